This design comes from an exercise in tuning for small area, a short achievable clock period and few clock cycles per item on the open sky130 flow, not from production work. RTL that was checked went through simulation tests only; none was proved equivalent to the original. Runs are listed by start time; runs that overlapped did not see each other's results, and the first one shown may already differ from the original design. Some runs may be left out. An edit can pass the tests and still lose a function that they never use. No functional check of the RTL was part of runs 3, 12 and 20.

--- design/flow/run.sh ---
#!/bin/bash
# synth_recipe.tcl (not shown) runs the flow's synth.tcl, then flattens the netlist and writes it again
# the make line also repeats each setting of config.mk as NAME=value (left out here)
make -C /OpenROAD-flow-scripts/flow DESIGN_CONFIG=/design/flow/config.mk WORK_HOME=/design/flow/orfs CLKGATE_MAP_FILE= SYNTH_SCRIPT=/design/flow/synth_recipe.tcl finish
--- design/flow/config.mk ---
export PLATFORM = sky130hd
export DESIGN_NAME = md4_iter_core
export DESIGN_NICKNAME = md4_iter_core
export VERILOG_FILES = /design/flow/design.v
export SDC_FILE = /design/flow/constraint.sdc
export NUM_CORES = 4
export LEC_CHECK = 0
export CAP_MARGIN = 20
export CORE_MARGIN = 2
export CORE_UTILIZATION = 40
export SLEW_MARGIN = 20
--- design/flow/constraint.sdc ---
create_clock -name core_clock -period 12.0 [get_ports {clk}]
set_input_delay 2.4000 -clock core_clock [delete_from_list [all_inputs] [get_ports {clk}]]
set_output_delay 2.4000 -clock core_clock [all_outputs]
set_load 0.01 [all_outputs]
--- design/flow/design.v ---
module md4_iter_core #(
   parameter int STEPS_PER_CYCLE = 1
) (
   input  logic         clk,
   input  logic         rst,
   input  logic         start,
   input  logic         init_sel,
   input  logic [511:0] block_in,
   input  logic [127:0] chain_in,
   output logic         ready,
   output logic         busy,
   output logic         done,
   output logic [127:0] digest
);
   localparam int         S      = STEPS_PER_CYCLE;
   localparam logic [5:0] S6     = 6'(S);
   localparam logic [5:0] LAST_T = 6'(48 - S);
   localparam logic [127:0] MD4_IV = 128'h10325476_98badcfe_efcdab89_67452301;
   if (!(S == 1 || S == 2 || S == 4 || S == 8 || S == 16)) begin : g_bad_steps
      $error("md4_iter_core: STEPS_PER_CYCLE must be 1, 2, 4, 8 or 16");
   end
   typedef enum logic [1:0] {
      IDLE  = 2'd0,
      RUN   = 2'd1,
      FINAL = 2'd2
   } state_t;
   function automatic logic [31:0] rotl32(input logic [31:0] x, input logic [4:0] s);
      logic [63:0] w;
      w = {x, x} << s;
      rotl32 = w[63:32];
   endfunction
   function automatic logic [4:0] shift_amt(input logic [5:0] t);
      logic [4:0] s;
      case (t[5:4])
         2'd0: case (t[1:0])
                  2'd0:    s = 5'd3;
                  2'd1:    s = 5'd7;
                  2'd2:    s = 5'd11;
                  default: s = 5'd19;
               endcase
         2'd1: case (t[1:0])
                  2'd0:    s = 5'd3;
                  2'd1:    s = 5'd5;
                  2'd2:    s = 5'd9;
                  default: s = 5'd13;
               endcase
         default: case (t[1:0])
                  2'd0:    s = 5'd3;
                  2'd1:    s = 5'd9;
                  2'd2:    s = 5'd11;
                  default: s = 5'd15;
               endcase
      endcase
      shift_amt = s;
   endfunction
   function automatic logic [3:0] msg_idx(input logic [5:0] t);
      logic [3:0] j;
      logic [3:0] k;
      j = t[3:0];
      case (t[5:4])
         2'd0:    k = j;
         2'd1:    k = {j[1:0], j[3:2]};
         default: k = {j[0], j[1], j[2], j[3]};
      endcase
      msg_idx = k;
   endfunction
   function automatic logic [31:0] round_f(input logic [1:0] r, input logic [31:0] b,
                                           input logic [31:0] c, input logic [31:0] d);
      logic [31:0] f;
      case (r)
         2'd0:    f = (b & c) | (~b & d);
         2'd1:    f = (b & c) | (b & d) | (c & d);
         default: f = b ^ c ^ d;
      endcase
      round_f = f;
   endfunction
   function automatic logic [31:0] round_k(input logic [1:0] r);
      logic [31:0] k;
      case (r)
         2'd0:    k = 32'h0000_0000;
         2'd1:    k = 32'h5a82_7999;
         default: k = 32'h6ed9_eba1;
      endcase
      round_k = k;
   endfunction
   state_t        state_q, state_d;
   logic [5:0]    t_q, t_d;
   logic          done_q, done_d;
   logic [127:0]  digest_q, digest_d;
   logic [31:0]   a_q, b_q, c_q, d_q;
   logic [31:0]   a_d, b_d, c_d, d_d;
   logic [31:0]   oa_q, ob_q, oc_q, od_q;
   logic [31:0]   oa_d, ob_d, oc_d, od_d;
   logic [15:0][31:0] x_q;
   logic [15:0][31:0] x_d;
   always_comb begin : next_state
      logic [127:0] cv;
      logic [31:0]  sa, sb, sc, sd, sn;
      logic [5:0]   st;
      state_d  = state_q;
      t_d      = t_q;
      done_d   = 1'b0;
      digest_d = digest_q;
      a_d      = a_q;
      b_d      = b_q;
      c_d      = c_q;
      d_d      = d_q;
      oa_d     = oa_q;
      ob_d     = ob_q;
      oc_d     = oc_q;
      od_d     = od_q;
      x_d      = x_q;
      cv = init_sel ? MD4_IV : chain_in;
      sa = a_q;
      sb = b_q;
      sc = c_q;
      sd = d_q;
      sn = '0;
      st = t_q;
      for (int i = 0; i < S; i++) begin
         st = t_q + 6'(i);
         sn = rotl32(sa + round_f(st[5:4], sb, sc, sd) + x_q[msg_idx(st)]
                     + round_k(st[5:4]), shift_amt(st));
         sa = sd;
         sd = sc;
         sc = sb;
         sb = sn;
      end
      case (state_q)
         IDLE: begin
            if (start) begin
               state_d = RUN;
               t_d     = '0;
               for (int w = 0; w < 16; w++) begin
                  x_d[w] = block_in[32*w +: 32];
               end
               a_d  = cv[31:0];
               b_d  = cv[63:32];
               c_d  = cv[95:64];
               d_d  = cv[127:96];
               oa_d = cv[31:0];
               ob_d = cv[63:32];
               oc_d = cv[95:64];
               od_d = cv[127:96];
            end
         end
         RUN: begin
            a_d = sa;
            b_d = sb;
            c_d = sc;
            d_d = sd;
            t_d = t_q + S6;
            if (t_q == LAST_T) begin
               state_d = FINAL;
            end
         end
         FINAL: begin
            digest_d = {d_q + od_q, c_q + oc_q, b_q + ob_q, a_q + oa_q};
            done_d   = 1'b1;
            state_d  = IDLE;
         end
         default: begin
            state_d = IDLE;
         end
      endcase
   end
   always_ff @(posedge clk or posedge rst) begin
      if (rst) begin
         state_q  <= IDLE;
         t_q      <= '0;
         done_q   <= 1'b0;
         digest_q <= '0;
      end else begin
         state_q  <= state_d;
         t_q      <= t_d;
         done_q   <= done_d;
         digest_q <= digest_d;
      end
   end
   always_ff @(posedge clk) begin
      a_q  <= a_d;
      b_q  <= b_d;
      c_q  <= c_d;
      d_q  <= d_d;
      oa_q <= oa_d;
      ob_q <= ob_d;
      oc_q <= oc_d;
      od_q <= od_d;
      x_q  <= x_d;
   end
   assign busy   = (state_q != IDLE);
   assign ready  = ~busy;
   assign done   = done_q;
   assign digest = digest_q;
endmodule
==> results of run 1 <==
-- cell usage after synthesis, drive strengths merged (25+ instances only) --
cell type / n / area, um2
nor2: 287 / 1080
buf: 35 / 165
inv: 117 / 439
nand2: 515 / 1930
mux4: 124 / 2790
mux2i: 83 / 831
edfxtp: 768 / 23100
a211oi: 42 / 325
dfrtp: 137 / 3430
nor3: 26 / 130
and2: 32 / 200
clkbuf: 148 / 556
fa: 91 / 1820
ha: 167 / 2090
a21oi: 244 / 1220
nor2b: 78 / 488
or2: 69 / 434
nand2b: 25 / 156
o211ai: 26 / 219
xnor2: 77 / 693
o21ai: 225 / 1140
xor2: 65 / 569
nand3: 52 / 260
a21o: 77 / 578
-- stage by stage --
stage	utilization (%)	cell area (um2)	hold slack (ns)
after floorplan	-	46800	0.507
after global placement	48.4	56100	0.454
after detailed placement	48.4	56100	0.458
after CTS	51.2	59500	0.472
after global routing	51.3	59500	0.494
final	51.3	59500	0.471
-- metal layers --
metal,global-route usage [%],up-vias,share of wire [%]
met2,45.8,1309,50
met1,34.9,16400,41
met4,6.96,16,2.7
met3,5.46,218,6.9
li1,-,15400,-
met5,0,-,0.067
-- worst min-delay path by stage --
stage	start	endpoint	slack [ns]
floorplan	digest_q[100]$_DFFE_PP0P_	digest_q[100]$_DFFE_PP0P_	0.51
global placement	digest_q[100]$_DFFE_PP0P_	digest_q[100]$_DFFE_PP0P_	0.45
detailed placement	digest_q[100]$_DFFE_PP0P_	digest_q[100]$_DFFE_PP0P_	0.46
CTS	digest_q[100]$_DFFE_PP0P_	digest_q[100]$_DFFE_PP0P_	0.47
global route	digest_q[100]$_DFFE_PP0P_	digest_q[100]$_DFFE_PP0P_	0.49
finish	digest_q[106]$_DFFE_PP0P_	digest_q[106]$_DFFE_PP0P_	0.47
-- sequential cells by signal, indices dropped and copies added (netlist names) --
name,flops
ob_q,32
d_q,32
a_q,32
state_q,2
oa_q,32
digest_q,128
x_q,512
done_q,1
b_q,32
oc_q,32
t_q,6
od_q,32
c_q,32
-- final cells by class --
type	instances	area, um2	area share, %
antenna	13	32.5	0.0547
sequential	905	26500	44.5
clock inverter	66	778	1.31
clock buffer	118	2560	4.30
tap	1524	1910	3.20
multi-input combinational	2576	19200	32.3
timing repair buffer	808	8040	13.5
inverter	118	452	0.759
-- critical path, stage by stage, from the launching register on --
cell and delay, ns:
sky130_fd_sc_hd__dfrtp_1 0.49, sky130_fd_sc_hd__mux2i_1 0.21, sky130_fd_sc_hd__o21a_4 0.51, sky130_fd_sc_hd__buf_4 0.75, sky130_fd_sc_hd__mux4_2 0.58, sky130_fd_sc_hd__and2_1 0.16
sky130_fd_sc_hd__a211oi_1 0.34, sky130_fd_sc_hd__a21oi_1 0.22, sky130_fd_sc_hd__fa_1 0.47, sky130_fd_sc_hd__fa_1 0.46, sky130_fd_sc_hd__ha_1 0.42, sky130_fd_sc_hd__a21o_1 0.29
sky130_fd_sc_hd__a21o_1 0.21, sky130_fd_sc_hd__a221oi_1 0.30, sky130_fd_sc_hd__o31a_1 0.35, sky130_fd_sc_hd__a21oi_1 0.11, sky130_fd_sc_hd__a211oi_1 0.63, sky130_fd_sc_hd__mux2i_1 0.15
sky130_fd_sc_hd__o21ai_0 0.36, sky130_fd_sc_hd__mux2i_1 0.18, sky130_fd_sc_hd__a221oi_1 0.33
-- layout by cell type (no fill, tap or decap), drive strengths merged, types with 65 or more instances in the layout --
cell           Yosys  final
a21o              77     77
a21oi            244    244
clkbuf           148    118
clkdlybuf4s50      0    773
dfrtp            137    137
edfxtp           768    768
fa                91     91
ha               167    167
inv              117    119
mux2i             83     83
mux4             124    124
nand2            515    515
nor2             287    287
nor2b             78     78
o21ai            225    225
or2               69     69
xnor2             77     77
xor2              65     65
-- cell families after synthesis --
| group | Yosys count |
|---|---|
| flip-flops | 905 |
| XOR/XNOR | 142 |
| AND/OR/NAND/NOR | 1159 |
| adder cells (fa/ha/maj) | 258 |
| AO/OA/AOI/OAI | 797 |
| multiplexers | 220 |
| buffers and inverters | 301 |
==> report_table.html, run 1 <==
<table>
<tr><th>Metric</th><th>Value</th></tr>
<tr><th colspan="2">Global route</th></tr>
<tr><td>Global-route wire length before repair</td><td>233 mm</td></tr>
<tr><td>Largest net degree at the start of global routing</td><td>176</td></tr>
<tr><td>Overall track demand over capacity in global routing</td><td>26.8%</td></tr>
<tr><td>Via count of the first global-routing pass</td><td>33000</td></tr>
<tr><td>Number of antenna violations at the first check in global routing</td><td>26</td></tr>
<tr><td>GRT Residual Overflow</td><td>0</td></tr>
<tr><th colspan="2">Routing</th></tr>
<tr><td>Sum of routed wire length over all layers</td><td>163 mm</td></tr>
<tr><td>Residual antenna-violating net count after detailed routing</td><td>0</td></tr>
<tr><td>Vias per cell</td><td>5.43</td></tr>
<tr><td>Initial DRC count</td><td>roughly 2800</td></tr>
<tr><td>DRC violations left</td><td>0</td></tr>
<tr><td>Routed length per instance</td><td>26.6 um</td></tr>
<tr><td>Via Count</td><td>33300</td></tr>
<tr><td>Number of detailed-routing iterations run before antenna repair</td><td>6</td></tr>
<tr><th colspan="2">Placement</th></tr>
<tr><td>Sum of net half-perimeters after detailed placement</td><td>126 mm</td></tr>
<tr><td>Worst slack, placed</td><td>4.10 ns</td></tr>
<tr><td>Number of buffers added on ports</td><td>774</td></tr>
<tr><td>Global placement routability congestion</td><td>between 0.9 and 1</td></tr>
<tr><td>Number of placed instances with taps included</td><td>slightly below 6000</td></tr>
<tr><th colspan="2">Setup path</th></tr>
<tr><td>Setup crit end</td><td>b_q[15]$_DFFE_PP_</td></tr>
<tr><td>End of the worst register-to-register path</td><td>b_q[15]$_DFFE_PP_</td></tr>
<tr><td>Nature of the critical path endpoint</td><td>flop</td></tr>
<tr><td>Required time of the critical path</td><td>12.50 ns</td></tr>
<tr><td>Crit Reg-Reg Startpoint</td><td>t_q[0]$_DFFE_PP0P_</td></tr>
<tr><td>R2r setup slk</td><td>4.20 ns</td></tr>
<tr><td>Crit path arrival time</td><td>roughly 8.3 ns</td></tr>
<tr><td>WS Path Type</td><td>flop to flop</td></tr>
<tr><td>CP Launch Type</td><td>flop</td></tr>
<tr><td>Startpoint of the worst setup timing path</td><td>t_q[0]$_DFFE_PP0P_</td></tr>
<tr><td>Largest driver fanout on the critical path</td><td>44</td></tr>
<tr><td>Cells on worst reg2reg path</td><td>20</td></tr>
<tr><th colspan="2">STA</th></tr>
<tr><td>Slew headroom</td><td>18.8%</td></tr>
<tr><td>Final worst setup slack</td><td>4.20 ns</td></tr>
<tr><td>Highest Clock Rate</td><td>128 MHz</td></tr>
<tr><td>Total count of hold-check failures in the final report</td><td>0</td></tr>
<tr><td>Count of endpoints failing setup in the final report</td><td>0</td></tr>
<tr><td>Slew @ Worst Pin</td><td>1.20 ns</td></tr>
<tr><td>Setup repair after global routing missed its margin</td><td>false</td></tr>
<tr><td>Max-slew violation count</td><td>0</td></tr>
<tr><td>Final critical delay including setup and external delays</td><td>7.80 ns</td></tr>
<tr><td>Final total negative setup slack</td><td>0 ns</td></tr>
<tr><td>Clock skew</td><td>0.0456 ns</td></tr>
<tr><td>Share of the clock period used by the worst path</td><td>65.0%</td></tr>
<tr><th colspan="2">Floorplan</th></tr>
<tr><td>FP Rows</td><td>between 100 and 150</td></tr>
<tr><td>Core Region</td><td>0.116 mm2</td></tr>
<tr><td>Starting utilization of the core area</td><td>roughly 40%</td></tr>
<tr><td>Die X-Extent</td><td>346 um</td></tr>
<tr><td>Die Span Y</td><td>346 um</td></tr>
<tr><td>Die Area</td><td>0.120 mm2</td></tr>
<tr><td>Boundary Pins</td><td>775</td></tr>
<tr><th colspan="2">CTS</th></tr>
<tr><td>CTS-repair resized insts</td><td>0</td></tr>
<tr><td>Clk latency of the worst-skew pair</td><td>about 0.73 ns</td></tr>
<tr><td>Hold buffer count at cts</td><td>0</td></tr>
<tr><td>Num CTS Buffers</td><td>99</td></tr>
<tr><td>TritonCTS clock tree</td><td>built</td></tr>
<tr><td>Buffer depth of the longest clock path</td><td>3</td></tr>
<tr><td>Number of H-tree branching levels</td><td>3</td></tr>
<tr><td>Clock Tree Root</td><td>sky130_fd_sc_hd__clkbuf_16</td></tr>
<tr><td>CTS sink count</td><td>between 900 and 1000</td></tr>
<tr><td>Clock edge transition at the registers on the reported setup and hold paths</td><td>0.07 ns</td></tr>
<tr><td>Post-CTS Repair Setup Buffers</td><td>0</td></tr>
<tr><th colspan="2">Synthesis</th></tr>
<tr><td>Post-synthesis share of cell area spent on full adders, half adders and majority gates</td><td>8.36%</td></tr>
<tr><td>Largest family of logic cells by synthesized area</td><td>simple AND/OR/NAND/NOR gates</td></tr>
<tr><td>Fraction of synthesized area in multiplexers</td><td>around 8.1%</td></tr>
<tr><td>Most instantiated flip-flop cell in the synthesis netlist</td><td>sky130_fd_sc_hd__edfxtp_1</td></tr>
<tr><td>Count of flip-flops with a built-in enable after synthesis</td><td>about 770</td></tr>
<tr><td>Share of the yosys chip area belonging to registers</td><td>56.6%</td></tr>
<tr><td>Area share of and/or/nand/nor cells after synthesis</td><td>11.1%</td></tr>
<tr><td>Unique masters post-synth</td><td>90</td></tr>
<tr><td>Post-synthesis compound-gate area fraction</td><td>10.7%</td></tr>
<tr><td>Synthesized netlist cell count</td><td>3782</td></tr>
<tr><td>Mean cell area of the mapped netlist</td><td>12.4 um2</td></tr>
<tr><td>Number of flip-flops and latches in the synthesized netlist</td><td>905</td></tr>
<tr><td>XOR/XNOR share of the synthesized area</td><td>2.70%</td></tr>
<tr><td>Share of synthesized registers carrying an async set or reset</td><td>15.1%</td></tr>
<tr><td>Post-synthesis instance area</td><td>approximately 0.047 mm2</td></tr>
<tr><td>Number of warnings printed during yosys synthesis</td><td>1</td></tr>
<tr><th colspan="2">Cells and area</th></tr>
<tr><td>Filler-free cell count of the finished design</td><td>6128</td></tr>
<tr><td>Area overhead of the layout relative to synthesis</td><td>27.2%</td></tr>
<tr><td>Final Net Count</td><td>between 5000 and 6000</td></tr>
<tr><td>Fillers</td><td>10200</td></tr>
<tr><td>Layout cell share with drive strength beyond 1</td><td>9.24%</td></tr>
<tr><th colspan="2">Hold path</th></tr>
<tr><td>Cells on Worst Hold Path</td><td>2</td></tr>
<tr><td>Worst min path class</td><td>flop to flop</td></tr>
<tr><th colspan="2">Status</th></tr>
<tr><td>Outcome</td><td>finished clean</td></tr>
<tr><th colspan="2">Job</th></tr>
<tr><td>Maxcap violations</td><td>0</td></tr>
</table>
Testbench counts, summed over its fixed seeds: cycles 25,600, blocks 512.
Power of run 1 is not shown: the default activity estimate is doubtful for this run.
==> run 2: changes to the inputs <==
==> design/flow/design.v (replaced) <==
module md4_iter_core (
   input  logic         clk,
   input  logic         rst,
   input  logic         start,
   input  logic         init_sel,
   input  logic [511:0] block_in,
   input  logic [127:0] chain_in,
   output logic         ready,
   output logic         busy,
   output logic         done,
   output logic [127:0] digest
);
   localparam logic [127:0] MD4_IV = 128'h10325476_98badcfe_efcdab89_67452301;
   localparam logic [31:0]  K2 = 32'h5a827999;
   localparam logic [31:0]  K3 = 32'h6ed9eba1;
   logic         busy_q, fin_q, done_q;
   logic [4:0]   cyc_q;
   logic [127:0] digest_q;
   logic [31:0]  b_q, c_q, d_q, p0_q, p1_q, oa_q, ob_q, oc_q, od_q;
   logic [15:0][31:0] x_q;
   logic [2:0]  rnd_q;
   logic [2:0]  rs0_q;    
   logic [5:0]  rs1_q;    
   logic [8:0]  xs0_q;    
   logic [7:0]  xs1_q;    
   logic [1:0]  ks_q;     
   logic [30:0] sel_d;
   function automatic logic [30:0] sel_tbl(input logic [4:0] c);
      case (c)
         5'd0: sel_tbl = 31'b00_01000000_001000000_000010_001_001;
         5'd1: sel_tbl = 31'b00_00000100_000100000_100000_100_001;
         5'd2: sel_tbl = 31'b00_00010000_000000100_000010_001_001;
         5'd3: sel_tbl = 31'b00_00000100_000010000_100000_100_001;
         5'd4: sel_tbl = 31'b00_00010000_010000000_000010_001_001;
         5'd5: sel_tbl = 31'b00_00010000_000001000_100000_100_001;
         5'd6: sel_tbl = 31'b00_01000000_000100000_000010_001_001;
         5'd7: sel_tbl = 31'b01_00100000_100000000_100000_100_001;
         5'd8: sel_tbl = 31'b01_10000000_000010000_000001_001_010;
         5'd9: sel_tbl = 31'b01_00000100_100000000_001000_010_010;
         5'd10: sel_tbl = 31'b01_00010000_010000000_000001_001_010;
         5'd11: sel_tbl = 31'b01_01000000_000100000_001000_010_010;
         5'd12: sel_tbl = 31'b01_00100000_010000000_000001_001_010;
         5'd13: sel_tbl = 31'b01_00001000_100000000_001000_010_010;
         5'd14: sel_tbl = 31'b01_01000000_000010000_000001_001_010;
         5'd15: sel_tbl = 31'b10_10000000_100000000_001000_010_010;
         5'd16: sel_tbl = 31'b10_00010000_000100000_000100_001_100;
         5'd17: sel_tbl = 31'b10_01000000_000100000_010000_100_100;
         5'd18: sel_tbl = 31'b10_00100000_000000100_000100_001_100;
         5'd19: sel_tbl = 31'b10_00000100_000000100_010000_100_100;
         5'd20: sel_tbl = 31'b10_00010000_000000100_000100_001_100;
         5'd21: sel_tbl = 31'b10_10000000_100000000_010000_100_100;
         5'd22: sel_tbl = 31'b10_01000000_000010000_000100_001_100;
         5'd23: sel_tbl = 31'b00_00000010_000000001_010000_100_100;
         5'd24: sel_tbl = 31'b00_00000001_000000010_000001_001_001;
         default: sel_tbl = 31'b00_01000000_001000000_000010_001_001;
      endcase
   endfunction
   assign sel_d = sel_tbl(busy_q ? cyc_q + 5'd1 : 5'd0);
   function automatic logic [31:0] fsel(input logic [2:0] r, input logic [31:0] b,
                                        input logic [31:0] c, input logic [31:0] d);
      fsel = ({32{r[0]}} & ((b & c) | (~b & d)))
           | ({32{r[1]}} & ((b & c) | (b & d) | (c & d)))
           | ({32{r[2]}} & (b ^ c ^ d));
   endfunction
   function automatic logic [31:0] rotl(input logic [31:0] v, input int s);
      rotl = (v << s) | (v >> (32 - s));
   endfunction
   logic [127:0] cv;
   assign cv = init_sel ? MD4_IV : chain_in;
   logic [31:0] f0, s0, n0, f1, s1, n1;
   assign f0 = fsel(rnd_q, b_q, c_q, d_q);
   assign s0 = f0 + p0_q;
   assign n0 = ({32{rs0_q[0]}} & rotl(s0, 3))
             | ({32{rs0_q[1]}} & rotl(s0, 9))
             | ({32{rs0_q[2]}} & rotl(s0, 11));
   assign f1 = fsel(rnd_q, n0, b_q, c_q);
   assign s1 = f1 + p1_q;
   assign n1 = ({32{rs1_q[0]}} & rotl(s1, 5))
             | ({32{rs1_q[1]}} & rotl(s1, 7))
             | ({32{rs1_q[2]}} & rotl(s1, 9))
             | ({32{rs1_q[3]}} & rotl(s1, 13))
             | ({32{rs1_q[4]}} & rotl(s1, 15))
             | ({32{rs1_q[5]}} & rotl(s1, 19));
   logic [31:0] xr0, xr1, ao0, ao1, xo0, xo1, ko, q0, q1;
   assign xr0 = ({32{xs0_q[0]}} & oa_q)
              | ({32{xs0_q[1]}} & oc_q)
              | ({32{xs0_q[2]}} & x_q[10])
              | ({32{xs0_q[3]}} & x_q[12])
              | ({32{xs0_q[4]}} & x_q[13])
              | ({32{xs0_q[5]}} & x_q[14])
              | ({32{xs0_q[6]}} & x_q[2])
              | ({32{xs0_q[7]}} & x_q[5])
              | ({32{xs0_q[8]}} & x_q[6]);
   assign xr1 = ({32{xs1_q[0]}} & ob_q)
              | ({32{xs1_q[1]}} & od_q)
              | ({32{xs1_q[2]}} & x_q[1])
              | ({32{xs1_q[3]}} & x_q[11])
              | ({32{xs1_q[4]}} & x_q[13])
              | ({32{xs1_q[5]}} & x_q[14])
              | ({32{xs1_q[6]}} & x_q[3])
              | ({32{xs1_q[7]}} & x_q[8]);
   assign ao0 = busy_q ? c_q : cv[31:0];
   assign ao1 = busy_q ? b_q : cv[127:96];
   assign xo0 = busy_q ? xr0 : block_in[31:0];
   assign xo1 = busy_q ? xr1 : block_in[63:32];
   assign ko  = busy_q ? (({32{ks_q[0]}} & K2) | ({32{ks_q[1]}} & K3)) : 32'd0;
   assign q0 = ao0 + xo0 + ko;
   assign q1 = ao1 + xo1 + ko;
   logic acc;
   assign acc = start & ~busy_q;
   always_ff @(posedge clk or posedge rst) begin
      if (rst) begin
         busy_q   <= 1'b0;
         fin_q    <= 1'b0;
         done_q   <= 1'b0;
         cyc_q    <= '0;
         digest_q <= '0;
      end else begin
         done_q <= 1'b0;
         if (acc) begin
            busy_q <= 1'b1;
            cyc_q  <= '0;
         end else if (busy_q) begin
            cyc_q <= cyc_q + 5'd1;
            if (cyc_q == 5'd23) fin_q <= 1'b1;
            if (fin_q) begin
               fin_q    <= 1'b0;
               busy_q   <= 1'b0;
               done_q   <= 1'b1;
               digest_q <= {p1_q, q0, q1, p0_q};
            end
         end
      end
   end
   always_ff @(posedge clk) begin
      {ks_q, xs1_q, xs0_q, rs1_q, rs0_q, rnd_q} <= sel_d;
      p0_q <= q0;
      p1_q <= q1;
      if (!busy_q) begin
         x_q <= block_in;
         b_q <= cv[63:32];
         c_q <= cv[95:64];
         d_q <= cv[127:96];
         oa_q <= cv[31:0];
         ob_q <= cv[63:32];
         oc_q <= cv[95:64];
         od_q <= cv[127:96];
      end else begin
         x_q[0] <= x_q[6];
         x_q[1] <= x_q[5];
         x_q[2] <= x_q[14];
         x_q[3] <= x_q[10];
         x_q[4] <= x_q[2];
         x_q[5] <= x_q[15];
         x_q[6] <= x_q[1];
         x_q[7] <= x_q[8];
         x_q[8] <= x_q[11];
         x_q[9] <= x_q[3];
         x_q[10] <= x_q[0];
         x_q[11] <= x_q[13];
         x_q[12] <= x_q[7];
         x_q[13] <= x_q[12];
         x_q[14] <= x_q[4];
         x_q[15] <= x_q[9];
         b_q <= n1;
         c_q <= n0;
         d_q <= b_q;
      end
   end
   assign busy   = busy_q;
   assign ready  = ~busy_q;
   assign done   = done_q;
   assign digest = digest_q;
endmodule
==> run 2 against run 1 <==
Effect of this change:
- still clean on timing, DRC and antenna
- first-iteration DRC count up 100%
- flip-flop and latch count up 59
- wire length up 35%
- sequential share of layout area down 9.1 points
- register-to-register slack worse by 1.4 ns
- cell count up 7.8%
- clock-buffer cell count up 38
- utilization down 0.19 points
- die area up 1.2%
- setup slack worse by 1.4 ns
- maximum frequency down 15%
- clock skew up 0.022 ns
==> report_table.html, run 2 <==
<table>
<tr><th>Metric</th><th>Value</th></tr>
<tr><th colspan="2">Floorplan</th></tr>
<tr><td>Die Area</td><td>0.121 mm2 (+1.2%)</td></tr>
<tr><td>FP Rows</td><td>126 (+0.80%)</td></tr>
<tr><td>Boundary Pins</td><td>775 (unchanged)</td></tr>
<tr><td>Starting utilization of the core area</td><td>40.2% (-0.12 points)</td></tr>
<tr><td>Die X-Extent</td><td>348 um (+0.58%)</td></tr>
<tr><td>Die Span Y</td><td>348 um (+0.58%)</td></tr>
<tr><td>Core Region</td><td>0.118 mm2 (+1.5%)</td></tr>
<tr><th colspan="2">Cells and area</th></tr>
<tr><td>Most common library cell in the layout ignoring fill and taps</td><td>sky130_fd_sc_hd__clkdlybuf4s50_1</td></tr>
<tr><td>Flip-flop count of the largest register, all copies and words added</td><td>512 (unchanged)</td></tr>
<tr><td>Top reg by flops</td><td>x_q</td></tr>
<tr><td>Layout cell share with drive strength beyond 1</td><td>20.3% (+11 points)</td></tr>
<tr><td>Largest registers</td><td>x_q: 512 flops, digest_q: 128 flops</td></tr>
<tr><td>Area overhead of the layout relative to synthesis</td><td>27.1% (about the same)</td></tr>
<tr><td>Commonest non-fill, non-tap cells in the layout</td><td>773 x sky130_fd_sc_hd__clkdlybuf4s50_1, 681 x sky130_fd_sc_hd__dfxtp_1, 673 x sky130_fd_sc_hd__mux2_2</td></tr>
<tr><td>Final Net Count</td><td>5862 (+8.4%)</td></tr>
<tr><th colspan="2">Setup path</th></tr>
<tr><td>CP Launch Type</td><td>flop</td></tr>
<tr><td>Max incr delay on CP</td><td>0.91 ns (+0.16 ns)</td></tr>
<tr><td>Setup crit end</td><td>b_q[17]$_DFF_P_</td></tr>
<tr><td>End of the worst register-to-register path</td><td>b_q[17]$_DFF_P_</td></tr>
<tr><td>Cell type with the highest occurrence count on the critical path</td><td>sky130_fd_sc_hd__fa_1</td></tr>
<tr><td>Slowest cell on the critical path</td><td>sky130_fd_sc_hd__a222oi_1</td></tr>
<tr><td>R2r setup slk</td><td>2.84 ns (-1.37 ns)</td></tr>
<tr><td>Largest driver fanout on the critical path</td><td>6 (-86%)</td></tr>
<tr><td>Crit Reg-Reg Startpoint</td><td>c_q[1]$_DFF_P_</td></tr>
<tr><td>Nature of the critical path endpoint</td><td>flop</td></tr>
<tr><td>Crit path arrival time</td><td>9.65 ns (+1.35 ns)</td></tr>
<tr><td>Required time of the critical path</td><td>12.49 ns (about the same)</td></tr>
<tr><td>Startpoint of the worst setup timing path</td><td>c_q[1]$_DFF_P_</td></tr>
<tr><td>Cells on worst reg2reg path</td><td>30 (+50%)</td></tr>
<tr><td>WS Path Type</td><td>flop to flop</td></tr>
<tr><th colspan="2">Synthesis</th></tr>
<tr><td>Top-count cell post-synth</td><td>sky130_fd_sc_hd__dfxtp_1</td></tr>
<tr><td>Synthesized netlist cell count</td><td>4278 (+13%)</td></tr>
<tr><td>Commonest cells in the synthesized netlist</td><td>700 x sky130_fd_sc_hd__dfxtp_1, 673 x sky130_fd_sc_hd__mux2_2, 227 x sky130_fd_sc_hd__inv_1, 223 x sky130_fd_sc_hd__clkbuf_1, 214 x sky130_fd_sc_hd__a21oi_1</td></tr>
<tr><td>Top area cells in the synthesized netlist</td><td>sky130_fd_sc_hd__dfxtp_1 30%, sky130_fd_sc_hd__mux2_2 16%, sky130_fd_sc_hd__edfxtp_1 8.1%</td></tr>
<tr><td>Number of warnings printed during yosys synthesis</td><td>1 (unchanged)</td></tr>
<tr><td>Share of synthesized registers carrying an async set or reset</td><td>14.1% (-1.0 points)</td></tr>
<tr><td>Count of flip-flops with a built-in enable after synthesis</td><td>128 (-83%)</td></tr>
<tr><td>Post-synthesis instance area</td><td>0.0473 mm2 (+1.2%)</td></tr>
<tr><td>Number of flip-flops and latches in the synthesized netlist</td><td>964 (+6.5%)</td></tr>
<tr><td>Mean cell area of the mapped netlist</td><td>11.1 um2 (-11%)</td></tr>
<tr><td>Share of Yosys cell area claimed by the top area cell type</td><td>29.6% (-20 points)</td></tr>
<tr><td>Most instantiated flip-flop cell in the synthesis netlist</td><td>sky130_fd_sc_hd__dfxtp_1</td></tr>
<tr><td>Share of the yosys chip area belonging to registers</td><td>44.9% (-12 points)</td></tr>
<tr><td>Unique masters post-synth</td><td>93 (+3.3%)</td></tr>
<tr><td>Top cell type by total area after synthesis</td><td>sky130_fd_sc_hd__dfxtp_1</td></tr>
<tr><th colspan="2">STA</th></tr>
<tr><td>Share of the clock period used by the worst path</td><td>76.4% (+11 points)</td></tr>
<tr><td>Clock skew</td><td>0.0676 ns (+0.0219 ns)</td></tr>
<tr><td>Slew @ Worst Pin</td><td>1.13 ns (-0.0726 ns)</td></tr>
<tr><td>Final critical delay including setup and external delays</td><td>9.16 ns (+1.37 ns)</td></tr>
<tr><td>Highest Clock Rate</td><td>109 MHz (-15%)</td></tr>
<tr><td>Total count of hold-check failures in the final report</td><td>0 (unchanged)</td></tr>
<tr><td>Max-slew violation count</td><td>0 (unchanged)</td></tr>
<tr><td>Setup repair after global routing missed its margin</td><td>false</td></tr>
<tr><td>Final total negative setup slack</td><td>0 ns (unchanged)</td></tr>
<tr><td>Slew headroom</td><td>24.0% (+5.1 points)</td></tr>
<tr><td>Count of endpoints failing setup in the final report</td><td>0 (unchanged)</td></tr>
<tr><th colspan="2">Status</th></tr>
<tr><td>Outcome</td><td>finished clean</td></tr>
<tr><th colspan="2">Routing</th></tr>
<tr><td>Via Count</td><td>39600 (+19%)</td></tr>
<tr><td>Routed length per instance</td><td>33.3 um (+25%)</td></tr>
<tr><td>DRC violations left</td><td>0 (unchanged)</td></tr>
<tr><td>Vias per cell</td><td>5.99 (+10%)</td></tr>
<tr><td>Initial DRC count</td><td>5705 (+100%)</td></tr>
<tr><td>Sum of routed wire length over all layers</td><td>220 mm (+35%)</td></tr>
<tr><td>Residual antenna-violating net count after detailed routing</td><td>0 (unchanged)</td></tr>
<tr><td>Number of detailed-routing iterations run before antenna repair</td><td>9 (+3)</td></tr>
<tr><th colspan="2">Global route</th></tr>
<tr><td>Global-route wire length before repair</td><td>300 mm (+29%)</td></tr>
<tr><td>Number of antenna violations at the first check in global routing</td><td>53 (+100%)</td></tr>
<tr><td>Via count of the first global-routing pass</td><td>37400 (+14%)</td></tr>
<tr><td>Largest net degree at the start of global routing</td><td>183 (+4.0%)</td></tr>
<tr><td>GRT Residual Overflow</td><td>0 (unchanged)</td></tr>
<tr><td>Overall track demand over capacity in global routing</td><td>35.1% (+8.3 points)</td></tr>
<tr><th colspan="2">CTS</th></tr>
<tr><td>Buffer depth of the longest clock path</td><td>3 (unchanged)</td></tr>
<tr><td>Clk latency of the worst-skew pair</td><td>0.75 ns (+0.02 ns)</td></tr>
<tr><td>Number of H-tree branching levels</td><td>3 (unchanged)</td></tr>
<tr><td>Post-CTS Repair Setup Buffers</td><td>0 (unchanged)</td></tr>
<tr><td>TritonCTS clock tree</td><td>built</td></tr>
<tr><td>CTS-repair resized insts</td><td>0 (unchanged)</td></tr>
<tr><td>Num CTS Buffers</td><td>105 (+6.1%)</td></tr>
<tr><td>Hold buffer count at cts</td><td>0 (unchanged)</td></tr>
<tr><td>Clock edge transition at the registers on the reported setup and hold paths</td><td>0.06 ns (about the same)</td></tr>
<tr><td>CTS sink count</td><td>964 (+6.5%)</td></tr>
<tr><td>Clock Tree Root</td><td>sky130_fd_sc_hd__clkbuf_16</td></tr>
<tr><th colspan="2">Placement</th></tr>
<tr><td>Number of buffers added on ports</td><td>774 (unchanged)</td></tr>
<tr><td>Sum of net half-perimeters after detailed placement</td><td>172 mm (+36%)</td></tr>
<tr><td>Global placement routability congestion</td><td>1.02 (+7.4%)</td></tr>
<tr><th colspan="2">Job</th></tr>
<tr><td>Maxcap violations</td><td>0 (unchanged)</td></tr>
<tr><th colspan="2">Hold path</th></tr>
<tr><td>Worst min path class</td><td>flop to flop</td></tr>
</table>
==> run 2: cells by family (layout without fill, tap and decap cells) <==
family                     Yosys count  after routing  synth area share (%)
and+or+nand+nor                    703            703                  7.15
DFF                                964            964                  44.9
buffers and inverters              492           1260                  4.20
AOI/OAI and AO/OA                 1026           1026                  16.0
adders and majority gates          261            261                  8.74
other                                0             25                     0
xor gates and xnor gates           125            125                  2.31
muxes                              707            707                  16.7
==> run 2: area by class of cell <==
type                            count  area, um2
Fill cell                       10600      57600
Multi-Input combinational cell   2822      24100
Inverter                          229        875
Clock buffer                      156       3170
Tap cell                         1536       1920
Timing Repair Buffer              835       8210
Clock inverter                     40        539
Sequential cell                   964      21300
Antenna cell                       25       62.6
==> run 2: how the worst min path moves through the flow <==
stage | start | endpoint | slack [ns] | cells after the start
finish | x_q[144]$_DFF_P_ | x_q[464]$_DFF_P_ | 0.44 | 1
CTS | x_q[144]$_DFF_P_ | x_q[464]$_DFF_P_ | 0.44 | 1
detailed placement | x_q[148]$_DFF_P_ | x_q[468]$_DFF_P_ | 0.44 | 1
floorplan | x_q[480]$_DFF_P_ | x_q[160]$_DFF_P_ | 0.43 | 1
global placement | x_q[297]$_DFF_P_ | x_q[489]$_DFF_P_ | 0.44 | 1
global route | x_q[144]$_DFF_P_ | x_q[464]$_DFF_P_ | 0.44 | 1
==> run 2: per-stage QoR <==
step | instances | utilization, % | instance area (um2) | worst slack (ns) | hold slack (ns)
after detailed placement | 6386 | 47.9 | 56400 | 3.08 | 0.439
after global placement | 6384 | 47.9 | 56400 | 3.06 | 0.435
after CTS | 6582 | 51.0 | 60100 | 2.98 | 0.441
after floorplan | 4278 | - | 47300 | 3.66 | 0.433
after global routing | 6599 | 51.1 | 60100 | 2.40 | 0.441
final | 6607 | 51.1 | 60200 | 2.84 | 0.443
==> run 2: critical path, delay by kind of cell, from the launching register on <==
| family | cells | cell delay, ns |
|---|---|---|
| fa+ha+maj | 5 | 1.92 |
| compound gates | 19 | 5.63 |
| simple gates | 2 | 0.42 |
| buf+inv | 2 | 0.22 |
| xor+xnor | 2 | 0.30 |
| flops | 1 | 0.41 |
==> run 2: metal layers <==
layer / vias to the layer above / global-route usage [%] / wire length (um)
met5: - / 0 / 175
met4: 28 / 12.8 / 9010
li1: 17200 / - / -
met1: 19600 / 49.9 / 94500
met2: 2362 / 51.6 / 93300
met3: 390 / 8.48 / 23000
Testbench counts for the RTL of run 2, summed over its fixed seeds: cycles 13,312, blocks 512.
Power of run 2 is left out: the tool's default activity adds up to more than one toggle a clock period on the data nets, which glitch-free logic cannot reach.
==> run 3: changes to the inputs <==
--- a/design/flow/design.v
+++ b/design/flow/design.v
@@ -57,3 +57,5 @@
    endfunction
-   assign sel_d = sel_tbl(busy_q ? cyc_q + 5'd1 : 5'd0);
+   logic go;
+   assign go = busy_q ? ~fin_q : start;
+   assign sel_d = go ? sel_tbl(busy_q ? cyc_q + 5'd1 : 5'd0) : '0;
    function automatic logic [31:0] fsel(input logic [2:0] r, input logic [31:0] b,
@@ -69,5 +71,30 @@
    assign cv = init_sel ? MD4_IV : chain_in;
-   logic [31:0] f0, s0, n0, f1, s1, n1;
-   assign f0 = fsel(rnd_q, b_q, c_q, d_q);
-   assign s0 = f0 + p0_q;
+   function automatic logic [63:0] fg(input logic [2:0] r, input logic [31:0] c,
+                                      input logic [31:0] d);
+      logic [31:0] g1, g0;
+      g1 = ({32{r[0]}} & c) | ({32{r[1]}} & (c | d)) | ({32{r[2]}} & ~(c ^ d));
+      g0 = ({32{r[0]}} & d) | ({32{r[1]}} & (c & d)) | ({32{r[2]}} & (c ^ d));
+      fg = {g1, g0};
+   endfunction
+   function automatic logic [31:0] stepadd(input logic [31:0] b, input logic [63:0] g,
+                                           input logic [31:0] p);
+      logic [31:0] pp, gg, p0, gn, pn;
+      pp = ({32{b}} & (g[63:32] ^ p)) | (~{32{b}} & (g[31:0] ^ p));
+      gg = ({32{b}} & (g[63:32] & p)) | (~{32{b}} & (g[31:0] & p));
+      p0 = pp;
+      for (int l = 1; l < 32; l = l * 2) begin
+         gn = gg;
+         pn = pp;
+         for (int i = l; i < 32; i++) begin
+            gn[i] = gg[i] | (pp[i] & gg[i - l]);
+            pn[i] = pp[i] & pp[i - l];
+         end
+         gg = gn;
+         pp = pn;
+      end
+      stepadd = p0 ^ {gg[30:0], 1'b0};
+   endfunction
+   logic [31:0] s0, n0, s1, n1, b_d, c_d;
+   logic ld_q;    
+   assign s0 = stepadd(b_q, fg(rnd_q, c_q, d_q), p0_q);
    assign n0 = ({32{rs0_q[0]}} & rotl(s0, 3))
@@ -75,4 +102,3 @@
              | ({32{rs0_q[2]}} & rotl(s0, 11));
-   assign f1 = fsel(rnd_q, n0, b_q, c_q);
-   assign s1 = f1 + p1_q;
+   assign s1 = stepadd(n0, fg(rnd_q, b_q, c_q), p1_q);
    assign n1 = ({32{rs1_q[0]}} & rotl(s1, 5))
@@ -117,4 +143,8 @@
          digest_q <= '0;
+         {ks_q, xs1_q, xs0_q, rs1_q, rs0_q, rnd_q} <= '0;
+         ld_q     <= 1'b1;
       end else begin
          done_q <= 1'b0;
+         {ks_q, xs1_q, xs0_q, rs1_q, rs0_q, rnd_q} <= sel_d;
+         ld_q   <= ~go;
          if (acc) begin
@@ -135,9 +165,8 @@
    always_ff @(posedge clk) begin
-      {ks_q, xs1_q, xs0_q, rs1_q, rs0_q, rnd_q} <= sel_d;
       p0_q <= q0;
       p1_q <= q1;
+      b_q <= n1 | ({32{ld_q}} & cv[63:32]);
+      c_q <= n0 | ({32{ld_q}} & cv[95:64]);
       if (!busy_q) begin
          x_q <= block_in;
-         b_q <= cv[63:32];
-         c_q <= cv[95:64];
          d_q <= cv[127:96];
@@ -164,4 +193,2 @@
          x_q[15] <= x_q[9];
-         b_q <= n1;
-         c_q <= n0;
          d_q <= b_q;
--- a/design/flow/config.mk
+++ b/design/flow/config.mk
@@ -10,2 +10,3 @@
 export CORE_UTILIZATION = 40
+export SETUP_SLACK_MARGIN = 4
 export SLEW_MARGIN = 20
==> run 3 against run 2 <==
Effect of this change:
- register-to-register slack improved by 1.3 ns
- wire length up 9.3%
- critical path depth decreased by 4
- worst hold slack got worse by 0.0038 ns
- final area up 8.2%
- non-clock buffer count is 22 higher
- critical path type unchanged
- maximum frequency grew 16%
==> report_table.html, run 3 <==
<table>
<tr><th>Metric</th><th>Value</th></tr>
<tr><th colspan="2">Cells and area</th></tr>
<tr><td>Total area of multi-input combinational cells</td><td>0.0280 mm2 (+16%)</td></tr>
<tr><td>Commonest non-fill, non-tap cells in the layout</td><td>773 x sky130_fd_sc_hd__clkdlybuf4s50_1, 684 x sky130_fd_sc_hd__mux2_2, 669 x sky130_fd_sc_hd__dfxtp_1</td></tr>
<tr><td>Area overhead of the layout relative to synthesis</td><td>26.7%</td></tr>
<tr><td>Area taken by flip-flops and latches</td><td>0.0215 mm2 (+0.78%)</td></tr>
<tr><td>Final Net Count</td><td>6525 (+11%)</td></tr>
<tr><td>Most common library cell in the layout ignoring fill and taps</td><td>sky130_fd_sc_hd__clkdlybuf4s50_1</td></tr>
<tr><td>Flip-flop count of the largest register, all copies and words added</td><td>512 (unchanged)</td></tr>
<tr><td>Largest registers</td><td>x_q: 512 flops, digest_q: 128 flops</td></tr>
<tr><td>Layout cell share with drive strength beyond 1</td><td>19.8% (-0.48 points)</td></tr>
<tr><td>Fillers</td><td>11500 (+8.4%)</td></tr>
<tr><td>Top reg by flops</td><td>x_q</td></tr>
<tr><th colspan="2">Routing</th></tr>
<tr><td>DRC violations left</td><td>0 (unchanged)</td></tr>
<tr><td>Residual antenna-violating net count after detailed routing</td><td>0 (unchanged)</td></tr>
<tr><td>Via Count</td><td>44100 (+11%)</td></tr>
<tr><td>Sum of routed wire length over all layers</td><td>240 mm (+9.3%)</td></tr>
<tr><td>Routed length per instance</td><td>32.9 um (-1.2%)</td></tr>
<tr><td>Initial DRC count</td><td>6090 (+6.7%)</td></tr>
<tr><td>Number of detailed-routing iterations run before antenna repair</td><td>8 (-1)</td></tr>
<tr><td>Vias per cell</td><td>6.03 (+0.72%)</td></tr>
<tr><th colspan="2">STA</th></tr>
<tr><td>Share of the clock period used by the worst path</td><td>65.9% (-10 points)</td></tr>
<tr><td>Clock skew</td><td>0.0525 ns (-0.0151 ns)</td></tr>
<tr><td>Slew @ Worst Pin</td><td>1.15 ns (+0.0170 ns)</td></tr>
<tr><td>Setup repair after global routing missed its margin</td><td>true</td></tr>
<tr><td>Final total negative setup slack</td><td>0 ns (unchanged)</td></tr>
<tr><td>Highest Clock Rate</td><td>126 MHz (+16%)</td></tr>
<tr><td>Total count of hold-check failures in the final report</td><td>0 (unchanged)</td></tr>
<tr><td>Hold Slack</td><td>0.439 ns (-0.00376 ns)</td></tr>
<tr><td>Slew headroom</td><td>22.8% (-1.2 points)</td></tr>
<tr><td>Final critical delay including setup and external delays</td><td>7.91 ns (-1.25 ns)</td></tr>
<tr><td>Count of endpoints failing setup in the final report</td><td>0 (unchanged)</td></tr>
<tr><td>Max-slew violation count</td><td>0 (unchanged)</td></tr>
<tr><th colspan="2">Synthesis</th></tr>
<tr><td>Post-synthesis instance area</td><td>0.0513 mm2 (+8.5%)</td></tr>
<tr><td>Share of synthesized registers carrying an async set or reset</td><td>17.1% (+3.0 points)</td></tr>
<tr><td>Commonest cells in the synthesized netlist</td><td>684 x sky130_fd_sc_hd__mux2_2, 672 x sky130_fd_sc_hd__dfxtp_1, 331 x sky130_fd_sc_hd__ha_1, 298 x sky130_fd_sc_hd__inv_1, 265 x sky130_fd_sc_hd__nand2_1</td></tr>
<tr><td>Synthesized netlist cell count</td><td>4800 (+12%)</td></tr>
<tr><td>Top-count cell post-synth</td><td>sky130_fd_sc_hd__mux2_2</td></tr>
<tr><td>Number of flip-flops and latches in the synthesized netlist</td><td>965 (+0.10%)</td></tr>
<tr><td>Mean cell area of the mapped netlist</td><td>10.7 um2 (-3.3%)</td></tr>
<tr><td>Count of flip-flops with a built-in enable after synthesis</td><td>128 (unchanged)</td></tr>
<tr><td>Unique masters post-synth</td><td>95 (+2.2%)</td></tr>
<tr><td>Most instantiated flip-flop cell in the synthesis netlist</td><td>sky130_fd_sc_hd__dfxtp_1</td></tr>
<tr><td>Top area cells in the synthesized netlist</td><td>sky130_fd_sc_hd__dfxtp_1 26%, sky130_fd_sc_hd__mux2_2 15%, sky130_fd_sc_hd__ha_1 8.1%</td></tr>
<tr><td>Number of warnings printed during yosys synthesis</td><td>1 (unchanged)</td></tr>
<tr><td>Top cell type by total area after synthesis</td><td>sky130_fd_sc_hd__dfxtp_1</td></tr>
<tr><td>Share of Yosys cell area claimed by the top area cell type</td><td>26.2% (-3.4 points)</td></tr>
<tr><td>Share of the yosys chip area belonging to registers</td><td>41.7% (-3.2 points)</td></tr>
<tr><th colspan="2">Global route</th></tr>
<tr><td>Overall track demand over capacity in global routing</td><td>35.3% (+0.23 points)</td></tr>
<tr><td>Largest net degree at the start of global routing</td><td>157 (-14%)</td></tr>
<tr><td>Global-route wire length before repair</td><td>328 mm (+9.5%)</td></tr>
<tr><td>Number of antenna violations at the first check in global routing</td><td>72 (+36%)</td></tr>
<tr><td>Via count of the first global-routing pass</td><td>42000 (+12%)</td></tr>
<tr><td>GRT Residual Overflow</td><td>0 (unchanged)</td></tr>
<tr><th colspan="2">Floorplan</th></tr>
<tr><td>Starting utilization of the core area</td><td>40.3% (+0.065 points)</td></tr>
<tr><td>FP Rows</td><td>131 (+4.0%)</td></tr>
<tr><td>Core Region</td><td>0.128 mm2 (+8.3%)</td></tr>
<tr><td>Die Span Y</td><td>362 um (+4.1%)</td></tr>
<tr><td>Die Area</td><td>0.131 mm2 (+8.4%)</td></tr>
<tr><td>Boundary Pins</td><td>775 (unchanged)</td></tr>
<tr><td>Die X-Extent</td><td>362 um (+4.1%)</td></tr>
<tr><th colspan="2">CTS</th></tr>
<tr><td>Num CTS Buffers</td><td>108 (+2.9%)</td></tr>
<tr><td>Buffer depth of the longest clock path</td><td>3 (unchanged)</td></tr>
<tr><td>Clk latency of the worst-skew pair</td><td>0.75 ns (about the same)</td></tr>
<tr><td>Clock edge transition at the registers on the reported setup and hold paths</td><td>0.07 ns (about the same)</td></tr>
<tr><td>CTS sink count</td><td>965 (+0.10%)</td></tr>
<tr><td>Number of H-tree branching levels</td><td>3 (unchanged)</td></tr>
<tr><td>Hold buffer count at cts</td><td>0 (unchanged)</td></tr>
<tr><td>TritonCTS clock tree</td><td>built</td></tr>
<tr><td>Clock Tree Root</td><td>sky130_fd_sc_hd__clkbuf_16</td></tr>
<tr><th colspan="2">Setup path</th></tr>
<tr><td>Startpoint of the worst setup timing path</td><td>rnd_q[1]$_DFF_PP0_</td></tr>
<tr><td>Largest delay contributor family on the critical path</td><td>compound AO/OA/AOI/OAI gates</td></tr>
<tr><td>Cell type with the highest occurrence count on the critical path</td><td>sky130_fd_sc_hd__o211ai_1</td></tr>
<tr><td>Crit path arrival time</td><td>8.57 ns (-1.08 ns)</td></tr>
<tr><td>Slowest cell on the critical path</td><td>sky130_fd_sc_hd__xor2_1</td></tr>
<tr><td>Required time of the critical path</td><td>12.66 ns (+0.17 ns)</td></tr>
<tr><td>Crit Reg-Reg Startpoint</td><td>rnd_q[1]$_DFF_PP0_</td></tr>
<tr><td>CP Launch Type</td><td>flop</td></tr>
<tr><td>Nature of the critical path endpoint</td><td>flop</td></tr>
<tr><td>Max incr delay on CP</td><td>0.67 ns (-0.24 ns)</td></tr>
<tr><td>WS Path Type</td><td>flop to flop</td></tr>
<tr><td>Largest driver fanout on the critical path</td><td>65 (+59)</td></tr>
<tr><td>CP bufs+invs</td><td>3 (+1)</td></tr>
<tr><th colspan="2">Placement</th></tr>
<tr><td>Sum of net half-perimeters after detailed placement</td><td>189 mm (+10%)</td></tr>
<tr><td>Number of buffers added on ports</td><td>774 (unchanged)</td></tr>
<tr><td>Global placement routability congestion</td><td>1.02 (+0.45%)</td></tr>
<tr><th colspan="2">Hold path</th></tr>
<tr><td>Hold wc startpoint</td><td>x_q[4]$_DFF_P_</td></tr>
<tr><td>Worst min path class</td><td>flop to flop</td></tr>
<tr><th colspan="2">Job</th></tr>
<tr><td>Maxcap violations</td><td>0 (unchanged)</td></tr>
<tr><th colspan="2">Status</th></tr>
<tr><td>Outcome</td><td>finished clean</td></tr>
</table>
-- run 3: area by class of cell --
type                            count  area share, %
Tap cell                         1662           3.20
Inverter                          302           1.77
Clock buffer                      165           5.03
Timing Repair Buffer              857           13.0
Antenna cell                       51          0.196
Multi-Input combinational cell   3266           43.1
Sequential cell                   965           33.0
Clock inverter                     37          0.727
-- run 3: path summary, 6_finish.rpt --
check,to,slack (ns),cells past startpoint
worst max-delay path,b_q[31]$_DFF_P_,4.09,26
worst min-delay path,x_q[324]$_DFF_P_,0.44,1
min in group asynchronous,digest_q[71]$_DFFE_PP0P_,2.09,2
worst min register to register,x_q[324]$_DFF_P_,0.44,1
worst max register to register,b_q[31]$_DFF_P_,4.09,26
max in group asynchronous,busy_q$_DFF_PP0_,8.56,3
-- run 3: kinds of logic after synthesis --
group,count (synthesis),share of synthesized area [%]
compound gates,1075,16.0
mux,825,17.8
simple gates,864,8.25
xor+xnor,121,2.06
fa+ha+maj,381,10.0
flops,965,41.7
buf+inv,569,4.18
-- run 3: per-stage QoR --
| stage | util, % | area [um2] | setup WS (ns) | instances |
|---|---|---|---|---|
| floorplan | - | 51300 | 4.02 | 4800 |
| CTS | 50.7 | 64700 | 3.95 | 7253 |
| global placement | 47.7 | 60900 | 3.13 | 7051 |
| detailed placement | 47.7 | 60900 | 3.06 | 7051 |
| global route | 51.0 | 65000 | 3.89 | 7284 |
| finish | 51.0 | 65100 | 4.09 | 7305 |
-- run 3: repair_timing --
action	CTS	global route
resized for setup	5	60
pin swaps	0	6
setup buffers	0	1
setup endpoints to repair	9	43
-- run 3: routing by layer --
metal | part of all wire [%] | wire length [um] | GRT usage [%]
met1 | 41 | 99600 | 47.5
met2 | 43 | 104000 | 53.4
met3 | 9.7 | 23300 | 8.21
met4 | 5.3 | 12800 | 17.1
met5 | 0.058 | 140 | 0
Power of run 3 is left out for the same reason.
==> run 4: changes to the inputs <==
==> design/flow/design.v: back to that of run 2 <==
==> run 4 against run 3 <==
Effect of this change:
- still clean
- area after synthesis fell by 7.8%
- global-route usage up 0.21 points
- non-clock buffer count rose by 14
- sequential share of layout area rose by 1.9 points
- final area decreased by 6.1%
- cell count fell by 9.0%
==> report_table.html, run 4 <==
<table>
<tr><th>Metric</th><th>Value</th></tr>
<tr><th colspan="2">CTS</th></tr>
<tr><td>Clock Tree Root</td><td>sky130_fd_sc_hd__clkbuf_16</td></tr>
<tr><td>Clk latency of the worst-skew pair</td><td>0.73 ns (-0.02 ns)</td></tr>
<tr><td>CTS sink count</td><td>964 (-0.10%)</td></tr>
<tr><td>TritonCTS clock tree</td><td>built</td></tr>
<tr><td>Number of H-tree branching levels</td><td>3 (unchanged)</td></tr>
<tr><td>Num CTS Buffers</td><td>105 (-2.8%)</td></tr>
<tr><td>Hold buffer count at cts</td><td>0 (unchanged)</td></tr>
<tr><td>Buffer depth of the longest clock path</td><td>3 (unchanged)</td></tr>
<tr><td>Clock edge transition at the registers on the reported setup and hold paths</td><td>0.06 ns (about the same)</td></tr>
<tr><th colspan="2">Placement</th></tr>
<tr><td>Number of buffers added on ports</td><td>774 (unchanged)</td></tr>
<tr><td>Global placement routability congestion</td><td>0.992 (-2.9%)</td></tr>
<tr><td>Placed cell area</td><td>0.0564 mm2 (-7.3%)</td></tr>
<tr><td>Number of placed instances with taps included</td><td>6385 (-9.4%)</td></tr>
<tr><td>Sum of net half-perimeters after detailed placement</td><td>173 mm (-8.8%)</td></tr>
<tr><th colspan="2">STA</th></tr>
<tr><td>Max-slew violation count</td><td>0 (unchanged)</td></tr>
<tr><td>Hold Slack</td><td>0.444 ns (+0.00523 ns)</td></tr>
<tr><td>Total count of hold-check failures in the final report</td><td>0 (unchanged)</td></tr>
<tr><td>Share of the clock period used by the worst path</td><td>65.1% (-0.86 points)</td></tr>
<tr><td>Setup repair after global routing missed its margin</td><td>true</td></tr>
<tr><td>Slew headroom</td><td>23.5% (+0.66 points)</td></tr>
<tr><td>Final critical delay including setup and external delays</td><td>7.81 ns (-0.103 ns)</td></tr>
<tr><td>Final total negative setup slack</td><td>0 ns (unchanged)</td></tr>
<tr><td>Highest Clock Rate</td><td>128 MHz (+1.3%)</td></tr>
<tr><td>Slew @ Worst Pin</td><td>1.14 ns (-0.00932 ns)</td></tr>
<tr><td>Clock skew</td><td>0.0587 ns (+0.00623 ns)</td></tr>
<tr><td>Count of endpoints failing setup in the final report</td><td>0 (unchanged)</td></tr>
<tr><th colspan="2">Floorplan</th></tr>
<tr><td>Die Area</td><td>0.121 mm2 (-7.7%)</td></tr>
<tr><td>Boundary Pins</td><td>775 (unchanged)</td></tr>
<tr><td>Die Span Y</td><td>348 um (-3.9%)</td></tr>
<tr><td>Die X-Extent</td><td>348 um (-3.9%)</td></tr>
<tr><td>Core Region</td><td>0.118 mm2 (-7.6%)</td></tr>
<tr><td>FP Rows</td><td>126 (-3.8%)</td></tr>
<tr><td>Starting utilization of the core area</td><td>40.2% (-0.065 points)</td></tr>
<tr><th colspan="2">Hold path</th></tr>
<tr><td>Worst min path class</td><td>flop to flop</td></tr>
<tr><th colspan="2">Routing</th></tr>
<tr><td>DRC violations left</td><td>0 (unchanged)</td></tr>
<tr><td>Via Count</td><td>39800 (-9.7%)</td></tr>
<tr><td>Residual antenna-violating net count after detailed routing</td><td>0 (unchanged)</td></tr>
<tr><td>Routed length per instance</td><td>33.5 um (+1.9%)</td></tr>
<tr><td>Number of detailed-routing iterations run before antenna repair</td><td>8 (unchanged)</td></tr>
<tr><td>Sum of routed wire length over all layers</td><td>223 mm (-7.4%)</td></tr>
<tr><td>Initial DRC count</td><td>5329 (-12%)</td></tr>
<tr><td>Vias per cell</td><td>5.99 (-0.68%)</td></tr>
<tr><th colspan="2">Synthesis</th></tr>
<tr><td>Top area cells in the synthesized netlist</td><td>sky130_fd_sc_hd__dfxtp_1 30%, sky130_fd_sc_hd__mux2_2 16%, sky130_fd_sc_hd__edfxtp_1 8.1%</td></tr>
<tr><td>Share of the yosys chip area belonging to registers</td><td>44.9% (+3.2 points)</td></tr>
<tr><td>Synthesized netlist cell count</td><td>4278 (-11%)</td></tr>
<tr><td>Post-synthesis instance area</td><td>0.0473 mm2 (-7.8%)</td></tr>
<tr><td>Mean cell area of the mapped netlist</td><td>11.1 um2 (+3.5%)</td></tr>
<tr><td>Most instantiated flip-flop cell in the synthesis netlist</td><td>sky130_fd_sc_hd__dfxtp_1</td></tr>
<tr><td>Top cell type by total area after synthesis</td><td>sky130_fd_sc_hd__dfxtp_1</td></tr>
<tr><td>Commonest cells in the synthesized netlist</td><td>700 x sky130_fd_sc_hd__dfxtp_1, 673 x sky130_fd_sc_hd__mux2_2, 227 x sky130_fd_sc_hd__inv_1, 223 x sky130_fd_sc_hd__clkbuf_1, 214 x sky130_fd_sc_hd__a21oi_1</td></tr>
<tr><td>Number of flip-flops and latches in the synthesized netlist</td><td>964 (-0.10%)</td></tr>
<tr><td>Share of Yosys cell area claimed by the top area cell type</td><td>29.6% (+3.4 points)</td></tr>
<tr><td>Number of warnings printed during yosys synthesis</td><td>1 (unchanged)</td></tr>
<tr><td>Count of flip-flops with a built-in enable after synthesis</td><td>128 (unchanged)</td></tr>
<tr><td>Top-count cell post-synth</td><td>sky130_fd_sc_hd__dfxtp_1</td></tr>
<tr><td>Share of synthesized registers carrying an async set or reset</td><td>14.1% (-3.0 points)</td></tr>
<tr><td>Unique masters post-synth</td><td>93 (-2.1%)</td></tr>
<tr><th colspan="2">Cells and area</th></tr>
<tr><td>Layout cell share with drive strength beyond 1</td><td>22.6% (+2.8 points)</td></tr>
<tr><td>Commonest non-fill, non-tap cells in the layout</td><td>773 x sky130_fd_sc_hd__clkdlybuf4s50_1, 673 x sky130_fd_sc_hd__mux2_2, 668 x sky130_fd_sc_hd__dfxtp_1</td></tr>
<tr><td>Area overhead of the layout relative to synthesis</td><td>29.1%</td></tr>
<tr><td>Final Net Count</td><td>5898 (-9.6%)</td></tr>
<tr><td>Post-route standard cell area excluding fillers</td><td>0.0611 mm2 (-6.1%)</td></tr>
<tr><td>Flip-flop count of the largest register, all copies and words added</td><td>512 (unchanged)</td></tr>
<tr><td>Most common library cell in the layout ignoring fill and taps</td><td>sky130_fd_sc_hd__clkdlybuf4s50_1</td></tr>
<tr><td>Top reg by flops</td><td>x_q</td></tr>
<tr><td>Total area of multi-input combinational cells</td><td>0.0246 mm2 (-12%)</td></tr>
<tr><td>Filler-free cell count of the finished design</td><td>6644 (-9.0%)</td></tr>
<tr><td>Area taken by flip-flops and latches</td><td>0.0213 mm2 (-0.69%)</td></tr>
<tr><td>Fillers</td><td>10600 (-8.3%)</td></tr>
<tr><td>Largest registers</td><td>x_q: 512 flops, digest_q: 128 flops</td></tr>
<tr><th colspan="2">Setup path</th></tr>
<tr><td>Required time of the critical path</td><td>12.56 ns (-0.10 ns)</td></tr>
<tr><td>Slowest cell on the critical path</td><td>sky130_fd_sc_hd__fa_1</td></tr>
<tr><td>Cell type with the highest occurrence count on the critical path</td><td>sky130_fd_sc_hd__fa_1</td></tr>
<tr><td>CP bufs+invs</td><td>2 (-1)</td></tr>
<tr><td>WS Path Type</td><td>flop to flop</td></tr>
<tr><td>Largest delay contributor family on the critical path</td><td>compound AO/OA/AOI/OAI gates</td></tr>
<tr><td>Largest driver fanout on the critical path</td><td>6 (-91%)</td></tr>
<tr><td>CP Launch Type</td><td>flop</td></tr>
<tr><td>Crit path arrival time</td><td>8.37 ns (-0.20 ns)</td></tr>
<tr><td>Max incr delay on CP</td><td>0.51 ns (-0.16 ns)</td></tr>
<tr><td>Nature of the critical path endpoint</td><td>flop</td></tr>
<tr><th colspan="2">Job</th></tr>
<tr><td>Maxcap violations</td><td>0 (unchanged)</td></tr>
<tr><th colspan="2">Global route</th></tr>
<tr><td>Overall track demand over capacity in global routing</td><td>35.5% (+0.21 points)</td></tr>
<tr><td>Largest net degree at the start of global routing</td><td>182 (+16%)</td></tr>
<tr><td>Number of antenna violations at the first check in global routing</td><td>56 (-22%)</td></tr>
<tr><td>Global-route wire length before repair</td><td>304 mm (-7.6%)</td></tr>
<tr><td>GRT Residual Overflow</td><td>0 (unchanged)</td></tr>
<tr><td>Via count of the first global-routing pass</td><td>37700 (-10%)</td></tr>
<tr><th colspan="2">Status</th></tr>
<tr><td>Outcome</td><td>finished clean</td></tr>
</table>
## run 4: worst paths after layout
kind / cells past startpoint / end / slack, ns / from
worst max-delay path: 27 / b_q[17]$_DFF_P_ / 4.19 / b_q[7]$_DFF_P_
worst min-delay path: 1 / x_q[322]$_DFF_P_ / 0.44 / x_q[2]$_DFF_P_
worst max register to register: 27 / b_q[17]$_DFF_P_ / 4.19 / b_q[7]$_DFF_P_
worst min register to register: 1 / x_q[322]$_DFF_P_ / 0.44 / x_q[2]$_DFF_P_
max in group asynchronous: 3 / busy_q$_DFF_PP0_ / 8.31 / rst
min in group asynchronous: 2 / digest_q[69]$_DFFE_PP0P_ / 2.19 / rst
## run 4: what timing repair did
action | 4_1_cts | 5_1_grt
resized for setup | 28 | 90
pin swaps | 11 | 26
setup buffers | 14 | 22
endpoints found under the setup margin | 32 | 33
endpoints found under the hold margin | 0 | 0
## run 4: metal layers
metal	share of wire, %	up-vias	GRT usage [%]
met2	42	2327	51.7
met5	0.10	-	0
li1	-	17200	-
met4	4.7	34	15.3
met3	9.9	407	8.61
met1	43	19800	50.1
## run 4: metrics by stage
step | setup slack [ns] | utilization, %
2_1_floorplan | 4.21 | -
3_3_place_gp | 2.91 | 47.9
3_5_place_dp | 2.89 | 47.9
4_1_cts | 3.99 | 51.3
5_1_grt | 3.89 | 51.9
6_report | 4.19 | 51.9
## run 4: logic make-up (layout without fill, tap and decap cells)
group | count (synthesis) | in the layout | synth area share (%)
AO/OA/AOI/OAI | 1026 | 1026 | 16.0
flip-flops | 964 | 964 | 44.9
multiplexers | 707 | 707 | 16.7
AND/OR/NAND/NOR | 703 | 703 | 7.15
buffers and inverters | 492 | 1297 | 4.20
adder cells (fa/ha/maj) | 261 | 261 | 8.74
XOR/XNOR | 125 | 125 | 2.31
other | 0 | 25 | 0
## run 4: layout make-up
cell class | instances | share of cell area (%)
diodes | 25 | 0.102
clock buffers | 153 | 5.21
clock inverters | 44 | 0.893
inverters | 229 | 1.43
multi-input cells | 2822 | 40.3
flip-flops and latches | 964 | 34.9
well taps | 1536 | 3.15
repair buffers | 871 | 14.0
Testbench counts for the RTL of run 4, summed over its fixed seeds: cycles 13,312, blocks 512.
Power of run 4 is left out for the same reason.
==> run 5: changes to the inputs <==
--- a/design/flow/config.mk
+++ b/design/flow/config.mk
@@ -10,3 +10,3 @@
 export CORE_UTILIZATION = 40
-export SETUP_SLACK_MARGIN = 4
+export SETUP_SLACK_MARGIN = 5
 export SLEW_MARGIN = 20
==> run 5 against run 4 <==
Effect of this change:
- still clean on timing, DRC and antenna
- worst hold slack got worse by 0.0052 ns
- synthesized cell count did not move
- register-to-register slack improved by 0.24 ns
- sequential share of layout area fell by 1.1 points
- clock-buffer cell count rose by 6
- area after synthesis did not move
- utilization rose by 1.7 points
- critical path type unchanged
==> report_table.html, run 5 <==
<table>
<tr><th>Metric</th><th>Value</th></tr>
<tr><th colspan="2">Status</th></tr>
<tr><td>Outcome</td><td>finished clean</td></tr>
<tr><th colspan="2">Synthesis</th></tr>
<tr><td>Top cell type by total area after synthesis</td><td>sky130_fd_sc_hd__dfxtp_1</td></tr>
<tr><td>Most instantiated flip-flop cell in the synthesis netlist</td><td>sky130_fd_sc_hd__dfxtp_1</td></tr>
<tr><td>Share of Yosys cell area claimed by the top area cell type</td><td>29.6% (unchanged)</td></tr>
<tr><td>Mean cell area of the mapped netlist</td><td>11.1 um2 (unchanged)</td></tr>
<tr><td>Unique masters post-synth</td><td>93 (unchanged)</td></tr>
<tr><td>Top-count cell post-synth</td><td>sky130_fd_sc_hd__dfxtp_1</td></tr>
<tr><td>Commonest cells in the synthesized netlist</td><td>700 x sky130_fd_sc_hd__dfxtp_1, 673 x sky130_fd_sc_hd__mux2_2, 227 x sky130_fd_sc_hd__inv_1, 223 x sky130_fd_sc_hd__clkbuf_1, 214 x sky130_fd_sc_hd__a21oi_1</td></tr>
<tr><td>Number of flip-flops and latches in the synthesized netlist</td><td>964 (unchanged)</td></tr>
<tr><td>Number of warnings printed during yosys synthesis</td><td>1 (unchanged)</td></tr>
<tr><td>Share of the yosys chip area belonging to registers</td><td>44.9% (unchanged)</td></tr>
<tr><td>Synthesized netlist cell count</td><td>4278 (unchanged)</td></tr>
<tr><td>Share of synthesized registers carrying an async set or reset</td><td>14.1% (unchanged)</td></tr>
<tr><td>Count of flip-flops with a built-in enable after synthesis</td><td>128 (unchanged)</td></tr>
<tr><td>Post-synthesis instance area</td><td>0.0473 mm2 (unchanged)</td></tr>
<tr><td>Top area cells in the synthesized netlist</td><td>sky130_fd_sc_hd__dfxtp_1 30%, sky130_fd_sc_hd__mux2_2 16%, sky130_fd_sc_hd__edfxtp_1 8.1%</td></tr>
<tr><th colspan="2">Global route</th></tr>
<tr><td>GRT Residual Overflow</td><td>0 (unchanged)</td></tr>
<tr><td>Overall track demand over capacity in global routing</td><td>35.5% (-0.043 points)</td></tr>
<tr><td>Number of antenna violations at the first check in global routing</td><td>45 (-20%)</td></tr>
<tr><td>Via count of the first global-routing pass</td><td>38600 (+2.3%)</td></tr>
<tr><td>Largest net degree at the start of global routing</td><td>165 (-9.3%)</td></tr>
<tr><td>Global-route wire length before repair</td><td>304 mm (+0.28%)</td></tr>
<tr><th colspan="2">CTS</th></tr>
<tr><td>CTS sink count</td><td>964 (unchanged)</td></tr>
<tr><td>Clock edge transition at the registers on the reported setup and hold paths</td><td>0.06 ns (about the same)</td></tr>
<tr><td>Hold buffer count at cts</td><td>0 (unchanged)</td></tr>
<tr><td>Buffer depth of the longest clock path</td><td>3 (unchanged)</td></tr>
<tr><td>Number of H-tree branching levels</td><td>3 (unchanged)</td></tr>
<tr><td>Num CTS Buffers</td><td>107 (+1.9%)</td></tr>
<tr><td>Clock Tree Root</td><td>sky130_fd_sc_hd__clkbuf_16</td></tr>
<tr><td>TritonCTS clock tree</td><td>built</td></tr>
<tr><td>Clk latency of the worst-skew pair</td><td>0.74 ns (about the same)</td></tr>
<tr><th colspan="2">Cells and area</th></tr>
<tr><td>Final Net Count</td><td>5974 (+1.3%)</td></tr>
<tr><td>Flip-flop count of the largest register, all copies and words added</td><td>512 (unchanged)</td></tr>
<tr><td>Area overhead of the layout relative to synthesis</td><td>33.2%</td></tr>
<tr><td>Top reg by flops</td><td>x_q</td></tr>
<tr><td>Most common library cell in the layout ignoring fill and taps</td><td>sky130_fd_sc_hd__clkdlybuf4s50_1</td></tr>
<tr><td>Layout cell share with drive strength beyond 1</td><td>26.5% (+3.9 points)</td></tr>
<tr><td>Commonest non-fill, non-tap cells in the layout</td><td>772 x sky130_fd_sc_hd__clkdlybuf4s50_1, 673 x sky130_fd_sc_hd__mux2_2, 669 x sky130_fd_sc_hd__dfxtp_1</td></tr>
<tr><td>Fillers</td><td>10400 (-1.7%)</td></tr>
<tr><td>Largest registers</td><td>x_q: 512 flops, digest_q: 128 flops</td></tr>
<tr><th colspan="2">STA</th></tr>
<tr><td>Final critical delay including setup and external delays</td><td>7.57 ns (-0.238 ns)</td></tr>
<tr><td>Max-slew violation count</td><td>0 (unchanged)</td></tr>
<tr><td>Slew headroom</td><td>16.7% (-6.7 points)</td></tr>
<tr><td>Final total negative setup slack</td><td>0 ns (unchanged)</td></tr>
<tr><td>Hold Slack</td><td>0.439 ns (-0.00523 ns)</td></tr>
<tr><td>Total count of hold-check failures in the final report</td><td>0 (unchanged)</td></tr>
<tr><td>Highest Clock Rate</td><td>132 MHz (+3.1%)</td></tr>
<tr><td>Clock skew</td><td>0.0710 ns (+0.0123 ns)</td></tr>
<tr><td>Share of the clock period used by the worst path</td><td>63.1% (-2.0 points)</td></tr>
<tr><td>Count of endpoints failing setup in the final report</td><td>0 (unchanged)</td></tr>
<tr><td>Setup repair after global routing missed its margin</td><td>true</td></tr>
<tr><td>Slew @ Worst Pin</td><td>1.25 ns (+0.109 ns)</td></tr>
<tr><th colspan="2">Setup path</th></tr>
<tr><td>CP Launch Type</td><td>flop</td></tr>
<tr><td>Max incr delay on CP</td><td>0.54 ns (+0.03 ns)</td></tr>
<tr><td>Crit path arrival time</td><td>8.16 ns (-0.21 ns)</td></tr>
<tr><td>Slowest cell on the critical path</td><td>sky130_fd_sc_hd__fa_1</td></tr>
<tr><td>Largest driver fanout on the critical path</td><td>6 (unchanged)</td></tr>
<tr><td>Cell type with the highest occurrence count on the critical path</td><td>sky130_fd_sc_hd__buf_4</td></tr>
<tr><td>Largest delay contributor family on the critical path</td><td>compound AO/OA/AOI/OAI gates</td></tr>
<tr><td>Nature of the critical path endpoint</td><td>flop</td></tr>
<tr><td>Required time of the critical path</td><td>12.59 ns (+0.03 ns)</td></tr>
<tr><td>WS Path Type</td><td>flop to flop</td></tr>
<tr><td>CP bufs+invs</td><td>6 (+4)</td></tr>
<tr><th colspan="2">Floorplan</th></tr>
<tr><td>Die X-Extent</td><td>348 um (unchanged)</td></tr>
<tr><td>FP Rows</td><td>126 (unchanged)</td></tr>
<tr><td>Core Region</td><td>0.118 mm2 (unchanged)</td></tr>
<tr><td>Boundary Pins</td><td>775 (unchanged)</td></tr>
<tr><td>Die Area</td><td>0.121 mm2 (unchanged)</td></tr>
<tr><td>Starting utilization of the core area</td><td>40.2% (unchanged)</td></tr>
<tr><td>Die Span Y</td><td>348 um (unchanged)</td></tr>
<tr><th colspan="2">Routing</th></tr>
<tr><td>Vias per cell</td><td>6.02 (+0.44%)</td></tr>
<tr><td>Met3 Wirelength</td><td>22.5 mm (+1.6%)</td></tr>
<tr><td>Sum of routed wire length over all layers</td><td>224 mm (+0.52%)</td></tr>
<tr><td>Routed length per instance</td><td>33.3 um (-0.78%)</td></tr>
<tr><td>Residual antenna-violating net count after detailed routing</td><td>0 (unchanged)</td></tr>
<tr><td>Number of detailed-routing iterations run before antenna repair</td><td>10 (+2)</td></tr>
<tr><td>Top sig layer</td><td>met5</td></tr>
<tr><td>Via Count</td><td>40500 (+1.8%)</td></tr>
<tr><td>Met1 wire length</td><td>97.0 mm (+1.1%)</td></tr>
<tr><td>Initial DRC count</td><td>5594 (+5.0%)</td></tr>
<tr><td>Met2 Routed Length</td><td>95.3 mm (+1.5%)</td></tr>
<tr><td>DRC violations left</td><td>0 (unchanged)</td></tr>
<tr><th colspan="2">Placement</th></tr>
<tr><td>Global placement routability congestion</td><td>1.02 (+2.5%)</td></tr>
<tr><td>Number of buffers added on ports</td><td>774 (unchanged)</td></tr>
<tr><td>Sum of net half-perimeters after detailed placement</td><td>173 mm (about the same)</td></tr>
<tr><th colspan="2">Job</th></tr>
<tr><td>Maxcap violations</td><td>0 (unchanged)</td></tr>
<tr><th colspan="2">Hold path</th></tr>
<tr><td>Worst min path class</td><td>flop to flop</td></tr>
</table>
==> run 5: changes by cell type in the layout (fill, tap and decap cells not counted), sizes merged, moves of 2 or more <==
cell      previous run  this run
buf                 98       171
bufinv               8         4
clkbuf             153       160
clkinv              31        29
clkinvlp             1         4
diode               25        35
==> run 5: worst paths after layout <==
| kind | start | end | slack, ns | cells past startpoint |
|---|---|---|---|---|
| worst max-delay path | c_q[4]$_DFF_P_ | b_q[12]$_DFF_P_ | 4.43 | 31 |
| worst min-delay path | x_q[26]$_DFF_P_ | x_q[346]$_DFF_P_ | 0.44 | 1 |
| worst max register to register | c_q[4]$_DFF_P_ | b_q[12]$_DFF_P_ | 4.43 | 31 |
| worst min register to register | x_q[26]$_DFF_P_ | x_q[346]$_DFF_P_ | 0.44 | 1 |
| max in group asynchronous | rst | busy_q$_DFF_PP0_ | 8.41 | 3 |
| min in group asynchronous | rst | digest_q[95]$_DFFE_PP0P_ | 2.22 | 2 |
==> run 5: cell families after synthesis <==
kind of cell,share of synthesized area (%)
AOI/OAI and AO/OA,16.0
DFF,44.9
muxes,16.7
and+or+nand+nor,7.15
buffers and inverters,4.20
adders and majority gates,8.74
xor gates and xnor gates,2.31
==> run 5: worst reg2reg max path, delay by kind of cell (launching register included) <==
kind | cells | cell delay [ns]
AO/OA/AOI/OAI | 16 | 3.26
AND/OR/NAND/NOR | 3 | 0.68
XOR/XNOR | 2 | 0.64
adder cells (fa/ha/maj) | 4 | 1.53
buffers and inverters | 6 | 0.88
flip-flops | 1 | 0.44
==> run 5: cell type report <==
class,instances,area (um2),area share (%)
Tap cell,1536,1920,3.05
Multi-Input combinational cell,2822,26000,41.3
Clock buffer,159,3240,5.14
Antenna cell,35,87.6,0.139
Inverter,229,878,1.39
Clock inverter,41,453,0.718
Sequential cell,964,21300,33.8
Timing Repair Buffer,945,9150,14.5
==> run 5: per-layer routing <==
metal  GRT usage [%]  vias up
li1                -    17400
met1            50.2    20300
met2            52.3     2373
met3            9.00      382
met4            12.7       18
met5               0        -
==> run 5: metrics by stage <==
| stage | cells | utilization, % | setup slack [ns] | instance area [um2] |
|---|---|---|---|---|
| after global placement | 6384 | 47.9 | 3.15 | 56400 |
| after CTS | 6665 | 52.7 | 4.60 | 62000 |
| after detailed placement | 6384 | 47.9 | 3.12 | 56400 |
| after global routing | 6714 | 53.5 | 4.23 | 63000 |
| after floorplan | 4278 | - | 5.24 | 47300 |
| final | 6731 | 53.5 | 4.43 | 63100 |
==> run 5: repair_timing <==
| action | 4_1_cts | 5_1_grt |
|---|---|---|
| hold endpoints to repair | 0 | 0 |
| resized for setup | 240 | 123 |
| cloned | 0 | 1 |
| pin swaps | 110 | 102 |
| setup buffers | 81 | 30 |
| endpoints found under the setup margin | 61 | 54 |
Power of run 5 is left out for the same reason.
==> run 6: changes to the inputs <==
--- a/design/flow/design.v
+++ b/design/flow/design.v
@@ -18,3 +18,3 @@
    logic [127:0] digest_q;
-   logic [31:0]  b_q, c_q, d_q, p0_q, p1_q, oa_q, ob_q, oc_q, od_q;
+   logic [31:0]  b_q, c_q, g1_q, g0_q, p0_q, p1_q, oa_q, ob_q, oc_q, od_q;
    logic [15:0][31:0] x_q;
@@ -57,3 +57,5 @@
    endfunction
-   assign sel_d = sel_tbl(busy_q ? cyc_q + 5'd1 : 5'd0);
+   logic go;
+   assign go = busy_q ? ~fin_q : start;
+   assign sel_d = go ? sel_tbl(busy_q ? cyc_q + 5'd1 : 5'd0) : '0;
    function automatic logic [31:0] fsel(input logic [2:0] r, input logic [31:0] b,
@@ -69,5 +71,30 @@
    assign cv = init_sel ? MD4_IV : chain_in;
-   logic [31:0] f0, s0, n0, f1, s1, n1;
-   assign f0 = fsel(rnd_q, b_q, c_q, d_q);
-   assign s0 = f0 + p0_q;
+   function automatic logic [63:0] fg(input logic [2:0] r, input logic [31:0] c,
+                                      input logic [31:0] d);
+      logic [31:0] g1, g0;
+      g1 = ({32{r[0]}} & c) | ({32{r[1]}} & (c | d)) | ({32{r[2]}} & ~(c ^ d));
+      g0 = ({32{r[0]}} & d) | ({32{r[1]}} & (c & d)) | ({32{r[2]}} & (c ^ d));
+      fg = {g1, g0};
+   endfunction
+   function automatic logic [31:0] stepadd(input logic [31:0] b, input logic [63:0] g,
+                                           input logic [31:0] p);
+      logic [31:0] pp, gg, p0, gn, pn;
+      pp = ({32{b}} & (g[63:32] ^ p)) | (~{32{b}} & (g[31:0] ^ p));
+      gg = ({32{b}} & (g[63:32] & p)) | (~{32{b}} & (g[31:0] & p));
+      p0 = pp;
+      for (int l = 1; l < 32; l = l * 2) begin
+         gn = gg;
+         pn = pp;
+         for (int i = l; i < 32; i++) begin
+            gn[i] = gg[i] | (pp[i] & gg[i - l]);
+            pn[i] = pp[i] & pp[i - l];
+         end
+         gg = gn;
+         pp = pn;
+      end
+      stepadd = p0 ^ {gg[30:0], 1'b0};
+   endfunction
+   logic [31:0] s0, n0, s1, n1, b_d, c_d;
+   logic ld_q;    
+   assign s0 = stepadd(b_q, {g1_q, g0_q}, p0_q);
    assign n0 = ({32{rs0_q[0]}} & rotl(s0, 3))
@@ -75,4 +102,3 @@
              | ({32{rs0_q[2]}} & rotl(s0, 11));
-   assign f1 = fsel(rnd_q, n0, b_q, c_q);
-   assign s1 = f1 + p1_q;
+   assign s1 = stepadd(n0, fg(rnd_q, b_q, c_q), p1_q);
    assign n1 = ({32{rs1_q[0]}} & rotl(s1, 5))
@@ -83,2 +109,4 @@
              | ({32{rs1_q[5]}} & rotl(s1, 19));
+   logic [63:0] gnext;
+   assign gnext = ld_q ? {cv[95:64], cv[127:96]} : fg(sel_d[2:0], n0, b_q);
    logic [31:0] xr0, xr1, ao0, ao1, xo0, xo1, ko, q0, q1;
@@ -101,7 +129,7 @@
               | ({32{xs1_q[7]}} & x_q[8]);
-   assign ao0 = busy_q ? c_q : cv[31:0];
-   assign ao1 = busy_q ? b_q : cv[127:96];
-   assign xo0 = busy_q ? xr0 : block_in[31:0];
-   assign xo1 = busy_q ? xr1 : block_in[63:32];
-   assign ko  = busy_q ? (({32{ks_q[0]}} & K2) | ({32{ks_q[1]}} & K3)) : 32'd0;
+   assign ao0 = ld_q ? cv[31:0] : c_q;
+   assign ao1 = ld_q ? cv[127:96] : b_q;
+   assign xo0 = ld_q ? block_in[31:0] : xr0;
+   assign xo1 = ld_q ? block_in[63:32] : xr1;
+   assign ko  = ({32{ks_q[0]}} & K2) | ({32{ks_q[1]}} & K3);
    assign q0 = ao0 + xo0 + ko;
@@ -117,4 +145,8 @@
          digest_q <= '0;
+         {ks_q, xs1_q, xs0_q, rs1_q, rs0_q, rnd_q} <= '0;
+         ld_q     <= 1'b1;
       end else begin
          done_q <= 1'b0;
+         {ks_q, xs1_q, xs0_q, rs1_q, rs0_q, rnd_q} <= sel_d;
+         ld_q   <= ~go;
          if (acc) begin
@@ -135,10 +167,9 @@
    always_ff @(posedge clk) begin
-      {ks_q, xs1_q, xs0_q, rs1_q, rs0_q, rnd_q} <= sel_d;
       p0_q <= q0;
       p1_q <= q1;
+      b_q <= n1 | ({32{ld_q}} & cv[63:32]);
+      c_q <= n0 | ({32{ld_q}} & cv[95:64]);
+      {g1_q, g0_q} <= gnext;
       if (!busy_q) begin
          x_q <= block_in;
-         b_q <= cv[63:32];
-         c_q <= cv[95:64];
-         d_q <= cv[127:96];
          oa_q <= cv[31:0];
@@ -164,5 +195,2 @@
          x_q[15] <= x_q[9];
-         b_q <= n1;
-         c_q <= n0;
-         d_q <= b_q;
       end
==> run 6 against run 5 <==
Effect of this change:
- clock skew fell by 0.0096 ns
- first-iteration DRC count rose by 25%
- clock-buffer cell count rose by 6
- cell count rose by 13%
- via count rose by 16%
- area after synthesis rose by 10%
- flip-flop and latch count rose by 33
- critical path depth fell by 13
- wire length rose by 24%
- synthesized cell count rose by 17%
==> report_table.html, run 6 <==
<table>
<tr><th>Metric</th><th>Value</th></tr>
<tr><th colspan="2">Status</th></tr>
<tr><td>Outcome</td><td>finished clean</td></tr>
<tr><th colspan="2">Global route</th></tr>
<tr><td>Largest net degree at the start of global routing</td><td>193 (+17%)</td></tr>
<tr><td>Via count of the first global-routing pass</td><td>44000 (+14%)</td></tr>
<tr><td>Overall track demand over capacity in global routing</td><td>40.1% (+4.6 points)</td></tr>
<tr><td>Number of antenna violations at the first check in global routing</td><td>97 (+120%)</td></tr>
<tr><td>GRT Residual Overflow</td><td>0 (unchanged)</td></tr>
<tr><td>Global-route wire length before repair</td><td>369 mm (+21%)</td></tr>
<tr><th colspan="2">Cells and area</th></tr>
<tr><td>Area taken by flip-flops and latches</td><td>0.0221 mm2 (+3.7%)</td></tr>
<tr><td>Top reg by flops</td><td>x_q</td></tr>
<tr><td>Most common library cell in the layout ignoring fill and taps</td><td>sky130_fd_sc_hd__clkdlybuf4s50_1</td></tr>
<tr><td>Area overhead of the layout relative to synthesis</td><td>27.4%</td></tr>
<tr><td>Final Net Count</td><td>6715 (+12%)</td></tr>
<tr><td>Fillers</td><td>11900 (+15%)</td></tr>
<tr><td>Commonest non-fill, non-tap cells in the layout</td><td>771 x sky130_fd_sc_hd__clkdlybuf4s50_1, 700 x sky130_fd_sc_hd__dfxtp_1, 693 x sky130_fd_sc_hd__mux2_2</td></tr>
<tr><td>Filler-free cell count of the finished design</td><td>7589 (+13%)</td></tr>
<tr><td>Flip-flop count of the largest register, all copies and words added</td><td>512 (unchanged)</td></tr>
<tr><td>Post-route standard cell area excluding fillers</td><td>0.0666 mm2 (+5.6%)</td></tr>
<tr><td>Largest registers</td><td>x_q: 512 flops, digest_q: 128 flops</td></tr>
<tr><td>Layout cell share with drive strength beyond 1</td><td>20.5% (-6.0 points)</td></tr>
<tr><td>Total area of multi-input combinational cells</td><td>0.0286 mm2 (+9.8%)</td></tr>
<tr><th colspan="2">Routing</th></tr>
<tr><td>Initial DRC count</td><td>6997 (+25%)</td></tr>
<tr><td>DRC violations left</td><td>0 (unchanged)</td></tr>
<tr><td>Residual antenna-violating net count after detailed routing</td><td>0 (unchanged)</td></tr>
<tr><td>Vias per cell</td><td>6.17 (+2.5%)</td></tr>
<tr><td>Via Count</td><td>46800 (+16%)</td></tr>
<tr><td>Number of detailed-routing iterations run before antenna repair</td><td>9 (-1)</td></tr>
<tr><td>Sum of routed wire length over all layers</td><td>278 mm (+24%)</td></tr>
<tr><td>Routed length per instance</td><td>36.6 um (+10%)</td></tr>
<tr><th colspan="2">Placement</th></tr>
<tr><td>Sum of net half-perimeters after detailed placement</td><td>220 mm (+28%)</td></tr>
<tr><td>Placed cell area</td><td>0.0619 mm2 (+9.8%)</td></tr>
<tr><td>Number of placed instances with taps included</td><td>7288 (+14%)</td></tr>
<tr><td>Global placement routability congestion</td><td>1.07 (+4.8%)</td></tr>
<tr><td>Number of buffers added on ports</td><td>774 (unchanged)</td></tr>
<tr><th colspan="2">Setup path</th></tr>
<tr><td>Crit path arrival time</td><td>7.53 ns (-0.63 ns)</td></tr>
<tr><td>Required time of the critical path</td><td>12.56 ns (-0.03 ns)</td></tr>
<tr><td>Setup crit end</td><td>b_q[8]$_DFF_P_</td></tr>
<tr><td>WS Path Type</td><td>flop to flop</td></tr>
<tr><td>Crit Reg-Reg Startpoint</td><td>b_q[9]$_DFF_P_</td></tr>
<tr><td>Startpoint of the worst setup timing path</td><td>b_q[9]$_DFF_P_</td></tr>
<tr><td>R2r setup slk</td><td>5.03 ns (+0.60 ns)</td></tr>
<tr><td>Nature of the critical path endpoint</td><td>flop</td></tr>
<tr><td>Cells on worst reg2reg path</td><td>18 (-42%)</td></tr>
<tr><td>CP Launch Type</td><td>flop</td></tr>
<tr><td>Largest driver fanout on the critical path</td><td>9 (+3)</td></tr>
<tr><td>End of the worst register-to-register path</td><td>b_q[8]$_DFF_P_</td></tr>
<tr><th colspan="2">STA</th></tr>
<tr><td>Count of endpoints failing setup in the final report</td><td>0 (unchanged)</td></tr>
<tr><td>Share of the clock period used by the worst path</td><td>58.1% (-5.0 points)</td></tr>
<tr><td>Slew @ Worst Pin</td><td>1.33 ns (+0.0768 ns)</td></tr>
<tr><td>Highest Clock Rate</td><td>143 MHz (+8.6%)</td></tr>
<tr><td>Clock skew</td><td>0.0614 ns (-0.00964 ns)</td></tr>
<tr><td>Slew headroom</td><td>11.4% (-5.3 points)</td></tr>
<tr><td>Setup repair after global routing missed its margin</td><td>false</td></tr>
<tr><td>Final critical delay including setup and external delays</td><td>6.97 ns (-0.602 ns)</td></tr>
<tr><td>Final total negative setup slack</td><td>0 ns (unchanged)</td></tr>
<tr><td>Max-slew violation count</td><td>0 (unchanged)</td></tr>
<tr><td>Total count of hold-check failures in the final report</td><td>0 (unchanged)</td></tr>
<tr><th colspan="2">CTS</th></tr>
<tr><td>Number of H-tree branching levels</td><td>3 (unchanged)</td></tr>
<tr><td>Buffer depth of the longest clock path</td><td>3 (unchanged)</td></tr>
<tr><td>TritonCTS clock tree</td><td>built</td></tr>
<tr><td>Clock edge transition at the registers on the reported setup and hold paths</td><td>0.07 ns (about the same)</td></tr>
<tr><td>CTS sink count</td><td>997 (+3.4%)</td></tr>
<tr><td>Clk latency of the worst-skew pair</td><td>0.77 ns (+0.03 ns)</td></tr>
<tr><td>Num CTS Buffers</td><td>111 (+3.7%)</td></tr>
<tr><td>Hold buffer count at cts</td><td>0 (unchanged)</td></tr>
<tr><td>Clock Tree Root</td><td>sky130_fd_sc_hd__clkbuf_16</td></tr>
<tr><th colspan="2">Floorplan</th></tr>
<tr><td>Die X-Extent</td><td>365 um (+5.0%)</td></tr>
<tr><td>Starting utilization of the core area</td><td>40.3% (+0.12 points)</td></tr>
<tr><td>FP Rows</td><td>132 (+4.8%)</td></tr>
<tr><td>Die Area</td><td>0.134 mm2 (+10%)</td></tr>
<tr><td>Core Region</td><td>0.130 mm2 (+10%)</td></tr>
<tr><td>Boundary Pins</td><td>775 (unchanged)</td></tr>
<tr><td>Die Span Y</td><td>365 um (+5.0%)</td></tr>
<tr><th colspan="2">Synthesis</th></tr>
<tr><td>Count of flip-flops with a built-in enable after synthesis</td><td>128 (unchanged)</td></tr>
<tr><td>Most instantiated flip-flop cell in the synthesis netlist</td><td>sky130_fd_sc_hd__dfxtp_1</td></tr>
<tr><td>Mean cell area of the mapped netlist</td><td>10.5 um2 (-5.3%)</td></tr>
<tr><td>Share of Yosys cell area claimed by the top area cell type</td><td>27.0% (-2.6 points)</td></tr>
<tr><td>Post-synthesis instance area</td><td>0.0523 mm2 (+10%)</td></tr>
<tr><td>Synthesized netlist cell count</td><td>4986 (+17%)</td></tr>
<tr><td>Share of the yosys chip area belonging to registers</td><td>42.2% (-2.7 points)</td></tr>
<tr><td>Share of synthesized registers carrying an async set or reset</td><td>16.5% (+2.4 points)</td></tr>
<tr><td>Top cell type by total area after synthesis</td><td>sky130_fd_sc_hd__dfxtp_1</td></tr>
<tr><td>Commonest cells in the synthesized netlist</td><td>704 x sky130_fd_sc_hd__dfxtp_1, 695 x sky130_fd_sc_hd__mux2_2, 333 x sky130_fd_sc_hd__nand2_1, 331 x sky130_fd_sc_hd__ha_1, 268 x sky130_fd_sc_hd__clkbuf_1</td></tr>
<tr><td>Top area cells in the synthesized netlist</td><td>sky130_fd_sc_hd__dfxtp_1 27%, sky130_fd_sc_hd__mux2_2 15%, sky130_fd_sc_hd__ha_1 7.9%</td></tr>
<tr><td>Number of warnings printed during yosys synthesis</td><td>1 (unchanged)</td></tr>
<tr><td>Number of flip-flops and latches in the synthesized netlist</td><td>997 (+3.4%)</td></tr>
<tr><td>Top-count cell post-synth</td><td>sky130_fd_sc_hd__dfxtp_1</td></tr>
<tr><td>Unique masters post-synth</td><td>93 (unchanged)</td></tr>
<tr><th colspan="2">Hold path</th></tr>
<tr><td>Worst min path class</td><td>flop to flop</td></tr>
<tr><th colspan="2">Job</th></tr>
<tr><td>Maxcap violations</td><td>0 (unchanged)</td></tr>
</table>
-- run 6: how the worst min path moves through the flow --
stage	startpoint	to	slack [ns]	cells after the start
after CTS	x_q[133]$_DFF_P_	x_q[453]$_DFF_P_	0.44	1
after global routing	x_q[133]$_DFF_P_	x_q[453]$_DFF_P_	0.45	1
after detailed placement	x_q[232]$_DFF_P_	x_q[392]$_DFF_P_	0.44	1
after global placement	x_q[15]$_DFF_P_	x_q[335]$_DFF_P_	0.44	1
after floorplan	x_q[223]$_DFF_P_	x_q[31]$_DFF_P_	0.43	2
final	x_q[292]$_DFF_P_	x_q[484]$_DFF_P_	0.45	1
-- run 6: layout make-up --
type	count	share of cell area, %
antenna	59	0.222
clock buffer	165	4.90
clock inverter	46	0.654
inverter	270	1.55
multi-input combinational	3411	42.9
sequential	997	33.2
tap	1742	3.27
timing repair buffer	899	13.3
-- run 6: cells by family after synthesis --
logic type | synth area share, %
and+or+nand+nor | 8.51
adders and majority gates | 9.84
buffers and inverters | 4.18
muxes | 17.6
xor gates and xnor gates | 1.99
AOI/OAI and AO/OA | 15.7
DFF | 42.2
-- run 6: critical path: stages (launching register included) --
cell	delay, ns
sky130_fd_sc_hd__dfxtp_1	0.75
sky130_fd_sc_hd__mux2i_1	0.51
sky130_fd_sc_hd__o21ai_0	0.17
sky130_fd_sc_hd__a21oi_1	0.26
sky130_fd_sc_hd__and2_1	0.22
sky130_fd_sc_hd__o211ai_1	0.16
sky130_fd_sc_hd__and4_1	0.26
sky130_fd_sc_hd__nor4_1	0.95
sky130_fd_sc_hd__nor2_1	0.19
sky130_fd_sc_hd__a21oi_1	0.52
sky130_fd_sc_hd__o21ai_2	0.13
sky130_fd_sc_hd__nand2b_4	0.17
sky130_fd_sc_hd__o22a_1	0.19
sky130_fd_sc_hd__o21a_1	0.31
sky130_fd_sc_hd__o31a_4	0.47
sky130_fd_sc_hd__o21ai_1	0.21
sky130_fd_sc_hd__mux2i_1	0.62
sky130_fd_sc_hd__a221oi_1	0.18
sky130_fd_sc_hd__o21ai_1	0.45
-- run 6: what timing repair did --
action / in CTS / in global routing
endpoints found under the setup margin: 46 / 46
gates resized for setup: 26 / 79
cloned: 0 / 5
pin swaps: 2 / 36
setup buffers: 1 / 24
-- run 6: routing by layer --
layer	vias up	global-route usage [%]	routed length, um
met4	37	25.8	20400
met5	-	0	245
li1	19900	-	-
met2	2943	60.2	120000
met3	678	11.7	31300
met1	23200	50.2	106000
-- run 6: stage by stage --
stage | setup WS, ns | hold slack [ns] | util, %
final | 5.03 | 0.446 | 51.4
after global routing | 4.98 | 0.455 | 51.3
after CTS | 5.00 | 0.439 | 50.7
after detailed placement | 3.44 | 0.440 | 47.8
after global placement | 3.49 | 0.436 | 47.7
after floorplan | 4.97 | 0.426 | -
Testbench counts for the RTL of run 6, summed over its fixed seeds: cycles 13,312, blocks 512.
Power of run 6 is left out for the same reason.
==> run 7: changes to the inputs <==
==> design/flow/flow/run.sh (new file) <==
#!/bin/bash
set -euo pipefail
bash standard.sh 'BUFFER_PORTS_ARGS=-buffer_cell sky130_fd_sc_hd__buf_1' finish > standard_flow.log 2>&1
==> design/flow/standard.sh (new file) <==
#!/bin/bash
# synth_recipe.tcl (not shown) runs the flow's synth.tcl, then flattens the netlist and writes it again
# the make line also repeats each setting of config.mk as NAME=value (left out here)
make -C /OpenROAD-flow-scripts/flow DESIGN_CONFIG=/design/flow/config.mk WORK_HOME=/design/flow/orfs CLKGATE_MAP_FILE= SYNTH_SCRIPT=/design/flow/synth_recipe.tcl "${@:-finish}"
removed: design/flow/run.sh
==> run 7 against run 6 <==
Effect of this change:
- first-iteration DRC count up 0.73%
- flip-flop and latch count unchanged
- setup slack worse by 0.011 ns
- synthesized cell count unchanged
- sequential share of layout area up 2.8 points
- clock skew up 0.013 ns
- critical path depth unchanged
- clock-buffer cell count down 8
- largest cell class unchanged
- final area down 7.8%
- maximum frequency down 0.16%
- die area unchanged
- highest routed layer unchanged
==> report_table.html, run 7 <==
<table>
<tr><th>Metric</th><th>Value</th></tr>
<tr><th colspan="2">Status</th></tr>
<tr><td>Outcome</td><td>finished clean</td></tr>
<tr><th colspan="2">Synthesis</th></tr>
<tr><td>Top area cells in the synthesized netlist</td><td>sky130_fd_sc_hd__dfxtp_1 27%, sky130_fd_sc_hd__mux2_2 15%, sky130_fd_sc_hd__ha_1 7.9%</td></tr>
<tr><td>Top-count cell post-synth</td><td>sky130_fd_sc_hd__dfxtp_1</td></tr>
<tr><td>Post-synthesis instance area</td><td>0.0523 mm2 (unchanged)</td></tr>
<tr><td>Number of warnings printed during yosys synthesis</td><td>1 (unchanged)</td></tr>
<tr><td>Synthesized netlist cell count</td><td>4986 (unchanged)</td></tr>
<tr><td>Share of Yosys cell area claimed by the top area cell type</td><td>27.0% (unchanged)</td></tr>
<tr><td>Commonest cells in the synthesized netlist</td><td>704 x sky130_fd_sc_hd__dfxtp_1, 695 x sky130_fd_sc_hd__mux2_2, 333 x sky130_fd_sc_hd__nand2_1, 331 x sky130_fd_sc_hd__ha_1, 268 x sky130_fd_sc_hd__clkbuf_1</td></tr>
<tr><td>Mean cell area of the mapped netlist</td><td>10.5 um2 (unchanged)</td></tr>
<tr><td>Unique masters post-synth</td><td>93 (unchanged)</td></tr>
<tr><td>Top cell type by total area after synthesis</td><td>sky130_fd_sc_hd__dfxtp_1</td></tr>
<tr><td>Share of the yosys chip area belonging to registers</td><td>42.2% (unchanged)</td></tr>
<tr><td>Most instantiated flip-flop cell in the synthesis netlist</td><td>sky130_fd_sc_hd__dfxtp_1</td></tr>
<tr><td>Count of flip-flops with a built-in enable after synthesis</td><td>128 (unchanged)</td></tr>
<tr><td>Share of synthesized registers carrying an async set or reset</td><td>16.5% (unchanged)</td></tr>
<tr><td>Number of flip-flops and latches in the synthesized netlist</td><td>997 (unchanged)</td></tr>
<tr><th colspan="2">CTS</th></tr>
<tr><td>CTS sink count</td><td>997 (unchanged)</td></tr>
<tr><td>Clk latency of the worst-skew pair</td><td>0.78 ns (about the same)</td></tr>
<tr><td>TritonCTS clock tree</td><td>built</td></tr>
<tr><td>Clock Tree Root</td><td>sky130_fd_sc_hd__clkbuf_16</td></tr>
<tr><td>Clock edge transition at the registers on the reported setup and hold paths</td><td>0.06 ns (about the same)</td></tr>
<tr><td>Num CTS Buffers</td><td>111 (unchanged)</td></tr>
<tr><td>Number of H-tree branching levels</td><td>3 (unchanged)</td></tr>
<tr><td>Buffer depth of the longest clock path</td><td>3 (unchanged)</td></tr>
<tr><th colspan="2">Global route</th></tr>
<tr><td>Number of antenna violations at the first check in global routing</td><td>73 (-25%)</td></tr>
<tr><td>Overall track demand over capacity in global routing</td><td>38.0% (-2.1 points)</td></tr>
<tr><td>Global-route wire length before repair</td><td>353 mm (-4.3%)</td></tr>
<tr><td>Via count of the first global-routing pass</td><td>43700 (-0.70%)</td></tr>
<tr><td>Largest net degree at the start of global routing</td><td>120 (-38%)</td></tr>
<tr><td>GRT Residual Overflow</td><td>0 (unchanged)</td></tr>
<tr><th colspan="2">Cells and area</th></tr>
<tr><td>Filler-free cell count of the finished design</td><td>7531 (-0.76%)</td></tr>
<tr><td>Final Net Count</td><td>6680 (-0.52%)</td></tr>
<tr><td>Fillers</td><td>12400 (+4.2%)</td></tr>
<tr><td>Most common library cell in the layout ignoring fill and taps</td><td>sky130_fd_sc_hd__buf_1</td></tr>
<tr><td>Top reg by flops</td><td>x_q</td></tr>
<tr><td>Area overhead of the layout relative to synthesis</td><td>17.4%</td></tr>
<tr><td>Layout cell share with drive strength beyond 1</td><td>19.7% (-0.85 points)</td></tr>
<tr><td>Flip-flop count of the largest register, all copies and words added</td><td>512 (unchanged)</td></tr>
<tr><td>Commonest non-fill, non-tap cells in the layout</td><td>773 x sky130_fd_sc_hd__buf_1, 698 x sky130_fd_sc_hd__dfxtp_1, 694 x sky130_fd_sc_hd__mux2_2</td></tr>
<tr><td>Largest registers</td><td>x_q: 512 flops, digest_q: 128 flops</td></tr>
<tr><th colspan="2">Hold path</th></tr>
<tr><td>Worst min path class</td><td>flop to flop</td></tr>
<tr><th colspan="2">Routing</th></tr>
<tr><td>Residual antenna-violating net count after detailed routing</td><td>0 (unchanged)</td></tr>
<tr><td>Routed length per instance</td><td>35.0 um (-4.4%)</td></tr>
<tr><td>Sum of routed wire length over all layers</td><td>264 mm (-5.1%)</td></tr>
<tr><td>DRC violations left</td><td>0 (unchanged)</td></tr>
<tr><td>Number of detailed-routing iterations run before antenna repair</td><td>13 (+4)</td></tr>
<tr><td>Vias per cell</td><td>6.20 (+0.45%)</td></tr>
<tr><td>Via Count</td><td>46700 (-0.32%)</td></tr>
<tr><td>Initial DRC count</td><td>7048 (+0.73%)</td></tr>
<tr><th colspan="2">Setup path</th></tr>
<tr><td>Cell-by-cell trace of the critical path</td><td>ha_1 &gt; mux2i_2 &gt; nor4_1 &gt; a211oi_1 &gt; nor2_1 &gt; mux2_2 &gt; a311o_1 &gt; a221o_1 &gt; mux2i_1 &gt; or2_2 &gt; o221a_2 &gt; o22a_1 &gt; o21a_1 &gt; o31a_4 &gt; o21ai_1 &gt; mux2_2 &gt; nand2b_1 &gt; a221o_1</td></tr>
<tr><td>Crit path arrival time</td><td>7.54 ns (about the same)</td></tr>
<tr><td>Slowest cell on the critical path</td><td>sky130_fd_sc_hd__a221o_1</td></tr>
<tr><td>Setup crit end</td><td>b_q[12]$_DFF_P_</td></tr>
<tr><td>CP Launch Type</td><td>flop</td></tr>
<tr><td>Max incr delay on CP</td><td>0.52 ns (-0.43 ns)</td></tr>
<tr><td>Largest driver fanout on the critical path</td><td>8 (-1)</td></tr>
<tr><td>Nature of the critical path endpoint</td><td>flop</td></tr>
<tr><td>WS Path Type</td><td>flop to flop</td></tr>
<tr><td>R2r setup slk</td><td>5.02 ns (about the same)</td></tr>
<tr><td>End of the worst register-to-register path</td><td>b_q[12]$_DFF_P_</td></tr>
<tr><td>Startpoint of the worst setup timing path</td><td>p0_q[21]$_DFF_P_</td></tr>
<tr><td>Cells on worst reg2reg path</td><td>18 (unchanged)</td></tr>
<tr><td>Required time of the critical path</td><td>12.56 ns (about the same)</td></tr>
<tr><td>Crit Reg-Reg Startpoint</td><td>p0_q[21]$_DFF_P_</td></tr>
<tr><th colspan="2">STA</th></tr>
<tr><td>Share of the clock period used by the worst path</td><td>58.2% (+0.093 points)</td></tr>
<tr><td>Max-slew violation count</td><td>0 (unchanged)</td></tr>
<tr><td>Total count of hold-check failures in the final report</td><td>0 (unchanged)</td></tr>
<tr><td>Highest Clock Rate</td><td>143 MHz (-0.16%)</td></tr>
<tr><td>Final critical delay including setup and external delays</td><td>6.98 ns (+0.0112 ns)</td></tr>
<tr><td>Count of endpoints failing setup in the final report</td><td>0 (unchanged)</td></tr>
<tr><td>Setup repair after global routing missed its margin</td><td>false</td></tr>
<tr><td>Slew headroom</td><td>11.0% (-0.45 points)</td></tr>
<tr><td>Hold Slack</td><td>0.453 ns (+0.00789 ns)</td></tr>
<tr><td>Slew @ Worst Pin</td><td>1.33 ns (+0.00674 ns)</td></tr>
<tr><td>Final total negative setup slack</td><td>0 ns (unchanged)</td></tr>
<tr><td>Final worst setup slack</td><td>5.02 ns (-0.0112 ns)</td></tr>
<tr><td>Clock skew</td><td>0.0740 ns (+0.0126 ns)</td></tr>
<tr><th colspan="2">Floorplan</th></tr>
<tr><td>Die Span Y</td><td>365 um (unchanged)</td></tr>
<tr><td>Boundary Pins</td><td>775 (unchanged)</td></tr>
<tr><td>Starting utilization of the core area</td><td>40.3% (unchanged)</td></tr>
<tr><td>Core Region</td><td>0.130 mm2 (unchanged)</td></tr>
<tr><td>FP Rows</td><td>132 (unchanged)</td></tr>
<tr><td>Die X-Extent</td><td>365 um (unchanged)</td></tr>
<tr><td>Die Area</td><td>0.134 mm2 (unchanged)</td></tr>
<tr><th colspan="2">Placement</th></tr>
<tr><td>Worst slack, placed</td><td>3.80 ns (+0.367 ns)</td></tr>
<tr><td>Sum of net half-perimeters after detailed placement</td><td>210 mm (-4.5%)</td></tr>
<tr><td>Number of buffers added on ports</td><td>774 (unchanged)</td></tr>
<tr><td>Number of placed instances with taps included</td><td>7278 (-0.14%)</td></tr>
<tr><td>Global placement routability congestion</td><td>1.04 (-2.1%)</td></tr>
<tr><th colspan="2">Job</th></tr>
<tr><td>Maxcap violations</td><td>0 (unchanged)</td></tr>
</table>
run 7: what timing repair did:
item	CTS	global route
pin swaps	0	5
hold buffers	0	0
setup buffers	0	4
setup endpoints to repair	28	33
gates cloned	0	2
resized for setup	23	42
run 7: area by class of cell:
class	count	area, um2	area share (%)
antenna	37	92.6	0.151
clock buffer	157	3200	5.22
clock inverter	53	704	1.15
inverter	270	1030	1.68
multi-input combinational	3411	28400	46.2
sequential	997	22100	36.0
tap	1742	2180	3.55
timing repair buffer	864	3690	6.02
run 7: metrics by stage:
step	util [%]	area, um2
after global routing	47.3	61300
final	47.3	61400
after global placement	44.0	57000
after detailed placement	44.0	57000
after floorplan	-	52400
after CTS	47.0	61000
run 7: worst min-delay path by stage:
stage,start,endpoint,slack [ns],cells past startpoint
after CTS,x_q[233]$_DFF_P_,x_q[393]$_DFF_P_,0.45,1
after global placement,x_q[159]$_DFF_P_,x_q[479]$_DFF_P_,0.44,1
after floorplan,x_q[223]$_DFF_P_,x_q[31]$_DFF_P_,0.43,2
after detailed placement,x_q[237]$_DFF_P_,x_q[397]$_DFF_P_,0.44,1
final,x_q[11]$_DFF_P_,x_q[331]$_DFF_P_,0.45,1
after global routing,x_q[305]$_DFF_P_,x_q[497]$_DFF_P_,0.46,1
run 7: kinds of logic (layout without fill, tap and decap cells):
group / count (synthesis) / count (layout) / synth area share, %
adder cells (fa/ha/maj): 381 / 381 / 9.84
AO/OA/AOI/OAI: 1129 / 1129 / 15.7
other: 0 / 37 / 0
XOR/XNOR: 118 / 118 / 1.99
flip-flops: 997 / 997 / 42.2
multiplexers: 830 / 830 / 17.6
AND/OR/NAND/NOR: 953 / 953 / 8.51
buffers and inverters: 578 / 1344 / 4.18
run 7: worst max-delay path: cells and delay by family (launching register included):
| family | cells | cell delay [ns] |
|---|---|---|
| AOI/OAI and AO/OA | 9 | 3.38 |
| adders and majority gates | 1 | 0.31 |
| DFF | 1 | 0.51 |
| muxes | 4 | 1.60 |
| and+or+nand+nor | 4 | 0.93 |
run 7: layer usage:
layer  GRT usage [%]  vias up  share of wire (%)
li1                -    19800                  -
met1            47.3    23000                 38
met2            56.9     3189                 43
met3            10.8      661                 11
met4            26.2       28                7.8
met5               0        -              0.064
Power of run 7 is left out for the same reason.
==> run 8: changes to the inputs <==
--- a/design/flow/config.mk
+++ b/design/flow/config.mk
@@ -9,3 +9,4 @@
 export CORE_MARGIN = 2
-export CORE_UTILIZATION = 40
+export CORE_UTILIZATION = 55
+export CTS_BUF_LIST = sky130_fd_sc_hd__clkbuf_4 sky130_fd_sc_hd__clkbuf_8
 export SETUP_SLACK_MARGIN = 5
==> run 8 against run 7 <==
Effect of this change:
- critical path depth increased by 1
- via count increased by 2.0%
- maximum frequency decreased by 0.95%
- cell count decreased by 5.2%
- worst hold slack got worse by 0.0059 ns
- clock skew decreased by 0.021 ns
- register-to-register slack got worse by 0.07 ns
- die area decreased by 27%
- final area decreased by 1.7%
- critical endpoint unchanged
- highest routed layer unchanged
==> report_table.html, run 8 <==
<table>
<tr><th>Metric</th><th>Value</th></tr>
<tr><th colspan="2">Status</th></tr>
<tr><td>Outcome</td><td>finished clean</td></tr>
<tr><th colspan="2">Synthesis</th></tr>
<tr><td>Share of Yosys cell area claimed by the top area cell type</td><td>27.0% (unchanged)</td></tr>
<tr><td>Post-synthesis instance area</td><td>0.0523 mm2 (unchanged)</td></tr>
<tr><td>Number of warnings printed during yosys synthesis</td><td>1 (unchanged)</td></tr>
<tr><td>Post-synthesis share of cell area spent on full adders, half adders and majority gates</td><td>9.84% (unchanged)</td></tr>
<tr><td>Share of the yosys chip area belonging to registers</td><td>42.2% (unchanged)</td></tr>
<tr><td>Number of flip-flops and latches in the synthesized netlist</td><td>997 (unchanged)</td></tr>
<tr><td>Area share of and/or/nand/nor cells after synthesis</td><td>8.51% (unchanged)</td></tr>
<tr><td>Fraction of synthesized area in multiplexers</td><td>17.6% (unchanged)</td></tr>
<tr><td>Unique masters post-synth</td><td>93 (unchanged)</td></tr>
<tr><td>Share of synthesized registers carrying an async set or reset</td><td>16.5% (unchanged)</td></tr>
<tr><td>Post-synthesis compound-gate area fraction</td><td>15.7% (unchanged)</td></tr>
<tr><td>Top cell type by total area after synthesis</td><td>sky130_fd_sc_hd__dfxtp_1</td></tr>
<tr><td>Count of flip-flops with a built-in enable after synthesis</td><td>128 (unchanged)</td></tr>
<tr><td>Mean cell area of the mapped netlist</td><td>10.5 um2 (unchanged)</td></tr>
<tr><td>Top-count cell post-synth</td><td>sky130_fd_sc_hd__dfxtp_1</td></tr>
<tr><td>Most instantiated flip-flop cell in the synthesis netlist</td><td>sky130_fd_sc_hd__dfxtp_1</td></tr>
<tr><td>Synthesized netlist cell count</td><td>4986 (unchanged)</td></tr>
<tr><td>XOR/XNOR share of the synthesized area</td><td>1.99% (unchanged)</td></tr>
<tr><td>Commonest cells in the synthesized netlist</td><td>704 x sky130_fd_sc_hd__dfxtp_1, 695 x sky130_fd_sc_hd__mux2_2, 333 x sky130_fd_sc_hd__nand2_1, 331 x sky130_fd_sc_hd__ha_1, 268 x sky130_fd_sc_hd__clkbuf_1</td></tr>
<tr><td>Largest family of logic cells by synthesized area</td><td>multiplexers</td></tr>
<tr><td>Top area cells in the synthesized netlist</td><td>sky130_fd_sc_hd__dfxtp_1 27%, sky130_fd_sc_hd__mux2_2 15%, sky130_fd_sc_hd__ha_1 7.9%</td></tr>
<tr><th colspan="2">STA</th></tr>
<tr><td>Count of endpoints failing setup in the final report</td><td>0 (unchanged)</td></tr>
<tr><td>Max-slew violation count</td><td>0 (unchanged)</td></tr>
<tr><td>Share of the clock period used by the worst path</td><td>58.7% (+0.56 points)</td></tr>
<tr><td>Slew headroom</td><td>14.1% (+3.1 points)</td></tr>
<tr><td>Slew @ Worst Pin</td><td>1.29 ns (-0.0471 ns)</td></tr>
<tr><td>Highest Clock Rate</td><td>142 MHz (-0.95%)</td></tr>
<tr><td>Final total negative setup slack</td><td>0 ns (unchanged)</td></tr>
<tr><td>Total count of hold-check failures in the final report</td><td>0 (unchanged)</td></tr>
<tr><td>Setup repair after global routing missed its margin</td><td>false</td></tr>
<tr><td>Final critical delay including setup and external delays</td><td>7.05 ns (+0.0666 ns)</td></tr>
<tr><td>Clock skew</td><td>0.0533 ns (-0.0207 ns)</td></tr>
<tr><th colspan="2">Setup path</th></tr>
<tr><td>Required time of the critical path</td><td>12.71 ns (+0.15 ns)</td></tr>
<tr><td>Largest driver fanout on the critical path</td><td>7 (-1)</td></tr>
<tr><td>Crit path arrival time</td><td>7.76 ns (+0.22 ns)</td></tr>
<tr><td>WS Path Type</td><td>flop to flop</td></tr>
<tr><td>Nature of the critical path endpoint</td><td>flop</td></tr>
<tr><td>CP Launch Type</td><td>flop</td></tr>
<tr><th colspan="2">Placement</th></tr>
<tr><td>Global placement routability congestion</td><td>1.11 (+6.1%)</td></tr>
<tr><td>Sum of net half-perimeters after detailed placement</td><td>199 mm (-5.5%)</td></tr>
<tr><td>Number of placed instances with taps included</td><td>6799 (-6.6%)</td></tr>
<tr><td>Number of buffers added on ports</td><td>774 (unchanged)</td></tr>
<tr><th colspan="2">Routing</th></tr>
<tr><td>Residual antenna-violating net count after detailed routing</td><td>0 (unchanged)</td></tr>
<tr><td>Vias per cell</td><td>6.67 (+7.7%)</td></tr>
<tr><td>Routed length per instance</td><td>35.2 um (+0.57%)</td></tr>
<tr><td>Initial DRC count</td><td>7619 (+8.1%)</td></tr>
<tr><td>Via Count</td><td>47600 (+2.0%)</td></tr>
<tr><td>Number of detailed-routing iterations run before antenna repair</td><td>13 (unchanged)</td></tr>
<tr><td>DRC violations left</td><td>0 (unchanged)</td></tr>
<tr><td>Sum of routed wire length over all layers</td><td>251 mm (-4.7%)</td></tr>
<tr><th colspan="2">Floorplan</th></tr>
<tr><td>Starting utilization of the core area</td><td>55.3% (+15 points)</td></tr>
<tr><td>Die Span Y</td><td>312 um (-15%)</td></tr>
<tr><td>Boundary Pins</td><td>775 (unchanged)</td></tr>
<tr><td>Die Area</td><td>0.0975 mm2 (-27%)</td></tr>
<tr><td>Core Region</td><td>0.0946 mm2 (-27%)</td></tr>
<tr><td>Die X-Extent</td><td>312 um (-15%)</td></tr>
<tr><td>FP Rows</td><td>113 (-14%)</td></tr>
<tr><th colspan="2">Global route</th></tr>
<tr><td>Largest net degree at the start of global routing</td><td>166 (+38%)</td></tr>
<tr><td>GRT Residual Overflow</td><td>0 (unchanged)</td></tr>
<tr><td>Overall track demand over capacity in global routing</td><td>49.6% (+12 points)</td></tr>
<tr><td>Via count of the first global-routing pass</td><td>44300 (+1.3%)</td></tr>
<tr><td>Global-route wire length before repair</td><td>340 mm (-3.5%)</td></tr>
<tr><td>Number of antenna violations at the first check in global routing</td><td>50 (-32%)</td></tr>
<tr><th colspan="2">CTS</th></tr>
<tr><td>TritonCTS clock tree</td><td>built</td></tr>
<tr><td>Number of H-tree branching levels</td><td>4 (+1)</td></tr>
<tr><td>Clock edge transition at the registers on the reported setup and hold paths</td><td>0.06 ns (about the same)</td></tr>
<tr><td>Buffer depth of the longest clock path</td><td>3 (unchanged)</td></tr>
<tr><td>Num CTS Buffers</td><td>167 (+50%)</td></tr>
<tr><td>Clock Tree Root</td><td>sky130_fd_sc_hd__clkbuf_8</td></tr>
<tr><td>CTS sink count</td><td>997 (unchanged)</td></tr>
<tr><td>Clk latency of the worst-skew pair</td><td>0.91 ns (+0.13 ns)</td></tr>
<tr><th colspan="2">Cells and area</th></tr>
<tr><td>Commonest non-fill, non-tap cells in the layout</td><td>773 x sky130_fd_sc_hd__buf_1, 703 x sky130_fd_sc_hd__dfxtp_1, 694 x sky130_fd_sc_hd__mux2_2</td></tr>
<tr><td>Top reg by flops</td><td>x_q</td></tr>
<tr><td>Final Net Count</td><td>6734 (+0.81%)</td></tr>
<tr><td>Filler-free cell count of the finished design</td><td>7137 (-5.2%)</td></tr>
<tr><td>Layout cell share with drive strength beyond 1</td><td>21.0% (+1.3 points)</td></tr>
<tr><td>Total area of multi-input combinational cells</td><td>0.0283 mm2 (-0.22%)</td></tr>
<tr><td>Most common library cell in the layout ignoring fill and taps</td><td>sky130_fd_sc_hd__buf_1</td></tr>
<tr><td>Area taken by flip-flops and latches</td><td>0.0221 mm2 (about the same)</td></tr>
<tr><td>Largest registers</td><td>x_q: 512 flops, digest_q: 128 flops</td></tr>
<tr><td>Area overhead of the layout relative to synthesis</td><td>15.4%</td></tr>
<tr><td>Flip-flop count of the largest register, all copies and words added</td><td>512 (unchanged)</td></tr>
<tr><td>Fillers</td><td>7934 (-36%)</td></tr>
<tr><th colspan="2">Job</th></tr>
<tr><td>Maxcap violations</td><td>0 (unchanged)</td></tr>
<tr><th colspan="2">Hold path</th></tr>
<tr><td>Worst min path class</td><td>flop to flop</td></tr>
</table>
## run 8: cells by family after synthesis
group	after synthesis
fa+ha+maj	381
xor+xnor	118
buf+inv	578
flops	997
compound gates	1129
mux	830
simple gates	953
## run 8: worst max-delay path: stages, from the launching register on
cell                       delay (ns)
sky130_fd_sc_hd__dfxtp_1         0.52
sky130_fd_sc_hd__ha_1            0.22
sky130_fd_sc_hd__mux2_2          0.24
sky130_fd_sc_hd__ha_1            0.20
sky130_fd_sc_hd__o211ai_1        0.18
sky130_fd_sc_hd__a2111o_1        0.46
sky130_fd_sc_hd__a211o_1         0.38
sky130_fd_sc_hd__a41o_1          0.25
sky130_fd_sc_hd__a311o_1         0.37
sky130_fd_sc_hd__a221o_1         0.58
sky130_fd_sc_hd__mux2i_1         0.36
sky130_fd_sc_hd__or2_2           0.40
sky130_fd_sc_hd__o221a_2         0.29
sky130_fd_sc_hd__o22a_1          0.21
sky130_fd_sc_hd__o21a_1          0.28
sky130_fd_sc_hd__o31a_4          0.45
sky130_fd_sc_hd__o21ai_1         0.32
sky130_fd_sc_hd__mux2_2          0.39
sky130_fd_sc_hd__nand2b_1        0.30
sky130_fd_sc_hd__a221o_1         0.48
## run 8: final timing paths
kind / start / endpoint / slack (ns) / cells after the start
worst min-delay path: x_q[237]$_DFF_P_ / x_q[397]$_DFF_P_ / 0.45 / 1
worst max-delay path: p0_q[0]$_DFF_P_ / b_q[12]$_DFF_P_ / 4.95 / 19
worst max register to register: p0_q[0]$_DFF_P_ / b_q[12]$_DFF_P_ / 4.95 / 19
min in group asynchronous: rst / done_q$_DFF_PP0_ / 1.61 / 2
worst min register to register: x_q[237]$_DFF_P_ / x_q[397]$_DFF_P_ / 0.45 / 1
max in group asynchronous: rst / busy_q$_DFF_PP0_ / 8.46 / 4
## run 8: area by class of cell
type / instances / share of cell area [%]
clock inverters: 37 / 0.591
clock buffers: 263 / 5.34
repair buffers: 862 / 6.06
inverters: 270 / 1.71
diodes: 32 / 0.133
flip-flops and latches: 997 / 36.6
well taps: 1265 / 2.62
multi-input cells: 3411 / 46.9
## run 8: stage by stage
stage	utilization (%)	hold slack (ns)	instance area [um2]	setup WS, ns
6_report	63.8	0.448	60300	4.95
5_1_grt	63.7	0.452	60300	5.00
4_1_cts	63.4	0.443	60000	5.02
3_5_place_dp	59.6	0.439	56400	3.71
3_3_place_gp	59.6	0.434	56400	3.78
2_1_floorplan	-	0.426	52400	4.97
## run 8: routing by layer
layer,vias up,share of wire [%],GRT usage [%]
li1,19900,-,-
met1,23100,36,61.8
met2,3735,41,70.8
met3,869,13,15.9
met4,20,9.5,39.4
met5,-,0.053,0
## run 8: repair_timing
item                       in CTS  in global routing
resized for setup              10                 38
cloned                          0                  1
setup buffers                   0                  3
hold buffers                    0                  0
pin swaps                       0                  4
setup endpoints to repair      17                 34
Power of run 8 is left out for the same reason.
==> run 9: changes to the inputs <==
==> design/flow/flow/run.sh (replaced) <==
#!/bin/bash
set -euo pipefail
bash standard.sh 'BUFFER_PORTS_ARGS=-buffer_cell sky130_fd_sc_hd__buf_1' SETUP_SLACK_MARGIN=3 finish > standard_flow.log 2>&1
--- a/design/flow/config.mk
+++ b/design/flow/config.mk
@@ -9,5 +9,4 @@
 export CORE_MARGIN = 2
-export CORE_UTILIZATION = 55
+export CORE_UTILIZATION = 40
 export CTS_BUF_LIST = sky130_fd_sc_hd__clkbuf_4 sky130_fd_sc_hd__clkbuf_8
-export SETUP_SLACK_MARGIN = 5
 export SLEW_MARGIN = 20
==> run 9 against run 8 <==
Effect of this change:
- still clean on timing, DRC and antenna
- via count shrank 3.6%
- clock skew grew 0.033 ns
- flip-flop and latch count is the same
- register-to-register slack lost 1.1 ns
- area after synthesis is the same
- synthesized cell count is the same
- clock-buffer cell count grew 1
- worst hold slack lost 0.020 ns
- cell count grew 7.0%
- die area grew 37%
- critical path depth grew 5
- global-route usage shrank 15 points
- largest cell class unchanged
==> report_table.html, run 9 <==
<table>
<tr><th>Metric</th><th>Value</th></tr>
<tr><th colspan="2">CTS</th></tr>
<tr><td>TritonCTS clock tree</td><td>built</td></tr>
<tr><td>CTS-repair resized insts</td><td>0 (-10)</td></tr>
<tr><td>Clock Tree Root</td><td>sky130_fd_sc_hd__clkbuf_8</td></tr>
<tr><td>Clk latency of the worst-skew pair</td><td>0.97 ns (+0.06 ns)</td></tr>
<tr><td>Num CTS Buffers</td><td>174 (+4.2%)</td></tr>
<tr><td>Hold buffer count at cts</td><td>0 (unchanged)</td></tr>
<tr><td>Clock edge transition at the registers on the reported setup and hold paths</td><td>0.06 ns (about the same)</td></tr>
<tr><td>Post-CTS Repair Setup Buffers</td><td>0 (unchanged)</td></tr>
<tr><td>CTS sink count</td><td>997 (unchanged)</td></tr>
<tr><td>Buffer depth of the longest clock path</td><td>3 (unchanged)</td></tr>
<tr><td>Number of H-tree branching levels</td><td>4 (unchanged)</td></tr>
<tr><th colspan="2">Cells and area</th></tr>
<tr><td>Largest registers</td><td>x_q: 512 flops, digest_q: 128 flops</td></tr>
<tr><td>Layout cell share with drive strength beyond 1</td><td>20.4% (-0.55 points)</td></tr>
<tr><td>Most common library cell in the layout ignoring fill and taps</td><td>sky130_fd_sc_hd__buf_1</td></tr>
<tr><td>Fillers</td><td>12500 (+57%)</td></tr>
<tr><td>Final Net Count</td><td>6741 (+0.10%)</td></tr>
<tr><td>Total area of multi-input combinational cells</td><td>0.0280 mm2 (-1.0%)</td></tr>
<tr><td>Top reg by flops</td><td>x_q</td></tr>
<tr><td>Flip-flop count of the largest register, all copies and words added</td><td>512 (unchanged)</td></tr>
<tr><td>Area taken by flip-flops and latches</td><td>0.0221 mm2 (about the same)</td></tr>
<tr><td>Area overhead of the layout relative to synthesis</td><td>16.8%</td></tr>
<tr><td>Commonest non-fill, non-tap cells in the layout</td><td>773 x sky130_fd_sc_hd__buf_1, 704 x sky130_fd_sc_hd__dfxtp_1, 695 x sky130_fd_sc_hd__mux2_2</td></tr>
<tr><th colspan="2">Floorplan</th></tr>
<tr><td>FP Rows</td><td>132 (+17%)</td></tr>
<tr><td>Die X-Extent</td><td>365 um (+17%)</td></tr>
<tr><td>Starting utilization of the core area</td><td>40.3% (-15 points)</td></tr>
<tr><td>Core Region</td><td>0.130 mm2 (+37%)</td></tr>
<tr><td>Die Area</td><td>0.134 mm2 (+37%)</td></tr>
<tr><td>Die Span Y</td><td>365 um (+17%)</td></tr>
<tr><td>Boundary Pins</td><td>775 (unchanged)</td></tr>
<tr><th colspan="2">Global route</th></tr>
<tr><td>Via count of the first global-routing pass</td><td>43200 (-2.5%)</td></tr>
<tr><td>Global-route wire length before repair</td><td>326 mm (-4.2%)</td></tr>
<tr><td>Number of antenna violations at the first check in global routing</td><td>53 (+6.0%)</td></tr>
<tr><td>Largest net degree at the start of global routing</td><td>170 (+2.4%)</td></tr>
<tr><td>GRT Residual Overflow</td><td>0 (unchanged)</td></tr>
<tr><td>Overall track demand over capacity in global routing</td><td>34.6% (-15 points)</td></tr>
<tr><th colspan="2">STA</th></tr>
<tr><td>Slew @ Worst Pin</td><td>1.31 ns (+0.0269 ns)</td></tr>
<tr><td>Setup repair after global routing missed its margin</td><td>false</td></tr>
<tr><td>Final critical delay including setup and external delays</td><td>8.30 ns (+1.26 ns)</td></tr>
<tr><td>Share of the clock period used by the worst path</td><td>69.2% (+10 points)</td></tr>
<tr><td>Final total negative setup slack</td><td>0 ns (unchanged)</td></tr>
<tr><td>Highest Clock Rate</td><td>120 MHz (-15%)</td></tr>
<tr><td>Slew headroom</td><td>12.3% (-1.8 points)</td></tr>
<tr><td>Count of endpoints failing setup in the final report</td><td>0 (unchanged)</td></tr>
<tr><td>Clock skew</td><td>0.0861 ns (+0.0328 ns)</td></tr>
<tr><td>Total count of hold-check failures in the final report</td><td>0 (unchanged)</td></tr>
<tr><td>Max-slew violation count</td><td>0 (unchanged)</td></tr>
<tr><th colspan="2">Setup path</th></tr>
<tr><td>WS Path Type</td><td>input port to flop</td></tr>
<tr><td>Nature of the critical path endpoint</td><td>flop</td></tr>
<tr><td>Crit path arrival time</td><td>9.11 ns (+1.35 ns)</td></tr>
<tr><td>Largest driver fanout on the critical path</td><td>3 (-4)</td></tr>
<tr><td>Required time of the critical path</td><td>12.80 ns (+0.09 ns)</td></tr>
<tr><td>End of the worst register-to-register path</td><td>b_q[5]$_DFF_P_</td></tr>
<tr><td>R2r setup slk</td><td>3.89 ns (-1.06 ns)</td></tr>
<tr><td>Crit Reg-Reg Startpoint</td><td>p0_q[11]$_DFF_P_</td></tr>
<tr><td>CP Launch Type</td><td>input port</td></tr>
<tr><td>Cells on worst reg2reg path</td><td>24 (+5)</td></tr>
<tr><th colspan="2">Synthesis</th></tr>
<tr><td>Synthesized netlist cell count</td><td>4986 (unchanged)</td></tr>
<tr><td>Top area cells in the synthesized netlist</td><td>sky130_fd_sc_hd__dfxtp_1 27%, sky130_fd_sc_hd__mux2_2 15%, sky130_fd_sc_hd__ha_1 7.9%</td></tr>
<tr><td>Most instantiated flip-flop cell in the synthesis netlist</td><td>sky130_fd_sc_hd__dfxtp_1</td></tr>
<tr><td>Top cell type by total area after synthesis</td><td>sky130_fd_sc_hd__dfxtp_1</td></tr>
<tr><td>Share of synthesized registers carrying an async set or reset</td><td>16.5% (unchanged)</td></tr>
<tr><td>Mean cell area of the mapped netlist</td><td>10.5 um2 (unchanged)</td></tr>
<tr><td>Number of flip-flops and latches in the synthesized netlist</td><td>997 (unchanged)</td></tr>
<tr><td>Number of warnings printed during yosys synthesis</td><td>1 (unchanged)</td></tr>
<tr><td>Commonest cells in the synthesized netlist</td><td>704 x sky130_fd_sc_hd__dfxtp_1, 695 x sky130_fd_sc_hd__mux2_2, 333 x sky130_fd_sc_hd__nand2_1, 331 x sky130_fd_sc_hd__ha_1, 268 x sky130_fd_sc_hd__clkbuf_1</td></tr>
<tr><td>Share of the yosys chip area belonging to registers</td><td>42.2% (unchanged)</td></tr>
<tr><td>Unique masters post-synth</td><td>93 (unchanged)</td></tr>
<tr><td>Post-synthesis instance area</td><td>0.0523 mm2 (unchanged)</td></tr>
<tr><td>Count of flip-flops with a built-in enable after synthesis</td><td>128 (unchanged)</td></tr>
<tr><td>Top-count cell post-synth</td><td>sky130_fd_sc_hd__dfxtp_1</td></tr>
<tr><td>Share of Yosys cell area claimed by the top area cell type</td><td>27.0% (unchanged)</td></tr>
<tr><th colspan="2">Routing</th></tr>
<tr><td>Via Count</td><td>45900 (-3.6%)</td></tr>
<tr><td>Vias per cell</td><td>6.01 (-9.9%)</td></tr>
<tr><td>DRC violations left</td><td>0 (unchanged)</td></tr>
<tr><td>Initial DRC count</td><td>6616 (-13%)</td></tr>
<tr><td>Number of detailed-routing iterations run before antenna repair</td><td>8 (-5)</td></tr>
<tr><td>Residual antenna-violating net count after detailed routing</td><td>0 (unchanged)</td></tr>
<tr><td>Sum of routed wire length over all layers</td><td>240 mm (-4.6%)</td></tr>
<tr><td>Routed length per instance</td><td>31.4 um (-11%)</td></tr>
<tr><th colspan="2">Hold path</th></tr>
<tr><td>Hold endpoint</td><td>x_q[402]$_DFF_P_</td></tr>
<tr><td>Cells on Worst Hold Path</td><td>1 (unchanged)</td></tr>
<tr><td>Worst min path class</td><td>flop to flop</td></tr>
<tr><td>Hold wc startpoint</td><td>x_q[242]$_DFF_P_</td></tr>
<tr><th colspan="2">Placement</th></tr>
<tr><td>Sum of net half-perimeters after detailed placement</td><td>188 mm (-5.6%)</td></tr>
<tr><td>Global placement routability congestion</td><td>0.989 (-11%)</td></tr>
<tr><td>Number of buffers added on ports</td><td>774 (unchanged)</td></tr>
<tr><th colspan="2">Job</th></tr>
<tr><td>Maxcap violations</td><td>0 (unchanged)</td></tr>
<tr><th colspan="2">Status</th></tr>
<tr><td>Outcome</td><td>finished clean</td></tr>
</table>
[run 9: cell counts after synthesis]
Identical to the previous run, type by type.
[run 9: kinds of logic (layout without fill, tap and decap cells)]
| group | Yosys count | count (layout) | synth area share [%] |
|---|---|---|---|
| AOI/OAI and AO/OA | 1129 | 1129 | 15.7 |
| and+or+nand+nor | 953 | 953 | 8.51 |
| DFF | 997 | 997 | 42.2 |
| muxes | 830 | 830 | 17.6 |
| adders and majority gates | 381 | 381 | 9.84 |
| xor gates and xnor gates | 118 | 118 | 1.99 |
| buffers and inverters | 578 | 1458 | 4.18 |
| other | 0 | 32 | 0 |
[run 9: per-layer routing]
layer  wire length [um]  global-route usage, %  vias to the layer above  share of wire [%]
li1                   -                      -                    20000                  -
met2             102000                   50.7                     2880                 42
met4              10800                   15.2                       20                4.5
met3              25800                   8.80                      465                 11
met5                119                      0                        -              0.050
met1             101000                   47.8                    22600                 42
[run 9: worst max path at each step]
stage                                           to  slack (ns)  cells past startpoint    startpoint
final                     digest_q[63]$_DFFE_PP0P_        3.70                     24  block_in[32]
after CTS                 digest_q[63]$_DFFE_PP0P_        3.77                     24  block_in[32]
after global routing      digest_q[63]$_DFFE_PP0P_        3.36                     24  block_in[32]
after floorplan           digest_q[63]$_DFFE_PP0P_        3.99                     26      init_sel
after detailed placement  digest_q[63]$_DFFE_PP0P_        2.78                     24  block_in[32]
after global placement    digest_q[63]$_DFFE_PP0P_        2.73                     24  block_in[32]
[run 9: through the flow]
step | area (um2) | hold WS [ns] | cells | utilization [%] | setup slack (ns)
2_1_floorplan | 52300 | 0.426 | 4986 | - | 3.99
3_3_place_gp | 56900 | 0.436 | 7281 | 43.9 | 2.73
3_5_place_dp | 56900 | 0.440 | 7281 | 43.9 | 2.78
4_1_cts | 60900 | 0.432 | 7607 | 47.0 | 3.77
5_1_grt | 61000 | 0.445 | 7629 | 47.0 | 3.36
6_report | 61000 | 0.427 | 7640 | 47.1 | 3.70
[run 9: cell type report]
cell class                      count  share of cell area, %
Antenna cell                       32                  0.131
Inverter                          270                   1.69
Sequential cell                   997                   36.2
Multi-Input combinational cell   3411                   45.9
Clock buffer                      264                   5.53
Tap cell                         1742                   3.57
Timing Repair Buffer              862                   5.91
Clock inverter                     62                   1.06
[run 9: critical path: stages]
cell                        delay, ns
sky130_fd_sc_hd__buf_1           0.14
sky130_fd_sc_hd__o21ai_1         0.66
sky130_fd_sc_hd__fa_1            0.31
sky130_fd_sc_hd__inv_1           0.09
sky130_fd_sc_hd__ha_1            0.24
sky130_fd_sc_hd__fa_1            0.46
sky130_fd_sc_hd__a21o_1          0.17
sky130_fd_sc_hd__a21oi_1         0.21
sky130_fd_sc_hd__o21bai_1        0.09
sky130_fd_sc_hd__a21oi_1         0.32
sky130_fd_sc_hd__o21bai_1        0.11
sky130_fd_sc_hd__a21oi_1         0.30
sky130_fd_sc_hd__o21ai_0         0.28
sky130_fd_sc_hd__o41ai_1         0.44
sky130_fd_sc_hd__o21ai_0         0.29
sky130_fd_sc_hd__o41ai_1         0.67
sky130_fd_sc_hd__o2111ai_1       0.30
sky130_fd_sc_hd__a21o_1          0.26
sky130_fd_sc_hd__a21o_1          0.20
sky130_fd_sc_hd__a211oi_1        0.43
sky130_fd_sc_hd__o21ai_0         0.15
sky130_fd_sc_hd__a21oi_1         0.20
sky130_fd_sc_hd__xnor2_1         0.10
sky130_fd_sc_hd__mux2_2          0.27
Power of run 9 is left out for the same reason.
==> run 10: changes to the inputs <==
==> design/flow/flow/run.sh (replaced) <==
#!/bin/bash
set -euo pipefail
bash standard.sh 'BUFFER_PORTS_ARGS=-buffer_cell sky130_fd_sc_hd__buf_1' SETUP_SLACK_MARGIN=8 finish > standard_flow.log 2>&1
==> run 10 against run 9 <==
Effect of this change:
- highest routed layer unchanged
- die area stayed put
- via count rose by 6.9%
- wire length is 17% higher
- still clean on timing, DRC and antenna
- synthesized cell count unchanged
- global-route usage rose by 6.2 points
- final area is 12% higher
- utilization rose by 5.4 points
- worst hold slack improved by 0.011 ns
- register-to-register slack gained 2.0 ns
==> report_table.html, run 10 <==
<table>
<tr><th>Metric</th><th>Value</th></tr>
<tr><th colspan="2">Status</th></tr>
<tr><td>Outcome</td><td>finished clean</td></tr>
<tr><th colspan="2">Cells and area</th></tr>
<tr><td>Largest registers</td><td>x_q: 512 flops, digest_q: 128 flops</td></tr>
<tr><td>Post-route standard cell area excluding fillers</td><td>0.0681 mm2 (+12%)</td></tr>
<tr><td>Fillers</td><td>11800 (-5.1%)</td></tr>
<tr><td>Area overhead of the layout relative to synthesis</td><td>30.3%</td></tr>
<tr><td>Commonest non-fill, non-tap cells in the layout</td><td>747 x sky130_fd_sc_hd__buf_1, 673 x sky130_fd_sc_hd__dfxtp_1, 660 x sky130_fd_sc_hd__mux2_2</td></tr>
<tr><td>Top reg by flops</td><td>x_q</td></tr>
<tr><td>Flip-flop count of the largest register, all copies and words added</td><td>512 (unchanged)</td></tr>
<tr><td>Layout cell share with drive strength beyond 1</td><td>33.4% (+13 points)</td></tr>
<tr><td>Final Net Count</td><td>7031 (+4.3%)</td></tr>
<tr><td>Most common library cell in the layout ignoring fill and taps</td><td>sky130_fd_sc_hd__buf_1</td></tr>
<tr><th colspan="2">Synthesis</th></tr>
<tr><td>Mean cell area of the mapped netlist</td><td>10.5 um2 (unchanged)</td></tr>
<tr><td>Top cell type by total area after synthesis</td><td>sky130_fd_sc_hd__dfxtp_1</td></tr>
<tr><td>Post-synthesis instance area</td><td>0.0523 mm2 (unchanged)</td></tr>
<tr><td>Top area cells in the synthesized netlist</td><td>sky130_fd_sc_hd__dfxtp_1 27%, sky130_fd_sc_hd__mux2_2 15%, sky130_fd_sc_hd__ha_1 7.9%</td></tr>
<tr><td>Share of the yosys chip area belonging to registers</td><td>42.2% (unchanged)</td></tr>
<tr><td>Top-count cell post-synth</td><td>sky130_fd_sc_hd__dfxtp_1</td></tr>
<tr><td>Share of synthesized registers carrying an async set or reset</td><td>16.5% (unchanged)</td></tr>
<tr><td>Synthesized netlist cell count</td><td>4986 (unchanged)</td></tr>
<tr><td>Share of Yosys cell area claimed by the top area cell type</td><td>27.0% (unchanged)</td></tr>
<tr><td>Most instantiated flip-flop cell in the synthesis netlist</td><td>sky130_fd_sc_hd__dfxtp_1</td></tr>
<tr><td>Count of flip-flops with a built-in enable after synthesis</td><td>128 (unchanged)</td></tr>
<tr><td>Number of warnings printed during yosys synthesis</td><td>1 (unchanged)</td></tr>
<tr><td>Commonest cells in the synthesized netlist</td><td>704 x sky130_fd_sc_hd__dfxtp_1, 695 x sky130_fd_sc_hd__mux2_2, 333 x sky130_fd_sc_hd__nand2_1, 331 x sky130_fd_sc_hd__ha_1, 268 x sky130_fd_sc_hd__clkbuf_1</td></tr>
<tr><td>Number of flip-flops and latches in the synthesized netlist</td><td>997 (unchanged)</td></tr>
<tr><td>Unique masters post-synth</td><td>93 (unchanged)</td></tr>
<tr><th colspan="2">Setup path</th></tr>
<tr><td>Nature of the critical path endpoint</td><td>flop</td></tr>
<tr><td>CP bufs+invs</td><td>4 (+2)</td></tr>
<tr><td>CP Launch Type</td><td>input port</td></tr>
<tr><td>Crit Reg-Reg Startpoint</td><td>ld_q$_DFF_PP1_</td></tr>
<tr><td>Cell-by-cell trace of the critical path</td><td>clkbuf_16 &gt; buf_6 &gt; buf_12 &gt; nor2_2 &gt; nand2_1 &gt; o21ai_2 &gt; fa_1 &gt; inv_1 &gt; ha_1 &gt; nor3_1 &gt; nor2_1 &gt; o41ai_2 &gt; o21ai_1 &gt; o41ai_2 &gt; o2111ai_1 &gt; a21o_1 &gt; a21o_1 &gt; a211oi_4 &gt; o21bai_1 &gt; a21oi_2 &gt; xnor2_1 &gt; mux2_4</td></tr>
<tr><td>Max incr delay on CP</td><td>0.52 ns (-0.15 ns)</td></tr>
<tr><td>Slowest cell on the critical path</td><td>sky130_fd_sc_hd__fa_1</td></tr>
<tr><td>WS Path Type</td><td>input port to flop</td></tr>
<tr><td>R2r setup slk</td><td>5.89 ns (+2.00 ns)</td></tr>
<tr><td>Largest delay contributor family on the critical path</td><td>compound AO/OA/AOI/OAI gates</td></tr>
<tr><td>Largest driver fanout on the critical path</td><td>5 (+2)</td></tr>
<tr><td>Required time of the critical path</td><td>12.83 ns (+0.03 ns)</td></tr>
<tr><td>Cells on worst reg2reg path</td><td>24 (unchanged)</td></tr>
<tr><td>Crit path arrival time</td><td>7.17 ns (-1.94 ns)</td></tr>
<tr><td>End of the worst register-to-register path</td><td>digest_q[61]$_DFFE_PP0P_</td></tr>
<tr><th colspan="2">Routing</th></tr>
<tr><td>Via Count</td><td>49100 (+6.9%)</td></tr>
<tr><td>Residual antenna-violating net count after detailed routing</td><td>0 (unchanged)</td></tr>
<tr><td>DRC violations left</td><td>0 (unchanged)</td></tr>
<tr><td>Vias per cell</td><td>6.18 (+2.8%)</td></tr>
<tr><td>Initial DRC count</td><td>7343 (+11%)</td></tr>
<tr><td>Number of detailed-routing iterations run before antenna repair</td><td>11 (+3)</td></tr>
<tr><td>Sum of routed wire length over all layers</td><td>281 mm (+17%)</td></tr>
<tr><td>Routed length per instance</td><td>35.4 um (+13%)</td></tr>
<tr><th colspan="2">Global route</th></tr>
<tr><td>Largest net degree at the start of global routing</td><td>170 (unchanged)</td></tr>
<tr><td>GRT Residual Overflow</td><td>0 (unchanged)</td></tr>
<tr><td>Overall track demand over capacity in global routing</td><td>40.7% (+6.2 points)</td></tr>
<tr><td>Global-route wire length before repair</td><td>376 mm (+15%)</td></tr>
<tr><td>Number of antenna violations at the first check in global routing</td><td>75 (+42%)</td></tr>
<tr><td>Via count of the first global-routing pass</td><td>46500 (+7.8%)</td></tr>
<tr><th colspan="2">Hold path</th></tr>
<tr><td>Hold wc startpoint</td><td>x_q[347]$_DFF_P_</td></tr>
<tr><td>Cells on Worst Hold Path</td><td>1 (unchanged)</td></tr>
<tr><td>Hold endpoint</td><td>x_q[123]$_DFF_P_</td></tr>
<tr><td>Worst min path class</td><td>flop to flop</td></tr>
<tr><th colspan="2">CTS</th></tr>
<tr><td>Hold buffer count at cts</td><td>0 (unchanged)</td></tr>
<tr><td>Buffer depth of the longest clock path</td><td>3 (unchanged)</td></tr>
<tr><td>CTS sink count</td><td>997 (unchanged)</td></tr>
<tr><td>TritonCTS clock tree</td><td>built</td></tr>
<tr><td>Clk latency of the worst-skew pair</td><td>0.97 ns (about the same)</td></tr>
<tr><td>Num CTS Buffers</td><td>174 (unchanged)</td></tr>
<tr><td>Number of H-tree branching levels</td><td>4 (unchanged)</td></tr>
<tr><td>Clock Tree Root</td><td>sky130_fd_sc_hd__clkbuf_8</td></tr>
<tr><td>Clock edge transition at the registers on the reported setup and hold paths</td><td>0.07 ns (about the same)</td></tr>
<tr><th colspan="2">STA</th></tr>
<tr><td>Max-slew violation count</td><td>0 (unchanged)</td></tr>
<tr><td>Final critical delay including setup and external delays</td><td>6.34 ns (-1.97 ns)</td></tr>
<tr><td>Share of the clock period used by the worst path</td><td>52.8% (-16 points)</td></tr>
<tr><td>Slew @ Worst Pin</td><td>1.31 ns (-0.00343 ns)</td></tr>
<tr><td>Setup repair after global routing missed its margin</td><td>true</td></tr>
<tr><td>Highest Clock Rate</td><td>158 MHz (+31%)</td></tr>
<tr><td>Total count of hold-check failures in the final report</td><td>0 (unchanged)</td></tr>
<tr><td>Slew headroom</td><td>12.1% (-0.18 points)</td></tr>
<tr><td>Count of endpoints failing setup in the final report</td><td>0 (unchanged)</td></tr>
<tr><td>Hold Slack</td><td>0.438 ns (+0.0112 ns)</td></tr>
<tr><td>Final total negative setup slack</td><td>0 ns (unchanged)</td></tr>
<tr><td>Clock skew</td><td>0.0648 ns (-0.0213 ns)</td></tr>
<tr><th colspan="2">Floorplan</th></tr>
<tr><td>Die Span Y</td><td>365 um (unchanged)</td></tr>
<tr><td>Core Region</td><td>0.130 mm2 (unchanged)</td></tr>
<tr><td>Boundary Pins</td><td>775 (unchanged)</td></tr>
<tr><td>Die X-Extent</td><td>365 um (unchanged)</td></tr>
<tr><td>Starting utilization of the core area</td><td>40.3% (unchanged)</td></tr>
<tr><td>Die Area</td><td>0.134 mm2 (unchanged)</td></tr>
<tr><td>FP Rows</td><td>132 (unchanged)</td></tr>
<tr><th colspan="2">Placement</th></tr>
<tr><td>Placed cell area</td><td>0.0579 mm2 (+1.7%)</td></tr>
<tr><td>Global placement routability congestion</td><td>1.05 (+6.5%)</td></tr>
<tr><td>Number of buffers added on ports</td><td>774 (unchanged)</td></tr>
<tr><td>Sum of net half-perimeters after detailed placement</td><td>217 mm (+16%)</td></tr>
<tr><th colspan="2">Job</th></tr>
<tr><td>Maxcap violations</td><td>0 (unchanged)</td></tr>
</table>
==> run 10: cell counts after synthesis <==
No cell type changed its count.
==> run 10: cell type report <==
| type | count | area [um2] | area share, % |
|---|---|---|---|
| multi-input cells | 3413 | 32000 | 47.1 |
| flip-flops and latches | 997 | 22200 | 32.5 |
| repair buffers | 1149 | 6600 | 9.70 |
| clock buffers | 285 | 3500 | 5.14 |
| well taps | 1742 | 2180 | 3.20 |
| inverters | 270 | 1070 | 1.57 |
| clock inverters | 37 | 400 | 0.588 |
| diodes | 54 | 135 | 0.198 |
| repair inverters | 1 | 7.51 | 0.0110 |
==> run 10: logic make-up (layout without fill, tap and decap cells) <==
group           after synthesis  after routing  synth area share (%)
xor+xnor                    118            118                  1.99
compound gates             1129           1129                  15.7
buf+inv                     578           1742                  4.18
simple gates                953            954                  8.51
mux                         830            831                  17.6
other cells                   0             54                     0
flops                       997            997                  42.2
fa+ha+maj                   381            381                  9.84
==> run 10: how the worst max path moves through the flow <==
stage                                          end     start  slack [ns]  cells past startpoint
final                     digest_q[61]$_DFFE_PP0P_  init_sel        5.66                     22
after global routing      digest_q[61]$_DFFE_PP0P_  init_sel        5.64                     25
after CTS                 digest_q[95]$_DFFE_PP0P_  init_sel        5.95                     26
after detailed placement  digest_q[95]$_DFFE_PP0P_  init_sel        4.01                     26
after global placement    digest_q[95]$_DFFE_PP0P_  init_sel        4.10                     26
after floorplan           digest_q[61]$_DFFE_PP0P_  init_sel        4.97                     26
==> run 10: metal layers <==
layer	track usage [%]	vias up	part of all wire (%)
met5	0	-	0.050
met4	33.0	22	9.3
met3	11.7	872	12
met2	59.5	3383	42
met1	49.9	24300	37
li1	-	20500	-
==> run 10: timing repair <==
action | 4_1_cts | 5_1_grt
setup buffers | 194 | 89
pin swaps | 124 | 154
endpoints found under the hold margin | 0 | 0
resized for setup | 522 | 257
setup endpoints to repair | 315 | 263
gates cloned | 9 | 0
==> run 10: per-stage QoR <==
| stage | setup slack, ns | std cells | utilization (%) |
|---|---|---|---|
| 2_1_floorplan | 4.97 | 4986 | - |
| 4_1_cts | 5.95 | 7805 | 50.9 |
| 3_5_place_dp | 4.01 | 7280 | 44.6 |
| 6_report | 5.66 | 7948 | 52.5 |
| 3_3_place_gp | 4.10 | 7280 | 44.6 |
| 5_1_grt | 5.64 | 7935 | 52.5 |
Power of run 10 is left out for the same reason.
==> run 11: changes to the inputs <==
==> design/flow/flow/run.sh (replaced) <==
#!/bin/bash
set -euo pipefail
bash standard.sh 'BUFFER_PORTS_ARGS=-buffer_cell sky130_fd_sc_hd__buf_1' SETUP_SLACK_MARGIN=7 finish > standard_flow.log 2>&1
==> run 11 against run 10 <==
Effect of this change:
- still clean on timing, DRC and antenna
- synthesized cell count unchanged
- via count decreased by 3.3%
- global-route usage decreased by 4.0 points
- cell count decreased by 1.6%
- die area unchanged
- critical path depth increased by 2
- clock-buffer cell count decreased by 20
- non-clock buffer count decreased by 102
- setup slack got worse by 0.032 ns
- flip-flop and latch count unchanged
- clock skew increased by 0.0046 ns
- critical endpoint unchanged
==> report_table.html, run 11 <==
<table>
<tr><th>Metric</th><th>Value</th></tr>
<tr><th colspan="2">Status</th></tr>
<tr><td>Outcome</td><td>finished clean</td></tr>
<tr><th colspan="2">Synthesis</th></tr>
<tr><td>Top-count cell post-synth</td><td>sky130_fd_sc_hd__dfxtp_1</td></tr>
<tr><td>Share of synthesized registers carrying an async set or reset</td><td>16.5% (unchanged)</td></tr>
<tr><td>Mean cell area of the mapped netlist</td><td>10.5 um2 (unchanged)</td></tr>
<tr><td>Count of flip-flops with a built-in enable after synthesis</td><td>128 (unchanged)</td></tr>
<tr><td>Post-synthesis instance area</td><td>0.0523 mm2 (unchanged)</td></tr>
<tr><td>Top area cells in the synthesized netlist</td><td>sky130_fd_sc_hd__dfxtp_1 27%, sky130_fd_sc_hd__mux2_2 15%, sky130_fd_sc_hd__ha_1 7.9%</td></tr>
<tr><td>Top cell type by total area after synthesis</td><td>sky130_fd_sc_hd__dfxtp_1</td></tr>
<tr><td>Most instantiated flip-flop cell in the synthesis netlist</td><td>sky130_fd_sc_hd__dfxtp_1</td></tr>
<tr><td>Number of flip-flops and latches in the synthesized netlist</td><td>997 (unchanged)</td></tr>
<tr><td>Share of Yosys cell area claimed by the top area cell type</td><td>27.0% (unchanged)</td></tr>
<tr><td>Share of the yosys chip area belonging to registers</td><td>42.2% (unchanged)</td></tr>
<tr><td>Synthesized netlist cell count</td><td>4986 (unchanged)</td></tr>
<tr><td>Commonest cells in the synthesized netlist</td><td>704 x sky130_fd_sc_hd__dfxtp_1, 695 x sky130_fd_sc_hd__mux2_2, 333 x sky130_fd_sc_hd__nand2_1, 331 x sky130_fd_sc_hd__ha_1, 268 x sky130_fd_sc_hd__clkbuf_1</td></tr>
<tr><td>Number of warnings printed during yosys synthesis</td><td>1 (unchanged)</td></tr>
<tr><td>Unique masters post-synth</td><td>93 (unchanged)</td></tr>
<tr><th colspan="2">CTS</th></tr>
<tr><td>Clock edge transition at the registers on the reported setup and hold paths</td><td>0.06 ns (about the same)</td></tr>
<tr><td>Number of H-tree branching levels</td><td>4 (unchanged)</td></tr>
<tr><td>Num CTS Buffers</td><td>174 (unchanged)</td></tr>
<tr><td>Hold buffer count at cts</td><td>0 (unchanged)</td></tr>
<tr><td>Clock Tree Root</td><td>sky130_fd_sc_hd__clkbuf_8</td></tr>
<tr><td>Buffer depth of the longest clock path</td><td>3 (unchanged)</td></tr>
<tr><td>Clk latency of the worst-skew pair</td><td>0.97 ns (about the same)</td></tr>
<tr><td>TritonCTS clock tree</td><td>built</td></tr>
<tr><td>CTS sink count</td><td>997 (unchanged)</td></tr>
<tr><th colspan="2">STA</th></tr>
<tr><td>Clock skew</td><td>0.0694 ns (+0.00455 ns)</td></tr>
<tr><td>Count of endpoints failing setup in the final report</td><td>0 (unchanged)</td></tr>
<tr><td>Setup repair after global routing missed its margin</td><td>true</td></tr>
<tr><td>Slew @ Worst Pin</td><td>1.25 ns (-0.0571 ns)</td></tr>
<tr><td>Slew headroom</td><td>16.4% (+4.2 points)</td></tr>
<tr><td>Share of the clock period used by the worst path</td><td>53.1% (+0.26 points)</td></tr>
<tr><td>Total count of hold-check failures in the final report</td><td>0 (unchanged)</td></tr>
<tr><td>Highest Clock Rate</td><td>157 MHz (-0.50%)</td></tr>
<tr><td>Max-slew violation count</td><td>0 (unchanged)</td></tr>
<tr><td>Final total negative setup slack</td><td>0 ns (unchanged)</td></tr>
<tr><td>Final critical delay including setup and external delays</td><td>6.37 ns (+0.0316 ns)</td></tr>
<tr><th colspan="2">Cells and area</th></tr>
<tr><td>Core Util, Final</td><td>50.4% (-2.2 points)</td></tr>
<tr><td>Area overhead of the layout relative to synthesis</td><td>24.9%</td></tr>
<tr><td>Layout cell share with drive strength beyond 1</td><td>28.9% (-4.5 points)</td></tr>
<tr><td>Area taken by flip-flops and latches</td><td>0.0222 mm2 (about the same)</td></tr>
<tr><td>Fillers</td><td>12000 (+1.4%)</td></tr>
<tr><td>Commonest non-fill, non-tap cells in the layout</td><td>770 x sky130_fd_sc_hd__buf_1, 680 x sky130_fd_sc_hd__mux2_2, 666 x sky130_fd_sc_hd__dfxtp_1</td></tr>
<tr><td>Most common library cell in the layout ignoring fill and taps</td><td>sky130_fd_sc_hd__buf_1</td></tr>
<tr><td>Flip-flop count of the largest register, all copies and words added</td><td>512 (unchanged)</td></tr>
<tr><td>Top reg by flops</td><td>x_q</td></tr>
<tr><td>Total area of multi-input combinational cells</td><td>0.0305 mm2 (-4.7%)</td></tr>
<tr><td>Final Net Count</td><td>6926 (-1.5%)</td></tr>
<tr><td>Largest registers</td><td>x_q: 512 flops, digest_q: 128 flops</td></tr>
<tr><td>Post-route standard cell area excluding fillers</td><td>0.0653 mm2 (-4.1%)</td></tr>
<tr><th colspan="2">Setup path</th></tr>
<tr><td>Cell-by-cell trace of the critical path</td><td>buf_8 &gt; o21ai_4 &gt; fa_2 &gt; inv_2 &gt; ha_4 &gt; fa_2 &gt; a21o_1 &gt; a21oi_2 &gt; o21bai_1 &gt; a21oi_2 &gt; o21bai_1 &gt; a21oi_2 &gt; o21ai_2 &gt; o41ai_4 &gt; o21ai_2 &gt; o41ai_4 &gt; o2111ai_2 &gt; a21o_1 &gt; a21o_1 &gt; a211oi_2 &gt; o21bai_1 &gt; a21oi_1 &gt; xnor2_1 &gt; mux2_4</td></tr>
<tr><td>Required time of the critical path</td><td>12.82 ns (about the same)</td></tr>
<tr><td>Nature of the critical path endpoint</td><td>flop</td></tr>
<tr><td>Largest driver fanout on the critical path</td><td>3 (-2)</td></tr>
<tr><td>Max incr delay on CP</td><td>0.40 ns (-0.12 ns)</td></tr>
<tr><td>Crit path arrival time</td><td>7.19 ns (+0.02 ns)</td></tr>
<tr><td>Slowest cell on the critical path</td><td>sky130_fd_sc_hd__o21ai_4</td></tr>
<tr><td>CP Launch Type</td><td>input port</td></tr>
<tr><td>WS Path Type</td><td>input port to flop</td></tr>
<tr><th colspan="2">Floorplan</th></tr>
<tr><td>Core Region</td><td>0.130 mm2 (unchanged)</td></tr>
<tr><td>Die Span Y</td><td>365 um (unchanged)</td></tr>
<tr><td>Boundary Pins</td><td>775 (unchanged)</td></tr>
<tr><td>Starting utilization of the core area</td><td>40.3% (unchanged)</td></tr>
<tr><td>Die X-Extent</td><td>365 um (unchanged)</td></tr>
<tr><td>Die Area</td><td>0.134 mm2 (unchanged)</td></tr>
<tr><td>FP Rows</td><td>132 (unchanged)</td></tr>
<tr><th colspan="2">Routing</th></tr>
<tr><td>Initial DRC count</td><td>6741 (-8.2%)</td></tr>
<tr><td>Via Count</td><td>47500 (-3.3%)</td></tr>
<tr><td>Vias per cell</td><td>6.07 (-1.7%)</td></tr>
<tr><td>Residual antenna-violating net count after detailed routing</td><td>0 (unchanged)</td></tr>
<tr><td>Routed length per instance</td><td>32.6 um (-7.9%)</td></tr>
<tr><td>Sum of routed wire length over all layers</td><td>255 mm (-9.4%)</td></tr>
<tr><td>Number of detailed-routing iterations run before antenna repair</td><td>12 (+1)</td></tr>
<tr><td>DRC violations left</td><td>0 (unchanged)</td></tr>
<tr><th colspan="2">Job</th></tr>
<tr><td>Maxcap violations</td><td>0 (unchanged)</td></tr>
<tr><th colspan="2">Placement</th></tr>
<tr><td>Sum of net half-perimeters after detailed placement</td><td>194 mm (-11%)</td></tr>
<tr><td>Global placement routability congestion</td><td>1.05 (about the same)</td></tr>
<tr><td>Placed cell area</td><td>0.0573 mm2 (-0.99%)</td></tr>
<tr><td>Number of buffers added on ports</td><td>774 (unchanged)</td></tr>
<tr><th colspan="2">Global route</th></tr>
<tr><td>Largest net degree at the start of global routing</td><td>151 (-11%)</td></tr>
<tr><td>Number of antenna violations at the first check in global routing</td><td>74 (-1.3%)</td></tr>
<tr><td>Overall track demand over capacity in global routing</td><td>36.8% (-4.0 points)</td></tr>
<tr><td>Via count of the first global-routing pass</td><td>44600 (-4.2%)</td></tr>
<tr><td>Global-route wire length before repair</td><td>344 mm (-8.3%)</td></tr>
<tr><td>GRT Residual Overflow</td><td>0 (unchanged)</td></tr>
<tr><th colspan="2">Hold path</th></tr>
<tr><td>Worst min path class</td><td>flop to flop</td></tr>
</table>
==> run 11: worst paths after layout <==
path / startpoint / endpoint / slack (ns) / depth (start not counted)
max in group asynchronous: rst / xs0_q[5]$_DFF_PP0_ / 8.79 / 4
setup reg to reg: ld_q$_DFF_PP1_ / digest_q[61]$_DFFE_PP0P_ / 5.74 / 26
hold / removal: x_q[304]$_DFF_P_ / x_q[496]$_DFF_P_ / 0.44 / 1
hold reg to reg: x_q[304]$_DFF_P_ / x_q[496]$_DFF_P_ / 0.44 / 1
setup / recovery: block_in[32] / digest_q[61]$_DFFE_PP0P_ / 5.63 / 24
min in group asynchronous: rst / digest_q[101]$_DFFE_PP0P_ / 1.67 / 3
==> run 11: per-stage QoR <==
step / hold WS (ns) / worst slack (ns) / std cells
after floorplan: 0.426 / 4.97 / 4986
final: 0.435 / 5.63 / 7819
after CTS: 0.435 / 5.75 / 7722
after global routing: 0.460 / 5.55 / 7807
after global placement: 0.434 / 3.48 / 7275
after detailed placement: 0.439 / 3.46 / 7278
==> run 11: what timing repair did <==
action	4_1_cts	5_1_grt
setup endpoints to repair	115	105
setup buffers	119	66
pin swaps	111	94
resized for setup	336	144
cloned	4	0
==> run 11: logic make-up (layout without fill, tap and decap cells) <==
logic type	Yosys count	count (layout)	synth area share, %
flops	997	997	42.2
compound gates	1129	1129	15.7
simple gates	953	953	8.51
other cells	0	31	0
fa+ha+maj	381	381	9.84
buf+inv	578	1638	4.18
mux	830	830	17.6
xor+xnor	118	118	1.99
==> run 11: cell type report <==
class                           instances  share of cell area [%]
Timing Repair Buffer                 1047                    8.12
Inverter                              270                    1.58
Clock inverter                         56                    1.08
Tap cell                             1742                    3.34
Sequential cell                       997                    33.9
Multi-Input combinational cell       3411                    46.8
Clock buffer                          265                    5.07
Antenna cell                           31                   0.119
==> run 11: worst max-delay path, delay by kind of cell <==
kind	cells	cell delay, ns
muxes	1	0.25
AOI/OAI and AO/OA	17	3.44
buffers and inverters	2	0.15
xor gates and xnor gates	1	0.10
adders and majority gates	3	0.84
==> run 11: layer usage <==
metal,GRT usage (%),vias up,part of all wire (%)
met1,48.6,23400,40
met4,20.8,58,6.4
li1,-,20300,-
met2,52.7,3040,41
met5,0,-,0.14
met3,11.6,636,12
Power of run 11 is left out for the same reason.
==> run 12: changes to the inputs <==
--- a/design/flow/design.v
+++ b/design/flow/design.v
@@ -18,3 +18,4 @@
    logic [127:0] digest_q;
-   logic [31:0]  b_q, c_q, g1_q, g0_q, p0_q, p1_q, oa_q, ob_q, oc_q, od_q;
+   logic [31:0]  b_q, c_q, p1_q, oa_q, ob_q, oc_q, od_q;
+   logic [31:0]  h1x_q, h1a_q, h0x_q, h0a_q;   
    logic [15:0][31:0] x_q;
@@ -53,3 +54,3 @@
          5'd23: sel_tbl = 31'b00_00000010_000000001_010000_100_100;
-         5'd24: sel_tbl = 31'b00_00000001_000000010_000001_001_001;
+         5'd24: sel_tbl = 31'b00_00000001_000000010_000001_001_000;
          default: sel_tbl = 31'b00_01000000_001000000_000010_001_001;
@@ -78,7 +79,6 @@
    endfunction
-   function automatic logic [31:0] stepadd(input logic [31:0] b, input logic [63:0] g,
-                                           input logic [31:0] p);
+   function automatic logic [31:0] stepadd(input logic [31:0] b, input logic [127:0] h);
       logic [31:0] pp, gg, p0, gn, pn;
-      pp = ({32{b}} & (g[63:32] ^ p)) | (~{32{b}} & (g[31:0] ^ p));
-      gg = ({32{b}} & (g[63:32] & p)) | (~{32{b}} & (g[31:0] & p));
+      pp = ({32{b}} & h[127:96]) | (~{32{b}} & h[63:32]);
+      gg = ({32{b}} & h[95:64]) | (~{32{b}} & h[31:0]);
       p0 = pp;
@@ -96,5 +96,8 @@
    endfunction
+   function automatic logic [127:0] hterms(input logic [63:0] g, input logic [31:0] p);
+      hterms = {g[63:32] ^ p, g[63:32] & p, g[31:0] ^ p, g[31:0] & p};
+   endfunction
    logic [31:0] s0, n0, s1, n1, b_d, c_d;
    logic ld_q;    
-   assign s0 = stepadd(b_q, {g1_q, g0_q}, p0_q);
+   assign s0 = stepadd(b_q, {h1x_q, h1a_q, h0x_q, h0a_q});
    assign n0 = ({32{rs0_q[0]}} & rotl(s0, 3))
@@ -102,3 +105,3 @@
              | ({32{rs0_q[2]}} & rotl(s0, 11));
-   assign s1 = stepadd(n0, fg(rnd_q, b_q, c_q), p1_q);
+   assign s1 = stepadd(n0, hterms(fg(rnd_q, b_q, c_q), p1_q));
    assign n1 = ({32{rs1_q[0]}} & rotl(s1, 5))
@@ -134,4 +137,4 @@
    assign ko  = ({32{ks_q[0]}} & K2) | ({32{ks_q[1]}} & K3);
-   assign q0 = ao0 + xo0 + ko;
-   assign q1 = ao1 + xo1 + ko;
+   md4_add3 u_add0 (.a(ao0), .b(xo0), .c(ko), .s(q0));
+   md4_add3 u_add1 (.a(ao1), .b(xo1), .c(ko), .s(q1));
    logic acc;
@@ -161,3 +164,3 @@
                done_q   <= 1'b1;
-               digest_q <= {p1_q, q0, q1, p0_q};
+               digest_q <= {p1_q, q0, q1, h0x_q};    
             end
@@ -167,3 +170,2 @@
    always_ff @(posedge clk) begin
-      p0_q <= q0;
       p1_q <= q1;
@@ -171,3 +173,3 @@
       c_q <= n0 | ({32{ld_q}} & cv[95:64]);
-      {g1_q, g0_q} <= gnext;
+      {h1x_q, h1a_q, h0x_q, h0a_q} <= hterms(gnext, q0);
       if (!busy_q) begin
@@ -202 +204,9 @@
 endmodule
+module md4_add3 (
+   input  logic [31:0] a,
+   input  logic [31:0] b,
+   input  logic [31:0] c,
+   output logic [31:0] s
+);
+   assign s = a + b + c;
+endmodule
--- a/design/flow/config.mk
+++ b/design/flow/config.mk
@@ -12 +12,2 @@
 export SLEW_MARGIN = 20
+export SYNTH_HIERARCHICAL = 1
==> run 12 against run 11 <==
Effect of this change:
- synthesized cell count is 5.0% higher
- wire length is 0.89% higher
- maximum frequency is 5.1% higher
- final area is 4.1% higher
- via count is 4.1% higher
- setup slack better by 0.31 ns
- critical path depth is 3 lower
- die area is 5.1% higher
- utilization is 0.76 points lower
==> report_table.html, run 12 <==
<table>
<tr><th>Metric</th><th>Value</th></tr>
<tr><th colspan="2">Setup path</th></tr>
<tr><td>Crit Reg-Reg Startpoint</td><td>b_q[0]$_DFF_P_</td></tr>
<tr><td>Cell-by-cell trace of the critical path</td><td>mux2_4 &gt; a211o_4 &gt; a21oi_4 &gt; o21ai_4 &gt; a211oi_4 &gt; mux2_4 &gt; a211o_4 &gt; or3b_4 &gt; nand2_4 &gt; ha_4 &gt; nor2_2 &gt; nand4_1 &gt; a31oi_2 &gt; a2111o_1 &gt; a21oi_2 &gt; o211ai_2 &gt; a21oi_2 &gt; mux2i_1 &gt; or4_4 &gt; nand2_1 &gt; nand4_1</td></tr>
<tr><td>Nature of the critical path endpoint</td><td>flop</td></tr>
<tr><td>CP Launch Type</td><td>flop</td></tr>
<tr><td>Largest driver fanout on the critical path</td><td>6 (+3)</td></tr>
<tr><td>Slowest cell on the critical path</td><td>sky130_fd_sc_hd__or4_4</td></tr>
<tr><td>Crit path arrival time</td><td>6.71 ns (-0.48 ns)</td></tr>
<tr><td>Max incr delay on CP</td><td>0.58 ns (+0.18 ns)</td></tr>
<tr><td>WS Path Type</td><td>flop to flop</td></tr>
<tr><td>Startpoint of the worst setup timing path</td><td>b_q[0]$_DFF_P_</td></tr>
<tr><td>Largest delay contributor family on the critical path</td><td>compound AO/OA/AOI/OAI gates</td></tr>
<tr><td>Required time of the critical path</td><td>12.65 ns (-0.17 ns)</td></tr>
<tr><td>CP bufs+invs</td><td>0 (-2)</td></tr>
<tr><th colspan="2">CTS</th></tr>
<tr><td>Clk latency of the worst-skew pair</td><td>0.97 ns (about the same)</td></tr>
<tr><td>Hold buffer count at cts</td><td>0 (unchanged)</td></tr>
<tr><td>Buffer depth of the longest clock path</td><td>3 (unchanged)</td></tr>
<tr><td>Clock Tree Root</td><td>sky130_fd_sc_hd__clkbuf_8</td></tr>
<tr><td>Number of H-tree branching levels</td><td>4 (unchanged)</td></tr>
<tr><td>Num CTS Buffers</td><td>176 (+1.1%)</td></tr>
<tr><td>TritonCTS clock tree</td><td>built</td></tr>
<tr><td>Clock edge transition at the registers on the reported setup and hold paths</td><td>0.07 ns (about the same)</td></tr>
<tr><td>CTS sink count</td><td>1027 (+3.0%)</td></tr>
<tr><th colspan="2">Cells and area</th></tr>
<tr><td>Layout cell share with drive strength beyond 1</td><td>29.2% (+0.33 points)</td></tr>
<tr><td>Area overhead of the layout relative to synthesis</td><td>23.6%</td></tr>
<tr><td>Core Util, Final</td><td>49.6% (-0.76 points)</td></tr>
<tr><td>Largest registers</td><td>x_q: 512 flops, digest_q: 128 flops</td></tr>
<tr><td>Most common library cell in the layout ignoring fill and taps</td><td>sky130_fd_sc_hd__buf_1</td></tr>
<tr><td>Top reg by flops</td><td>x_q</td></tr>
<tr><td>Fillers</td><td>12500 (+4.4%)</td></tr>
<tr><td>Flip-flop count of the largest register, all copies and words added</td><td>512 (unchanged)</td></tr>
<tr><td>Area taken by flip-flops and latches</td><td>0.0228 mm2 (+2.8%)</td></tr>
<tr><td>Commonest non-fill, non-tap cells in the layout</td><td>772 x sky130_fd_sc_hd__buf_1, 703 x sky130_fd_sc_hd__mux2_2, 703 x sky130_fd_sc_hd__dfxtp_1</td></tr>
<tr><td>Filler-free cell count of the finished design</td><td>8066 (+3.2%)</td></tr>
<tr><td>Final Net Count</td><td>7118 (+2.8%)</td></tr>
<tr><td>Total area of multi-input combinational cells</td><td>0.0330 mm2 (+8.2%)</td></tr>
<tr><th colspan="2">Global route</th></tr>
<tr><td>GRT Residual Overflow</td><td>0 (unchanged)</td></tr>
<tr><td>Largest net degree at the start of global routing</td><td>125 (-17%)</td></tr>
<tr><td>Overall track demand over capacity in global routing</td><td>35.4% (-1.4 points)</td></tr>
<tr><td>Global-route wire length before repair</td><td>356 mm (+3.3%)</td></tr>
<tr><td>Number of antenna violations at the first check in global routing</td><td>47 (-36%)</td></tr>
<tr><td>Via count of the first global-routing pass</td><td>47300 (+6.1%)</td></tr>
<tr><th colspan="2">STA</th></tr>
<tr><td>Total count of hold-check failures in the final report</td><td>0 (unchanged)</td></tr>
<tr><td>Share of the clock period used by the worst path</td><td>50.5% (-2.6 points)</td></tr>
<tr><td>Final critical delay including setup and external delays</td><td>6.06 ns (-0.312 ns)</td></tr>
<tr><td>Count of endpoints failing setup in the final report</td><td>0 (unchanged)</td></tr>
<tr><td>Highest Clock Rate</td><td>165 MHz (+5.1%)</td></tr>
<tr><td>Max-slew violation count</td><td>0 (unchanged)</td></tr>
<tr><td>Slew @ Worst Pin</td><td>1.14 ns (-0.110 ns)</td></tr>
<tr><td>Clock skew</td><td>0.0783 ns (+0.00888 ns)</td></tr>
<tr><td>Slew headroom</td><td>23.3% (+6.9 points)</td></tr>
<tr><td>Setup repair after global routing missed its margin</td><td>true</td></tr>
<tr><td>Final total negative setup slack</td><td>0 ns (unchanged)</td></tr>
<tr><th colspan="2">Synthesis</th></tr>
<tr><td>Share of the yosys chip area belonging to registers</td><td>41.3% (-0.98 points)</td></tr>
<tr><td>Commonest cells in the synthesized netlist</td><td>734 x sky130_fd_sc_hd__dfxtp_1, 726 x sky130_fd_sc_hd__mux2_2, 316 x sky130_fd_sc_hd__nand2_1, 315 x sky130_fd_sc_hd__ha_1, 246 x sky130_fd_sc_hd__a21oi_1</td></tr>
<tr><td>Top-count cell post-synth</td><td>sky130_fd_sc_hd__dfxtp_1</td></tr>
<tr><td>Count of flip-flops with a built-in enable after synthesis</td><td>128 (unchanged)</td></tr>
<tr><td>Top cell type by total area after synthesis</td><td>sky130_fd_sc_hd__dfxtp_1</td></tr>
<tr><td>Top area cells in the synthesized netlist</td><td>sky130_fd_sc_hd__dfxtp_1 27%, sky130_fd_sc_hd__mux2_2 15%, sky130_fd_sc_hd__dfrtp_1 7.5%</td></tr>
<tr><td>Share of Yosys cell area claimed by the top area cell type</td><td>26.7% (-0.23 points)</td></tr>
<tr><td>Number of flip-flops and latches in the synthesized netlist</td><td>1027 (+3.0%)</td></tr>
<tr><td>Post-synthesis instance area</td><td>0.0550 mm2 (+5.1%)</td></tr>
<tr><td>Most instantiated flip-flop cell in the synthesis netlist</td><td>sky130_fd_sc_hd__dfxtp_1</td></tr>
<tr><td>Share of synthesized registers carrying an async set or reset</td><td>16.1% (-0.48 points)</td></tr>
<tr><td>Number of warnings printed during yosys synthesis</td><td>7 (+6)</td></tr>
<tr><td>Mean cell area of the mapped netlist</td><td>10.5 um2 (+0.13%)</td></tr>
<tr><td>Unique masters post-synth</td><td>115 (+24%)</td></tr>
<tr><td>Synthesized netlist cell count</td><td>5236 (+5.0%)</td></tr>
<tr><th colspan="2">Placement</th></tr>
<tr><td>Number of buffers added on ports</td><td>774 (unchanged)</td></tr>
<tr><td>Sum of net half-perimeters after detailed placement</td><td>194 mm (about the same)</td></tr>
<tr><td>Number of placed instances with taps included</td><td>7571 (+4.0%)</td></tr>
<tr><td>Global placement routability congestion</td><td>1.05 (about the same)</td></tr>
<tr><th colspan="2">Routing</th></tr>
<tr><td>DRC violations left</td><td>0 (unchanged)</td></tr>
<tr><td>Sum of routed wire length over all layers</td><td>257 mm (+0.89%)</td></tr>
<tr><td>Vias per cell</td><td>6.12 (+0.87%)</td></tr>
<tr><td>Initial DRC count</td><td>6795 (+0.80%)</td></tr>
<tr><td>Residual antenna-violating net count after detailed routing</td><td>0 (unchanged)</td></tr>
<tr><td>Routed length per instance</td><td>31.9 um (-2.2%)</td></tr>
<tr><td>Via Count</td><td>49400 (+4.1%)</td></tr>
<tr><td>Number of detailed-routing iterations run before antenna repair</td><td>8 (-4)</td></tr>
<tr><th colspan="2">Floorplan</th></tr>
<tr><td>Die Span Y</td><td>375 um (+2.5%)</td></tr>
<tr><td>Die X-Extent</td><td>375 um (+2.5%)</td></tr>
<tr><td>FP Rows</td><td>136 (+3.0%)</td></tr>
<tr><td>Starting utilization of the core area</td><td>40.1% (-0.19 points)</td></tr>
<tr><td>Core Region</td><td>0.137 mm2 (+5.7%)</td></tr>
<tr><td>Die Area</td><td>0.140 mm2 (+5.1%)</td></tr>
<tr><td>Boundary Pins</td><td>775 (unchanged)</td></tr>
<tr><th colspan="2">Status</th></tr>
<tr><td>Outcome</td><td>finished clean</td></tr>
<tr><th colspan="2">Hold path</th></tr>
<tr><td>Hold wc startpoint</td><td>x_q[6]$_DFF_P_</td></tr>
<tr><td>Worst min path class</td><td>flop to flop</td></tr>
<tr><th colspan="2">Job</th></tr>
<tr><td>Maxcap violations</td><td>0 (unchanged)</td></tr>
</table>
-- run 12: cell count changes after synthesis, moves of 24 or more --
| cell | before | now |
|---|---|---|
| sky130_fd_sc_hd__mux2_2 | 695 | 726 |
| sky130_fd_sc_hd__o21ai_0 | 153 | 183 |
| sky130_fd_sc_hd__a21oi_1 | 194 | 246 |
| sky130_fd_sc_hd__inv_1 | 266 | 219 |
| sky130_fd_sc_hd__dfxtp_1 | 704 | 734 |
| sky130_fd_sc_hd__a22o_1 | 40 | 12 |
| sky130_fd_sc_hd__clkbuf_1 | 268 | 244 |
| sky130_fd_sc_hd__nor2_1 | 217 | 241 |
-- run 12: layer usage --
| layer | vias to the layer above | track usage [%] | part of all wire, % |
|---|---|---|---|
| li1 | 21300 | - | - |
| met1 | 24400 | 45.6 | 39 |
| met2 | 3039 | 52.3 | 42 |
| met3 | 661 | 9.81 | 11 |
| met4 | 8 | 21.8 | 7.5 |
| met5 | - | 0 | 0.017 |
-- run 12: cells by family (layout without fill, tap and decap cells) --
family,after synthesis,after routing,share of synthesized area [%]
compound gates,1277,1277,17.0
xor+xnor,114,114,1.83
fa+ha+maj,379,379,9.50
buf+inv,551,1544,3.95
flops,1027,1027,41.3
mux,852,852,17.3
other cells,1,44,0.00682
simple gates,1035,1035,9.20
-- run 12: Yosys stat by module, one instance, submodules excluded --
module         cells inside  flops+latches  cell area (um2)  times used
md4_iter_core          4644           1027            50100           1
md4_add3                296              0             2440           2
-- run 12: final timing paths --
kind	endpoint	slack [ns]	cells after the start
worst min register to register	x_q[326]$_DFF_P_	0.43	1
worst max register to register	b_q[1]$_DFF_P_	5.94	21
worst max-delay path	b_q[1]$_DFF_P_	5.94	21
max in group asynchronous	xs1_q[4]$_DFF_PP0_	8.50	4
worst min-delay path	x_q[326]$_DFF_P_	0.43	1
min in group asynchronous	digest_q[124]$_DFFE_PP0P_	1.44	2
-- run 12: area by class of cell --
type	instances	share of cell area (%)
Clock inverter	49	0.823
Inverter	225	1.29
Clock buffer	278	5.11
Antenna cell	28	0.103
Timing Repair Buffer	992	7.22
Tap cell	1794	3.30
Multi-Input combinational cell	3673	48.6
Sequential cell	1027	33.5
-- run 12: per-stage QoR --
step	worst slack (ns)	cell area (um2)	hold slack, ns
floorplan	6.47	56300	0.433
global placement	4.64	60500	0.436
detailed placement	4.58	60500	0.439
CTS	6.18	67000	0.426
global route	5.94	67900	0.426
finish	5.94	67900	0.427
-- run 12: timing repair --
item,in CTS,in global routing
hold endpoints to repair,0,0
pin swaps,96,69
setup buffers,95,38
endpoints found under the setup margin,202,134
resized for setup,308,110
gates cloned,6,1
Power of run 12 is left out for the same reason.
==> run 13: changes to the inputs <==
--- a/design/flow/design.v
+++ b/design/flow/design.v
@@ -18,4 +18,3 @@
    logic [127:0] digest_q;
-   logic [31:0]  b_q, c_q, p1_q, oa_q, ob_q, oc_q, od_q;
-   logic [31:0]  h1x_q, h1a_q, h0x_q, h0a_q;   
+   logic [31:0]  b_q, c_q, g1_q, g0_q, p0_q, p1_q, oa_q, ob_q, oc_q, od_q;
    logic [15:0][31:0] x_q;
@@ -54,3 +53,3 @@
          5'd23: sel_tbl = 31'b00_00000010_000000001_010000_100_100;
-         5'd24: sel_tbl = 31'b00_00000001_000000010_000001_001_000;
+         5'd24: sel_tbl = 31'b00_00000001_000000010_000001_001_001;
          default: sel_tbl = 31'b00_01000000_001000000_000010_001_001;
@@ -79,6 +78,7 @@
    endfunction
-   function automatic logic [31:0] stepadd(input logic [31:0] b, input logic [127:0] h);
+   function automatic logic [31:0] stepadd(input logic [31:0] b, input logic [63:0] g,
+                                           input logic [31:0] p);
       logic [31:0] pp, gg, p0, gn, pn;
-      pp = ({32{b}} & h[127:96]) | (~{32{b}} & h[63:32]);
-      gg = ({32{b}} & h[95:64]) | (~{32{b}} & h[31:0]);
+      pp = ({32{b}} & (g[63:32] ^ p)) | (~{32{b}} & (g[31:0] ^ p));
+      gg = ({32{b}} & (g[63:32] & p)) | (~{32{b}} & (g[31:0] & p));
       p0 = pp;
@@ -96,8 +96,5 @@
    endfunction
-   function automatic logic [127:0] hterms(input logic [63:0] g, input logic [31:0] p);
-      hterms = {g[63:32] ^ p, g[63:32] & p, g[31:0] ^ p, g[31:0] & p};
-   endfunction
    logic [31:0] s0, n0, s1, n1, b_d, c_d;
    logic ld_q;    
-   assign s0 = stepadd(b_q, {h1x_q, h1a_q, h0x_q, h0a_q});
+   assign s0 = stepadd(b_q, {g1_q, g0_q}, p0_q);
    assign n0 = ({32{rs0_q[0]}} & rotl(s0, 3))
@@ -105,3 +102,3 @@
              | ({32{rs0_q[2]}} & rotl(s0, 11));
-   assign s1 = stepadd(n0, hterms(fg(rnd_q, b_q, c_q), p1_q));
+   assign s1 = stepadd(n0, fg(rnd_q, b_q, c_q), p1_q);
    assign n1 = ({32{rs1_q[0]}} & rotl(s1, 5))
@@ -164,3 +161,3 @@
                done_q   <= 1'b1;
-               digest_q <= {p1_q, q0, q1, h0x_q};    
+               digest_q <= {p1_q, q0, q1, p0_q};
             end
@@ -170,2 +167,3 @@
    always_ff @(posedge clk) begin
+      p0_q <= q0;
       p1_q <= q1;
@@ -173,3 +171,3 @@
       c_q <= n0 | ({32{ld_q}} & cv[95:64]);
-      {h1x_q, h1a_q, h0x_q, h0a_q} <= hterms(gnext, q0);
+      {g1_q, g0_q} <= gnext;
       if (!busy_q) begin
==> run 13 against run 12 <==
Effect of this change:
- clock-buffer cell count fell by 11
- final area down 1.3%
- highest routed layer unchanged
- area after synthesis fell by 2.5%
- cell count shrank 1.0%
- maximum frequency up 0.98%
- critical path type unchanged
- wire length rose by 5.9%
==> report_table.html, run 13 <==
<table>
<tr><th>Metric</th><th>Value</th></tr>
<tr><th colspan="2">Cells and area</th></tr>
<tr><td>Commonest non-fill, non-tap cells in the layout</td><td>772 x sky130_fd_sc_hd__buf_1, 687 x sky130_fd_sc_hd__mux2_2, 669 x sky130_fd_sc_hd__dfxtp_1</td></tr>
<tr><td>Top reg by flops</td><td>x_q</td></tr>
<tr><td>Largest registers</td><td>x_q: 512 flops, digest_q: 128 flops</td></tr>
<tr><td>Area overhead of the layout relative to synthesis</td><td>25.1%</td></tr>
<tr><td>Final Net Count</td><td>7058 (-0.84%)</td></tr>
<tr><td>Core Util, Final</td><td>50.4% (+0.75 points)</td></tr>
<tr><td>Layout cell share with drive strength beyond 1</td><td>30.1% (+0.87 points)</td></tr>
<tr><td>Fillers</td><td>12400 (-1.5%)</td></tr>
<tr><td>Flip-flop count of the largest register, all copies and words added</td><td>512 (unchanged)</td></tr>
<tr><td>Most common library cell in the layout ignoring fill and taps</td><td>sky130_fd_sc_hd__buf_1</td></tr>
<tr><th colspan="2">Global route</th></tr>
<tr><td>Number of antenna violations at the first check in global routing</td><td>59 (+26%)</td></tr>
<tr><td>Via count of the first global-routing pass</td><td>46900 (-0.84%)</td></tr>
<tr><td>Global-route met3 utilization</td><td>12.5% (+2.7 points)</td></tr>
<tr><td>GRT Residual Overflow</td><td>0 (unchanged)</td></tr>
<tr><td>Largest net degree at the start of global routing</td><td>88 (-30%)</td></tr>
<tr><td>Grt peak-use layer</td><td>met2</td></tr>
<tr><td>Met2 usage in global routing</td><td>56.3% (+4.0 points)</td></tr>
<tr><td>Global-route wire length before repair</td><td>368 mm (+3.4%)</td></tr>
<tr><td>Overall track demand over capacity in global routing</td><td>38.2% (+2.9 points)</td></tr>
<tr><td>Met1 layer usage reported by global route</td><td>48.2% (+2.6 points)</td></tr>
<tr><th colspan="2">Placement</th></tr>
<tr><td>Number of buffers added on ports</td><td>774 (unchanged)</td></tr>
<tr><td>Global placement routability congestion</td><td>1.05 (about the same)</td></tr>
<tr><td>Sum of net half-perimeters after detailed placement</td><td>210 mm (+8.5%)</td></tr>
<tr><th colspan="2">Synthesis</th></tr>
<tr><td>Top area cells in the synthesized netlist</td><td>sky130_fd_sc_hd__dfxtp_1 26%, sky130_fd_sc_hd__mux2_2 15%, sky130_fd_sc_hd__dfrtp_1 7.7%</td></tr>
<tr><td>Unique masters post-synth</td><td>112 (-2.6%)</td></tr>
<tr><td>Share of synthesized registers carrying an async set or reset</td><td>16.5% (+0.48 points)</td></tr>
<tr><td>Most instantiated flip-flop cell in the synthesis netlist</td><td>sky130_fd_sc_hd__dfxtp_1</td></tr>
<tr><td>Mean cell area of the mapped netlist</td><td>10.4 um2 (-0.97%)</td></tr>
<tr><td>Top-count cell post-synth</td><td>sky130_fd_sc_hd__dfxtp_1</td></tr>
<tr><td>Share of the yosys chip area belonging to registers</td><td>41.2% (-0.055 points)</td></tr>
<tr><td>Post-synthesis instance area</td><td>0.0536 mm2 (-2.5%)</td></tr>
<tr><td>Commonest cells in the synthesized netlist</td><td>704 x sky130_fd_sc_hd__dfxtp_1, 702 x sky130_fd_sc_hd__mux2_2, 354 x sky130_fd_sc_hd__nand2_1, 317 x sky130_fd_sc_hd__ha_1, 258 x sky130_fd_sc_hd__a22oi_1</td></tr>
<tr><td>Share of Yosys cell area claimed by the top area cell type</td><td>26.3% (-0.43 points)</td></tr>
<tr><td>Number of warnings printed during yosys synthesis</td><td>7 (unchanged)</td></tr>
<tr><td>Count of flip-flops with a built-in enable after synthesis</td><td>128 (unchanged)</td></tr>
<tr><td>Synthesized netlist cell count</td><td>5154 (-1.6%)</td></tr>
<tr><td>Top cell type by total area after synthesis</td><td>sky130_fd_sc_hd__dfxtp_1</td></tr>
<tr><td>Number of flip-flops and latches in the synthesized netlist</td><td>997 (-2.9%)</td></tr>
<tr><th colspan="2">STA</th></tr>
<tr><td>Total count of hold-check failures in the final report</td><td>0 (unchanged)</td></tr>
<tr><td>Clock skew</td><td>0.0708 ns (-0.00745 ns)</td></tr>
<tr><td>Final total negative setup slack</td><td>0 ns (unchanged)</td></tr>
<tr><td>Highest Clock Rate</td><td>167 MHz (+0.98%)</td></tr>
<tr><td>Setup repair after global routing missed its margin</td><td>true</td></tr>
<tr><td>Final critical delay including setup and external delays</td><td>6.00 ns (-0.0588 ns)</td></tr>
<tr><td>Count of endpoints failing setup in the final report</td><td>0 (unchanged)</td></tr>
<tr><td>Slew headroom</td><td>14.7% (-8.6 points)</td></tr>
<tr><td>Max-slew violation count</td><td>0 (unchanged)</td></tr>
<tr><td>Share of the clock period used by the worst path</td><td>50.0% (-0.49 points)</td></tr>
<tr><td>Slew @ Worst Pin</td><td>1.28 ns (+0.134 ns)</td></tr>
<tr><th colspan="2">CTS</th></tr>
<tr><td>CTS sink count</td><td>997 (-2.9%)</td></tr>
<tr><td>Clk latency of the worst-skew pair</td><td>0.99 ns (+0.02 ns)</td></tr>
<tr><td>Number of H-tree branching levels</td><td>4 (unchanged)</td></tr>
<tr><td>Num CTS Buffers</td><td>174 (-1.1%)</td></tr>
<tr><td>TritonCTS clock tree</td><td>built</td></tr>
<tr><td>Clock edge transition at the registers on the reported setup and hold paths</td><td>0.07 ns (about the same)</td></tr>
<tr><td>Hold buffer count at cts</td><td>0 (unchanged)</td></tr>
<tr><td>Clock Tree Root</td><td>sky130_fd_sc_hd__clkbuf_8</td></tr>
<tr><td>Buffer depth of the longest clock path</td><td>3 (unchanged)</td></tr>
<tr><th colspan="2">Status</th></tr>
<tr><td>Outcome</td><td>finished clean</td></tr>
<tr><th colspan="2">Floorplan</th></tr>
<tr><td>Boundary Pins</td><td>775 (unchanged)</td></tr>
<tr><td>Core Region</td><td>0.133 mm2 (-2.8%)</td></tr>
<tr><td>Die Area</td><td>0.137 mm2 (-2.5%)</td></tr>
<tr><td>Starting utilization of the core area</td><td>40.2% (+0.12 points)</td></tr>
<tr><td>Die Span Y</td><td>370 um (-1.3%)</td></tr>
<tr><td>FP Rows</td><td>134 (-1.5%)</td></tr>
<tr><td>Die X-Extent</td><td>370 um (-1.3%)</td></tr>
<tr><th colspan="2">Routing</th></tr>
<tr><td>Initial DRC count</td><td>6293 (-7.4%)</td></tr>
<tr><td>Routed length per instance</td><td>34.1 um (+7.0%)</td></tr>
<tr><td>Vias per cell</td><td>6.15 (+0.45%)</td></tr>
<tr><td>Sum of routed wire length over all layers</td><td>272 mm (+5.9%)</td></tr>
<tr><td>DRC violations left</td><td>0 (unchanged)</td></tr>
<tr><td>Via Count</td><td>49100 (-0.58%)</td></tr>
<tr><td>Number of detailed-routing iterations run before antenna repair</td><td>9 (+1)</td></tr>
<tr><td>Residual antenna-violating net count after detailed routing</td><td>0 (unchanged)</td></tr>
<tr><th colspan="2">Setup path</th></tr>
<tr><td>CP Launch Type</td><td>flop</td></tr>
<tr><td>Crit path arrival time</td><td>6.82 ns (+0.11 ns)</td></tr>
<tr><td>Largest driver fanout on the critical path</td><td>7 (+1)</td></tr>
<tr><td>Cells on worst reg2reg path</td><td>23 (+9.5%)</td></tr>
<tr><td>Nature of the critical path endpoint</td><td>flop</td></tr>
<tr><td>WS Path Type</td><td>flop to flop</td></tr>
<tr><td>Required time of the critical path</td><td>12.82 ns (+0.17 ns)</td></tr>
<tr><th colspan="2">Hold path</th></tr>
<tr><td>Cells on Worst Hold Path</td><td>1 (unchanged)</td></tr>
<tr><td>Worst min path class</td><td>flop to flop</td></tr>
<tr><th colspan="2">Job</th></tr>
<tr><td>Maxcap violations</td><td>0 (unchanged)</td></tr>
</table>
==> run 13: cell types whose count changed in the layout (fill, tap and decap cells not counted), moves of 13 or more <==
cell and delta:
sky130_fd_sc_hd__a22oi_1 +44, sky130_fd_sc_hd__dfxtp_1 -34, sky130_fd_sc_hd__nand2_1 +31, sky130_fd_sc_hd__a221o_1 -29, sky130_fd_sc_hd__o21ai_0 -26, sky130_fd_sc_hd__a222oi_1 -23
sky130_fd_sc_hd__a31oi_1 +23, sky130_fd_sc_hd__a21oi_1 -19, sky130_fd_sc_hd__mux2_2 -16, sky130_fd_sc_hd__buf_4 +13, sky130_fd_sc_hd__nand4_1 -13, sky130_fd_sc_hd__nor2_1 -13
sky130_fd_sc_hd__xnor2_2 -13
==> run 13: path summary, 6_finish.rpt <==
kind | startpoint | end | slack (ns)
min in group asynchronous | rst | digest_q[19]$_DFFE_PP0P_ | 1.65
max reg2reg | b_q[27]$_DFF_P_ | b_q[3]$_DFF_P_ | 6.00
min reg2reg | x_q[241]$_DFF_P_ | x_q[401]$_DFF_P_ | 0.45
min | x_q[241]$_DFF_P_ | x_q[401]$_DFF_P_ | 0.45
max | b_q[27]$_DFF_P_ | b_q[3]$_DFF_P_ | 6.00
max in group asynchronous | rst | digest_q[72]$_DFFE_PP0P_ | 8.57
==> run 13: kinds of logic after synthesis <==
group | count (synthesis) | synth area share (%)
adders and majority gates | 381 | 9.80
DFF | 997 | 41.2
muxes | 826 | 17.1
AOI/OAI and AO/OA | 1244 | 16.6
and+or+nand+nor | 1062 | 9.58
xor gates and xnor gates | 115 | 1.89
buffers and inverters | 528 | 3.81
other | 1 | 0.00700
==> run 13: critical path, stage by stage (launching register included) <==
cell and delay, ns:
sky130_fd_sc_hd__dfxtp_2 0.55, sky130_fd_sc_hd__mux2i_1 0.51, sky130_fd_sc_hd__o211ai_1 0.19, sky130_fd_sc_hd__a21boi_0 0.31
sky130_fd_sc_hd__o21ai_0 0.22, sky130_fd_sc_hd__xnor2_2 0.33, sky130_fd_sc_hd__nor2b_1 0.08, sky130_fd_sc_hd__mux2_4 0.31
sky130_fd_sc_hd__nor3_4 0.17, sky130_fd_sc_hd__mux2_4 0.34, sky130_fd_sc_hd__ha_4 0.18, sky130_fd_sc_hd__nor2_4 0.13
sky130_fd_sc_hd__nand3_2 0.07, sky130_fd_sc_hd__o31a_1 0.33, sky130_fd_sc_hd__a2111oi_4 0.34, sky130_fd_sc_hd__a2111o_1 0.23
sky130_fd_sc_hd__a311oi_4 0.13, sky130_fd_sc_hd__o21ai_2 0.20, sky130_fd_sc_hd__buf_4 0.15, sky130_fd_sc_hd__a221oi_4 0.08
sky130_fd_sc_hd__buf_4 0.16, sky130_fd_sc_hd__a221o_1 0.41, sky130_fd_sc_hd__a221oi_2 0.28, sky130_fd_sc_hd__o2111ai_1 0.15
==> run 13: per-module statistics from Yosys (local to each module, per instance) <==
module / times used / cell area, um2 / flops+latches / cells
md4_iter_core: 1 / 48700 / 997 / 4562
md4_add3: 2 / 2440 / 0 / 296
==> run 13: per-layer routing <==
metal,wire length (um),vias to the layer above
met5,169,-
met4,19600,22
met3,32400,711
met2,115000,3274
met1,104000,24100
li1,-,21000
==> run 13: repair_timing <==
item | in CTS | in global routing
setup buffers | 82 | 59
endpoints found under the setup margin | 134 | 236
gates cloned | 3 | 3
gates resized for setup | 346 | 155
pin swaps | 83 | 89
==> run 13: layout make-up <==
cell class                 instances  area, um2  share of cell area, %
antenna                           38       95.1                  0.142
clock buffer                     267       3360                   5.02
clock inverter                    53        649                  0.969
inverter                         212        827                   1.23
multi-input combinational       3646      32800                   49.0
sequential                       997      22200                   33.1
tap                             1768       2210                   3.30
timing repair buffer            1002       4900                   7.31
==> run 13: stage by stage <==
stage,cells,area (um2),setup WS (ns),hold WS (ns)
floorplan,5169,54900,6.43,0.433
global placement,7478,59200,4.81,0.435
detailed placement,7478,59200,4.84,0.440
CTS,7883,65600,6.09,0.449
global route,7969,67000,5.80,0.465
finish,7983,67000,6.00,0.446
Testbench counts for the RTL of run 13, summed over its fixed seeds: cycles 13,312, blocks 512.
Power of run 13 is left out for the same reason.
==> run 14: changes to the inputs <==
--- a/design/flow/config.mk
+++ b/design/flow/config.mk
@@ -7,2 +7,3 @@
 export LEC_CHECK = 0
+export ABC_AREA = 1
 export CAP_MARGIN = 20
==> run 14 against run 13 <==
Effect of this change:
- non-clock buffer count is 143 lower
- sequential share of layout area increased by 0.49 points
- global-route usage is 7.6 points higher
- synthesized cell count rose by 58%
==> report_table.html, run 14 <==
<table>
<tr><th>Metric</th><th>Value</th></tr>
<tr><th colspan="2">Synthesis</th></tr>
<tr><td>Unique masters post-synth</td><td>62 (-45%)</td></tr>
<tr><td>Number of warnings printed during yosys synthesis</td><td>7 (unchanged)</td></tr>
<tr><td>Fraction of synthesized area in multiplexers</td><td>0% (-17 points)</td></tr>
<tr><td>Share of the yosys chip area belonging to registers</td><td>38.9% (-2.3 points)</td></tr>
<tr><td>Share of synthesized registers carrying an async set or reset</td><td>16.5% (unchanged)</td></tr>
<tr><td>Number of flip-flops and latches in the synthesized netlist</td><td>997 (unchanged)</td></tr>
<tr><td>Area share of and/or/nand/nor cells after synthesis</td><td>34.8% (+25 points)</td></tr>
<tr><td>Post-synthesis instance area</td><td>0.0567 mm2 (+5.8%)</td></tr>
<tr><td>Post-synthesis share of cell area spent on full adders, half adders and majority gates</td><td>9.26% (-0.54 points)</td></tr>
<tr><td>Post-synthesis compound-gate area fraction</td><td>8.43% (-8.2 points)</td></tr>
<tr><td>Largest family of logic cells by synthesized area</td><td>simple AND/OR/NAND/NOR gates</td></tr>
<tr><td>XOR/XNOR share of the synthesized area</td><td>0.942% (-0.95 points)</td></tr>
<tr><td>Top cell type by total area after synthesis</td><td>sky130_fd_sc_hd__dfxtp_1</td></tr>
<tr><td>Mean cell area of the mapped netlist</td><td>6.97 um2 (-33%)</td></tr>
<tr><td>Share of Yosys cell area claimed by the top area cell type</td><td>24.9% (-1.5 points)</td></tr>
<tr><td>Count of flip-flops with a built-in enable after synthesis</td><td>128 (unchanged)</td></tr>
<tr><td>Most instantiated flip-flop cell in the synthesis netlist</td><td>sky130_fd_sc_hd__dfxtp_1</td></tr>
<tr><td>Synthesized netlist cell count</td><td>8139 (+58%)</td></tr>
<tr><td>Commonest cells in the synthesized netlist</td><td>3746 x sky130_fd_sc_hd__nand2_1, 759 x sky130_fd_sc_hd__inv_1, 704 x sky130_fd_sc_hd__dfxtp_1, 317 x sky130_fd_sc_hd__ha_1, 315 x sky130_fd_sc_hd__nor2_1</td></tr>
<tr><td>Top area cells in the synthesized netlist</td><td>sky130_fd_sc_hd__dfxtp_1 25%, sky130_fd_sc_hd__nand2_1 25%, sky130_fd_sc_hd__dfrtp_1 7.2%</td></tr>
<tr><td>Top-count cell post-synth</td><td>sky130_fd_sc_hd__nand2_1</td></tr>
<tr><th colspan="2">Cells and area</th></tr>
<tr><td>Core Util, Final</td><td>46.7% (-3.6 points)</td></tr>
<tr><td>Most common library cell in the layout ignoring fill and taps</td><td>sky130_fd_sc_hd__nand2_1</td></tr>
<tr><td>Post-route standard cell area excluding fillers</td><td>0.0659 mm2 (-1.7%)</td></tr>
<tr><td>Top reg by flops</td><td>x_q</td></tr>
<tr><td>Area overhead of the layout relative to synthesis</td><td>16.3%</td></tr>
<tr><td>Layout cell share with drive strength beyond 1</td><td>9.95% (-20 points)</td></tr>
<tr><td>Largest registers</td><td>x_q: 512 flops, digest_q: 128 flops</td></tr>
<tr><td>Commonest non-fill, non-tap cells in the layout</td><td>3735 x sky130_fd_sc_hd__nand2_1, 773 x sky130_fd_sc_hd__buf_1, 753 x sky130_fd_sc_hd__inv_1</td></tr>
<tr><td>Final Net Count</td><td>9897 (+40%)</td></tr>
<tr><td>Flip-flop count of the largest register, all copies and words added</td><td>512 (unchanged)</td></tr>
<tr><th colspan="2">Global route</th></tr>
<tr><td>GRT Residual Overflow</td><td>0 (unchanged)</td></tr>
<tr><td>Largest net degree at the start of global routing</td><td>191 (+120%)</td></tr>
<tr><td>Number of antenna violations at the first check in global routing</td><td>48 (-19%)</td></tr>
<tr><td>Global-route wire length before repair</td><td>458 mm (+24%)</td></tr>
<tr><td>Overall track demand over capacity in global routing</td><td>45.8% (+7.6 points)</td></tr>
<tr><td>Via count of the first global-routing pass</td><td>56800 (+21%)</td></tr>
<tr><th colspan="2">STA</th></tr>
<tr><td>Highest Clock Rate</td><td>189 MHz (+13%)</td></tr>
<tr><td>Hold Slack</td><td>0.393 ns (-0.0527 ns)</td></tr>
<tr><td>Share of the clock period used by the worst path</td><td>44.2% (-5.8 points)</td></tr>
<tr><td>Count of endpoints failing setup in the final report</td><td>0 (unchanged)</td></tr>
<tr><td>Final critical delay including setup and external delays</td><td>5.30 ns (-0.700 ns)</td></tr>
<tr><td>Slew headroom</td><td>12.4% (-2.3 points)</td></tr>
<tr><td>Final total negative setup slack</td><td>0 ns (unchanged)</td></tr>
<tr><td>Max-slew violation count</td><td>0 (unchanged)</td></tr>
<tr><td>Clock skew</td><td>0.0681 ns (-0.00272 ns)</td></tr>
<tr><td>Slew @ Worst Pin</td><td>1.30 ns (+0.0232 ns)</td></tr>
<tr><td>Setup repair after global routing missed its margin</td><td>false</td></tr>
<tr><td>Total count of hold-check failures in the final report</td><td>0 (unchanged)</td></tr>
<tr><th colspan="2">Routing</th></tr>
<tr><td>Residual antenna-violating net count after detailed routing</td><td>0 (unchanged)</td></tr>
<tr><td>Routed length per instance</td><td>31.2 um (-8.4%)</td></tr>
<tr><td>Sum of routed wire length over all layers</td><td>342 mm (+26%)</td></tr>
<tr><td>Vias per cell</td><td>5.58 (-9.2%)</td></tr>
<tr><td>Via Count</td><td>61100 (+24%)</td></tr>
<tr><td>DRC violations left</td><td>0 (unchanged)</td></tr>
<tr><td>Number of detailed-routing iterations run before antenna repair</td><td>6 (-3)</td></tr>
<tr><td>Initial DRC count</td><td>7934 (+26%)</td></tr>
<tr><th colspan="2">Setup path</th></tr>
<tr><td>R2r setup slk</td><td>6.75 ns (+0.75 ns)</td></tr>
<tr><td>WS Path Type</td><td>input port to flop</td></tr>
<tr><td>CP Launch Type</td><td>input port</td></tr>
<tr><td>Max incr delay on CP</td><td>0.64 ns (+0.09 ns)</td></tr>
<tr><td>Crit path arrival time</td><td>5.93 ns (-0.89 ns)</td></tr>
<tr><td>Crit Reg-Reg Startpoint</td><td>busy_q$_DFF_PP0_</td></tr>
<tr><td>Cells on worst reg2reg path</td><td>11 (-52%)</td></tr>
<tr><td>Cell-by-cell trace of the critical path</td><td>buf_1 &gt; nor2_1 &gt; nor2_1 &gt; nand2_2 &gt; buf_4 &gt; inv_2 &gt; buf_4 &gt; nand2_1 &gt; o21ai_0 &gt; a21oi_1 &gt; o21ai_0</td></tr>
<tr><td>Required time of the critical path</td><td>12.63 ns (-0.19 ns)</td></tr>
<tr><td>End of the worst register-to-register path</td><td>g0_q[27]$_DFF_P_</td></tr>
<tr><td>Slowest cell on the critical path</td><td>sky130_fd_sc_hd__o21ai_0</td></tr>
<tr><td>Largest driver fanout on the critical path</td><td>33 (+26)</td></tr>
<tr><td>Nature of the critical path endpoint</td><td>flop</td></tr>
<tr><th colspan="2">Floorplan</th></tr>
<tr><td>Die Span Y</td><td>380 um (+2.8%)</td></tr>
<tr><td>Die Area</td><td>0.145 mm2 (+5.8%)</td></tr>
<tr><td>Boundary Pins</td><td>775 (unchanged)</td></tr>
<tr><td>Starting utilization of the core area</td><td>40.2% (-0.051 points)</td></tr>
<tr><td>Die X-Extent</td><td>380 um (+2.8%)</td></tr>
<tr><td>Core Region</td><td>0.141 mm2 (+6.0%)</td></tr>
<tr><td>FP Rows</td><td>138 (+3.0%)</td></tr>
<tr><th colspan="2">Placement</th></tr>
<tr><td>Global placement routability congestion</td><td>1.07 (+2.2%)</td></tr>
<tr><td>Sum of net half-perimeters after detailed placement</td><td>280 mm (+33%)</td></tr>
<tr><td>Placed cell area</td><td>0.0615 mm2 (+3.8%)</td></tr>
<tr><td>Number of buffers added on ports</td><td>774 (unchanged)</td></tr>
<tr><th colspan="2">Hold path</th></tr>
<tr><td>Cells on Worst Hold Path</td><td>2 (+1)</td></tr>
<tr><td>Hold wc startpoint</td><td>x_q[6]$_DFF_P_</td></tr>
<tr><td>Worst min path class</td><td>flop to flop</td></tr>
<tr><td>Hold endpoint</td><td>x_q[326]$_DFF_P_</td></tr>
<tr><th colspan="2">CTS</th></tr>
<tr><td>Clock Tree Root</td><td>sky130_fd_sc_hd__clkbuf_8</td></tr>
<tr><td>Clock edge transition at the registers on the reported setup and hold paths</td><td>0.07 ns (about the same)</td></tr>
<tr><td>CTS sink count</td><td>997 (unchanged)</td></tr>
<tr><td>Num CTS Buffers</td><td>176 (+1.1%)</td></tr>
<tr><td>Buffer depth of the longest clock path</td><td>3 (unchanged)</td></tr>
<tr><td>Clk latency of the worst-skew pair</td><td>0.99 ns (about the same)</td></tr>
<tr><td>Number of H-tree branching levels</td><td>4 (unchanged)</td></tr>
<tr><td>TritonCTS clock tree</td><td>built</td></tr>
<tr><th colspan="2">Status</th></tr>
<tr><td>Outcome</td><td>finished clean</td></tr>
<tr><th colspan="2">Job</th></tr>
<tr><td>Maxcap violations</td><td>0 (unchanged)</td></tr>
</table>
==> run 14: cell types whose count changed after synthesis, moves of 70 or more <==
| cell | delta |
|---|---|
| sky130_fd_sc_hd__inv_2 | +70 |
| sky130_fd_sc_hd__a22oi_1 | -257 |
| sky130_fd_sc_hd__nor2b_1 | -88 |
| sky130_fd_sc_hd__mux2_2 | -702 |
| sky130_fd_sc_hd__a222oi_1 | -89 |
| sky130_fd_sc_hd__nor2_1 | +82 |
| sky130_fd_sc_hd__o21ai_0 | +99 |
| sky130_fd_sc_hd__nand3_1 | +213 |
| sky130_fd_sc_hd__inv_1 | +551 |
| sky130_fd_sc_hd__mux2i_1 | -118 |
| sky130_fd_sc_hd__nand2_2 | +116 |
| sky130_fd_sc_hd__nand2_1 | +3392 |
==> run 14: layer usage <==
layer,vias up,wire length [um],track usage (%)
li1,27200,-,-
met1,29100,129000,55.7
met2,3772,146000,69.5
met3,942,32700,9.81
met4,22,34400,37.9
met5,-,149,0
==> run 14: stage by stage <==
step	setup slack [ns]	instances
final	6.70	10900
after floorplan	6.82	8154
after CTS	7.01	10900
after global routing	7.00	10900
after detailed placement	5.65	10600
after global placement	5.41	10600
==> run 14: worst max-delay path by stage <==
stage	start	end	slack, ns
after floorplan	busy_q$_DFF_PP0_	ready	6.82
after global placement	init_sel	digest_q[63]$_DFFE_PP0P_	5.41
after detailed placement	init_sel	digest_q[52]$_DFFE_PP0P_	5.65
after CTS	start	g0_q[27]$_DFF_P_	7.01
after global routing	init_sel	digest_q[57]$_DFFE_PP0P_	7.00
final	start	g0_q[27]$_DFF_P_	6.70
==> run 14: Yosys stat by module, one instance, submodules excluded <==
| module | flip-flops and latches | cells inside |
|---|---|---|
| md4_iter_core | 997 | 7137 |
| md4_add3 | 0 | 501 |
==> run 14: cell type report <==
class	instances	area [um2]
flip-flops and latches	997	22100
diodes	25	62.6
fillers	15000	75100
clock inverters	54	566
inverters	838	3160
multi-input cells	6000	30600
well taps	1890	2360
repair buffers	859	3640
clock buffers	273	3460
==> run 14: cells by family after synthesis <==
| logic type | count (synthesis) |
|---|---|
| AOI/OAI and AO/OA | 770 |
| xor gates and xnor gates | 55 |
| adders and majority gates | 381 |
| buffers and inverters | 1157 |
| DFF | 997 |
| other | 1 |
| and+or+nand+nor | 4778 |
==> run 14: critical path, delay by kind of cell <==
kind,cells,cell delay (ns)
AOI/OAI and AO/OA,3,1.33
buffers and inverters,4,1.08
and+or+nand+nor,4,1.02
==> run 14: what timing repair did <==
action | CTS | global route
setup endpoints to repair | 123 | 71
pin swaps | 4 | 5
hold buffers | 0 | 0
endpoints found under the hold margin | 0 | 0
gates resized for setup | 29 | 62
setup buffers | 3 | 1
Power of run 14 is left out for the same reason.
==> run 15: changes to the inputs <==
--- a/design/flow/design.v
+++ b/design/flow/design.v
@@ -23,34 +23,34 @@
    logic [5:0]  rs1_q;    
-   logic [8:0]  xs0_q;    
+   logic [7:0]  xs0_q;    
    logic [7:0]  xs1_q;    
    logic [1:0]  ks_q;     
-   logic [30:0] sel_d;
-   function automatic logic [30:0] sel_tbl(input logic [4:0] c);
+   logic [29:0] sel_d;
+   function automatic logic [29:0] sel_tbl(input logic [4:0] c);
       case (c)
-         5'd0: sel_tbl = 31'b00_01000000_001000000_000010_001_001;
-         5'd1: sel_tbl = 31'b00_00000100_000100000_100000_100_001;
-         5'd2: sel_tbl = 31'b00_00010000_000000100_000010_001_001;
-         5'd3: sel_tbl = 31'b00_00000100_000010000_100000_100_001;
-         5'd4: sel_tbl = 31'b00_00010000_010000000_000010_001_001;
-         5'd5: sel_tbl = 31'b00_00010000_000001000_100000_100_001;
-         5'd6: sel_tbl = 31'b00_01000000_000100000_000010_001_001;
-         5'd7: sel_tbl = 31'b01_00100000_100000000_100000_100_001;
-         5'd8: sel_tbl = 31'b01_10000000_000010000_000001_001_010;
-         5'd9: sel_tbl = 31'b01_00000100_100000000_001000_010_010;
-         5'd10: sel_tbl = 31'b01_00010000_010000000_000001_001_010;
-         5'd11: sel_tbl = 31'b01_01000000_000100000_001000_010_010;
-         5'd12: sel_tbl = 31'b01_00100000_010000000_000001_001_010;
-         5'd13: sel_tbl = 31'b01_00001000_100000000_001000_010_010;
-         5'd14: sel_tbl = 31'b01_01000000_000010000_000001_001_010;
-         5'd15: sel_tbl = 31'b10_10000000_100000000_001000_010_010;
-         5'd16: sel_tbl = 31'b10_00010000_000100000_000100_001_100;
-         5'd17: sel_tbl = 31'b10_01000000_000100000_010000_100_100;
-         5'd18: sel_tbl = 31'b10_00100000_000000100_000100_001_100;
-         5'd19: sel_tbl = 31'b10_00000100_000000100_010000_100_100;
-         5'd20: sel_tbl = 31'b10_00010000_000000100_000100_001_100;
-         5'd21: sel_tbl = 31'b10_10000000_100000000_010000_100_100;
-         5'd22: sel_tbl = 31'b10_01000000_000010000_000100_001_100;
-         5'd23: sel_tbl = 31'b00_00000010_000000001_010000_100_100;
-         5'd24: sel_tbl = 31'b00_00000001_000000010_000001_001_001;
-         default: sel_tbl = 31'b00_01000000_001000000_000010_001_001;
+         5'd0: sel_tbl = 30'b00_10000000_00010000_000010_001_001;
+         5'd1: sel_tbl = 30'b00_00100000_00010000_100000_100_001;
+         5'd2: sel_tbl = 30'b00_00010000_00100000_000010_001_001;
+         5'd3: sel_tbl = 30'b00_00000100_00001000_100000_100_001;
+         5'd4: sel_tbl = 30'b00_00010000_01000000_000010_001_001;
+         5'd5: sel_tbl = 30'b00_00010000_10000000_100000_100_001;
+         5'd6: sel_tbl = 30'b00_00000100_00010000_000010_001_001;
+         5'd7: sel_tbl = 30'b01_10000000_01000000_100000_100_001;
+         5'd8: sel_tbl = 30'b01_00000100_10000000_000001_001_010;
+         5'd9: sel_tbl = 30'b01_00000100_10000000_001000_010_010;
+         5'd10: sel_tbl = 30'b01_00100000_01000000_000001_001_010;
+         5'd11: sel_tbl = 30'b01_00001000_01000000_001000_010_010;
+         5'd12: sel_tbl = 30'b01_10000000_00000100_000001_001_010;
+         5'd13: sel_tbl = 30'b01_01000000_00000100_001000_010_010;
+         5'd14: sel_tbl = 30'b01_00100000_10000000_000001_001_010;
+         5'd15: sel_tbl = 30'b10_00001000_00000100_001000_010_010;
+         5'd16: sel_tbl = 30'b10_00100000_00100000_000100_001_100;
+         5'd17: sel_tbl = 30'b10_00001000_10000000_010000_100_100;
+         5'd18: sel_tbl = 30'b10_00100000_00100000_000100_001_100;
+         5'd19: sel_tbl = 30'b10_00000100_01000000_010000_100_100;
+         5'd20: sel_tbl = 30'b10_10000000_00100000_000100_001_100;
+         5'd21: sel_tbl = 30'b10_00001000_01000000_010000_100_100;
+         5'd22: sel_tbl = 30'b10_00000100_01000000_000100_001_100;
+         5'd23: sel_tbl = 30'b00_00000010_00000001_010000_100_100;
+         5'd24: sel_tbl = 30'b00_00000001_00000010_000001_001_001;
+         default: sel_tbl = 30'b00_10000000_00010000_000010_001_001;
       endcase
@@ -110,3 +110,7 @@
    logic [63:0] gnext;
-   assign gnext = ld_q ? {cv[95:64], cv[127:96]} : fg(sel_d[2:0], n0, b_q);
+   logic [2:0]  rnd_nx;      
+   logic [29:0] tbl_nx;
+   assign tbl_nx = sel_tbl(cyc_q + 5'd1);
+   assign rnd_nx = tbl_nx[2:0];
+   assign gnext = ld_q ? {cv[95:64], cv[127:96]} : fg(rnd_nx, n0, b_q);
    logic [31:0] xr0, xr1, ao0, ao1, xo0, xo1, ko, q0, q1;
@@ -114,21 +118,20 @@
               | ({32{xs0_q[1]}} & oc_q)
-              | ({32{xs0_q[2]}} & x_q[10])
+              | ({32{xs0_q[2]}} & x_q[11])
               | ({32{xs0_q[3]}} & x_q[12])
-              | ({32{xs0_q[4]}} & x_q[13])
-              | ({32{xs0_q[5]}} & x_q[14])
-              | ({32{xs0_q[6]}} & x_q[2])
-              | ({32{xs0_q[7]}} & x_q[5])
-              | ({32{xs0_q[8]}} & x_q[6]);
+              | ({32{xs0_q[4]}} & x_q[2])
+              | ({32{xs0_q[5]}} & x_q[4])
+              | ({32{xs0_q[6]}} & x_q[5])
+              | ({32{xs0_q[7]}} & x_q[9]);
    assign xr1 = ({32{xs1_q[0]}} & ob_q)
               | ({32{xs1_q[1]}} & od_q)
-              | ({32{xs1_q[2]}} & x_q[1])
-              | ({32{xs1_q[3]}} & x_q[11])
-              | ({32{xs1_q[4]}} & x_q[13])
-              | ({32{xs1_q[5]}} & x_q[14])
-              | ({32{xs1_q[6]}} & x_q[3])
-              | ({32{xs1_q[7]}} & x_q[8]);
+              | ({32{xs1_q[2]}} & x_q[0])
+              | ({32{xs1_q[3]}} & x_q[1])
+              | ({32{xs1_q[4]}} & x_q[10])
+              | ({32{xs1_q[5]}} & x_q[12])
+              | ({32{xs1_q[6]}} & x_q[13])
+              | ({32{xs1_q[7]}} & x_q[3]);
    assign ao0 = ld_q ? cv[31:0] : c_q;
    assign ao1 = ld_q ? cv[127:96] : b_q;
-   assign xo0 = ld_q ? block_in[31:0] : xr0;
-   assign xo1 = ld_q ? block_in[63:32] : xr1;
+   assign xo0 = xr0 | ({32{ld_q}} & block_in[31:0]);
+   assign xo1 = xr1 | ({32{ld_q}} & block_in[63:32]);
    assign ko  = ({32{ks_q[0]}} & K2) | ({32{ks_q[1]}} & K3);
@@ -179,18 +182,18 @@
       end else begin
-         x_q[0] <= x_q[6];
-         x_q[1] <= x_q[5];
-         x_q[2] <= x_q[14];
-         x_q[3] <= x_q[10];
-         x_q[4] <= x_q[2];
-         x_q[5] <= x_q[15];
-         x_q[6] <= x_q[1];
-         x_q[7] <= x_q[8];
-         x_q[8] <= x_q[11];
-         x_q[9] <= x_q[3];
-         x_q[10] <= x_q[0];
+         x_q[0] <= x_q[11];
+         x_q[1] <= x_q[10];
+         x_q[2] <= x_q[4];
+         x_q[3] <= x_q[7];
+         x_q[4] <= x_q[15];
+         x_q[5] <= x_q[14];
+         x_q[6] <= x_q[12];
+         x_q[7] <= x_q[0];
+         x_q[8] <= x_q[1];
+         x_q[9] <= x_q[2];
+         x_q[10] <= x_q[3];
          x_q[11] <= x_q[13];
-         x_q[12] <= x_q[7];
-         x_q[13] <= x_q[12];
-         x_q[14] <= x_q[4];
-         x_q[15] <= x_q[9];
+         x_q[12] <= x_q[5];
+         x_q[13] <= x_q[9];
+         x_q[14] <= x_q[8];
+         x_q[15] <= x_q[6];
       end
--- a/design/flow/config.mk
+++ b/design/flow/config.mk
@@ -11,3 +11,5 @@
 export CORE_UTILIZATION = 40
-export CTS_BUF_LIST = sky130_fd_sc_hd__clkbuf_4 sky130_fd_sc_hd__clkbuf_8
+export CTS_BUF_LIST = sky130_fd_sc_hd__clkbuf_8
+export CTS_CLUSTER_DIAMETER = 100
+export CTS_CLUSTER_SIZE = 12
 export SLEW_MARGIN = 20
==> run 15 against run 14 <==
Effect of this change:
- register-to-register slack gained 0.23 ns
- setup slack improved by 0.27 ns
- area after synthesis is 0.73% lower
- first-iteration DRC count decreased by 8.0%
- via count is 4.0% lower
- utilization fell by 1.3 points
- cell count shrank 2.6%
- clock-buffer cell count is 177 lower
- critical path depth up 14
- wire length is 4.9% lower
- die area fell by 0.72%
- critical path type is now flop to flop
- critical endpoint is now b_q[23]$_DFF_P_
==> report_table.html, run 15 <==
<table>
<tr><th>Metric</th><th>Value</th></tr>
<tr><th colspan="2">STA</th></tr>
<tr><td>Share of the clock period used by the worst path</td><td>41.9% (-2.3 points)</td></tr>
<tr><td>Total count of hold-check failures in the final report</td><td>0 (unchanged)</td></tr>
<tr><td>Clock skew</td><td>0.0758 ns (+0.00775 ns)</td></tr>
<tr><td>Slew @ Worst Pin</td><td>1.38 ns (+0.0782 ns)</td></tr>
<tr><td>Final total negative setup slack</td><td>0 ns (unchanged)</td></tr>
<tr><td>Slew headroom</td><td>7.80% (-4.6 points)</td></tr>
<tr><td>Final worst setup slack</td><td>6.98 ns (+0.273 ns)</td></tr>
<tr><td>Setup repair after global routing missed its margin</td><td>true</td></tr>
<tr><td>Max-slew violation count</td><td>0 (unchanged)</td></tr>
<tr><td>Count of endpoints failing setup in the final report</td><td>0 (unchanged)</td></tr>
<tr><td>Highest Clock Rate</td><td>199 MHz (+5.4%)</td></tr>
<tr><td>Final critical delay including setup and external delays</td><td>5.02 ns (-0.273 ns)</td></tr>
<tr><th colspan="2">Floorplan</th></tr>
<tr><td>FP Rows</td><td>137 (-0.72%)</td></tr>
<tr><td>Boundary Pins</td><td>775 (unchanged)</td></tr>
<tr><td>Die Area</td><td>0.144 mm2 (-0.72%)</td></tr>
<tr><td>Die Span Y</td><td>379 um (-0.36%)</td></tr>
<tr><td>Die X-Extent</td><td>379 um (-0.36%)</td></tr>
<tr><td>Core Region</td><td>0.140 mm2 (-1.1%)</td></tr>
<tr><td>Starting utilization of the core area</td><td>40.3% (+0.15 points)</td></tr>
<tr><th colspan="2">Global route</th></tr>
<tr><td>GRT Residual Overflow</td><td>0 (unchanged)</td></tr>
<tr><td>Number of antenna violations at the first check in global routing</td><td>46 (-4.2%)</td></tr>
<tr><td>Overall track demand over capacity in global routing</td><td>43.7% (-2.1 points)</td></tr>
<tr><td>Largest net degree at the start of global routing</td><td>219 (+15%)</td></tr>
<tr><td>Global-route wire length before repair</td><td>431 mm (-5.9%)</td></tr>
<tr><td>Via count of the first global-routing pass</td><td>54300 (-4.4%)</td></tr>
<tr><th colspan="2">Setup path</th></tr>
<tr><td>Required time of the critical path</td><td>12.54 ns (-0.09 ns)</td></tr>
<tr><td>CP Launch Type</td><td>flop</td></tr>
<tr><td>WS Path Type</td><td>flop to flop</td></tr>
<tr><td>Nature of the critical path endpoint</td><td>flop</td></tr>
<tr><td>Crit path arrival time</td><td>5.56 ns (-0.37 ns)</td></tr>
<tr><td>Largest driver fanout on the critical path</td><td>6 (-82%)</td></tr>
<tr><th colspan="2">Synthesis</th></tr>
<tr><td>Top-count cell post-synth</td><td>sky130_fd_sc_hd__nand2_1</td></tr>
<tr><td>Number of flip-flops and latches in the synthesized netlist</td><td>996 (-0.10%)</td></tr>
<tr><td>Most instantiated flip-flop cell in the synthesis netlist</td><td>sky130_fd_sc_hd__dfxtp_1</td></tr>
<tr><td>Post-synthesis instance area</td><td>0.0563 mm2 (-0.73%)</td></tr>
<tr><td>Count of flip-flops with a built-in enable after synthesis</td><td>128 (unchanged)</td></tr>
<tr><td>Top area cells in the synthesized netlist</td><td>sky130_fd_sc_hd__nand2_1 26%, sky130_fd_sc_hd__dfxtp_1 25%, sky130_fd_sc_hd__dfrtp_1 7.2%</td></tr>
<tr><td>Mean cell area of the mapped netlist</td><td>7.00 um2 (+0.53%)</td></tr>
<tr><td>Unique masters post-synth</td><td>62 (unchanged)</td></tr>
<tr><td>Number of warnings printed during yosys synthesis</td><td>7 (unchanged)</td></tr>
<tr><td>Synthesized netlist cell count</td><td>8037 (-1.3%)</td></tr>
<tr><td>Top cell type by total area after synthesis</td><td>sky130_fd_sc_hd__nand2_1</td></tr>
<tr><td>Commonest cells in the synthesized netlist</td><td>3827 x sky130_fd_sc_hd__nand2_1, 704 x sky130_fd_sc_hd__dfxtp_1, 698 x sky130_fd_sc_hd__inv_1, 325 x sky130_fd_sc_hd__ha_1, 323 x sky130_fd_sc_hd__nor2_1</td></tr>
<tr><td>Share of synthesized registers carrying an async set or reset</td><td>16.5% (-0.084 points)</td></tr>
<tr><td>Share of Yosys cell area claimed by the top area cell type</td><td>25.5% (+0.67 points)</td></tr>
<tr><td>Share of the yosys chip area belonging to registers</td><td>39.2% (+0.24 points)</td></tr>
<tr><th colspan="2">Cells and area</th></tr>
<tr><td>Flip-flop count of the largest register, all copies and words added</td><td>512 (unchanged)</td></tr>
<tr><td>Layout cell share with drive strength beyond 1</td><td>7.84% (-2.1 points)</td></tr>
<tr><td>Area overhead of the layout relative to synthesis</td><td>12.5%</td></tr>
<tr><td>Post-route standard cell area excluding fillers</td><td>0.0633 mm2 (-3.9%)</td></tr>
<tr><td>Final Net Count</td><td>9722 (-1.8%)</td></tr>
<tr><td>Core Util, Final</td><td>45.4% (-1.3 points)</td></tr>
<tr><td>Commonest non-fill, non-tap cells in the layout</td><td>3802 x sky130_fd_sc_hd__nand2_1, 773 x sky130_fd_sc_hd__buf_1, 730 x sky130_fd_sc_hd__inv_1</td></tr>
<tr><td>Top reg by flops</td><td>x_q</td></tr>
<tr><td>Largest registers</td><td>x_q: 512 flops, digest_q: 128 flops</td></tr>
<tr><td>Most common library cell in the layout ignoring fill and taps</td><td>sky130_fd_sc_hd__nand2_1</td></tr>
<tr><th colspan="2">CTS</th></tr>
<tr><td>Clock edge transition at the registers on the reported setup and hold paths</td><td>0.10 ns (+0.03 ns)</td></tr>
<tr><td>TritonCTS clock tree</td><td>built</td></tr>
<tr><td>Num CTS Buffers</td><td>95 (-46%)</td></tr>
<tr><td>CTS sink count</td><td>996 (-0.10%)</td></tr>
<tr><td>Buffer depth of the longest clock path</td><td>3 (unchanged)</td></tr>
<tr><td>Clock Tree Root</td><td>sky130_fd_sc_hd__clkbuf_8</td></tr>
<tr><td>Number of H-tree branching levels</td><td>3 (-1)</td></tr>
<tr><td>Clk latency of the worst-skew pair</td><td>0.87 ns (-0.12 ns)</td></tr>
<tr><th colspan="2">Routing</th></tr>
<tr><td>Vias per cell</td><td>5.50 (-1.4%)</td></tr>
<tr><td>Sum of routed wire length over all layers</td><td>325 mm (-4.9%)</td></tr>
<tr><td>DRC violations left</td><td>0 (unchanged)</td></tr>
<tr><td>Via Count</td><td>58600 (-4.0%)</td></tr>
<tr><td>Number of detailed-routing iterations run before antenna repair</td><td>6 (unchanged)</td></tr>
<tr><td>Residual antenna-violating net count after detailed routing</td><td>0 (unchanged)</td></tr>
<tr><td>Initial DRC count</td><td>7302 (-8.0%)</td></tr>
<tr><td>Routed length per instance</td><td>30.5 um (-2.3%)</td></tr>
<tr><th colspan="2">Placement</th></tr>
<tr><td>Number of buffers added on ports</td><td>774 (unchanged)</td></tr>
<tr><td>Placed cell area</td><td>0.0609 mm2 (-0.90%)</td></tr>
<tr><td>Worst slack, placed</td><td>5.29 ns (-0.360 ns)</td></tr>
<tr><td>Sum of net half-perimeters after detailed placement</td><td>262 mm (-6.6%)</td></tr>
<tr><td>Global placement routability congestion</td><td>1.07 (-0.32%)</td></tr>
<tr><th colspan="2">Status</th></tr>
<tr><td>Outcome</td><td>finished clean</td></tr>
<tr><th colspan="2">Job</th></tr>
<tr><td>Maxcap violations</td><td>0 (unchanged)</td></tr>
<tr><th colspan="2">Hold path</th></tr>
<tr><td>Worst min path class</td><td>flop to flop</td></tr>
</table>
run 15: cells by family (layout without fill, tap and decap cells):
logic type                 count (synthesis)  after routing  share of synthesized area [%]
AOI/OAI and AO/OA                        645            645                           7.41
xor gates and xnor gates                  58             58                          0.983
adders and majority gates                389            389                           9.50
buffers and inverters                   1079           1768                           7.23
DFF                                      996            996                           39.2
muxes                                      1              1                         0.0178
other                                      1             50                        0.00666
and+or+nand+nor                         4868           4868                           35.7
run 15: final cells by class:
type	instances	area [um2]
antenna	34	85.1
clock buffer	96	1320
clock inverter	53	295
fill	15000	76200
inverter	764	2880
multi-input combinational	5977	30600
sequential	996	22100
tap	1876	2350
timing repair buffer	855	3680
run 15: modules after synthesis (local to each module, per instance):
module,flops+latches,times used
md4_add3,0,2
md4_iter_core,996,1
run 15: path summary, 6_finish.rpt:
kind	startpoint	end	slack [ns]	cells after the start
worst max-delay path	p0_q[1]$_DFF_P_	b_q[23]$_DFF_P_	6.98	25
worst min register to register	x_q[133]$_DFF_P_	x_q[69]$_DFF_P_	0.40	2
max in group asynchronous	rst	busy_q$_DFF_PP0_	8.64	4
min in group asynchronous	rst	digest_q[56]$_DFFE_PP0P_	1.81	3
worst min-delay path	x_q[133]$_DFF_P_	x_q[69]$_DFF_P_	0.40	2
worst max register to register	p0_q[1]$_DFF_P_	b_q[23]$_DFF_P_	6.98	25
run 15: worst max-delay path: stages (launching register included):
cell                       delay, ns
sky130_fd_sc_hd__dfxtp_4        0.39
sky130_fd_sc_hd__ha_1           0.28
sky130_fd_sc_hd__nand2_1        0.06
sky130_fd_sc_hd__nand2_1        0.15
sky130_fd_sc_hd__ha_1           0.22
sky130_fd_sc_hd__nand3b_1       0.29
sky130_fd_sc_hd__buf_4          0.22
sky130_fd_sc_hd__buf_4          0.13
sky130_fd_sc_hd__nand3_1        0.15
sky130_fd_sc_hd__nand3_2        0.17
sky130_fd_sc_hd__nand2_1        0.14
sky130_fd_sc_hd__nand3_1        0.11
sky130_fd_sc_hd__nand2_2        0.22
sky130_fd_sc_hd__nand2_1        0.07
sky130_fd_sc_hd__o21ai_1        0.22
sky130_fd_sc_hd__inv_1          0.21
sky130_fd_sc_hd__nor2_2         0.18
sky130_fd_sc_hd__inv_1          0.10
sky130_fd_sc_hd__nor2_4         0.20
sky130_fd_sc_hd__nand2_1        0.07
sky130_fd_sc_hd__nand2_1        0.13
sky130_fd_sc_hd__inv_1          0.09
sky130_fd_sc_hd__nand2_1        0.07
sky130_fd_sc_hd__nand2_1        0.24
sky130_fd_sc_hd__nand3_1        0.16
sky130_fd_sc_hd__nand4_1        0.48
run 15: what timing repair did:
item,in CTS,in global routing
pin swaps,3,17
setup buffers,6,10
hold buffers,0,0
resized for setup,60,77
gates cloned,0,3
endpoints found under the setup margin,87,80
run 15: metrics by stage:
step,hold WS [ns],std cells
2_1_floorplan,0.403,8052
3_3_place_gp,0.407,10400
3_5_place_dp,0.408,10400
4_1_cts,0.415,10600
5_1_grt,0.428,10600
6_report,0.403,10700
run 15: routing by layer:
metal  global-route usage [%]  wire [um]
met5                        0        111
met4                     37.2      32700
met3                     8.47      29000
met2                     65.4     138000
met1                     53.9     125000
Testbench counts for the RTL of run 15, summed over its fixed seeds: cycles 13,312, blocks 512.
Power of run 15 is left out for the same reason.
==> run 16: changes to the inputs <==
--- a/design/flow/config.mk
+++ b/design/flow/config.mk
@@ -11,5 +11,3 @@
 export CORE_UTILIZATION = 40
-export CTS_BUF_LIST = sky130_fd_sc_hd__clkbuf_8
-export CTS_CLUSTER_DIAMETER = 100
-export CTS_CLUSTER_SIZE = 12
+export CTS_BUF_LIST = sky130_fd_sc_hd__clkbuf_4 sky130_fd_sc_hd__clkbuf_8
 export SLEW_MARGIN = 20
==> run 16 against run 15 <==
Effect of this change:
- wire length grew 0.19%
- global-route usage grew 0.21 points
- clock-buffer cell count rose by 190
- first-iteration DRC count rose by 4.2%
- area after synthesis is the same
- maximum frequency up 1.8%
==> report_table.html, run 16 <==
<table>
<tr><th>Metric</th><th>Value</th></tr>
<tr><th colspan="2">Cells and area</th></tr>
<tr><td>Largest registers</td><td>x_q: 512 flops, digest_q: 128 flops</td></tr>
<tr><td>Commonest non-fill, non-tap cells in the layout</td><td>3805 x sky130_fd_sc_hd__nand2_1, 773 x sky130_fd_sc_hd__buf_1, 689 x sky130_fd_sc_hd__inv_1</td></tr>
<tr><td>Flip-flop count of the largest register, all copies and words added</td><td>512 (unchanged)</td></tr>
<tr><td>Most common library cell in the layout ignoring fill and taps</td><td>sky130_fd_sc_hd__nand2_1</td></tr>
<tr><td>Area overhead of the layout relative to synthesis</td><td>16.8%</td></tr>
<tr><td>Top reg by flops</td><td>x_q</td></tr>
<tr><td>Final Net Count</td><td>9800 (+0.80%)</td></tr>
<tr><td>Layout cell share with drive strength beyond 1</td><td>9.99% (+2.2 points)</td></tr>
<tr><th colspan="2">Routing</th></tr>
<tr><td>Routed length per instance</td><td>30.1 um (-1.5%)</td></tr>
<tr><td>Vias per cell</td><td>5.47 (-0.59%)</td></tr>
<tr><td>DRC violations left</td><td>0 (unchanged)</td></tr>
<tr><td>Residual antenna-violating net count after detailed routing</td><td>0 (unchanged)</td></tr>
<tr><td>Number of detailed-routing iterations run before antenna repair</td><td>6 (unchanged)</td></tr>
<tr><td>Via Count</td><td>59300 (+1.1%)</td></tr>
<tr><td>Sum of routed wire length over all layers</td><td>325 mm (+0.19%)</td></tr>
<tr><td>Initial DRC count</td><td>7609 (+4.2%)</td></tr>
<tr><th colspan="2">CTS</th></tr>
<tr><td>Num CTS Buffers</td><td>177 (+86%)</td></tr>
<tr><td>Clock edge transition at the registers on the reported setup and hold paths</td><td>0.06 ns (-0.04 ns)</td></tr>
<tr><td>TritonCTS clock tree</td><td>built</td></tr>
<tr><td>Buffer depth of the longest clock path</td><td>3 (unchanged)</td></tr>
<tr><td>CTS sink count</td><td>996 (unchanged)</td></tr>
<tr><td>Clock Tree Root</td><td>sky130_fd_sc_hd__clkbuf_8</td></tr>
<tr><td>Number of H-tree branching levels</td><td>4 (+1)</td></tr>
<tr><td>Clk latency of the worst-skew pair</td><td>0.94 ns (+0.07 ns)</td></tr>
<tr><th colspan="2">Placement</th></tr>
<tr><td>Sum of net half-perimeters after detailed placement</td><td>262 mm (unchanged)</td></tr>
<tr><td>Global placement routability congestion</td><td>1.07 (unchanged)</td></tr>
<tr><td>Number of buffers added on ports</td><td>774 (unchanged)</td></tr>
<tr><th colspan="2">STA</th></tr>
<tr><td>Highest Clock Rate</td><td>203 MHz (+1.8%)</td></tr>
<tr><td>Share of the clock period used by the worst path</td><td>41.1% (-0.76 points)</td></tr>
<tr><td>Setup repair after global routing missed its margin</td><td>false</td></tr>
<tr><td>Final total negative setup slack</td><td>0 ns (unchanged)</td></tr>
<tr><td>Final critical delay including setup and external delays</td><td>4.93 ns (-0.0911 ns)</td></tr>
<tr><td>Count of endpoints failing setup in the final report</td><td>0 (unchanged)</td></tr>
<tr><td>Clock skew</td><td>0.0809 ns (+0.00503 ns)</td></tr>
<tr><td>Slew @ Worst Pin</td><td>1.29 ns (-0.0897 ns)</td></tr>
<tr><td>Slew headroom</td><td>13.8% (+6.0 points)</td></tr>
<tr><td>Max-slew violation count</td><td>0 (unchanged)</td></tr>
<tr><td>Total count of hold-check failures in the final report</td><td>0 (unchanged)</td></tr>
<tr><th colspan="2">Synthesis</th></tr>
<tr><td>Top area cells in the synthesized netlist</td><td>sky130_fd_sc_hd__nand2_1 26%, sky130_fd_sc_hd__dfxtp_1 25%, sky130_fd_sc_hd__dfrtp_1 7.2%</td></tr>
<tr><td>Top-count cell post-synth</td><td>sky130_fd_sc_hd__nand2_1</td></tr>
<tr><td>Mean cell area of the mapped netlist</td><td>7.00 um2 (unchanged)</td></tr>
<tr><td>Number of warnings printed during yosys synthesis</td><td>7 (unchanged)</td></tr>
<tr><td>Commonest cells in the synthesized netlist</td><td>3827 x sky130_fd_sc_hd__nand2_1, 704 x sky130_fd_sc_hd__dfxtp_1, 698 x sky130_fd_sc_hd__inv_1, 325 x sky130_fd_sc_hd__ha_1, 323 x sky130_fd_sc_hd__nor2_1</td></tr>
<tr><td>Post-synthesis instance area</td><td>0.0563 mm2 (unchanged)</td></tr>
<tr><td>Share of Yosys cell area claimed by the top area cell type</td><td>25.5% (unchanged)</td></tr>
<tr><td>Count of flip-flops with a built-in enable after synthesis</td><td>128 (unchanged)</td></tr>
<tr><td>Share of the yosys chip area belonging to registers</td><td>39.2% (unchanged)</td></tr>
<tr><td>Top cell type by total area after synthesis</td><td>sky130_fd_sc_hd__nand2_1</td></tr>
<tr><td>Synthesized netlist cell count</td><td>8037 (unchanged)</td></tr>
<tr><td>Share of synthesized registers carrying an async set or reset</td><td>16.5% (unchanged)</td></tr>
<tr><td>Unique masters post-synth</td><td>62 (unchanged)</td></tr>
<tr><td>Number of flip-flops and latches in the synthesized netlist</td><td>996 (unchanged)</td></tr>
<tr><td>Most instantiated flip-flop cell in the synthesis netlist</td><td>sky130_fd_sc_hd__dfxtp_1</td></tr>
<tr><th colspan="2">Setup path</th></tr>
<tr><td>Max incr delay on CP</td><td>0.53 ns (+0.05 ns)</td></tr>
<tr><td>Largest delay contributor family on the critical path</td><td>simple AND/OR/NAND/NOR gates</td></tr>
<tr><td>Required time of the critical path</td><td>12.79 ns (+0.25 ns)</td></tr>
<tr><td>Cell-by-cell trace of the critical path</td><td>buf_12 &gt; nor2_1 &gt; nand2_1 &gt; o21ai_0 &gt; fa_1 &gt; ha_1 &gt; nand2_2 &gt; inv_1 &gt; nand2_1 &gt; inv_1 &gt; a21oi_1 &gt; nand2_2 &gt; nand2_1 &gt; nand2_1 &gt; nand2_1 &gt; nand2_1 &gt; nand2_1 &gt; nand2_1</td></tr>
<tr><td>CP Launch Type</td><td>input port</td></tr>
<tr><td>CP bufs+invs</td><td>3 (-2)</td></tr>
<tr><td>Cell type with the highest occurrence count on the critical path</td><td>sky130_fd_sc_hd__nand2_1</td></tr>
<tr><td>Nature of the critical path endpoint</td><td>flop</td></tr>
<tr><td>Largest driver fanout on the critical path</td><td>44 (+38)</td></tr>
<tr><td>Crit path arrival time</td><td>5.72 ns (+0.16 ns)</td></tr>
<tr><td>WS Path Type</td><td>input port to flop</td></tr>
<tr><td>Slowest cell on the critical path</td><td>sky130_fd_sc_hd__fa_1</td></tr>
<tr><th colspan="2">Floorplan</th></tr>
<tr><td>Starting utilization of the core area</td><td>40.3% (unchanged)</td></tr>
<tr><td>Core Region</td><td>0.140 mm2 (unchanged)</td></tr>
<tr><td>FP Rows</td><td>137 (unchanged)</td></tr>
<tr><td>Die Area</td><td>0.144 mm2 (unchanged)</td></tr>
<tr><td>Boundary Pins</td><td>775 (unchanged)</td></tr>
<tr><td>Die X-Extent</td><td>379 um (unchanged)</td></tr>
<tr><td>Die Span Y</td><td>379 um (unchanged)</td></tr>
<tr><th colspan="2">Status</th></tr>
<tr><td>Outcome</td><td>finished clean</td></tr>
<tr><th colspan="2">Global route</th></tr>
<tr><td>GRT Residual Overflow</td><td>0 (unchanged)</td></tr>
<tr><td>Number of antenna violations at the first check in global routing</td><td>51 (+11%)</td></tr>
<tr><td>Global-route wire length before repair</td><td>433 mm (+0.51%)</td></tr>
<tr><td>Via count of the first global-routing pass</td><td>55100 (+1.5%)</td></tr>
<tr><td>Largest net degree at the start of global routing</td><td>219 (unchanged)</td></tr>
<tr><td>Overall track demand over capacity in global routing</td><td>43.9% (+0.21 points)</td></tr>
<tr><th colspan="2">Hold path</th></tr>
<tr><td>Worst min path class</td><td>flop to flop</td></tr>
<tr><th colspan="2">Job</th></tr>
<tr><td>Maxcap violations</td><td>0 (unchanged)</td></tr>
</table>
==> run 16: per-layer routing <==
layer / global-route usage, % / vias to the layer above / share of wire, %
li1: - / 26800 / -
met3: 9.09 / 835 / 9.0
met1: 53.9 / 28200 / 38
met4: 36.3 / 22 / 9.9
met5: 0 / - / 0.042
met2: 66.1 / 3396 / 43
==> run 16: final cells by class <==
type / instances / area (um2)
diodes: 32 / 80.1
well taps: 1876 / 2350
repair buffers: 851 / 3640
fillers: 14800 / 73800
multi-input cells: 5977 / 30700
flip-flops and latches: 996 / 22100
clock buffers: 286 / 3550
inverters: 764 / 2880
clock inverters: 47 / 494
==> run 16: final timing paths <==
kind | endpoint | cells past startpoint | slack (ns) | from
max in group asynchronous | ks_q[0]$_DFF_PP0_ | 4 | 8.67 | rst
worst min register to register | x_q[14]$_DFF_P_ | 2 | 0.40 | x_q[366]$_DFF_P_
worst min-delay path | x_q[14]$_DFF_P_ | 2 | 0.40 | x_q[366]$_DFF_P_
worst max-delay path | digest_q[63]$_DFFE_PP0P_ | 18 | 7.07 | init_sel
min in group asynchronous | digest_q[58]$_DFFE_PP0P_ | 3 | 1.74 | rst
worst max register to register | b_q[7]$_DFF_P_ | 26 | 7.10 | p0_q[0]$_DFF_P_
==> run 16: cell families (layout without fill, tap and decap cells) <==
family,Yosys count,after routing,share of synthesized area (%)
XOR/XNOR,58,58,0.983
other,1,48,0.00666
adder cells (fa/ha/maj),389,389,9.50
buffers and inverters,1079,1948,7.23
multiplexers,1,1,0.0178
flip-flops,996,996,39.2
AO/OA/AOI/OAI,645,645,7.41
AND/OR/NAND/NOR,4868,4868,35.7
==> run 16: worst register-to-register path, stage by stage, from the launching register on <==
cell and delay (ns):
sky130_fd_sc_hd__dfxtp_2 0.40, sky130_fd_sc_hd__ha_1 0.22, sky130_fd_sc_hd__nand2_1 0.07, sky130_fd_sc_hd__nand2_2 0.14
sky130_fd_sc_hd__ha_1 0.23, sky130_fd_sc_hd__nand3b_1 0.26, sky130_fd_sc_hd__buf_4 0.21, sky130_fd_sc_hd__buf_4 0.13
sky130_fd_sc_hd__nand3_1 0.16, sky130_fd_sc_hd__nand3_2 0.16, sky130_fd_sc_hd__nand2_1 0.09, sky130_fd_sc_hd__nand2_1 0.09
sky130_fd_sc_hd__xor2_2 0.18, sky130_fd_sc_hd__nand2_1 0.09, sky130_fd_sc_hd__nand2_2 0.16, sky130_fd_sc_hd__o21ai_1 0.56
sky130_fd_sc_hd__nor2_1 0.11, sky130_fd_sc_hd__nand2_1 0.08, sky130_fd_sc_hd__nand2_1 0.11, sky130_fd_sc_hd__a21oi_2 0.20
sky130_fd_sc_hd__nor2_1 0.08, sky130_fd_sc_hd__nor2_2 0.12, sky130_fd_sc_hd__nand3_2 0.21, sky130_fd_sc_hd__nand3_1 0.15
sky130_fd_sc_hd__nand2_1 0.12, sky130_fd_sc_hd__nor2_1 0.20, sky130_fd_sc_hd__nand2_1 0.20
==> run 16: what timing repair did <==
item / CTS / global route
pin swaps: 5 / 8
gates cloned: 0 / 2
endpoints found under the setup margin: 82 / 67
setup buffers: 7 / 6
hold buffers: 0 / 0
gates resized for setup: 57 / 78
==> run 16: through the flow <==
| stage | cells | util, % | setup WS, ns | cell area [um2] | hold WS [ns] |
|---|---|---|---|---|---|
| 2_1_floorplan | 8052 | - | 6.88 | 56400 | 0.403 |
| 3_3_place_gp | 10400 | 43.7 | 5.30 | 60900 | 0.407 |
| 3_5_place_dp | 10400 | 43.7 | 5.29 | 60900 | 0.408 |
| 4_1_cts | 10800 | 46.8 | 7.01 | 65300 | 0.398 |
| 5_1_grt | 10800 | 47.1 | 6.99 | 65700 | 0.425 |
| 6_report | 10800 | 47.1 | 7.07 | 65700 | 0.403 |
==> run 16: Yosys stat by module, one instance, submodules excluded <==
module         cells inside  cell area [um2]  flops+latches  copies in the design
md4_iter_core          7035            50400            996                     1
md4_add3                501             2920              0                     2
Power of run 16 is left out for the same reason.
==> run 17: changes to the inputs <==
==> design/flow/flow/run.sh (replaced) <==
#!/bin/bash
set -euo pipefail
bash standard.sh 'BUFFER_PORTS_ARGS=-buffer_cell sky130_fd_sc_hd__buf_1' SETUP_SLACK_MARGIN=6.5 finish > standard_flow.log 2>&1
--- a/design/flow/config.mk
+++ b/design/flow/config.mk
@@ -11,3 +11,5 @@
 export CORE_UTILIZATION = 40
-export CTS_BUF_LIST = sky130_fd_sc_hd__clkbuf_4 sky130_fd_sc_hd__clkbuf_8
+export CTS_BUF_LIST = sky130_fd_sc_hd__clkbuf_8
+export CTS_CLUSTER_DIAMETER = 100
+export CTS_CLUSTER_SIZE = 12
 export SLEW_MARGIN = 20
==> run 17 against run 16 <==
Effect of this change:
- worst hold slack improved by 0.026 ns
- synthesized cell count unchanged
- still clean on timing, DRC and antenna
- critical path type is now flop to flop
- sequential share of layout area increased by 1.5 points
==> report_table.html, run 17 <==
<table>
<tr><th>Metric</th><th>Value</th></tr>
<tr><th colspan="2">Routing</th></tr>
<tr><td>Initial DRC count</td><td>7071 (-7.1%)</td></tr>
<tr><td>Number of detailed-routing iterations run before antenna repair</td><td>6 (unchanged)</td></tr>
<tr><td>Vias per cell</td><td>5.48 (+0.23%)</td></tr>
<tr><td>Routed length per instance</td><td>29.9 um (-0.37%)</td></tr>
<tr><td>DRC violations left</td><td>0 (unchanged)</td></tr>
<tr><td>Sum of routed wire length over all layers</td><td>319 mm (-1.9%)</td></tr>
<tr><td>Via Count</td><td>58500 (-1.3%)</td></tr>
<tr><td>Residual antenna-violating net count after detailed routing</td><td>0 (unchanged)</td></tr>
<tr><th colspan="2">STA</th></tr>
<tr><td>Clock skew</td><td>0.0743 ns (-0.00656 ns)</td></tr>
<tr><td>Count of endpoints failing setup in the final report</td><td>0 (unchanged)</td></tr>
<tr><td>Total count of hold-check failures in the final report</td><td>0 (unchanged)</td></tr>
<tr><td>Share of the clock period used by the worst path</td><td>45.6% (+4.5 points)</td></tr>
<tr><td>Final critical delay including setup and external delays</td><td>5.47 ns (+0.540 ns)</td></tr>
<tr><td>Slew @ Worst Pin</td><td>1.22 ns (-0.0658 ns)</td></tr>
<tr><td>Slew headroom</td><td>18.5% (+4.7 points)</td></tr>
<tr><td>Max-slew violation count</td><td>0 (unchanged)</td></tr>
<tr><td>Highest Clock Rate</td><td>183 MHz (-9.9%)</td></tr>
<tr><td>Final total negative setup slack</td><td>0 ns (unchanged)</td></tr>
<tr><td>Setup repair after global routing missed its margin</td><td>true</td></tr>
<tr><th colspan="2">Setup path</th></tr>
<tr><td>Slowest cell on the critical path</td><td>sky130_fd_sc_hd__dfxtp_1</td></tr>
<tr><td>Crit path arrival time</td><td>6.10 ns (+0.38 ns)</td></tr>
<tr><td>Largest driver fanout on the critical path</td><td>7 (-84%)</td></tr>
<tr><td>CP Launch Type</td><td>flop</td></tr>
<tr><td>Nature of the critical path endpoint</td><td>flop</td></tr>
<tr><td>Required time of the critical path</td><td>12.62 ns (-0.17 ns)</td></tr>
<tr><td>Max incr delay on CP</td><td>0.51 ns (-0.02 ns)</td></tr>
<tr><td>CP bufs+invs</td><td>3 (unchanged)</td></tr>
<tr><td>Cell type with the highest occurrence count on the critical path</td><td>sky130_fd_sc_hd__nand2_1</td></tr>
<tr><td>WS Path Type</td><td>flop to flop</td></tr>
<tr><td>Largest delay contributor family on the critical path</td><td>simple AND/OR/NAND/NOR gates</td></tr>
<tr><th colspan="2">Synthesis</th></tr>
<tr><td>Synthesized netlist cell count</td><td>8037 (unchanged)</td></tr>
<tr><td>Unique masters post-synth</td><td>62 (unchanged)</td></tr>
<tr><td>Number of flip-flops and latches in the synthesized netlist</td><td>996 (unchanged)</td></tr>
<tr><td>Share of the yosys chip area belonging to registers</td><td>39.2% (unchanged)</td></tr>
<tr><td>Count of flip-flops with a built-in enable after synthesis</td><td>128 (unchanged)</td></tr>
<tr><td>Most instantiated flip-flop cell in the synthesis netlist</td><td>sky130_fd_sc_hd__dfxtp_1</td></tr>
<tr><td>Post-synthesis instance area</td><td>0.0563 mm2 (unchanged)</td></tr>
<tr><td>Share of Yosys cell area claimed by the top area cell type</td><td>25.5% (unchanged)</td></tr>
<tr><td>Share of synthesized registers carrying an async set or reset</td><td>16.5% (unchanged)</td></tr>
<tr><td>Mean cell area of the mapped netlist</td><td>7.00 um2 (unchanged)</td></tr>
<tr><td>Number of warnings printed during yosys synthesis</td><td>7 (unchanged)</td></tr>
<tr><td>Top cell type by total area after synthesis</td><td>sky130_fd_sc_hd__nand2_1</td></tr>
<tr><td>Commonest cells in the synthesized netlist</td><td>3827 x sky130_fd_sc_hd__nand2_1, 704 x sky130_fd_sc_hd__dfxtp_1, 698 x sky130_fd_sc_hd__inv_1, 325 x sky130_fd_sc_hd__ha_1, 323 x sky130_fd_sc_hd__nor2_1</td></tr>
<tr><td>Top-count cell post-synth</td><td>sky130_fd_sc_hd__nand2_1</td></tr>
<tr><td>Top area cells in the synthesized netlist</td><td>sky130_fd_sc_hd__nand2_1 26%, sky130_fd_sc_hd__dfxtp_1 25%, sky130_fd_sc_hd__dfrtp_1 7.2%</td></tr>
<tr><th colspan="2">Cells and area</th></tr>
<tr><td>Flip-flop count of the largest register, all copies and words added</td><td>512 (unchanged)</td></tr>
<tr><td>Area overhead of the layout relative to synthesis</td><td>11.7%</td></tr>
<tr><td>Final Net Count</td><td>9708 (-0.94%)</td></tr>
<tr><td>Fillers</td><td>15000 (+1.2%)</td></tr>
<tr><td>Layout cell share with drive strength beyond 1</td><td>6.71% (-3.3 points)</td></tr>
<tr><td>Largest registers</td><td>x_q: 512 flops, digest_q: 128 flops</td></tr>
<tr><td>Commonest non-fill, non-tap cells in the layout</td><td>3826 x sky130_fd_sc_hd__nand2_1, 773 x sky130_fd_sc_hd__buf_1, 730 x sky130_fd_sc_hd__inv_1</td></tr>
<tr><td>Most common library cell in the layout ignoring fill and taps</td><td>sky130_fd_sc_hd__nand2_1</td></tr>
<tr><td>Top reg by flops</td><td>x_q</td></tr>
<tr><th colspan="2">CTS</th></tr>
<tr><td>TritonCTS clock tree</td><td>built</td></tr>
<tr><td>CTS sink count</td><td>996 (unchanged)</td></tr>
<tr><td>Post-CTS Repair Setup Buffers</td><td>0 (-7)</td></tr>
<tr><td>Num CTS Buffers</td><td>95 (-46%)</td></tr>
<tr><td>Clk latency of the worst-skew pair</td><td>0.90 ns (-0.04 ns)</td></tr>
<tr><td>Hold buffer count at cts</td><td>0 (unchanged)</td></tr>
<tr><td>Number of H-tree branching levels</td><td>3 (-1)</td></tr>
<tr><td>Clock edge transition at the registers on the reported setup and hold paths</td><td>0.11 ns (+0.05 ns)</td></tr>
<tr><td>Clock Tree Root</td><td>sky130_fd_sc_hd__clkbuf_8</td></tr>
<tr><td>Buffer depth of the longest clock path</td><td>3 (unchanged)</td></tr>
<tr><th colspan="2">Floorplan</th></tr>
<tr><td>Die Area</td><td>0.144 mm2 (unchanged)</td></tr>
<tr><td>Die X-Extent</td><td>379 um (unchanged)</td></tr>
<tr><td>FP Rows</td><td>137 (unchanged)</td></tr>
<tr><td>Core Region</td><td>0.140 mm2 (unchanged)</td></tr>
<tr><td>Die Span Y</td><td>379 um (unchanged)</td></tr>
<tr><td>Starting utilization of the core area</td><td>40.3% (unchanged)</td></tr>
<tr><td>Boundary Pins</td><td>775 (unchanged)</td></tr>
<tr><th colspan="2">Global route</th></tr>
<tr><td>Via count of the first global-routing pass</td><td>54300 (-1.5%)</td></tr>
<tr><td>GRT Residual Overflow</td><td>0 (unchanged)</td></tr>
<tr><td>Global-route wire length before repair</td><td>426 mm (-1.6%)</td></tr>
<tr><td>Overall track demand over capacity in global routing</td><td>43.1% (-0.75 points)</td></tr>
<tr><td>Number of antenna violations at the first check in global routing</td><td>46 (-9.8%)</td></tr>
<tr><td>Largest net degree at the start of global routing</td><td>159 (-27%)</td></tr>
<tr><th colspan="2">Placement</th></tr>
<tr><td>Sum of net half-perimeters after detailed placement</td><td>262 mm (about the same)</td></tr>
<tr><td>Number of buffers added on ports</td><td>774 (unchanged)</td></tr>
<tr><td>Global placement routability congestion</td><td>1.06 (-1.4%)</td></tr>
<tr><th colspan="2">Job</th></tr>
<tr><td>Maxcap violations</td><td>0 (unchanged)</td></tr>
<tr><th colspan="2">Hold path</th></tr>
<tr><td>Worst min path class</td><td>flop to flop</td></tr>
<tr><th colspan="2">Status</th></tr>
<tr><td>Outcome</td><td>finished clean</td></tr>
</table>
[run 17: repair_timing]
item | in CTS | in global routing
cloned | 0 | 0
endpoints found under the setup margin | 25 | 47
gates resized for setup | 3 | 12
pin swaps | 0 | 0
[run 17: worst reg2reg max path: stages (launching register included)]
cell and delay [ns]:
sky130_fd_sc_hd__dfxtp_1 0.51, sky130_fd_sc_hd__inv_2 0.13, sky130_fd_sc_hd__nand2_1 0.08, sky130_fd_sc_hd__nand2_1 0.20, sky130_fd_sc_hd__ha_1 0.28, sky130_fd_sc_hd__nand3b_1 0.28, sky130_fd_sc_hd__nand3_1 0.14, sky130_fd_sc_hd__nand2_1 0.12
sky130_fd_sc_hd__nand2_1 0.09, sky130_fd_sc_hd__nand2_1 0.18, sky130_fd_sc_hd__nand2_1 0.14, sky130_fd_sc_hd__nand4_1 0.29, sky130_fd_sc_hd__nand3_2 0.29, sky130_fd_sc_hd__nand3_2 0.17, sky130_fd_sc_hd__nand2_1 0.10, sky130_fd_sc_hd__nand2_1 0.09
sky130_fd_sc_hd__ha_1 0.21, sky130_fd_sc_hd__inv_1 0.05, sky130_fd_sc_hd__nand3_1 0.16, sky130_fd_sc_hd__nand3_1 0.15, sky130_fd_sc_hd__nand3_2 0.19, sky130_fd_sc_hd__or2_1 0.30, sky130_fd_sc_hd__nand2_2 0.10, sky130_fd_sc_hd__inv_2 0.07
sky130_fd_sc_hd__a21oi_1 0.47, sky130_fd_sc_hd__nand4_1 0.42
[run 17: final cells by class]
cell class | instances | area (um2) | area share (%)
inverters | 764 | 2880 | 4.59
multi-input cells | 5977 | 30300 | 48.2
flip-flops and latches | 996 | 22100 | 35.1
clock buffers | 98 | 1350 | 2.15
well taps | 1876 | 2350 | 3.74
clock inverters | 53 | 339 | 0.540
repair buffers | 841 | 3440 | 5.47
diodes | 57 | 143 | 0.227
[run 17: Yosys stat by module, one instance, submodules excluded]
module,cells inside,cell area [um2],flops+latches
md4_iter_core,7035,50400,996
md4_add3,501,2920,0
[run 17: kinds of logic after synthesis]
logic type                 share of synthesized area, %
buffers and inverters                              7.23
AOI/OAI and AO/OA                                  7.41
xor gates and xnor gates                          0.983
and+or+nand+nor                                    35.7
DFF                                                39.2
adders and majority gates                          9.50
other                                           0.00666
muxes                                            0.0178
[run 17: worst paths after layout]
check	cells after the start	slack [ns]	end	from
worst max-delay path	25	6.53	b_q[11]$_DFF_P_	b_q[0]$_DFF_P_
worst min-delay path	2	0.43	x_q[499]$_DFF_P_	x_q[211]$_DFF_P_
worst max register to register	25	6.53	b_q[11]$_DFF_P_	b_q[0]$_DFF_P_
worst min register to register	2	0.43	x_q[499]$_DFF_P_	x_q[211]$_DFF_P_
max in group asynchronous	4	8.70	rs0_q[0]$_DFF_PP0_	rst
min in group asynchronous	3	1.80	digest_q[108]$_DFFE_PP0P_	rst
[run 17: through the flow]
stage / area [um2] / hold slack, ns / utilization, % / cells / worst slack (ns)
5_1_grt: 62800 / 0.448 / 45.0 / 10600 / 6.44
2_1_floorplan: 56300 / 0.403 / - / 8052 / 6.53
3_3_place_gp: 60900 / 0.408 / 43.7 / 10500 / 5.37
4_1_cts: 62700 / 0.424 / 44.9 / 10600 / 6.52
3_5_place_dp: 61000 / 0.408 / 43.7 / 10500 / 5.39
6_report: 62800 / 0.428 / 45.0 / 10700 / 6.53
[run 17: per-layer routing]
layer	up-vias	GRT usage (%)	routed length, um
met1	27900	53.5	123000
met3	783	8.20	28500
li1	26600	-	-
met2	3212	64.3	135000
met4	10	36.9	32700
met5	-	0	72
Power of run 17 is left out for the same reason.
==> run 18: changes to the inputs <==
==> design/flow/flow/run.sh (replaced) <==
#!/bin/bash
set -euo pipefail
bash standard.sh 'BUFFER_PORTS_ARGS=-buffer_cell sky130_fd_sc_hd__buf_1' SETUP_SLACK_MARGIN=7 finish > standard_flow.log 2>&1
--- a/design/flow/config.mk
+++ b/design/flow/config.mk
@@ -10,3 +10,3 @@
 export CORE_MARGIN = 2
-export CORE_UTILIZATION = 40
+export CORE_UTILIZATION = 50
 export CTS_BUF_LIST = sky130_fd_sc_hd__clkbuf_8
==> run 18 against run 17 <==
Effect of this change:
- register-to-register slack better by 0.57 ns
- final area is 0.44% lower
- via count is 0.40% higher
- critical path type is now input port to flop
- still clean on timing, DRC and antenna
==> report_table.html, run 18 <==
<table>
<tr><th>Metric</th><th>Value</th></tr>
<tr><th colspan="2">Placement</th></tr>
<tr><td>Number of buffers added on ports</td><td>774 (unchanged)</td></tr>
<tr><td>Global placement routability congestion</td><td>1.10 (+4.5%)</td></tr>
<tr><td>Worst slack, placed</td><td>5.54 ns (+0.146 ns)</td></tr>
<tr><td>Sum of net half-perimeters after detailed placement</td><td>234 mm (-11%)</td></tr>
<tr><th colspan="2">CTS</th></tr>
<tr><td>Clk latency of the worst-skew pair</td><td>0.82 ns (-0.08 ns)</td></tr>
<tr><td>Clock edge transition at the registers on the reported setup and hold paths</td><td>0.09 ns (-0.02 ns)</td></tr>
<tr><td>Hold buffer count at cts</td><td>0 (unchanged)</td></tr>
<tr><td>TritonCTS clock tree</td><td>built</td></tr>
<tr><td>Num CTS Buffers</td><td>94 (-1.1%)</td></tr>
<tr><td>CTS sink count</td><td>996 (unchanged)</td></tr>
<tr><td>Clock Tree Root</td><td>sky130_fd_sc_hd__clkbuf_8</td></tr>
<tr><td>Number of H-tree branching levels</td><td>3 (unchanged)</td></tr>
<tr><td>Buffer depth of the longest clock path</td><td>3 (unchanged)</td></tr>
<tr><th colspan="2">Synthesis</th></tr>
<tr><td>Post-synthesis instance area</td><td>0.0563 mm2 (unchanged)</td></tr>
<tr><td>Share of the yosys chip area belonging to registers</td><td>39.2% (unchanged)</td></tr>
<tr><td>Count of flip-flops with a built-in enable after synthesis</td><td>128 (unchanged)</td></tr>
<tr><td>Most instantiated flip-flop cell in the synthesis netlist</td><td>sky130_fd_sc_hd__dfxtp_1</td></tr>
<tr><td>Top-count cell post-synth</td><td>sky130_fd_sc_hd__nand2_1</td></tr>
<tr><td>Mean cell area of the mapped netlist</td><td>7.00 um2 (unchanged)</td></tr>
<tr><td>Number of warnings printed during yosys synthesis</td><td>7 (unchanged)</td></tr>
<tr><td>XOR/XNOR share of the synthesized area</td><td>0.983% (unchanged)</td></tr>
<tr><td>Commonest cells in the synthesized netlist</td><td>3827 x sky130_fd_sc_hd__nand2_1, 704 x sky130_fd_sc_hd__dfxtp_1, 698 x sky130_fd_sc_hd__inv_1, 325 x sky130_fd_sc_hd__ha_1, 323 x sky130_fd_sc_hd__nor2_1</td></tr>
<tr><td>Synthesized netlist cell count</td><td>8037 (unchanged)</td></tr>
<tr><td>Top area cells in the synthesized netlist</td><td>sky130_fd_sc_hd__nand2_1 26%, sky130_fd_sc_hd__dfxtp_1 25%, sky130_fd_sc_hd__dfrtp_1 7.2%</td></tr>
<tr><td>Number of flip-flops and latches in the synthesized netlist</td><td>996 (unchanged)</td></tr>
<tr><td>Top cell type by total area after synthesis</td><td>sky130_fd_sc_hd__nand2_1</td></tr>
<tr><td>Unique masters post-synth</td><td>62 (unchanged)</td></tr>
<tr><td>Share of Yosys cell area claimed by the top area cell type</td><td>25.5% (unchanged)</td></tr>
<tr><td>Fraction of synthesized area in multiplexers</td><td>0.0178% (unchanged)</td></tr>
<tr><td>Area share of and/or/nand/nor cells after synthesis</td><td>35.7% (unchanged)</td></tr>
<tr><td>Post-synthesis compound-gate area fraction</td><td>7.41% (unchanged)</td></tr>
<tr><td>Largest family of logic cells by synthesized area</td><td>simple AND/OR/NAND/NOR gates</td></tr>
<tr><td>Post-synthesis share of cell area spent on full adders, half adders and majority gates</td><td>9.50% (unchanged)</td></tr>
<tr><td>Share of synthesized registers carrying an async set or reset</td><td>16.5% (unchanged)</td></tr>
<tr><th colspan="2">Routing</th></tr>
<tr><td>Initial DRC count</td><td>8057 (+14%)</td></tr>
<tr><td>Routed length per instance</td><td>28.2 um (-5.7%)</td></tr>
<tr><td>Vias per cell</td><td>5.72 (+4.2%)</td></tr>
<tr><td>Sum of routed wire length over all layers</td><td>290 mm (-9.2%)</td></tr>
<tr><td>Number of detailed-routing iterations run before antenna repair</td><td>9 (+3)</td></tr>
<tr><td>DRC violations left</td><td>0 (unchanged)</td></tr>
<tr><td>Residual antenna-violating net count after detailed routing</td><td>0 (unchanged)</td></tr>
<tr><td>Via Count</td><td>58700 (+0.40%)</td></tr>
<tr><th colspan="2">Cells and area</th></tr>
<tr><td>Layout cell share with drive strength beyond 1</td><td>7.34% (+0.63 points)</td></tr>
<tr><td>Fillers</td><td>11100 (-26%)</td></tr>
<tr><td>Most common library cell in the layout ignoring fill and taps</td><td>sky130_fd_sc_hd__nand2_1</td></tr>
<tr><td>Total area of multi-input combinational cells</td><td>0.0305 mm2 (+0.64%)</td></tr>
<tr><td>Top reg by flops</td><td>x_q</td></tr>
<tr><td>Area overhead of the layout relative to synthesis</td><td>11.2%</td></tr>
<tr><td>Area taken by flip-flops and latches</td><td>0.0221 mm2 (+0.10%)</td></tr>
<tr><td>Commonest non-fill, non-tap cells in the layout</td><td>3809 x sky130_fd_sc_hd__nand2_1, 773 x sky130_fd_sc_hd__buf_1, 734 x sky130_fd_sc_hd__inv_1</td></tr>
<tr><td>Flip-flop count of the largest register, all copies and words added</td><td>512 (unchanged)</td></tr>
<tr><td>Largest registers</td><td>x_q: 512 flops, digest_q: 128 flops</td></tr>
<tr><td>Final Net Count</td><td>9710 (+0.021%)</td></tr>
<tr><td>Core Util, Final</td><td>55.8% (+11 points)</td></tr>
<tr><th colspan="2">STA</th></tr>
<tr><td>Count of endpoints failing setup in the final report</td><td>0 (unchanged)</td></tr>
<tr><td>Final worst setup slack</td><td>7.09 ns (+0.564 ns)</td></tr>
<tr><td>Final critical delay including setup and external delays</td><td>4.91 ns (-0.564 ns)</td></tr>
<tr><td>Setup repair after global routing missed its margin</td><td>true</td></tr>
<tr><td>Share of the clock period used by the worst path</td><td>40.9% (-4.7 points)</td></tr>
<tr><td>Max-slew violation count</td><td>0 (unchanged)</td></tr>
<tr><td>Slew headroom</td><td>16.2% (-2.3 points)</td></tr>
<tr><td>Slew @ Worst Pin</td><td>1.26 ns (+0.0346 ns)</td></tr>
<tr><td>Clock skew</td><td>0.0740 ns (-0.000253 ns)</td></tr>
<tr><td>Final total negative setup slack</td><td>0 ns (unchanged)</td></tr>
<tr><td>Highest Clock Rate</td><td>204 MHz (+11%)</td></tr>
<tr><td>Total count of hold-check failures in the final report</td><td>0 (unchanged)</td></tr>
<tr><th colspan="2">Setup path</th></tr>
<tr><td>Required time of the critical path</td><td>12.77 ns (+0.15 ns)</td></tr>
<tr><td>Crit path arrival time</td><td>5.68 ns (-0.42 ns)</td></tr>
<tr><td>WS Path Type</td><td>input port to flop</td></tr>
<tr><td>Largest driver fanout on the critical path</td><td>5 (-2)</td></tr>
<tr><td>Nature of the critical path endpoint</td><td>flop</td></tr>
<tr><td>CP Launch Type</td><td>input port</td></tr>
<tr><th colspan="2">Global route</th></tr>
<tr><td>Met1 layer usage reported by global route</td><td>57.9% (+4.4 points)</td></tr>
<tr><td>Global-route wire length before repair</td><td>395 mm (-7.4%)</td></tr>
<tr><td>Overall track demand over capacity in global routing</td><td>48.5% (+5.4 points)</td></tr>
<tr><td>Grt peak-use layer</td><td>met2</td></tr>
<tr><td>Via count of the first global-routing pass</td><td>54000 (-0.50%)</td></tr>
<tr><td>Met2 usage in global routing</td><td>71.7% (+7.4 points)</td></tr>
<tr><td>Global-route met3 utilization</td><td>10.3% (+2.1 points)</td></tr>
<tr><td>Number of antenna violations at the first check in global routing</td><td>32 (-30%)</td></tr>
<tr><td>GRT Residual Overflow</td><td>0 (unchanged)</td></tr>
<tr><td>Largest net degree at the start of global routing</td><td>173 (+8.8%)</td></tr>
<tr><th colspan="2">Floorplan</th></tr>
<tr><td>FP Rows</td><td>123 (-10%)</td></tr>
<tr><td>Die Area</td><td>0.115 mm2 (-20%)</td></tr>
<tr><td>Starting utilization of the core area</td><td>50.2% (+9.9 points)</td></tr>
<tr><td>Die X-Extent</td><td>339 um (-10%)</td></tr>
<tr><td>Die Span Y</td><td>339 um (-10%)</td></tr>
<tr><td>Boundary Pins</td><td>775 (unchanged)</td></tr>
<tr><td>Core Region</td><td>0.112 mm2 (-20%)</td></tr>
<tr><th colspan="2">Job</th></tr>
<tr><td>Maxcap violations</td><td>0 (unchanged)</td></tr>
<tr><th colspan="2">Hold path</th></tr>
<tr><td>Worst min path class</td><td>flop to flop</td></tr>
<tr><th colspan="2">Status</th></tr>
<tr><td>Outcome</td><td>finished clean</td></tr>
</table>
## run 18: cell counts after synthesis
No cell type changed its count.
## run 18: cell families (layout without fill, tap and decap cells)
logic type                 after synthesis  in the layout
other                                    1             53
buffers and inverters                 1079           1758
AOI/OAI and AO/OA                      645            645
xor gates and xnor gates                58             58
and+or+nand+nor                       4868           4868
adders and majority gates              389            389
DFF                                    996            996
muxes                                    1              1
## run 18: Yosys stat by module (local to each module, per instance)
module	times used	cell area [um2]
md4_add3	2	2920
md4_iter_core	1	50400
## run 18: final cells by class
cell class	count	area share, %
clock buffers	97	2.13
multi-input cells	5977	48.7
inverters	764	4.62
flip-flops and latches	996	35.3
well taps	1500	3.00
repair buffers	844	5.66
diodes	37	0.148
clock inverters	53	0.430
## run 18: through the flow
stage                     cells  hold slack [ns]  cell area, um2
final                     10300            0.410           62600
after global routing      10300            0.409           62500
after CTS                 10200            0.389           62200
after detailed placement  10100            0.409           60500
after global placement    10100            0.406           60500
after floorplan            8052            0.403           56400
## run 18: routing by layer
metal	up-vias	wire, um	share of wire [%]
li1	26600	-	-
met1	27300	103000	36
met2	3860	121000	42
met3	967	31200	11
met4	8	34800	12
met5	-	55	0.019
## run 18: worst paths after layout
path | to | depth (start not counted) | start | slack, ns
max in group asynchronous | digest_q[69]$_DFFE_PP0P_ | 4 | rst | 8.72
max reg2reg | b_q[17]$_DFF_P_ | 30 | p0_q[12]$_DFF_P_ | 7.10
min in group asynchronous | digest_q[57]$_DFFE_PP0P_ | 3 | rst | 1.81
min | x_q[488]$_DFF_P_ | 2 | x_q[200]$_DFF_P_ | 0.41
min reg2reg | x_q[488]$_DFF_P_ | 2 | x_q[200]$_DFF_P_ | 0.41
max | digest_q[57]$_DFFE_PP0P_ | 15 | block_in[54] | 7.09
## run 18: timing repair
action                                  CTS  global route
gates resized for setup                  38            56
endpoints found under the setup margin  108            63
pin swaps                                 3             7
setup buffers                             5             1
cloned                                    0             1
## run 18: critical path: stages
cell	delay [ns]
sky130_fd_sc_hd__buf_1	0.14
sky130_fd_sc_hd__a221oi_1	0.52
sky130_fd_sc_hd__nand4_1	0.49
sky130_fd_sc_hd__fa_1	0.61
sky130_fd_sc_hd__ha_1	0.44
sky130_fd_sc_hd__nand2_1	0.11
sky130_fd_sc_hd__inv_1	0.09
sky130_fd_sc_hd__nand2_1	0.08
sky130_fd_sc_hd__nor3_1	0.22
sky130_fd_sc_hd__nand3_1	0.15
sky130_fd_sc_hd__nand3_1	0.11
sky130_fd_sc_hd__nand2_1	0.05
sky130_fd_sc_hd__nand2_1	0.10
sky130_fd_sc_hd__nand2_1	0.07
sky130_fd_sc_hd__nand2_1	0.09
Power of run 18 is left out for the same reason.
==> run 19: changes to the inputs <==
--- a/design/flow/config.mk
+++ b/design/flow/config.mk
@@ -10,3 +10,3 @@
 export CORE_MARGIN = 2
-export CORE_UTILIZATION = 50
+export CORE_UTILIZATION = 55
 export CTS_BUF_LIST = sky130_fd_sc_hd__clkbuf_8
==> run 19 against run 18 <==
Effect of this change:
- maximum frequency decreased by 5.5%
- utilization grew 5.6 points
- clock-buffer cell count shrank 1
- area after synthesis unchanged
- worst hold slack improved by 0.018 ns
- via count grew 3.0%
- die area decreased by 9.0%
- register-to-register slack worse by 0.30 ns
- setup slack lost 0.29 ns
- non-clock buffer count is 4 lower
- first-iteration DRC count rose by 16%
- critical endpoint is now b_q[20]$_DFF_P_
- highest routed layer unchanged
==> report_table.html, run 19 <==
<table>
<tr><th>Metric</th><th>Value</th></tr>
<tr><th colspan="2">CTS</th></tr>
<tr><td>Buffer depth of the longest clock path</td><td>3 (unchanged)</td></tr>
<tr><td>Clock edge transition at the registers on the reported setup and hold paths</td><td>0.09 ns (about the same)</td></tr>
<tr><td>Number of H-tree branching levels</td><td>3 (unchanged)</td></tr>
<tr><td>Clk latency of the worst-skew pair</td><td>0.86 ns (+0.04 ns)</td></tr>
<tr><td>Num CTS Buffers</td><td>95 (+1.1%)</td></tr>
<tr><td>TritonCTS clock tree</td><td>built</td></tr>
<tr><td>Hold buffer count at cts</td><td>0 (unchanged)</td></tr>
<tr><td>CTS sink count</td><td>996 (unchanged)</td></tr>
<tr><td>Clock Tree Root</td><td>sky130_fd_sc_hd__clkbuf_8</td></tr>
<tr><th colspan="2">STA</th></tr>
<tr><td>Count of endpoints failing setup in the final report</td><td>0 (unchanged)</td></tr>
<tr><td>Max-slew violation count</td><td>0 (unchanged)</td></tr>
<tr><td>Final total negative setup slack</td><td>0 ns (unchanged)</td></tr>
<tr><td>Share of the clock period used by the worst path</td><td>43.3% (+2.4 points)</td></tr>
<tr><td>Clock skew</td><td>0.104 ns (+0.0300 ns)</td></tr>
<tr><td>Slew @ Worst Pin</td><td>1.18 ns (-0.0742 ns)</td></tr>
<tr><td>Total count of hold-check failures in the final report</td><td>0 (unchanged)</td></tr>
<tr><td>Highest Clock Rate</td><td>192 MHz (-5.5%)</td></tr>
<tr><td>Final critical delay including setup and external delays</td><td>5.20 ns (+0.287 ns)</td></tr>
<tr><td>Slew headroom</td><td>21.1% (+4.9 points)</td></tr>
<tr><td>Setup repair after global routing missed its margin</td><td>true</td></tr>
<tr><th colspan="2">Synthesis</th></tr>
<tr><td>Top-count cell post-synth</td><td>sky130_fd_sc_hd__nand2_1</td></tr>
<tr><td>Most instantiated flip-flop cell in the synthesis netlist</td><td>sky130_fd_sc_hd__dfxtp_1</td></tr>
<tr><td>Post-synthesis instance area</td><td>0.0563 mm2 (unchanged)</td></tr>
<tr><td>Share of Yosys cell area claimed by the top area cell type</td><td>25.5% (unchanged)</td></tr>
<tr><td>Count of flip-flops with a built-in enable after synthesis</td><td>128 (unchanged)</td></tr>
<tr><td>Share of synthesized registers carrying an async set or reset</td><td>16.5% (unchanged)</td></tr>
<tr><td>Synthesized netlist cell count</td><td>8037 (unchanged)</td></tr>
<tr><td>Mean cell area of the mapped netlist</td><td>7.00 um2 (unchanged)</td></tr>
<tr><td>Number of flip-flops and latches in the synthesized netlist</td><td>996 (unchanged)</td></tr>
<tr><td>Number of warnings printed during yosys synthesis</td><td>7 (unchanged)</td></tr>
<tr><td>Commonest cells in the synthesized netlist</td><td>3827 x sky130_fd_sc_hd__nand2_1, 704 x sky130_fd_sc_hd__dfxtp_1, 698 x sky130_fd_sc_hd__inv_1, 325 x sky130_fd_sc_hd__ha_1, 323 x sky130_fd_sc_hd__nor2_1</td></tr>
<tr><td>Top cell type by total area after synthesis</td><td>sky130_fd_sc_hd__nand2_1</td></tr>
<tr><td>Top area cells in the synthesized netlist</td><td>sky130_fd_sc_hd__nand2_1 26%, sky130_fd_sc_hd__dfxtp_1 25%, sky130_fd_sc_hd__dfrtp_1 7.2%</td></tr>
<tr><td>Unique masters post-synth</td><td>62 (unchanged)</td></tr>
<tr><td>Share of the yosys chip area belonging to registers</td><td>39.2% (unchanged)</td></tr>
<tr><th colspan="2">Placement</th></tr>
<tr><td>Global placement routability congestion</td><td>1.12 (+1.4%)</td></tr>
<tr><td>Number of buffers added on ports</td><td>774 (unchanged)</td></tr>
<tr><td>Sum of net half-perimeters after detailed placement</td><td>230 mm (-1.6%)</td></tr>
<tr><td>Placed cell area</td><td>0.0602 mm2 (-0.35%)</td></tr>
<tr><th colspan="2">Routing</th></tr>
<tr><td>Residual antenna-violating net count after detailed routing</td><td>0 (unchanged)</td></tr>
<tr><td>Sum of routed wire length over all layers</td><td>290 mm (about the same)</td></tr>
<tr><td>Vias per cell</td><td>5.97 (+4.4%)</td></tr>
<tr><td>Routed length per instance</td><td>28.6 um (+1.3%)</td></tr>
<tr><td>Number of detailed-routing iterations run before antenna repair</td><td>8 (-1)</td></tr>
<tr><td>DRC violations left</td><td>0 (unchanged)</td></tr>
<tr><td>Via Count</td><td>60500 (+3.0%)</td></tr>
<tr><td>Initial DRC count</td><td>9353 (+16%)</td></tr>
<tr><th colspan="2">Setup path</th></tr>
<tr><td>WS Path Type</td><td>flop to flop</td></tr>
<tr><td>Crit Reg-Reg Startpoint</td><td>rnd_q[0]$_DFF_PP0_</td></tr>
<tr><td>Required time of the critical path</td><td>12.43 ns (-0.34 ns)</td></tr>
<tr><td>Largest delay contributor family on the critical path</td><td>simple AND/OR/NAND/NOR gates</td></tr>
<tr><td>Cell-by-cell trace of the critical path</td><td>inv_2 &gt; o211ai_1 &gt; ha_1 &gt; nand4_1 &gt; nand2_2 &gt; nand2_1 &gt; nand2_1 &gt; nand2_1 &gt; nand2_1 &gt; a21oi_2 &gt; nand3_1 &gt; and2_4 &gt; nand2_1 &gt; nand4_1</td></tr>
<tr><td>Nature of the critical path endpoint</td><td>flop</td></tr>
<tr><td>Startpoint of the worst setup timing path</td><td>rnd_q[0]$_DFF_PP0_</td></tr>
<tr><td>Cell type with the highest occurrence count on the critical path</td><td>sky130_fd_sc_hd__nand2_1</td></tr>
<tr><td>Largest driver fanout on the critical path</td><td>33 (+28)</td></tr>
<tr><td>CP Launch Type</td><td>flop</td></tr>
<tr><td>CP bufs+invs</td><td>1 (-1)</td></tr>
<tr><td>Slowest cell on the critical path</td><td>sky130_fd_sc_hd__dfrtp_2</td></tr>
<tr><td>Max incr delay on CP</td><td>1.09 ns (+0.48 ns)</td></tr>
<tr><td>Crit path arrival time</td><td>5.63 ns (-0.05 ns)</td></tr>
<tr><th colspan="2">Cells and area</th></tr>
<tr><td>Final Net Count</td><td>9707 (-0.031%)</td></tr>
<tr><td>Flip-flop count of the largest register, all copies and words added</td><td>512 (unchanged)</td></tr>
<tr><td>Post-route standard cell area excluding fillers</td><td>0.0624 mm2 (-0.22%)</td></tr>
<tr><td>Fillers</td><td>9644 (-13%)</td></tr>
<tr><td>Largest registers</td><td>x_q: 512 flops, digest_q: 128 flops</td></tr>
<tr><td>Area overhead of the layout relative to synthesis</td><td>10.9%</td></tr>
<tr><td>Core Util, Final</td><td>61.4% (+5.6 points)</td></tr>
<tr><td>Commonest non-fill, non-tap cells in the layout</td><td>3817 x sky130_fd_sc_hd__nand2_1, 773 x sky130_fd_sc_hd__buf_1, 729 x sky130_fd_sc_hd__inv_1</td></tr>
<tr><td>Layout cell share with drive strength beyond 1</td><td>7.29% (-0.052 points)</td></tr>
<tr><td>Top reg by flops</td><td>x_q</td></tr>
<tr><td>Most common library cell in the layout ignoring fill and taps</td><td>sky130_fd_sc_hd__nand2_1</td></tr>
<tr><th colspan="2">Hold path</th></tr>
<tr><td>Worst min path class</td><td>flop to flop</td></tr>
<tr><td>Hold wc startpoint</td><td>x_q[239]$_DFF_P_</td></tr>
<tr><th colspan="2">Floorplan</th></tr>
<tr><td>FP Rows</td><td>117 (-4.9%)</td></tr>
<tr><td>Starting utilization of the core area</td><td>55.4% (+5.2 points)</td></tr>
<tr><td>Die Area</td><td>0.105 mm2 (-9.0%)</td></tr>
<tr><td>Die Span Y</td><td>324 um (-4.6%)</td></tr>
<tr><td>Core Region</td><td>0.102 mm2 (-9.3%)</td></tr>
<tr><td>Die X-Extent</td><td>324 um (-4.6%)</td></tr>
<tr><td>Boundary Pins</td><td>775 (unchanged)</td></tr>
<tr><th colspan="2">Global route</th></tr>
<tr><td>Number of antenna violations at the first check in global routing</td><td>57 (+78%)</td></tr>
<tr><td>Via count of the first global-routing pass</td><td>54100 (+0.22%)</td></tr>
<tr><td>Overall track demand over capacity in global routing</td><td>53.4% (+4.9 points)</td></tr>
<tr><td>Global-route wire length before repair</td><td>391 mm (-0.87%)</td></tr>
<tr><td>GRT Residual Overflow</td><td>0 (unchanged)</td></tr>
<tr><td>Largest net degree at the start of global routing</td><td>137 (-21%)</td></tr>
<tr><th colspan="2">Job</th></tr>
<tr><td>Maxcap violations</td><td>0 (unchanged)</td></tr>
<tr><th colspan="2">Status</th></tr>
<tr><td>Outcome</td><td>finished clean</td></tr>
</table>
run 19: metrics by stage:
step / cells / setup slack [ns] / hold WS [ns]
after detailed placement: 9936 / 5.76 / 0.409
after global placement: 9936 / 5.83 / 0.406
final: 10100 / 6.80 / 0.428
after global routing: 10100 / 6.93 / 0.436
after CTS: 10100 / 7.01 / 0.412
after floorplan: 8052 / 6.88 / 0.403
run 19: Yosys stat by module, one instance, submodules excluded:
module / cells / flip-flops and latches / copies in the design / cell area [um2]
md4_iter_core: 7035 / 996 / 1 / 50400
md4_add3: 501 / 0 / 2 / 2920
run 19: final cells by class:
type | count | area (um2) | share of cell area, %
multi-input combinational | 5977 | 30500 | 48.9
clock buffer | 96 | 1320 | 2.12
timing repair buffer | 840 | 3510 | 5.63
tap | 1368 | 1710 | 2.74
antenna | 41 | 103 | 0.164
sequential | 996 | 22100 | 35.4
clock inverter | 52 | 309 | 0.495
inverter | 764 | 2880 | 4.62
run 19: worst paths after layout:
path                                             to  slack [ns]  cells past startpoint
setup / recovery                    b_q[20]$_DFF_P_        6.80                     14
hold / removal                     x_q[111]$_DFF_P_        0.43                      2
setup reg to reg                    b_q[20]$_DFF_P_        6.80                     14
hold reg to reg                    x_q[111]$_DFF_P_        0.43                      2
max in group asynchronous          busy_q$_DFF_PP0_        8.77                      4
min in group asynchronous  digest_q[46]$_DFFE_PP0P_        1.73                      3
run 19: cells by family after synthesis:
kind of cell / after synthesis / synth area share, %
xor gates and xnor gates: 58 / 0.983
AOI/OAI and AO/OA: 645 / 7.41
adders and majority gates: 389 / 9.50
buffers and inverters: 1079 / 7.23
DFF: 996 / 39.2
and+or+nand+nor: 4868 / 35.7
muxes: 1 / 0.0178
other: 1 / 0.00666
run 19: worst reg2reg max path: cells and delay by family (launching register included):
family | cells | cell delay [ns]
compound gates | 2 | 0.87
buf+inv | 1 | 0.69
flops | 1 | 1.09
fa+ha+maj | 1 | 0.34
simple gates | 10 | 1.81
run 19: repair_timing:
item | in CTS | in global routing
resized for setup | 7 | 84
hold endpoints to repair | 0 | 0
cloned | 0 | 2
pin swaps | 1 | 8
setup endpoints to repair | 44 | 96
setup buffers | 3 | 3
run 19: routing by layer:
| layer | share of wire, % | routed length [um] | vias up | GRT usage (%) |
|---|---|---|---|---|
| li1 | - | - | 26600 | - |
| met1 | 34 | 97700 | 27900 | 61.9 |
| met2 | 40 | 116000 | 4732 | 75.6 |
| met3 | 13 | 37200 | 1268 | 15.2 |
| met4 | 13 | 39000 | 12 | 58.4 |
| met5 | 0.037 | 108 | - | 0 |
Power of run 19 is left out for the same reason.
==> run 20: changes to the inputs <==
--- a/design/flow/design.v
+++ b/design/flow/design.v
@@ -18,3 +18,4 @@
    logic [127:0] digest_q;
-   logic [31:0]  b_q, c_q, g1_q, g0_q, p0_q, p1_q, oa_q, ob_q, oc_q, od_q;
+   logic [31:0]  b_q, c_q, p1_q, oa_q, ob_q, oc_q, od_q;
+   logic [31:0]  h1x_q, h1a_q, h0x_q, h0a_q;   
    logic [15:0][31:0] x_q;
@@ -53,3 +54,3 @@
          5'd23: sel_tbl = 30'b00_00000010_00000001_010000_100_100;
-         5'd24: sel_tbl = 30'b00_00000001_00000010_000001_001_001;
+         5'd24: sel_tbl = 30'b00_00000001_00000010_000001_001_000;
          default: sel_tbl = 30'b00_10000000_00010000_000010_001_001;
@@ -78,7 +79,6 @@
    endfunction
-   function automatic logic [31:0] stepadd(input logic [31:0] b, input logic [63:0] g,
-                                           input logic [31:0] p);
+   function automatic logic [31:0] stepadd(input logic [31:0] b, input logic [127:0] h);
       logic [31:0] pp, gg, p0, gn, pn;
-      pp = ({32{b}} & (g[63:32] ^ p)) | (~{32{b}} & (g[31:0] ^ p));
-      gg = ({32{b}} & (g[63:32] & p)) | (~{32{b}} & (g[31:0] & p));
+      pp = ({32{b}} & h[127:96]) | (~{32{b}} & h[63:32]);
+      gg = ({32{b}} & h[95:64]) | (~{32{b}} & h[31:0]);
       p0 = pp;
@@ -96,5 +96,8 @@
    endfunction
+   function automatic logic [127:0] hterms(input logic [63:0] g, input logic [31:0] p);
+      hterms = {g[63:32] ^ p, g[63:32] & p, g[31:0] ^ p, g[31:0] & p};
+   endfunction
    logic [31:0] s0, n0, s1, n1, b_d, c_d;
    logic ld_q;    
-   assign s0 = stepadd(b_q, {g1_q, g0_q}, p0_q);
+   assign s0 = stepadd(b_q, {h1x_q, h1a_q, h0x_q, h0a_q});
    assign n0 = ({32{rs0_q[0]}} & rotl(s0, 3))
@@ -102,3 +105,3 @@
              | ({32{rs0_q[2]}} & rotl(s0, 11));
-   assign s1 = stepadd(n0, fg(rnd_q, b_q, c_q), p1_q);
+   assign s1 = stepadd(n0, hterms(fg(rnd_q, b_q, c_q), p1_q));
    assign n1 = ({32{rs1_q[0]}} & rotl(s1, 5))
@@ -164,3 +167,3 @@
                done_q   <= 1'b1;
-               digest_q <= {p1_q, q0, q1, p0_q};
+               digest_q <= {p1_q, q0, q1, h0x_q};    
             end
@@ -170,3 +173,2 @@
    always_ff @(posedge clk) begin
-      p0_q <= q0;
       p1_q <= q1;
@@ -174,3 +176,3 @@
       c_q <= n0 | ({32{ld_q}} & cv[95:64]);
-      {g1_q, g0_q} <= gnext;
+      {h1x_q, h1a_q, h0x_q, h0a_q} <= hterms(gnext, q0);
       if (!busy_q) begin
--- a/design/flow/config.mk
+++ b/design/flow/config.mk
@@ -10,3 +10,3 @@
 export CORE_MARGIN = 2
-export CORE_UTILIZATION = 55
+export CORE_UTILIZATION = 50
 export CTS_BUF_LIST = sky130_fd_sc_hd__clkbuf_8
==> run 20 against run 19 <==
Effect of this change:
- wire length is 5.3% lower
- critical path depth up 3
- still clean
- global-route usage down 7.4 points
- clock skew decreased by 0.054 ns
- highest routed layer unchanged
- area after synthesis up 0.72%
- critical endpoint is now h0x_q[18]$_DFF_P_
- via count decreased by 3.7%
==> report_table.html, run 20 <==
<table>
<tr><th>Metric</th><th>Value</th></tr>
<tr><th colspan="2">Placement</th></tr>
<tr><td>Number of buffers added on ports</td><td>774 (unchanged)</td></tr>
<tr><td>Sum of net half-perimeters after detailed placement</td><td>216 mm (-6.2%)</td></tr>
<tr><td>Global placement routability congestion</td><td>1.14 (+2.3%)</td></tr>
<tr><th colspan="2">Setup path</th></tr>
<tr><td>End of the worst register-to-register path</td><td>b_q[11]$_DFF_P_</td></tr>
<tr><td>R2r setup slk</td><td>6.97 ns (+0.17 ns)</td></tr>
<tr><td>Largest driver fanout on the critical path</td><td>58 (+76%)</td></tr>
<tr><td>WS Path Type</td><td>input port to flop</td></tr>
<tr><td>Crit Reg-Reg Startpoint</td><td>b_q[27]$_DFF_P_</td></tr>
<tr><td>CP Launch Type</td><td>input port</td></tr>
<tr><td>Startpoint of the worst setup timing path</td><td>init_sel</td></tr>
<tr><td>Nature of the critical path endpoint</td><td>flop</td></tr>
<tr><td>Setup crit end</td><td>h0x_q[18]$_DFF_P_</td></tr>
<tr><td>Required time of the critical path</td><td>12.71 ns (+0.28 ns)</td></tr>
<tr><td>Cells on worst reg2reg path</td><td>21 (+7)</td></tr>
<tr><td>Crit path arrival time</td><td>5.80 ns (+0.17 ns)</td></tr>
<tr><th colspan="2">STA</th></tr>
<tr><td>Final critical delay including setup and external delays</td><td>5.09 ns (-0.108 ns)</td></tr>
<tr><td>Max-slew violation count</td><td>0 (unchanged)</td></tr>
<tr><td>Setup repair after global routing missed its margin</td><td>true</td></tr>
<tr><td>Total count of hold-check failures in the final report</td><td>0 (unchanged)</td></tr>
<tr><td>Count of endpoints failing setup in the final report</td><td>0 (unchanged)</td></tr>
<tr><td>Slew headroom</td><td>20.6% (-0.53 points)</td></tr>
<tr><td>Slew @ Worst Pin</td><td>1.19 ns (+0.00795 ns)</td></tr>
<tr><td>Clock skew</td><td>0.0501 ns (-0.0540 ns)</td></tr>
<tr><td>Final total negative setup slack</td><td>0 ns (unchanged)</td></tr>
<tr><td>Highest Clock Rate</td><td>197 MHz (+2.1%)</td></tr>
<tr><td>Share of the clock period used by the worst path</td><td>42.4% (-0.90 points)</td></tr>
<tr><th colspan="2">Synthesis</th></tr>
<tr><td>Synthesized netlist cell count</td><td>7980 (-0.71%)</td></tr>
<tr><td>Most instantiated flip-flop cell in the synthesis netlist</td><td>sky130_fd_sc_hd__dfxtp_1</td></tr>
<tr><td>Largest family of logic cells by synthesized area</td><td>simple AND/OR/NAND/NOR gates</td></tr>
<tr><td>Top cell type by total area after synthesis</td><td>sky130_fd_sc_hd__dfxtp_1</td></tr>
<tr><td>XOR/XNOR share of the synthesized area</td><td>0.991% (+0.0084 points)</td></tr>
<tr><td>Count of flip-flops with a built-in enable after synthesis</td><td>128 (unchanged)</td></tr>
<tr><td>Share of the yosys chip area belonging to registers</td><td>39.9% (+0.78 points)</td></tr>
<tr><td>Post-synthesis share of cell area spent on full adders, half adders and majority gates</td><td>9.37% (-0.13 points)</td></tr>
<tr><td>Fraction of synthesized area in multiplexers</td><td>0.0353% (+0.018 points)</td></tr>
<tr><td>Mean cell area of the mapped netlist</td><td>7.10 um2 (+1.4%)</td></tr>
<tr><td>Number of flip-flops and latches in the synthesized netlist</td><td>1026 (+3.0%)</td></tr>
<tr><td>Post-synthesis instance area</td><td>0.0567 mm2 (+0.72%)</td></tr>
<tr><td>Top area cells in the synthesized netlist</td><td>sky130_fd_sc_hd__dfxtp_1 26%, sky130_fd_sc_hd__nand2_1 25%, sky130_fd_sc_hd__dfrtp_1 7.2%</td></tr>
<tr><td>Area share of and/or/nand/nor cells after synthesis</td><td>35.2% (-0.48 points)</td></tr>
<tr><td>Commonest cells in the synthesized netlist</td><td>3775 x sky130_fd_sc_hd__nand2_1, 734 x sky130_fd_sc_hd__dfxtp_1, 664 x sky130_fd_sc_hd__inv_1, 322 x sky130_fd_sc_hd__ha_1, 306 x sky130_fd_sc_hd__nor2_1</td></tr>
<tr><td>Top-count cell post-synth</td><td>sky130_fd_sc_hd__nand2_1</td></tr>
<tr><td>Post-synthesis compound-gate area fraction</td><td>7.51% (+0.093 points)</td></tr>
<tr><td>Number of warnings printed during yosys synthesis</td><td>7 (unchanged)</td></tr>
<tr><td>Share of synthesized registers carrying an async set or reset</td><td>16.0% (-0.48 points)</td></tr>
<tr><td>Share of Yosys cell area claimed by the top area cell type</td><td>25.9% (+0.40 points)</td></tr>
<tr><td>Unique masters post-synth</td><td>59 (-4.8%)</td></tr>
<tr><th colspan="2">Floorplan</th></tr>
<tr><td>Boundary Pins</td><td>775 (unchanged)</td></tr>
<tr><td>Die Area</td><td>0.116 mm2 (+11%)</td></tr>
<tr><td>Die X-Extent</td><td>341 um (+5.2%)</td></tr>
<tr><td>Core Region</td><td>0.112 mm2 (+11%)</td></tr>
<tr><td>FP Rows</td><td>123 (+5.1%)</td></tr>
<tr><td>Starting utilization of the core area</td><td>50.4% (-5.0 points)</td></tr>
<tr><td>Die Span Y</td><td>341 um (+5.2%)</td></tr>
<tr><th colspan="2">CTS</th></tr>
<tr><td>TritonCTS clock tree</td><td>built</td></tr>
<tr><td>Num CTS Buffers</td><td>97 (+2.1%)</td></tr>
<tr><td>CTS sink count</td><td>1026 (+3.0%)</td></tr>
<tr><td>Number of H-tree branching levels</td><td>3 (unchanged)</td></tr>
<tr><td>Clk latency of the worst-skew pair</td><td>0.83 ns (-0.03 ns)</td></tr>
<tr><td>Clock Tree Root</td><td>sky130_fd_sc_hd__clkbuf_8</td></tr>
<tr><td>Buffer depth of the longest clock path</td><td>3 (unchanged)</td></tr>
<tr><td>Clock edge transition at the registers on the reported setup and hold paths</td><td>0.09 ns (about the same)</td></tr>
<tr><th colspan="2">Cells and area</th></tr>
<tr><td>Total area of multi-input combinational cells</td><td>0.0310 mm2 (+1.6%)</td></tr>
<tr><td>Commonest non-fill, non-tap cells in the layout</td><td>3750 x sky130_fd_sc_hd__nand2_1, 773 x sky130_fd_sc_hd__buf_1, 726 x sky130_fd_sc_hd__dfxtp_1</td></tr>
<tr><td>Layout cell share with drive strength beyond 1</td><td>8.16% (+0.87 points)</td></tr>
<tr><td>Top reg by flops</td><td>x_q</td></tr>
<tr><td>Core Util, Final</td><td>56.5% (-5.0 points)</td></tr>
<tr><td>Fillers</td><td>11100 (+15%)</td></tr>
<tr><td>Largest registers</td><td>x_q: 512 flops, digest_q: 128 flops</td></tr>
<tr><td>Final Net Count</td><td>9658 (-0.50%)</td></tr>
<tr><td>Area overhead of the layout relative to synthesis</td><td>12.1%</td></tr>
<tr><td>Flip-flop count of the largest register, all copies and words added</td><td>512 (unchanged)</td></tr>
<tr><td>Most common library cell in the layout ignoring fill and taps</td><td>sky130_fd_sc_hd__nand2_1</td></tr>
<tr><td>Area taken by flip-flops and latches</td><td>0.0227 mm2 (+2.7%)</td></tr>
<tr><th colspan="2">Routing</th></tr>
<tr><td>Residual antenna-violating net count after detailed routing</td><td>0 (unchanged)</td></tr>
<tr><td>Routed length per instance</td><td>26.9 um (-5.9%)</td></tr>
<tr><td>Via Count</td><td>58300 (-3.7%)</td></tr>
<tr><td>Initial DRC count</td><td>7425 (-21%)</td></tr>
<tr><td>Sum of routed wire length over all layers</td><td>274 mm (-5.3%)</td></tr>
<tr><td>Number of detailed-routing iterations run before antenna repair</td><td>6 (-2)</td></tr>
<tr><td>Vias per cell</td><td>5.71 (-4.3%)</td></tr>
<tr><td>DRC violations left</td><td>0 (unchanged)</td></tr>
<tr><th colspan="2">Status</th></tr>
<tr><td>Outcome</td><td>finished clean</td></tr>
<tr><th colspan="2">Global route</th></tr>
<tr><td>Via count of the first global-routing pass</td><td>54400 (+0.42%)</td></tr>
<tr><td>Global-route wire length before repair</td><td>382 mm (-2.3%)</td></tr>
<tr><td>Largest net degree at the start of global routing</td><td>201 (+47%)</td></tr>
<tr><td>GRT Residual Overflow</td><td>0 (unchanged)</td></tr>
<tr><td>Number of antenna violations at the first check in global routing</td><td>37 (-35%)</td></tr>
<tr><td>Overall track demand over capacity in global routing</td><td>46.0% (-7.4 points)</td></tr>
<tr><th colspan="2">Hold path</th></tr>
<tr><td>Hold wc startpoint</td><td>x_q[241]$_DFF_P_</td></tr>
<tr><td>Worst min path class</td><td>flop to flop</td></tr>
<tr><th colspan="2">Job</th></tr>
<tr><td>Maxcap violations</td><td>0 (unchanged)</td></tr>
</table>
-- run 20: cell count changes after synthesis, sizes merged, moves of 11 or more --
cell	delta
o21ai	-16
o211ai	+14
nor2	-11
a221oi	+14
nand2	-62
inv	-25
dfxtp	+30
buf	-12
-- run 20: area by class of cell --
type	instances	area share, %
Multi-Input combinational cell	5924	48.8
Sequential cell	1026	35.7
Timing Repair Buffer	840	5.56
Inverter	739	4.39
Tap cell	1500	2.95
Clock buffer	99	2.14
Clock inverter	50	0.400
Antenna cell	19	0.0748
-- run 20: per-module statistics from Yosys (local to each module, per instance) --
| module | cell area [um2] | times used | cells inside |
|---|---|---|---|
| md4_iter_core | 50800 | 1 | 6978 |
| md4_add3 | 2920 | 2 | 501 |
-- run 20: layer usage --
metal	global-route usage [%]	vias to the layer above	share of wire [%]
met5	0	-	0.030
met4	35.8	12	9.3
met3	11.2	894	12
met2	68.0	3589	42
met1	57.7	27300	37
li1	-	26500	-
-- run 20: logic make-up after synthesis --
family | count (synthesis)
adder cells (fa/ha/maj) | 386
flip-flops | 1026
multiplexers | 2
AO/OA/AOI/OAI | 651
XOR/XNOR | 59
buffers and inverters | 1045
other | 1
AND/OR/NAND/NOR | 4810
-- run 20: worst min-delay path by stage --
stage / to / slack [ns] / depth (start not counted)
2_1_floorplan: x_q[100]$_DFF_P_ / 0.40 / 2
3_3_place_gp: x_q[506]$_DFF_P_ / 0.40 / 2
3_5_place_dp: x_q[485]$_DFF_P_ / 0.41 / 2
4_1_cts: x_q[508]$_DFF_P_ / 0.43 / 2
5_1_grt: x_q[493]$_DFF_P_ / 0.44 / 2
6_report: x_q[113]$_DFF_P_ / 0.43 / 2
-- run 20: timing repair --
action                                  in CTS  in global routing
setup buffers                                3                  2
endpoints found under the setup margin     153                157
hold buffers                                 0                  0
gates resized for setup                     19                112
gates cloned                                 1                  1
pin swaps                                    5                 29
-- run 20: stage by stage --
step | cell area, um2 | cells | worst slack (ns) | hold slack (ns)
2_1_floorplan | 57100 | 7995 | 6.90 | 0.403
3_3_place_gp | 61200 | 10000 | 5.14 | 0.405
3_5_place_dp | 61200 | 10000 | 5.19 | 0.409
4_1_cts | 63000 | 10200 | 6.91 | 0.427
5_1_grt | 63500 | 10200 | 6.86 | 0.437
6_report | 63500 | 10200 | 6.91 | 0.427
-- run 20: critical path, cell delays in order --
cell and delay (ns):
sky130_fd_sc_hd__clkbuf_16 0.22, sky130_fd_sc_hd__or2_2 0.35, sky130_fd_sc_hd__nand2_1 0.06, sky130_fd_sc_hd__o21ai_0 0.14, sky130_fd_sc_hd__fa_1 0.53, sky130_fd_sc_hd__ha_1 0.40
sky130_fd_sc_hd__nand2_2 0.23, sky130_fd_sc_hd__inv_1 0.06, sky130_fd_sc_hd__nand2_1 0.08, sky130_fd_sc_hd__nand2_2 0.14, sky130_fd_sc_hd__inv_1 0.14, sky130_fd_sc_hd__nand3_4 0.18
sky130_fd_sc_hd__nand2_1 0.16, sky130_fd_sc_hd__nand3_1 0.10, sky130_fd_sc_hd__nand2_1 0.09, sky130_fd_sc_hd__nand2_2 0.16, sky130_fd_sc_hd__ha_1 0.33
Power of run 20 is left out for the same reason.
==> run 21: changes to the inputs <==
--- a/design/flow/design.v
+++ b/design/flow/design.v
@@ -18,4 +18,3 @@
    logic [127:0] digest_q;
-   logic [31:0]  b_q, c_q, p1_q, oa_q, ob_q, oc_q, od_q;
-   logic [31:0]  h1x_q, h1a_q, h0x_q, h0a_q;   
+   logic [31:0]  b_q, c_q, g1_q, g0_q, p0_q, p1_q, oa_q, ob_q, oc_q, od_q;
    logic [15:0][31:0] x_q;
@@ -54,3 +53,3 @@
          5'd23: sel_tbl = 30'b00_00000010_00000001_010000_100_100;
-         5'd24: sel_tbl = 30'b00_00000001_00000010_000001_001_000;
+         5'd24: sel_tbl = 30'b00_00000001_00000010_000001_001_001;
          default: sel_tbl = 30'b00_10000000_00010000_000010_001_001;
@@ -79,6 +78,7 @@
    endfunction
-   function automatic logic [31:0] stepadd(input logic [31:0] b, input logic [127:0] h);
+   function automatic logic [31:0] stepadd(input logic [31:0] b, input logic [63:0] g,
+                                           input logic [31:0] p);
       logic [31:0] pp, gg, p0, gn, pn;
-      pp = ({32{b}} & h[127:96]) | (~{32{b}} & h[63:32]);
-      gg = ({32{b}} & h[95:64]) | (~{32{b}} & h[31:0]);
+      pp = ({32{b}} & (g[63:32] ^ p)) | (~{32{b}} & (g[31:0] ^ p));
+      gg = ({32{b}} & (g[63:32] & p)) | (~{32{b}} & (g[31:0] & p));
       p0 = pp;
@@ -96,8 +96,5 @@
    endfunction
-   function automatic logic [127:0] hterms(input logic [63:0] g, input logic [31:0] p);
-      hterms = {g[63:32] ^ p, g[63:32] & p, g[31:0] ^ p, g[31:0] & p};
-   endfunction
    logic [31:0] s0, n0, s1, n1, b_d, c_d;
    logic ld_q;    
-   assign s0 = stepadd(b_q, {h1x_q, h1a_q, h0x_q, h0a_q});
+   assign s0 = stepadd(b_q, {g1_q, g0_q}, p0_q);
    assign n0 = ({32{rs0_q[0]}} & rotl(s0, 3))
@@ -105,3 +102,3 @@
              | ({32{rs0_q[2]}} & rotl(s0, 11));
-   assign s1 = stepadd(n0, hterms(fg(rnd_q, b_q, c_q), p1_q));
+   assign s1 = stepadd(n0, fg(rnd_q, b_q, c_q), p1_q);
    assign n1 = ({32{rs1_q[0]}} & rotl(s1, 5))
@@ -167,3 +164,3 @@
                done_q   <= 1'b1;
-               digest_q <= {p1_q, q0, q1, h0x_q};    
+               digest_q <= {p1_q, q0, q1, p0_q};
             end
@@ -173,2 +170,3 @@
    always_ff @(posedge clk) begin
+      p0_q <= q0;
       p1_q <= q1;
@@ -176,3 +174,3 @@
       c_q <= n0 | ({32{ld_q}} & cv[95:64]);
-      {h1x_q, h1a_q, h0x_q, h0a_q} <= hterms(gnext, q0);
+      {g1_q, g0_q} <= gnext;
       if (!busy_q) begin
--- a/design/flow/config.mk
+++ b/design/flow/config.mk
@@ -15,2 +15 @@
 export SLEW_MARGIN = 20
-export SYNTH_HIERARCHICAL = 1
==> run 21 against run 20 <==
Effect of this change:
- maximum frequency decreased by 1.5%
- worst hold slack got worse by 0.013 ns
- utilization increased by 0.44 points
- critical path type unchanged
- critical endpoint is now digest_q[95]$_DFFE_PP0P_
- largest cell class unchanged
==> report_table.html, run 21 <==
<table>
<tr><th>Metric</th><th>Value</th></tr>
<tr><th colspan="2">Setup path</th></tr>
<tr><td>CP bufs+invs</td><td>3 (unchanged)</td></tr>
<tr><td>CP Launch Type</td><td>input port</td></tr>
<tr><td>Nature of the critical path endpoint</td><td>flop</td></tr>
<tr><td>Cell-by-cell trace of the critical path</td><td>clkbuf_16 &gt; buf_4 &gt; or2_4 &gt; nand2_2 &gt; o21ai_2 &gt; fa_2 &gt; ha_4 &gt; fa_2 &gt; nand3_2 &gt; nand2_2 &gt; a21o_1 &gt; a21oi_4 &gt; o21ai_4 &gt; a21oi_4 &gt; o21ai_2 &gt; nand3_2 &gt; nand2_4 &gt; a21oi_4 &gt; o21ai_2 &gt; inv_2 &gt; o31ai_4 &gt; xor2_1 &gt; nand2_1 &gt; nand2_1</td></tr>
<tr><td>WS Path Type</td><td>input port to flop</td></tr>
<tr><td>Crit path arrival time</td><td>5.84 ns (+0.04 ns)</td></tr>
<tr><td>Crit Reg-Reg Startpoint</td><td>xs1_q[0]$_DFF_PP0_</td></tr>
<tr><td>Max incr delay on CP</td><td>0.38 ns (-0.15 ns)</td></tr>
<tr><td>Slowest cell on the critical path</td><td>sky130_fd_sc_hd__fa_2</td></tr>
<tr><td>Largest delay contributor family on the critical path</td><td>compound AO/OA/AOI/OAI gates</td></tr>
<tr><td>Startpoint of the worst setup timing path</td><td>init_sel</td></tr>
<tr><td>Required time of the critical path</td><td>12.67 ns (-0.04 ns)</td></tr>
<tr><td>Largest driver fanout on the critical path</td><td>7 (-88%)</td></tr>
<tr><th colspan="2">STA</th></tr>
<tr><td>Setup repair after global routing missed its margin</td><td>true</td></tr>
<tr><td>Slew @ Worst Pin</td><td>1.26 ns (+0.0700 ns)</td></tr>
<tr><td>Share of the clock period used by the worst path</td><td>43.1% (+0.66 points)</td></tr>
<tr><td>Final total negative setup slack</td><td>0 ns (unchanged)</td></tr>
<tr><td>Slew headroom</td><td>16.0% (-4.7 points)</td></tr>
<tr><td>Final critical delay including setup and external delays</td><td>5.17 ns (+0.0796 ns)</td></tr>
<tr><td>Max-slew violation count</td><td>0 (unchanged)</td></tr>
<tr><td>Total count of hold-check failures in the final report</td><td>0 (unchanged)</td></tr>
<tr><td>Highest Clock Rate</td><td>194 MHz (-1.5%)</td></tr>
<tr><td>Clock skew</td><td>0.0786 ns (+0.0285 ns)</td></tr>
<tr><td>Count of endpoints failing setup in the final report</td><td>0 (unchanged)</td></tr>
<tr><td>Final worst setup slack</td><td>6.83 ns (-0.0796 ns)</td></tr>
<tr><th colspan="2">Synthesis</th></tr>
<tr><td>Top-count cell post-synth</td><td>sky130_fd_sc_hd__nand2_1</td></tr>
<tr><td>Top area cells in the synthesized netlist</td><td>sky130_fd_sc_hd__dfxtp_1 26%, sky130_fd_sc_hd__nand2_1 24%, sky130_fd_sc_hd__ha_1 7.8%</td></tr>
<tr><td>Commonest cells in the synthesized netlist</td><td>3514 x sky130_fd_sc_hd__nand2_1, 704 x sky130_fd_sc_hd__dfxtp_1, 589 x sky130_fd_sc_hd__inv_1, 339 x sky130_fd_sc_hd__ha_1, 279 x sky130_fd_sc_hd__clkbuf_1</td></tr>
<tr><td>Most instantiated flip-flop cell in the synthesis netlist</td><td>sky130_fd_sc_hd__dfxtp_1</td></tr>
<tr><td>Count of flip-flops with a built-in enable after synthesis</td><td>128 (unchanged)</td></tr>
<tr><td>Mean cell area of the mapped netlist</td><td>7.22 um2 (+1.7%)</td></tr>
<tr><td>Share of the yosys chip area belonging to registers</td><td>40.4% (+0.48 points)</td></tr>
<tr><td>Share of Yosys cell area claimed by the top area cell type</td><td>25.8% (-0.077 points)</td></tr>
<tr><td>Number of flip-flops and latches in the synthesized netlist</td><td>996 (-2.9%)</td></tr>
<tr><td>Share of synthesized registers carrying an async set or reset</td><td>16.5% (+0.48 points)</td></tr>
<tr><td>Synthesized netlist cell count</td><td>7550 (-5.4%)</td></tr>
<tr><td>Unique masters post-synth</td><td>63 (+6.8%)</td></tr>
<tr><td>Post-synthesis instance area</td><td>0.0545 mm2 (-3.8%)</td></tr>
<tr><td>Number of warnings printed during yosys synthesis</td><td>1 (-6)</td></tr>
<tr><td>Top cell type by total area after synthesis</td><td>sky130_fd_sc_hd__dfxtp_1</td></tr>
<tr><th colspan="2">Global route</th></tr>
<tr><td>Overall track demand over capacity in global routing</td><td>50.4% (+4.4 points)</td></tr>
<tr><td>Number of antenna violations at the first check in global routing</td><td>38 (+2.7%)</td></tr>
<tr><td>Global-route wire length before repair</td><td>394 mm (+2.9%)</td></tr>
<tr><td>Met2 usage in global routing</td><td>73.9% (+5.9 points)</td></tr>
<tr><td>Via count of the first global-routing pass</td><td>52200 (-3.9%)</td></tr>
<tr><td>GRT Residual Overflow</td><td>0 (unchanged)</td></tr>
<tr><td>Largest net degree at the start of global routing</td><td>241 (+20%)</td></tr>
<tr><td>Grt peak-use layer</td><td>met2</td></tr>
<tr><td>Global-route met3 utilization</td><td>12.8% (+1.6 points)</td></tr>
<tr><td>Met1 layer usage reported by global route</td><td>59.9% (+2.2 points)</td></tr>
<tr><th colspan="2">Floorplan</th></tr>
<tr><td>Die X-Extent</td><td>334 um (-1.9%)</td></tr>
<tr><td>Die Span Y</td><td>334 um (-1.9%)</td></tr>
<tr><td>Die Area</td><td>0.112 mm2 (-3.8%)</td></tr>
<tr><td>Boundary Pins</td><td>775 (unchanged)</td></tr>
<tr><td>Core Region</td><td>0.109 mm2 (-3.5%)</td></tr>
<tr><td>Starting utilization of the core area</td><td>50.2% (-0.15 points)</td></tr>
<tr><td>FP Rows</td><td>121 (-1.6%)</td></tr>
<tr><th colspan="2">Cells and area</th></tr>
<tr><td>Top reg by flops</td><td>x_q</td></tr>
<tr><td>Commonest non-fill, non-tap cells in the layout</td><td>3484 x sky130_fd_sc_hd__nand2_1, 767 x sky130_fd_sc_hd__buf_1, 697 x sky130_fd_sc_hd__dfxtp_1</td></tr>
<tr><td>Final Net Count</td><td>9259 (-4.1%)</td></tr>
<tr><td>Layout cell share with drive strength beyond 1</td><td>9.42% (+1.3 points)</td></tr>
<tr><td>Fillers</td><td>10500 (-5.4%)</td></tr>
<tr><td>Total area of multi-input combinational cells</td><td>0.0297 mm2 (-4.0%)</td></tr>
<tr><td>Most common library cell in the layout ignoring fill and taps</td><td>sky130_fd_sc_hd__nand2_1</td></tr>
<tr><td>Flip-flop count of the largest register, all copies and words added</td><td>512 (unchanged)</td></tr>
<tr><td>Area taken by flip-flops and latches</td><td>0.0221 mm2 (-2.6%)</td></tr>
<tr><td>Largest registers</td><td>x_q: 512 flops, digest_q: 128 flops</td></tr>
<tr><td>Filler-free cell count of the finished design</td><td>9729 (-4.6%)</td></tr>
<tr><td>Core Util, Final</td><td>56.9% (+0.44 points)</td></tr>
<tr><td>Area overhead of the layout relative to synthesis</td><td>13.3%</td></tr>
<tr><th colspan="2">Routing</th></tr>
<tr><td>Vias per cell</td><td>5.92 (+3.6%)</td></tr>
<tr><td>Via Count</td><td>57600 (-1.2%)</td></tr>
<tr><td>Sum of routed wire length over all layers</td><td>291 mm (+6.1%)</td></tr>
<tr><td>Number of detailed-routing iterations run before antenna repair</td><td>7 (+1)</td></tr>
<tr><td>DRC violations left</td><td>0 (unchanged)</td></tr>
<tr><td>Residual antenna-violating net count after detailed routing</td><td>0 (unchanged)</td></tr>
<tr><td>Routed length per instance</td><td>29.9 um (+11%)</td></tr>
<tr><td>Initial DRC count</td><td>8783 (+18%)</td></tr>
<tr><th colspan="2">Placement</th></tr>
<tr><td>Worst slack, placed</td><td>5.04 ns (-0.154 ns)</td></tr>
<tr><td>Sum of net half-perimeters after detailed placement</td><td>231 mm (+7.0%)</td></tr>
<tr><td>Global placement routability congestion</td><td>1.09 (-4.8%)</td></tr>
<tr><td>Number of placed instances with taps included</td><td>9488 (-5.3%)</td></tr>
<tr><td>Number of buffers added on ports</td><td>774 (unchanged)</td></tr>
<tr><th colspan="2">CTS</th></tr>
<tr><td>CTS sink count</td><td>996 (-2.9%)</td></tr>
<tr><td>Clock Tree Root</td><td>sky130_fd_sc_hd__clkbuf_8</td></tr>
<tr><td>Clock edge transition at the registers on the reported setup and hold paths</td><td>0.08 ns (about the same)</td></tr>
<tr><td>Num CTS Buffers</td><td>94 (-3.1%)</td></tr>
<tr><td>Buffer depth of the longest clock path</td><td>3 (unchanged)</td></tr>
<tr><td>Hold buffer count at cts</td><td>0 (unchanged)</td></tr>
<tr><td>Number of H-tree branching levels</td><td>3 (unchanged)</td></tr>
<tr><td>TritonCTS clock tree</td><td>built</td></tr>
<tr><td>Clk latency of the worst-skew pair</td><td>0.84 ns (about the same)</td></tr>
<tr><th colspan="2">Status</th></tr>
<tr><td>Outcome</td><td>finished clean</td></tr>
<tr><th colspan="2">Job</th></tr>
<tr><td>Maxcap violations</td><td>0 (unchanged)</td></tr>
<tr><th colspan="2">Hold path</th></tr>
<tr><td>Worst min path class</td><td>flop to flop</td></tr>
<tr><td>Hold wc startpoint</td><td>x_q[219]$_DFF_P_</td></tr>
</table>
-- run 21: changes by cell type after synthesis, sizes merged, moves of 18 or more --
cell   change
a22o      -46
nor3      -18
dfxtp     -30
nor2      -37
nand2    -269
nand3     -66
a21oi     -20
o21ai     +47
inv       -74
-- run 21: timing repair --
item / CTS / global route
setup endpoints to repair: 87 / 62
resized for setup: 57 / 104
pin swaps: 26 / 56
cloned: 3 / 2
setup buffers: 18 / 31
-- run 21: cell families (layout without fill, tap and decap cells) --
kind of cell | count (synthesis) | count (layout) | synth area share (%)
xor gates and xnor gates | 82 | 82 | 1.41
other | 0 | 36 | 0
buffers and inverters | 979 | 1708 | 6.76
DFF | 996 | 996 | 40.4
adders and majority gates | 389 | 389 | 9.61
AOI/OAI and AO/OA | 693 | 693 | 8.23
and+or+nand+nor | 4411 | 4411 | 33.6
-- run 21: metal layers --
metal | routed length (um) | share of wire, %
met5 | 109 | 0.037
met4 | 34100 | 12
met1 | 103000 | 35
met2 | 120000 | 41
met3 | 33600 | 12
-- run 21: final cells by class --
cell class              count  area share [%]
repair buffers            894            6.44
inverters                 665            4.08
flip-flops and latches    996            35.7
diodes                     36           0.146
clock inverters            52           0.417
well taps                1414            2.86
clock buffers              97            2.16
multi-input cells        5575            48.2
-- run 21: tightest hold or removal path, delay by kind of cell, from the launching register on --
family	cells	cell delay, ns
DFF	1	0.31
and+or+nand+nor	2	0.10
-- run 21: through the flow --
| stage | cell area, um2 | hold WS [ns] |
|---|---|---|
| finish | 61800 | 0.413 |
| global route | 61700 | 0.419 |
| CTS | 60900 | 0.418 |
| detailed placement | 58900 | 0.409 |
| global placement | 58800 | 0.407 |
| floorplan | 54900 | 0.403 |
-- run 21: path summary, 6_finish.rpt --
kind,to,slack [ns],cells past startpoint
max reg2reg,digest_q[95]$_DFFE_PP0P_,6.90,17
min reg2reg,x_q[507]$_DFF_P_,0.41,2
max,digest_q[95]$_DFFE_PP0P_,6.83,24
min,x_q[507]$_DFF_P_,0.41,2
min in group asynchronous,digest_q[47]$_DFFE_PP0P_,1.55,2
max in group asynchronous,digest_q[75]$_DFFE_PP0P_,8.68,4
Testbench counts for the RTL of run 21, summed over its fixed seeds: cycles 13,312, blocks 512.
Power of run 21 is left out for the same reason.

-- static timing again, ports no longer ideal --
Ports are ideal in the flow. The routed layouts listed here were re-timed in OpenROAD.
Step 1 (the two cells are an assumption about what drives the block):
set clk [get_ports {clk}]
set_driving_cell -lib_cell sky130_fd_sc_hd__clkbuf_16 $clk
set_driving_cell -lib_cell sky130_fd_sc_hd__buf_2 [delete_from_list [all_inputs] $clk]
Step 2, shift: input delay + t, output delay - t, t = (earliest + latest rising clock arrival at the registers) / 2. This alone moves slack from input paths to output paths.
a / b / c = ideal ports / drivers / drivers and shift; a / b = the first two.
| run | t (ns) | setup WS [ns] | worst hold slack (ns) | worst setup path at the end | pins driven straight from the clock port |
|---|---|---|---|---|---|
| run 1 | 0.785 | 4.204 / 4.204 / 4.204 | 0.471 / 0.471 / 0.471 | register to register | 1 |
| run 2 | 0.792 | 2.835 / 2.835 / 2.835 | 0.443 / 0.443 / 0.443 | register to register | 1 |
| run 3 | 0.807 | 4.087 / 4.087 / 3.567 | 0.439 / 0.439 / 0.439 | input to register | 1 |
| run 4 | 0.782 | 4.190 / 4.190 / 3.648 | 0.444 / 0.444 / 0.444 | input to register | 1 |
| run 5 | 0.787 | 4.427 / 4.427 / 4.333 | 0.439 / 0.439 / 0.439 | input to register | 1 |
| run 6 | 0.824 | 5.030 / 5.030 / 4.224 | 0.446 / 0.446 / 0.446 | input to register | 1 |
| run 7 | 0.823 | 5.018 / 5.018 / 4.430 | 0.453 / 0.453 / 0.453 | input to register | 1 |
| run 8 | 0.960 | 4.952 / 4.952 / 4.285 | 0.448 / 0.448 / 0.448 | input to register | 1 |
| run 9 | 1.010 | 3.696 / 3.706 / 2.696 | 0.427 / 0.427 / 0.427 | input to register | 1 |
| run 10 | 1.025 | 5.663 / 5.522 / 4.497 | 0.438 / 0.438 / 0.438 | input to register | 1 |
| run 11 | 1.011 | 5.631 / 5.392 / 4.381 | 0.435 / 0.435 / 0.435 | input to register | 1 |
| run 12 | 1.001 | 5.943 / 5.943 / 5.661 | 0.427 / 0.427 / 0.427 | input to register | 1 |
| run 13 | 1.040 | 6.002 / 6.002 / 5.745 | 0.446 / 0.446 / 0.446 | input to register | 1 |
| run 14 | 1.042 | 6.702 / 6.750 / 5.724 | 0.393 / 0.393 / 0.393 | input to register | 1 |
| run 15 | 0.914 | 6.975 / 6.975 / 6.185 | 0.403 / 0.403 / 0.403 | input to register | 1 |
| run 16 | 0.991 | 7.066 / 7.080 / 6.112 | 0.403 / 0.403 / 0.403 | input to register | 1 |
| run 17 | 0.943 | 6.527 / 6.527 / 5.829 | 0.428 / 0.428 / 0.428 | input to register | 1 |
| run 18 | 0.869 | 7.091 / 7.081 / 6.260 | 0.410 / 0.410 / 0.410 | input to register | 1 |
| run 19 | 0.888 | 6.804 / 6.804 / 6.146 | 0.428 / 0.428 / 0.428 | input to register | 1 |
| run 20 | 0.885 | 6.913 / 6.943 / 6.057 | 0.427 / 0.427 / 0.427 | input to register | 1 |
| run 21 | 0.879 | 6.833 / 6.621 / 5.743 | 0.413 / 0.413 / 0.413 | input to register | 1 |
After both steps setup and hold are still met in every run listed. The setup slack of run 11, which loses most, moves by -0.239 ns with the drivers and by -1.250 ns with both steps.
